This is an optimization exercise on Yosys and OpenROAD, whose aim is a short achievable clock period and few clock cycles per item, not a production implementation. RTL that was checked went through simulation tests only; none was proved equivalent to the original. Order is by start time. A run may have started before the one above it ended, and the first run may already hold edits. Some runs may be left out. An edit can pass the tests and still lose a function that they never use. Only the layout flow was run in runs 2 and 3; the RTL was not checked for function there.

===== flow/config.mk =====
export PLATFORM = sky130hd
export DESIGN_NAME = link_keeping_drive_vector
export DESIGN_NICKNAME = link_keeping_drive_vector
export VERILOG_FILES = /design/flow/design.v
export SDC_FILE = /design/flow/constraint.sdc
export NUM_CORES = 4
export LEC_CHECK = 0
export CAP_MARGIN = 20
export CORE_MARGIN = 2
export CORE_UTILIZATION = 40
export PLACE_DENSITY = 0.6
export SLEW_MARGIN = 20

===== flow/design.v =====
package lkdv_pkg;
	localparam int unsigned LKDV_MAX_NEIGHBOURS = 8;
	localparam int unsigned CNT_W      = 4;
	localparam int unsigned COORD_W    = 16;
	localparam int unsigned SQ_W       = 32;
	localparam int unsigned ROOT_W     = 16;
	localparam int unsigned DRIVE_W    = 15;
	localparam int unsigned QUO_W      = 15;
endpackage
module lkdv_arith #(
	parameter int unsigned W = 16
) (
	input  logic [W-1:0] a,
	input  logic [W-1:0] b,
	output logic         ge,
	output logic [W-1:0] diff
);
	logic [W:0] delta;
	assign delta = {1'b0, a} - {1'b0, b};
	assign ge    = ~delta[W];
	assign diff  = delta[W-1:0];
endmodule
module lkdv_qualify (
	input  logic        clk,
	input  logic        arst_n,
	input  logic        beat_v,
	input  logic [15:0] beat_x,
	input  logic [15:0] beat_y,
	input  logic        beat_p,
	input  logic        beat_e,
	input  logic [15:0] reach,
	output logic        fr_v,
	output logic        fr_f,
	output logic        fr_sx,
	output logic        fr_sy,
	output logic [15:0] fr_ax,
	output logic [15:0] fr_ay,
	output logic [2:0]  fr_idx,
	output logic [31:0] fr_sq
);
	logic [3:0]  cnt_q;
	logic        v1, e1, c1, sx1, sy1;
	logic [2:0]  idx1;
	logic [15:0] ax1, ay1;
	always_ff @(posedge clk or negedge arst_n) begin
		if (!arst_n) begin
			cnt_q <= '0;
			v1    <= 1'b0;
		end else begin
			v1 <= beat_v;
			if (beat_v) begin
				if (beat_e)
					cnt_q <= '0;
				else if (!cnt_q[3])
					cnt_q <= cnt_q + 4'd1;
			end
		end
	end
	always_ff @(posedge clk) begin
		e1   <= beat_e;
		c1   <= beat_p & ~cnt_q[3];
		idx1 <= cnt_q[2:0];
		sx1  <= beat_x[15];
		sy1  <= beat_y[15];
		ax1  <= beat_x[15] ? (~beat_x + 16'd1) : beat_x;
		ay1  <= beat_y[15] ? (~beat_y + 16'd1) : beat_y;
	end
	logic        v2, e2, c2, sx2, sy2;
	logic [2:0]  idx2;
	logic [15:0] ax2, ay2;
	logic [15:0] xll2, xhh2, yll2, yhh2;
	logic [15:0] xlh2, ylh2;
	always_ff @(posedge clk or negedge arst_n) begin
		if (!arst_n) v2 <= 1'b0;
		else         v2 <= v1;
	end
	always_ff @(posedge clk) begin
		e2   <= e1;
		c2   <= c1;
		idx2 <= idx1;
		sx2  <= sx1;
		sy2  <= sy1;
		ax2  <= ax1;
		ay2  <= ay1;
		xll2 <= ax1[7:0] * ax1[7:0];
		xlh2 <= ax1[7:0] * ax1[15:8];
		xhh2 <= ax1[15:8] * ax1[15:8];
		yll2 <= ay1[7:0] * ay1[7:0];
		ylh2 <= ay1[7:0] * ay1[15:8];
		yhh2 <= ay1[15:8] * ay1[15:8];
	end
	logic        v3, e3, c3, sx3, sy3;
	logic [2:0]  idx3;
	logic [15:0] ax3, ay3;
	logic [30:0] xsq3, ysq3;
	always_ff @(posedge clk or negedge arst_n) begin
		if (!arst_n) v3 <= 1'b0;
		else         v3 <= v2;
	end
	always_ff @(posedge clk) begin
		e3   <= e2;
		c3   <= c2;
		idx3 <= idx2;
		sx3  <= sx2;
		sy3  <= sy2;
		ax3  <= ax2;
		ay3  <= ay2;
		xsq3 <= {xhh2[14:0], 16'd0} + {6'd0, xlh2, 9'd0} + {15'd0, xll2};
		ysq3 <= {yhh2[14:0], 16'd0} + {6'd0, ylh2, 9'd0} + {15'd0, yll2};
	end
	logic        v4, e4, c4, sx4, sy4;
	logic [2:0]  idx4;
	logic [15:0] ax4, ay4;
	logic [31:0] sq4;
	always_ff @(posedge clk or negedge arst_n) begin
		if (!arst_n) v4 <= 1'b0;
		else         v4 <= v3;
	end
	always_ff @(posedge clk) begin
		e4   <= e3;
		c4   <= c3;
		idx4 <= idx3;
		sx4  <= sx3;
		sy4  <= sy3;
		ax4  <= ax3;
		ay4  <= ay3;
		sq4  <= {1'b0, xsq3} + {1'b0, ysq3};
	end
	logic [15:0] rll, rlh, rhh;
	logic [31:0] r2;
	always_ff @(posedge clk or negedge arst_n) begin
		if (!arst_n) begin
			rll <= '0;
			rlh <= '0;
			rhh <= '0;
			r2  <= '0;
		end else begin
			rll <= reach[7:0] * reach[7:0];
			rlh <= reach[7:0] * reach[15:8];
			rhh <= reach[15:8] * reach[15:8];
			r2  <= {rhh, 16'd0} + {7'd0, rlh, 9'd0} + {16'd0, rll};
		end
	end
	logic        v5, e5, q5, sx5, sy5;
	logic [2:0]  idx5;
	logic [15:0] ax5, ay5;
	logic [31:0] sq5;
	always_ff @(posedge clk or negedge arst_n) begin
		if (!arst_n) v5 <= 1'b0;
		else         v5 <= v4;
	end
	always_ff @(posedge clk) begin
		e5   <= e4;
		q5   <= c4 & (sq4 > r2);
		idx5 <= idx4;
		sx5  <= sx4;
		sy5  <= sy4;
		ax5  <= ax4;
		ay5  <= ay4;
		sq5  <= sq4;
	end
	logic        fnd_q;
	logic        h_sx, h_sy;
	logic [2:0]  h_idx;
	logic [15:0] h_ax, h_ay;
	logic [31:0] h_sq;
	always_ff @(posedge clk or negedge arst_n) begin
		if (!arst_n) begin
			fnd_q <= 1'b0;
			fr_v  <= 1'b0;
		end else begin
			fr_v <= v5 & e5;
			if (v5) begin
				if (e5)
					fnd_q <= 1'b0;
				else if (!fnd_q)
					fnd_q <= q5;
			end
		end
	end
	always_ff @(posedge clk) begin
		if (v5 && !e5 && !fnd_q) begin
			h_sx  <= sx5;
			h_sy  <= sy5;
			h_idx <= idx5;
			h_ax  <= ax5;
			h_ay  <= ay5;
			h_sq  <= sq5;
		end
		fr_f   <= fnd_q | q5;
		fr_sx  <= fnd_q ? h_sx  : sx5;
		fr_sy  <= fnd_q ? h_sy  : sy5;
		fr_idx <= fnd_q ? h_idx : idx5;
		fr_ax  <= fnd_q ? h_ax  : ax5;
		fr_ay  <= fnd_q ? h_ay  : ay5;
		fr_sq  <= fnd_q ? h_sq  : sq5;
	end
endmodule
module lkdv_scale (
	input  logic        clk,
	input  logic        arst_n,
	input  logic        in_v,
	input  logic        in_f,
	input  logic        in_sx,
	input  logic        in_sy,
	input  logic [15:0] in_ax,
	input  logic [15:0] in_ay,
	input  logic [2:0]  in_idx,
	input  logic [31:0] in_sq,
	input  logic [14:0] gain,
	output logic        o_v,
	output logic        o_f,
	output logic        o_sx,
	output logic        o_sy,
	output logic [2:0]  o_idx,
	output logic [14:0] o_qx,
	output logic [14:0] o_qy
);
	logic [22:0] pxl, pxh, pyl, pyh;
	assign pxl = gain * in_ax[7:0];
	assign pxh = gain * in_ax[15:8];
	assign pyl = gain * in_ay[7:0];
	assign pyh = gain * in_ay[15:8];
	logic [2:0] s0_a, s0_b, s0_d;
	logic s0_ge;
	assign s0_a = in_sq[31:30];
	assign s0_b = 2'd1;
	lkdv_arith #(.W(3)) u_s0 (.a(s0_a), .b(s0_b), .ge(s0_ge), .diff(s0_d));
	logic [1:0] s0_rem;
	assign s0_rem = s0_ge ? s0_d[1:0] : s0_a[1:0];
	logic [0:0] s0_root;
	assign s0_root = s0_ge;
	logic [29:0] s0_n;
	assign s0_n = in_sq[29:0];
	logic [3:0] s1_a, s1_b, s1_d;
	logic s1_ge;
	assign s1_a = {s0_rem, s0_n[29:28]};
	assign s1_b = {s0_root, 2'b01};
	lkdv_arith #(.W(4)) u_s1 (.a(s1_a), .b(s1_b), .ge(s1_ge), .diff(s1_d));
	logic [2:0] s1_rem;
	assign s1_rem = s1_ge ? s1_d[2:0] : s1_a[2:0];
	logic [1:0] s1_root;
	assign s1_root = {s0_root, s1_ge};
	logic [27:0] s1_n;
	assign s1_n = s0_n[27:0];
	logic [4:0] s2_a, s2_b, s2_d;
	logic s2_ge;
	assign s2_a = {s1_rem, s1_n[27:26]};
	assign s2_b = {s1_root, 2'b01};
	lkdv_arith #(.W(5)) u_s2 (.a(s2_a), .b(s2_b), .ge(s2_ge), .diff(s2_d));
	logic [3:0] s2_rem;
	assign s2_rem = s2_ge ? s2_d[3:0] : s2_a[3:0];
	logic [2:0] s2_root;
	assign s2_root = {s1_root, s2_ge};
	logic [25:0] s2_n;
	assign s2_n = s1_n[25:0];
	logic [5:0] s3_a, s3_b, s3_d;
	logic s3_ge;
	assign s3_a = {s2_rem, s2_n[25:24]};
	assign s3_b = {s2_root, 2'b01};
	lkdv_arith #(.W(6)) u_s3 (.a(s3_a), .b(s3_b), .ge(s3_ge), .diff(s3_d));
	logic [4:0] s3_rem;
	assign s3_rem = s3_ge ? s3_d[4:0] : s3_a[4:0];
	logic [3:0] s3_root;
	assign s3_root = {s2_root, s3_ge};
	logic [23:0] s3_n;
	assign s3_n = s2_n[23:0];
	logic [0:0] p1_v;
	logic [0:0] p1_f;
	logic [0:0] p1_sx;
	logic [0:0] p1_sy;
	logic [2:0] p1_idx;
	logic [23:0] p1_n;
	logic [22:0] p1_pxl;
	logic [22:0] p1_pxh;
	logic [22:0] p1_pyl;
	logic [22:0] p1_pyh;
	logic [4:0] p1_rem;
	logic [3:0] p1_root;
	always_ff @(posedge clk or negedge arst_n) begin
		if (!arst_n) p1_v <= 1'b0;
		else         p1_v <= in_v;
	end
	always_ff @(posedge clk) begin
		p1_f <= in_f;
		p1_sx <= in_sx;
		p1_sy <= in_sy;
		p1_idx <= in_idx;
		p1_n <= s3_n;
		p1_pxl <= pxl;
		p1_pxh <= pxh;
		p1_pyl <= pyl;
		p1_pyh <= pyh;
		p1_rem <= s3_rem;
		p1_root <= s3_root;
	end
	logic [30:0] px, py;
	assign px = {p1_pxh, 8'd0} + {8'd0, p1_pxl};
	assign py = {p1_pyh, 8'd0} + {8'd0, p1_pyl};
	logic [6:0] s4_a, s4_b, s4_d;
	logic s4_ge;
	assign s4_a = {p1_rem, p1_n[23:22]};
	assign s4_b = {p1_root, 2'b01};
	lkdv_arith #(.W(7)) u_s4 (.a(s4_a), .b(s4_b), .ge(s4_ge), .diff(s4_d));
	logic [5:0] s4_rem;
	assign s4_rem = s4_ge ? s4_d[5:0] : s4_a[5:0];
	logic [4:0] s4_root;
	assign s4_root = {p1_root, s4_ge};
	logic [21:0] s4_n;
	assign s4_n = p1_n[21:0];
	logic [7:0] s5_a, s5_b, s5_d;
	logic s5_ge;
	assign s5_a = {s4_rem, s4_n[21:20]};
	assign s5_b = {s4_root, 2'b01};
	lkdv_arith #(.W(8)) u_s5 (.a(s5_a), .b(s5_b), .ge(s5_ge), .diff(s5_d));
	logic [6:0] s5_rem;
	assign s5_rem = s5_ge ? s5_d[6:0] : s5_a[6:0];
	logic [5:0] s5_root;
	assign s5_root = {s4_root, s5_ge};
	logic [19:0] s5_n;
	assign s5_n = s4_n[19:0];
	logic [8:0] s6_a, s6_b, s6_d;
	logic s6_ge;
	assign s6_a = {s5_rem, s5_n[19:18]};
	assign s6_b = {s5_root, 2'b01};
	lkdv_arith #(.W(9)) u_s6 (.a(s6_a), .b(s6_b), .ge(s6_ge), .diff(s6_d));
	logic [7:0] s6_rem;
	assign s6_rem = s6_ge ? s6_d[7:0] : s6_a[7:0];
	logic [6:0] s6_root;
	assign s6_root = {s5_root, s6_ge};
	logic [17:0] s6_n;
	assign s6_n = s5_n[17:0];
	logic [0:0] p2_v;
	logic [0:0] p2_f;
	logic [0:0] p2_sx;
	logic [0:0] p2_sy;
	logic [2:0] p2_idx;
	logic [17:0] p2_n;
	logic [7:0] p2_rem;
	logic [6:0] p2_root;
	logic [30:0] p2_px;
	logic [30:0] p2_py;
	always_ff @(posedge clk or negedge arst_n) begin
		if (!arst_n) p2_v <= 1'b0;
		else         p2_v <= p1_v;
	end
	always_ff @(posedge clk) begin
		p2_f <= p1_f;
		p2_sx <= p1_sx;
		p2_sy <= p1_sy;
		p2_idx <= p1_idx;
		p2_n <= s6_n;
		p2_rem <= s6_rem;
		p2_root <= s6_root;
		p2_px <= px;
		p2_py <= py;
	end
	logic [9:0] s7_a, s7_b, s7_d;
	logic s7_ge;
	assign s7_a = {p2_rem, p2_n[17:16]};
	assign s7_b = {p2_root, 2'b01};
	lkdv_arith #(.W(10)) u_s7 (.a(s7_a), .b(s7_b), .ge(s7_ge), .diff(s7_d));
	logic [8:0] s7_rem;
	assign s7_rem = s7_ge ? s7_d[8:0] : s7_a[8:0];
	logic [7:0] s7_root;
	assign s7_root = {p2_root, s7_ge};
	logic [15:0] s7_n;
	assign s7_n = p2_n[15:0];
	logic [10:0] s8_a, s8_b, s8_d;
	logic s8_ge;
	assign s8_a = {s7_rem, s7_n[15:14]};
	assign s8_b = {s7_root, 2'b01};
	lkdv_arith #(.W(11)) u_s8 (.a(s8_a), .b(s8_b), .ge(s8_ge), .diff(s8_d));
	logic [9:0] s8_rem;
	assign s8_rem = s8_ge ? s8_d[9:0] : s8_a[9:0];
	logic [8:0] s8_root;
	assign s8_root = {s7_root, s8_ge};
	logic [13:0] s8_n;
	assign s8_n = s7_n[13:0];
	logic [11:0] s9_a, s9_b, s9_d;
	logic s9_ge;
	assign s9_a = {s8_rem, s8_n[13:12]};
	assign s9_b = {s8_root, 2'b01};
	lkdv_arith #(.W(12)) u_s9 (.a(s9_a), .b(s9_b), .ge(s9_ge), .diff(s9_d));
	logic [10:0] s9_rem;
	assign s9_rem = s9_ge ? s9_d[10:0] : s9_a[10:0];
	logic [9:0] s9_root;
	assign s9_root = {s8_root, s9_ge};
	logic [11:0] s9_n;
	assign s9_n = s8_n[11:0];
	logic [0:0] p3_v;
	logic [0:0] p3_f;
	logic [0:0] p3_sx;
	logic [0:0] p3_sy;
	logic [2:0] p3_idx;
	logic [11:0] p3_n;
	logic [10:0] p3_rem;
	logic [9:0] p3_root;
	logic [30:0] p3_px;
	logic [30:0] p3_py;
	always_ff @(posedge clk or negedge arst_n) begin
		if (!arst_n) p3_v <= 1'b0;
		else         p3_v <= p2_v;
	end
	always_ff @(posedge clk) begin
		p3_f <= p2_f;
		p3_sx <= p2_sx;
		p3_sy <= p2_sy;
		p3_idx <= p2_idx;
		p3_n <= s9_n;
		p3_rem <= s9_rem;
		p3_root <= s9_root;
		p3_px <= p2_px;
		p3_py <= p2_py;
	end
	logic [12:0] s10_a, s10_b, s10_d;
	logic s10_ge;
	assign s10_a = {p3_rem, p3_n[11:10]};
	assign s10_b = {p3_root, 2'b01};
	lkdv_arith #(.W(13)) u_s10 (.a(s10_a), .b(s10_b), .ge(s10_ge), .diff(s10_d));
	logic [11:0] s10_rem;
	assign s10_rem = s10_ge ? s10_d[11:0] : s10_a[11:0];
	logic [10:0] s10_root;
	assign s10_root = {p3_root, s10_ge};
	logic [9:0] s10_n;
	assign s10_n = p3_n[9:0];
	logic [13:0] s11_a, s11_b, s11_d;
	logic s11_ge;
	assign s11_a = {s10_rem, s10_n[9:8]};
	assign s11_b = {s10_root, 2'b01};
	lkdv_arith #(.W(14)) u_s11 (.a(s11_a), .b(s11_b), .ge(s11_ge), .diff(s11_d));
	logic [12:0] s11_rem;
	assign s11_rem = s11_ge ? s11_d[12:0] : s11_a[12:0];
	logic [11:0] s11_root;
	assign s11_root = {s10_root, s11_ge};
	logic [7:0] s11_n;
	assign s11_n = s10_n[7:0];
	logic [0:0] p4_v;
	logic [0:0] p4_f;
	logic [0:0] p4_sx;
	logic [0:0] p4_sy;
	logic [2:0] p4_idx;
	logic [7:0] p4_n;
	logic [12:0] p4_rem;
	logic [11:0] p4_root;
	logic [30:0] p4_px;
	logic [30:0] p4_py;
	always_ff @(posedge clk or negedge arst_n) begin
		if (!arst_n) p4_v <= 1'b0;
		else         p4_v <= p3_v;
	end
	always_ff @(posedge clk) begin
		p4_f <= p3_f;
		p4_sx <= p3_sx;
		p4_sy <= p3_sy;
		p4_idx <= p3_idx;
		p4_n <= s11_n;
		p4_rem <= s11_rem;
		p4_root <= s11_root;
		p4_px <= p3_px;
		p4_py <= p3_py;
	end
	logic [14:0] s12_a, s12_b, s12_d;
	logic s12_ge;
	assign s12_a = {p4_rem, p4_n[7:6]};
	assign s12_b = {p4_root, 2'b01};
	lkdv_arith #(.W(15)) u_s12 (.a(s12_a), .b(s12_b), .ge(s12_ge), .diff(s12_d));
	logic [13:0] s12_rem;
	assign s12_rem = s12_ge ? s12_d[13:0] : s12_a[13:0];
	logic [12:0] s12_root;
	assign s12_root = {p4_root, s12_ge};
	logic [5:0] s12_n;
	assign s12_n = p4_n[5:0];
	logic [15:0] s13_a, s13_b, s13_d;
	logic s13_ge;
	assign s13_a = {s12_rem, s12_n[5:4]};
	assign s13_b = {s12_root, 2'b01};
	lkdv_arith #(.W(16)) u_s13 (.a(s13_a), .b(s13_b), .ge(s13_ge), .diff(s13_d));
	logic [14:0] s13_rem;
	assign s13_rem = s13_ge ? s13_d[14:0] : s13_a[14:0];
	logic [13:0] s13_root;
	assign s13_root = {s12_root, s13_ge};
	logic [3:0] s13_n;
	assign s13_n = s12_n[3:0];
	logic [0:0] p5_v;
	logic [0:0] p5_f;
	logic [0:0] p5_sx;
	logic [0:0] p5_sy;
	logic [2:0] p5_idx;
	logic [3:0] p5_n;
	logic [14:0] p5_rem;
	logic [13:0] p5_root;
	logic [30:0] p5_px;
	logic [30:0] p5_py;
	always_ff @(posedge clk or negedge arst_n) begin
		if (!arst_n) p5_v <= 1'b0;
		else         p5_v <= p4_v;
	end
	always_ff @(posedge clk) begin
		p5_f <= p4_f;
		p5_sx <= p4_sx;
		p5_sy <= p4_sy;
		p5_idx <= p4_idx;
		p5_n <= s13_n;
		p5_rem <= s13_rem;
		p5_root <= s13_root;
		p5_px <= p4_px;
		p5_py <= p4_py;
	end
	logic [16:0] s14_a, s14_b, s14_d;
	logic s14_ge;
	assign s14_a = {p5_rem, p5_n[3:2]};
	assign s14_b = {p5_root, 2'b01};
	lkdv_arith #(.W(17)) u_s14 (.a(s14_a), .b(s14_b), .ge(s14_ge), .diff(s14_d));
	logic [15:0] s14_rem;
	assign s14_rem = s14_ge ? s14_d[15:0] : s14_a[15:0];
	logic [14:0] s14_root;
	assign s14_root = {p5_root, s14_ge};
	logic [1:0] s14_n;
	assign s14_n = p5_n[1:0];
	logic [17:0] s15_a, s15_b, s15_d;
	logic s15_ge;
	assign s15_a = {s14_rem, s14_n[1:0]};
	assign s15_b = {s14_root, 2'b01};
	lkdv_arith #(.W(18)) u_s15 (.a(s15_a), .b(s15_b), .ge(s15_ge), .diff(s15_d));
	logic [16:0] s15_rem;
	assign s15_rem = s15_ge ? s15_d[16:0] : s15_a[16:0];
	logic [15:0] s15_root;
	assign s15_root = {s14_root, s15_ge};
	logic [0:0] p6_v;
	logic [0:0] p6_f;
	logic [0:0] p6_sx;
	logic [0:0] p6_sy;
	logic [2:0] p6_idx;
	logic [15:0] p6_root;
	logic [30:0] p6_px;
	logic [30:0] p6_py;
	always_ff @(posedge clk or negedge arst_n) begin
		if (!arst_n) p6_v <= 1'b0;
		else         p6_v <= p5_v;
	end
	always_ff @(posedge clk) begin
		p6_f <= p5_f;
		p6_sx <= p5_sx;
		p6_sy <= p5_sy;
		p6_idx <= p5_idx;
		p6_root <= s15_root;
		p6_px <= p5_px;
		p6_py <= p5_py;
	end
	logic [16:0] dx0_a, dx0_b, dx0_d;
	logic dx0_ge;
	assign dx0_a = {p6_px[30:15], p6_px[14:0][14]};
	assign dx0_b = {1'b0, p6_root};
	lkdv_arith #(.W(17)) u_dx0 (.a(dx0_a), .b(dx0_b), .ge(dx0_ge), .diff(dx0_d));
	logic [15:0] dx0_r;
	assign dx0_r = dx0_ge ? dx0_d[15:0] : dx0_a[15:0];
	logic [13:0] dx0_l;
	assign dx0_l = p6_px[14:0][13:0];
	logic dx0_q;
	assign dx0_q = dx0_ge;
	logic [16:0] dy0_a, dy0_b, dy0_d;
	logic dy0_ge;
	assign dy0_a = {p6_py[30:15], p6_py[14:0][14]};
	assign dy0_b = {1'b0, p6_root};
	lkdv_arith #(.W(17)) u_dy0 (.a(dy0_a), .b(dy0_b), .ge(dy0_ge), .diff(dy0_d));
	logic [15:0] dy0_r;
	assign dy0_r = dy0_ge ? dy0_d[15:0] : dy0_a[15:0];
	logic [13:0] dy0_l;
	assign dy0_l = p6_py[14:0][13:0];
	logic dy0_q;
	assign dy0_q = dy0_ge;
	logic [16:0] dx1_a, dx1_b, dx1_d;
	logic dx1_ge;
	assign dx1_a = {dx0_r, dx0_l[13]};
	assign dx1_b = {1'b0, p6_root};
	lkdv_arith #(.W(17)) u_dx1 (.a(dx1_a), .b(dx1_b), .ge(dx1_ge), .diff(dx1_d));
	logic [15:0] dx1_r;
	assign dx1_r = dx1_ge ? dx1_d[15:0] : dx1_a[15:0];
	logic [12:0] dx1_l;
	assign dx1_l = dx0_l[12:0];
	logic [1:0] dx1_q;
	assign dx1_q = {dx0_q, dx1_ge};
	logic [16:0] dy1_a, dy1_b, dy1_d;
	logic dy1_ge;
	assign dy1_a = {dy0_r, dy0_l[13]};
	assign dy1_b = {1'b0, p6_root};
	lkdv_arith #(.W(17)) u_dy1 (.a(dy1_a), .b(dy1_b), .ge(dy1_ge), .diff(dy1_d));
	logic [15:0] dy1_r;
	assign dy1_r = dy1_ge ? dy1_d[15:0] : dy1_a[15:0];
	logic [12:0] dy1_l;
	assign dy1_l = dy0_l[12:0];
	logic [1:0] dy1_q;
	assign dy1_q = {dy0_q, dy1_ge};
	logic [0:0] p7_v;
	logic [0:0] p7_f;
	logic [0:0] p7_sx;
	logic [0:0] p7_sy;
	logic [2:0] p7_idx;
	logic [15:0] p7_root;
	logic [15:0] p7_rx;
	logic [15:0] p7_ry;
	logic [12:0] p7_lx;
	logic [12:0] p7_ly;
	logic [1:0] p7_qx;
	logic [1:0] p7_qy;
	always_ff @(posedge clk or negedge arst_n) begin
		if (!arst_n) p7_v <= 1'b0;
		else         p7_v <= p6_v;
	end
	always_ff @(posedge clk) begin
		p7_f <= p6_f;
		p7_sx <= p6_sx;
		p7_sy <= p6_sy;
		p7_idx <= p6_idx;
		p7_root <= p6_root;
		p7_rx <= dx1_r;
		p7_ry <= dy1_r;
		p7_lx <= dx1_l;
		p7_ly <= dy1_l;
		p7_qx <= dx1_q;
		p7_qy <= dy1_q;
	end
	logic [16:0] dx2_a, dx2_b, dx2_d;
	logic dx2_ge;
	assign dx2_a = {p7_rx, p7_lx[12]};
	assign dx2_b = {1'b0, p7_root};
	lkdv_arith #(.W(17)) u_dx2 (.a(dx2_a), .b(dx2_b), .ge(dx2_ge), .diff(dx2_d));
	logic [15:0] dx2_r;
	assign dx2_r = dx2_ge ? dx2_d[15:0] : dx2_a[15:0];
	logic [11:0] dx2_l;
	assign dx2_l = p7_lx[11:0];
	logic [2:0] dx2_q;
	assign dx2_q = {p7_qx, dx2_ge};
	logic [16:0] dy2_a, dy2_b, dy2_d;
	logic dy2_ge;
	assign dy2_a = {p7_ry, p7_ly[12]};
	assign dy2_b = {1'b0, p7_root};
	lkdv_arith #(.W(17)) u_dy2 (.a(dy2_a), .b(dy2_b), .ge(dy2_ge), .diff(dy2_d));
	logic [15:0] dy2_r;
	assign dy2_r = dy2_ge ? dy2_d[15:0] : dy2_a[15:0];
	logic [11:0] dy2_l;
	assign dy2_l = p7_ly[11:0];
	logic [2:0] dy2_q;
	assign dy2_q = {p7_qy, dy2_ge};
	logic [16:0] dx3_a, dx3_b, dx3_d;
	logic dx3_ge;
	assign dx3_a = {dx2_r, dx2_l[11]};
	assign dx3_b = {1'b0, p7_root};
	lkdv_arith #(.W(17)) u_dx3 (.a(dx3_a), .b(dx3_b), .ge(dx3_ge), .diff(dx3_d));
	logic [15:0] dx3_r;
	assign dx3_r = dx3_ge ? dx3_d[15:0] : dx3_a[15:0];
	logic [10:0] dx3_l;
	assign dx3_l = dx2_l[10:0];
	logic [3:0] dx3_q;
	assign dx3_q = {dx2_q, dx3_ge};
	logic [16:0] dy3_a, dy3_b, dy3_d;
	logic dy3_ge;
	assign dy3_a = {dy2_r, dy2_l[11]};
	assign dy3_b = {1'b0, p7_root};
	lkdv_arith #(.W(17)) u_dy3 (.a(dy3_a), .b(dy3_b), .ge(dy3_ge), .diff(dy3_d));
	logic [15:0] dy3_r;
	assign dy3_r = dy3_ge ? dy3_d[15:0] : dy3_a[15:0];
	logic [10:0] dy3_l;
	assign dy3_l = dy2_l[10:0];
	logic [3:0] dy3_q;
	assign dy3_q = {dy2_q, dy3_ge};
	logic [0:0] p8_v;
	logic [0:0] p8_f;
	logic [0:0] p8_sx;
	logic [0:0] p8_sy;
	logic [2:0] p8_idx;
	logic [15:0] p8_root;
	logic [15:0] p8_rx;
	logic [15:0] p8_ry;
	logic [10:0] p8_lx;
	logic [10:0] p8_ly;
	logic [3:0] p8_qx;
	logic [3:0] p8_qy;
	always_ff @(posedge clk or negedge arst_n) begin
		if (!arst_n) p8_v <= 1'b0;
		else         p8_v <= p7_v;
	end
	always_ff @(posedge clk) begin
		p8_f <= p7_f;
		p8_sx <= p7_sx;
		p8_sy <= p7_sy;
		p8_idx <= p7_idx;
		p8_root <= p7_root;
		p8_rx <= dx3_r;
		p8_ry <= dy3_r;
		p8_lx <= dx3_l;
		p8_ly <= dy3_l;
		p8_qx <= dx3_q;
		p8_qy <= dy3_q;
	end
	logic [16:0] dx4_a, dx4_b, dx4_d;
	logic dx4_ge;
	assign dx4_a = {p8_rx, p8_lx[10]};
	assign dx4_b = {1'b0, p8_root};
	lkdv_arith #(.W(17)) u_dx4 (.a(dx4_a), .b(dx4_b), .ge(dx4_ge), .diff(dx4_d));
	logic [15:0] dx4_r;
	assign dx4_r = dx4_ge ? dx4_d[15:0] : dx4_a[15:0];
	logic [9:0] dx4_l;
	assign dx4_l = p8_lx[9:0];
	logic [4:0] dx4_q;
	assign dx4_q = {p8_qx, dx4_ge};
	logic [16:0] dy4_a, dy4_b, dy4_d;
	logic dy4_ge;
	assign dy4_a = {p8_ry, p8_ly[10]};
	assign dy4_b = {1'b0, p8_root};
	lkdv_arith #(.W(17)) u_dy4 (.a(dy4_a), .b(dy4_b), .ge(dy4_ge), .diff(dy4_d));
	logic [15:0] dy4_r;
	assign dy4_r = dy4_ge ? dy4_d[15:0] : dy4_a[15:0];
	logic [9:0] dy4_l;
	assign dy4_l = p8_ly[9:0];
	logic [4:0] dy4_q;
	assign dy4_q = {p8_qy, dy4_ge};
	logic [16:0] dx5_a, dx5_b, dx5_d;
	logic dx5_ge;
	assign dx5_a = {dx4_r, dx4_l[9]};
	assign dx5_b = {1'b0, p8_root};
	lkdv_arith #(.W(17)) u_dx5 (.a(dx5_a), .b(dx5_b), .ge(dx5_ge), .diff(dx5_d));
	logic [15:0] dx5_r;
	assign dx5_r = dx5_ge ? dx5_d[15:0] : dx5_a[15:0];
	logic [8:0] dx5_l;
	assign dx5_l = dx4_l[8:0];
	logic [5:0] dx5_q;
	assign dx5_q = {dx4_q, dx5_ge};
	logic [16:0] dy5_a, dy5_b, dy5_d;
	logic dy5_ge;
	assign dy5_a = {dy4_r, dy4_l[9]};
	assign dy5_b = {1'b0, p8_root};
	lkdv_arith #(.W(17)) u_dy5 (.a(dy5_a), .b(dy5_b), .ge(dy5_ge), .diff(dy5_d));
	logic [15:0] dy5_r;
	assign dy5_r = dy5_ge ? dy5_d[15:0] : dy5_a[15:0];
	logic [8:0] dy5_l;
	assign dy5_l = dy4_l[8:0];
	logic [5:0] dy5_q;
	assign dy5_q = {dy4_q, dy5_ge};
	logic [0:0] p9_v;
	logic [0:0] p9_f;
	logic [0:0] p9_sx;
	logic [0:0] p9_sy;
	logic [2:0] p9_idx;
	logic [15:0] p9_root;
	logic [15:0] p9_rx;
	logic [15:0] p9_ry;
	logic [8:0] p9_lx;
	logic [8:0] p9_ly;
	logic [5:0] p9_qx;
	logic [5:0] p9_qy;
	always_ff @(posedge clk or negedge arst_n) begin
		if (!arst_n) p9_v <= 1'b0;
		else         p9_v <= p8_v;
	end
	always_ff @(posedge clk) begin
		p9_f <= p8_f;
		p9_sx <= p8_sx;
		p9_sy <= p8_sy;
		p9_idx <= p8_idx;
		p9_root <= p8_root;
		p9_rx <= dx5_r;
		p9_ry <= dy5_r;
		p9_lx <= dx5_l;
		p9_ly <= dy5_l;
		p9_qx <= dx5_q;
		p9_qy <= dy5_q;
	end
	logic [16:0] dx6_a, dx6_b, dx6_d;
	logic dx6_ge;
	assign dx6_a = {p9_rx, p9_lx[8]};
	assign dx6_b = {1'b0, p9_root};
	lkdv_arith #(.W(17)) u_dx6 (.a(dx6_a), .b(dx6_b), .ge(dx6_ge), .diff(dx6_d));
	logic [15:0] dx6_r;
	assign dx6_r = dx6_ge ? dx6_d[15:0] : dx6_a[15:0];
	logic [7:0] dx6_l;
	assign dx6_l = p9_lx[7:0];
	logic [6:0] dx6_q;
	assign dx6_q = {p9_qx, dx6_ge};
	logic [16:0] dy6_a, dy6_b, dy6_d;
	logic dy6_ge;
	assign dy6_a = {p9_ry, p9_ly[8]};
	assign dy6_b = {1'b0, p9_root};
	lkdv_arith #(.W(17)) u_dy6 (.a(dy6_a), .b(dy6_b), .ge(dy6_ge), .diff(dy6_d));
	logic [15:0] dy6_r;
	assign dy6_r = dy6_ge ? dy6_d[15:0] : dy6_a[15:0];
	logic [7:0] dy6_l;
	assign dy6_l = p9_ly[7:0];
	logic [6:0] dy6_q;
	assign dy6_q = {p9_qy, dy6_ge};
	logic [16:0] dx7_a, dx7_b, dx7_d;
	logic dx7_ge;
	assign dx7_a = {dx6_r, dx6_l[7]};
	assign dx7_b = {1'b0, p9_root};
	lkdv_arith #(.W(17)) u_dx7 (.a(dx7_a), .b(dx7_b), .ge(dx7_ge), .diff(dx7_d));
	logic [15:0] dx7_r;
	assign dx7_r = dx7_ge ? dx7_d[15:0] : dx7_a[15:0];
	logic [6:0] dx7_l;
	assign dx7_l = dx6_l[6:0];
	logic [7:0] dx7_q;
	assign dx7_q = {dx6_q, dx7_ge};
	logic [16:0] dy7_a, dy7_b, dy7_d;
	logic dy7_ge;
	assign dy7_a = {dy6_r, dy6_l[7]};
	assign dy7_b = {1'b0, p9_root};
	lkdv_arith #(.W(17)) u_dy7 (.a(dy7_a), .b(dy7_b), .ge(dy7_ge), .diff(dy7_d));
	logic [15:0] dy7_r;
	assign dy7_r = dy7_ge ? dy7_d[15:0] : dy7_a[15:0];
	logic [6:0] dy7_l;
	assign dy7_l = dy6_l[6:0];
	logic [7:0] dy7_q;
	assign dy7_q = {dy6_q, dy7_ge};
	logic [0:0] p10_v;
	logic [0:0] p10_f;
	logic [0:0] p10_sx;
	logic [0:0] p10_sy;
	logic [2:0] p10_idx;
	logic [15:0] p10_root;
	logic [15:0] p10_rx;
	logic [15:0] p10_ry;
	logic [6:0] p10_lx;
	logic [6:0] p10_ly;
	logic [7:0] p10_qx;
	logic [7:0] p10_qy;
	always_ff @(posedge clk or negedge arst_n) begin
		if (!arst_n) p10_v <= 1'b0;
		else         p10_v <= p9_v;
	end
	always_ff @(posedge clk) begin
		p10_f <= p9_f;
		p10_sx <= p9_sx;
		p10_sy <= p9_sy;
		p10_idx <= p9_idx;
		p10_root <= p9_root;
		p10_rx <= dx7_r;
		p10_ry <= dy7_r;
		p10_lx <= dx7_l;
		p10_ly <= dy7_l;
		p10_qx <= dx7_q;
		p10_qy <= dy7_q;
	end
	logic [16:0] dx8_a, dx8_b, dx8_d;
	logic dx8_ge;
	assign dx8_a = {p10_rx, p10_lx[6]};
	assign dx8_b = {1'b0, p10_root};
	lkdv_arith #(.W(17)) u_dx8 (.a(dx8_a), .b(dx8_b), .ge(dx8_ge), .diff(dx8_d));
	logic [15:0] dx8_r;
	assign dx8_r = dx8_ge ? dx8_d[15:0] : dx8_a[15:0];
	logic [5:0] dx8_l;
	assign dx8_l = p10_lx[5:0];
	logic [8:0] dx8_q;
	assign dx8_q = {p10_qx, dx8_ge};
	logic [16:0] dy8_a, dy8_b, dy8_d;
	logic dy8_ge;
	assign dy8_a = {p10_ry, p10_ly[6]};
	assign dy8_b = {1'b0, p10_root};
	lkdv_arith #(.W(17)) u_dy8 (.a(dy8_a), .b(dy8_b), .ge(dy8_ge), .diff(dy8_d));
	logic [15:0] dy8_r;
	assign dy8_r = dy8_ge ? dy8_d[15:0] : dy8_a[15:0];
	logic [5:0] dy8_l;
	assign dy8_l = p10_ly[5:0];
	logic [8:0] dy8_q;
	assign dy8_q = {p10_qy, dy8_ge};
	logic [16:0] dx9_a, dx9_b, dx9_d;
	logic dx9_ge;
	assign dx9_a = {dx8_r, dx8_l[5]};
	assign dx9_b = {1'b0, p10_root};
	lkdv_arith #(.W(17)) u_dx9 (.a(dx9_a), .b(dx9_b), .ge(dx9_ge), .diff(dx9_d));
	logic [15:0] dx9_r;
	assign dx9_r = dx9_ge ? dx9_d[15:0] : dx9_a[15:0];
	logic [4:0] dx9_l;
	assign dx9_l = dx8_l[4:0];
	logic [9:0] dx9_q;
	assign dx9_q = {dx8_q, dx9_ge};
	logic [16:0] dy9_a, dy9_b, dy9_d;
	logic dy9_ge;
	assign dy9_a = {dy8_r, dy8_l[5]};
	assign dy9_b = {1'b0, p10_root};
	lkdv_arith #(.W(17)) u_dy9 (.a(dy9_a), .b(dy9_b), .ge(dy9_ge), .diff(dy9_d));
	logic [15:0] dy9_r;
	assign dy9_r = dy9_ge ? dy9_d[15:0] : dy9_a[15:0];
	logic [4:0] dy9_l;
	assign dy9_l = dy8_l[4:0];
	logic [9:0] dy9_q;
	assign dy9_q = {dy8_q, dy9_ge};
	logic [0:0] p11_v;
	logic [0:0] p11_f;
	logic [0:0] p11_sx;
	logic [0:0] p11_sy;
	logic [2:0] p11_idx;
	logic [15:0] p11_root;
	logic [15:0] p11_rx;
	logic [15:0] p11_ry;
	logic [4:0] p11_lx;
	logic [4:0] p11_ly;
	logic [9:0] p11_qx;
	logic [9:0] p11_qy;
	always_ff @(posedge clk or negedge arst_n) begin
		if (!arst_n) p11_v <= 1'b0;
		else         p11_v <= p10_v;
	end
	always_ff @(posedge clk) begin
		p11_f <= p10_f;
		p11_sx <= p10_sx;
		p11_sy <= p10_sy;
		p11_idx <= p10_idx;
		p11_root <= p10_root;
		p11_rx <= dx9_r;
		p11_ry <= dy9_r;
		p11_lx <= dx9_l;
		p11_ly <= dy9_l;
		p11_qx <= dx9_q;
		p11_qy <= dy9_q;
	end
	logic [16:0] dx10_a, dx10_b, dx10_d;
	logic dx10_ge;
	assign dx10_a = {p11_rx, p11_lx[4]};
	assign dx10_b = {1'b0, p11_root};
	lkdv_arith #(.W(17)) u_dx10 (.a(dx10_a), .b(dx10_b), .ge(dx10_ge), .diff(dx10_d));
	logic [15:0] dx10_r;
	assign dx10_r = dx10_ge ? dx10_d[15:0] : dx10_a[15:0];
	logic [3:0] dx10_l;
	assign dx10_l = p11_lx[3:0];
	logic [10:0] dx10_q;
	assign dx10_q = {p11_qx, dx10_ge};
	logic [16:0] dy10_a, dy10_b, dy10_d;
	logic dy10_ge;
	assign dy10_a = {p11_ry, p11_ly[4]};
	assign dy10_b = {1'b0, p11_root};
	lkdv_arith #(.W(17)) u_dy10 (.a(dy10_a), .b(dy10_b), .ge(dy10_ge), .diff(dy10_d));
	logic [15:0] dy10_r;
	assign dy10_r = dy10_ge ? dy10_d[15:0] : dy10_a[15:0];
	logic [3:0] dy10_l;
	assign dy10_l = p11_ly[3:0];
	logic [10:0] dy10_q;
	assign dy10_q = {p11_qy, dy10_ge};
	logic [16:0] dx11_a, dx11_b, dx11_d;
	logic dx11_ge;
	assign dx11_a = {dx10_r, dx10_l[3]};
	assign dx11_b = {1'b0, p11_root};
	lkdv_arith #(.W(17)) u_dx11 (.a(dx11_a), .b(dx11_b), .ge(dx11_ge), .diff(dx11_d));
	logic [15:0] dx11_r;
	assign dx11_r = dx11_ge ? dx11_d[15:0] : dx11_a[15:0];
	logic [2:0] dx11_l;
	assign dx11_l = dx10_l[2:0];
	logic [11:0] dx11_q;
	assign dx11_q = {dx10_q, dx11_ge};
	logic [16:0] dy11_a, dy11_b, dy11_d;
	logic dy11_ge;
	assign dy11_a = {dy10_r, dy10_l[3]};
	assign dy11_b = {1'b0, p11_root};
	lkdv_arith #(.W(17)) u_dy11 (.a(dy11_a), .b(dy11_b), .ge(dy11_ge), .diff(dy11_d));
	logic [15:0] dy11_r;
	assign dy11_r = dy11_ge ? dy11_d[15:0] : dy11_a[15:0];
	logic [2:0] dy11_l;
	assign dy11_l = dy10_l[2:0];
	logic [11:0] dy11_q;
	assign dy11_q = {dy10_q, dy11_ge};
	logic [0:0] p12_v;
	logic [0:0] p12_f;
	logic [0:0] p12_sx;
	logic [0:0] p12_sy;
	logic [2:0] p12_idx;
	logic [15:0] p12_root;
	logic [15:0] p12_rx;
	logic [15:0] p12_ry;
	logic [2:0] p12_lx;
	logic [2:0] p12_ly;
	logic [11:0] p12_qx;
	logic [11:0] p12_qy;
	always_ff @(posedge clk or negedge arst_n) begin
		if (!arst_n) p12_v <= 1'b0;
		else         p12_v <= p11_v;
	end
	always_ff @(posedge clk) begin
		p12_f <= p11_f;
		p12_sx <= p11_sx;
		p12_sy <= p11_sy;
		p12_idx <= p11_idx;
		p12_root <= p11_root;
		p12_rx <= dx11_r;
		p12_ry <= dy11_r;
		p12_lx <= dx11_l;
		p12_ly <= dy11_l;
		p12_qx <= dx11_q;
		p12_qy <= dy11_q;
	end
	logic [16:0] dx12_a, dx12_b, dx12_d;
	logic dx12_ge;
	assign dx12_a = {p12_rx, p12_lx[2]};
	assign dx12_b = {1'b0, p12_root};
	lkdv_arith #(.W(17)) u_dx12 (.a(dx12_a), .b(dx12_b), .ge(dx12_ge), .diff(dx12_d));
	logic [15:0] dx12_r;
	assign dx12_r = dx12_ge ? dx12_d[15:0] : dx12_a[15:0];
	logic [1:0] dx12_l;
	assign dx12_l = p12_lx[1:0];
	logic [12:0] dx12_q;
	assign dx12_q = {p12_qx, dx12_ge};
	logic [16:0] dy12_a, dy12_b, dy12_d;
	logic dy12_ge;
	assign dy12_a = {p12_ry, p12_ly[2]};
	assign dy12_b = {1'b0, p12_root};
	lkdv_arith #(.W(17)) u_dy12 (.a(dy12_a), .b(dy12_b), .ge(dy12_ge), .diff(dy12_d));
	logic [15:0] dy12_r;
	assign dy12_r = dy12_ge ? dy12_d[15:0] : dy12_a[15:0];
	logic [1:0] dy12_l;
	assign dy12_l = p12_ly[1:0];
	logic [12:0] dy12_q;
	assign dy12_q = {p12_qy, dy12_ge};
	logic [16:0] dx13_a, dx13_b, dx13_d;
	logic dx13_ge;
	assign dx13_a = {dx12_r, dx12_l[1]};
	assign dx13_b = {1'b0, p12_root};
	lkdv_arith #(.W(17)) u_dx13 (.a(dx13_a), .b(dx13_b), .ge(dx13_ge), .diff(dx13_d));
	logic [15:0] dx13_r;
	assign dx13_r = dx13_ge ? dx13_d[15:0] : dx13_a[15:0];
	logic [0:0] dx13_l;
	assign dx13_l = dx12_l[0:0];
	logic [13:0] dx13_q;
	assign dx13_q = {dx12_q, dx13_ge};
	logic [16:0] dy13_a, dy13_b, dy13_d;
	logic dy13_ge;
	assign dy13_a = {dy12_r, dy12_l[1]};
	assign dy13_b = {1'b0, p12_root};
	lkdv_arith #(.W(17)) u_dy13 (.a(dy13_a), .b(dy13_b), .ge(dy13_ge), .diff(dy13_d));
	logic [15:0] dy13_r;
	assign dy13_r = dy13_ge ? dy13_d[15:0] : dy13_a[15:0];
	logic [0:0] dy13_l;
	assign dy13_l = dy12_l[0:0];
	logic [13:0] dy13_q;
	assign dy13_q = {dy12_q, dy13_ge};
	logic [0:0] p13_v;
	logic [0:0] p13_f;
	logic [0:0] p13_sx;
	logic [0:0] p13_sy;
	logic [2:0] p13_idx;
	logic [15:0] p13_root;
	logic [15:0] p13_rx;
	logic [15:0] p13_ry;
	logic [0:0] p13_lx;
	logic [0:0] p13_ly;
	logic [13:0] p13_qx;
	logic [13:0] p13_qy;
	always_ff @(posedge clk or negedge arst_n) begin
		if (!arst_n) p13_v <= 1'b0;
		else         p13_v <= p12_v;
	end
	always_ff @(posedge clk) begin
		p13_f <= p12_f;
		p13_sx <= p12_sx;
		p13_sy <= p12_sy;
		p13_idx <= p12_idx;
		p13_root <= p12_root;
		p13_rx <= dx13_r;
		p13_ry <= dy13_r;
		p13_lx <= dx13_l;
		p13_ly <= dy13_l;
		p13_qx <= dx13_q;
		p13_qy <= dy13_q;
	end
	logic [16:0] dx14_a, dx14_b, dx14_d;
	logic dx14_ge;
	assign dx14_a = {p13_rx, p13_lx[0]};
	assign dx14_b = {1'b0, p13_root};
	lkdv_arith #(.W(17)) u_dx14 (.a(dx14_a), .b(dx14_b), .ge(dx14_ge), .diff(dx14_d));
	logic [14:0] dx14_q;
	assign dx14_q = {p13_qx, dx14_ge};
	logic [16:0] dy14_a, dy14_b, dy14_d;
	logic dy14_ge;
	assign dy14_a = {p13_ry, p13_ly[0]};
	assign dy14_b = {1'b0, p13_root};
	lkdv_arith #(.W(17)) u_dy14 (.a(dy14_a), .b(dy14_b), .ge(dy14_ge), .diff(dy14_d));
	logic [14:0] dy14_q;
	assign dy14_q = {p13_qy, dy14_ge};
	logic [0:0] p14_v;
	logic [0:0] p14_f;
	logic [0:0] p14_sx;
	logic [0:0] p14_sy;
	logic [2:0] p14_idx;
	logic [14:0] p14_qx;
	logic [14:0] p14_qy;
	always_ff @(posedge clk or negedge arst_n) begin
		if (!arst_n) p14_v <= 1'b0;
		else         p14_v <= p13_v;
	end
	always_ff @(posedge clk) begin
		p14_f <= p13_f;
		p14_sx <= p13_sx;
		p14_sy <= p13_sy;
		p14_idx <= p13_idx;
		p14_qx <= dx14_q;
		p14_qy <= dy14_q;
	end
	assign o_v   = p14_v;
	assign o_f   = p14_f;
	assign o_sx  = p14_sx;
	assign o_sy  = p14_sy;
	assign o_idx = p14_idx;
	assign o_qx  = p14_qx;
	assign o_qy  = p14_qy;
endmodule
import lkdv_pkg::*;
module link_keeping_drive_vector (
	input  logic                      clk,
	input  logic                      arst_n,
	input  logic                      psel,
	input  logic                      penable,
	input  logic                      pwrite,
	input  logic [2:0]                paddr,
	input  logic [31:0]               pwdata,
	output logic [31:0]               prdata,
	output logic                      pready,
	input  logic                      in_valid,
	output logic                      in_stall,
	input  logic signed [COORD_W-1:0] offset_x,
	input  logic signed [COORD_W-1:0] offset_y,
	input  logic                      present,
	input  logic                      frame_end,
	output logic                      out_valid,
	input  logic                      out_stall,
	output logic signed [COORD_W-1:0] drive_x,
	output logic signed [COORD_W-1:0] drive_y,
	output logic                      has_signal,
	output logic [CNT_W-1:0]          chosen_index
);
	localparam int unsigned QA_W  = 5;                
	localparam int unsigned OWE_W = QA_W + 1;
	localparam int unsigned LIMIT = (1 << QA_W) - 2;  
	logic [COORD_W-1:0] reach_q;
	logic [DRIVE_W-1:0] gain_q;
	logic [31:0]        prdata_q;
	assign pready = 1'b1;
	always_ff @(posedge clk or negedge arst_n) begin
		if (!arst_n) begin
			reach_q <= '0;
			gain_q  <= '0;
		end else if (psel && penable && pwrite) begin
			if (paddr[2])
				gain_q  <= pwdata[DRIVE_W-1:0];
			else
				reach_q <= pwdata[COORD_W-1:0];
		end
	end
	always_ff @(posedge clk or negedge arst_n) begin
		if (!arst_n)
			prdata_q <= '0;
		else
			prdata_q <= paddr[2] ? {{(32-DRIVE_W){1'b0}}, gain_q} : {{(32-COORD_W){1'b0}}, reach_q};
	end
	assign prdata = prdata_q;
	logic               in_stall_q;
	logic               bv_q, be_q, bp_q;
	logic [COORD_W-1:0] bx_q, by_q;
	always_ff @(posedge clk or negedge arst_n) begin
		if (!arst_n) bv_q <= 1'b0;
		else         bv_q <= in_valid & ~in_stall_q;
	end
	always_ff @(posedge clk) begin
		bx_q <= offset_x;
		by_q <= offset_y;
		bp_q <= present;
		be_q <= frame_end;
	end
	assign in_stall = in_stall_q;
	logic        fr_v, fr_f, fr_sx, fr_sy;
	logic [15:0] fr_ax, fr_ay;
	logic [2:0]  fr_idx;
	logic [31:0] fr_sq;
	lkdv_qualify u_qualify (
		.clk    (clk),
		.arst_n (arst_n),
		.beat_v (bv_q),
		.beat_x (bx_q),
		.beat_y (by_q),
		.beat_p (bp_q),
		.beat_e (be_q),
		.reach  (reach_q),
		.fr_v   (fr_v),
		.fr_f   (fr_f),
		.fr_sx  (fr_sx),
		.fr_sy  (fr_sy),
		.fr_ax  (fr_ax),
		.fr_ay  (fr_ay),
		.fr_idx (fr_idx),
		.fr_sq  (fr_sq)
	);
	logic        sc_v, sc_f, sc_sx, sc_sy;
	logic [2:0]  sc_idx;
	logic [14:0] sc_qx, sc_qy;
	lkdv_scale u_scale (
		.clk    (clk),
		.arst_n (arst_n),
		.in_v   (fr_v),
		.in_f   (fr_f),
		.in_sx  (fr_sx),
		.in_sy  (fr_sy),
		.in_ax  (fr_ax),
		.in_ay  (fr_ay),
		.in_idx (fr_idx),
		.in_sq  (fr_sq),
		.gain   (gain_q),
		.o_v    (sc_v),
		.o_f    (sc_f),
		.o_sx   (sc_sx),
		.o_sy   (sc_sy),
		.o_idx  (sc_idx),
		.o_qx   (sc_qx),
		.o_qy   (sc_qy)
	);
	logic [36:0]     rq_mem [0:(1<<QA_W)-1];
	logic [QA_W:0]   wp_q, rp_q;
	logic [15:0]     res_x, res_y;
	logic [36:0]     rq_head;
	logic            rq_nonempty;
	logic            out_valid_q;
	logic [36:0]     out_q;
	logic            out_load;
	assign res_x = sc_f ? (sc_sx ? (16'd0 - {1'b0, sc_qx}) : {1'b0, sc_qx}) : 16'd0;
	assign res_y = sc_f ? (sc_sy ? (16'd0 - {1'b0, sc_qy}) : {1'b0, sc_qy}) : 16'd0;
	always_ff @(posedge clk) begin
		if (sc_v)
			rq_mem[wp_q[QA_W-1:0]] <= {res_x, res_y, sc_f, sc_f ? {1'b0, sc_idx} : 4'd0};
	end
	assign rq_head     = rq_mem[rp_q[QA_W-1:0]];
	assign rq_nonempty = (wp_q != rp_q);
	assign out_load    = ~out_valid_q | ~out_stall;
	always_ff @(posedge clk or negedge arst_n) begin
		if (!arst_n) begin
			wp_q        <= '0;
			rp_q        <= '0;
			out_valid_q <= 1'b0;
		end else begin
			if (sc_v)
				wp_q <= wp_q + 1'b1;
			if (out_load) begin
				out_valid_q <= rq_nonempty;
				if (rq_nonempty)
					rp_q <= rp_q + 1'b1;
			end
		end
	end
	always_ff @(posedge clk) begin
		if (out_load)
			out_q <= rq_head;
	end
	assign out_valid    = out_valid_q;
	assign drive_x      = out_q[36:21];
	assign drive_y      = out_q[20:5];
	assign has_signal   = out_q[4];
	assign chosen_index = out_q[3:0];
	logic [OWE_W-1:0] owed_q;
	logic [OWE_W-1:0] owed_d;
	logic             pop_q;
	assign owed_d = owed_q + {{(OWE_W-1){1'b0}}, bv_q & be_q} - {{(OWE_W-1){1'b0}}, pop_q};
	always_ff @(posedge clk or negedge arst_n) begin
		if (!arst_n) begin
			owed_q     <= '0;
			pop_q      <= 1'b0;
			in_stall_q <= 1'b0;
		end else begin
			owed_q     <= owed_d;
			pop_q      <= out_valid_q & ~out_stall;
			in_stall_q <= (owed_d >= LIMIT);
		end
	end
endmodule

===== flow/run.sh =====
#!/bin/bash
# synth_recipe.tcl (not shown) runs the flow's synth.tcl, then flattens the netlist and writes it again
# the make line also repeats each setting of config.mk as NAME=value (left out here)
make -C /OpenROAD-flow-scripts/flow DESIGN_CONFIG=/design/flow/config.mk WORK_HOME=/design/flow/orfs CLKGATE_MAP_FILE= SYNTH_SCRIPT=/design/flow/synth_recipe.tcl finish

===== flow/constraint.sdc =====
create_clock -name core_clock -period 11.0 [get_ports {clk}]
set_input_delay 2.2000 -clock core_clock [delete_from_list [all_inputs] [get_ports {clk}]]
set_output_delay 2.2000 -clock core_clock [all_outputs]
set_load 0.01 [all_outputs]

==> flow_metrics.tcl, run 1 <==
set metrics [dict create \
    crit_required_ps 11800 \
    grt.busiest_layer "met2" \
    gr-usage-met3 0.0192 \
    ys_types 91 \
    grt_setup_unrepaired "no" \
    via_per_inst 5.02 \
    grt_pass1_vias 92593 \
    fin_nets 14765 \
    slowest_delay_ps 590 \
    drtPass1Iterations 6 \
    wl_um 337000 \
    fmax_mhz 140 \
    ys_seq_area_frac 0.498 \
    slowest_stage "nand2_1" \
    drive_gt1_frac 0.116 \
    grt_overflow 0 \
    outcome "no timing/DRC/antenna violations" \
    io_buffers 111 \
    globalplace.congestion 0.833 \
    setup_viol 0 \
    cts_buffers 323 \
    final.min_clock_period_ps 7120 \
    cap_violations 0 \
    path_clk_slew_ps 60 \
    post_cts_resized 0 \
    place_hpwl_um 232000 \
    rr_worst_depth 26 \
    yosys.cell_count.top_type "dfxtp_1" \
    clkSinkCount 3178 \
    relSlewSlack 0.202 \
    cp_num_cells 26 \
    ys_ff_latch 3178 \
    coreArea_um2 385000 \
    yosys_warnings 3 \
    hold_depth 0 \
    synth_flop_cell "dfxtp_1" \
    cp_common_cell "nand2_1" \
    end_kind "flip-flop" \
    critical_path.top_delay_family "compound AO/OA/AOI/OAI gates" \
    synth_common_cells "dfxtp_1, edfxtp_1, ha_1" \
    synthTopCellsByArea "edfxtp_1, dfxtp_1, ha_1" \
    worst-path-buf-inv 4 \
    clk_path_buf_depth 4 \
    critPathLaunchType "flip-flop" \
    die-height_um 626 \
    synthToLayoutAreaGrowth_pct 11.8 \
    ant_nets 0 \
    synth_edf_count 1257 \
    synth_top_area_cell "edfxtp_1" \
    root_buffer "clkbuf_16" \
    grt_use_met2 0.286 \
    drc 0 \
    die_area_um2 392000 \
    worst_pin_slew_ps 1200 \
    final-hold-violation-count 0 \
    postCtsHoldBufs 0 \
    crit_type "reg -> reg" \
    fin_tns_setup_ps 0 \
    synth_top_area_frac 0.244 \
    track_usage 0.172 \
    antenna_found_initial 13 \
    skew_ps 121 \
    fin_util 0.449 \
    initial_core_util 0.401 \
    grt_max_degree 137 \
    postSynth.asyncResetShare 0.0538 \
    crit_arrival_ps 7930 \
    grt_pass1_wl_um 530000 \
    synth_area_um2 155000 \
    crit_path_max_fanout 23 \
    vias 91868 \
    cts_tree "done" \
    met1_usage 0.237 \
    netlist_instances 12644 \
    maxSlewViolCount 0 \
    ios 148 \
    clkLatencyLatePin_ps 960 \
    rows 228 \
    hold_class "reg -> reg" \
    fp.dieW_um 626 \
    wire_per_inst_um 18.4 \
    fin_crit_sh 0.647 \
    postCtsSetupRepairBufs 0 \
    ctsHtreeMaxLevel 5 \
    post_synth.cell_area_avg_um2 12.2 \
    drtIter0Drc 6101 \
]
## path summary, 6_finish.rpt
kind | end | startpoint | slack (ps)
min | u_scale.p3_py[18] | u_scale.p2_py[18] | 240
max reg2reg | u_scale.p13_ry[2] | u_scale.p12_root[1] | 3880
min reg2reg | u_scale.p3_py[18] | u_scale.p2_py[18] | 240
max in group asynchronous | u_qualify.r2[19] | arst_n | 8420
max | u_scale.p13_ry[2] | u_scale.p12_root[1] | 3880
min in group asynchronous | prdata_q[5] | arst_n | 1290
## per-stage QoR
stage | setup slack (ps) | hold WS (ps) | instances | instance area, um^2
after floorplan | 4560 | 310 | 12664 | 155000
after global placement | 3720 | 310 | 17725 | 162000
after detailed placement | 3820 | 312 | 17725 | 162000
after CTS | 3770 | 236 | 18309 | 173000
after global routing | 3340 | 250 | 18311 | 173000
final | 3880 | 240 | 18312 | 173000
## area by class of cell
class	count	area, um^2
antenna	2	5.00
fill	35060	213000
timing repair buffer	224	1990
clock buffer	432	8950
tap	5175	6470
inverter	1193	4480
sequential	3178	77100
clock inverter	152	1810
multi-input combinational	7956	72100
## routing by layer
| metal | wire (um) | up-vias | share of wire |
|---|---|---|---|
| li1 | - | 44436 | - |
| met1 | 155000 | 45091 | 0.46 |
| met2 | 157000 | 1831 | 0.47 |
| met3 | 14300 | 510 | 0.042 |
| met4 | 10900 | 0 | 0.032 |
| met5 | 0 | - | 0 |
## layout by cell type, fill, tap and decap left out, types with 66 or more instances in the layout
| cell | n |
|---|---|
| xnor2_1 | 562 |
| xor2_1 | 202 |
| dfxtp_1 | 1749 |
| mux4_2 | 360 |
| buf_4 | 110 |
| nand2b_1 | 105 |
| nor3_1 | 162 |
| nand2_1 | 826 |
| o21ai_0 | 390 |
| edfxtp_1 | 1257 |
| clkdlybuf4s50_1 | 110 |
| clkbuf_16 | 327 |
| and2_1 | 454 |
| a21oi_1 | 587 |
| nor2b_1 | 148 |
| o21a_1 | 126 |
| nand3_1 | 108 |
| mux2_2 | 421 |
| clkbuf_1 | 67 |
| ha_1 | 1209 |
| o21bai_1 | 66 |
| a21o_1 | 185 |
| inv_1 | 1192 |
| nor2_1 | 623 |
| dfrtp_1 | 164 |
| fa_1 | 604 |
## sequential cells by signal (all words and copies together), names as in the netlist, 32 cells and up
signal,flops
out_q,36
u_qualify.sq4,32
u_qualify.fr_sq,32
rq_mem,1152
u_qualify.h_sq,32
u_qualify.sq5,32
## cells by family after synthesis
group,Yosys count,synth area share
and+or+nand+nor,2711,0.0843
buffers and inverters,1530,0.0377
AOI/OAI and AO/OA,1818,0.0741
adders and majority gates,1813,0.176
xor gates and xnor gates,764,0.0433
DFF,3178,0.498
muxes,828,0.0862
other,2,0.0000486
## worst register-to-register path, cell delays in order (launching register included)
cell	delay [ps]
dfxtp_1	440
inv_1	190
ha_1	300
nor2b_1	130
o21a_1	180
o21ai_1	310
a211oi_1	180
a2111oi_0	530
buf_4	220
nor3_1	70
o221ai_1	230
nand2_1	80
buf_4	240
o21ai_1	300
inv_1	80
ha_1	260
nor2b_1	130
o21a_1	180
o21ai_0	300
a21oi_1	190
a211oi_1	440
o2bb2ai_1	240
o21ai_0	260
a31o_2	320
nand2_1	80
nand2_1	590
mux2_2	540
Testbench counts, summed over its fixed seeds: cycles 19,168, frames 4,096.
Power of run 1 is left out: the tool's default activity adds up to more than one toggle a clock period on the data nets, which glitch-free logic cannot reach.
==> run 2, diff against run 1 <==
--- a/flow/design.v
+++ b/flow/design.v
@@ -128,18 +128,11 @@
 	end
 	logic [15:0] rll, rlh, rhh;
 	logic [31:0] r2;
-	always_ff @(posedge clk or negedge arst_n) begin
-		if (!arst_n) begin
-			rll <= '0;
-			rlh <= '0;
-			rhh <= '0;
-			r2  <= '0;
-		end else begin
-			rll <= reach[7:0] * reach[7:0];
-			rlh <= reach[7:0] * reach[15:8];
-			rhh <= reach[15:8] * reach[15:8];
-			r2  <= {rhh, 16'd0} + {7'd0, rlh, 9'd0} + {16'd0, rll};
-		end
+	always_ff @(posedge clk) begin
+		rll <= reach[7:0] * reach[7:0];
+		rlh <= reach[7:0] * reach[15:8];
+		rhh <= reach[15:8] * reach[15:8];
+		r2  <= {rhh, 16'd0} + {7'd0, rlh, 9'd0} + {16'd0, rll};
 	end
 	logic        v5, e5, q5, sx5, sy5;
 	logic [2:0]  idx5;
@@ -216,11 +209,6 @@
 	output logic [14:0] o_qx,
 	output logic [14:0] o_qy
 );
-	logic [22:0] pxl, pxh, pyl, pyh;
-	assign pxl = gain * in_ax[7:0];
-	assign pxh = gain * in_ax[15:8];
-	assign pyl = gain * in_ay[7:0];
-	assign pyh = gain * in_ay[15:8];
 	logic [2:0] s0_a, s0_b, s0_d;
 	logic s0_ge;
 	assign s0_a = in_sq[31:30];
@@ -270,11 +258,9 @@
 	logic [0:0] p1_sx;
 	logic [0:0] p1_sy;
 	logic [2:0] p1_idx;
+	logic [15:0] p1_ax;
+	logic [15:0] p1_ay;
 	logic [23:0] p1_n;
-	logic [22:0] p1_pxl;
-	logic [22:0] p1_pxh;
-	logic [22:0] p1_pyl;
-	logic [22:0] p1_pyh;
 	logic [4:0] p1_rem;
 	logic [3:0] p1_root;
 	always_ff @(posedge clk or negedge arst_n) begin
@@ -286,17 +272,12 @@
 		p1_sx <= in_sx;
 		p1_sy <= in_sy;
 		p1_idx <= in_idx;
+		p1_ax <= in_ax;
+		p1_ay <= in_ay;
 		p1_n <= s3_n;
-		p1_pxl <= pxl;
-		p1_pxh <= pxh;
-		p1_pyl <= pyl;
-		p1_pyh <= pyh;
 		p1_rem <= s3_rem;
 		p1_root <= s3_root;
 	end
-	logic [30:0] px, py;
-	assign px = {p1_pxh, 8'd0} + {8'd0, p1_pxl};
-	assign py = {p1_pyh, 8'd0} + {8'd0, p1_pyl};
 	logic [6:0] s4_a, s4_b, s4_d;
 	logic s4_ge;
 	assign s4_a = {p1_rem, p1_n[23:22]};
@@ -335,11 +316,11 @@
 	logic [0:0] p2_sx;
 	logic [0:0] p2_sy;
 	logic [2:0] p2_idx;
+	logic [15:0] p2_ax;
+	logic [15:0] p2_ay;
 	logic [17:0] p2_n;
 	logic [7:0] p2_rem;
 	logic [6:0] p2_root;
-	logic [30:0] p2_px;
-	logic [30:0] p2_py;
 	always_ff @(posedge clk or negedge arst_n) begin
 		if (!arst_n) p2_v <= 1'b0;
 		else         p2_v <= p1_v;
@@ -349,11 +330,11 @@
 		p2_sx <= p1_sx;
 		p2_sy <= p1_sy;
 		p2_idx <= p1_idx;
+		p2_ax <= p1_ax;
+		p2_ay <= p1_ay;
 		p2_n <= s6_n;
 		p2_rem <= s6_rem;
 		p2_root <= s6_root;
-		p2_px <= px;
-		p2_py <= py;
 	end
 	logic [9:0] s7_a, s7_b, s7_d;
 	logic s7_ge;
@@ -393,11 +374,11 @@
 	logic [0:0] p3_sx;
 	logic [0:0] p3_sy;
 	logic [2:0] p3_idx;
+	logic [15:0] p3_ax;
+	logic [15:0] p3_ay;
 	logic [11:0] p3_n;
 	logic [10:0] p3_rem;
 	logic [9:0] p3_root;
-	logic [30:0] p3_px;
-	logic [30:0] p3_py;
 	always_ff @(posedge clk or negedge arst_n) begin
 		if (!arst_n) p3_v <= 1'b0;
 		else         p3_v <= p2_v;
@@ -407,11 +388,11 @@
 		p3_sx <= p2_sx;
 		p3_sy <= p2_sy;
 		p3_idx <= p2_idx;
+		p3_ax <= p2_ax;
+		p3_ay <= p2_ay;
 		p3_n <= s9_n;
 		p3_rem <= s9_rem;
 		p3_root <= s9_root;
-		p3_px <= p2_px;
-		p3_py <= p2_py;
 	end
 	logic [12:0] s10_a, s10_b, s10_d;
 	logic s10_ge;
@@ -440,11 +421,11 @@
 	logic [0:0] p4_sx;
 	logic [0:0] p4_sy;
 	logic [2:0] p4_idx;
+	logic [15:0] p4_ax;
+	logic [15:0] p4_ay;
 	logic [7:0] p4_n;
 	logic [12:0] p4_rem;
 	logic [11:0] p4_root;
-	logic [30:0] p4_px;
-	logic [30:0] p4_py;
 	always_ff @(posedge clk or negedge arst_n) begin
 		if (!arst_n) p4_v <= 1'b0;
 		else         p4_v <= p3_v;
@@ -454,12 +435,17 @@
 		p4_sx <= p3_sx;
 		p4_sy <= p3_sy;
 		p4_idx <= p3_idx;
+		p4_ax <= p3_ax;
+		p4_ay <= p3_ay;
 		p4_n <= s11_n;
 		p4_rem <= s11_rem;
 		p4_root <= s11_root;
-		p4_px <= p3_px;
-		p4_py <= p3_py;
 	end
+	logic [22:0] pxl, pxh, pyl, pyh;
+	assign pxl = gain * p4_ax[7:0];
+	assign pxh = gain * p4_ax[15:8];
+	assign pyl = gain * p4_ay[7:0];
+	assign pyh = gain * p4_ay[15:8];
 	logic [14:0] s12_a, s12_b, s12_d;
 	logic s12_ge;
 	assign s12_a = {p4_rem, p4_n[7:6]};
@@ -490,8 +476,10 @@
 	logic [3:0] p5_n;
 	logic [14:0] p5_rem;
 	logic [13:0] p5_root;
-	logic [30:0] p5_px;
-	logic [30:0] p5_py;
+	logic [22:0] p5_pxl;
+	logic [22:0] p5_pxh;
+	logic [22:0] p5_pyl;
+	logic [22:0] p5_pyh;
 	always_ff @(posedge clk or negedge arst_n) begin
 		if (!arst_n) p5_v <= 1'b0;
 		else         p5_v <= p4_v;
@@ -504,9 +492,14 @@
 		p5_n <= s13_n;
 		p5_rem <= s13_rem;
 		p5_root <= s13_root;
-		p5_px <= p4_px;
-		p5_py <= p4_py;
+		p5_pxl <= pxl;
+		p5_pxh <= pxh;
+		p5_pyl <= pyl;
+		p5_pyh <= pyh;
 	end
+	logic [30:0] px, py;
+	assign px = {p5_pxh, 8'd0} + {8'd0, p5_pxl};
+	assign py = {p5_pyh, 8'd0} + {8'd0, p5_pyl};
 	logic [16:0] s14_a, s14_b, s14_d;
 	logic s14_ge;
 	assign s14_a = {p5_rem, p5_n[3:2]};
@@ -545,8 +538,8 @@
 		p6_sy <= p5_sy;
 		p6_idx <= p5_idx;
 		p6_root <= s15_root;
-		p6_px <= p5_px;
-		p6_py <= p5_py;
+		p6_px <= px;
+		p6_py <= py;
 	end
 	logic [16:0] dx0_a, dx0_b, dx0_d;
 	logic dx0_ge;
@@ -1124,7 +1117,7 @@
 	output logic                      has_signal,
 	output logic [CNT_W-1:0]          chosen_index
 );
-	localparam int unsigned QA_W  = 5;                
+	localparam int unsigned QA_W  = 4;                
 	localparam int unsigned OWE_W = QA_W + 1;
 	localparam int unsigned LIMIT = (1 << QA_W) - 2;  
 	logic [COORD_W-1:0] reach_q;
@@ -1142,11 +1135,8 @@
 				reach_q <= pwdata[COORD_W-1:0];
 		end
 	end
-	always_ff @(posedge clk or negedge arst_n) begin
-		if (!arst_n)
-			prdata_q <= '0;
-		else
-			prdata_q <= paddr[2] ? {{(32-DRIVE_W){1'b0}}, gain_q} : {{(32-COORD_W){1'b0}}, reach_q};
+	always_ff @(posedge clk) begin
+		prdata_q <= paddr[2] ? {{(32-DRIVE_W){1'b0}}, gain_q} : {{(32-COORD_W){1'b0}}, reach_q};
 	end
 	assign prdata = prdata_q;
 	logic               in_stall_q;
@@ -1211,19 +1201,25 @@
 	logic [36:0]     rq_mem [0:(1<<QA_W)-1];
 	logic [QA_W:0]   wp_q, rp_q;
 	logic [15:0]     res_x, res_y;
+	logic [36:0]     res;
 	logic [36:0]     rq_head;
 	logic            rq_nonempty;
+	logic            head_v;
+	logic [36:0]     head_d;
 	logic            out_valid_q;
 	logic [36:0]     out_q;
 	logic            out_load;
 	assign res_x = sc_f ? (sc_sx ? (16'd0 - {1'b0, sc_qx}) : {1'b0, sc_qx}) : 16'd0;
 	assign res_y = sc_f ? (sc_sy ? (16'd0 - {1'b0, sc_qy}) : {1'b0, sc_qy}) : 16'd0;
+	assign res   = {res_x, res_y, sc_f, sc_f ? {1'b0, sc_idx} : 4'd0};
 	always_ff @(posedge clk) begin
 		if (sc_v)
-			rq_mem[wp_q[QA_W-1:0]] <= {res_x, res_y, sc_f, sc_f ? {1'b0, sc_idx} : 4'd0};
+			rq_mem[wp_q[QA_W-1:0]] <= res;
 	end
 	assign rq_head     = rq_mem[rp_q[QA_W-1:0]];
 	assign rq_nonempty = (wp_q != rp_q);
+	assign head_v      = rq_nonempty | sc_v;
+	assign head_d      = rq_nonempty ? rq_head : res;
 	assign out_load    = ~out_valid_q | ~out_stall;
 	always_ff @(posedge clk or negedge arst_n) begin
 		if (!arst_n) begin
@@ -1234,15 +1230,15 @@
 			if (sc_v)
 				wp_q <= wp_q + 1'b1;
 			if (out_load) begin
-				out_valid_q <= rq_nonempty;
-				if (rq_nonempty)
+				out_valid_q <= head_v;
+				if (head_v)
 					rp_q <= rp_q + 1'b1;
 			end
 		end
 	end
 	always_ff @(posedge clk) begin
 		if (out_load)
-			out_q <= rq_head;
+			out_q <= head_d;
 	end
 	assign out_valid    = out_valid_q;
 	assign drive_x      = out_q[36:21];
==> flow/flow/run.sh (new file) <==
#!/bin/bash
# Standard synthesis and layout; timing repair aims at a tighter period than
# the clock's (setup margin below), which the standard settings cap at 5 ns.
set -euo pipefail
MARGIN=${MARGIN:-7.5}
bash standard.sh synth > synth.log 2>&1
bash standard.sh finish SETUP_SLACK_MARGIN=$MARGIN TNS_END_PERCENT=100 > layout.log 2>&1
==> flow/standard.sh (new file) <==
#!/bin/bash
# synth_recipe.tcl (not shown) runs the flow's synth.tcl, then flattens the netlist and writes it again
# the make line also repeats each setting of config.mk as NAME=value (left out here)
make -C /OpenROAD-flow-scripts/flow DESIGN_CONFIG=/design/flow/config.mk WORK_HOME=/design/flow/orfs CLKGATE_MAP_FILE= SYNTH_SCRIPT=/design/flow/synth_recipe.tcl "${@:-finish}"
removed: flow/run.sh
==> flow_metrics.tcl, run 2 <==
set metrics [dict create \
    drive_gt1_frac 0.296 \
    largest_reg_flops 576 \
    clkSinkCount 2479 \
    vias 90394 \
    root_buffer "clkbuf_16" \
    ys_seq_area_frac 0.436 \
    crit_required_ps 11780 \
    rr_worst_depth 29 \
    netlist_instances 11786 \
    synth_top_area_cell "dfxtp_1" \
    grt_pass1_vias 96377 \
    grt_setup_unrepaired "yes" \
    relSlewSlack 0.287 \
    fin_tns_setup_ps 0 \
    initial_core_util 0.402 \
    ys_types 94 \
    setup_ws_ps 5510 \
    fmax_mhz 182 \
    fin_crit_sh 0.499 \
    drtPass1Iterations 7 \
    crit_arrival_ps 6270 \
    path_clk_slew_ps 70 \
    slowest_stage "or4_1" \
    clk_path_buf_depth 4 \
    final_common_cell "dfxtp_1" \
    track_usage 0.202 \
    hold_class "reg -> reg" \
    drtIter0Drc 4658 \
    critPathLaunchType "flip-flop" \
    wl_um 344000 \
    synth_flop_cell "dfxtp_1" \
    synth_edf_count 681 \
    final_cell_mix "dfxtp_1, inv_1, ha_1" \
    dp_slack_ps 4680 \
    crit_path_max_fanout 7 \
    globalplace.congestion 0.870 \
    cap_violations 0 \
    startpoint "u_scale.p2_rem[0]" \
    post_synth.cell_area_avg_um2 11.1 \
    synth_area_um2 130000 \
    synth_common_cells "dfxtp_1, inv_1, ha_1" \
    maxSlewViolCount 0 \
    end_kind "flip-flop" \
    worstReg2RegEnd "u_scale.p3_rem[10]" \
    rows 209 \
    synth_top_area_frac 0.264 \
    place_hpwl_um 220000 \
    skew_ps 57.8 \
    cts_buffers 274 \
    wire_per_inst_um 19.5 \
    grt_max_degree 64 \
    io_buffers 111 \
    antenna_found_initial 19 \
    postSynth.asyncResetShare 0.0303 \
    grt_overflow 0 \
    grt_pass1_wl_um 529000 \
    coreArea_um2 324000 \
    die-height_um 575 \
    fin_nets 14955 \
    clkLatencyLatePin_ps 900 \
    die_area_um2 331000 \
    setup_viol 0 \
    ff_latch_area_um2 57200 \
    final.min_clock_period_ps 5490 \
    worst_pin_slew_ps 1070 \
    final-hold-violation-count 0 \
    synthToLayoutAreaGrowth_pct 27.7 \
    ctsHtreeMaxLevel 5 \
    crit_type "reg -> reg" \
    multi_input_area_um2 77400 \
    ys_ff_latch 2479 \
    yosys_warnings 3 \
    drc 0 \
    cts_tree "done" \
    r2r_start "u_scale.p2_rem[0]" \
    outcome "no timing/DRC/antenna violations" \
    slowest_delay_ps 390 \
    synthTopCellsByArea "dfxtp_1, edfxtp_1, ha_1" \
    yosys.cell_count.top_type "dfxtp_1" \
    reg2reg_slack_ps 5510 \
    ant_nets 0 \
    fill_cells 27468 \
    via_per_inst 5.12 \
    ios 148 \
    postCtsHoldBufs 0 \
    fp.dieW_um 575 \
    worstSetupEndpoint "u_scale.p3_rem[10]" \
]
## run 2: changes by cell type after synthesis, moves of 31 or more
| cell | change |
|---|---|
| mux4_2 | -180 |
| dfrtp_1 | -96 |
| o21ai_0 | +60 |
| inv_1 | +44 |
| edfxtp_1 | -576 |
| clkbuf_1 | -31 |
## run 2: cell type report
| class | instances | area share |
|---|---|---|
| timing repair inverter | 2 | 0.0000751 |
| timing repair buffer | 1256 | 0.0748 |
| sequential | 2479 | 0.343 |
| clock buffer | 366 | 0.0455 |
| tap | 4325 | 0.0325 |
| clock inverter | 135 | 0.00914 |
| antenna | 30 | 0.000451 |
| inverter | 1236 | 0.0291 |
| multi-input combinational | 7810 | 0.465 |
## run 2: kinds of logic (layout without fill, tap and decap cells)
logic type,after synthesis,count (layout),share of synthesized area
and+or+nand+nor,2722,2734,0.101
xor gates and xnor gates,760,760,0.0510
adders and majority gates,1820,1820,0.209
muxes,621,621,0.0688
AOI/OAI and AO/OA,1850,1857,0.0894
DFF,2479,2479,0.436
other,2,48,0.0000576
buffers and inverters,1532,2995,0.0449
## run 2: worst max-delay path, delay by kind of cell, from the launching register on
kind | cells | cell delay (ps)
fa+ha+maj | 3 | 770
simple gates | 12 | 1930
compound gates | 11 | 1850
flops | 1 | 380
buf+inv | 3 | 440
## run 2: worst min path at each step
stage,start,endpoint,slack (ps),cells after the start
finish,u_scale.p3_ax[13],u_scale.p4_ax[13],310,0
global route,u_qualify.rll[2],u_qualify.r2[2],300,0
CTS,u_qualify.rll[2],u_qualify.r2[2],310,0
detailed placement,u_qualify.ax3[14],u_qualify.ax4[14],310,0
global placement,u_scale.p1_n[2],u_scale.p2_n[2],310,0
floorplan,u_qualify.ax2[0],u_qualify.ax3[0],310,0
## run 2: through the flow
step	hold slack (ps)	instances	util	instance area, um^2
after floorplan	310	11802	-	134000
after global placement	310	16011	0.429	139000
after detailed placement	312	16011	0.429	139000
after CTS	308	17384	0.499	162000
after global routing	300	17637	0.514	167000
final	307	17639	0.514	167000
## run 2: per-layer routing
metal | global-route usage | wire [um] | vias to the layer above
met5 | 0 | 11 | -
met4 | 0.105 | 18400 | 2
met3 | 0.0238 | 13500 | 812
met2 | 0.369 | 176000 | 2093
met1 | 0.231 | 136000 | 44630
li1 | - | - | 42857
## run 2: what timing repair did
item / 4_1_cts / 5_1_grt
pin swaps: 699 / 549
gates resized for setup: 1720 / 707
endpoints found under the hold margin: 0 / 0
cloned: 63 / 2
setup buffers: 809 / 223
endpoints found under the setup margin: 530 / 511
Power of run 2 is left out for the same reason.
==> run 3, diff against run 2 <==
==> flow/design.v (replaced) <==
package lkdv_pkg;
	localparam int unsigned LKDV_MAX_NEIGHBOURS = 8;
	localparam int unsigned CNT_W      = 4;
	localparam int unsigned COORD_W    = 16;
	localparam int unsigned SQ_W       = 32;
	localparam int unsigned ROOT_W     = 16;
	localparam int unsigned DRIVE_W    = 15;
	localparam int unsigned QUO_W      = 15;
endpackage
module lkdv_arith #(
	parameter int unsigned W = 16
) (
	input  logic [W-1:0] a,
	input  logic [W-1:0] b,
	output logic         ge,
	output logic [W-1:0] diff
);
	logic [W:0] delta;
	assign delta = {1'b0, a} - {1'b0, b};
	assign ge    = ~delta[W];
	assign diff  = delta[W-1:0];
endmodule
module lkdv_qualify (
	input  logic        clk,
	input  logic        arst_n,
	input  logic        beat_v,
	input  logic [15:0] beat_x,
	input  logic [15:0] beat_y,
	input  logic        beat_p,
	input  logic        beat_e,
	input  logic [15:0] reach,
	output logic        fr_v,
	output logic        fr_f,
	output logic        fr_sx,
	output logic        fr_sy,
	output logic [15:0] fr_ax,
	output logic [15:0] fr_ay,
	output logic [2:0]  fr_idx,
	output logic [31:0] fr_sq
);
	logic [3:0]  cnt_q;
	logic        v1, e1, c1, sx1, sy1;
	logic [2:0]  idx1;
	logic [15:0] ax1, ay1;
	always_ff @(posedge clk or negedge arst_n) begin
		if (!arst_n) begin
			cnt_q <= '0;
			v1    <= 1'b0;
		end else begin
			v1 <= beat_v;
			if (beat_v) begin
				if (beat_e)
					cnt_q <= '0;
				else if (!cnt_q[3])
					cnt_q <= cnt_q + 4'd1;
			end
		end
	end
	always_ff @(posedge clk) begin
		e1   <= beat_e;
		c1   <= beat_p & ~cnt_q[3];
		idx1 <= cnt_q[2:0];
		sx1  <= beat_x[15];
		sy1  <= beat_y[15];
		ax1  <= beat_x[15] ? (~beat_x + 16'd1) : beat_x;
		ay1  <= beat_y[15] ? (~beat_y + 16'd1) : beat_y;
	end
	logic        v2, e2, c2, sx2, sy2;
	logic [2:0]  idx2;
	logic [15:0] ax2, ay2;
	logic [15:0] xll2, xhh2, yll2, yhh2;
	logic [15:0] xlh2, ylh2;
	always_ff @(posedge clk or negedge arst_n) begin
		if (!arst_n) v2 <= 1'b0;
		else         v2 <= v1;
	end
	always_ff @(posedge clk) begin
		e2   <= e1;
		c2   <= c1;
		idx2 <= idx1;
		sx2  <= sx1;
		sy2  <= sy1;
		ax2  <= ax1;
		ay2  <= ay1;
		xll2 <= ax1[7:0] * ax1[7:0];
		xlh2 <= ax1[7:0] * ax1[15:8];
		xhh2 <= ax1[15:8] * ax1[15:8];
		yll2 <= ay1[7:0] * ay1[7:0];
		ylh2 <= ay1[7:0] * ay1[15:8];
		yhh2 <= ay1[15:8] * ay1[15:8];
	end
	logic        v3, e3, c3, sx3, sy3;
	logic [2:0]  idx3;
	logic [15:0] ax3, ay3;
	logic [30:0] xsq3, ysq3;
	always_ff @(posedge clk or negedge arst_n) begin
		if (!arst_n) v3 <= 1'b0;
		else         v3 <= v2;
	end
	always_ff @(posedge clk) begin
		e3   <= e2;
		c3   <= c2;
		idx3 <= idx2;
		sx3  <= sx2;
		sy3  <= sy2;
		ax3  <= ax2;
		ay3  <= ay2;
		xsq3 <= {xhh2[14:0], 16'd0} + {6'd0, xlh2, 9'd0} + {15'd0, xll2};
		ysq3 <= {yhh2[14:0], 16'd0} + {6'd0, ylh2, 9'd0} + {15'd0, yll2};
	end
	logic        v4, e4, c4, sx4, sy4;
	logic [2:0]  idx4;
	logic [15:0] ax4, ay4;
	logic [31:0] sq4;
	always_ff @(posedge clk or negedge arst_n) begin
		if (!arst_n) v4 <= 1'b0;
		else         v4 <= v3;
	end
	always_ff @(posedge clk) begin
		e4   <= e3;
		c4   <= c3;
		idx4 <= idx3;
		sx4  <= sx3;
		sy4  <= sy3;
		ax4  <= ax3;
		ay4  <= ay3;
		sq4  <= {1'b0, xsq3} + {1'b0, ysq3};
	end
	logic [15:0] rll, rlh, rhh;
	logic [31:0] r2;
	always_ff @(posedge clk) begin
		rll <= reach[7:0] * reach[7:0];
		rlh <= reach[7:0] * reach[15:8];
		rhh <= reach[15:8] * reach[15:8];
		r2  <= {rhh, 16'd0} + {7'd0, rlh, 9'd0} + {16'd0, rll};
	end
	logic        v5, e5, q5, sx5, sy5;
	logic [2:0]  idx5;
	logic [15:0] ax5, ay5;
	logic [31:0] sq5;
	always_ff @(posedge clk or negedge arst_n) begin
		if (!arst_n) v5 <= 1'b0;
		else         v5 <= v4;
	end
	always_ff @(posedge clk) begin
		e5   <= e4;
		q5   <= c4 & (sq4 > r2);
		idx5 <= idx4;
		sx5  <= sx4;
		sy5  <= sy4;
		ax5  <= ax4;
		ay5  <= ay4;
		sq5  <= sq4;
	end
	logic        fnd_q;
	logic        h_sx, h_sy;
	logic [2:0]  h_idx;
	logic [15:0] h_ax, h_ay;
	logic [31:0] h_sq;
	always_ff @(posedge clk or negedge arst_n) begin
		if (!arst_n) begin
			fnd_q <= 1'b0;
			fr_v  <= 1'b0;
		end else begin
			fr_v <= v5 & e5;
			if (v5) begin
				if (e5)
					fnd_q <= 1'b0;
				else if (!fnd_q)
					fnd_q <= q5;
			end
		end
	end
	always_ff @(posedge clk) begin
		if (v5 && !e5 && !fnd_q) begin
			h_sx  <= sx5;
			h_sy  <= sy5;
			h_idx <= idx5;
			h_ax  <= ax5;
			h_ay  <= ay5;
			h_sq  <= sq5;
		end
		fr_f   <= fnd_q | q5;
		fr_sx  <= fnd_q ? h_sx  : sx5;
		fr_sy  <= fnd_q ? h_sy  : sy5;
		fr_idx <= fnd_q ? h_idx : idx5;
		fr_ax  <= fnd_q ? h_ax  : ax5;
		fr_ay  <= fnd_q ? h_ay  : ay5;
		fr_sq  <= fnd_q ? h_sq  : sq5;
	end
endmodule
module lkdv_scale (
	input  logic        clk,
	input  logic        arst_n,
	input  logic        in_v,
	input  logic        in_f,
	input  logic        in_sx,
	input  logic        in_sy,
	input  logic [15:0] in_ax,
	input  logic [15:0] in_ay,
	input  logic [2:0]  in_idx,
	input  logic [31:0] in_sq,
	input  logic [14:0] gain,
	output logic        o_v,
	output logic        o_f,
	output logic        o_sx,
	output logic        o_sy,
	output logic [2:0]  o_idx,
	output logic [14:0] o_qx,
	output logic [14:0] o_qy
);
	logic [2:0] s0_a, s0_b, s0_d;
	logic s0_ge;
	assign s0_a = in_sq[31:30];
	assign s0_b = 2'd1;
	lkdv_arith #(.W(3)) u_s0 (.a(s0_a), .b(s0_b), .ge(s0_ge), .diff(s0_d));
	logic [1:0] s0_rem;
	assign s0_rem = s0_ge ? s0_d[1:0] : s0_a[1:0];
	logic [0:0] s0_root;
	assign s0_root = s0_ge;
	logic [29:0] s0_n;
	assign s0_n = in_sq[29:0];
	logic [3:0] s1_a, s1_b, s1_d;
	logic s1_ge;
	assign s1_a = {s0_rem, s0_n[29:28]};
	assign s1_b = {s0_root, 2'b01};
	lkdv_arith #(.W(4)) u_s1 (.a(s1_a), .b(s1_b), .ge(s1_ge), .diff(s1_d));
	logic [2:0] s1_rem;
	assign s1_rem = s1_ge ? s1_d[2:0] : s1_a[2:0];
	logic [1:0] s1_root;
	assign s1_root = {s0_root, s1_ge};
	logic [27:0] s1_n;
	assign s1_n = s0_n[27:0];
	logic [4:0] s2_a, s2_b, s2_d;
	logic s2_ge;
	assign s2_a = {s1_rem, s1_n[27:26]};
	assign s2_b = {s1_root, 2'b01};
	lkdv_arith #(.W(5)) u_s2 (.a(s2_a), .b(s2_b), .ge(s2_ge), .diff(s2_d));
	logic [3:0] s2_rem;
	assign s2_rem = s2_ge ? s2_d[3:0] : s2_a[3:0];
	logic [2:0] s2_root;
	assign s2_root = {s1_root, s2_ge};
	logic [25:0] s2_n;
	assign s2_n = s1_n[25:0];
	logic [0:0] p1_v;
	logic [0:0] p1_f;
	logic [0:0] p1_sx;
	logic [0:0] p1_sy;
	logic [2:0] p1_idx;
	logic [15:0] p1_ax;
	logic [15:0] p1_ay;
	logic [25:0] p1_n;
	logic [3:0] p1_rem;
	logic [2:0] p1_root;
	always_ff @(posedge clk or negedge arst_n) begin
		if (!arst_n) p1_v <= 1'b0;
		else         p1_v <= in_v;
	end
	always_ff @(posedge clk) begin
		p1_f <= in_f;
		p1_sx <= in_sx;
		p1_sy <= in_sy;
		p1_idx <= in_idx;
		p1_ax <= in_ax;
		p1_ay <= in_ay;
		p1_n <= s2_n;
		p1_rem <= s2_rem;
		p1_root <= s2_root;
	end
	logic [5:0] s3_a, s3_b, s3_d;
	logic s3_ge;
	assign s3_a = {p1_rem, p1_n[25:24]};
	assign s3_b = {p1_root, 2'b01};
	lkdv_arith #(.W(6)) u_s3 (.a(s3_a), .b(s3_b), .ge(s3_ge), .diff(s3_d));
	logic [4:0] s3_rem;
	assign s3_rem = s3_ge ? s3_d[4:0] : s3_a[4:0];
	logic [3:0] s3_root;
	assign s3_root = {p1_root, s3_ge};
	logic [23:0] s3_n;
	assign s3_n = p1_n[23:0];
	logic [6:0] s4_a, s4_b, s4_d;
	logic s4_ge;
	assign s4_a = {s3_rem, s3_n[23:22]};
	assign s4_b = {s3_root, 2'b01};
	lkdv_arith #(.W(7)) u_s4 (.a(s4_a), .b(s4_b), .ge(s4_ge), .diff(s4_d));
	logic [5:0] s4_rem;
	assign s4_rem = s4_ge ? s4_d[5:0] : s4_a[5:0];
	logic [4:0] s4_root;
	assign s4_root = {s3_root, s4_ge};
	logic [21:0] s4_n;
	assign s4_n = s3_n[21:0];
	logic [0:0] p2_v;
	logic [0:0] p2_f;
	logic [0:0] p2_sx;
	logic [0:0] p2_sy;
	logic [2:0] p2_idx;
	logic [15:0] p2_ax;
	logic [15:0] p2_ay;
	logic [21:0] p2_n;
	logic [5:0] p2_rem;
	logic [4:0] p2_root;
	always_ff @(posedge clk or negedge arst_n) begin
		if (!arst_n) p2_v <= 1'b0;
		else         p2_v <= p1_v;
	end
	always_ff @(posedge clk) begin
		p2_f <= p1_f;
		p2_sx <= p1_sx;
		p2_sy <= p1_sy;
		p2_idx <= p1_idx;
		p2_ax <= p1_ax;
		p2_ay <= p1_ay;
		p2_n <= s4_n;
		p2_rem <= s4_rem;
		p2_root <= s4_root;
	end
	logic [7:0] s5_a, s5_b, s5_d;
	logic s5_ge;
	assign s5_a = {p2_rem, p2_n[21:20]};
	assign s5_b = {p2_root, 2'b01};
	lkdv_arith #(.W(8)) u_s5 (.a(s5_a), .b(s5_b), .ge(s5_ge), .diff(s5_d));
	logic [6:0] s5_rem;
	assign s5_rem = s5_ge ? s5_d[6:0] : s5_a[6:0];
	logic [5:0] s5_root;
	assign s5_root = {p2_root, s5_ge};
	logic [19:0] s5_n;
	assign s5_n = p2_n[19:0];
	logic [8:0] s6_a, s6_b, s6_d;
	logic s6_ge;
	assign s6_a = {s5_rem, s5_n[19:18]};
	assign s6_b = {s5_root, 2'b01};
	lkdv_arith #(.W(9)) u_s6 (.a(s6_a), .b(s6_b), .ge(s6_ge), .diff(s6_d));
	logic [7:0] s6_rem;
	assign s6_rem = s6_ge ? s6_d[7:0] : s6_a[7:0];
	logic [6:0] s6_root;
	assign s6_root = {s5_root, s6_ge};
	logic [17:0] s6_n;
	assign s6_n = s5_n[17:0];
	logic [0:0] p3_v;
	logic [0:0] p3_f;
	logic [0:0] p3_sx;
	logic [0:0] p3_sy;
	logic [2:0] p3_idx;
	logic [15:0] p3_ax;
	logic [15:0] p3_ay;
	logic [17:0] p3_n;
	logic [7:0] p3_rem;
	logic [6:0] p3_root;
	always_ff @(posedge clk or negedge arst_n) begin
		if (!arst_n) p3_v <= 1'b0;
		else         p3_v <= p2_v;
	end
	always_ff @(posedge clk) begin
		p3_f <= p2_f;
		p3_sx <= p2_sx;
		p3_sy <= p2_sy;
		p3_idx <= p2_idx;
		p3_ax <= p2_ax;
		p3_ay <= p2_ay;
		p3_n <= s6_n;
		p3_rem <= s6_rem;
		p3_root <= s6_root;
	end
	logic [9:0] s7_a, s7_b, s7_d;
	logic s7_ge;
	assign s7_a = {p3_rem, p3_n[17:16]};
	assign s7_b = {p3_root, 2'b01};
	lkdv_arith #(.W(10)) u_s7 (.a(s7_a), .b(s7_b), .ge(s7_ge), .diff(s7_d));
	logic [8:0] s7_rem;
	assign s7_rem = s7_ge ? s7_d[8:0] : s7_a[8:0];
	logic [7:0] s7_root;
	assign s7_root = {p3_root, s7_ge};
	logic [15:0] s7_n;
	assign s7_n = p3_n[15:0];
	logic [0:0] p4_v;
	logic [0:0] p4_f;
	logic [0:0] p4_sx;
	logic [0:0] p4_sy;
	logic [2:0] p4_idx;
	logic [15:0] p4_ax;
	logic [15:0] p4_ay;
	logic [15:0] p4_n;
	logic [8:0] p4_rem;
	logic [7:0] p4_root;
	always_ff @(posedge clk or negedge arst_n) begin
		if (!arst_n) p4_v <= 1'b0;
		else         p4_v <= p3_v;
	end
	always_ff @(posedge clk) begin
		p4_f <= p3_f;
		p4_sx <= p3_sx;
		p4_sy <= p3_sy;
		p4_idx <= p3_idx;
		p4_ax <= p3_ax;
		p4_ay <= p3_ay;
		p4_n <= s7_n;
		p4_rem <= s7_rem;
		p4_root <= s7_root;
	end
	logic [10:0] s8_a, s8_b, s8_d;
	logic s8_ge;
	assign s8_a = {p4_rem, p4_n[15:14]};
	assign s8_b = {p4_root, 2'b01};
	lkdv_arith #(.W(11)) u_s8 (.a(s8_a), .b(s8_b), .ge(s8_ge), .diff(s8_d));
	logic [9:0] s8_rem;
	assign s8_rem = s8_ge ? s8_d[9:0] : s8_a[9:0];
	logic [8:0] s8_root;
	assign s8_root = {p4_root, s8_ge};
	logic [13:0] s8_n;
	assign s8_n = p4_n[13:0];
	logic [0:0] p5_v;
	logic [0:0] p5_f;
	logic [0:0] p5_sx;
	logic [0:0] p5_sy;
	logic [2:0] p5_idx;
	logic [15:0] p5_ax;
	logic [15:0] p5_ay;
	logic [13:0] p5_n;
	logic [9:0] p5_rem;
	logic [8:0] p5_root;
	always_ff @(posedge clk or negedge arst_n) begin
		if (!arst_n) p5_v <= 1'b0;
		else         p5_v <= p4_v;
	end
	always_ff @(posedge clk) begin
		p5_f <= p4_f;
		p5_sx <= p4_sx;
		p5_sy <= p4_sy;
		p5_idx <= p4_idx;
		p5_ax <= p4_ax;
		p5_ay <= p4_ay;
		p5_n <= s8_n;
		p5_rem <= s8_rem;
		p5_root <= s8_root;
	end
	logic [11:0] s9_a, s9_b, s9_d;
	logic s9_ge;
	assign s9_a = {p5_rem, p5_n[13:12]};
	assign s9_b = {p5_root, 2'b01};
	lkdv_arith #(.W(12)) u_s9 (.a(s9_a), .b(s9_b), .ge(s9_ge), .diff(s9_d));
	logic [10:0] s9_rem;
	assign s9_rem = s9_ge ? s9_d[10:0] : s9_a[10:0];
	logic [9:0] s9_root;
	assign s9_root = {p5_root, s9_ge};
	logic [11:0] s9_n;
	assign s9_n = p5_n[11:0];
	logic [0:0] p6_v;
	logic [0:0] p6_f;
	logic [0:0] p6_sx;
	logic [0:0] p6_sy;
	logic [2:0] p6_idx;
	logic [15:0] p6_ax;
	logic [15:0] p6_ay;
	logic [11:0] p6_n;
	logic [10:0] p6_rem;
	logic [9:0] p6_root;
	always_ff @(posedge clk or negedge arst_n) begin
		if (!arst_n) p6_v <= 1'b0;
		else         p6_v <= p5_v;
	end
	always_ff @(posedge clk) begin
		p6_f <= p5_f;
		p6_sx <= p5_sx;
		p6_sy <= p5_sy;
		p6_idx <= p5_idx;
		p6_ax <= p5_ax;
		p6_ay <= p5_ay;
		p6_n <= s9_n;
		p6_rem <= s9_rem;
		p6_root <= s9_root;
	end
	logic [12:0] s10_a, s10_b, s10_d;
	logic s10_ge;
	assign s10_a = {p6_rem, p6_n[11:10]};
	assign s10_b = {p6_root, 2'b01};
	lkdv_arith #(.W(13)) u_s10 (.a(s10_a), .b(s10_b), .ge(s10_ge), .diff(s10_d));
	logic [11:0] s10_rem;
	assign s10_rem = s10_ge ? s10_d[11:0] : s10_a[11:0];
	logic [10:0] s10_root;
	assign s10_root = {p6_root, s10_ge};
	logic [9:0] s10_n;
	assign s10_n = p6_n[9:0];
	logic [0:0] p7_v;
	logic [0:0] p7_f;
	logic [0:0] p7_sx;
	logic [0:0] p7_sy;
	logic [2:0] p7_idx;
	logic [15:0] p7_ax;
	logic [15:0] p7_ay;
	logic [9:0] p7_n;
	logic [11:0] p7_rem;
	logic [10:0] p7_root;
	always_ff @(posedge clk or negedge arst_n) begin
		if (!arst_n) p7_v <= 1'b0;
		else         p7_v <= p6_v;
	end
	always_ff @(posedge clk) begin
		p7_f <= p6_f;
		p7_sx <= p6_sx;
		p7_sy <= p6_sy;
		p7_idx <= p6_idx;
		p7_ax <= p6_ax;
		p7_ay <= p6_ay;
		p7_n <= s10_n;
		p7_rem <= s10_rem;
		p7_root <= s10_root;
	end
	logic [13:0] s11_a, s11_b, s11_d;
	logic s11_ge;
	assign s11_a = {p7_rem, p7_n[9:8]};
	assign s11_b = {p7_root, 2'b01};
	lkdv_arith #(.W(14)) u_s11 (.a(s11_a), .b(s11_b), .ge(s11_ge), .diff(s11_d));
	logic [12:0] s11_rem;
	assign s11_rem = s11_ge ? s11_d[12:0] : s11_a[12:0];
	logic [11:0] s11_root;
	assign s11_root = {p7_root, s11_ge};
	logic [7:0] s11_n;
	assign s11_n = p7_n[7:0];
	logic [0:0] p8_v;
	logic [0:0] p8_f;
	logic [0:0] p8_sx;
	logic [0:0] p8_sy;
	logic [2:0] p8_idx;
	logic [15:0] p8_ax;
	logic [15:0] p8_ay;
	logic [7:0] p8_n;
	logic [12:0] p8_rem;
	logic [11:0] p8_root;
	always_ff @(posedge clk or negedge arst_n) begin
		if (!arst_n) p8_v <= 1'b0;
		else         p8_v <= p7_v;
	end
	always_ff @(posedge clk) begin
		p8_f <= p7_f;
		p8_sx <= p7_sx;
		p8_sy <= p7_sy;
		p8_idx <= p7_idx;
		p8_ax <= p7_ax;
		p8_ay <= p7_ay;
		p8_n <= s11_n;
		p8_rem <= s11_rem;
		p8_root <= s11_root;
	end
	logic [14:0] s12_a, s12_b, s12_d;
	logic s12_ge;
	assign s12_a = {p8_rem, p8_n[7:6]};
	assign s12_b = {p8_root, 2'b01};
	lkdv_arith #(.W(15)) u_s12 (.a(s12_a), .b(s12_b), .ge(s12_ge), .diff(s12_d));
	logic [13:0] s12_rem;
	assign s12_rem = s12_ge ? s12_d[13:0] : s12_a[13:0];
	logic [12:0] s12_root;
	assign s12_root = {p8_root, s12_ge};
	logic [5:0] s12_n;
	assign s12_n = p8_n[5:0];
	logic [0:0] p9_v;
	logic [0:0] p9_f;
	logic [0:0] p9_sx;
	logic [0:0] p9_sy;
	logic [2:0] p9_idx;
	logic [15:0] p9_ax;
	logic [15:0] p9_ay;
	logic [5:0] p9_n;
	logic [13:0] p9_rem;
	logic [12:0] p9_root;
	always_ff @(posedge clk or negedge arst_n) begin
		if (!arst_n) p9_v <= 1'b0;
		else         p9_v <= p8_v;
	end
	always_ff @(posedge clk) begin
		p9_f <= p8_f;
		p9_sx <= p8_sx;
		p9_sy <= p8_sy;
		p9_idx <= p8_idx;
		p9_ax <= p8_ax;
		p9_ay <= p8_ay;
		p9_n <= s12_n;
		p9_rem <= s12_rem;
		p9_root <= s12_root;
	end
	logic [15:0] s13_a, s13_b, s13_d;
	logic s13_ge;
	assign s13_a = {p9_rem, p9_n[5:4]};
	assign s13_b = {p9_root, 2'b01};
	lkdv_arith #(.W(16)) u_s13 (.a(s13_a), .b(s13_b), .ge(s13_ge), .diff(s13_d));
	logic [14:0] s13_rem;
	assign s13_rem = s13_ge ? s13_d[14:0] : s13_a[14:0];
	logic [13:0] s13_root;
	assign s13_root = {p9_root, s13_ge};
	logic [3:0] s13_n;
	assign s13_n = p9_n[3:0];
	logic [0:0] p10_v;
	logic [0:0] p10_f;
	logic [0:0] p10_sx;
	logic [0:0] p10_sy;
	logic [2:0] p10_idx;
	logic [15:0] p10_ax;
	logic [15:0] p10_ay;
	logic [3:0] p10_n;
	logic [14:0] p10_rem;
	logic [13:0] p10_root;
	always_ff @(posedge clk or negedge arst_n) begin
		if (!arst_n) p10_v <= 1'b0;
		else         p10_v <= p9_v;
	end
	always_ff @(posedge clk) begin
		p10_f <= p9_f;
		p10_sx <= p9_sx;
		p10_sy <= p9_sy;
		p10_idx <= p9_idx;
		p10_ax <= p9_ax;
		p10_ay <= p9_ay;
		p10_n <= s13_n;
		p10_rem <= s13_rem;
		p10_root <= s13_root;
	end
	logic [22:0] pxl, pxh, pyl, pyh;
	assign pxl = gain * p10_ax[7:0];
	assign pxh = gain * p10_ax[15:8];
	assign pyl = gain * p10_ay[7:0];
	assign pyh = gain * p10_ay[15:8];
	logic [16:0] s14_a, s14_b, s14_d;
	logic s14_ge;
	assign s14_a = {p10_rem, p10_n[3:2]};
	assign s14_b = {p10_root, 2'b01};
	lkdv_arith #(.W(17)) u_s14 (.a(s14_a), .b(s14_b), .ge(s14_ge), .diff(s14_d));
	logic [15:0] s14_rem;
	assign s14_rem = s14_ge ? s14_d[15:0] : s14_a[15:0];
	logic [14:0] s14_root;
	assign s14_root = {p10_root, s14_ge};
	logic [1:0] s14_n;
	assign s14_n = p10_n[1:0];
	logic [0:0] p11_v;
	logic [0:0] p11_f;
	logic [0:0] p11_sx;
	logic [0:0] p11_sy;
	logic [2:0] p11_idx;
	logic [1:0] p11_n;
	logic [15:0] p11_rem;
	logic [14:0] p11_root;
	logic [22:0] p11_pxl;
	logic [22:0] p11_pxh;
	logic [22:0] p11_pyl;
	logic [22:0] p11_pyh;
	always_ff @(posedge clk or negedge arst_n) begin
		if (!arst_n) p11_v <= 1'b0;
		else         p11_v <= p10_v;
	end
	always_ff @(posedge clk) begin
		p11_f <= p10_f;
		p11_sx <= p10_sx;
		p11_sy <= p10_sy;
		p11_idx <= p10_idx;
		p11_n <= s14_n;
		p11_rem <= s14_rem;
		p11_root <= s14_root;
		p11_pxl <= pxl;
		p11_pxh <= pxh;
		p11_pyl <= pyl;
		p11_pyh <= pyh;
	end
	logic [30:0] px, py;
	assign px = {p11_pxh, 8'd0} + {8'd0, p11_pxl};
	assign py = {p11_pyh, 8'd0} + {8'd0, p11_pyl};
	logic [17:0] s15_a, s15_b, s15_d;
	logic s15_ge;
	assign s15_a = {p11_rem, p11_n[1:0]};
	assign s15_b = {p11_root, 2'b01};
	lkdv_arith #(.W(18)) u_s15 (.a(s15_a), .b(s15_b), .ge(s15_ge), .diff(s15_d));
	logic [16:0] s15_rem;
	assign s15_rem = s15_ge ? s15_d[16:0] : s15_a[16:0];
	logic [15:0] s15_root;
	assign s15_root = {p11_root, s15_ge};
	logic [0:0] p12_v;
	logic [0:0] p12_f;
	logic [0:0] p12_sx;
	logic [0:0] p12_sy;
	logic [2:0] p12_idx;
	logic [15:0] p12_root;
	logic [30:0] p12_px;
	logic [30:0] p12_py;
	always_ff @(posedge clk or negedge arst_n) begin
		if (!arst_n) p12_v <= 1'b0;
		else         p12_v <= p11_v;
	end
	always_ff @(posedge clk) begin
		p12_f <= p11_f;
		p12_sx <= p11_sx;
		p12_sy <= p11_sy;
		p12_idx <= p11_idx;
		p12_root <= s15_root;
		p12_px <= px;
		p12_py <= py;
	end
	logic [16:0] dx0_a, dx0_b, dx0_d;
	logic dx0_ge;
	assign dx0_a = {p12_px[30:15], p12_px[14:0][14]};
	assign dx0_b = {1'b0, p12_root};
	lkdv_arith #(.W(17)) u_dx0 (.a(dx0_a), .b(dx0_b), .ge(dx0_ge), .diff(dx0_d));
	logic [15:0] dx0_r;
	assign dx0_r = dx0_ge ? dx0_d[15:0] : dx0_a[15:0];
	logic [13:0] dx0_l;
	assign dx0_l = p12_px[14:0][13:0];
	logic dx0_q;
	assign dx0_q = dx0_ge;
	logic [16:0] dy0_a, dy0_b, dy0_d;
	logic dy0_ge;
	assign dy0_a = {p12_py[30:15], p12_py[14:0][14]};
	assign dy0_b = {1'b0, p12_root};
	lkdv_arith #(.W(17)) u_dy0 (.a(dy0_a), .b(dy0_b), .ge(dy0_ge), .diff(dy0_d));
	logic [15:0] dy0_r;
	assign dy0_r = dy0_ge ? dy0_d[15:0] : dy0_a[15:0];
	logic [13:0] dy0_l;
	assign dy0_l = p12_py[14:0][13:0];
	logic dy0_q;
	assign dy0_q = dy0_ge;
	logic [0:0] p13_v;
	logic [0:0] p13_f;
	logic [0:0] p13_sx;
	logic [0:0] p13_sy;
	logic [2:0] p13_idx;
	logic [15:0] p13_root;
	logic [15:0] p13_rx;
	logic [15:0] p13_ry;
	logic [13:0] p13_lx;
	logic [13:0] p13_ly;
	logic [0:0] p13_qx;
	logic [0:0] p13_qy;
	always_ff @(posedge clk or negedge arst_n) begin
		if (!arst_n) p13_v <= 1'b0;
		else         p13_v <= p12_v;
	end
	always_ff @(posedge clk) begin
		p13_f <= p12_f;
		p13_sx <= p12_sx;
		p13_sy <= p12_sy;
		p13_idx <= p12_idx;
		p13_root <= p12_root;
		p13_rx <= dx0_r;
		p13_ry <= dy0_r;
		p13_lx <= dx0_l;
		p13_ly <= dy0_l;
		p13_qx <= dx0_q;
		p13_qy <= dy0_q;
	end
	logic [16:0] dx1_a, dx1_b, dx1_d;
	logic dx1_ge;
	assign dx1_a = {p13_rx, p13_lx[13]};
	assign dx1_b = {1'b0, p13_root};
	lkdv_arith #(.W(17)) u_dx1 (.a(dx1_a), .b(dx1_b), .ge(dx1_ge), .diff(dx1_d));
	logic [15:0] dx1_r;
	assign dx1_r = dx1_ge ? dx1_d[15:0] : dx1_a[15:0];
	logic [12:0] dx1_l;
	assign dx1_l = p13_lx[12:0];
	logic [1:0] dx1_q;
	assign dx1_q = {p13_qx, dx1_ge};
	logic [16:0] dy1_a, dy1_b, dy1_d;
	logic dy1_ge;
	assign dy1_a = {p13_ry, p13_ly[13]};
	assign dy1_b = {1'b0, p13_root};
	lkdv_arith #(.W(17)) u_dy1 (.a(dy1_a), .b(dy1_b), .ge(dy1_ge), .diff(dy1_d));
	logic [15:0] dy1_r;
	assign dy1_r = dy1_ge ? dy1_d[15:0] : dy1_a[15:0];
	logic [12:0] dy1_l;
	assign dy1_l = p13_ly[12:0];
	logic [1:0] dy1_q;
	assign dy1_q = {p13_qy, dy1_ge};
	logic [0:0] p14_v;
	logic [0:0] p14_f;
	logic [0:0] p14_sx;
	logic [0:0] p14_sy;
	logic [2:0] p14_idx;
	logic [15:0] p14_root;
	logic [15:0] p14_rx;
	logic [15:0] p14_ry;
	logic [12:0] p14_lx;
	logic [12:0] p14_ly;
	logic [1:0] p14_qx;
	logic [1:0] p14_qy;
	always_ff @(posedge clk or negedge arst_n) begin
		if (!arst_n) p14_v <= 1'b0;
		else         p14_v <= p13_v;
	end
	always_ff @(posedge clk) begin
		p14_f <= p13_f;
		p14_sx <= p13_sx;
		p14_sy <= p13_sy;
		p14_idx <= p13_idx;
		p14_root <= p13_root;
		p14_rx <= dx1_r;
		p14_ry <= dy1_r;
		p14_lx <= dx1_l;
		p14_ly <= dy1_l;
		p14_qx <= dx1_q;
		p14_qy <= dy1_q;
	end
	logic [16:0] dx2_a, dx2_b, dx2_d;
	logic dx2_ge;
	assign dx2_a = {p14_rx, p14_lx[12]};
	assign dx2_b = {1'b0, p14_root};
	lkdv_arith #(.W(17)) u_dx2 (.a(dx2_a), .b(dx2_b), .ge(dx2_ge), .diff(dx2_d));
	logic [15:0] dx2_r;
	assign dx2_r = dx2_ge ? dx2_d[15:0] : dx2_a[15:0];
	logic [11:0] dx2_l;
	assign dx2_l = p14_lx[11:0];
	logic [2:0] dx2_q;
	assign dx2_q = {p14_qx, dx2_ge};
	logic [16:0] dy2_a, dy2_b, dy2_d;
	logic dy2_ge;
	assign dy2_a = {p14_ry, p14_ly[12]};
	assign dy2_b = {1'b0, p14_root};
	lkdv_arith #(.W(17)) u_dy2 (.a(dy2_a), .b(dy2_b), .ge(dy2_ge), .diff(dy2_d));
	logic [15:0] dy2_r;
	assign dy2_r = dy2_ge ? dy2_d[15:0] : dy2_a[15:0];
	logic [11:0] dy2_l;
	assign dy2_l = p14_ly[11:0];
	logic [2:0] dy2_q;
	assign dy2_q = {p14_qy, dy2_ge};
	logic [0:0] p15_v;
	logic [0:0] p15_f;
	logic [0:0] p15_sx;
	logic [0:0] p15_sy;
	logic [2:0] p15_idx;
	logic [15:0] p15_root;
	logic [15:0] p15_rx;
	logic [15:0] p15_ry;
	logic [11:0] p15_lx;
	logic [11:0] p15_ly;
	logic [2:0] p15_qx;
	logic [2:0] p15_qy;
	always_ff @(posedge clk or negedge arst_n) begin
		if (!arst_n) p15_v <= 1'b0;
		else         p15_v <= p14_v;
	end
	always_ff @(posedge clk) begin
		p15_f <= p14_f;
		p15_sx <= p14_sx;
		p15_sy <= p14_sy;
		p15_idx <= p14_idx;
		p15_root <= p14_root;
		p15_rx <= dx2_r;
		p15_ry <= dy2_r;
		p15_lx <= dx2_l;
		p15_ly <= dy2_l;
		p15_qx <= dx2_q;
		p15_qy <= dy2_q;
	end
	logic [16:0] dx3_a, dx3_b, dx3_d;
	logic dx3_ge;
	assign dx3_a = {p15_rx, p15_lx[11]};
	assign dx3_b = {1'b0, p15_root};
	lkdv_arith #(.W(17)) u_dx3 (.a(dx3_a), .b(dx3_b), .ge(dx3_ge), .diff(dx3_d));
	logic [15:0] dx3_r;
	assign dx3_r = dx3_ge ? dx3_d[15:0] : dx3_a[15:0];
	logic [10:0] dx3_l;
	assign dx3_l = p15_lx[10:0];
	logic [3:0] dx3_q;
	assign dx3_q = {p15_qx, dx3_ge};
	logic [16:0] dy3_a, dy3_b, dy3_d;
	logic dy3_ge;
	assign dy3_a = {p15_ry, p15_ly[11]};
	assign dy3_b = {1'b0, p15_root};
	lkdv_arith #(.W(17)) u_dy3 (.a(dy3_a), .b(dy3_b), .ge(dy3_ge), .diff(dy3_d));
	logic [15:0] dy3_r;
	assign dy3_r = dy3_ge ? dy3_d[15:0] : dy3_a[15:0];
	logic [10:0] dy3_l;
	assign dy3_l = p15_ly[10:0];
	logic [3:0] dy3_q;
	assign dy3_q = {p15_qy, dy3_ge};
	logic [0:0] p16_v;
	logic [0:0] p16_f;
	logic [0:0] p16_sx;
	logic [0:0] p16_sy;
	logic [2:0] p16_idx;
	logic [15:0] p16_root;
	logic [15:0] p16_rx;
	logic [15:0] p16_ry;
	logic [10:0] p16_lx;
	logic [10:0] p16_ly;
	logic [3:0] p16_qx;
	logic [3:0] p16_qy;
	always_ff @(posedge clk or negedge arst_n) begin
		if (!arst_n) p16_v <= 1'b0;
		else         p16_v <= p15_v;
	end
	always_ff @(posedge clk) begin
		p16_f <= p15_f;
		p16_sx <= p15_sx;
		p16_sy <= p15_sy;
		p16_idx <= p15_idx;
		p16_root <= p15_root;
		p16_rx <= dx3_r;
		p16_ry <= dy3_r;
		p16_lx <= dx3_l;
		p16_ly <= dy3_l;
		p16_qx <= dx3_q;
		p16_qy <= dy3_q;
	end
	logic [16:0] dx4_a, dx4_b, dx4_d;
	logic dx4_ge;
	assign dx4_a = {p16_rx, p16_lx[10]};
	assign dx4_b = {1'b0, p16_root};
	lkdv_arith #(.W(17)) u_dx4 (.a(dx4_a), .b(dx4_b), .ge(dx4_ge), .diff(dx4_d));
	logic [15:0] dx4_r;
	assign dx4_r = dx4_ge ? dx4_d[15:0] : dx4_a[15:0];
	logic [9:0] dx4_l;
	assign dx4_l = p16_lx[9:0];
	logic [4:0] dx4_q;
	assign dx4_q = {p16_qx, dx4_ge};
	logic [16:0] dy4_a, dy4_b, dy4_d;
	logic dy4_ge;
	assign dy4_a = {p16_ry, p16_ly[10]};
	assign dy4_b = {1'b0, p16_root};
	lkdv_arith #(.W(17)) u_dy4 (.a(dy4_a), .b(dy4_b), .ge(dy4_ge), .diff(dy4_d));
	logic [15:0] dy4_r;
	assign dy4_r = dy4_ge ? dy4_d[15:0] : dy4_a[15:0];
	logic [9:0] dy4_l;
	assign dy4_l = p16_ly[9:0];
	logic [4:0] dy4_q;
	assign dy4_q = {p16_qy, dy4_ge};
	logic [0:0] p17_v;
	logic [0:0] p17_f;
	logic [0:0] p17_sx;
	logic [0:0] p17_sy;
	logic [2:0] p17_idx;
	logic [15:0] p17_root;
	logic [15:0] p17_rx;
	logic [15:0] p17_ry;
	logic [9:0] p17_lx;
	logic [9:0] p17_ly;
	logic [4:0] p17_qx;
	logic [4:0] p17_qy;
	always_ff @(posedge clk or negedge arst_n) begin
		if (!arst_n) p17_v <= 1'b0;
		else         p17_v <= p16_v;
	end
	always_ff @(posedge clk) begin
		p17_f <= p16_f;
		p17_sx <= p16_sx;
		p17_sy <= p16_sy;
		p17_idx <= p16_idx;
		p17_root <= p16_root;
		p17_rx <= dx4_r;
		p17_ry <= dy4_r;
		p17_lx <= dx4_l;
		p17_ly <= dy4_l;
		p17_qx <= dx4_q;
		p17_qy <= dy4_q;
	end
	logic [16:0] dx5_a, dx5_b, dx5_d;
	logic dx5_ge;
	assign dx5_a = {p17_rx, p17_lx[9]};
	assign dx5_b = {1'b0, p17_root};
	lkdv_arith #(.W(17)) u_dx5 (.a(dx5_a), .b(dx5_b), .ge(dx5_ge), .diff(dx5_d));
	logic [15:0] dx5_r;
	assign dx5_r = dx5_ge ? dx5_d[15:0] : dx5_a[15:0];
	logic [8:0] dx5_l;
	assign dx5_l = p17_lx[8:0];
	logic [5:0] dx5_q;
	assign dx5_q = {p17_qx, dx5_ge};
	logic [16:0] dy5_a, dy5_b, dy5_d;
	logic dy5_ge;
	assign dy5_a = {p17_ry, p17_ly[9]};
	assign dy5_b = {1'b0, p17_root};
	lkdv_arith #(.W(17)) u_dy5 (.a(dy5_a), .b(dy5_b), .ge(dy5_ge), .diff(dy5_d));
	logic [15:0] dy5_r;
	assign dy5_r = dy5_ge ? dy5_d[15:0] : dy5_a[15:0];
	logic [8:0] dy5_l;
	assign dy5_l = p17_ly[8:0];
	logic [5:0] dy5_q;
	assign dy5_q = {p17_qy, dy5_ge};
	logic [0:0] p18_v;
	logic [0:0] p18_f;
	logic [0:0] p18_sx;
	logic [0:0] p18_sy;
	logic [2:0] p18_idx;
	logic [15:0] p18_root;
	logic [15:0] p18_rx;
	logic [15:0] p18_ry;
	logic [8:0] p18_lx;
	logic [8:0] p18_ly;
	logic [5:0] p18_qx;
	logic [5:0] p18_qy;
	always_ff @(posedge clk or negedge arst_n) begin
		if (!arst_n) p18_v <= 1'b0;
		else         p18_v <= p17_v;
	end
	always_ff @(posedge clk) begin
		p18_f <= p17_f;
		p18_sx <= p17_sx;
		p18_sy <= p17_sy;
		p18_idx <= p17_idx;
		p18_root <= p17_root;
		p18_rx <= dx5_r;
		p18_ry <= dy5_r;
		p18_lx <= dx5_l;
		p18_ly <= dy5_l;
		p18_qx <= dx5_q;
		p18_qy <= dy5_q;
	end
	logic [16:0] dx6_a, dx6_b, dx6_d;
	logic dx6_ge;
	assign dx6_a = {p18_rx, p18_lx[8]};
	assign dx6_b = {1'b0, p18_root};
	lkdv_arith #(.W(17)) u_dx6 (.a(dx6_a), .b(dx6_b), .ge(dx6_ge), .diff(dx6_d));
	logic [15:0] dx6_r;
	assign dx6_r = dx6_ge ? dx6_d[15:0] : dx6_a[15:0];
	logic [7:0] dx6_l;
	assign dx6_l = p18_lx[7:0];
	logic [6:0] dx6_q;
	assign dx6_q = {p18_qx, dx6_ge};
	logic [16:0] dy6_a, dy6_b, dy6_d;
	logic dy6_ge;
	assign dy6_a = {p18_ry, p18_ly[8]};
	assign dy6_b = {1'b0, p18_root};
	lkdv_arith #(.W(17)) u_dy6 (.a(dy6_a), .b(dy6_b), .ge(dy6_ge), .diff(dy6_d));
	logic [15:0] dy6_r;
	assign dy6_r = dy6_ge ? dy6_d[15:0] : dy6_a[15:0];
	logic [7:0] dy6_l;
	assign dy6_l = p18_ly[7:0];
	logic [6:0] dy6_q;
	assign dy6_q = {p18_qy, dy6_ge};
	logic [0:0] p19_v;
	logic [0:0] p19_f;
	logic [0:0] p19_sx;
	logic [0:0] p19_sy;
	logic [2:0] p19_idx;
	logic [15:0] p19_root;
	logic [15:0] p19_rx;
	logic [15:0] p19_ry;
	logic [7:0] p19_lx;
	logic [7:0] p19_ly;
	logic [6:0] p19_qx;
	logic [6:0] p19_qy;
	always_ff @(posedge clk or negedge arst_n) begin
		if (!arst_n) p19_v <= 1'b0;
		else         p19_v <= p18_v;
	end
	always_ff @(posedge clk) begin
		p19_f <= p18_f;
		p19_sx <= p18_sx;
		p19_sy <= p18_sy;
		p19_idx <= p18_idx;
		p19_root <= p18_root;
		p19_rx <= dx6_r;
		p19_ry <= dy6_r;
		p19_lx <= dx6_l;
		p19_ly <= dy6_l;
		p19_qx <= dx6_q;
		p19_qy <= dy6_q;
	end
	logic [16:0] dx7_a, dx7_b, dx7_d;
	logic dx7_ge;
	assign dx7_a = {p19_rx, p19_lx[7]};
	assign dx7_b = {1'b0, p19_root};
	lkdv_arith #(.W(17)) u_dx7 (.a(dx7_a), .b(dx7_b), .ge(dx7_ge), .diff(dx7_d));
	logic [15:0] dx7_r;
	assign dx7_r = dx7_ge ? dx7_d[15:0] : dx7_a[15:0];
	logic [6:0] dx7_l;
	assign dx7_l = p19_lx[6:0];
	logic [7:0] dx7_q;
	assign dx7_q = {p19_qx, dx7_ge};
	logic [16:0] dy7_a, dy7_b, dy7_d;
	logic dy7_ge;
	assign dy7_a = {p19_ry, p19_ly[7]};
	assign dy7_b = {1'b0, p19_root};
	lkdv_arith #(.W(17)) u_dy7 (.a(dy7_a), .b(dy7_b), .ge(dy7_ge), .diff(dy7_d));
	logic [15:0] dy7_r;
	assign dy7_r = dy7_ge ? dy7_d[15:0] : dy7_a[15:0];
	logic [6:0] dy7_l;
	assign dy7_l = p19_ly[6:0];
	logic [7:0] dy7_q;
	assign dy7_q = {p19_qy, dy7_ge};
	logic [0:0] p20_v;
	logic [0:0] p20_f;
	logic [0:0] p20_sx;
	logic [0:0] p20_sy;
	logic [2:0] p20_idx;
	logic [15:0] p20_root;
	logic [15:0] p20_rx;
	logic [15:0] p20_ry;
	logic [6:0] p20_lx;
	logic [6:0] p20_ly;
	logic [7:0] p20_qx;
	logic [7:0] p20_qy;
	always_ff @(posedge clk or negedge arst_n) begin
		if (!arst_n) p20_v <= 1'b0;
		else         p20_v <= p19_v;
	end
	always_ff @(posedge clk) begin
		p20_f <= p19_f;
		p20_sx <= p19_sx;
		p20_sy <= p19_sy;
		p20_idx <= p19_idx;
		p20_root <= p19_root;
		p20_rx <= dx7_r;
		p20_ry <= dy7_r;
		p20_lx <= dx7_l;
		p20_ly <= dy7_l;
		p20_qx <= dx7_q;
		p20_qy <= dy7_q;
	end
	logic [16:0] dx8_a, dx8_b, dx8_d;
	logic dx8_ge;
	assign dx8_a = {p20_rx, p20_lx[6]};
	assign dx8_b = {1'b0, p20_root};
	lkdv_arith #(.W(17)) u_dx8 (.a(dx8_a), .b(dx8_b), .ge(dx8_ge), .diff(dx8_d));
	logic [15:0] dx8_r;
	assign dx8_r = dx8_ge ? dx8_d[15:0] : dx8_a[15:0];
	logic [5:0] dx8_l;
	assign dx8_l = p20_lx[5:0];
	logic [8:0] dx8_q;
	assign dx8_q = {p20_qx, dx8_ge};
	logic [16:0] dy8_a, dy8_b, dy8_d;
	logic dy8_ge;
	assign dy8_a = {p20_ry, p20_ly[6]};
	assign dy8_b = {1'b0, p20_root};
	lkdv_arith #(.W(17)) u_dy8 (.a(dy8_a), .b(dy8_b), .ge(dy8_ge), .diff(dy8_d));
	logic [15:0] dy8_r;
	assign dy8_r = dy8_ge ? dy8_d[15:0] : dy8_a[15:0];
	logic [5:0] dy8_l;
	assign dy8_l = p20_ly[5:0];
	logic [8:0] dy8_q;
	assign dy8_q = {p20_qy, dy8_ge};
	logic [0:0] p21_v;
	logic [0:0] p21_f;
	logic [0:0] p21_sx;
	logic [0:0] p21_sy;
	logic [2:0] p21_idx;
	logic [15:0] p21_root;
	logic [15:0] p21_rx;
	logic [15:0] p21_ry;
	logic [5:0] p21_lx;
	logic [5:0] p21_ly;
	logic [8:0] p21_qx;
	logic [8:0] p21_qy;
	always_ff @(posedge clk or negedge arst_n) begin
		if (!arst_n) p21_v <= 1'b0;
		else         p21_v <= p20_v;
	end
	always_ff @(posedge clk) begin
		p21_f <= p20_f;
		p21_sx <= p20_sx;
		p21_sy <= p20_sy;
		p21_idx <= p20_idx;
		p21_root <= p20_root;
		p21_rx <= dx8_r;
		p21_ry <= dy8_r;
		p21_lx <= dx8_l;
		p21_ly <= dy8_l;
		p21_qx <= dx8_q;
		p21_qy <= dy8_q;
	end
	logic [16:0] dx9_a, dx9_b, dx9_d;
	logic dx9_ge;
	assign dx9_a = {p21_rx, p21_lx[5]};
	assign dx9_b = {1'b0, p21_root};
	lkdv_arith #(.W(17)) u_dx9 (.a(dx9_a), .b(dx9_b), .ge(dx9_ge), .diff(dx9_d));
	logic [15:0] dx9_r;
	assign dx9_r = dx9_ge ? dx9_d[15:0] : dx9_a[15:0];
	logic [4:0] dx9_l;
	assign dx9_l = p21_lx[4:0];
	logic [9:0] dx9_q;
	assign dx9_q = {p21_qx, dx9_ge};
	logic [16:0] dy9_a, dy9_b, dy9_d;
	logic dy9_ge;
	assign dy9_a = {p21_ry, p21_ly[5]};
	assign dy9_b = {1'b0, p21_root};
	lkdv_arith #(.W(17)) u_dy9 (.a(dy9_a), .b(dy9_b), .ge(dy9_ge), .diff(dy9_d));
	logic [15:0] dy9_r;
	assign dy9_r = dy9_ge ? dy9_d[15:0] : dy9_a[15:0];
	logic [4:0] dy9_l;
	assign dy9_l = p21_ly[4:0];
	logic [9:0] dy9_q;
	assign dy9_q = {p21_qy, dy9_ge};
	logic [0:0] p22_v;
	logic [0:0] p22_f;
	logic [0:0] p22_sx;
	logic [0:0] p22_sy;
	logic [2:0] p22_idx;
	logic [15:0] p22_root;
	logic [15:0] p22_rx;
	logic [15:0] p22_ry;
	logic [4:0] p22_lx;
	logic [4:0] p22_ly;
	logic [9:0] p22_qx;
	logic [9:0] p22_qy;
	always_ff @(posedge clk or negedge arst_n) begin
		if (!arst_n) p22_v <= 1'b0;
		else         p22_v <= p21_v;
	end
	always_ff @(posedge clk) begin
		p22_f <= p21_f;
		p22_sx <= p21_sx;
		p22_sy <= p21_sy;
		p22_idx <= p21_idx;
		p22_root <= p21_root;
		p22_rx <= dx9_r;
		p22_ry <= dy9_r;
		p22_lx <= dx9_l;
		p22_ly <= dy9_l;
		p22_qx <= dx9_q;
		p22_qy <= dy9_q;
	end
	logic [16:0] dx10_a, dx10_b, dx10_d;
	logic dx10_ge;
	assign dx10_a = {p22_rx, p22_lx[4]};
	assign dx10_b = {1'b0, p22_root};
	lkdv_arith #(.W(17)) u_dx10 (.a(dx10_a), .b(dx10_b), .ge(dx10_ge), .diff(dx10_d));
	logic [15:0] dx10_r;
	assign dx10_r = dx10_ge ? dx10_d[15:0] : dx10_a[15:0];
	logic [3:0] dx10_l;
	assign dx10_l = p22_lx[3:0];
	logic [10:0] dx10_q;
	assign dx10_q = {p22_qx, dx10_ge};
	logic [16:0] dy10_a, dy10_b, dy10_d;
	logic dy10_ge;
	assign dy10_a = {p22_ry, p22_ly[4]};
	assign dy10_b = {1'b0, p22_root};
	lkdv_arith #(.W(17)) u_dy10 (.a(dy10_a), .b(dy10_b), .ge(dy10_ge), .diff(dy10_d));
	logic [15:0] dy10_r;
	assign dy10_r = dy10_ge ? dy10_d[15:0] : dy10_a[15:0];
	logic [3:0] dy10_l;
	assign dy10_l = p22_ly[3:0];
	logic [10:0] dy10_q;
	assign dy10_q = {p22_qy, dy10_ge};
	logic [0:0] p23_v;
	logic [0:0] p23_f;
	logic [0:0] p23_sx;
	logic [0:0] p23_sy;
	logic [2:0] p23_idx;
	logic [15:0] p23_root;
	logic [15:0] p23_rx;
	logic [15:0] p23_ry;
	logic [3:0] p23_lx;
	logic [3:0] p23_ly;
	logic [10:0] p23_qx;
	logic [10:0] p23_qy;
	always_ff @(posedge clk or negedge arst_n) begin
		if (!arst_n) p23_v <= 1'b0;
		else         p23_v <= p22_v;
	end
	always_ff @(posedge clk) begin
		p23_f <= p22_f;
		p23_sx <= p22_sx;
		p23_sy <= p22_sy;
		p23_idx <= p22_idx;
		p23_root <= p22_root;
		p23_rx <= dx10_r;
		p23_ry <= dy10_r;
		p23_lx <= dx10_l;
		p23_ly <= dy10_l;
		p23_qx <= dx10_q;
		p23_qy <= dy10_q;
	end
	logic [16:0] dx11_a, dx11_b, dx11_d;
	logic dx11_ge;
	assign dx11_a = {p23_rx, p23_lx[3]};
	assign dx11_b = {1'b0, p23_root};
	lkdv_arith #(.W(17)) u_dx11 (.a(dx11_a), .b(dx11_b), .ge(dx11_ge), .diff(dx11_d));
	logic [15:0] dx11_r;
	assign dx11_r = dx11_ge ? dx11_d[15:0] : dx11_a[15:0];
	logic [2:0] dx11_l;
	assign dx11_l = p23_lx[2:0];
	logic [11:0] dx11_q;
	assign dx11_q = {p23_qx, dx11_ge};
	logic [16:0] dy11_a, dy11_b, dy11_d;
	logic dy11_ge;
	assign dy11_a = {p23_ry, p23_ly[3]};
	assign dy11_b = {1'b0, p23_root};
	lkdv_arith #(.W(17)) u_dy11 (.a(dy11_a), .b(dy11_b), .ge(dy11_ge), .diff(dy11_d));
	logic [15:0] dy11_r;
	assign dy11_r = dy11_ge ? dy11_d[15:0] : dy11_a[15:0];
	logic [2:0] dy11_l;
	assign dy11_l = p23_ly[2:0];
	logic [11:0] dy11_q;
	assign dy11_q = {p23_qy, dy11_ge};
	logic [0:0] p24_v;
	logic [0:0] p24_f;
	logic [0:0] p24_sx;
	logic [0:0] p24_sy;
	logic [2:0] p24_idx;
	logic [15:0] p24_root;
	logic [15:0] p24_rx;
	logic [15:0] p24_ry;
	logic [2:0] p24_lx;
	logic [2:0] p24_ly;
	logic [11:0] p24_qx;
	logic [11:0] p24_qy;
	always_ff @(posedge clk or negedge arst_n) begin
		if (!arst_n) p24_v <= 1'b0;
		else         p24_v <= p23_v;
	end
	always_ff @(posedge clk) begin
		p24_f <= p23_f;
		p24_sx <= p23_sx;
		p24_sy <= p23_sy;
		p24_idx <= p23_idx;
		p24_root <= p23_root;
		p24_rx <= dx11_r;
		p24_ry <= dy11_r;
		p24_lx <= dx11_l;
		p24_ly <= dy11_l;
		p24_qx <= dx11_q;
		p24_qy <= dy11_q;
	end
	logic [16:0] dx12_a, dx12_b, dx12_d;
	logic dx12_ge;
	assign dx12_a = {p24_rx, p24_lx[2]};
	assign dx12_b = {1'b0, p24_root};
	lkdv_arith #(.W(17)) u_dx12 (.a(dx12_a), .b(dx12_b), .ge(dx12_ge), .diff(dx12_d));
	logic [15:0] dx12_r;
	assign dx12_r = dx12_ge ? dx12_d[15:0] : dx12_a[15:0];
	logic [1:0] dx12_l;
	assign dx12_l = p24_lx[1:0];
	logic [12:0] dx12_q;
	assign dx12_q = {p24_qx, dx12_ge};
	logic [16:0] dy12_a, dy12_b, dy12_d;
	logic dy12_ge;
	assign dy12_a = {p24_ry, p24_ly[2]};
	assign dy12_b = {1'b0, p24_root};
	lkdv_arith #(.W(17)) u_dy12 (.a(dy12_a), .b(dy12_b), .ge(dy12_ge), .diff(dy12_d));
	logic [15:0] dy12_r;
	assign dy12_r = dy12_ge ? dy12_d[15:0] : dy12_a[15:0];
	logic [1:0] dy12_l;
	assign dy12_l = p24_ly[1:0];
	logic [12:0] dy12_q;
	assign dy12_q = {p24_qy, dy12_ge};
	logic [0:0] p25_v;
	logic [0:0] p25_f;
	logic [0:0] p25_sx;
	logic [0:0] p25_sy;
	logic [2:0] p25_idx;
	logic [15:0] p25_root;
	logic [15:0] p25_rx;
	logic [15:0] p25_ry;
	logic [1:0] p25_lx;
	logic [1:0] p25_ly;
	logic [12:0] p25_qx;
	logic [12:0] p25_qy;
	always_ff @(posedge clk or negedge arst_n) begin
		if (!arst_n) p25_v <= 1'b0;
		else         p25_v <= p24_v;
	end
	always_ff @(posedge clk) begin
		p25_f <= p24_f;
		p25_sx <= p24_sx;
		p25_sy <= p24_sy;
		p25_idx <= p24_idx;
		p25_root <= p24_root;
		p25_rx <= dx12_r;
		p25_ry <= dy12_r;
		p25_lx <= dx12_l;
		p25_ly <= dy12_l;
		p25_qx <= dx12_q;
		p25_qy <= dy12_q;
	end
	logic [16:0] dx13_a, dx13_b, dx13_d;
	logic dx13_ge;
	assign dx13_a = {p25_rx, p25_lx[1]};
	assign dx13_b = {1'b0, p25_root};
	lkdv_arith #(.W(17)) u_dx13 (.a(dx13_a), .b(dx13_b), .ge(dx13_ge), .diff(dx13_d));
	logic [15:0] dx13_r;
	assign dx13_r = dx13_ge ? dx13_d[15:0] : dx13_a[15:0];
	logic [0:0] dx13_l;
	assign dx13_l = p25_lx[0:0];
	logic [13:0] dx13_q;
	assign dx13_q = {p25_qx, dx13_ge};
	logic [16:0] dy13_a, dy13_b, dy13_d;
	logic dy13_ge;
	assign dy13_a = {p25_ry, p25_ly[1]};
	assign dy13_b = {1'b0, p25_root};
	lkdv_arith #(.W(17)) u_dy13 (.a(dy13_a), .b(dy13_b), .ge(dy13_ge), .diff(dy13_d));
	logic [15:0] dy13_r;
	assign dy13_r = dy13_ge ? dy13_d[15:0] : dy13_a[15:0];
	logic [0:0] dy13_l;
	assign dy13_l = p25_ly[0:0];
	logic [13:0] dy13_q;
	assign dy13_q = {p25_qy, dy13_ge};
	logic [0:0] p26_v;
	logic [0:0] p26_f;
	logic [0:0] p26_sx;
	logic [0:0] p26_sy;
	logic [2:0] p26_idx;
	logic [15:0] p26_root;
	logic [15:0] p26_rx;
	logic [15:0] p26_ry;
	logic [0:0] p26_lx;
	logic [0:0] p26_ly;
	logic [13:0] p26_qx;
	logic [13:0] p26_qy;
	always_ff @(posedge clk or negedge arst_n) begin
		if (!arst_n) p26_v <= 1'b0;
		else         p26_v <= p25_v;
	end
	always_ff @(posedge clk) begin
		p26_f <= p25_f;
		p26_sx <= p25_sx;
		p26_sy <= p25_sy;
		p26_idx <= p25_idx;
		p26_root <= p25_root;
		p26_rx <= dx13_r;
		p26_ry <= dy13_r;
		p26_lx <= dx13_l;
		p26_ly <= dy13_l;
		p26_qx <= dx13_q;
		p26_qy <= dy13_q;
	end
	logic [16:0] dx14_a, dx14_b, dx14_d;
	logic dx14_ge;
	assign dx14_a = {p26_rx, p26_lx[0]};
	assign dx14_b = {1'b0, p26_root};
	lkdv_arith #(.W(17)) u_dx14 (.a(dx14_a), .b(dx14_b), .ge(dx14_ge), .diff(dx14_d));
	logic [14:0] dx14_q;
	assign dx14_q = {p26_qx, dx14_ge};
	logic [16:0] dy14_a, dy14_b, dy14_d;
	logic dy14_ge;
	assign dy14_a = {p26_ry, p26_ly[0]};
	assign dy14_b = {1'b0, p26_root};
	lkdv_arith #(.W(17)) u_dy14 (.a(dy14_a), .b(dy14_b), .ge(dy14_ge), .diff(dy14_d));
	logic [14:0] dy14_q;
	assign dy14_q = {p26_qy, dy14_ge};
	logic [0:0] p27_v;
	logic [0:0] p27_f;
	logic [0:0] p27_sx;
	logic [0:0] p27_sy;
	logic [2:0] p27_idx;
	logic [14:0] p27_qx;
	logic [14:0] p27_qy;
	always_ff @(posedge clk or negedge arst_n) begin
		if (!arst_n) p27_v <= 1'b0;
		else         p27_v <= p26_v;
	end
	always_ff @(posedge clk) begin
		p27_f <= p26_f;
		p27_sx <= p26_sx;
		p27_sy <= p26_sy;
		p27_idx <= p26_idx;
		p27_qx <= dx14_q;
		p27_qy <= dy14_q;
	end
	assign o_v   = p27_v;
	assign o_f   = p27_f;
	assign o_sx  = p27_sx;
	assign o_sy  = p27_sy;
	assign o_idx = p27_idx;
	assign o_qx  = p27_qx;
	assign o_qy  = p27_qy;
endmodule
import lkdv_pkg::*;
module link_keeping_drive_vector (
	input  logic                      clk,
	input  logic                      arst_n,
	input  logic                      psel,
	input  logic                      penable,
	input  logic                      pwrite,
	input  logic [2:0]                paddr,
	input  logic [31:0]               pwdata,
	output logic [31:0]               prdata,
	output logic                      pready,
	input  logic                      in_valid,
	output logic                      in_stall,
	input  logic signed [COORD_W-1:0] offset_x,
	input  logic signed [COORD_W-1:0] offset_y,
	input  logic                      present,
	input  logic                      frame_end,
	output logic                      out_valid,
	input  logic                      out_stall,
	output logic signed [COORD_W-1:0] drive_x,
	output logic signed [COORD_W-1:0] drive_y,
	output logic                      has_signal,
	output logic [CNT_W-1:0]          chosen_index
);
	localparam int unsigned QA_W  = 5;                
	localparam int unsigned OWE_W = QA_W + 1;
	localparam int unsigned LIMIT = (1 << QA_W) - 2;  
	logic [COORD_W-1:0] reach_q;
	logic [DRIVE_W-1:0] gain_q;
	logic [31:0]        prdata_q;
	assign pready = 1'b1;
	always_ff @(posedge clk or negedge arst_n) begin
		if (!arst_n) begin
			reach_q <= '0;
			gain_q  <= '0;
		end else if (psel && penable && pwrite) begin
			if (paddr[2])
				gain_q  <= pwdata[DRIVE_W-1:0];
			else
				reach_q <= pwdata[COORD_W-1:0];
		end
	end
	always_ff @(posedge clk) begin
		prdata_q <= paddr[2] ? {{(32-DRIVE_W){1'b0}}, gain_q} : {{(32-COORD_W){1'b0}}, reach_q};
	end
	assign prdata = prdata_q;
	logic               in_stall_q;
	logic               bv_q, be_q, bp_q;
	logic [COORD_W-1:0] bx_q, by_q;
	always_ff @(posedge clk or negedge arst_n) begin
		if (!arst_n) bv_q <= 1'b0;
		else         bv_q <= in_valid & ~in_stall_q;
	end
	always_ff @(posedge clk) begin
		bx_q <= offset_x;
		by_q <= offset_y;
		bp_q <= present;
		be_q <= frame_end;
	end
	assign in_stall = in_stall_q;
	logic        fr_v, fr_f, fr_sx, fr_sy;
	logic [15:0] fr_ax, fr_ay;
	logic [2:0]  fr_idx;
	logic [31:0] fr_sq;
	lkdv_qualify u_qualify (
		.clk    (clk),
		.arst_n (arst_n),
		.beat_v (bv_q),
		.beat_x (bx_q),
		.beat_y (by_q),
		.beat_p (bp_q),
		.beat_e (be_q),
		.reach  (reach_q),
		.fr_v   (fr_v),
		.fr_f   (fr_f),
		.fr_sx  (fr_sx),
		.fr_sy  (fr_sy),
		.fr_ax  (fr_ax),
		.fr_ay  (fr_ay),
		.fr_idx (fr_idx),
		.fr_sq  (fr_sq)
	);
	logic        sc_v, sc_f, sc_sx, sc_sy;
	logic [2:0]  sc_idx;
	logic [14:0] sc_qx, sc_qy;
	lkdv_scale u_scale (
		.clk    (clk),
		.arst_n (arst_n),
		.in_v   (fr_v),
		.in_f   (fr_f),
		.in_sx  (fr_sx),
		.in_sy  (fr_sy),
		.in_ax  (fr_ax),
		.in_ay  (fr_ay),
		.in_idx (fr_idx),
		.in_sq  (fr_sq),
		.gain   (gain_q),
		.o_v    (sc_v),
		.o_f    (sc_f),
		.o_sx   (sc_sx),
		.o_sy   (sc_sy),
		.o_idx  (sc_idx),
		.o_qx   (sc_qx),
		.o_qy   (sc_qy)
	);
	logic [36:0]     rq_mem [0:(1<<QA_W)-1];
	logic [QA_W:0]   wp_q, rp_q;
	logic [15:0]     res_x, res_y;
	logic [36:0]     res;
	logic [36:0]     rq_head;
	logic            rq_nonempty;
	logic            head_v;
	logic [36:0]     head_d;
	logic            out_valid_q;
	logic [36:0]     out_q;
	logic            out_load;
	assign res_x = sc_f ? (sc_sx ? (16'd0 - {1'b0, sc_qx}) : {1'b0, sc_qx}) : 16'd0;
	assign res_y = sc_f ? (sc_sy ? (16'd0 - {1'b0, sc_qy}) : {1'b0, sc_qy}) : 16'd0;
	assign res   = {res_x, res_y, sc_f, sc_f ? {1'b0, sc_idx} : 4'd0};
	always_ff @(posedge clk) begin
		if (sc_v)
			rq_mem[wp_q[QA_W-1:0]] <= res;
	end
	assign rq_head     = rq_mem[rp_q[QA_W-1:0]];
	assign rq_nonempty = (wp_q != rp_q);
	assign head_v      = rq_nonempty | sc_v;
	assign head_d      = rq_nonempty ? rq_head : res;
	assign out_load    = ~out_valid_q | ~out_stall;
	always_ff @(posedge clk or negedge arst_n) begin
		if (!arst_n) begin
			wp_q        <= '0;
			rp_q        <= '0;
			out_valid_q <= 1'b0;
		end else begin
			if (sc_v)
				wp_q <= wp_q + 1'b1;
			if (out_load) begin
				out_valid_q <= head_v;
				if (head_v)
					rp_q <= rp_q + 1'b1;
			end
		end
	end
	always_ff @(posedge clk) begin
		if (out_load)
			out_q <= head_d;
	end
	assign out_valid    = out_valid_q;
	assign drive_x      = out_q[36:21];
	assign drive_y      = out_q[20:5];
	assign has_signal   = out_q[4];
	assign chosen_index = out_q[3:0];
	logic [OWE_W-1:0] owed_q;
	logic [OWE_W-1:0] owed_d;
	logic             pop_q;
	assign owed_d = owed_q + {{(OWE_W-1){1'b0}}, bv_q & be_q} - {{(OWE_W-1){1'b0}}, pop_q};
	always_ff @(posedge clk or negedge arst_n) begin
		if (!arst_n) begin
			owed_q     <= '0;
			pop_q      <= 1'b0;
			in_stall_q <= 1'b0;
		end else begin
			owed_q     <= owed_d;
			pop_q      <= out_valid_q & ~out_stall;
			in_stall_q <= (owed_d >= LIMIT);
		end
	end
endmodule
==> flow_metrics.tcl, run 3 <==
set metrics [dict create \
    outcome "no timing/DRC/antenna violations" \
    drc 0 \
    crit_path_max_fanout 7 \
    wire_per_inst_um 18.7 \
    synthToLayoutAreaGrowth_pct 17.7 \
    grt_use_met2 0.304 \
    final_cell_mix "dfxtp_1, inv_1, edfxtp_1" \
    setup_ws_ps 6350 \
    met1_usage 0.218 \
    drtPass1Iterations 6 \
    grt_max_degree 76 \
    fill_cells 38655 \
    vias 105758 \
    grt_pass1_vias 107720 \
    drive_gt1_frac 0.185 \
    crit_type "reg -> reg" \
    cts_buffers 405 \
    synth_area_um2 176000 \
    critPathLaunchType "flip-flop" \
    path_clk_slew_ps 60 \
    synth_top_area_frac 0.311 \
    ys_types 106 \
    dp_slack_ps 5850 \
    track_usage 0.172 \
    fin_crit_sh 0.423 \
    worst_pin_slew_ps 1140 \
    skew_ps 85.4 \
    ant_nets 0 \
    ys_seq_area_frac 0.538 \
    via_per_inst 4.96 \
    fin_nets 16949 \
    worstReg2RegEnd "u_scale.p11_pxl[20]" \
    ys_ff_latch 4085 \
    crit_arrival_ps 5490 \
    synthTopCellsByArea "dfxtp_1, edfxtp_1, ha_1" \
    coreArea_um2 439000 \
    grt_setup_unrepaired "yes" \
    drtIter0Drc 6521 \
    reg2reg_slack_ps 6350 \
    yosys_warnings 3 \
    initial_core_util 0.402 \
    relSlewSlack 0.235 \
    final_common_cell "dfxtp_1" \
    holdWs_ps 251 \
    cts_tree "done" \
    post_synth.cell_area_avg_um2 12.3 \
    cap_violations 0 \
    end_kind "flip-flop" \
    rr_worst_depth 18 \
    synth_top_area_cell "dfxtp_1" \
    place_hpwl_um 258000 \
    yosys.cell_count.top_type "dfxtp_1" \
    multi_input_area_um2 79000 \
    clk_path_buf_depth 4 \
    root_buffer "clkbuf_16" \
    die_area_um2 446000 \
    startpoint "gain_q[9]" \
    die-height_um 668 \
    crit_required_ps 11830 \
    maxSlewViolCount 0 \
    fmax_mhz 215 \
    synth_flop_cell "dfxtp_1" \
    wl_um 398000 \
    postSynth.asyncResetShare 0.0223 \
    ctsHtreeMaxLevel 5 \
    hold_class "reg -> reg" \
    final.min_clock_period_ps 4650 \
    synth_common_cells "dfxtp_1, inv_1, edfxtp_1" \
    worstSetupEndpoint "u_scale.p11_pxl[20]" \
    grt.busiest_layer "met2" \
    fp.dieW_um 668 \
    grt_overflow 0 \
    largest_reg_flops 1152 \
    clkLatencyLatePin_ps 970 \
    netlist_instances 14299 \
    globalplace.congestion 0.832 \
    r2r_start "gain_q[9]" \
    fin_tns_setup_ps 0 \
    ios 148 \
    io_buffers 111 \
    ff_latch_area_um2 95100 \
    clkSinkCount 4085 \
    grt_pass1_wl_um 608000 \
    gr-usage-met3 0.0203 \
    antenna_found_initial 16 \
    final-hold-violation-count 0 \
    rows 243 \
    synth_edf_count 1257 \
    setup_viol 0 \
]
==> run 3: changes by cell type in the layout (fill, tap and decap cells not counted), moves of 102 or more <==
cell	delta
dfxtp_1	+1072
ha_4	-117
inv_1	+291
and2_1	+157
mux4_2	+180
o21ai_0	+253
buf_4	-341
a21oi_1	+219
nor2_1	+102
edfxtp_1	+576
clkbuf_16	+147
buf_6	-171
ha_1	+127
==> run 3: metrics by stage <==
stage               instances  utilization  area (um^2)
floorplan               14317            -       178000
detailed placement      20044        0.423       186000
global placement        20044        0.423       186000
CTS                     21068        0.464       204000
finish                  21318        0.473       208000
global route            21311        0.473       208000
==> run 3: final cells by class <==
cell class / instances / area share
Antenna cell: 39 / 0.000470
Multi-Input combinational cell: 8463 / 0.381
Tap cell: 5880 / 0.0354
Clock buffer: 555 / 0.0554
Clock inverter: 192 / 0.0115
Sequential cell: 4085 / 0.458
Timing Repair Buffer: 697 / 0.0330
Inverter: 1407 / 0.0257
==> run 3: worst min path at each step <==
stage | startpoint | to | slack (ps) | cells past startpoint
2_1_floorplan | u_qualify.ax2[0] | u_qualify.ax3[0] | 310 | 0
3_3_place_gp | u_scale.p4_ay[10] | u_scale.p5_ay[10] | 310 | 0
3_5_place_dp | u_qualify.ax2[3] | u_qualify.ax3[3] | 310 | 0
4_1_cts | u_scale.p14_qx[1] | u_scale.p15_qx[2] | 250 | 0
5_1_grt | u_scale.p14_qx[1] | u_scale.p15_qx[2] | 240 | 0
6_report | u_scale.p12_px[13] | u_scale.p13_lx[13] | 250 | 0
==> run 3: repair_timing <==
item,CTS,global route
hold endpoints to repair,0,0
hold buffers,0,0
gates resized for setup,715,426
endpoints found under the setup margin,342,370
setup buffers,273,192
cloned,4,19
pin swaps,227,321
==> run 3: worst max-delay path: stages, from the launching register on <==
cell      delay [ps]
dfrtp_2          460
buf_12           170
buf_6            150
and2_1           150
fa_1             500
fa_1             440
fa_1             490
inv_1             50
fa_1             470
inv_1             60
ha_4             230
a21o_1           170
a21o_1           190
a21oi_2          150
nand2b_1         130
o32ai_4          330
o21bai_1          90
a21oi_1          160
xnor2_1          130
==> run 3: cell families after synthesis <==
logic type | after synthesis | share of synthesized area
compound gates | 2231 | 0.0795
mux | 747 | 0.0701
buf+inv | 1774 | 0.0396
simple gates | 2913 | 0.0825
other cells | 2 | 0.0000426
flops | 4085 | 0.538
fa+ha+maj | 1814 | 0.154
xor+xnor | 733 | 0.0364
==> run 3: metal layers <==
metal,part of all wire,vias up
met5,0.000040,-
met4,0.035,2
met3,0.043,643
met2,0.49,2097
met1,0.43,52068
li1,-,50948
Power of run 3 is left out for the same reason.
==> run 4, diff against run 3 <==
==> flow/design.v (replaced) <==
package lkdv_pkg;
	localparam int unsigned LKDV_MAX_NEIGHBOURS = 8;
	localparam int unsigned CNT_W      = 4;
	localparam int unsigned COORD_W    = 16;
	localparam int unsigned SQ_W       = 32;
	localparam int unsigned ROOT_W     = 16;
	localparam int unsigned DRIVE_W    = 15;
	localparam int unsigned QUO_W      = 15;
endpackage
module lkdv_arith #(
	parameter int unsigned W = 16
) (
	input  logic [W-1:0] a,
	input  logic [W-1:0] b,
	output logic         ge,
	output logic [W-1:0] diff
);
	logic [W:0] delta;
	assign delta = {1'b0, a} - {1'b0, b};
	assign ge    = ~delta[W];
	assign diff  = delta[W-1:0];
endmodule
module lkdv_qualify (
	input  logic        clk,
	input  logic        arst_n,
	input  logic        beat_v,
	input  logic [15:0] beat_x,
	input  logic [15:0] beat_y,
	input  logic        beat_p,
	input  logic        beat_e,
	input  logic [15:0] reach,
	output logic        fr_v,
	output logic        fr_f,
	output logic        fr_sx,
	output logic        fr_sy,
	output logic [15:0] fr_ax,
	output logic [15:0] fr_ay,
	output logic [2:0]  fr_idx,
	output logic [31:0] fr_sq
);
	logic [3:0]  cnt_q;
	logic        v1, e1, c1, sx1, sy1;
	logic [2:0]  idx1;
	logic [15:0] ax1, ay1;
	always_ff @(posedge clk or negedge arst_n) begin
		if (!arst_n) begin
			cnt_q <= '0;
			v1    <= 1'b0;
		end else begin
			v1 <= beat_v;
			if (beat_v) begin
				if (beat_e)
					cnt_q <= '0;
				else if (!cnt_q[3])
					cnt_q <= cnt_q + 4'd1;
			end
		end
	end
	always_ff @(posedge clk) begin
		e1   <= beat_e;
		c1   <= beat_p & ~cnt_q[3];
		idx1 <= cnt_q[2:0];
		sx1  <= beat_x[15];
		sy1  <= beat_y[15];
		ax1  <= beat_x[15] ? (~beat_x + 16'd1) : beat_x;
		ay1  <= beat_y[15] ? (~beat_y + 16'd1) : beat_y;
	end
	logic        v2, e2, c2, sx2, sy2;
	logic [2:0]  idx2;
	logic [15:0] ax2, ay2;
	logic [11:0] xaa0, xaa1, xab0, xab1, xbb0, xbb1;
	logic [11:0] yaa0, yaa1, yab0, yab1, ybb0, ybb1;
	always_ff @(posedge clk or negedge arst_n) begin
		if (!arst_n) v2 <= 1'b0;
		else         v2 <= v1;
	end
	always_ff @(posedge clk) begin
		e2   <= e1;
		c2   <= c1;
		idx2 <= idx1;
		sx2  <= sx1;
		sy2  <= sy1;
		ax2  <= ax1;
		ay2  <= ay1;
		xaa0 <= ax1[15:8] * ax1[11:8];
		xaa1 <= ax1[15:8] * ax1[15:12];
		xab0 <= ax1[15:8] * ax1[3:0];
		xab1 <= ax1[15:8] * ax1[7:4];
		xbb0 <= ax1[7:0] * ax1[3:0];
		xbb1 <= ax1[7:0] * ax1[7:4];
		yaa0 <= ay1[15:8] * ay1[11:8];
		yaa1 <= ay1[15:8] * ay1[15:12];
		yab0 <= ay1[15:8] * ay1[3:0];
		yab1 <= ay1[15:8] * ay1[7:4];
		ybb0 <= ay1[7:0] * ay1[3:0];
		ybb1 <= ay1[7:0] * ay1[7:4];
	end
	logic        v3, e3, c3, sx3, sy3;
	logic [2:0]  idx3;
	logic [15:0] ax3, ay3;
	logic [15:0] xaa3, xab3, xbb3, yaa3, yab3, ybb3;
	always_ff @(posedge clk or negedge arst_n) begin
		if (!arst_n) v3 <= 1'b0;
		else         v3 <= v2;
	end
	always_ff @(posedge clk) begin
		e3   <= e2;
		c3   <= c2;
		idx3 <= idx2;
		sx3  <= sx2;
		sy3  <= sy2;
		ax3  <= ax2;
		ay3  <= ay2;
		xaa3 <= {xaa1, 4'd0} + {4'd0, xaa0};
		xab3 <= {xab1, 4'd0} + {4'd0, xab0};
		xbb3 <= {xbb1, 4'd0} + {4'd0, xbb0};
		yaa3 <= {yaa1, 4'd0} + {4'd0, yaa0};
		yab3 <= {yab1, 4'd0} + {4'd0, yab0};
		ybb3 <= {ybb1, 4'd0} + {4'd0, ybb0};
	end
	logic        v4, e4, c4, sx4, sy4;
	logic [2:0]  idx4;
	logic [15:0] ax4, ay4;
	logic [30:0] xsq4, ysq4;
	always_ff @(posedge clk or negedge arst_n) begin
		if (!arst_n) v4 <= 1'b0;
		else         v4 <= v3;
	end
	always_ff @(posedge clk) begin
		e4   <= e3;
		c4   <= c3;
		idx4 <= idx3;
		sx4  <= sx3;
		sy4  <= sy3;
		ax4  <= ax3;
		ay4  <= ay3;
		xsq4 <= {xaa3[14:0], 16'd0} + {6'd0, xab3, 9'd0} + {15'd0, xbb3};
		ysq4 <= {yaa3[14:0], 16'd0} + {6'd0, yab3, 9'd0} + {15'd0, ybb3};
	end
	logic        v4b, e4b, c4b, sx4b, sy4b;
	logic [2:0]  idx4b;
	logic [15:0] ax4b, ay4b;
	logic [31:0] sq4;
	always_ff @(posedge clk or negedge arst_n) begin
		if (!arst_n) v4b <= 1'b0;
		else         v4b <= v4;
	end
	always_ff @(posedge clk) begin
		e4b   <= e4;
		c4b   <= c4;
		idx4b <= idx4;
		sx4b  <= sx4;
		sy4b  <= sy4;
		ax4b  <= ax4;
		ay4b  <= ay4;
		sq4   <= {1'b0, xsq4} + {1'b0, ysq4};
	end
	logic [11:0] raa0, raa1, rab0, rab1, rbb0, rbb1;
	logic [15:0] raa, rab, rbb;
	logic [31:0] r2;
	always_ff @(posedge clk) begin
		raa0 <= reach[15:8] * reach[11:8];
		raa1 <= reach[15:8] * reach[15:12];
		rab0 <= reach[15:8] * reach[3:0];
		rab1 <= reach[15:8] * reach[7:4];
		rbb0 <= reach[7:0] * reach[3:0];
		rbb1 <= reach[7:0] * reach[7:4];
		raa  <= {raa1, 4'd0} + {4'd0, raa0};
		rab  <= {rab1, 4'd0} + {4'd0, rab0};
		rbb  <= {rbb1, 4'd0} + {4'd0, rbb0};
		r2   <= {raa, 16'd0} + {7'd0, rab, 9'd0} + {16'd0, rbb};
	end
	logic        v5, e5, q5, sx5, sy5;
	logic [2:0]  idx5;
	logic [15:0] ax5, ay5;
	logic [31:0] sq5;
	assign v5   = v4b;
	assign e5   = e4b;
	assign q5   = c4b & (sq4 > r2);
	assign idx5 = idx4b;
	assign sx5  = sx4b;
	assign sy5  = sy4b;
	assign ax5  = ax4b;
	assign ay5  = ay4b;
	assign sq5  = sq4;
	logic        fnd_q;
	logic        h_sx, h_sy;
	logic [2:0]  h_idx;
	logic [15:0] h_ax, h_ay;
	logic [31:0] h_sq;
	always_ff @(posedge clk or negedge arst_n) begin
		if (!arst_n) begin
			fnd_q <= 1'b0;
			fr_v  <= 1'b0;
		end else begin
			fr_v <= v5 & e5;
			if (v5) begin
				if (e5)
					fnd_q <= 1'b0;
				else if (!fnd_q)
					fnd_q <= q5;
			end
		end
	end
	always_ff @(posedge clk) begin
		if (v5 && !e5 && !fnd_q) begin
			h_sx  <= sx5;
			h_sy  <= sy5;
			h_idx <= idx5;
			h_ax  <= ax5;
			h_ay  <= ay5;
			h_sq  <= sq5;
		end
		fr_f   <= fnd_q | q5;
		fr_sx  <= fnd_q ? h_sx  : sx5;
		fr_sy  <= fnd_q ? h_sy  : sy5;
		fr_idx <= fnd_q ? h_idx : idx5;
		fr_ax  <= fnd_q ? h_ax  : ax5;
		fr_ay  <= fnd_q ? h_ay  : ay5;
		fr_sq  <= fnd_q ? h_sq  : sq5;
	end
endmodule
module lkdv_scale (
	input  logic        clk,
	input  logic        arst_n,
	input  logic        in_v,
	input  logic        in_f,
	input  logic        in_sx,
	input  logic        in_sy,
	input  logic [15:0] in_ax,
	input  logic [15:0] in_ay,
	input  logic [2:0]  in_idx,
	input  logic [31:0] in_sq,
	input  logic [14:0] gain,
	output logic        o_v,
	output logic        o_f,
	output logic        o_sx,
	output logic        o_sy,
	output logic [2:0]  o_idx,
	output logic [14:0] o_qx,
	output logic [14:0] o_qy
);
	logic [14:0] gain_r;
	always_ff @(posedge clk) begin
		gain_r <= gain;
	end
	logic [2:0] s0_a, s0_b, s0_d;
	logic s0_ge;
	assign s0_a = in_sq[31:30];
	assign s0_b = 2'd1;
	lkdv_arith #(.W(3)) u_s0 (.a(s0_a), .b(s0_b), .ge(s0_ge), .diff(s0_d));
	logic [1:0] s0_rem;
	assign s0_rem = s0_ge ? s0_d[1:0] : s0_a[1:0];
	logic [0:0] s0_root;
	assign s0_root = s0_ge;
	logic [29:0] s0_n;
	assign s0_n = in_sq[29:0];
	logic [3:0] s1_a, s1_b, s1_d;
	logic s1_ge;
	assign s1_a = {s0_rem, s0_n[29:28]};
	assign s1_b = {s0_root, 2'b01};
	lkdv_arith #(.W(4)) u_s1 (.a(s1_a), .b(s1_b), .ge(s1_ge), .diff(s1_d));
	logic [2:0] s1_rem;
	assign s1_rem = s1_ge ? s1_d[2:0] : s1_a[2:0];
	logic [1:0] s1_root;
	assign s1_root = {s0_root, s1_ge};
	logic [27:0] s1_n;
	assign s1_n = s0_n[27:0];
	logic [4:0] s2_a, s2_b, s2_d;
	logic s2_ge;
	assign s2_a = {s1_rem, s1_n[27:26]};
	assign s2_b = {s1_root, 2'b01};
	lkdv_arith #(.W(5)) u_s2 (.a(s2_a), .b(s2_b), .ge(s2_ge), .diff(s2_d));
	logic [3:0] s2_rem;
	assign s2_rem = s2_ge ? s2_d[3:0] : s2_a[3:0];
	logic [2:0] s2_root;
	assign s2_root = {s1_root, s2_ge};
	logic [25:0] s2_n;
	assign s2_n = s1_n[25:0];
	logic [5:0] s3_a, s3_b, s3_d;
	logic s3_ge;
	assign s3_a = {s2_rem, s2_n[25:24]};
	assign s3_b = {s2_root, 2'b01};
	lkdv_arith #(.W(6)) u_s3 (.a(s3_a), .b(s3_b), .ge(s3_ge), .diff(s3_d));
	logic [4:0] s3_rem;
	assign s3_rem = s3_ge ? s3_d[4:0] : s3_a[4:0];
	logic [3:0] s3_root;
	assign s3_root = {s2_root, s3_ge};
	logic [23:0] s3_n;
	assign s3_n = s2_n[23:0];
	logic [0:0] p1_v;
	logic [0:0] p1_f;
	logic [0:0] p1_sx;
	logic [0:0] p1_sy;
	logic [2:0] p1_idx;
	logic [15:0] p1_ax;
	logic [15:0] p1_ay;
	logic [23:0] p1_n;
	logic [4:0] p1_rem;
	logic [3:0] p1_root;
	always_ff @(posedge clk or negedge arst_n) begin
		if (!arst_n) p1_v <= 1'b0;
		else         p1_v <= in_v;
	end
	always_ff @(posedge clk) begin
		p1_f <= in_f;
		p1_sx <= in_sx;
		p1_sy <= in_sy;
		p1_idx <= in_idx;
		p1_ax <= in_ax;
		p1_ay <= in_ay;
		p1_n <= s3_n;
		p1_rem <= s3_rem;
		p1_root <= s3_root;
	end
	logic [6:0] s4_a, s4_b, s4_d;
	logic s4_ge;
	assign s4_a = {p1_rem, p1_n[23:22]};
	assign s4_b = {p1_root, 2'b01};
	lkdv_arith #(.W(7)) u_s4 (.a(s4_a), .b(s4_b), .ge(s4_ge), .diff(s4_d));
	logic [5:0] s4_rem;
	assign s4_rem = s4_ge ? s4_d[5:0] : s4_a[5:0];
	logic [4:0] s4_root;
	assign s4_root = {p1_root, s4_ge};
	logic [21:0] s4_n;
	assign s4_n = p1_n[21:0];
	logic [7:0] s5_a, s5_b, s5_d;
	logic s5_ge;
	assign s5_a = {s4_rem, s4_n[21:20]};
	assign s5_b = {s4_root, 2'b01};
	lkdv_arith #(.W(8)) u_s5 (.a(s5_a), .b(s5_b), .ge(s5_ge), .diff(s5_d));
	logic [6:0] s5_rem;
	assign s5_rem = s5_ge ? s5_d[6:0] : s5_a[6:0];
	logic [5:0] s5_root;
	assign s5_root = {s4_root, s5_ge};
	logic [19:0] s5_n;
	assign s5_n = s4_n[19:0];
	logic [0:0] p2_v;
	logic [0:0] p2_f;
	logic [0:0] p2_sx;
	logic [0:0] p2_sy;
	logic [2:0] p2_idx;
	logic [15:0] p2_ax;
	logic [15:0] p2_ay;
	logic [19:0] p2_n;
	logic [6:0] p2_rem;
	logic [5:0] p2_root;
	always_ff @(posedge clk or negedge arst_n) begin
		if (!arst_n) p2_v <= 1'b0;
		else         p2_v <= p1_v;
	end
	always_ff @(posedge clk) begin
		p2_f <= p1_f;
		p2_sx <= p1_sx;
		p2_sy <= p1_sy;
		p2_idx <= p1_idx;
		p2_ax <= p1_ax;
		p2_ay <= p1_ay;
		p2_n <= s5_n;
		p2_rem <= s5_rem;
		p2_root <= s5_root;
	end
	logic [8:0] s6_a, s6_b, s6_d;
	logic s6_ge;
	assign s6_a = {p2_rem, p2_n[19:18]};
	assign s6_b = {p2_root, 2'b01};
	lkdv_arith #(.W(9)) u_s6 (.a(s6_a), .b(s6_b), .ge(s6_ge), .diff(s6_d));
	logic [7:0] s6_rem;
	assign s6_rem = s6_ge ? s6_d[7:0] : s6_a[7:0];
	logic [6:0] s6_root;
	assign s6_root = {p2_root, s6_ge};
	logic [17:0] s6_n;
	assign s6_n = p2_n[17:0];
	logic [0:0] p3_v;
	logic [0:0] p3_f;
	logic [0:0] p3_sx;
	logic [0:0] p3_sy;
	logic [2:0] p3_idx;
	logic [15:0] p3_ax;
	logic [15:0] p3_ay;
	logic [17:0] p3_n;
	logic [7:0] p3_rem;
	logic [6:0] p3_root;
	always_ff @(posedge clk or negedge arst_n) begin
		if (!arst_n) p3_v <= 1'b0;
		else         p3_v <= p2_v;
	end
	always_ff @(posedge clk) begin
		p3_f <= p2_f;
		p3_sx <= p2_sx;
		p3_sy <= p2_sy;
		p3_idx <= p2_idx;
		p3_ax <= p2_ax;
		p3_ay <= p2_ay;
		p3_n <= s6_n;
		p3_rem <= s6_rem;
		p3_root <= s6_root;
	end
	logic [9:0] s7_a, s7_b, s7_d;
	logic s7_ge;
	assign s7_a = {p3_rem, p3_n[17:16]};
	assign s7_b = {p3_root, 2'b01};
	lkdv_arith #(.W(10)) u_s7 (.a(s7_a), .b(s7_b), .ge(s7_ge), .diff(s7_d));
	logic [8:0] s7_rem;
	assign s7_rem = s7_ge ? s7_d[8:0] : s7_a[8:0];
	logic [7:0] s7_root;
	assign s7_root = {p3_root, s7_ge};
	logic [15:0] s7_n;
	assign s7_n = p3_n[15:0];
	logic [0:0] p4_v;
	logic [0:0] p4_f;
	logic [0:0] p4_sx;
	logic [0:0] p4_sy;
	logic [2:0] p4_idx;
	logic [15:0] p4_ax;
	logic [15:0] p4_ay;
	logic [15:0] p4_n;
	logic [8:0] p4_rem;
	logic [7:0] p4_root;
	always_ff @(posedge clk or negedge arst_n) begin
		if (!arst_n) p4_v <= 1'b0;
		else         p4_v <= p3_v;
	end
	always_ff @(posedge clk) begin
		p4_f <= p3_f;
		p4_sx <= p3_sx;
		p4_sy <= p3_sy;
		p4_idx <= p3_idx;
		p4_ax <= p3_ax;
		p4_ay <= p3_ay;
		p4_n <= s7_n;
		p4_rem <= s7_rem;
		p4_root <= s7_root;
	end
	logic [10:0] s8_a, s8_b, s8_d;
	logic s8_ge;
	assign s8_a = {p4_rem, p4_n[15:14]};
	assign s8_b = {p4_root, 2'b01};
	lkdv_arith #(.W(11)) u_s8 (.a(s8_a), .b(s8_b), .ge(s8_ge), .diff(s8_d));
	logic [9:0] s8_rem;
	assign s8_rem = s8_ge ? s8_d[9:0] : s8_a[9:0];
	logic [8:0] s8_root;
	assign s8_root = {p4_root, s8_ge};
	logic [13:0] s8_n;
	assign s8_n = p4_n[13:0];
	logic [0:0] p5_v;
	logic [0:0] p5_f;
	logic [0:0] p5_sx;
	logic [0:0] p5_sy;
	logic [2:0] p5_idx;
	logic [15:0] p5_ax;
	logic [15:0] p5_ay;
	logic [13:0] p5_n;
	logic [9:0] p5_rem;
	logic [8:0] p5_root;
	always_ff @(posedge clk or negedge arst_n) begin
		if (!arst_n) p5_v <= 1'b0;
		else         p5_v <= p4_v;
	end
	always_ff @(posedge clk) begin
		p5_f <= p4_f;
		p5_sx <= p4_sx;
		p5_sy <= p4_sy;
		p5_idx <= p4_idx;
		p5_ax <= p4_ax;
		p5_ay <= p4_ay;
		p5_n <= s8_n;
		p5_rem <= s8_rem;
		p5_root <= s8_root;
	end
	logic [11:0] s9_a, s9_b, s9_d;
	logic s9_ge;
	assign s9_a = {p5_rem, p5_n[13:12]};
	assign s9_b = {p5_root, 2'b01};
	lkdv_arith #(.W(12)) u_s9 (.a(s9_a), .b(s9_b), .ge(s9_ge), .diff(s9_d));
	logic [10:0] s9_rem;
	assign s9_rem = s9_ge ? s9_d[10:0] : s9_a[10:0];
	logic [9:0] s9_root;
	assign s9_root = {p5_root, s9_ge};
	logic [11:0] s9_n;
	assign s9_n = p5_n[11:0];
	logic [0:0] p6_v;
	logic [0:0] p6_f;
	logic [0:0] p6_sx;
	logic [0:0] p6_sy;
	logic [2:0] p6_idx;
	logic [15:0] p6_ax;
	logic [15:0] p6_ay;
	logic [11:0] p6_n;
	logic [10:0] p6_rem;
	logic [9:0] p6_root;
	always_ff @(posedge clk or negedge arst_n) begin
		if (!arst_n) p6_v <= 1'b0;
		else         p6_v <= p5_v;
	end
	always_ff @(posedge clk) begin
		p6_f <= p5_f;
		p6_sx <= p5_sx;
		p6_sy <= p5_sy;
		p6_idx <= p5_idx;
		p6_ax <= p5_ax;
		p6_ay <= p5_ay;
		p6_n <= s9_n;
		p6_rem <= s9_rem;
		p6_root <= s9_root;
	end
	logic [12:0] s10_a, s10_b, s10_d;
	logic s10_ge;
	assign s10_a = {p6_rem, p6_n[11:10]};
	assign s10_b = {p6_root, 2'b01};
	lkdv_arith #(.W(13)) u_s10 (.a(s10_a), .b(s10_b), .ge(s10_ge), .diff(s10_d));
	logic [11:0] s10_rem;
	assign s10_rem = s10_ge ? s10_d[11:0] : s10_a[11:0];
	logic [10:0] s10_root;
	assign s10_root = {p6_root, s10_ge};
	logic [9:0] s10_n;
	assign s10_n = p6_n[9:0];
	logic [0:0] p7_v;
	logic [0:0] p7_f;
	logic [0:0] p7_sx;
	logic [0:0] p7_sy;
	logic [2:0] p7_idx;
	logic [15:0] p7_ax;
	logic [15:0] p7_ay;
	logic [9:0] p7_n;
	logic [11:0] p7_rem;
	logic [10:0] p7_root;
	always_ff @(posedge clk or negedge arst_n) begin
		if (!arst_n) p7_v <= 1'b0;
		else         p7_v <= p6_v;
	end
	always_ff @(posedge clk) begin
		p7_f <= p6_f;
		p7_sx <= p6_sx;
		p7_sy <= p6_sy;
		p7_idx <= p6_idx;
		p7_ax <= p6_ax;
		p7_ay <= p6_ay;
		p7_n <= s10_n;
		p7_rem <= s10_rem;
		p7_root <= s10_root;
	end
	logic [13:0] s11_a, s11_b, s11_d;
	logic s11_ge;
	assign s11_a = {p7_rem, p7_n[9:8]};
	assign s11_b = {p7_root, 2'b01};
	lkdv_arith #(.W(14)) u_s11 (.a(s11_a), .b(s11_b), .ge(s11_ge), .diff(s11_d));
	logic [12:0] s11_rem;
	assign s11_rem = s11_ge ? s11_d[12:0] : s11_a[12:0];
	logic [11:0] s11_root;
	assign s11_root = {p7_root, s11_ge};
	logic [7:0] s11_n;
	assign s11_n = p7_n[7:0];
	logic [0:0] p8_v;
	logic [0:0] p8_f;
	logic [0:0] p8_sx;
	logic [0:0] p8_sy;
	logic [2:0] p8_idx;
	logic [15:0] p8_ax;
	logic [15:0] p8_ay;
	logic [7:0] p8_n;
	logic [12:0] p8_rem;
	logic [11:0] p8_root;
	always_ff @(posedge clk or negedge arst_n) begin
		if (!arst_n) p8_v <= 1'b0;
		else         p8_v <= p7_v;
	end
	always_ff @(posedge clk) begin
		p8_f <= p7_f;
		p8_sx <= p7_sx;
		p8_sy <= p7_sy;
		p8_idx <= p7_idx;
		p8_ax <= p7_ax;
		p8_ay <= p7_ay;
		p8_n <= s11_n;
		p8_rem <= s11_rem;
		p8_root <= s11_root;
	end
	logic [16:0] px0;
	assign px0 = gain_r * p8_ax[1:0];
	logic [16:0] px1;
	assign px1 = gain_r * p8_ax[3:2];
	logic [16:0] px2;
	assign px2 = gain_r * p8_ax[5:4];
	logic [16:0] px3;
	assign px3 = gain_r * p8_ax[7:6];
	logic [16:0] px4;
	assign px4 = gain_r * p8_ax[9:8];
	logic [16:0] px5;
	assign px5 = gain_r * p8_ax[11:10];
	logic [16:0] px6;
	assign px6 = gain_r * p8_ax[13:12];
	logic [16:0] px7;
	assign px7 = gain_r * p8_ax[15:14];
	logic [16:0] py0;
	assign py0 = gain_r * p8_ay[1:0];
	logic [16:0] py1;
	assign py1 = gain_r * p8_ay[3:2];
	logic [16:0] py2;
	assign py2 = gain_r * p8_ay[5:4];
	logic [16:0] py3;
	assign py3 = gain_r * p8_ay[7:6];
	logic [16:0] py4;
	assign py4 = gain_r * p8_ay[9:8];
	logic [16:0] py5;
	assign py5 = gain_r * p8_ay[11:10];
	logic [16:0] py6;
	assign py6 = gain_r * p8_ay[13:12];
	logic [16:0] py7;
	assign py7 = gain_r * p8_ay[15:14];
	logic [14:0] s12_a, s12_b, s12_d;
	logic s12_ge;
	assign s12_a = {p8_rem, p8_n[7:6]};
	assign s12_b = {p8_root, 2'b01};
	lkdv_arith #(.W(15)) u_s12 (.a(s12_a), .b(s12_b), .ge(s12_ge), .diff(s12_d));
	logic [13:0] s12_rem;
	assign s12_rem = s12_ge ? s12_d[13:0] : s12_a[13:0];
	logic [12:0] s12_root;
	assign s12_root = {p8_root, s12_ge};
	logic [5:0] s12_n;
	assign s12_n = p8_n[5:0];
	logic [0:0] p9_v;
	logic [0:0] p9_f;
	logic [0:0] p9_sx;
	logic [0:0] p9_sy;
	logic [2:0] p9_idx;
	logic [5:0] p9_n;
	logic [13:0] p9_rem;
	logic [12:0] p9_root;
	logic [16:0] p9_px0;
	logic [16:0] p9_px1;
	logic [16:0] p9_px2;
	logic [16:0] p9_px3;
	logic [16:0] p9_px4;
	logic [16:0] p9_px5;
	logic [16:0] p9_px6;
	logic [16:0] p9_px7;
	logic [16:0] p9_py0;
	logic [16:0] p9_py1;
	logic [16:0] p9_py2;
	logic [16:0] p9_py3;
	logic [16:0] p9_py4;
	logic [16:0] p9_py5;
	logic [16:0] p9_py6;
	logic [16:0] p9_py7;
	always_ff @(posedge clk or negedge arst_n) begin
		if (!arst_n) p9_v <= 1'b0;
		else         p9_v <= p8_v;
	end
	always_ff @(posedge clk) begin
		p9_f <= p8_f;
		p9_sx <= p8_sx;
		p9_sy <= p8_sy;
		p9_idx <= p8_idx;
		p9_n <= s12_n;
		p9_rem <= s12_rem;
		p9_root <= s12_root;
		p9_px0 <= px0;
		p9_px1 <= px1;
		p9_px2 <= px2;
		p9_px3 <= px3;
		p9_px4 <= px4;
		p9_px5 <= px5;
		p9_px6 <= px6;
		p9_px7 <= px7;
		p9_py0 <= py0;
		p9_py1 <= py1;
		p9_py2 <= py2;
		p9_py3 <= py3;
		p9_py4 <= py4;
		p9_py5 <= py5;
		p9_py6 <= py6;
		p9_py7 <= py7;
	end
	logic [18:0] pxq0;
	assign pxq0 = {p9_px1, 2'd0} + {2'd0, p9_px0};
	logic [18:0] pxq1;
	assign pxq1 = {p9_px3, 2'd0} + {2'd0, p9_px2};
	logic [18:0] pxq2;
	assign pxq2 = {p9_px5, 2'd0} + {2'd0, p9_px4};
	logic [18:0] pxq3;
	assign pxq3 = {p9_px7, 2'd0} + {2'd0, p9_px6};
	logic [18:0] pyq0;
	assign pyq0 = {p9_py1, 2'd0} + {2'd0, p9_py0};
	logic [18:0] pyq1;
	assign pyq1 = {p9_py3, 2'd0} + {2'd0, p9_py2};
	logic [18:0] pyq2;
	assign pyq2 = {p9_py5, 2'd0} + {2'd0, p9_py4};
	logic [18:0] pyq3;
	assign pyq3 = {p9_py7, 2'd0} + {2'd0, p9_py6};
	logic [15:0] s13_a, s13_b, s13_d;
	logic s13_ge;
	assign s13_a = {p9_rem, p9_n[5:4]};
	assign s13_b = {p9_root, 2'b01};
	lkdv_arith #(.W(16)) u_s13 (.a(s13_a), .b(s13_b), .ge(s13_ge), .diff(s13_d));
	logic [14:0] s13_rem;
	assign s13_rem = s13_ge ? s13_d[14:0] : s13_a[14:0];
	logic [13:0] s13_root;
	assign s13_root = {p9_root, s13_ge};
	logic [3:0] s13_n;
	assign s13_n = p9_n[3:0];
	logic [0:0] p10_v;
	logic [0:0] p10_f;
	logic [0:0] p10_sx;
	logic [0:0] p10_sy;
	logic [2:0] p10_idx;
	logic [3:0] p10_n;
	logic [14:0] p10_rem;
	logic [13:0] p10_root;
	logic [18:0] p10_pxq0;
	logic [18:0] p10_pxq1;
	logic [18:0] p10_pxq2;
	logic [18:0] p10_pxq3;
	logic [18:0] p10_pyq0;
	logic [18:0] p10_pyq1;
	logic [18:0] p10_pyq2;
	logic [18:0] p10_pyq3;
	always_ff @(posedge clk or negedge arst_n) begin
		if (!arst_n) p10_v <= 1'b0;
		else         p10_v <= p9_v;
	end
	always_ff @(posedge clk) begin
		p10_f <= p9_f;
		p10_sx <= p9_sx;
		p10_sy <= p9_sy;
		p10_idx <= p9_idx;
		p10_n <= s13_n;
		p10_rem <= s13_rem;
		p10_root <= s13_root;
		p10_pxq0 <= pxq0;
		p10_pxq1 <= pxq1;
		p10_pxq2 <= pxq2;
		p10_pxq3 <= pxq3;
		p10_pyq0 <= pyq0;
		p10_pyq1 <= pyq1;
		p10_pyq2 <= pyq2;
		p10_pyq3 <= pyq3;
	end
	logic [22:0] pxh0;
	assign pxh0 = {p10_pxq1, 4'd0} + {4'd0, p10_pxq0};
	logic [22:0] pxh1;
	assign pxh1 = {p10_pxq3, 4'd0} + {4'd0, p10_pxq2};
	logic [22:0] pyh0;
	assign pyh0 = {p10_pyq1, 4'd0} + {4'd0, p10_pyq0};
	logic [22:0] pyh1;
	assign pyh1 = {p10_pyq3, 4'd0} + {4'd0, p10_pyq2};
	logic [16:0] s14_a, s14_b, s14_d;
	logic s14_ge;
	assign s14_a = {p10_rem, p10_n[3:2]};
	assign s14_b = {p10_root, 2'b01};
	lkdv_arith #(.W(17)) u_s14 (.a(s14_a), .b(s14_b), .ge(s14_ge), .diff(s14_d));
	logic [15:0] s14_rem;
	assign s14_rem = s14_ge ? s14_d[15:0] : s14_a[15:0];
	logic [14:0] s14_root;
	assign s14_root = {p10_root, s14_ge};
	logic [1:0] s14_n;
	assign s14_n = p10_n[1:0];
	logic [0:0] p11_v;
	logic [0:0] p11_f;
	logic [0:0] p11_sx;
	logic [0:0] p11_sy;
	logic [2:0] p11_idx;
	logic [1:0] p11_n;
	logic [15:0] p11_rem;
	logic [14:0] p11_root;
	logic [22:0] p11_pxh0;
	logic [22:0] p11_pxh1;
	logic [22:0] p11_pyh0;
	logic [22:0] p11_pyh1;
	always_ff @(posedge clk or negedge arst_n) begin
		if (!arst_n) p11_v <= 1'b0;
		else         p11_v <= p10_v;
	end
	always_ff @(posedge clk) begin
		p11_f <= p10_f;
		p11_sx <= p10_sx;
		p11_sy <= p10_sy;
		p11_idx <= p10_idx;
		p11_n <= s14_n;
		p11_rem <= s14_rem;
		p11_root <= s14_root;
		p11_pxh0 <= pxh0;
		p11_pxh1 <= pxh1;
		p11_pyh0 <= pyh0;
		p11_pyh1 <= pyh1;
	end
	logic [30:0] px;
	assign px = {p11_pxh1, 8'd0} + {8'd0, p11_pxh0};
	logic [30:0] py;
	assign py = {p11_pyh1, 8'd0} + {8'd0, p11_pyh0};
	logic [17:0] s15_a, s15_b, s15_d;
	logic s15_ge;
	assign s15_a = {p11_rem, p11_n[1:0]};
	assign s15_b = {p11_root, 2'b01};
	lkdv_arith #(.W(18)) u_s15 (.a(s15_a), .b(s15_b), .ge(s15_ge), .diff(s15_d));
	logic [16:0] s15_rem;
	assign s15_rem = s15_ge ? s15_d[16:0] : s15_a[16:0];
	logic [15:0] s15_root;
	assign s15_root = {p11_root, s15_ge};
	logic [0:0] p12_v;
	logic [0:0] p12_f;
	logic [0:0] p12_sx;
	logic [0:0] p12_sy;
	logic [2:0] p12_idx;
	logic [15:0] p12_root;
	logic [30:0] p12_px;
	logic [30:0] p12_py;
	always_ff @(posedge clk or negedge arst_n) begin
		if (!arst_n) p12_v <= 1'b0;
		else         p12_v <= p11_v;
	end
	always_ff @(posedge clk) begin
		p12_f <= p11_f;
		p12_sx <= p11_sx;
		p12_sy <= p11_sy;
		p12_idx <= p11_idx;
		p12_root <= s15_root;
		p12_px <= px;
		p12_py <= py;
	end
	logic [17:0] root3;
	assign root3 = {1'b0, p12_root, 1'b0} + {2'b0, p12_root};
	logic [16:0] dx0_a, dx0_b, dx0_d;
	logic dx0_ge;
	assign dx0_a = {p12_px[30:15], p12_px[14:0][14]};
	assign dx0_b = {1'b0, p12_root};
	lkdv_arith #(.W(17)) u_dx0 (.a(dx0_a), .b(dx0_b), .ge(dx0_ge), .diff(dx0_d));
	logic [15:0] dx0_r;
	assign dx0_r = dx0_ge ? dx0_d[15:0] : dx0_a[15:0];
	logic [13:0] dx0_l;
	assign dx0_l = p12_px[14:0][13:0];
	logic dx0_q;
	assign dx0_q = dx0_ge;
	logic [16:0] dy0_a, dy0_b, dy0_d;
	logic dy0_ge;
	assign dy0_a = {p12_py[30:15], p12_py[14:0][14]};
	assign dy0_b = {1'b0, p12_root};
	lkdv_arith #(.W(17)) u_dy0 (.a(dy0_a), .b(dy0_b), .ge(dy0_ge), .diff(dy0_d));
	logic [15:0] dy0_r;
	assign dy0_r = dy0_ge ? dy0_d[15:0] : dy0_a[15:0];
	logic [13:0] dy0_l;
	assign dy0_l = p12_py[14:0][13:0];
	logic dy0_q;
	assign dy0_q = dy0_ge;
	logic [0:0] p13_v;
	logic [0:0] p13_f;
	logic [0:0] p13_sx;
	logic [0:0] p13_sy;
	logic [2:0] p13_idx;
	logic [15:0] p13_root;
	logic [15:0] p13_rx;
	logic [15:0] p13_ry;
	logic [13:0] p13_lx;
	logic [13:0] p13_ly;
	logic [0:0] p13_qx;
	logic [0:0] p13_qy;
	logic [17:0] p13_root3;
	always_ff @(posedge clk or negedge arst_n) begin
		if (!arst_n) p13_v <= 1'b0;
		else         p13_v <= p12_v;
	end
	always_ff @(posedge clk) begin
		p13_f <= p12_f;
		p13_sx <= p12_sx;
		p13_sy <= p12_sy;
		p13_idx <= p12_idx;
		p13_root <= p12_root;
		p13_rx <= dx0_r;
		p13_ry <= dy0_r;
		p13_lx <= dx0_l;
		p13_ly <= dy0_l;
		p13_qx <= dx0_q;
		p13_qy <= dy0_q;
		p13_root3 <= root3;
	end
	logic [17:0] dx1_t;
	assign dx1_t = {p13_rx, p13_lx[13:12]};
	logic [17:0] dx1_b1, dx1_d1;
	logic dx1_ge1;
	assign dx1_b1 = {2'b0, p13_root};
	lkdv_arith #(.W(18)) u_dx1_1 (.a(dx1_t), .b(dx1_b1), .ge(dx1_ge1), .diff(dx1_d1));
	logic [17:0] dx1_b2, dx1_d2;
	logic dx1_ge2;
	assign dx1_b2 = {1'b0, p13_root, 1'b0};
	lkdv_arith #(.W(18)) u_dx1_2 (.a(dx1_t), .b(dx1_b2), .ge(dx1_ge2), .diff(dx1_d2));
	logic [17:0] dx1_b3, dx1_d3;
	logic dx1_ge3;
	assign dx1_b3 = p13_root3;
	lkdv_arith #(.W(18)) u_dx1_3 (.a(dx1_t), .b(dx1_b3), .ge(dx1_ge3), .diff(dx1_d3));
	logic [15:0] dx1_r;
	assign dx1_r = dx1_ge3 ? dx1_d3[15:0] : dx1_ge2 ? dx1_d2[15:0] : dx1_ge1 ? dx1_d1[15:0] : dx1_t[15:0];
	logic [11:0] dx1_l;
	assign dx1_l = p13_lx[11:0];
	logic [2:0] dx1_q;
	assign dx1_q = {p13_qx, dx1_ge2, dx1_ge3 | (dx1_ge1 & ~dx1_ge2)};
	logic [17:0] dy1_t;
	assign dy1_t = {p13_ry, p13_ly[13:12]};
	logic [17:0] dy1_b1, dy1_d1;
	logic dy1_ge1;
	assign dy1_b1 = {2'b0, p13_root};
	lkdv_arith #(.W(18)) u_dy1_1 (.a(dy1_t), .b(dy1_b1), .ge(dy1_ge1), .diff(dy1_d1));
	logic [17:0] dy1_b2, dy1_d2;
	logic dy1_ge2;
	assign dy1_b2 = {1'b0, p13_root, 1'b0};
	lkdv_arith #(.W(18)) u_dy1_2 (.a(dy1_t), .b(dy1_b2), .ge(dy1_ge2), .diff(dy1_d2));
	logic [17:0] dy1_b3, dy1_d3;
	logic dy1_ge3;
	assign dy1_b3 = p13_root3;
	lkdv_arith #(.W(18)) u_dy1_3 (.a(dy1_t), .b(dy1_b3), .ge(dy1_ge3), .diff(dy1_d3));
	logic [15:0] dy1_r;
	assign dy1_r = dy1_ge3 ? dy1_d3[15:0] : dy1_ge2 ? dy1_d2[15:0] : dy1_ge1 ? dy1_d1[15:0] : dy1_t[15:0];
	logic [11:0] dy1_l;
	assign dy1_l = p13_ly[11:0];
	logic [2:0] dy1_q;
	assign dy1_q = {p13_qy, dy1_ge2, dy1_ge3 | (dy1_ge1 & ~dy1_ge2)};
	logic [0:0] p14_v;
	logic [0:0] p14_f;
	logic [0:0] p14_sx;
	logic [0:0] p14_sy;
	logic [2:0] p14_idx;
	logic [15:0] p14_root;
	logic [15:0] p14_rx;
	logic [15:0] p14_ry;
	logic [11:0] p14_lx;
	logic [11:0] p14_ly;
	logic [2:0] p14_qx;
	logic [2:0] p14_qy;
	logic [17:0] p14_root3;
	always_ff @(posedge clk or negedge arst_n) begin
		if (!arst_n) p14_v <= 1'b0;
		else         p14_v <= p13_v;
	end
	always_ff @(posedge clk) begin
		p14_f <= p13_f;
		p14_sx <= p13_sx;
		p14_sy <= p13_sy;
		p14_idx <= p13_idx;
		p14_root <= p13_root;
		p14_rx <= dx1_r;
		p14_ry <= dy1_r;
		p14_lx <= dx1_l;
		p14_ly <= dy1_l;
		p14_qx <= dx1_q;
		p14_qy <= dy1_q;
		p14_root3 <= p13_root3;
	end
	logic [17:0] dx3_t;
	assign dx3_t = {p14_rx, p14_lx[11:10]};
	logic [17:0] dx3_b1, dx3_d1;
	logic dx3_ge1;
	assign dx3_b1 = {2'b0, p14_root};
	lkdv_arith #(.W(18)) u_dx3_1 (.a(dx3_t), .b(dx3_b1), .ge(dx3_ge1), .diff(dx3_d1));
	logic [17:0] dx3_b2, dx3_d2;
	logic dx3_ge2;
	assign dx3_b2 = {1'b0, p14_root, 1'b0};
	lkdv_arith #(.W(18)) u_dx3_2 (.a(dx3_t), .b(dx3_b2), .ge(dx3_ge2), .diff(dx3_d2));
	logic [17:0] dx3_b3, dx3_d3;
	logic dx3_ge3;
	assign dx3_b3 = p14_root3;
	lkdv_arith #(.W(18)) u_dx3_3 (.a(dx3_t), .b(dx3_b3), .ge(dx3_ge3), .diff(dx3_d3));
	logic [15:0] dx3_r;
	assign dx3_r = dx3_ge3 ? dx3_d3[15:0] : dx3_ge2 ? dx3_d2[15:0] : dx3_ge1 ? dx3_d1[15:0] : dx3_t[15:0];
	logic [9:0] dx3_l;
	assign dx3_l = p14_lx[9:0];
	logic [4:0] dx3_q;
	assign dx3_q = {p14_qx, dx3_ge2, dx3_ge3 | (dx3_ge1 & ~dx3_ge2)};
	logic [17:0] dy3_t;
	assign dy3_t = {p14_ry, p14_ly[11:10]};
	logic [17:0] dy3_b1, dy3_d1;
	logic dy3_ge1;
	assign dy3_b1 = {2'b0, p14_root};
	lkdv_arith #(.W(18)) u_dy3_1 (.a(dy3_t), .b(dy3_b1), .ge(dy3_ge1), .diff(dy3_d1));
	logic [17:0] dy3_b2, dy3_d2;
	logic dy3_ge2;
	assign dy3_b2 = {1'b0, p14_root, 1'b0};
	lkdv_arith #(.W(18)) u_dy3_2 (.a(dy3_t), .b(dy3_b2), .ge(dy3_ge2), .diff(dy3_d2));
	logic [17:0] dy3_b3, dy3_d3;
	logic dy3_ge3;
	assign dy3_b3 = p14_root3;
	lkdv_arith #(.W(18)) u_dy3_3 (.a(dy3_t), .b(dy3_b3), .ge(dy3_ge3), .diff(dy3_d3));
	logic [15:0] dy3_r;
	assign dy3_r = dy3_ge3 ? dy3_d3[15:0] : dy3_ge2 ? dy3_d2[15:0] : dy3_ge1 ? dy3_d1[15:0] : dy3_t[15:0];
	logic [9:0] dy3_l;
	assign dy3_l = p14_ly[9:0];
	logic [4:0] dy3_q;
	assign dy3_q = {p14_qy, dy3_ge2, dy3_ge3 | (dy3_ge1 & ~dy3_ge2)};
	logic [0:0] p15_v;
	logic [0:0] p15_f;
	logic [0:0] p15_sx;
	logic [0:0] p15_sy;
	logic [2:0] p15_idx;
	logic [15:0] p15_root;
	logic [15:0] p15_rx;
	logic [15:0] p15_ry;
	logic [9:0] p15_lx;
	logic [9:0] p15_ly;
	logic [4:0] p15_qx;
	logic [4:0] p15_qy;
	logic [17:0] p15_root3;
	always_ff @(posedge clk or negedge arst_n) begin
		if (!arst_n) p15_v <= 1'b0;
		else         p15_v <= p14_v;
	end
	always_ff @(posedge clk) begin
		p15_f <= p14_f;
		p15_sx <= p14_sx;
		p15_sy <= p14_sy;
		p15_idx <= p14_idx;
		p15_root <= p14_root;
		p15_rx <= dx3_r;
		p15_ry <= dy3_r;
		p15_lx <= dx3_l;
		p15_ly <= dy3_l;
		p15_qx <= dx3_q;
		p15_qy <= dy3_q;
		p15_root3 <= p14_root3;
	end
	logic [17:0] dx5_t;
	assign dx5_t = {p15_rx, p15_lx[9:8]};
	logic [17:0] dx5_b1, dx5_d1;
	logic dx5_ge1;
	assign dx5_b1 = {2'b0, p15_root};
	lkdv_arith #(.W(18)) u_dx5_1 (.a(dx5_t), .b(dx5_b1), .ge(dx5_ge1), .diff(dx5_d1));
	logic [17:0] dx5_b2, dx5_d2;
	logic dx5_ge2;
	assign dx5_b2 = {1'b0, p15_root, 1'b0};
	lkdv_arith #(.W(18)) u_dx5_2 (.a(dx5_t), .b(dx5_b2), .ge(dx5_ge2), .diff(dx5_d2));
	logic [17:0] dx5_b3, dx5_d3;
	logic dx5_ge3;
	assign dx5_b3 = p15_root3;
	lkdv_arith #(.W(18)) u_dx5_3 (.a(dx5_t), .b(dx5_b3), .ge(dx5_ge3), .diff(dx5_d3));
	logic [15:0] dx5_r;
	assign dx5_r = dx5_ge3 ? dx5_d3[15:0] : dx5_ge2 ? dx5_d2[15:0] : dx5_ge1 ? dx5_d1[15:0] : dx5_t[15:0];
	logic [7:0] dx5_l;
	assign dx5_l = p15_lx[7:0];
	logic [6:0] dx5_q;
	assign dx5_q = {p15_qx, dx5_ge2, dx5_ge3 | (dx5_ge1 & ~dx5_ge2)};
	logic [17:0] dy5_t;
	assign dy5_t = {p15_ry, p15_ly[9:8]};
	logic [17:0] dy5_b1, dy5_d1;
	logic dy5_ge1;
	assign dy5_b1 = {2'b0, p15_root};
	lkdv_arith #(.W(18)) u_dy5_1 (.a(dy5_t), .b(dy5_b1), .ge(dy5_ge1), .diff(dy5_d1));
	logic [17:0] dy5_b2, dy5_d2;
	logic dy5_ge2;
	assign dy5_b2 = {1'b0, p15_root, 1'b0};
	lkdv_arith #(.W(18)) u_dy5_2 (.a(dy5_t), .b(dy5_b2), .ge(dy5_ge2), .diff(dy5_d2));
	logic [17:0] dy5_b3, dy5_d3;
	logic dy5_ge3;
	assign dy5_b3 = p15_root3;
	lkdv_arith #(.W(18)) u_dy5_3 (.a(dy5_t), .b(dy5_b3), .ge(dy5_ge3), .diff(dy5_d3));
	logic [15:0] dy5_r;
	assign dy5_r = dy5_ge3 ? dy5_d3[15:0] : dy5_ge2 ? dy5_d2[15:0] : dy5_ge1 ? dy5_d1[15:0] : dy5_t[15:0];
	logic [7:0] dy5_l;
	assign dy5_l = p15_ly[7:0];
	logic [6:0] dy5_q;
	assign dy5_q = {p15_qy, dy5_ge2, dy5_ge3 | (dy5_ge1 & ~dy5_ge2)};
	logic [0:0] p16_v;
	logic [0:0] p16_f;
	logic [0:0] p16_sx;
	logic [0:0] p16_sy;
	logic [2:0] p16_idx;
	logic [15:0] p16_root;
	logic [15:0] p16_rx;
	logic [15:0] p16_ry;
	logic [7:0] p16_lx;
	logic [7:0] p16_ly;
	logic [6:0] p16_qx;
	logic [6:0] p16_qy;
	logic [17:0] p16_root3;
	always_ff @(posedge clk or negedge arst_n) begin
		if (!arst_n) p16_v <= 1'b0;
		else         p16_v <= p15_v;
	end
	always_ff @(posedge clk) begin
		p16_f <= p15_f;
		p16_sx <= p15_sx;
		p16_sy <= p15_sy;
		p16_idx <= p15_idx;
		p16_root <= p15_root;
		p16_rx <= dx5_r;
		p16_ry <= dy5_r;
		p16_lx <= dx5_l;
		p16_ly <= dy5_l;
		p16_qx <= dx5_q;
		p16_qy <= dy5_q;
		p16_root3 <= p15_root3;
	end
	logic [17:0] dx7_t;
	assign dx7_t = {p16_rx, p16_lx[7:6]};
	logic [17:0] dx7_b1, dx7_d1;
	logic dx7_ge1;
	assign dx7_b1 = {2'b0, p16_root};
	lkdv_arith #(.W(18)) u_dx7_1 (.a(dx7_t), .b(dx7_b1), .ge(dx7_ge1), .diff(dx7_d1));
	logic [17:0] dx7_b2, dx7_d2;
	logic dx7_ge2;
	assign dx7_b2 = {1'b0, p16_root, 1'b0};
	lkdv_arith #(.W(18)) u_dx7_2 (.a(dx7_t), .b(dx7_b2), .ge(dx7_ge2), .diff(dx7_d2));
	logic [17:0] dx7_b3, dx7_d3;
	logic dx7_ge3;
	assign dx7_b3 = p16_root3;
	lkdv_arith #(.W(18)) u_dx7_3 (.a(dx7_t), .b(dx7_b3), .ge(dx7_ge3), .diff(dx7_d3));
	logic [15:0] dx7_r;
	assign dx7_r = dx7_ge3 ? dx7_d3[15:0] : dx7_ge2 ? dx7_d2[15:0] : dx7_ge1 ? dx7_d1[15:0] : dx7_t[15:0];
	logic [5:0] dx7_l;
	assign dx7_l = p16_lx[5:0];
	logic [8:0] dx7_q;
	assign dx7_q = {p16_qx, dx7_ge2, dx7_ge3 | (dx7_ge1 & ~dx7_ge2)};
	logic [17:0] dy7_t;
	assign dy7_t = {p16_ry, p16_ly[7:6]};
	logic [17:0] dy7_b1, dy7_d1;
	logic dy7_ge1;
	assign dy7_b1 = {2'b0, p16_root};
	lkdv_arith #(.W(18)) u_dy7_1 (.a(dy7_t), .b(dy7_b1), .ge(dy7_ge1), .diff(dy7_d1));
	logic [17:0] dy7_b2, dy7_d2;
	logic dy7_ge2;
	assign dy7_b2 = {1'b0, p16_root, 1'b0};
	lkdv_arith #(.W(18)) u_dy7_2 (.a(dy7_t), .b(dy7_b2), .ge(dy7_ge2), .diff(dy7_d2));
	logic [17:0] dy7_b3, dy7_d3;
	logic dy7_ge3;
	assign dy7_b3 = p16_root3;
	lkdv_arith #(.W(18)) u_dy7_3 (.a(dy7_t), .b(dy7_b3), .ge(dy7_ge3), .diff(dy7_d3));
	logic [15:0] dy7_r;
	assign dy7_r = dy7_ge3 ? dy7_d3[15:0] : dy7_ge2 ? dy7_d2[15:0] : dy7_ge1 ? dy7_d1[15:0] : dy7_t[15:0];
	logic [5:0] dy7_l;
	assign dy7_l = p16_ly[5:0];
	logic [8:0] dy7_q;
	assign dy7_q = {p16_qy, dy7_ge2, dy7_ge3 | (dy7_ge1 & ~dy7_ge2)};
	logic [0:0] p17_v;
	logic [0:0] p17_f;
	logic [0:0] p17_sx;
	logic [0:0] p17_sy;
	logic [2:0] p17_idx;
	logic [15:0] p17_root;
	logic [15:0] p17_rx;
	logic [15:0] p17_ry;
	logic [5:0] p17_lx;
	logic [5:0] p17_ly;
	logic [8:0] p17_qx;
	logic [8:0] p17_qy;
	logic [17:0] p17_root3;
	always_ff @(posedge clk or negedge arst_n) begin
		if (!arst_n) p17_v <= 1'b0;
		else         p17_v <= p16_v;
	end
	always_ff @(posedge clk) begin
		p17_f <= p16_f;
		p17_sx <= p16_sx;
		p17_sy <= p16_sy;
		p17_idx <= p16_idx;
		p17_root <= p16_root;
		p17_rx <= dx7_r;
		p17_ry <= dy7_r;
		p17_lx <= dx7_l;
		p17_ly <= dy7_l;
		p17_qx <= dx7_q;
		p17_qy <= dy7_q;
		p17_root3 <= p16_root3;
	end
	logic [17:0] dx9_t;
	assign dx9_t = {p17_rx, p17_lx[5:4]};
	logic [17:0] dx9_b1, dx9_d1;
	logic dx9_ge1;
	assign dx9_b1 = {2'b0, p17_root};
	lkdv_arith #(.W(18)) u_dx9_1 (.a(dx9_t), .b(dx9_b1), .ge(dx9_ge1), .diff(dx9_d1));
	logic [17:0] dx9_b2, dx9_d2;
	logic dx9_ge2;
	assign dx9_b2 = {1'b0, p17_root, 1'b0};
	lkdv_arith #(.W(18)) u_dx9_2 (.a(dx9_t), .b(dx9_b2), .ge(dx9_ge2), .diff(dx9_d2));
	logic [17:0] dx9_b3, dx9_d3;
	logic dx9_ge3;
	assign dx9_b3 = p17_root3;
	lkdv_arith #(.W(18)) u_dx9_3 (.a(dx9_t), .b(dx9_b3), .ge(dx9_ge3), .diff(dx9_d3));
	logic [15:0] dx9_r;
	assign dx9_r = dx9_ge3 ? dx9_d3[15:0] : dx9_ge2 ? dx9_d2[15:0] : dx9_ge1 ? dx9_d1[15:0] : dx9_t[15:0];
	logic [3:0] dx9_l;
	assign dx9_l = p17_lx[3:0];
	logic [10:0] dx9_q;
	assign dx9_q = {p17_qx, dx9_ge2, dx9_ge3 | (dx9_ge1 & ~dx9_ge2)};
	logic [17:0] dy9_t;
	assign dy9_t = {p17_ry, p17_ly[5:4]};
	logic [17:0] dy9_b1, dy9_d1;
	logic dy9_ge1;
	assign dy9_b1 = {2'b0, p17_root};
	lkdv_arith #(.W(18)) u_dy9_1 (.a(dy9_t), .b(dy9_b1), .ge(dy9_ge1), .diff(dy9_d1));
	logic [17:0] dy9_b2, dy9_d2;
	logic dy9_ge2;
	assign dy9_b2 = {1'b0, p17_root, 1'b0};
	lkdv_arith #(.W(18)) u_dy9_2 (.a(dy9_t), .b(dy9_b2), .ge(dy9_ge2), .diff(dy9_d2));
	logic [17:0] dy9_b3, dy9_d3;
	logic dy9_ge3;
	assign dy9_b3 = p17_root3;
	lkdv_arith #(.W(18)) u_dy9_3 (.a(dy9_t), .b(dy9_b3), .ge(dy9_ge3), .diff(dy9_d3));
	logic [15:0] dy9_r;
	assign dy9_r = dy9_ge3 ? dy9_d3[15:0] : dy9_ge2 ? dy9_d2[15:0] : dy9_ge1 ? dy9_d1[15:0] : dy9_t[15:0];
	logic [3:0] dy9_l;
	assign dy9_l = p17_ly[3:0];
	logic [10:0] dy9_q;
	assign dy9_q = {p17_qy, dy9_ge2, dy9_ge3 | (dy9_ge1 & ~dy9_ge2)};
	logic [0:0] p18_v;
	logic [0:0] p18_f;
	logic [0:0] p18_sx;
	logic [0:0] p18_sy;
	logic [2:0] p18_idx;
	logic [15:0] p18_root;
	logic [15:0] p18_rx;
	logic [15:0] p18_ry;
	logic [3:0] p18_lx;
	logic [3:0] p18_ly;
	logic [10:0] p18_qx;
	logic [10:0] p18_qy;
	logic [17:0] p18_root3;
	always_ff @(posedge clk or negedge arst_n) begin
		if (!arst_n) p18_v <= 1'b0;
		else         p18_v <= p17_v;
	end
	always_ff @(posedge clk) begin
		p18_f <= p17_f;
		p18_sx <= p17_sx;
		p18_sy <= p17_sy;
		p18_idx <= p17_idx;
		p18_root <= p17_root;
		p18_rx <= dx9_r;
		p18_ry <= dy9_r;
		p18_lx <= dx9_l;
		p18_ly <= dy9_l;
		p18_qx <= dx9_q;
		p18_qy <= dy9_q;
		p18_root3 <= p17_root3;
	end
	logic [17:0] dx11_t;
	assign dx11_t = {p18_rx, p18_lx[3:2]};
	logic [17:0] dx11_b1, dx11_d1;
	logic dx11_ge1;
	assign dx11_b1 = {2'b0, p18_root};
	lkdv_arith #(.W(18)) u_dx11_1 (.a(dx11_t), .b(dx11_b1), .ge(dx11_ge1), .diff(dx11_d1));
	logic [17:0] dx11_b2, dx11_d2;
	logic dx11_ge2;
	assign dx11_b2 = {1'b0, p18_root, 1'b0};
	lkdv_arith #(.W(18)) u_dx11_2 (.a(dx11_t), .b(dx11_b2), .ge(dx11_ge2), .diff(dx11_d2));
	logic [17:0] dx11_b3, dx11_d3;
	logic dx11_ge3;
	assign dx11_b3 = p18_root3;
	lkdv_arith #(.W(18)) u_dx11_3 (.a(dx11_t), .b(dx11_b3), .ge(dx11_ge3), .diff(dx11_d3));
	logic [15:0] dx11_r;
	assign dx11_r = dx11_ge3 ? dx11_d3[15:0] : dx11_ge2 ? dx11_d2[15:0] : dx11_ge1 ? dx11_d1[15:0] : dx11_t[15:0];
	logic [1:0] dx11_l;
	assign dx11_l = p18_lx[1:0];
	logic [12:0] dx11_q;
	assign dx11_q = {p18_qx, dx11_ge2, dx11_ge3 | (dx11_ge1 & ~dx11_ge2)};
	logic [17:0] dy11_t;
	assign dy11_t = {p18_ry, p18_ly[3:2]};
	logic [17:0] dy11_b1, dy11_d1;
	logic dy11_ge1;
	assign dy11_b1 = {2'b0, p18_root};
	lkdv_arith #(.W(18)) u_dy11_1 (.a(dy11_t), .b(dy11_b1), .ge(dy11_ge1), .diff(dy11_d1));
	logic [17:0] dy11_b2, dy11_d2;
	logic dy11_ge2;
	assign dy11_b2 = {1'b0, p18_root, 1'b0};
	lkdv_arith #(.W(18)) u_dy11_2 (.a(dy11_t), .b(dy11_b2), .ge(dy11_ge2), .diff(dy11_d2));
	logic [17:0] dy11_b3, dy11_d3;
	logic dy11_ge3;
	assign dy11_b3 = p18_root3;
	lkdv_arith #(.W(18)) u_dy11_3 (.a(dy11_t), .b(dy11_b3), .ge(dy11_ge3), .diff(dy11_d3));
	logic [15:0] dy11_r;
	assign dy11_r = dy11_ge3 ? dy11_d3[15:0] : dy11_ge2 ? dy11_d2[15:0] : dy11_ge1 ? dy11_d1[15:0] : dy11_t[15:0];
	logic [1:0] dy11_l;
	assign dy11_l = p18_ly[1:0];
	logic [12:0] dy11_q;
	assign dy11_q = {p18_qy, dy11_ge2, dy11_ge3 | (dy11_ge1 & ~dy11_ge2)};
	logic [0:0] p19_v;
	logic [0:0] p19_f;
	logic [0:0] p19_sx;
	logic [0:0] p19_sy;
	logic [2:0] p19_idx;
	logic [15:0] p19_root;
	logic [15:0] p19_rx;
	logic [15:0] p19_ry;
	logic [1:0] p19_lx;
	logic [1:0] p19_ly;
	logic [12:0] p19_qx;
	logic [12:0] p19_qy;
	logic [17:0] p19_root3;
	always_ff @(posedge clk or negedge arst_n) begin
		if (!arst_n) p19_v <= 1'b0;
		else         p19_v <= p18_v;
	end
	always_ff @(posedge clk) begin
		p19_f <= p18_f;
		p19_sx <= p18_sx;
		p19_sy <= p18_sy;
		p19_idx <= p18_idx;
		p19_root <= p18_root;
		p19_rx <= dx11_r;
		p19_ry <= dy11_r;
		p19_lx <= dx11_l;
		p19_ly <= dy11_l;
		p19_qx <= dx11_q;
		p19_qy <= dy11_q;
		p19_root3 <= p18_root3;
	end
	logic [17:0] dx13_t;
	assign dx13_t = {p19_rx, p19_lx[1:0]};
	logic [17:0] dx13_b1, dx13_d1;
	logic dx13_ge1;
	assign dx13_b1 = {2'b0, p19_root};
	lkdv_arith #(.W(18)) u_dx13_1 (.a(dx13_t), .b(dx13_b1), .ge(dx13_ge1), .diff(dx13_d1));
	logic [17:0] dx13_b2, dx13_d2;
	logic dx13_ge2;
	assign dx13_b2 = {1'b0, p19_root, 1'b0};
	lkdv_arith #(.W(18)) u_dx13_2 (.a(dx13_t), .b(dx13_b2), .ge(dx13_ge2), .diff(dx13_d2));
	logic [17:0] dx13_b3, dx13_d3;
	logic dx13_ge3;
	assign dx13_b3 = p19_root3;
	lkdv_arith #(.W(18)) u_dx13_3 (.a(dx13_t), .b(dx13_b3), .ge(dx13_ge3), .diff(dx13_d3));
	logic [14:0] dx13_q;
	assign dx13_q = {p19_qx, dx13_ge2, dx13_ge3 | (dx13_ge1 & ~dx13_ge2)};
	logic [17:0] dy13_t;
	assign dy13_t = {p19_ry, p19_ly[1:0]};
	logic [17:0] dy13_b1, dy13_d1;
	logic dy13_ge1;
	assign dy13_b1 = {2'b0, p19_root};
	lkdv_arith #(.W(18)) u_dy13_1 (.a(dy13_t), .b(dy13_b1), .ge(dy13_ge1), .diff(dy13_d1));
	logic [17:0] dy13_b2, dy13_d2;
	logic dy13_ge2;
	assign dy13_b2 = {1'b0, p19_root, 1'b0};
	lkdv_arith #(.W(18)) u_dy13_2 (.a(dy13_t), .b(dy13_b2), .ge(dy13_ge2), .diff(dy13_d2));
	logic [17:0] dy13_b3, dy13_d3;
	logic dy13_ge3;
	assign dy13_b3 = p19_root3;
	lkdv_arith #(.W(18)) u_dy13_3 (.a(dy13_t), .b(dy13_b3), .ge(dy13_ge3), .diff(dy13_d3));
	logic [14:0] dy13_q;
	assign dy13_q = {p19_qy, dy13_ge2, dy13_ge3 | (dy13_ge1 & ~dy13_ge2)};
	logic [0:0] p20_v;
	logic [0:0] p20_f;
	logic [0:0] p20_sx;
	logic [0:0] p20_sy;
	logic [2:0] p20_idx;
	logic [14:0] p20_qx;
	logic [14:0] p20_qy;
	always_ff @(posedge clk or negedge arst_n) begin
		if (!arst_n) p20_v <= 1'b0;
		else         p20_v <= p19_v;
	end
	always_ff @(posedge clk) begin
		p20_f <= p19_f;
		p20_sx <= p19_sx;
		p20_sy <= p19_sy;
		p20_idx <= p19_idx;
		p20_qx <= dx13_q;
		p20_qy <= dy13_q;
	end
	assign o_v   = p20_v;
	assign o_f   = p20_f;
	assign o_sx  = p20_sx;
	assign o_sy  = p20_sy;
	assign o_idx = p20_idx;
	assign o_qx  = p20_qx;
	assign o_qy  = p20_qy;
endmodule
import lkdv_pkg::*;
module link_keeping_drive_vector (
	input  logic                      clk,
	input  logic                      arst_n,
	input  logic                      psel,
	input  logic                      penable,
	input  logic                      pwrite,
	input  logic [2:0]                paddr,
	input  logic [31:0]               pwdata,
	output logic [31:0]               prdata,
	output logic                      pready,
	input  logic                      in_valid,
	output logic                      in_stall,
	input  logic signed [COORD_W-1:0] offset_x,
	input  logic signed [COORD_W-1:0] offset_y,
	input  logic                      present,
	input  logic                      frame_end,
	output logic                      out_valid,
	input  logic                      out_stall,
	output logic signed [COORD_W-1:0] drive_x,
	output logic signed [COORD_W-1:0] drive_y,
	output logic                      has_signal,
	output logic [CNT_W-1:0]          chosen_index
);
	localparam int unsigned QA_W  = 5;                
	localparam int unsigned OWE_W = QA_W + 1;
	localparam int unsigned LIMIT = (1 << QA_W) - 2;  
	logic [COORD_W-1:0] reach_q;
	logic [DRIVE_W-1:0] gain_q;
	logic [31:0]        prdata_q;
	assign pready = 1'b1;
	always_ff @(posedge clk or negedge arst_n) begin
		if (!arst_n) begin
			reach_q <= '0;
			gain_q  <= '0;
		end else if (psel && penable && pwrite) begin
			if (paddr[2])
				gain_q  <= pwdata[DRIVE_W-1:0];
			else
				reach_q <= pwdata[COORD_W-1:0];
		end
	end
	always_ff @(posedge clk) begin
		prdata_q <= paddr[2] ? {{(32-DRIVE_W){1'b0}}, gain_q} : {{(32-COORD_W){1'b0}}, reach_q};
	end
	assign prdata = prdata_q;
	logic               in_stall_q;
	logic               bv_q, be_q, bp_q;
	logic [COORD_W-1:0] bx_q, by_q;
	always_ff @(posedge clk or negedge arst_n) begin
		if (!arst_n) bv_q <= 1'b0;
		else         bv_q <= in_valid & ~in_stall_q;
	end
	always_ff @(posedge clk) begin
		bx_q <= offset_x;
		by_q <= offset_y;
		bp_q <= present;
		be_q <= frame_end;
	end
	assign in_stall = in_stall_q;
	logic        fr_v, fr_f, fr_sx, fr_sy;
	logic [15:0] fr_ax, fr_ay;
	logic [2:0]  fr_idx;
	logic [31:0] fr_sq;
	lkdv_qualify u_qualify (
		.clk    (clk),
		.arst_n (arst_n),
		.beat_v (bv_q),
		.beat_x (bx_q),
		.beat_y (by_q),
		.beat_p (bp_q),
		.beat_e (be_q),
		.reach  (reach_q),
		.fr_v   (fr_v),
		.fr_f   (fr_f),
		.fr_sx  (fr_sx),
		.fr_sy  (fr_sy),
		.fr_ax  (fr_ax),
		.fr_ay  (fr_ay),
		.fr_idx (fr_idx),
		.fr_sq  (fr_sq)
	);
	logic        sc_v, sc_f, sc_sx, sc_sy;
	logic [2:0]  sc_idx;
	logic [14:0] sc_qx, sc_qy;
	lkdv_scale u_scale (
		.clk    (clk),
		.arst_n (arst_n),
		.in_v   (fr_v),
		.in_f   (fr_f),
		.in_sx  (fr_sx),
		.in_sy  (fr_sy),
		.in_ax  (fr_ax),
		.in_ay  (fr_ay),
		.in_idx (fr_idx),
		.in_sq  (fr_sq),
		.gain   (gain_q),
		.o_v    (sc_v),
		.o_f    (sc_f),
		.o_sx   (sc_sx),
		.o_sy   (sc_sy),
		.o_idx  (sc_idx),
		.o_qx   (sc_qx),
		.o_qy   (sc_qy)
	);
	logic [36:0]     rq_mem [0:(1<<QA_W)-1];
	logic [QA_W:0]   wp_q, rp_q;
	logic [15:0]     res_x, res_y;
	logic [36:0]     res;
	logic [36:0]     rq_head;
	logic            rq_nonempty;
	logic            head_v;
	logic [36:0]     head_d;
	logic            out_valid_q;
	logic [36:0]     out_q;
	logic            out_load;
	assign res_x = sc_f ? (sc_sx ? (16'd0 - {1'b0, sc_qx}) : {1'b0, sc_qx}) : 16'd0;
	assign res_y = sc_f ? (sc_sy ? (16'd0 - {1'b0, sc_qy}) : {1'b0, sc_qy}) : 16'd0;
	assign res   = {res_x, res_y, sc_f, sc_f ? {1'b0, sc_idx} : 4'd0};
	always_ff @(posedge clk) begin
		if (sc_v)
			rq_mem[wp_q[QA_W-1:0]] <= res;
	end
	assign rq_head     = rq_mem[rp_q[QA_W-1:0]];
	assign rq_nonempty = (wp_q != rp_q);
	assign head_v      = rq_nonempty | sc_v;
	assign head_d      = rq_nonempty ? rq_head : res;
	assign out_load    = ~out_valid_q | ~out_stall;
	always_ff @(posedge clk or negedge arst_n) begin
		if (!arst_n) begin
			wp_q        <= '0;
			rp_q        <= '0;
			out_valid_q <= 1'b0;
		end else begin
			if (sc_v)
				wp_q <= wp_q + 1'b1;
			if (out_load) begin
				out_valid_q <= head_v;
				if (head_v)
					rp_q <= rp_q + 1'b1;
			end
		end
	end
	always_ff @(posedge clk) begin
		if (out_load)
			out_q <= head_d;
	end
	assign out_valid    = out_valid_q;
	assign drive_x      = out_q[36:21];
	assign drive_y      = out_q[20:5];
	assign has_signal   = out_q[4];
	assign chosen_index = out_q[3:0];
	logic [OWE_W-1:0] owed_q;
	logic [OWE_W-1:0] owed_d;
	logic             pop_q;
	assign owed_d = owed_q + {{(OWE_W-1){1'b0}}, bv_q & be_q} - {{(OWE_W-1){1'b0}}, pop_q};
	always_ff @(posedge clk or negedge arst_n) begin
		if (!arst_n) begin
			owed_q <= '0;
			pop_q  <= 1'b0;
		end else begin
			owed_q <= owed_d;
			pop_q  <= out_valid_q & ~out_stall;
		end
	end
	always_ff @(posedge clk) begin
		in_stall_q <= (owed_d >= LIMIT);
	end
endmodule
--- a/flow/config.mk
+++ b/flow/config.mk
@@ -5,8 +5,9 @@
 export SDC_FILE = /design/flow/constraint.sdc
 export NUM_CORES = 4
 export LEC_CHECK = 0
+export ABC_CLOCK_PERIOD_IN_PS = 3000
 export CAP_MARGIN = 20
 export CORE_MARGIN = 2
-export CORE_UTILIZATION = 40
-export PLACE_DENSITY = 0.6
+export CORE_UTILIZATION = 60
+export PLACE_DENSITY = 0.72
 export SLEW_MARGIN = 20
==> flow_metrics.tcl, run 4 <==
set metrics [dict create \
    post_synth.cell_area_avg_um2 11.4 \
    crit_arrival_ps 1700 \
    synth_fa_ha_area_frac 0.137 \
    critical_path.top_delay_family "flip-flops" \
    ys_seq_area_frac 0.499 \
    crit_type "reg -> out" \
    yosys_warnings 3 \
    die-height_um 571 \
    fin_tns_setup_ps 0 \
    grt_pass1_wl_um 699000 \
    crit_chain "buf_6" \
    ys_ff_latch 4156 \
    antenna_found_initial 15 \
    io_buffers 111 \
    die_area_um2 326000 \
    hold_class "reg -> reg" \
    clkSinkCount 4156 \
    rows 208 \
    synth_flop_cell "dfxtp_1" \
    path_clk_slew_ps 60 \
    fmax_mhz 256 \
    final.min_clock_period_ps 3900 \
    yosys.area_share.simple 0.102 \
    synthTopCellsByArea "dfxtp_1, edfxtp_1, ha_1" \
    setup_viol 0 \
    track_usage 0.274 \
    synth_compound_area_frac 0.109 \
    grt_pass1_vias 126652 \
    worst-path-buf-inv 1 \
    slowest_stage "edfxtp_1" \
    synth_area_um2 193000 \
    crit_required_ps 8800 \
    coreArea_um2 320000 \
    cts_buffers 401 \
    crit_path_max_fanout 1 \
    yosys.cell_count.top_type "dfxtp_1" \
    drc 0 \
    synthToLayoutAreaGrowth_pct 11.7 \
    final-hold-violation-count 0 \
    outcome "no timing/DRC/antenna violations" \
    wl_um 455000 \
    synthXorXnorAreaFrac 0.0566 \
    slowest_delay_ps 560 \
    wire_per_inst_um 20.7 \
    grt_max_degree 155 \
    fin_nets 19367 \
    relSlewSlack 0.236 \
    via_per_inst 5.75 \
    drtIter0Drc 8509 \
    synth_comb_area_leader "adder cells" \
    ctsHtreeMaxLevel 5 \
    drtPass1Iterations 6 \
    synth_common_cells "dfxtp_1, ha_1, inv_1" \
    muxShareOfSynthArea 0.0618 \
    clkLatencyLatePin_ps 960 \
    skew_ps 73.4 \
    final_cell_mix "dfxtp_1, ha_1, inv_1" \
    grt_setup_unrepaired "yes" \
    globalplace.congestion 0.907 \
    ios 148 \
    cts_tree "done" \
    fin_crit_sh 0.355 \
    drive_gt1_frac 0.112 \
    synth_top_area_cell "dfxtp_1" \
    clk_path_buf_depth 4 \
    maxSlewViolCount 0 \
    netlist_instances 16947 \
    postSynth.asyncResetShare 0.0200 \
    initial_core_util 0.601 \
    synth_top_area_frac 0.293 \
    synth_edf_count 1257 \
    grt_overflow 0 \
    critPathLaunchType "flip-flop" \
    postCtsHoldBufs 0 \
    largest_reg_flops 1152 \
    cap_violations 0 \
    end_kind "output pin" \
    root_buffer "clkbuf_16" \
    ant_nets 0 \
    fp.dieW_um 571 \
    final_common_cell "dfxtp_1" \
    worst_pin_slew_ps 1140 \
    place_hpwl_um 307000 \
    vias 126457 \
    ys_types 95 \
]
run 4: changes by cell type in the layout (fill, tap and decap cells not counted), moves of 110 or more:
cell     delta
xnor2_1   +435
o21ai_0   +123
nand3_1   +158
nor3_1    +200
a21oi_1   +221
nor2_1    +291
ha_1      +623
nand2_1   +168
o21a_1    +110
buf_4     -205
and2_1    +126
fa_1      -317
run 4: kinds of logic after synthesis:
group	count (synthesis)
DFF	4156
AOI/OAI and AO/OA	3217
buffers and inverters	1674
and+or+nand+nor	3971
muxes	714
xor gates and xnor gates	1244
other	2
adders and majority gates	1969
run 4: metal layers:
layer / share of wire / track usage / up-vias
met1: 0.40 / 0.327 / 61080
li1: - / - / 60861
met3: 0.051 / 0.0298 / 1080
met5: 0.00012 / 0 / -
met4: 0.055 / 0.134 / 8
met2: 0.50 / 0.490 / 3428
run 4: through the flow:
step / setup WS (ps) / instances / hold slack, ps / utilization / instance area (um^2)
4_1_cts: 7020 / 21909 / 277 / 0.667 / 214000
5_1_grt: 7030 / 21977 / 288 / 0.672 / 215000
3_5_place_dp: 6510 / 21099 / 312 / 0.621 / 199000
6_report: 7100 / 21983 / 263 / 0.672 / 215000
3_3_place_gp: 6550 / 21099 / 310 / 0.621 / 199000
2_1_floorplan: 7170 / 16963 / 310 / - / 193000
run 4: worst paths after layout:
check / slack, ps / end / cells after the start / start
min in group asynchronous: 1320 / u_qualify.v2 / 1 / arst_n
setup reg to reg: 7540 / u_scale.p19_ry[0] / 12 / u_scale.p18_root3[2]
hold reg to reg: 260 / u_scale.p5_f / 0 / u_scale.p4_f
max in group asynchronous: 8610 / u_qualify.fnd_q / 2 / arst_n
hold / removal: 260 / u_scale.p5_f / 0 / u_scale.p4_f
setup / recovery: 7100 / drive_x[13] / 1 / out_q[34]
run 4: what timing repair did:
item,CTS,global route
setup endpoints to repair,398,417
cloned,1,4
gates resized for setup,446,258
setup buffers,59,59
pin swaps,7,54
run 4: area by class of cell:
cell class                      instances  area [um^2]
Sequential cell                      4156        96400
Clock buffer                          547        11300
Tap cell                             4305         5390
Inverter                             1285         4840
Timing Repair Buffer                  340         3030
Multi-Input combinational cell      11137        91700
Antenna cell                            9         22.5
Clock inverter                        203         2450
Timing Repair inverter                  1         7.51
Fill cell                           23342       105000
Testbench counts for the RTL of run 4, summed over its fixed seeds: cycles 19,328, frames 4,096.
Power of run 4 is not shown: the default activity estimate is doubtful for this run.
==> run 5, diff against run 4 <==
--- a/flow/design.v
+++ b/flow/design.v
@@ -818,8 +818,6 @@
 		p12_px <= px;
 		p12_py <= py;
 	end
-	logic [17:0] root3;
-	assign root3 = {1'b0, p12_root, 1'b0} + {2'b0, p12_root};
 	logic [16:0] dx0_a, dx0_b, dx0_d;
 	logic dx0_ge;
 	assign dx0_a = {p12_px[30:15], p12_px[14:0][14]};
@@ -854,7 +852,6 @@
 	logic [13:0] p13_ly;
 	logic [0:0] p13_qx;
 	logic [0:0] p13_qy;
-	logic [17:0] p13_root3;
 	always_ff @(posedge clk or negedge arst_n) begin
 		if (!arst_n) p13_v <= 1'b0;
 		else         p13_v <= p12_v;
@@ -871,48 +868,29 @@
 		p13_ly <= dy0_l;
 		p13_qx <= dx0_q;
 		p13_qy <= dy0_q;
-		p13_root3 <= root3;
 	end
-	logic [17:0] dx1_t;
-	assign dx1_t = {p13_rx, p13_lx[13:12]};
-	logic [17:0] dx1_b1, dx1_d1;
-	logic dx1_ge1;
-	assign dx1_b1 = {2'b0, p13_root};
-	lkdv_arith #(.W(18)) u_dx1_1 (.a(dx1_t), .b(dx1_b1), .ge(dx1_ge1), .diff(dx1_d1));
-	logic [17:0] dx1_b2, dx1_d2;
-	logic dx1_ge2;
-	assign dx1_b2 = {1'b0, p13_root, 1'b0};
-	lkdv_arith #(.W(18)) u_dx1_2 (.a(dx1_t), .b(dx1_b2), .ge(dx1_ge2), .diff(dx1_d2));
-	logic [17:0] dx1_b3, dx1_d3;
-	logic dx1_ge3;
-	assign dx1_b3 = p13_root3;
-	lkdv_arith #(.W(18)) u_dx1_3 (.a(dx1_t), .b(dx1_b3), .ge(dx1_ge3), .diff(dx1_d3));
+	logic [16:0] dx1_a, dx1_b, dx1_d;
+	logic dx1_ge;
+	assign dx1_a = {p13_rx, p13_lx[13]};
+	assign dx1_b = {1'b0, p13_root};
+	lkdv_arith #(.W(17)) u_dx1 (.a(dx1_a), .b(dx1_b), .ge(dx1_ge), .diff(dx1_d));
 	logic [15:0] dx1_r;
-	assign dx1_r = dx1_ge3 ? dx1_d3[15:0] : dx1_ge2 ? dx1_d2[15:0] : dx1_ge1 ? dx1_d1[15:0] : dx1_t[15:0];
-	logic [11:0] dx1_l;
-	assign dx1_l = p13_lx[11:0];
-	logic [2:0] dx1_q;
-	assign dx1_q = {p13_qx, dx1_ge2, dx1_ge3 | (dx1_ge1 & ~dx1_ge2)};
-	logic [17:0] dy1_t;
-	assign dy1_t = {p13_ry, p13_ly[13:12]};
-	logic [17:0] dy1_b1, dy1_d1;
-	logic dy1_ge1;
-	assign dy1_b1 = {2'b0, p13_root};
-	lkdv_arith #(.W(18)) u_dy1_1 (.a(dy1_t), .b(dy1_b1), .ge(dy1_ge1), .diff(dy1_d1));
-	logic [17:0] dy1_b2, dy1_d2;
-	logic dy1_ge2;
-	assign dy1_b2 = {1'b0, p13_root, 1'b0};
-	lkdv_arith #(.W(18)) u_dy1_2 (.a(dy1_t), .b(dy1_b2), .ge(dy1_ge2), .diff(dy1_d2));
-	logic [17:0] dy1_b3, dy1_d3;
-	logic dy1_ge3;
-	assign dy1_b3 = p13_root3;
-	lkdv_arith #(.W(18)) u_dy1_3 (.a(dy1_t), .b(dy1_b3), .ge(dy1_ge3), .diff(dy1_d3));
+	assign dx1_r = dx1_ge ? dx1_d[15:0] : dx1_a[15:0];
+	logic [12:0] dx1_l;
+	assign dx1_l = p13_lx[12:0];
+	logic [1:0] dx1_q;
+	assign dx1_q = {p13_qx, dx1_ge};
+	logic [16:0] dy1_a, dy1_b, dy1_d;
+	logic dy1_ge;
+	assign dy1_a = {p13_ry, p13_ly[13]};
+	assign dy1_b = {1'b0, p13_root};
+	lkdv_arith #(.W(17)) u_dy1 (.a(dy1_a), .b(dy1_b), .ge(dy1_ge), .diff(dy1_d));
 	logic [15:0] dy1_r;
-	assign dy1_r = dy1_ge3 ? dy1_d3[15:0] : dy1_ge2 ? dy1_d2[15:0] : dy1_ge1 ? dy1_d1[15:0] : dy1_t[15:0];
-	logic [11:0] dy1_l;
-	assign dy1_l = p13_ly[11:0];
-	logic [2:0] dy1_q;
-	assign dy1_q = {p13_qy, dy1_ge2, dy1_ge3 | (dy1_ge1 & ~dy1_ge2)};
+	assign dy1_r = dy1_ge ? dy1_d[15:0] : dy1_a[15:0];
+	logic [12:0] dy1_l;
+	assign dy1_l = p13_ly[12:0];
+	logic [1:0] dy1_q;
+	assign dy1_q = {p13_qy, dy1_ge};
 	logic [0:0] p14_v;
 	logic [0:0] p14_f;
 	logic [0:0] p14_sx;
@@ -921,11 +899,10 @@
 	logic [15:0] p14_root;
 	logic [15:0] p14_rx;
 	logic [15:0] p14_ry;
-	logic [11:0] p14_lx;
-	logic [11:0] p14_ly;
-	logic [2:0] p14_qx;
-	logic [2:0] p14_qy;
-	logic [17:0] p14_root3;
+	logic [12:0] p14_lx;
+	logic [12:0] p14_ly;
+	logic [1:0] p14_qx;
+	logic [1:0] p14_qy;
 	always_ff @(posedge clk or negedge arst_n) begin
 		if (!arst_n) p14_v <= 1'b0;
 		else         p14_v <= p13_v;
@@ -942,48 +919,29 @@
 		p14_ly <= dy1_l;
 		p14_qx <= dx1_q;
 		p14_qy <= dy1_q;
-		p14_root3 <= p13_root3;
 	end
-	logic [17:0] dx3_t;
-	assign dx3_t = {p14_rx, p14_lx[11:10]};
-	logic [17:0] dx3_b1, dx3_d1;
-	logic dx3_ge1;
-	assign dx3_b1 = {2'b0, p14_root};
-	lkdv_arith #(.W(18)) u_dx3_1 (.a(dx3_t), .b(dx3_b1), .ge(dx3_ge1), .diff(dx3_d1));
-	logic [17:0] dx3_b2, dx3_d2;
-	logic dx3_ge2;
-	assign dx3_b2 = {1'b0, p14_root, 1'b0};
-	lkdv_arith #(.W(18)) u_dx3_2 (.a(dx3_t), .b(dx3_b2), .ge(dx3_ge2), .diff(dx3_d2));
-	logic [17:0] dx3_b3, dx3_d3;
-	logic dx3_ge3;
-	assign dx3_b3 = p14_root3;
-	lkdv_arith #(.W(18)) u_dx3_3 (.a(dx3_t), .b(dx3_b3), .ge(dx3_ge3), .diff(dx3_d3));
-	logic [15:0] dx3_r;
-	assign dx3_r = dx3_ge3 ? dx3_d3[15:0] : dx3_ge2 ? dx3_d2[15:0] : dx3_ge1 ? dx3_d1[15:0] : dx3_t[15:0];
-	logic [9:0] dx3_l;
-	assign dx3_l = p14_lx[9:0];
-	logic [4:0] dx3_q;
-	assign dx3_q = {p14_qx, dx3_ge2, dx3_ge3 | (dx3_ge1 & ~dx3_ge2)};
-	logic [17:0] dy3_t;
-	assign dy3_t = {p14_ry, p14_ly[11:10]};
-	logic [17:0] dy3_b1, dy3_d1;
-	logic dy3_ge1;
-	assign dy3_b1 = {2'b0, p14_root};
-	lkdv_arith #(.W(18)) u_dy3_1 (.a(dy3_t), .b(dy3_b1), .ge(dy3_ge1), .diff(dy3_d1));
-	logic [17:0] dy3_b2, dy3_d2;
-	logic dy3_ge2;
-	assign dy3_b2 = {1'b0, p14_root, 1'b0};
-	lkdv_arith #(.W(18)) u_dy3_2 (.a(dy3_t), .b(dy3_b2), .ge(dy3_ge2), .diff(dy3_d2));
-	logic [17:0] dy3_b3, dy3_d3;
-	logic dy3_ge3;
-	assign dy3_b3 = p14_root3;
-	lkdv_arith #(.W(18)) u_dy3_3 (.a(dy3_t), .b(dy3_b3), .ge(dy3_ge3), .diff(dy3_d3));
-	logic [15:0] dy3_r;
-	assign dy3_r = dy3_ge3 ? dy3_d3[15:0] : dy3_ge2 ? dy3_d2[15:0] : dy3_ge1 ? dy3_d1[15:0] : dy3_t[15:0];
-	logic [9:0] dy3_l;
-	assign dy3_l = p14_ly[9:0];
-	logic [4:0] dy3_q;
-	assign dy3_q = {p14_qy, dy3_ge2, dy3_ge3 | (dy3_ge1 & ~dy3_ge2)};
+	logic [16:0] dx2_a, dx2_b, dx2_d;
+	logic dx2_ge;
+	assign dx2_a = {p14_rx, p14_lx[12]};
+	assign dx2_b = {1'b0, p14_root};
+	lkdv_arith #(.W(17)) u_dx2 (.a(dx2_a), .b(dx2_b), .ge(dx2_ge), .diff(dx2_d));
+	logic [15:0] dx2_r;
+	assign dx2_r = dx2_ge ? dx2_d[15:0] : dx2_a[15:0];
+	logic [11:0] dx2_l;
+	assign dx2_l = p14_lx[11:0];
+	logic [2:0] dx2_q;
+	assign dx2_q = {p14_qx, dx2_ge};
+	logic [16:0] dy2_a, dy2_b, dy2_d;
+	logic dy2_ge;
+	assign dy2_a = {p14_ry, p14_ly[12]};
+	assign dy2_b = {1'b0, p14_root};
+	lkdv_arith #(.W(17)) u_dy2 (.a(dy2_a), .b(dy2_b), .ge(dy2_ge), .diff(dy2_d));
+	logic [15:0] dy2_r;
+	assign dy2_r = dy2_ge ? dy2_d[15:0] : dy2_a[15:0];
+	logic [11:0] dy2_l;
+	assign dy2_l = p14_ly[11:0];
+	logic [2:0] dy2_q;
+	assign dy2_q = {p14_qy, dy2_ge};
 	logic [0:0] p15_v;
 	logic [0:0] p15_f;
 	logic [0:0] p15_sx;
@@ -992,11 +950,10 @@
 	logic [15:0] p15_root;
 	logic [15:0] p15_rx;
 	logic [15:0] p15_ry;
-	logic [9:0] p15_lx;
-	logic [9:0] p15_ly;
-	logic [4:0] p15_qx;
-	logic [4:0] p15_qy;
-	logic [17:0] p15_root3;
+	logic [11:0] p15_lx;
+	logic [11:0] p15_ly;
+	logic [2:0] p15_qx;
+	logic [2:0] p15_qy;
 	always_ff @(posedge clk or negedge arst_n) begin
 		if (!arst_n) p15_v <= 1'b0;
 		else         p15_v <= p14_v;
@@ -1007,54 +964,35 @@
 		p15_sy <= p14_sy;
 		p15_idx <= p14_idx;
 		p15_root <= p14_root;
-		p15_rx <= dx3_r;
-		p15_ry <= dy3_r;
-		p15_lx <= dx3_l;
-		p15_ly <= dy3_l;
-		p15_qx <= dx3_q;
-		p15_qy <= dy3_q;
-		p15_root3 <= p14_root3;
-	end
-	logic [17:0] dx5_t;
-	assign dx5_t = {p15_rx, p15_lx[9:8]};
-	logic [17:0] dx5_b1, dx5_d1;
-	logic dx5_ge1;
-	assign dx5_b1 = {2'b0, p15_root};
-	lkdv_arith #(.W(18)) u_dx5_1 (.a(dx5_t), .b(dx5_b1), .ge(dx5_ge1), .diff(dx5_d1));
-	logic [17:0] dx5_b2, dx5_d2;
-	logic dx5_ge2;
-	assign dx5_b2 = {1'b0, p15_root, 1'b0};
-	lkdv_arith #(.W(18)) u_dx5_2 (.a(dx5_t), .b(dx5_b2), .ge(dx5_ge2), .diff(dx5_d2));
-	logic [17:0] dx5_b3, dx5_d3;
-	logic dx5_ge3;
-	assign dx5_b3 = p15_root3;
-	lkdv_arith #(.W(18)) u_dx5_3 (.a(dx5_t), .b(dx5_b3), .ge(dx5_ge3), .diff(dx5_d3));
-	logic [15:0] dx5_r;
-	assign dx5_r = dx5_ge3 ? dx5_d3[15:0] : dx5_ge2 ? dx5_d2[15:0] : dx5_ge1 ? dx5_d1[15:0] : dx5_t[15:0];
-	logic [7:0] dx5_l;
-	assign dx5_l = p15_lx[7:0];
-	logic [6:0] dx5_q;
-	assign dx5_q = {p15_qx, dx5_ge2, dx5_ge3 | (dx5_ge1 & ~dx5_ge2)};
-	logic [17:0] dy5_t;
-	assign dy5_t = {p15_ry, p15_ly[9:8]};
-	logic [17:0] dy5_b1, dy5_d1;
-	logic dy5_ge1;
-	assign dy5_b1 = {2'b0, p15_root};
-	lkdv_arith #(.W(18)) u_dy5_1 (.a(dy5_t), .b(dy5_b1), .ge(dy5_ge1), .diff(dy5_d1));
-	logic [17:0] dy5_b2, dy5_d2;
-	logic dy5_ge2;
-	assign dy5_b2 = {1'b0, p15_root, 1'b0};
-	lkdv_arith #(.W(18)) u_dy5_2 (.a(dy5_t), .b(dy5_b2), .ge(dy5_ge2), .diff(dy5_d2));
-	logic [17:0] dy5_b3, dy5_d3;
-	logic dy5_ge3;
-	assign dy5_b3 = p15_root3;
-	lkdv_arith #(.W(18)) u_dy5_3 (.a(dy5_t), .b(dy5_b3), .ge(dy5_ge3), .diff(dy5_d3));
-	logic [15:0] dy5_r;
-	assign dy5_r = dy5_ge3 ? dy5_d3[15:0] : dy5_ge2 ? dy5_d2[15:0] : dy5_ge1 ? dy5_d1[15:0] : dy5_t[15:0];
-	logic [7:0] dy5_l;
-	assign dy5_l = p15_ly[7:0];
-	logic [6:0] dy5_q;
-	assign dy5_q = {p15_qy, dy5_ge2, dy5_ge3 | (dy5_ge1 & ~dy5_ge2)};
+		p15_rx <= dx2_r;
+		p15_ry <= dy2_r;
+		p15_lx <= dx2_l;
+		p15_ly <= dy2_l;
+		p15_qx <= dx2_q;
+		p15_qy <= dy2_q;
+	end
+	logic [16:0] dx3_a, dx3_b, dx3_d;
+	logic dx3_ge;
+	assign dx3_a = {p15_rx, p15_lx[11]};
+	assign dx3_b = {1'b0, p15_root};
+	lkdv_arith #(.W(17)) u_dx3 (.a(dx3_a), .b(dx3_b), .ge(dx3_ge), .diff(dx3_d));
+	logic [15:0] dx3_r;
+	assign dx3_r = dx3_ge ? dx3_d[15:0] : dx3_a[15:0];
+	logic [10:0] dx3_l;
+	assign dx3_l = p15_lx[10:0];
+	logic [3:0] dx3_q;
+	assign dx3_q = {p15_qx, dx3_ge};
+	logic [16:0] dy3_a, dy3_b, dy3_d;
+	logic dy3_ge;
+	assign dy3_a = {p15_ry, p15_ly[11]};
+	assign dy3_b = {1'b0, p15_root};
+	lkdv_arith #(.W(17)) u_dy3 (.a(dy3_a), .b(dy3_b), .ge(dy3_ge), .diff(dy3_d));
+	logic [15:0] dy3_r;
+	assign dy3_r = dy3_ge ? dy3_d[15:0] : dy3_a[15:0];
+	logic [10:0] dy3_l;
+	assign dy3_l = p15_ly[10:0];
+	logic [3:0] dy3_q;
+	assign dy3_q = {p15_qy, dy3_ge};
 	logic [0:0] p16_v;
 	logic [0:0] p16_f;
 	logic [0:0] p16_sx;
@@ -1063,11 +1001,10 @@
 	logic [15:0] p16_root;
 	logic [15:0] p16_rx;
 	logic [15:0] p16_ry;
-	logic [7:0] p16_lx;
-	logic [7:0] p16_ly;
-	logic [6:0] p16_qx;
-	logic [6:0] p16_qy;
-	logic [17:0] p16_root3;
+	logic [10:0] p16_lx;
+	logic [10:0] p16_ly;
+	logic [3:0] p16_qx;
+	logic [3:0] p16_qy;
 	always_ff @(posedge clk or negedge arst_n) begin
 		if (!arst_n) p16_v <= 1'b0;
 		else         p16_v <= p15_v;
@@ -1078,54 +1015,35 @@
 		p16_sy <= p15_sy;
 		p16_idx <= p15_idx;
 		p16_root <= p15_root;
-		p16_rx <= dx5_r;
-		p16_ry <= dy5_r;
-		p16_lx <= dx5_l;
-		p16_ly <= dy5_l;
-		p16_qx <= dx5_q;
-		p16_qy <= dy5_q;
-		p16_root3 <= p15_root3;
-	end
-	logic [17:0] dx7_t;
-	assign dx7_t = {p16_rx, p16_lx[7:6]};
-	logic [17:0] dx7_b1, dx7_d1;
-	logic dx7_ge1;
-	assign dx7_b1 = {2'b0, p16_root};
-	lkdv_arith #(.W(18)) u_dx7_1 (.a(dx7_t), .b(dx7_b1), .ge(dx7_ge1), .diff(dx7_d1));
-	logic [17:0] dx7_b2, dx7_d2;
-	logic dx7_ge2;
-	assign dx7_b2 = {1'b0, p16_root, 1'b0};
-	lkdv_arith #(.W(18)) u_dx7_2 (.a(dx7_t), .b(dx7_b2), .ge(dx7_ge2), .diff(dx7_d2));
-	logic [17:0] dx7_b3, dx7_d3;
-	logic dx7_ge3;
-	assign dx7_b3 = p16_root3;
-	lkdv_arith #(.W(18)) u_dx7_3 (.a(dx7_t), .b(dx7_b3), .ge(dx7_ge3), .diff(dx7_d3));
-	logic [15:0] dx7_r;
-	assign dx7_r = dx7_ge3 ? dx7_d3[15:0] : dx7_ge2 ? dx7_d2[15:0] : dx7_ge1 ? dx7_d1[15:0] : dx7_t[15:0];
-	logic [5:0] dx7_l;
-	assign dx7_l = p16_lx[5:0];
-	logic [8:0] dx7_q;
-	assign dx7_q = {p16_qx, dx7_ge2, dx7_ge3 | (dx7_ge1 & ~dx7_ge2)};
-	logic [17:0] dy7_t;
-	assign dy7_t = {p16_ry, p16_ly[7:6]};
-	logic [17:0] dy7_b1, dy7_d1;
-	logic dy7_ge1;
-	assign dy7_b1 = {2'b0, p16_root};
-	lkdv_arith #(.W(18)) u_dy7_1 (.a(dy7_t), .b(dy7_b1), .ge(dy7_ge1), .diff(dy7_d1));
-	logic [17:0] dy7_b2, dy7_d2;
-	logic dy7_ge2;
-	assign dy7_b2 = {1'b0, p16_root, 1'b0};
-	lkdv_arith #(.W(18)) u_dy7_2 (.a(dy7_t), .b(dy7_b2), .ge(dy7_ge2), .diff(dy7_d2));
-	logic [17:0] dy7_b3, dy7_d3;
-	logic dy7_ge3;
-	assign dy7_b3 = p16_root3;
-	lkdv_arith #(.W(18)) u_dy7_3 (.a(dy7_t), .b(dy7_b3), .ge(dy7_ge3), .diff(dy7_d3));
-	logic [15:0] dy7_r;
-	assign dy7_r = dy7_ge3 ? dy7_d3[15:0] : dy7_ge2 ? dy7_d2[15:0] : dy7_ge1 ? dy7_d1[15:0] : dy7_t[15:0];
-	logic [5:0] dy7_l;
-	assign dy7_l = p16_ly[5:0];
-	logic [8:0] dy7_q;
-	assign dy7_q = {p16_qy, dy7_ge2, dy7_ge3 | (dy7_ge1 & ~dy7_ge2)};
+		p16_rx <= dx3_r;
+		p16_ry <= dy3_r;
+		p16_lx <= dx3_l;
+		p16_ly <= dy3_l;
+		p16_qx <= dx3_q;
+		p16_qy <= dy3_q;
+	end
+	logic [16:0] dx4_a, dx4_b, dx4_d;
+	logic dx4_ge;
+	assign dx4_a = {p16_rx, p16_lx[10]};
+	assign dx4_b = {1'b0, p16_root};
+	lkdv_arith #(.W(17)) u_dx4 (.a(dx4_a), .b(dx4_b), .ge(dx4_ge), .diff(dx4_d));
+	logic [15:0] dx4_r;
+	assign dx4_r = dx4_ge ? dx4_d[15:0] : dx4_a[15:0];
+	logic [9:0] dx4_l;
+	assign dx4_l = p16_lx[9:0];
+	logic [4:0] dx4_q;
+	assign dx4_q = {p16_qx, dx4_ge};
+	logic [16:0] dy4_a, dy4_b, dy4_d;
+	logic dy4_ge;
+	assign dy4_a = {p16_ry, p16_ly[10]};
+	assign dy4_b = {1'b0, p16_root};
+	lkdv_arith #(.W(17)) u_dy4 (.a(dy4_a), .b(dy4_b), .ge(dy4_ge), .diff(dy4_d));
+	logic [15:0] dy4_r;
+	assign dy4_r = dy4_ge ? dy4_d[15:0] : dy4_a[15:0];
+	logic [9:0] dy4_l;
+	assign dy4_l = p16_ly[9:0];
+	logic [4:0] dy4_q;
+	assign dy4_q = {p16_qy, dy4_ge};
 	logic [0:0] p17_v;
 	logic [0:0] p17_f;
 	logic [0:0] p17_sx;
@@ -1134,11 +1052,10 @@
 	logic [15:0] p17_root;
 	logic [15:0] p17_rx;
 	logic [15:0] p17_ry;
-	logic [5:0] p17_lx;
-	logic [5:0] p17_ly;
-	logic [8:0] p17_qx;
-	logic [8:0] p17_qy;
-	logic [17:0] p17_root3;
+	logic [9:0] p17_lx;
+	logic [9:0] p17_ly;
+	logic [4:0] p17_qx;
+	logic [4:0] p17_qy;
 	always_ff @(posedge clk or negedge arst_n) begin
 		if (!arst_n) p17_v <= 1'b0;
 		else         p17_v <= p16_v;
@@ -1149,54 +1066,35 @@
 		p17_sy <= p16_sy;
 		p17_idx <= p16_idx;
 		p17_root <= p16_root;
-		p17_rx <= dx7_r;
-		p17_ry <= dy7_r;
-		p17_lx <= dx7_l;
-		p17_ly <= dy7_l;
-		p17_qx <= dx7_q;
-		p17_qy <= dy7_q;
-		p17_root3 <= p16_root3;
-	end
-	logic [17:0] dx9_t;
-	assign dx9_t = {p17_rx, p17_lx[5:4]};
-	logic [17:0] dx9_b1, dx9_d1;
-	logic dx9_ge1;
-	assign dx9_b1 = {2'b0, p17_root};
-	lkdv_arith #(.W(18)) u_dx9_1 (.a(dx9_t), .b(dx9_b1), .ge(dx9_ge1), .diff(dx9_d1));
-	logic [17:0] dx9_b2, dx9_d2;
-	logic dx9_ge2;
-	assign dx9_b2 = {1'b0, p17_root, 1'b0};
-	lkdv_arith #(.W(18)) u_dx9_2 (.a(dx9_t), .b(dx9_b2), .ge(dx9_ge2), .diff(dx9_d2));
-	logic [17:0] dx9_b3, dx9_d3;
-	logic dx9_ge3;
-	assign dx9_b3 = p17_root3;
-	lkdv_arith #(.W(18)) u_dx9_3 (.a(dx9_t), .b(dx9_b3), .ge(dx9_ge3), .diff(dx9_d3));
-	logic [15:0] dx9_r;
-	assign dx9_r = dx9_ge3 ? dx9_d3[15:0] : dx9_ge2 ? dx9_d2[15:0] : dx9_ge1 ? dx9_d1[15:0] : dx9_t[15:0];
-	logic [3:0] dx9_l;
-	assign dx9_l = p17_lx[3:0];
-	logic [10:0] dx9_q;
-	assign dx9_q = {p17_qx, dx9_ge2, dx9_ge3 | (dx9_ge1 & ~dx9_ge2)};
-	logic [17:0] dy9_t;
-	assign dy9_t = {p17_ry, p17_ly[5:4]};
-	logic [17:0] dy9_b1, dy9_d1;
-	logic dy9_ge1;
-	assign dy9_b1 = {2'b0, p17_root};
-	lkdv_arith #(.W(18)) u_dy9_1 (.a(dy9_t), .b(dy9_b1), .ge(dy9_ge1), .diff(dy9_d1));
-	logic [17:0] dy9_b2, dy9_d2;
-	logic dy9_ge2;
-	assign dy9_b2 = {1'b0, p17_root, 1'b0};
-	lkdv_arith #(.W(18)) u_dy9_2 (.a(dy9_t), .b(dy9_b2), .ge(dy9_ge2), .diff(dy9_d2));
-	logic [17:0] dy9_b3, dy9_d3;
-	logic dy9_ge3;
-	assign dy9_b3 = p17_root3;
-	lkdv_arith #(.W(18)) u_dy9_3 (.a(dy9_t), .b(dy9_b3), .ge(dy9_ge3), .diff(dy9_d3));
-	logic [15:0] dy9_r;
-	assign dy9_r = dy9_ge3 ? dy9_d3[15:0] : dy9_ge2 ? dy9_d2[15:0] : dy9_ge1 ? dy9_d1[15:0] : dy9_t[15:0];
-	logic [3:0] dy9_l;
-	assign dy9_l = p17_ly[3:0];
-	logic [10:0] dy9_q;
-	assign dy9_q = {p17_qy, dy9_ge2, dy9_ge3 | (dy9_ge1 & ~dy9_ge2)};
+		p17_rx <= dx4_r;
+		p17_ry <= dy4_r;
+		p17_lx <= dx4_l;
+		p17_ly <= dy4_l;
+		p17_qx <= dx4_q;
+		p17_qy <= dy4_q;
+	end
+	logic [16:0] dx5_a, dx5_b, dx5_d;
+	logic dx5_ge;
+	assign dx5_a = {p17_rx, p17_lx[9]};
+	assign dx5_b = {1'b0, p17_root};
+	lkdv_arith #(.W(17)) u_dx5 (.a(dx5_a), .b(dx5_b), .ge(dx5_ge), .diff(dx5_d));
+	logic [15:0] dx5_r;
+	assign dx5_r = dx5_ge ? dx5_d[15:0] : dx5_a[15:0];
+	logic [8:0] dx5_l;
+	assign dx5_l = p17_lx[8:0];
+	logic [5:0] dx5_q;
+	assign dx5_q = {p17_qx, dx5_ge};
+	logic [16:0] dy5_a, dy5_b, dy5_d;
+	logic dy5_ge;
+	assign dy5_a = {p17_ry, p17_ly[9]};
+	assign dy5_b = {1'b0, p17_root};
+	lkdv_arith #(.W(17)) u_dy5 (.a(dy5_a), .b(dy5_b), .ge(dy5_ge), .diff(dy5_d));
+	logic [15:0] dy5_r;
+	assign dy5_r = dy5_ge ? dy5_d[15:0] : dy5_a[15:0];
+	logic [8:0] dy5_l;
+	assign dy5_l = p17_ly[8:0];
+	logic [5:0] dy5_q;
+	assign dy5_q = {p17_qy, dy5_ge};
 	logic [0:0] p18_v;
 	logic [0:0] p18_f;
 	logic [0:0] p18_sx;
@@ -1205,11 +1103,10 @@
 	logic [15:0] p18_root;
 	logic [15:0] p18_rx;
 	logic [15:0] p18_ry;
-	logic [3:0] p18_lx;
-	logic [3:0] p18_ly;
-	logic [10:0] p18_qx;
-	logic [10:0] p18_qy;
-	logic [17:0] p18_root3;
+	logic [8:0] p18_lx;
+	logic [8:0] p18_ly;
+	logic [5:0] p18_qx;
+	logic [5:0] p18_qy;
 	always_ff @(posedge clk or negedge arst_n) begin
 		if (!arst_n) p18_v <= 1'b0;
 		else         p18_v <= p17_v;
@@ -1220,54 +1117,35 @@
 		p18_sy <= p17_sy;
 		p18_idx <= p17_idx;
 		p18_root <= p17_root;
-		p18_rx <= dx9_r;
-		p18_ry <= dy9_r;
-		p18_lx <= dx9_l;
-		p18_ly <= dy9_l;
-		p18_qx <= dx9_q;
-		p18_qy <= dy9_q;
-		p18_root3 <= p17_root3;
-	end
-	logic [17:0] dx11_t;
-	assign dx11_t = {p18_rx, p18_lx[3:2]};
-	logic [17:0] dx11_b1, dx11_d1;
-	logic dx11_ge1;
-	assign dx11_b1 = {2'b0, p18_root};
-	lkdv_arith #(.W(18)) u_dx11_1 (.a(dx11_t), .b(dx11_b1), .ge(dx11_ge1), .diff(dx11_d1));
-	logic [17:0] dx11_b2, dx11_d2;
-	logic dx11_ge2;
-	assign dx11_b2 = {1'b0, p18_root, 1'b0};
-	lkdv_arith #(.W(18)) u_dx11_2 (.a(dx11_t), .b(dx11_b2), .ge(dx11_ge2), .diff(dx11_d2));
-	logic [17:0] dx11_b3, dx11_d3;
-	logic dx11_ge3;
-	assign dx11_b3 = p18_root3;
-	lkdv_arith #(.W(18)) u_dx11_3 (.a(dx11_t), .b(dx11_b3), .ge(dx11_ge3), .diff(dx11_d3));
-	logic [15:0] dx11_r;
-	assign dx11_r = dx11_ge3 ? dx11_d3[15:0] : dx11_ge2 ? dx11_d2[15:0] : dx11_ge1 ? dx11_d1[15:0] : dx11_t[15:0];
-	logic [1:0] dx11_l;
-	assign dx11_l = p18_lx[1:0];
-	logic [12:0] dx11_q;
-	assign dx11_q = {p18_qx, dx11_ge2, dx11_ge3 | (dx11_ge1 & ~dx11_ge2)};
-	logic [17:0] dy11_t;
-	assign dy11_t = {p18_ry, p18_ly[3:2]};
-	logic [17:0] dy11_b1, dy11_d1;
-	logic dy11_ge1;
-	assign dy11_b1 = {2'b0, p18_root};
-	lkdv_arith #(.W(18)) u_dy11_1 (.a(dy11_t), .b(dy11_b1), .ge(dy11_ge1), .diff(dy11_d1));
-	logic [17:0] dy11_b2, dy11_d2;
-	logic dy11_ge2;
-	assign dy11_b2 = {1'b0, p18_root, 1'b0};
-	lkdv_arith #(.W(18)) u_dy11_2 (.a(dy11_t), .b(dy11_b2), .ge(dy11_ge2), .diff(dy11_d2));
-	logic [17:0] dy11_b3, dy11_d3;
-	logic dy11_ge3;
-	assign dy11_b3 = p18_root3;
-	lkdv_arith #(.W(18)) u_dy11_3 (.a(dy11_t), .b(dy11_b3), .ge(dy11_ge3), .diff(dy11_d3));
-	logic [15:0] dy11_r;
-	assign dy11_r = dy11_ge3 ? dy11_d3[15:0] : dy11_ge2 ? dy11_d2[15:0] : dy11_ge1 ? dy11_d1[15:0] : dy11_t[15:0];
-	logic [1:0] dy11_l;
-	assign dy11_l = p18_ly[1:0];
-	logic [12:0] dy11_q;
-	assign dy11_q = {p18_qy, dy11_ge2, dy11_ge3 | (dy11_ge1 & ~dy11_ge2)};
+		p18_rx <= dx5_r;
+		p18_ry <= dy5_r;
+		p18_lx <= dx5_l;
+		p18_ly <= dy5_l;
+		p18_qx <= dx5_q;
+		p18_qy <= dy5_q;
+	end
+	logic [16:0] dx6_a, dx6_b, dx6_d;
+	logic dx6_ge;
+	assign dx6_a = {p18_rx, p18_lx[8]};
+	assign dx6_b = {1'b0, p18_root};
+	lkdv_arith #(.W(17)) u_dx6 (.a(dx6_a), .b(dx6_b), .ge(dx6_ge), .diff(dx6_d));
+	logic [15:0] dx6_r;
+	assign dx6_r = dx6_ge ? dx6_d[15:0] : dx6_a[15:0];
+	logic [7:0] dx6_l;
+	assign dx6_l = p18_lx[7:0];
+	logic [6:0] dx6_q;
+	assign dx6_q = {p18_qx, dx6_ge};
+	logic [16:0] dy6_a, dy6_b, dy6_d;
+	logic dy6_ge;
+	assign dy6_a = {p18_ry, p18_ly[8]};
+	assign dy6_b = {1'b0, p18_root};
+	lkdv_arith #(.W(17)) u_dy6 (.a(dy6_a), .b(dy6_b), .ge(dy6_ge), .diff(dy6_d));
+	logic [15:0] dy6_r;
+	assign dy6_r = dy6_ge ? dy6_d[15:0] : dy6_a[15:0];
+	logic [7:0] dy6_l;
+	assign dy6_l = p18_ly[7:0];
+	logic [6:0] dy6_q;
+	assign dy6_q = {p18_qy, dy6_ge};
 	logic [0:0] p19_v;
 	logic [0:0] p19_f;
 	logic [0:0] p19_sx;
@@ -1276,11 +1154,10 @@
 	logic [15:0] p19_root;
 	logic [15:0] p19_rx;
 	logic [15:0] p19_ry;
-	logic [1:0] p19_lx;
-	logic [1:0] p19_ly;
-	logic [12:0] p19_qx;
-	logic [12:0] p19_qy;
-	logic [17:0] p19_root3;
+	logic [7:0] p19_lx;
+	logic [7:0] p19_ly;
+	logic [6:0] p19_qx;
+	logic [6:0] p19_qy;
 	always_ff @(posedge clk or negedge arst_n) begin
 		if (!arst_n) p19_v <= 1'b0;
 		else         p19_v <= p18_v;
@@ -1291,53 +1168,47 @@
 		p19_sy <= p18_sy;
 		p19_idx <= p18_idx;
 		p19_root <= p18_root;
-		p19_rx <= dx11_r;
-		p19_ry <= dy11_r;
-		p19_lx <= dx11_l;
-		p19_ly <= dy11_l;
-		p19_qx <= dx11_q;
-		p19_qy <= dy11_q;
-		p19_root3 <= p18_root3;
-	end
-	logic [17:0] dx13_t;
-	assign dx13_t = {p19_rx, p19_lx[1:0]};
-	logic [17:0] dx13_b1, dx13_d1;
-	logic dx13_ge1;
-	assign dx13_b1 = {2'b0, p19_root};
-	lkdv_arith #(.W(18)) u_dx13_1 (.a(dx13_t), .b(dx13_b1), .ge(dx13_ge1), .diff(dx13_d1));
-	logic [17:0] dx13_b2, dx13_d2;
-	logic dx13_ge2;
-	assign dx13_b2 = {1'b0, p19_root, 1'b0};
-	lkdv_arith #(.W(18)) u_dx13_2 (.a(dx13_t), .b(dx13_b2), .ge(dx13_ge2), .diff(dx13_d2));
-	logic [17:0] dx13_b3, dx13_d3;
-	logic dx13_ge3;
-	assign dx13_b3 = p19_root3;
-	lkdv_arith #(.W(18)) u_dx13_3 (.a(dx13_t), .b(dx13_b3), .ge(dx13_ge3), .diff(dx13_d3));
-	logic [14:0] dx13_q;
-	assign dx13_q = {p19_qx, dx13_ge2, dx13_ge3 | (dx13_ge1 & ~dx13_ge2)};
-	logic [17:0] dy13_t;
-	assign dy13_t = {p19_ry, p19_ly[1:0]};
-	logic [17:0] dy13_b1, dy13_d1;
-	logic dy13_ge1;
-	assign dy13_b1 = {2'b0, p19_root};
-	lkdv_arith #(.W(18)) u_dy13_1 (.a(dy13_t), .b(dy13_b1), .ge(dy13_ge1), .diff(dy13_d1));
-	logic [17:0] dy13_b2, dy13_d2;
-	logic dy13_ge2;
-	assign dy13_b2 = {1'b0, p19_root, 1'b0};
-	lkdv_arith #(.W(18)) u_dy13_2 (.a(dy13_t), .b(dy13_b2), .ge(dy13_ge2), .diff(dy13_d2));
-	logic [17:0] dy13_b3, dy13_d3;
-	logic dy13_ge3;
-	assign dy13_b3 = p19_root3;
-	lkdv_arith #(.W(18)) u_dy13_3 (.a(dy13_t), .b(dy13_b3), .ge(dy13_ge3), .diff(dy13_d3));
-	logic [14:0] dy13_q;
-	assign dy13_q = {p19_qy, dy13_ge2, dy13_ge3 | (dy13_ge1 & ~dy13_ge2)};
+		p19_rx <= dx6_r;
+		p19_ry <= dy6_r;
+		p19_lx <= dx6_l;
+		p19_ly <= dy6_l;
+		p19_qx <= dx6_q;
+		p19_qy <= dy6_q;
+	end
+	logic [16:0] dx7_a, dx7_b, dx7_d;
+	logic dx7_ge;
+	assign dx7_a = {p19_rx, p19_lx[7]};
+	assign dx7_b = {1'b0, p19_root};
+	lkdv_arith #(.W(17)) u_dx7 (.a(dx7_a), .b(dx7_b), .ge(dx7_ge), .diff(dx7_d));
+	logic [15:0] dx7_r;
+	assign dx7_r = dx7_ge ? dx7_d[15:0] : dx7_a[15:0];
+	logic [6:0] dx7_l;
+	assign dx7_l = p19_lx[6:0];
+	logic [7:0] dx7_q;
+	assign dx7_q = {p19_qx, dx7_ge};
+	logic [16:0] dy7_a, dy7_b, dy7_d;
+	logic dy7_ge;
+	assign dy7_a = {p19_ry, p19_ly[7]};
+	assign dy7_b = {1'b0, p19_root};
+	lkdv_arith #(.W(17)) u_dy7 (.a(dy7_a), .b(dy7_b), .ge(dy7_ge), .diff(dy7_d));
+	logic [15:0] dy7_r;
+	assign dy7_r = dy7_ge ? dy7_d[15:0] : dy7_a[15:0];
+	logic [6:0] dy7_l;
+	assign dy7_l = p19_ly[6:0];
+	logic [7:0] dy7_q;
+	assign dy7_q = {p19_qy, dy7_ge};
 	logic [0:0] p20_v;
 	logic [0:0] p20_f;
 	logic [0:0] p20_sx;
 	logic [0:0] p20_sy;
 	logic [2:0] p20_idx;
-	logic [14:0] p20_qx;
-	logic [14:0] p20_qy;
+	logic [15:0] p20_root;
+	logic [15:0] p20_rx;
+	logic [15:0] p20_ry;
+	logic [6:0] p20_lx;
+	logic [6:0] p20_ly;
+	logic [7:0] p20_qx;
+	logic [7:0] p20_qy;
 	always_ff @(posedge clk or negedge arst_n) begin
 		if (!arst_n) p20_v <= 1'b0;
 		else         p20_v <= p19_v;
@@ -1347,16 +1218,360 @@
 		p20_sx <= p19_sx;
 		p20_sy <= p19_sy;
 		p20_idx <= p19_idx;
-		p20_qx <= dx13_q;
-		p20_qy <= dy13_q;
+		p20_root <= p19_root;
+		p20_rx <= dx7_r;
+		p20_ry <= dy7_r;
+		p20_lx <= dx7_l;
+		p20_ly <= dy7_l;
+		p20_qx <= dx7_q;
+		p20_qy <= dy7_q;
+	end
+	logic [16:0] dx8_a, dx8_b, dx8_d;
+	logic dx8_ge;
+	assign dx8_a = {p20_rx, p20_lx[6]};
+	assign dx8_b = {1'b0, p20_root};
+	lkdv_arith #(.W(17)) u_dx8 (.a(dx8_a), .b(dx8_b), .ge(dx8_ge), .diff(dx8_d));
+	logic [15:0] dx8_r;
+	assign dx8_r = dx8_ge ? dx8_d[15:0] : dx8_a[15:0];
+	logic [5:0] dx8_l;
+	assign dx8_l = p20_lx[5:0];
+	logic [8:0] dx8_q;
+	assign dx8_q = {p20_qx, dx8_ge};
+	logic [16:0] dy8_a, dy8_b, dy8_d;
+	logic dy8_ge;
+	assign dy8_a = {p20_ry, p20_ly[6]};
+	assign dy8_b = {1'b0, p20_root};
+	lkdv_arith #(.W(17)) u_dy8 (.a(dy8_a), .b(dy8_b), .ge(dy8_ge), .diff(dy8_d));
+	logic [15:0] dy8_r;
+	assign dy8_r = dy8_ge ? dy8_d[15:0] : dy8_a[15:0];
+	logic [5:0] dy8_l;
+	assign dy8_l = p20_ly[5:0];
+	logic [8:0] dy8_q;
+	assign dy8_q = {p20_qy, dy8_ge};
+	logic [0:0] p21_v;
+	logic [0:0] p21_f;
+	logic [0:0] p21_sx;
+	logic [0:0] p21_sy;
+	logic [2:0] p21_idx;
+	logic [15:0] p21_root;
+	logic [15:0] p21_rx;
+	logic [15:0] p21_ry;
+	logic [5:0] p21_lx;
+	logic [5:0] p21_ly;
+	logic [8:0] p21_qx;
+	logic [8:0] p21_qy;
+	always_ff @(posedge clk or negedge arst_n) begin
+		if (!arst_n) p21_v <= 1'b0;
+		else         p21_v <= p20_v;
+	end
+	always_ff @(posedge clk) begin
+		p21_f <= p20_f;
+		p21_sx <= p20_sx;
+		p21_sy <= p20_sy;
+		p21_idx <= p20_idx;
+		p21_root <= p20_root;
+		p21_rx <= dx8_r;
+		p21_ry <= dy8_r;
+		p21_lx <= dx8_l;
+		p21_ly <= dy8_l;
+		p21_qx <= dx8_q;
+		p21_qy <= dy8_q;
+	end
+	logic [16:0] dx9_a, dx9_b, dx9_d;
+	logic dx9_ge;
+	assign dx9_a = {p21_rx, p21_lx[5]};
+	assign dx9_b = {1'b0, p21_root};
+	lkdv_arith #(.W(17)) u_dx9 (.a(dx9_a), .b(dx9_b), .ge(dx9_ge), .diff(dx9_d));
+	logic [15:0] dx9_r;
+	assign dx9_r = dx9_ge ? dx9_d[15:0] : dx9_a[15:0];
+	logic [4:0] dx9_l;
+	assign dx9_l = p21_lx[4:0];
+	logic [9:0] dx9_q;
+	assign dx9_q = {p21_qx, dx9_ge};
+	logic [16:0] dy9_a, dy9_b, dy9_d;
+	logic dy9_ge;
+	assign dy9_a = {p21_ry, p21_ly[5]};
+	assign dy9_b = {1'b0, p21_root};
+	lkdv_arith #(.W(17)) u_dy9 (.a(dy9_a), .b(dy9_b), .ge(dy9_ge), .diff(dy9_d));
+	logic [15:0] dy9_r;
+	assign dy9_r = dy9_ge ? dy9_d[15:0] : dy9_a[15:0];
+	logic [4:0] dy9_l;
+	assign dy9_l = p21_ly[4:0];
+	logic [9:0] dy9_q;
+	assign dy9_q = {p21_qy, dy9_ge};
+	logic [0:0] p22_v;
+	logic [0:0] p22_f;
+	logic [0:0] p22_sx;
+	logic [0:0] p22_sy;
+	logic [2:0] p22_idx;
+	logic [15:0] p22_root;
+	logic [15:0] p22_rx;
+	logic [15:0] p22_ry;
+	logic [4:0] p22_lx;
+	logic [4:0] p22_ly;
+	logic [9:0] p22_qx;
+	logic [9:0] p22_qy;
+	always_ff @(posedge clk or negedge arst_n) begin
+		if (!arst_n) p22_v <= 1'b0;
+		else         p22_v <= p21_v;
+	end
+	always_ff @(posedge clk) begin
+		p22_f <= p21_f;
+		p22_sx <= p21_sx;
+		p22_sy <= p21_sy;
+		p22_idx <= p21_idx;
+		p22_root <= p21_root;
+		p22_rx <= dx9_r;
+		p22_ry <= dy9_r;
+		p22_lx <= dx9_l;
+		p22_ly <= dy9_l;
+		p22_qx <= dx9_q;
+		p22_qy <= dy9_q;
+	end
+	logic [16:0] dx10_a, dx10_b, dx10_d;
+	logic dx10_ge;
+	assign dx10_a = {p22_rx, p22_lx[4]};
+	assign dx10_b = {1'b0, p22_root};
+	lkdv_arith #(.W(17)) u_dx10 (.a(dx10_a), .b(dx10_b), .ge(dx10_ge), .diff(dx10_d));
+	logic [15:0] dx10_r;
+	assign dx10_r = dx10_ge ? dx10_d[15:0] : dx10_a[15:0];
+	logic [3:0] dx10_l;
+	assign dx10_l = p22_lx[3:0];
+	logic [10:0] dx10_q;
+	assign dx10_q = {p22_qx, dx10_ge};
+	logic [16:0] dy10_a, dy10_b, dy10_d;
+	logic dy10_ge;
+	assign dy10_a = {p22_ry, p22_ly[4]};
+	assign dy10_b = {1'b0, p22_root};
+	lkdv_arith #(.W(17)) u_dy10 (.a(dy10_a), .b(dy10_b), .ge(dy10_ge), .diff(dy10_d));
+	logic [15:0] dy10_r;
+	assign dy10_r = dy10_ge ? dy10_d[15:0] : dy10_a[15:0];
+	logic [3:0] dy10_l;
+	assign dy10_l = p22_ly[3:0];
+	logic [10:0] dy10_q;
+	assign dy10_q = {p22_qy, dy10_ge};
+	logic [0:0] p23_v;
+	logic [0:0] p23_f;
+	logic [0:0] p23_sx;
+	logic [0:0] p23_sy;
+	logic [2:0] p23_idx;
+	logic [15:0] p23_root;
+	logic [15:0] p23_rx;
+	logic [15:0] p23_ry;
+	logic [3:0] p23_lx;
+	logic [3:0] p23_ly;
+	logic [10:0] p23_qx;
+	logic [10:0] p23_qy;
+	always_ff @(posedge clk or negedge arst_n) begin
+		if (!arst_n) p23_v <= 1'b0;
+		else         p23_v <= p22_v;
+	end
+	always_ff @(posedge clk) begin
+		p23_f <= p22_f;
+		p23_sx <= p22_sx;
+		p23_sy <= p22_sy;
+		p23_idx <= p22_idx;
+		p23_root <= p22_root;
+		p23_rx <= dx10_r;
+		p23_ry <= dy10_r;
+		p23_lx <= dx10_l;
+		p23_ly <= dy10_l;
+		p23_qx <= dx10_q;
+		p23_qy <= dy10_q;
+	end
+	logic [16:0] dx11_a, dx11_b, dx11_d;
+	logic dx11_ge;
+	assign dx11_a = {p23_rx, p23_lx[3]};
+	assign dx11_b = {1'b0, p23_root};
+	lkdv_arith #(.W(17)) u_dx11 (.a(dx11_a), .b(dx11_b), .ge(dx11_ge), .diff(dx11_d));
+	logic [15:0] dx11_r;
+	assign dx11_r = dx11_ge ? dx11_d[15:0] : dx11_a[15:0];
+	logic [2:0] dx11_l;
+	assign dx11_l = p23_lx[2:0];
+	logic [11:0] dx11_q;
+	assign dx11_q = {p23_qx, dx11_ge};
+	logic [16:0] dy11_a, dy11_b, dy11_d;
+	logic dy11_ge;
+	assign dy11_a = {p23_ry, p23_ly[3]};
+	assign dy11_b = {1'b0, p23_root};
+	lkdv_arith #(.W(17)) u_dy11 (.a(dy11_a), .b(dy11_b), .ge(dy11_ge), .diff(dy11_d));
+	logic [15:0] dy11_r;
+	assign dy11_r = dy11_ge ? dy11_d[15:0] : dy11_a[15:0];
+	logic [2:0] dy11_l;
+	assign dy11_l = p23_ly[2:0];
+	logic [11:0] dy11_q;
+	assign dy11_q = {p23_qy, dy11_ge};
+	logic [0:0] p24_v;
+	logic [0:0] p24_f;
+	logic [0:0] p24_sx;
+	logic [0:0] p24_sy;
+	logic [2:0] p24_idx;
+	logic [15:0] p24_root;
+	logic [15:0] p24_rx;
+	logic [15:0] p24_ry;
+	logic [2:0] p24_lx;
+	logic [2:0] p24_ly;
+	logic [11:0] p24_qx;
+	logic [11:0] p24_qy;
+	always_ff @(posedge clk or negedge arst_n) begin
+		if (!arst_n) p24_v <= 1'b0;
+		else         p24_v <= p23_v;
 	end
-	assign o_v   = p20_v;
-	assign o_f   = p20_f;
-	assign o_sx  = p20_sx;
-	assign o_sy  = p20_sy;
-	assign o_idx = p20_idx;
-	assign o_qx  = p20_qx;
-	assign o_qy  = p20_qy;
+	always_ff @(posedge clk) begin
+		p24_f <= p23_f;
+		p24_sx <= p23_sx;
+		p24_sy <= p23_sy;
+		p24_idx <= p23_idx;
+		p24_root <= p23_root;
+		p24_rx <= dx11_r;
+		p24_ry <= dy11_r;
+		p24_lx <= dx11_l;
+		p24_ly <= dy11_l;
+		p24_qx <= dx11_q;
+		p24_qy <= dy11_q;
+	end
+	logic [16:0] dx12_a, dx12_b, dx12_d;
+	logic dx12_ge;
+	assign dx12_a = {p24_rx, p24_lx[2]};
+	assign dx12_b = {1'b0, p24_root};
+	lkdv_arith #(.W(17)) u_dx12 (.a(dx12_a), .b(dx12_b), .ge(dx12_ge), .diff(dx12_d));
+	logic [15:0] dx12_r;
+	assign dx12_r = dx12_ge ? dx12_d[15:0] : dx12_a[15:0];
+	logic [1:0] dx12_l;
+	assign dx12_l = p24_lx[1:0];
+	logic [12:0] dx12_q;
+	assign dx12_q = {p24_qx, dx12_ge};
+	logic [16:0] dy12_a, dy12_b, dy12_d;
+	logic dy12_ge;
+	assign dy12_a = {p24_ry, p24_ly[2]};
+	assign dy12_b = {1'b0, p24_root};
+	lkdv_arith #(.W(17)) u_dy12 (.a(dy12_a), .b(dy12_b), .ge(dy12_ge), .diff(dy12_d));
+	logic [15:0] dy12_r;
+	assign dy12_r = dy12_ge ? dy12_d[15:0] : dy12_a[15:0];
+	logic [1:0] dy12_l;
+	assign dy12_l = p24_ly[1:0];
+	logic [12:0] dy12_q;
+	assign dy12_q = {p24_qy, dy12_ge};
+	logic [0:0] p25_v;
+	logic [0:0] p25_f;
+	logic [0:0] p25_sx;
+	logic [0:0] p25_sy;
+	logic [2:0] p25_idx;
+	logic [15:0] p25_root;
+	logic [15:0] p25_rx;
+	logic [15:0] p25_ry;
+	logic [1:0] p25_lx;
+	logic [1:0] p25_ly;
+	logic [12:0] p25_qx;
+	logic [12:0] p25_qy;
+	always_ff @(posedge clk or negedge arst_n) begin
+		if (!arst_n) p25_v <= 1'b0;
+		else         p25_v <= p24_v;
+	end
+	always_ff @(posedge clk) begin
+		p25_f <= p24_f;
+		p25_sx <= p24_sx;
+		p25_sy <= p24_sy;
+		p25_idx <= p24_idx;
+		p25_root <= p24_root;
+		p25_rx <= dx12_r;
+		p25_ry <= dy12_r;
+		p25_lx <= dx12_l;
+		p25_ly <= dy12_l;
+		p25_qx <= dx12_q;
+		p25_qy <= dy12_q;
+	end
+	logic [16:0] dx13_a, dx13_b, dx13_d;
+	logic dx13_ge;
+	assign dx13_a = {p25_rx, p25_lx[1]};
+	assign dx13_b = {1'b0, p25_root};
+	lkdv_arith #(.W(17)) u_dx13 (.a(dx13_a), .b(dx13_b), .ge(dx13_ge), .diff(dx13_d));
+	logic [15:0] dx13_r;
+	assign dx13_r = dx13_ge ? dx13_d[15:0] : dx13_a[15:0];
+	logic [0:0] dx13_l;
+	assign dx13_l = p25_lx[0:0];
+	logic [13:0] dx13_q;
+	assign dx13_q = {p25_qx, dx13_ge};
+	logic [16:0] dy13_a, dy13_b, dy13_d;
+	logic dy13_ge;
+	assign dy13_a = {p25_ry, p25_ly[1]};
+	assign dy13_b = {1'b0, p25_root};
+	lkdv_arith #(.W(17)) u_dy13 (.a(dy13_a), .b(dy13_b), .ge(dy13_ge), .diff(dy13_d));
+	logic [15:0] dy13_r;
+	assign dy13_r = dy13_ge ? dy13_d[15:0] : dy13_a[15:0];
+	logic [0:0] dy13_l;
+	assign dy13_l = p25_ly[0:0];
+	logic [13:0] dy13_q;
+	assign dy13_q = {p25_qy, dy13_ge};
+	logic [0:0] p26_v;
+	logic [0:0] p26_f;
+	logic [0:0] p26_sx;
+	logic [0:0] p26_sy;
+	logic [2:0] p26_idx;
+	logic [15:0] p26_root;
+	logic [15:0] p26_rx;
+	logic [15:0] p26_ry;
+	logic [0:0] p26_lx;
+	logic [0:0] p26_ly;
+	logic [13:0] p26_qx;
+	logic [13:0] p26_qy;
+	always_ff @(posedge clk or negedge arst_n) begin
+		if (!arst_n) p26_v <= 1'b0;
+		else         p26_v <= p25_v;
+	end
+	always_ff @(posedge clk) begin
+		p26_f <= p25_f;
+		p26_sx <= p25_sx;
+		p26_sy <= p25_sy;
+		p26_idx <= p25_idx;
+		p26_root <= p25_root;
+		p26_rx <= dx13_r;
+		p26_ry <= dy13_r;
+		p26_lx <= dx13_l;
+		p26_ly <= dy13_l;
+		p26_qx <= dx13_q;
+		p26_qy <= dy13_q;
+	end
+	logic [16:0] dx14_a, dx14_b, dx14_d;
+	logic dx14_ge;
+	assign dx14_a = {p26_rx, p26_lx[0]};
+	assign dx14_b = {1'b0, p26_root};
+	lkdv_arith #(.W(17)) u_dx14 (.a(dx14_a), .b(dx14_b), .ge(dx14_ge), .diff(dx14_d));
+	logic [14:0] dx14_q;
+	assign dx14_q = {p26_qx, dx14_ge};
+	logic [16:0] dy14_a, dy14_b, dy14_d;
+	logic dy14_ge;
+	assign dy14_a = {p26_ry, p26_ly[0]};
+	assign dy14_b = {1'b0, p26_root};
+	lkdv_arith #(.W(17)) u_dy14 (.a(dy14_a), .b(dy14_b), .ge(dy14_ge), .diff(dy14_d));
+	logic [14:0] dy14_q;
+	assign dy14_q = {p26_qy, dy14_ge};
+	logic [0:0] p27_v;
+	logic [0:0] p27_f;
+	logic [0:0] p27_sx;
+	logic [0:0] p27_sy;
+	logic [2:0] p27_idx;
+	logic [14:0] p27_qx;
+	logic [14:0] p27_qy;
+	always_ff @(posedge clk or negedge arst_n) begin
+		if (!arst_n) p27_v <= 1'b0;
+		else         p27_v <= p26_v;
+	end
+	always_ff @(posedge clk) begin
+		p27_f <= p26_f;
+		p27_sx <= p26_sx;
+		p27_sy <= p26_sy;
+		p27_idx <= p26_idx;
+		p27_qx <= dx14_q;
+		p27_qy <= dy14_q;
+	end
+	assign o_v   = p27_v;
+	assign o_f   = p27_f;
+	assign o_sx  = p27_sx;
+	assign o_sy  = p27_sy;
+	assign o_idx = p27_idx;
+	assign o_qx  = p27_qx;
+	assign o_qy  = p27_qy;
 endmodule
 import lkdv_pkg::*;
 module link_keeping_drive_vector (
==> flow_metrics.tcl, run 5 <==
set metrics [dict create \
    outcome "no timing/DRC/antenna violations" \
    fin_tns_setup_ps 0 \
    cts_buffers 443 \
    grt_max_degree 96 \
    fp.dieW_um 570 \
    coreArea_um2 318000 \
    drive_gt1_frac 0.124 \
    fin_cells 21053 \
    synth_fa_ha_area_frac 0.120 \
    ctsHtreeMaxLevel 5 \
    crit_chain "buf_2" \
    reg2reg_slack_ps 7580 \
    via_per_inst 5.50 \
    ys_types 94 \
    startpoint "out_q[4]" \
    critPathLaunchType "flip-flop" \
    final.min_clock_period_ps 3980 \
    muxShareOfSynthArea 0.0657 \
    hold_class "reg -> reg" \
    synth_flop_cell "dfxtp_1" \
    relSlewSlack 0.264 \
    grt_pass1_vias 117396 \
    worst-path-buf-inv 1 \
    wire_per_inst_um 18.9 \
    crit_required_ps 8800 \
    synthXorXnorAreaFrac 0.0508 \
    netlist_instances 16024 \
    cap_violations 0 \
    cp_num_cells 1 \
    placed_cell_area_um2 198000 \
    grt_overflow 0 \
    worstSetupEndpoint "has_signal" \
    synth_comb_area_leader "adder cells" \
    path_clk_slew_ps 60 \
    rows 207 \
    critical_path.top_delay_family "flip-flops" \
    rr_worst_depth 15 \
    place_hpwl_um 262000 \
    ant_nets 0 \
    root_buffer "clkbuf_16" \
    grt_pass1_wl_um 626000 \
    setup_viol 0 \
    fin_crit_sh 0.362 \
    drtIter0Drc 7214 \
    skew_ps 121 \
    synth_area_um2 192000 \
    die-height_um 570 \
    crit_arrival_ps 1780 \
    post_synth.cell_area_avg_um2 12.0 \
    slowest_stage "edfxtp_1" \
    yosys.area_share.simple 0.0878 \
    postSynth.asyncResetShare 0.0194 \
    r2r_start "reach_q[1]" \
    hold_start "u_scale.p25_qy[0]" \
    synth_compound_area_frac 0.0914 \
    fin_util 0.678 \
    drc 0 \
    ios 148 \
    crit_type "reg -> out" \
    final_common_cell "dfxtp_1" \
    grt_setup_unrepaired "yes" \
    dp_cells 20086 \
    fin_area_um2 216000 \
    postCtsHoldBufs 0 \
    end_kind "output pin" \
    clkLatencyLatePin_ps 1010 \
    worstReg2RegEnd "u_qualify.rbb1[11]" \
    synth_top_area_frac 0.342 \
    maxSlewViolCount 0 \
    clkSinkCount 4632 \
    ys_ff_latch 4632 \
    cts_tree "done" \
    globalplace.congestion 0.855 \
    io_buffers 111 \
    track_usage 0.243 \
    synth_top_area_cell "dfxtp_1" \
    largest_reg_flops 1152 \
    die_area_um2 325000 \
    fill_cells 22905 \
    antenna_found_initial 14 \
    yosys_warnings 3 \
    synthTopCellsByArea "dfxtp_1, edfxtp_1, ha_1" \
    vias 115738 \
    crit_path_max_fanout 1 \
    yosys.cell_count.top_type "dfxtp_1" \
    wl_um 398000 \
    synth_common_cells "dfxtp_1, ha_1, inv_1" \
    synth_edf_count 1257 \
    slowest_delay_ps 580 \
    final-hold-violation-count 0 \
    drtPass1Iterations 5 \
    worst_pin_slew_ps 1100 \
    ys_seq_area_frac 0.550 \
    fmax_mhz 251 \
    initial_core_util 0.604 \
    fin_nets 18264 \
    synthToLayoutAreaGrowth_pct 12.3 \
    clk_path_buf_depth 4 \
    final_cell_mix "dfxtp_1, ha_1, inv_1" \
]
## run 5: cells by family (layout without fill, tap and decap cells)
family,Yosys count,in the layout
AOI/OAI and AO/OA,2740,2742
buffers and inverters,1693,2518
xor gates and xnor gates,1115,1115
DFF,4632,4632
adders and majority gates,1705,1705
muxes,769,769
and+or+nand+nor,3368,3368
other,2,24
## run 5: per-stage QoR
stage | setup WS (ps) | hold slack, ps
floorplan | 7170 | 310
global placement | 6540 | 310
detailed placement | 6530 | 312
CTS | 6950 | 223
global route | 6970 | 229
finish | 7020 | 211
## run 5: worst min path at each step
| stage | to | slack, ps | cells after the start |
|---|---|---|---|
| after floorplan | u_qualify.ax3[0] | 310 | 0 |
| after global placement | u_scale.p5_f | 310 | 0 |
| after detailed placement | u_qualify.ax3[0] | 310 | 0 |
| after CTS | u_scale.p27_qy[5] | 220 | 0 |
| after global routing | u_scale.p27_qy[5] | 230 | 0 |
| final | u_scale.p26_qy[1] | 210 | 0 |
## run 5: area by class of cell
class                           instances  area [um^2]  share of cell area
Antenna cell                            6         15.0           0.0000696
Clock inverter                        220         2830              0.0131
Multi-Input combinational cell       9717        80900               0.375
Tap cell                             4180         5230              0.0242
Timing Repair Buffer                  345         3080              0.0143
Clock buffer                          609        12800              0.0593
Timing Repair inverter                  2         15.0           0.0000696
Inverter                             1342         5040              0.0234
Sequential cell                      4632       106000               0.491
## run 5: repair_timing
item | 4_1_cts | 5_1_grt
setup buffers | 39 | 86
pin swaps | 6 | 69
gates resized for setup | 357 | 172
setup endpoints to repair | 273 | 357
gates cloned | 4 | 3
## run 5: per-layer routing
metal | GRT usage | vias to the layer above | routed length (um)
met3 | 0.0323 | 783 | 19200
li1 | - | 56703 | -
met5 | 0 | - | 54
met2 | 0.452 | 2737 | 206000
met4 | 0.0971 | 8 | 17000
met1 | 0.281 | 55507 | 156000
Testbench counts for the RTL of run 5, summed over its fixed seeds: cycles 19,552, frames 4,096.
Power of run 5 is not shown: the default activity estimate is doubtful for this run.
==> run 6, diff against run 5 <==
--- a/flow/design.v
+++ b/flow/design.v
@@ -24,8 +24,10 @@
 	input  logic        clk,
 	input  logic        arst_n,
 	input  logic        beat_v,
-	input  logic [15:0] beat_x,
-	input  logic [15:0] beat_y,
+	input  logic        beat_sx,
+	input  logic        beat_sy,
+	input  logic [15:0] beat_ax,
+	input  logic [15:0] beat_ay,
 	input  logic        beat_p,
 	input  logic        beat_e,
 	input  logic [15:0] reach,
@@ -45,26 +47,21 @@
 	always_ff @(posedge clk or negedge arst_n) begin
 		if (!arst_n) begin
 			cnt_q <= '0;
-			v1    <= 1'b0;
-		end else begin
-			v1 <= beat_v;
-			if (beat_v) begin
-				if (beat_e)
-					cnt_q <= '0;
-				else if (!cnt_q[3])
-					cnt_q <= cnt_q + 4'd1;
-			end
+		end else if (beat_v) begin
+			if (beat_e)
+				cnt_q <= '0;
+			else if (!cnt_q[3])
+				cnt_q <= cnt_q + 4'd1;
 		end
 	end
-	always_ff @(posedge clk) begin
-		e1   <= beat_e;
-		c1   <= beat_p & ~cnt_q[3];
-		idx1 <= cnt_q[2:0];
-		sx1  <= beat_x[15];
-		sy1  <= beat_y[15];
-		ax1  <= beat_x[15] ? (~beat_x + 16'd1) : beat_x;
-		ay1  <= beat_y[15] ? (~beat_y + 16'd1) : beat_y;
-	end
+	assign v1   = beat_v;
+	assign e1   = beat_e;
+	assign c1   = beat_p & ~cnt_q[3];
+	assign idx1 = cnt_q[2:0];
+	assign sx1  = beat_sx;
+	assign sy1  = beat_sy;
+	assign ax1  = beat_ax;
+	assign ay1  = beat_ay;
 	logic        v2, e2, c2, sx2, sy2;
 	logic [2:0]  idx2;
 	logic [15:0] ax2, ay2;
@@ -818,6 +815,8 @@
 		p12_px <= px;
 		p12_py <= py;
 	end
+	logic [17:0] root3;
+	assign root3 = {1'b0, p12_root, 1'b0} + {2'b0, p12_root};
 	logic [16:0] dx0_a, dx0_b, dx0_d;
 	logic dx0_ge;
 	assign dx0_a = {p12_px[30:15], p12_px[14:0][14]};
@@ -852,6 +851,7 @@
 	logic [13:0] p13_ly;
 	logic [0:0] p13_qx;
 	logic [0:0] p13_qy;
+	logic [17:0] p13_root3;
 	always_ff @(posedge clk or negedge arst_n) begin
 		if (!arst_n) p13_v <= 1'b0;
 		else         p13_v <= p12_v;
@@ -868,29 +868,48 @@
 		p13_ly <= dy0_l;
 		p13_qx <= dx0_q;
 		p13_qy <= dy0_q;
+		p13_root3 <= root3;
 	end
-	logic [16:0] dx1_a, dx1_b, dx1_d;
-	logic dx1_ge;
-	assign dx1_a = {p13_rx, p13_lx[13]};
-	assign dx1_b = {1'b0, p13_root};
-	lkdv_arith #(.W(17)) u_dx1 (.a(dx1_a), .b(dx1_b), .ge(dx1_ge), .diff(dx1_d));
+	logic [17:0] dx1_t;
+	assign dx1_t = {p13_rx, p13_lx[13:12]};
+	logic [17:0] dx1_b1, dx1_d1;
+	logic dx1_ge1;
+	assign dx1_b1 = {2'b0, p13_root};
+	lkdv_arith #(.W(18)) u_dx1_1 (.a(dx1_t), .b(dx1_b1), .ge(dx1_ge1), .diff(dx1_d1));
+	logic [17:0] dx1_b2, dx1_d2;
+	logic dx1_ge2;
+	assign dx1_b2 = {1'b0, p13_root, 1'b0};
+	lkdv_arith #(.W(18)) u_dx1_2 (.a(dx1_t), .b(dx1_b2), .ge(dx1_ge2), .diff(dx1_d2));
+	logic [17:0] dx1_b3, dx1_d3;
+	logic dx1_ge3;
+	assign dx1_b3 = p13_root3;
+	lkdv_arith #(.W(18)) u_dx1_3 (.a(dx1_t), .b(dx1_b3), .ge(dx1_ge3), .diff(dx1_d3));
 	logic [15:0] dx1_r;
-	assign dx1_r = dx1_ge ? dx1_d[15:0] : dx1_a[15:0];
-	logic [12:0] dx1_l;
-	assign dx1_l = p13_lx[12:0];
-	logic [1:0] dx1_q;
-	assign dx1_q = {p13_qx, dx1_ge};
-	logic [16:0] dy1_a, dy1_b, dy1_d;
-	logic dy1_ge;
-	assign dy1_a = {p13_ry, p13_ly[13]};
-	assign dy1_b = {1'b0, p13_root};
-	lkdv_arith #(.W(17)) u_dy1 (.a(dy1_a), .b(dy1_b), .ge(dy1_ge), .diff(dy1_d));
+	assign dx1_r = dx1_ge3 ? dx1_d3[15:0] : dx1_ge2 ? dx1_d2[15:0] : dx1_ge1 ? dx1_d1[15:0] : dx1_t[15:0];
+	logic [11:0] dx1_l;
+	assign dx1_l = p13_lx[11:0];
+	logic [2:0] dx1_q;
+	assign dx1_q = {p13_qx, dx1_ge2, dx1_ge3 | (dx1_ge1 & ~dx1_ge2)};
+	logic [17:0] dy1_t;
+	assign dy1_t = {p13_ry, p13_ly[13:12]};
+	logic [17:0] dy1_b1, dy1_d1;
+	logic dy1_ge1;
+	assign dy1_b1 = {2'b0, p13_root};
+	lkdv_arith #(.W(18)) u_dy1_1 (.a(dy1_t), .b(dy1_b1), .ge(dy1_ge1), .diff(dy1_d1));
+	logic [17:0] dy1_b2, dy1_d2;
+	logic dy1_ge2;
+	assign dy1_b2 = {1'b0, p13_root, 1'b0};
+	lkdv_arith #(.W(18)) u_dy1_2 (.a(dy1_t), .b(dy1_b2), .ge(dy1_ge2), .diff(dy1_d2));
+	logic [17:0] dy1_b3, dy1_d3;
+	logic dy1_ge3;
+	assign dy1_b3 = p13_root3;
+	lkdv_arith #(.W(18)) u_dy1_3 (.a(dy1_t), .b(dy1_b3), .ge(dy1_ge3), .diff(dy1_d3));
 	logic [15:0] dy1_r;
-	assign dy1_r = dy1_ge ? dy1_d[15:0] : dy1_a[15:0];
-	logic [12:0] dy1_l;
-	assign dy1_l = p13_ly[12:0];
-	logic [1:0] dy1_q;
-	assign dy1_q = {p13_qy, dy1_ge};
+	assign dy1_r = dy1_ge3 ? dy1_d3[15:0] : dy1_ge2 ? dy1_d2[15:0] : dy1_ge1 ? dy1_d1[15:0] : dy1_t[15:0];
+	logic [11:0] dy1_l;
+	assign dy1_l = p13_ly[11:0];
+	logic [2:0] dy1_q;
+	assign dy1_q = {p13_qy, dy1_ge2, dy1_ge3 | (dy1_ge1 & ~dy1_ge2)};
 	logic [0:0] p14_v;
 	logic [0:0] p14_f;
 	logic [0:0] p14_sx;
@@ -899,10 +918,11 @@
 	logic [15:0] p14_root;
 	logic [15:0] p14_rx;
 	logic [15:0] p14_ry;
-	logic [12:0] p14_lx;
-	logic [12:0] p14_ly;
-	logic [1:0] p14_qx;
-	logic [1:0] p14_qy;
+	logic [11:0] p14_lx;
+	logic [11:0] p14_ly;
+	logic [2:0] p14_qx;
+	logic [2:0] p14_qy;
+	logic [17:0] p14_root3;
 	always_ff @(posedge clk or negedge arst_n) begin
 		if (!arst_n) p14_v <= 1'b0;
 		else         p14_v <= p13_v;
@@ -919,29 +939,48 @@
 		p14_ly <= dy1_l;
 		p14_qx <= dx1_q;
 		p14_qy <= dy1_q;
+		p14_root3 <= p13_root3;
 	end
-	logic [16:0] dx2_a, dx2_b, dx2_d;
-	logic dx2_ge;
-	assign dx2_a = {p14_rx, p14_lx[12]};
-	assign dx2_b = {1'b0, p14_root};
-	lkdv_arith #(.W(17)) u_dx2 (.a(dx2_a), .b(dx2_b), .ge(dx2_ge), .diff(dx2_d));
-	logic [15:0] dx2_r;
-	assign dx2_r = dx2_ge ? dx2_d[15:0] : dx2_a[15:0];
-	logic [11:0] dx2_l;
-	assign dx2_l = p14_lx[11:0];
-	logic [2:0] dx2_q;
-	assign dx2_q = {p14_qx, dx2_ge};
-	logic [16:0] dy2_a, dy2_b, dy2_d;
-	logic dy2_ge;
-	assign dy2_a = {p14_ry, p14_ly[12]};
-	assign dy2_b = {1'b0, p14_root};
-	lkdv_arith #(.W(17)) u_dy2 (.a(dy2_a), .b(dy2_b), .ge(dy2_ge), .diff(dy2_d));
-	logic [15:0] dy2_r;
-	assign dy2_r = dy2_ge ? dy2_d[15:0] : dy2_a[15:0];
-	logic [11:0] dy2_l;
-	assign dy2_l = p14_ly[11:0];
-	logic [2:0] dy2_q;
-	assign dy2_q = {p14_qy, dy2_ge};
+	logic [17:0] dx3_t;
+	assign dx3_t = {p14_rx, p14_lx[11:10]};
+	logic [17:0] dx3_b1, dx3_d1;
+	logic dx3_ge1;
+	assign dx3_b1 = {2'b0, p14_root};
+	lkdv_arith #(.W(18)) u_dx3_1 (.a(dx3_t), .b(dx3_b1), .ge(dx3_ge1), .diff(dx3_d1));
+	logic [17:0] dx3_b2, dx3_d2;
+	logic dx3_ge2;
+	assign dx3_b2 = {1'b0, p14_root, 1'b0};
+	lkdv_arith #(.W(18)) u_dx3_2 (.a(dx3_t), .b(dx3_b2), .ge(dx3_ge2), .diff(dx3_d2));
+	logic [17:0] dx3_b3, dx3_d3;
+	logic dx3_ge3;
+	assign dx3_b3 = p14_root3;
+	lkdv_arith #(.W(18)) u_dx3_3 (.a(dx3_t), .b(dx3_b3), .ge(dx3_ge3), .diff(dx3_d3));
+	logic [15:0] dx3_r;
+	assign dx3_r = dx3_ge3 ? dx3_d3[15:0] : dx3_ge2 ? dx3_d2[15:0] : dx3_ge1 ? dx3_d1[15:0] : dx3_t[15:0];
+	logic [9:0] dx3_l;
+	assign dx3_l = p14_lx[9:0];
+	logic [4:0] dx3_q;
+	assign dx3_q = {p14_qx, dx3_ge2, dx3_ge3 | (dx3_ge1 & ~dx3_ge2)};
+	logic [17:0] dy3_t;
+	assign dy3_t = {p14_ry, p14_ly[11:10]};
+	logic [17:0] dy3_b1, dy3_d1;
+	logic dy3_ge1;
+	assign dy3_b1 = {2'b0, p14_root};
+	lkdv_arith #(.W(18)) u_dy3_1 (.a(dy3_t), .b(dy3_b1), .ge(dy3_ge1), .diff(dy3_d1));
+	logic [17:0] dy3_b2, dy3_d2;
+	logic dy3_ge2;
+	assign dy3_b2 = {1'b0, p14_root, 1'b0};
+	lkdv_arith #(.W(18)) u_dy3_2 (.a(dy3_t), .b(dy3_b2), .ge(dy3_ge2), .diff(dy3_d2));
+	logic [17:0] dy3_b3, dy3_d3;
+	logic dy3_ge3;
+	assign dy3_b3 = p14_root3;
+	lkdv_arith #(.W(18)) u_dy3_3 (.a(dy3_t), .b(dy3_b3), .ge(dy3_ge3), .diff(dy3_d3));
+	logic [15:0] dy3_r;
+	assign dy3_r = dy3_ge3 ? dy3_d3[15:0] : dy3_ge2 ? dy3_d2[15:0] : dy3_ge1 ? dy3_d1[15:0] : dy3_t[15:0];
+	logic [9:0] dy3_l;
+	assign dy3_l = p14_ly[9:0];
+	logic [4:0] dy3_q;
+	assign dy3_q = {p14_qy, dy3_ge2, dy3_ge3 | (dy3_ge1 & ~dy3_ge2)};
 	logic [0:0] p15_v;
 	logic [0:0] p15_f;
 	logic [0:0] p15_sx;
@@ -950,10 +989,11 @@
 	logic [15:0] p15_root;
 	logic [15:0] p15_rx;
 	logic [15:0] p15_ry;
-	logic [11:0] p15_lx;
-	logic [11:0] p15_ly;
-	logic [2:0] p15_qx;
-	logic [2:0] p15_qy;
+	logic [9:0] p15_lx;
+	logic [9:0] p15_ly;
+	logic [4:0] p15_qx;
+	logic [4:0] p15_qy;
+	logic [17:0] p15_root3;
 	always_ff @(posedge clk or negedge arst_n) begin
 		if (!arst_n) p15_v <= 1'b0;
 		else         p15_v <= p14_v;
@@ -964,35 +1004,54 @@
 		p15_sy <= p14_sy;
 		p15_idx <= p14_idx;
 		p15_root <= p14_root;
-		p15_rx <= dx2_r;
-		p15_ry <= dy2_r;
-		p15_lx <= dx2_l;
-		p15_ly <= dy2_l;
-		p15_qx <= dx2_q;
-		p15_qy <= dy2_q;
-	end
-	logic [16:0] dx3_a, dx3_b, dx3_d;
-	logic dx3_ge;
-	assign dx3_a = {p15_rx, p15_lx[11]};
-	assign dx3_b = {1'b0, p15_root};
-	lkdv_arith #(.W(17)) u_dx3 (.a(dx3_a), .b(dx3_b), .ge(dx3_ge), .diff(dx3_d));
-	logic [15:0] dx3_r;
-	assign dx3_r = dx3_ge ? dx3_d[15:0] : dx3_a[15:0];
-	logic [10:0] dx3_l;
-	assign dx3_l = p15_lx[10:0];
-	logic [3:0] dx3_q;
-	assign dx3_q = {p15_qx, dx3_ge};
-	logic [16:0] dy3_a, dy3_b, dy3_d;
-	logic dy3_ge;
-	assign dy3_a = {p15_ry, p15_ly[11]};
-	assign dy3_b = {1'b0, p15_root};
-	lkdv_arith #(.W(17)) u_dy3 (.a(dy3_a), .b(dy3_b), .ge(dy3_ge), .diff(dy3_d));
-	logic [15:0] dy3_r;
-	assign dy3_r = dy3_ge ? dy3_d[15:0] : dy3_a[15:0];
-	logic [10:0] dy3_l;
-	assign dy3_l = p15_ly[10:0];
-	logic [3:0] dy3_q;
-	assign dy3_q = {p15_qy, dy3_ge};
+		p15_rx <= dx3_r;
+		p15_ry <= dy3_r;
+		p15_lx <= dx3_l;
+		p15_ly <= dy3_l;
+		p15_qx <= dx3_q;
+		p15_qy <= dy3_q;
+		p15_root3 <= p14_root3;
+	end
+	logic [17:0] dx5_t;
+	assign dx5_t = {p15_rx, p15_lx[9:8]};
+	logic [17:0] dx5_b1, dx5_d1;
+	logic dx5_ge1;
+	assign dx5_b1 = {2'b0, p15_root};
+	lkdv_arith #(.W(18)) u_dx5_1 (.a(dx5_t), .b(dx5_b1), .ge(dx5_ge1), .diff(dx5_d1));
+	logic [17:0] dx5_b2, dx5_d2;
+	logic dx5_ge2;
+	assign dx5_b2 = {1'b0, p15_root, 1'b0};
+	lkdv_arith #(.W(18)) u_dx5_2 (.a(dx5_t), .b(dx5_b2), .ge(dx5_ge2), .diff(dx5_d2));
+	logic [17:0] dx5_b3, dx5_d3;
+	logic dx5_ge3;
+	assign dx5_b3 = p15_root3;
+	lkdv_arith #(.W(18)) u_dx5_3 (.a(dx5_t), .b(dx5_b3), .ge(dx5_ge3), .diff(dx5_d3));
+	logic [15:0] dx5_r;
+	assign dx5_r = dx5_ge3 ? dx5_d3[15:0] : dx5_ge2 ? dx5_d2[15:0] : dx5_ge1 ? dx5_d1[15:0] : dx5_t[15:0];
+	logic [7:0] dx5_l;
+	assign dx5_l = p15_lx[7:0];
+	logic [6:0] dx5_q;
+	assign dx5_q = {p15_qx, dx5_ge2, dx5_ge3 | (dx5_ge1 & ~dx5_ge2)};
+	logic [17:0] dy5_t;
+	assign dy5_t = {p15_ry, p15_ly[9:8]};
+	logic [17:0] dy5_b1, dy5_d1;
+	logic dy5_ge1;
+	assign dy5_b1 = {2'b0, p15_root};
+	lkdv_arith #(.W(18)) u_dy5_1 (.a(dy5_t), .b(dy5_b1), .ge(dy5_ge1), .diff(dy5_d1));
+	logic [17:0] dy5_b2, dy5_d2;
+	logic dy5_ge2;
+	assign dy5_b2 = {1'b0, p15_root, 1'b0};
+	lkdv_arith #(.W(18)) u_dy5_2 (.a(dy5_t), .b(dy5_b2), .ge(dy5_ge2), .diff(dy5_d2));
+	logic [17:0] dy5_b3, dy5_d3;
+	logic dy5_ge3;
+	assign dy5_b3 = p15_root3;
+	lkdv_arith #(.W(18)) u_dy5_3 (.a(dy5_t), .b(dy5_b3), .ge(dy5_ge3), .diff(dy5_d3));
+	logic [15:0] dy5_r;
+	assign dy5_r = dy5_ge3 ? dy5_d3[15:0] : dy5_ge2 ? dy5_d2[15:0] : dy5_ge1 ? dy5_d1[15:0] : dy5_t[15:0];
+	logic [7:0] dy5_l;
+	assign dy5_l = p15_ly[7:0];
+	logic [6:0] dy5_q;
+	assign dy5_q = {p15_qy, dy5_ge2, dy5_ge3 | (dy5_ge1 & ~dy5_ge2)};
 	logic [0:0] p16_v;
 	logic [0:0] p16_f;
 	logic [0:0] p16_sx;
@@ -1001,10 +1060,11 @@
 	logic [15:0] p16_root;
 	logic [15:0] p16_rx;
 	logic [15:0] p16_ry;
-	logic [10:0] p16_lx;
-	logic [10:0] p16_ly;
-	logic [3:0] p16_qx;
-	logic [3:0] p16_qy;
+	logic [7:0] p16_lx;
+	logic [7:0] p16_ly;
+	logic [6:0] p16_qx;
+	logic [6:0] p16_qy;
+	logic [17:0] p16_root3;
 	always_ff @(posedge clk or negedge arst_n) begin
 		if (!arst_n) p16_v <= 1'b0;
 		else         p16_v <= p15_v;
@@ -1015,35 +1075,54 @@
 		p16_sy <= p15_sy;
 		p16_idx <= p15_idx;
 		p16_root <= p15_root;
-		p16_rx <= dx3_r;
-		p16_ry <= dy3_r;
-		p16_lx <= dx3_l;
-		p16_ly <= dy3_l;
-		p16_qx <= dx3_q;
-		p16_qy <= dy3_q;
-	end
-	logic [16:0] dx4_a, dx4_b, dx4_d;
-	logic dx4_ge;
-	assign dx4_a = {p16_rx, p16_lx[10]};
-	assign dx4_b = {1'b0, p16_root};
-	lkdv_arith #(.W(17)) u_dx4 (.a(dx4_a), .b(dx4_b), .ge(dx4_ge), .diff(dx4_d));
-	logic [15:0] dx4_r;
-	assign dx4_r = dx4_ge ? dx4_d[15:0] : dx4_a[15:0];
-	logic [9:0] dx4_l;
-	assign dx4_l = p16_lx[9:0];
-	logic [4:0] dx4_q;
-	assign dx4_q = {p16_qx, dx4_ge};
-	logic [16:0] dy4_a, dy4_b, dy4_d;
-	logic dy4_ge;
-	assign dy4_a = {p16_ry, p16_ly[10]};
-	assign dy4_b = {1'b0, p16_root};
-	lkdv_arith #(.W(17)) u_dy4 (.a(dy4_a), .b(dy4_b), .ge(dy4_ge), .diff(dy4_d));
-	logic [15:0] dy4_r;
-	assign dy4_r = dy4_ge ? dy4_d[15:0] : dy4_a[15:0];
-	logic [9:0] dy4_l;
-	assign dy4_l = p16_ly[9:0];
-	logic [4:0] dy4_q;
-	assign dy4_q = {p16_qy, dy4_ge};
+		p16_rx <= dx5_r;
+		p16_ry <= dy5_r;
+		p16_lx <= dx5_l;
+		p16_ly <= dy5_l;
+		p16_qx <= dx5_q;
+		p16_qy <= dy5_q;
+		p16_root3 <= p15_root3;
+	end
+	logic [17:0] dx7_t;
+	assign dx7_t = {p16_rx, p16_lx[7:6]};
+	logic [17:0] dx7_b1, dx7_d1;
+	logic dx7_ge1;
+	assign dx7_b1 = {2'b0, p16_root};
+	lkdv_arith #(.W(18)) u_dx7_1 (.a(dx7_t), .b(dx7_b1), .ge(dx7_ge1), .diff(dx7_d1));
+	logic [17:0] dx7_b2, dx7_d2;
+	logic dx7_ge2;
+	assign dx7_b2 = {1'b0, p16_root, 1'b0};
+	lkdv_arith #(.W(18)) u_dx7_2 (.a(dx7_t), .b(dx7_b2), .ge(dx7_ge2), .diff(dx7_d2));
+	logic [17:0] dx7_b3, dx7_d3;
+	logic dx7_ge3;
+	assign dx7_b3 = p16_root3;
+	lkdv_arith #(.W(18)) u_dx7_3 (.a(dx7_t), .b(dx7_b3), .ge(dx7_ge3), .diff(dx7_d3));
+	logic [15:0] dx7_r;
+	assign dx7_r = dx7_ge3 ? dx7_d3[15:0] : dx7_ge2 ? dx7_d2[15:0] : dx7_ge1 ? dx7_d1[15:0] : dx7_t[15:0];
+	logic [5:0] dx7_l;
+	assign dx7_l = p16_lx[5:0];
+	logic [8:0] dx7_q;
+	assign dx7_q = {p16_qx, dx7_ge2, dx7_ge3 | (dx7_ge1 & ~dx7_ge2)};
+	logic [17:0] dy7_t;
+	assign dy7_t = {p16_ry, p16_ly[7:6]};
+	logic [17:0] dy7_b1, dy7_d1;
+	logic dy7_ge1;
+	assign dy7_b1 = {2'b0, p16_root};
+	lkdv_arith #(.W(18)) u_dy7_1 (.a(dy7_t), .b(dy7_b1), .ge(dy7_ge1), .diff(dy7_d1));
+	logic [17:0] dy7_b2, dy7_d2;
+	logic dy7_ge2;
+	assign dy7_b2 = {1'b0, p16_root, 1'b0};
+	lkdv_arith #(.W(18)) u_dy7_2 (.a(dy7_t), .b(dy7_b2), .ge(dy7_ge2), .diff(dy7_d2));
+	logic [17:0] dy7_b3, dy7_d3;
+	logic dy7_ge3;
+	assign dy7_b3 = p16_root3;
+	lkdv_arith #(.W(18)) u_dy7_3 (.a(dy7_t), .b(dy7_b3), .ge(dy7_ge3), .diff(dy7_d3));
+	logic [15:0] dy7_r;
+	assign dy7_r = dy7_ge3 ? dy7_d3[15:0] : dy7_ge2 ? dy7_d2[15:0] : dy7_ge1 ? dy7_d1[15:0] : dy7_t[15:0];
+	logic [5:0] dy7_l;
+	assign dy7_l = p16_ly[5:0];
+	logic [8:0] dy7_q;
+	assign dy7_q = {p16_qy, dy7_ge2, dy7_ge3 | (dy7_ge1 & ~dy7_ge2)};
 	logic [0:0] p17_v;
 	logic [0:0] p17_f;
 	logic [0:0] p17_sx;
@@ -1052,10 +1131,11 @@
 	logic [15:0] p17_root;
 	logic [15:0] p17_rx;
 	logic [15:0] p17_ry;
-	logic [9:0] p17_lx;
-	logic [9:0] p17_ly;
-	logic [4:0] p17_qx;
-	logic [4:0] p17_qy;
+	logic [5:0] p17_lx;
+	logic [5:0] p17_ly;
+	logic [8:0] p17_qx;
+	logic [8:0] p17_qy;
+	logic [17:0] p17_root3;
 	always_ff @(posedge clk or negedge arst_n) begin
 		if (!arst_n) p17_v <= 1'b0;
 		else         p17_v <= p16_v;
@@ -1066,35 +1146,54 @@
 		p17_sy <= p16_sy;
 		p17_idx <= p16_idx;
 		p17_root <= p16_root;
-		p17_rx <= dx4_r;
-		p17_ry <= dy4_r;
-		p17_lx <= dx4_l;
-		p17_ly <= dy4_l;
-		p17_qx <= dx4_q;
-		p17_qy <= dy4_q;
-	end
-	logic [16:0] dx5_a, dx5_b, dx5_d;
-	logic dx5_ge;
-	assign dx5_a = {p17_rx, p17_lx[9]};
-	assign dx5_b = {1'b0, p17_root};
-	lkdv_arith #(.W(17)) u_dx5 (.a(dx5_a), .b(dx5_b), .ge(dx5_ge), .diff(dx5_d));
-	logic [15:0] dx5_r;
-	assign dx5_r = dx5_ge ? dx5_d[15:0] : dx5_a[15:0];
-	logic [8:0] dx5_l;
-	assign dx5_l = p17_lx[8:0];
-	logic [5:0] dx5_q;
-	assign dx5_q = {p17_qx, dx5_ge};
-	logic [16:0] dy5_a, dy5_b, dy5_d;
-	logic dy5_ge;
-	assign dy5_a = {p17_ry, p17_ly[9]};
-	assign dy5_b = {1'b0, p17_root};
-	lkdv_arith #(.W(17)) u_dy5 (.a(dy5_a), .b(dy5_b), .ge(dy5_ge), .diff(dy5_d));
-	logic [15:0] dy5_r;
-	assign dy5_r = dy5_ge ? dy5_d[15:0] : dy5_a[15:0];
-	logic [8:0] dy5_l;
-	assign dy5_l = p17_ly[8:0];
-	logic [5:0] dy5_q;
-	assign dy5_q = {p17_qy, dy5_ge};
+		p17_rx <= dx7_r;
+		p17_ry <= dy7_r;
+		p17_lx <= dx7_l;
+		p17_ly <= dy7_l;
+		p17_qx <= dx7_q;
+		p17_qy <= dy7_q;
+		p17_root3 <= p16_root3;
+	end
+	logic [17:0] dx9_t;
+	assign dx9_t = {p17_rx, p17_lx[5:4]};
+	logic [17:0] dx9_b1, dx9_d1;
+	logic dx9_ge1;
+	assign dx9_b1 = {2'b0, p17_root};
+	lkdv_arith #(.W(18)) u_dx9_1 (.a(dx9_t), .b(dx9_b1), .ge(dx9_ge1), .diff(dx9_d1));
+	logic [17:0] dx9_b2, dx9_d2;
+	logic dx9_ge2;
+	assign dx9_b2 = {1'b0, p17_root, 1'b0};
+	lkdv_arith #(.W(18)) u_dx9_2 (.a(dx9_t), .b(dx9_b2), .ge(dx9_ge2), .diff(dx9_d2));
+	logic [17:0] dx9_b3, dx9_d3;
+	logic dx9_ge3;
+	assign dx9_b3 = p17_root3;
+	lkdv_arith #(.W(18)) u_dx9_3 (.a(dx9_t), .b(dx9_b3), .ge(dx9_ge3), .diff(dx9_d3));
+	logic [15:0] dx9_r;
+	assign dx9_r = dx9_ge3 ? dx9_d3[15:0] : dx9_ge2 ? dx9_d2[15:0] : dx9_ge1 ? dx9_d1[15:0] : dx9_t[15:0];
+	logic [3:0] dx9_l;
+	assign dx9_l = p17_lx[3:0];
+	logic [10:0] dx9_q;
+	assign dx9_q = {p17_qx, dx9_ge2, dx9_ge3 | (dx9_ge1 & ~dx9_ge2)};
+	logic [17:0] dy9_t;
+	assign dy9_t = {p17_ry, p17_ly[5:4]};
+	logic [17:0] dy9_b1, dy9_d1;
+	logic dy9_ge1;
+	assign dy9_b1 = {2'b0, p17_root};
+	lkdv_arith #(.W(18)) u_dy9_1 (.a(dy9_t), .b(dy9_b1), .ge(dy9_ge1), .diff(dy9_d1));
+	logic [17:0] dy9_b2, dy9_d2;
+	logic dy9_ge2;
+	assign dy9_b2 = {1'b0, p17_root, 1'b0};
+	lkdv_arith #(.W(18)) u_dy9_2 (.a(dy9_t), .b(dy9_b2), .ge(dy9_ge2), .diff(dy9_d2));
+	logic [17:0] dy9_b3, dy9_d3;
+	logic dy9_ge3;
+	assign dy9_b3 = p17_root3;
+	lkdv_arith #(.W(18)) u_dy9_3 (.a(dy9_t), .b(dy9_b3), .ge(dy9_ge3), .diff(dy9_d3));
+	logic [15:0] dy9_r;
+	assign dy9_r = dy9_ge3 ? dy9_d3[15:0] : dy9_ge2 ? dy9_d2[15:0] : dy9_ge1 ? dy9_d1[15:0] : dy9_t[15:0];
+	logic [3:0] dy9_l;
+	assign dy9_l = p17_ly[3:0];
+	logic [10:0] dy9_q;
+	assign dy9_q = {p17_qy, dy9_ge2, dy9_ge3 | (dy9_ge1 & ~dy9_ge2)};
 	logic [0:0] p18_v;
 	logic [0:0] p18_f;
 	logic [0:0] p18_sx;
@@ -1103,10 +1202,11 @@
 	logic [15:0] p18_root;
 	logic [15:0] p18_rx;
 	logic [15:0] p18_ry;
-	logic [8:0] p18_lx;
-	logic [8:0] p18_ly;
-	logic [5:0] p18_qx;
-	logic [5:0] p18_qy;
+	logic [3:0] p18_lx;
+	logic [3:0] p18_ly;
+	logic [10:0] p18_qx;
+	logic [10:0] p18_qy;
+	logic [17:0] p18_root3;
 	always_ff @(posedge clk or negedge arst_n) begin
 		if (!arst_n) p18_v <= 1'b0;
 		else         p18_v <= p17_v;
@@ -1117,35 +1217,54 @@
 		p18_sy <= p17_sy;
 		p18_idx <= p17_idx;
 		p18_root <= p17_root;
-		p18_rx <= dx5_r;
-		p18_ry <= dy5_r;
-		p18_lx <= dx5_l;
-		p18_ly <= dy5_l;
-		p18_qx <= dx5_q;
-		p18_qy <= dy5_q;
-	end
-	logic [16:0] dx6_a, dx6_b, dx6_d;
-	logic dx6_ge;
-	assign dx6_a = {p18_rx, p18_lx[8]};
-	assign dx6_b = {1'b0, p18_root};
-	lkdv_arith #(.W(17)) u_dx6 (.a(dx6_a), .b(dx6_b), .ge(dx6_ge), .diff(dx6_d));
-	logic [15:0] dx6_r;
-	assign dx6_r = dx6_ge ? dx6_d[15:0] : dx6_a[15:0];
-	logic [7:0] dx6_l;
-	assign dx6_l = p18_lx[7:0];
-	logic [6:0] dx6_q;
-	assign dx6_q = {p18_qx, dx6_ge};
-	logic [16:0] dy6_a, dy6_b, dy6_d;
-	logic dy6_ge;
-	assign dy6_a = {p18_ry, p18_ly[8]};
-	assign dy6_b = {1'b0, p18_root};
-	lkdv_arith #(.W(17)) u_dy6 (.a(dy6_a), .b(dy6_b), .ge(dy6_ge), .diff(dy6_d));
-	logic [15:0] dy6_r;
-	assign dy6_r = dy6_ge ? dy6_d[15:0] : dy6_a[15:0];
-	logic [7:0] dy6_l;
-	assign dy6_l = p18_ly[7:0];
-	logic [6:0] dy6_q;
-	assign dy6_q = {p18_qy, dy6_ge};
+		p18_rx <= dx9_r;
+		p18_ry <= dy9_r;
+		p18_lx <= dx9_l;
+		p18_ly <= dy9_l;
+		p18_qx <= dx9_q;
+		p18_qy <= dy9_q;
+		p18_root3 <= p17_root3;
+	end
+	logic [17:0] dx11_t;
+	assign dx11_t = {p18_rx, p18_lx[3:2]};
+	logic [17:0] dx11_b1, dx11_d1;
+	logic dx11_ge1;
+	assign dx11_b1 = {2'b0, p18_root};
+	lkdv_arith #(.W(18)) u_dx11_1 (.a(dx11_t), .b(dx11_b1), .ge(dx11_ge1), .diff(dx11_d1));
+	logic [17:0] dx11_b2, dx11_d2;
+	logic dx11_ge2;
+	assign dx11_b2 = {1'b0, p18_root, 1'b0};
+	lkdv_arith #(.W(18)) u_dx11_2 (.a(dx11_t), .b(dx11_b2), .ge(dx11_ge2), .diff(dx11_d2));
+	logic [17:0] dx11_b3, dx11_d3;
+	logic dx11_ge3;
+	assign dx11_b3 = p18_root3;
+	lkdv_arith #(.W(18)) u_dx11_3 (.a(dx11_t), .b(dx11_b3), .ge(dx11_ge3), .diff(dx11_d3));
+	logic [15:0] dx11_r;
+	assign dx11_r = dx11_ge3 ? dx11_d3[15:0] : dx11_ge2 ? dx11_d2[15:0] : dx11_ge1 ? dx11_d1[15:0] : dx11_t[15:0];
+	logic [1:0] dx11_l;
+	assign dx11_l = p18_lx[1:0];
+	logic [12:0] dx11_q;
+	assign dx11_q = {p18_qx, dx11_ge2, dx11_ge3 | (dx11_ge1 & ~dx11_ge2)};
+	logic [17:0] dy11_t;
+	assign dy11_t = {p18_ry, p18_ly[3:2]};
+	logic [17:0] dy11_b1, dy11_d1;
+	logic dy11_ge1;
+	assign dy11_b1 = {2'b0, p18_root};
+	lkdv_arith #(.W(18)) u_dy11_1 (.a(dy11_t), .b(dy11_b1), .ge(dy11_ge1), .diff(dy11_d1));
+	logic [17:0] dy11_b2, dy11_d2;
+	logic dy11_ge2;
+	assign dy11_b2 = {1'b0, p18_root, 1'b0};
+	lkdv_arith #(.W(18)) u_dy11_2 (.a(dy11_t), .b(dy11_b2), .ge(dy11_ge2), .diff(dy11_d2));
+	logic [17:0] dy11_b3, dy11_d3;
+	logic dy11_ge3;
+	assign dy11_b3 = p18_root3;
+	lkdv_arith #(.W(18)) u_dy11_3 (.a(dy11_t), .b(dy11_b3), .ge(dy11_ge3), .diff(dy11_d3));
+	logic [15:0] dy11_r;
+	assign dy11_r = dy11_ge3 ? dy11_d3[15:0] : dy11_ge2 ? dy11_d2[15:0] : dy11_ge1 ? dy11_d1[15:0] : dy11_t[15:0];
+	logic [1:0] dy11_l;
+	assign dy11_l = p18_ly[1:0];
+	logic [12:0] dy11_q;
+	assign dy11_q = {p18_qy, dy11_ge2, dy11_ge3 | (dy11_ge1 & ~dy11_ge2)};
 	logic [0:0] p19_v;
 	logic [0:0] p19_f;
 	logic [0:0] p19_sx;
@@ -1154,10 +1273,11 @@
 	logic [15:0] p19_root;
 	logic [15:0] p19_rx;
 	logic [15:0] p19_ry;
-	logic [7:0] p19_lx;
-	logic [7:0] p19_ly;
-	logic [6:0] p19_qx;
-	logic [6:0] p19_qy;
+	logic [1:0] p19_lx;
+	logic [1:0] p19_ly;
+	logic [12:0] p19_qx;
+	logic [12:0] p19_qy;
+	logic [17:0] p19_root3;
 	always_ff @(posedge clk or negedge arst_n) begin
 		if (!arst_n) p19_v <= 1'b0;
 		else         p19_v <= p18_v;
@@ -1168,47 +1288,53 @@
 		p19_sy <= p18_sy;
 		p19_idx <= p18_idx;
 		p19_root <= p18_root;
-		p19_rx <= dx6_r;
-		p19_ry <= dy6_r;
-		p19_lx <= dx6_l;
-		p19_ly <= dy6_l;
-		p19_qx <= dx6_q;
-		p19_qy <= dy6_q;
-	end
-	logic [16:0] dx7_a, dx7_b, dx7_d;
-	logic dx7_ge;
-	assign dx7_a = {p19_rx, p19_lx[7]};
-	assign dx7_b = {1'b0, p19_root};
-	lkdv_arith #(.W(17)) u_dx7 (.a(dx7_a), .b(dx7_b), .ge(dx7_ge), .diff(dx7_d));
-	logic [15:0] dx7_r;
-	assign dx7_r = dx7_ge ? dx7_d[15:0] : dx7_a[15:0];
-	logic [6:0] dx7_l;
-	assign dx7_l = p19_lx[6:0];
-	logic [7:0] dx7_q;
-	assign dx7_q = {p19_qx, dx7_ge};
-	logic [16:0] dy7_a, dy7_b, dy7_d;
-	logic dy7_ge;
-	assign dy7_a = {p19_ry, p19_ly[7]};
-	assign dy7_b = {1'b0, p19_root};
-	lkdv_arith #(.W(17)) u_dy7 (.a(dy7_a), .b(dy7_b), .ge(dy7_ge), .diff(dy7_d));
-	logic [15:0] dy7_r;
-	assign dy7_r = dy7_ge ? dy7_d[15:0] : dy7_a[15:0];
-	logic [6:0] dy7_l;
-	assign dy7_l = p19_ly[6:0];
-	logic [7:0] dy7_q;
-	assign dy7_q = {p19_qy, dy7_ge};
+		p19_rx <= dx11_r;
+		p19_ry <= dy11_r;
+		p19_lx <= dx11_l;
+		p19_ly <= dy11_l;
+		p19_qx <= dx11_q;
+		p19_qy <= dy11_q;
+		p19_root3 <= p18_root3;
+	end
+	logic [17:0] dx13_t;
+	assign dx13_t = {p19_rx, p19_lx[1:0]};
+	logic [17:0] dx13_b1, dx13_d1;
+	logic dx13_ge1;
+	assign dx13_b1 = {2'b0, p19_root};
+	lkdv_arith #(.W(18)) u_dx13_1 (.a(dx13_t), .b(dx13_b1), .ge(dx13_ge1), .diff(dx13_d1));
+	logic [17:0] dx13_b2, dx13_d2;
+	logic dx13_ge2;
+	assign dx13_b2 = {1'b0, p19_root, 1'b0};
+	lkdv_arith #(.W(18)) u_dx13_2 (.a(dx13_t), .b(dx13_b2), .ge(dx13_ge2), .diff(dx13_d2));
+	logic [17:0] dx13_b3, dx13_d3;
+	logic dx13_ge3;
+	assign dx13_b3 = p19_root3;
+	lkdv_arith #(.W(18)) u_dx13_3 (.a(dx13_t), .b(dx13_b3), .ge(dx13_ge3), .diff(dx13_d3));
+	logic [14:0] dx13_q;
+	assign dx13_q = {p19_qx, dx13_ge2, dx13_ge3 | (dx13_ge1 & ~dx13_ge2)};
+	logic [17:0] dy13_t;
+	assign dy13_t = {p19_ry, p19_ly[1:0]};
+	logic [17:0] dy13_b1, dy13_d1;
+	logic dy13_ge1;
+	assign dy13_b1 = {2'b0, p19_root};
+	lkdv_arith #(.W(18)) u_dy13_1 (.a(dy13_t), .b(dy13_b1), .ge(dy13_ge1), .diff(dy13_d1));
+	logic [17:0] dy13_b2, dy13_d2;
+	logic dy13_ge2;
+	assign dy13_b2 = {1'b0, p19_root, 1'b0};
+	lkdv_arith #(.W(18)) u_dy13_2 (.a(dy13_t), .b(dy13_b2), .ge(dy13_ge2), .diff(dy13_d2));
+	logic [17:0] dy13_b3, dy13_d3;
+	logic dy13_ge3;
+	assign dy13_b3 = p19_root3;
+	lkdv_arith #(.W(18)) u_dy13_3 (.a(dy13_t), .b(dy13_b3), .ge(dy13_ge3), .diff(dy13_d3));
+	logic [14:0] dy13_q;
+	assign dy13_q = {p19_qy, dy13_ge2, dy13_ge3 | (dy13_ge1 & ~dy13_ge2)};
 	logic [0:0] p20_v;
 	logic [0:0] p20_f;
 	logic [0:0] p20_sx;
 	logic [0:0] p20_sy;
 	logic [2:0] p20_idx;
-	logic [15:0] p20_root;
-	logic [15:0] p20_rx;
-	logic [15:0] p20_ry;
-	logic [6:0] p20_lx;
-	logic [6:0] p20_ly;
-	logic [7:0] p20_qx;
-	logic [7:0] p20_qy;
+	logic [14:0] p20_qx;
+	logic [14:0] p20_qy;
 	always_ff @(posedge clk or negedge arst_n) begin
 		if (!arst_n) p20_v <= 1'b0;
 		else         p20_v <= p19_v;
@@ -1218,360 +1344,16 @@
 		p20_sx <= p19_sx;
 		p20_sy <= p19_sy;
 		p20_idx <= p19_idx;
-		p20_root <= p19_root;
-		p20_rx <= dx7_r;
-		p20_ry <= dy7_r;
-		p20_lx <= dx7_l;
-		p20_ly <= dy7_l;
-		p20_qx <= dx7_q;
-		p20_qy <= dy7_q;
-	end
-	logic [16:0] dx8_a, dx8_b, dx8_d;
-	logic dx8_ge;
-	assign dx8_a = {p20_rx, p20_lx[6]};
-	assign dx8_b = {1'b0, p20_root};
-	lkdv_arith #(.W(17)) u_dx8 (.a(dx8_a), .b(dx8_b), .ge(dx8_ge), .diff(dx8_d));
-	logic [15:0] dx8_r;
-	assign dx8_r = dx8_ge ? dx8_d[15:0] : dx8_a[15:0];
-	logic [5:0] dx8_l;
-	assign dx8_l = p20_lx[5:0];
-	logic [8:0] dx8_q;
-	assign dx8_q = {p20_qx, dx8_ge};
-	logic [16:0] dy8_a, dy8_b, dy8_d;
-	logic dy8_ge;
-	assign dy8_a = {p20_ry, p20_ly[6]};
-	assign dy8_b = {1'b0, p20_root};
-	lkdv_arith #(.W(17)) u_dy8 (.a(dy8_a), .b(dy8_b), .ge(dy8_ge), .diff(dy8_d));
-	logic [15:0] dy8_r;
-	assign dy8_r = dy8_ge ? dy8_d[15:0] : dy8_a[15:0];
-	logic [5:0] dy8_l;
-	assign dy8_l = p20_ly[5:0];
-	logic [8:0] dy8_q;
-	assign dy8_q = {p20_qy, dy8_ge};
-	logic [0:0] p21_v;
-	logic [0:0] p21_f;
-	logic [0:0] p21_sx;
-	logic [0:0] p21_sy;
-	logic [2:0] p21_idx;
-	logic [15:0] p21_root;
-	logic [15:0] p21_rx;
-	logic [15:0] p21_ry;
-	logic [5:0] p21_lx;
-	logic [5:0] p21_ly;
-	logic [8:0] p21_qx;
-	logic [8:0] p21_qy;
-	always_ff @(posedge clk or negedge arst_n) begin
-		if (!arst_n) p21_v <= 1'b0;
-		else         p21_v <= p20_v;
-	end
-	always_ff @(posedge clk) begin
-		p21_f <= p20_f;
-		p21_sx <= p20_sx;
-		p21_sy <= p20_sy;
-		p21_idx <= p20_idx;
-		p21_root <= p20_root;
-		p21_rx <= dx8_r;
-		p21_ry <= dy8_r;
-		p21_lx <= dx8_l;
-		p21_ly <= dy8_l;
-		p21_qx <= dx8_q;
-		p21_qy <= dy8_q;
-	end
-	logic [16:0] dx9_a, dx9_b, dx9_d;
-	logic dx9_ge;
-	assign dx9_a = {p21_rx, p21_lx[5]};
-	assign dx9_b = {1'b0, p21_root};
-	lkdv_arith #(.W(17)) u_dx9 (.a(dx9_a), .b(dx9_b), .ge(dx9_ge), .diff(dx9_d));
-	logic [15:0] dx9_r;
-	assign dx9_r = dx9_ge ? dx9_d[15:0] : dx9_a[15:0];
-	logic [4:0] dx9_l;
-	assign dx9_l = p21_lx[4:0];
-	logic [9:0] dx9_q;
-	assign dx9_q = {p21_qx, dx9_ge};
-	logic [16:0] dy9_a, dy9_b, dy9_d;
-	logic dy9_ge;
-	assign dy9_a = {p21_ry, p21_ly[5]};
-	assign dy9_b = {1'b0, p21_root};
-	lkdv_arith #(.W(17)) u_dy9 (.a(dy9_a), .b(dy9_b), .ge(dy9_ge), .diff(dy9_d));
-	logic [15:0] dy9_r;
-	assign dy9_r = dy9_ge ? dy9_d[15:0] : dy9_a[15:0];
-	logic [4:0] dy9_l;
-	assign dy9_l = p21_ly[4:0];
-	logic [9:0] dy9_q;
-	assign dy9_q = {p21_qy, dy9_ge};
-	logic [0:0] p22_v;
-	logic [0:0] p22_f;
-	logic [0:0] p22_sx;
-	logic [0:0] p22_sy;
-	logic [2:0] p22_idx;
-	logic [15:0] p22_root;
-	logic [15:0] p22_rx;
-	logic [15:0] p22_ry;
-	logic [4:0] p22_lx;
-	logic [4:0] p22_ly;
-	logic [9:0] p22_qx;
-	logic [9:0] p22_qy;
-	always_ff @(posedge clk or negedge arst_n) begin
-		if (!arst_n) p22_v <= 1'b0;
-		else         p22_v <= p21_v;
-	end
-	always_ff @(posedge clk) begin
-		p22_f <= p21_f;
-		p22_sx <= p21_sx;
-		p22_sy <= p21_sy;
-		p22_idx <= p21_idx;
-		p22_root <= p21_root;
-		p22_rx <= dx9_r;
-		p22_ry <= dy9_r;
-		p22_lx <= dx9_l;
-		p22_ly <= dy9_l;
-		p22_qx <= dx9_q;
-		p22_qy <= dy9_q;
-	end
-	logic [16:0] dx10_a, dx10_b, dx10_d;
-	logic dx10_ge;
-	assign dx10_a = {p22_rx, p22_lx[4]};
-	assign dx10_b = {1'b0, p22_root};
-	lkdv_arith #(.W(17)) u_dx10 (.a(dx10_a), .b(dx10_b), .ge(dx10_ge), .diff(dx10_d));
-	logic [15:0] dx10_r;
-	assign dx10_r = dx10_ge ? dx10_d[15:0] : dx10_a[15:0];
-	logic [3:0] dx10_l;
-	assign dx10_l = p22_lx[3:0];
-	logic [10:0] dx10_q;
-	assign dx10_q = {p22_qx, dx10_ge};
-	logic [16:0] dy10_a, dy10_b, dy10_d;
-	logic dy10_ge;
-	assign dy10_a = {p22_ry, p22_ly[4]};
-	assign dy10_b = {1'b0, p22_root};
-	lkdv_arith #(.W(17)) u_dy10 (.a(dy10_a), .b(dy10_b), .ge(dy10_ge), .diff(dy10_d));
-	logic [15:0] dy10_r;
-	assign dy10_r = dy10_ge ? dy10_d[15:0] : dy10_a[15:0];
-	logic [3:0] dy10_l;
-	assign dy10_l = p22_ly[3:0];
-	logic [10:0] dy10_q;
-	assign dy10_q = {p22_qy, dy10_ge};
-	logic [0:0] p23_v;
-	logic [0:0] p23_f;
-	logic [0:0] p23_sx;
-	logic [0:0] p23_sy;
-	logic [2:0] p23_idx;
-	logic [15:0] p23_root;
-	logic [15:0] p23_rx;
-	logic [15:0] p23_ry;
-	logic [3:0] p23_lx;
-	logic [3:0] p23_ly;
-	logic [10:0] p23_qx;
-	logic [10:0] p23_qy;
-	always_ff @(posedge clk or negedge arst_n) begin
-		if (!arst_n) p23_v <= 1'b0;
-		else         p23_v <= p22_v;
-	end
-	always_ff @(posedge clk) begin
-		p23_f <= p22_f;
-		p23_sx <= p22_sx;
-		p23_sy <= p22_sy;
-		p23_idx <= p22_idx;
-		p23_root <= p22_root;
-		p23_rx <= dx10_r;
-		p23_ry <= dy10_r;
-		p23_lx <= dx10_l;
-		p23_ly <= dy10_l;
-		p23_qx <= dx10_q;
-		p23_qy <= dy10_q;
-	end
-	logic [16:0] dx11_a, dx11_b, dx11_d;
-	logic dx11_ge;
-	assign dx11_a = {p23_rx, p23_lx[3]};
-	assign dx11_b = {1'b0, p23_root};
-	lkdv_arith #(.W(17)) u_dx11 (.a(dx11_a), .b(dx11_b), .ge(dx11_ge), .diff(dx11_d));
-	logic [15:0] dx11_r;
-	assign dx11_r = dx11_ge ? dx11_d[15:0] : dx11_a[15:0];
-	logic [2:0] dx11_l;
-	assign dx11_l = p23_lx[2:0];
-	logic [11:0] dx11_q;
-	assign dx11_q = {p23_qx, dx11_ge};
-	logic [16:0] dy11_a, dy11_b, dy11_d;
-	logic dy11_ge;
-	assign dy11_a = {p23_ry, p23_ly[3]};
-	assign dy11_b = {1'b0, p23_root};
-	lkdv_arith #(.W(17)) u_dy11 (.a(dy11_a), .b(dy11_b), .ge(dy11_ge), .diff(dy11_d));
-	logic [15:0] dy11_r;
-	assign dy11_r = dy11_ge ? dy11_d[15:0] : dy11_a[15:0];
-	logic [2:0] dy11_l;
-	assign dy11_l = p23_ly[2:0];
-	logic [11:0] dy11_q;
-	assign dy11_q = {p23_qy, dy11_ge};
-	logic [0:0] p24_v;
-	logic [0:0] p24_f;
-	logic [0:0] p24_sx;
-	logic [0:0] p24_sy;
-	logic [2:0] p24_idx;
-	logic [15:0] p24_root;
-	logic [15:0] p24_rx;
-	logic [15:0] p24_ry;
-	logic [2:0] p24_lx;
-	logic [2:0] p24_ly;
-	logic [11:0] p24_qx;
-	logic [11:0] p24_qy;
-	always_ff @(posedge clk or negedge arst_n) begin
-		if (!arst_n) p24_v <= 1'b0;
-		else         p24_v <= p23_v;
-	end
-	always_ff @(posedge clk) begin
-		p24_f <= p23_f;
-		p24_sx <= p23_sx;
-		p24_sy <= p23_sy;
-		p24_idx <= p23_idx;
-		p24_root <= p23_root;
-		p24_rx <= dx11_r;
-		p24_ry <= dy11_r;
-		p24_lx <= dx11_l;
-		p24_ly <= dy11_l;
-		p24_qx <= dx11_q;
-		p24_qy <= dy11_q;
-	end
-	logic [16:0] dx12_a, dx12_b, dx12_d;
-	logic dx12_ge;
-	assign dx12_a = {p24_rx, p24_lx[2]};
-	assign dx12_b = {1'b0, p24_root};
-	lkdv_arith #(.W(17)) u_dx12 (.a(dx12_a), .b(dx12_b), .ge(dx12_ge), .diff(dx12_d));
-	logic [15:0] dx12_r;
-	assign dx12_r = dx12_ge ? dx12_d[15:0] : dx12_a[15:0];
-	logic [1:0] dx12_l;
-	assign dx12_l = p24_lx[1:0];
-	logic [12:0] dx12_q;
-	assign dx12_q = {p24_qx, dx12_ge};
-	logic [16:0] dy12_a, dy12_b, dy12_d;
-	logic dy12_ge;
-	assign dy12_a = {p24_ry, p24_ly[2]};
-	assign dy12_b = {1'b0, p24_root};
-	lkdv_arith #(.W(17)) u_dy12 (.a(dy12_a), .b(dy12_b), .ge(dy12_ge), .diff(dy12_d));
-	logic [15:0] dy12_r;
-	assign dy12_r = dy12_ge ? dy12_d[15:0] : dy12_a[15:0];
-	logic [1:0] dy12_l;
-	assign dy12_l = p24_ly[1:0];
-	logic [12:0] dy12_q;
-	assign dy12_q = {p24_qy, dy12_ge};
-	logic [0:0] p25_v;
-	logic [0:0] p25_f;
-	logic [0:0] p25_sx;
-	logic [0:0] p25_sy;
-	logic [2:0] p25_idx;
-	logic [15:0] p25_root;
-	logic [15:0] p25_rx;
-	logic [15:0] p25_ry;
-	logic [1:0] p25_lx;
-	logic [1:0] p25_ly;
-	logic [12:0] p25_qx;
-	logic [12:0] p25_qy;
-	always_ff @(posedge clk or negedge arst_n) begin
-		if (!arst_n) p25_v <= 1'b0;
-		else         p25_v <= p24_v;
-	end
-	always_ff @(posedge clk) begin
-		p25_f <= p24_f;
-		p25_sx <= p24_sx;
-		p25_sy <= p24_sy;
-		p25_idx <= p24_idx;
-		p25_root <= p24_root;
-		p25_rx <= dx12_r;
-		p25_ry <= dy12_r;
-		p25_lx <= dx12_l;
-		p25_ly <= dy12_l;
-		p25_qx <= dx12_q;
-		p25_qy <= dy12_q;
-	end
-	logic [16:0] dx13_a, dx13_b, dx13_d;
-	logic dx13_ge;
-	assign dx13_a = {p25_rx, p25_lx[1]};
-	assign dx13_b = {1'b0, p25_root};
-	lkdv_arith #(.W(17)) u_dx13 (.a(dx13_a), .b(dx13_b), .ge(dx13_ge), .diff(dx13_d));
-	logic [15:0] dx13_r;
-	assign dx13_r = dx13_ge ? dx13_d[15:0] : dx13_a[15:0];
-	logic [0:0] dx13_l;
-	assign dx13_l = p25_lx[0:0];
-	logic [13:0] dx13_q;
-	assign dx13_q = {p25_qx, dx13_ge};
-	logic [16:0] dy13_a, dy13_b, dy13_d;
-	logic dy13_ge;
-	assign dy13_a = {p25_ry, p25_ly[1]};
-	assign dy13_b = {1'b0, p25_root};
-	lkdv_arith #(.W(17)) u_dy13 (.a(dy13_a), .b(dy13_b), .ge(dy13_ge), .diff(dy13_d));
-	logic [15:0] dy13_r;
-	assign dy13_r = dy13_ge ? dy13_d[15:0] : dy13_a[15:0];
-	logic [0:0] dy13_l;
-	assign dy13_l = p25_ly[0:0];
-	logic [13:0] dy13_q;
-	assign dy13_q = {p25_qy, dy13_ge};
-	logic [0:0] p26_v;
-	logic [0:0] p26_f;
-	logic [0:0] p26_sx;
-	logic [0:0] p26_sy;
-	logic [2:0] p26_idx;
-	logic [15:0] p26_root;
-	logic [15:0] p26_rx;
-	logic [15:0] p26_ry;
-	logic [0:0] p26_lx;
-	logic [0:0] p26_ly;
-	logic [13:0] p26_qx;
-	logic [13:0] p26_qy;
-	always_ff @(posedge clk or negedge arst_n) begin
-		if (!arst_n) p26_v <= 1'b0;
-		else         p26_v <= p25_v;
-	end
-	always_ff @(posedge clk) begin
-		p26_f <= p25_f;
-		p26_sx <= p25_sx;
-		p26_sy <= p25_sy;
-		p26_idx <= p25_idx;
-		p26_root <= p25_root;
-		p26_rx <= dx13_r;
-		p26_ry <= dy13_r;
-		p26_lx <= dx13_l;
-		p26_ly <= dy13_l;
-		p26_qx <= dx13_q;
-		p26_qy <= dy13_q;
-	end
-	logic [16:0] dx14_a, dx14_b, dx14_d;
-	logic dx14_ge;
-	assign dx14_a = {p26_rx, p26_lx[0]};
-	assign dx14_b = {1'b0, p26_root};
-	lkdv_arith #(.W(17)) u_dx14 (.a(dx14_a), .b(dx14_b), .ge(dx14_ge), .diff(dx14_d));
-	logic [14:0] dx14_q;
-	assign dx14_q = {p26_qx, dx14_ge};
-	logic [16:0] dy14_a, dy14_b, dy14_d;
-	logic dy14_ge;
-	assign dy14_a = {p26_ry, p26_ly[0]};
-	assign dy14_b = {1'b0, p26_root};
-	lkdv_arith #(.W(17)) u_dy14 (.a(dy14_a), .b(dy14_b), .ge(dy14_ge), .diff(dy14_d));
-	logic [14:0] dy14_q;
-	assign dy14_q = {p26_qy, dy14_ge};
-	logic [0:0] p27_v;
-	logic [0:0] p27_f;
-	logic [0:0] p27_sx;
-	logic [0:0] p27_sy;
-	logic [2:0] p27_idx;
-	logic [14:0] p27_qx;
-	logic [14:0] p27_qy;
-	always_ff @(posedge clk or negedge arst_n) begin
-		if (!arst_n) p27_v <= 1'b0;
-		else         p27_v <= p26_v;
-	end
-	always_ff @(posedge clk) begin
-		p27_f <= p26_f;
-		p27_sx <= p26_sx;
-		p27_sy <= p26_sy;
-		p27_idx <= p26_idx;
-		p27_qx <= dx14_q;
-		p27_qy <= dy14_q;
-	end
-	assign o_v   = p27_v;
-	assign o_f   = p27_f;
-	assign o_sx  = p27_sx;
-	assign o_sy  = p27_sy;
-	assign o_idx = p27_idx;
-	assign o_qx  = p27_qx;
-	assign o_qy  = p27_qy;
+		p20_qx <= dx13_q;
+		p20_qy <= dy13_q;
+	end
+	assign o_v   = p20_v;
+	assign o_f   = p20_f;
+	assign o_sx  = p20_sx;
+	assign o_sy  = p20_sy;
+	assign o_idx = p20_idx;
+	assign o_qx  = p20_qx;
+	assign o_qy  = p20_qy;
 endmodule
 import lkdv_pkg::*;
 module link_keeping_drive_vector (
@@ -1597,7 +1379,7 @@
 	output logic                      has_signal,
 	output logic [CNT_W-1:0]          chosen_index
 );
-	localparam int unsigned QA_W  = 5;                
+	localparam int unsigned QA_W  = 4;                
 	localparam int unsigned OWE_W = QA_W + 1;
 	localparam int unsigned LIMIT = (1 << QA_W) - 2;  
 	logic [COORD_W-1:0] reach_q;
@@ -1620,17 +1402,19 @@
 	end
 	assign prdata = prdata_q;
 	logic               in_stall_q;
-	logic               bv_q, be_q, bp_q;
+	logic               bv_q, be_q, bp_q, bsx_q, bsy_q;
 	logic [COORD_W-1:0] bx_q, by_q;
 	always_ff @(posedge clk or negedge arst_n) begin
 		if (!arst_n) bv_q <= 1'b0;
 		else         bv_q <= in_valid & ~in_stall_q;
 	end
 	always_ff @(posedge clk) begin
-		bx_q <= offset_x;
-		by_q <= offset_y;
-		bp_q <= present;
-		be_q <= frame_end;
+		bsx_q <= offset_x[COORD_W-1];
+		bsy_q <= offset_y[COORD_W-1];
+		bx_q  <= offset_x[COORD_W-1] ? (~offset_x + 1'b1) : offset_x;
+		by_q  <= offset_y[COORD_W-1] ? (~offset_y + 1'b1) : offset_y;
+		bp_q  <= present;
+		be_q  <= frame_end;
 	end
 	assign in_stall = in_stall_q;
 	logic        fr_v, fr_f, fr_sx, fr_sy;
@@ -1641,8 +1425,10 @@
 		.clk    (clk),
 		.arst_n (arst_n),
 		.beat_v (bv_q),
-		.beat_x (bx_q),
-		.beat_y (by_q),
+		.beat_sx(bsx_q),
+		.beat_sy(bsy_q),
+		.beat_ax(bx_q),
+		.beat_ay(by_q),
 		.beat_p (bp_q),
 		.beat_e (be_q),
 		.reach  (reach_q),
@@ -1688,6 +1474,8 @@
 	logic [36:0]     head_d;
 	logic            out_valid_q;
 	logic [36:0]     out_q;
+	logic [36:0]     rq_prev;
+	logic            ov_port_q;
 	logic            out_load;
 	assign res_x = sc_f ? (sc_sx ? (16'd0 - {1'b0, sc_qx}) : {1'b0, sc_qx}) : 16'd0;
 	assign res_y = sc_f ? (sc_sy ? (16'd0 - {1'b0, sc_qy}) : {1'b0, sc_qy}) : 16'd0;
@@ -1706,7 +1494,9 @@
 			wp_q        <= '0;
 			rp_q        <= '0;
 			out_valid_q <= 1'b0;
+			ov_port_q   <= 1'b0;
 		end else begin
+			ov_port_q <= ~out_load | head_v;
 			if (sc_v)
 				wp_q <= wp_q + 1'b1;
 			if (out_load) begin
@@ -1716,11 +1506,11 @@
 			end
 		end
 	end
+	assign rq_prev = rq_mem[rp_q[QA_W-1:0] - 1'b1];
 	always_ff @(posedge clk) begin
-		if (out_load)
-			out_q <= head_d;
+		out_q <= out_load ? head_d : rq_prev;
 	end
-	assign out_valid    = out_valid_q;
+	assign out_valid    = ov_port_q;
 	assign drive_x      = out_q[36:21];
 	assign drive_y      = out_q[20:5];
 	assign has_signal   = out_q[4];
==> flow_metrics.tcl, run 6 <==
set metrics [dict create \
    outcome "no timing/DRC/antenna violations" \
    netlist_instances 16204 \
    relSlewSlack 0.235 \
    synth_edf_count 645 \
    grt_overflow 0 \
    crit_arrival_ps 1570 \
    fin_crit_sh 0.343 \
    postCtsHoldBufs 0 \
    slowest_stage "dfrtp_2" \
    critical_path.top_delay_family "flip-flops" \
    postSynth.asyncResetShare 0.0226 \
    root_buffer "clkbuf_16" \
    synth_top_area_frac 0.325 \
    ios 148 \
    crit_type "reg -> out" \
    drc 0 \
    globalplace.congestion 0.917 \
    worst-path-buf-inv 1 \
    slowest_delay_ps 470 \
    setup_viol 0 \
    fill_cells 21476 \
    post_synth.cell_area_avg_um2 10.7 \
    coreArea_um2 288000 \
    fin_util 0.676 \
    ys_seq_area_frac 0.448 \
    yosys.cell_count.top_type "dfxtp_1" \
    fmax_mhz 265 \
    synthTopCellsByArea "dfxtp_1, ha_1, edfxtp_1" \
    largest_reg_flops 576 \
    vias 118512 \
    path_clk_slew_ps 70 \
    clkLatencyLatePin_ps 960 \
    ant_nets 0 \
    fin_tns_setup_ps 0 \
    ctsHtreeMaxLevel 5 \
    clkSinkCount 3540 \
    initial_core_util 0.603 \
    synth_area_um2 174000 \
    clk_path_buf_depth 4 \
    final-hold-violation-count 0 \
    drtIter0Drc 8055 \
    grt_max_degree 114 \
    fp.dieW_um 542 \
    critPathLaunchType "flip-flop" \
    crit_required_ps 8800 \
    ys_ff_latch 3540 \
    drtPass1Iterations 8 \
    synth_top_area_cell "dfxtp_1" \
    grt_pass1_vias 118411 \
    final_cell_mix "dfxtp_1, ha_1, inv_1" \
    wl_um 408000 \
    hold_class "reg -> reg" \
    skew_ps 88.5 \
    crit_path_max_fanout 1 \
    crit_chain "buf_6" \
    final.min_clock_period_ps 3770 \
    via_per_inst 5.73 \
    io_buffers 111 \
    worst_pin_slew_ps 1140 \
    place_hpwl_um 284000 \
    grt_pass1_wl_um 636000 \
    track_usage 0.273 \
    ys_types 108 \
    cap_violations 0 \
    maxSlewViolCount 0 \
    synth_flop_cell "dfxtp_1" \
    cts_tree "done" \
    wire_per_inst_um 19.7 \
    synth_common_cells "dfxtp_1, ha_1, inv_1" \
    drive_gt1_frac 0.120 \
    cts_buffers 356 \
    synthToLayoutAreaGrowth_pct 12.1 \
    die_area_um2 294000 \
    die-height_um 542 \
    antenna_found_initial 15 \
    final_common_cell "dfxtp_1" \
    rows 197 \
    yosys_warnings 3 \
    fin_nets 18623 \
    end_kind "output pin" \
    grt_setup_unrepaired "yes" \
]
==> run 6: cell count changes after synthesis, moves of 70 or more <==
cell      before   now
xnor2_1      805   875
edfxtp_1    1257   645
a21oi_1      787   895
ha_1        1478  1731
mux2_2       324   225
nand4_1       23    98
o21ai_0      590   712
dfxtp_1     3285  2815
mux2i_1       81   159
==> run 6: routing by layer <==
metal  GRT usage  up-vias  part of all wire
li1            -    57730                 -
met1       0.321    56570              0.40
met2       0.495     3198              0.50
met3      0.0297     1006             0.051
met4       0.129        8             0.054
met5           0        -           0.00012
==> run 6: repair_timing <==
item | CTS | global route
setup endpoints to repair | 445 | 402
pin swaps | 23 | 110
cloned | 8 | 3
setup buffers | 76 | 110
resized for setup | 538 | 333
==> run 6: worst paths after layout <==
kind / start / end / slack (ps) / cells after the start
min in group asynchronous: arst_n / owed_q[4] / 1260 / 1
hold / removal: u_scale.p19_qx[9] / u_scale.p20_qx[11] / 270 / 0
setup / recovery: ov_port_q / out_valid / 7230 / 1
max in group asynchronous: arst_n / rp_q[1] / 8580 / 2
hold reg to reg: u_scale.p19_qx[9] / u_scale.p20_qx[11] / 270 / 0
setup reg to reg: u_scale.p13_root[1] / u_scale.p14_rx[15] / 7510 / 13
==> run 6: layout make-up <==
type                    instances  area, um^2  share of cell area
inverters                    1348        5090              0.0261
clock buffers                 477       10100              0.0518
diodes                         15        37.5            0.000193
repair buffers                370        3640              0.0187
flip-flops and latches       3540       78100               0.401
clock inverters               183        2170              0.0112
repair inverters                2        15.0           0.0000772
multi-input cells           10960       90700               0.466
well taps                    3781        4730              0.0243
==> run 6: kinds of logic after synthesis <==
logic type | Yosys count | synth area share
compound gates | 3185 | 0.118
fa+ha+maj | 1969 | 0.152
simple gates | 3823 | 0.111
xor+xnor | 1216 | 0.0614
flops | 3540 | 0.448
other cells | 2 | 0.0000433
buf+inv | 1725 | 0.0385
mux | 744 | 0.0705
==> run 6: stage by stage <==
step	setup slack (ps)	cell area [um^2]	hold slack (ps)	std cells
2_1_floorplan	7390	174000	310	16220
3_3_place_gp	5880	179000	310	19804
3_5_place_dp	5760	179000	312	19804
4_1_cts	7210	193000	272	20548
5_1_grt	7220	195000	280	20662
6_report	7230	195000	267	20676
Testbench counts for the RTL of run 6, summed over its fixed seeds: cycles 19,296, frames 4,096.
Power of run 6 is not shown: the default activity estimate is doubtful for this run.
==> run 7, diff against run 6 <==
--- a/flow/design.v
+++ b/flow/design.v
@@ -92,10 +92,47 @@
 		ybb0 <= ay1[7:0] * ay1[3:0];
 		ybb1 <= ay1[7:0] * ay1[7:4];
 	end
+	logic [31:0] t0, t1, t2, t3, t4, t5, t6, t7, t8, t9, t10, t11;
+	logic [31:0] s1a, c1a, s1b, c1b, s1c, c1c, s1d, c1d;
+	logic [31:0] s2a, c2a, s2b, c2b;
+	logic [31:0] s3a, c3a, s3b, c3b;
+	logic [31:0] s4, c4, s5, c5;
+	assign t0  = {xaa1, 20'd0};
+	assign t1  = {4'd0, xaa0, 16'd0};
+	assign t2  = {7'd0, xab1, 13'd0};
+	assign t3  = {11'd0, xab0, 9'd0};
+	assign t4  = {16'd0, xbb1, 4'd0};
+	assign t5  = {20'd0, xbb0};
+	assign t6  = {yaa1, 20'd0};
+	assign t7  = {4'd0, yaa0, 16'd0};
+	assign t8  = {7'd0, yab1, 13'd0};
+	assign t9  = {11'd0, yab0, 9'd0};
+	assign t10 = {16'd0, ybb1, 4'd0};
+	assign t11 = {20'd0, ybb0};
+	assign s1a = t0 ^ t1 ^ t2;
+	assign c1a = ((t0 & t1) | (t0 & t2) | (t1 & t2)) << 1;
+	assign s1b = t3 ^ t4 ^ t5;
+	assign c1b = ((t3 & t4) | (t3 & t5) | (t4 & t5)) << 1;
+	assign s1c = t6 ^ t7 ^ t8;
+	assign c1c = ((t6 & t7) | (t6 & t8) | (t7 & t8)) << 1;
+	assign s1d = t9 ^ t10 ^ t11;
+	assign c1d = ((t9 & t10) | (t9 & t11) | (t10 & t11)) << 1;
+	assign s2a = s1a ^ c1a ^ s1b;
+	assign c2a = ((s1a & c1a) | (s1a & s1b) | (c1a & s1b)) << 1;
+	assign s2b = c1b ^ s1c ^ c1c;
+	assign c2b = ((c1b & s1c) | (c1b & c1c) | (s1c & c1c)) << 1;
+	assign s3a = s2a ^ c2a ^ s2b;
+	assign c3a = ((s2a & c2a) | (s2a & s2b) | (c2a & s2b)) << 1;
+	assign s3b = c2b ^ s1d ^ c1d;
+	assign c3b = ((c2b & s1d) | (c2b & c1d) | (s1d & c1d)) << 1;
+	assign s4 = s3a ^ c3a ^ s3b;
+	assign c4 = ((s3a & c3a) | (s3a & s3b) | (c3a & s3b)) << 1;
+	assign s5 = s4 ^ c4 ^ c3b;
+	assign c5 = ((s4 & c4) | (s4 & c3b) | (c4 & c3b)) << 1;
 	logic        v3, e3, c3, sx3, sy3;
 	logic [2:0]  idx3;
 	logic [15:0] ax3, ay3;
-	logic [15:0] xaa3, xab3, xbb3, yaa3, yab3, ybb3;
+	logic [31:0] sum3, cry3;
 	always_ff @(posedge clk or negedge arst_n) begin
 		if (!arst_n) v3 <= 1'b0;
 		else         v3 <= v2;
@@ -108,31 +145,8 @@
 		sy3  <= sy2;
 		ax3  <= ax2;
 		ay3  <= ay2;
-		xaa3 <= {xaa1, 4'd0} + {4'd0, xaa0};
-		xab3 <= {xab1, 4'd0} + {4'd0, xab0};
-		xbb3 <= {xbb1, 4'd0} + {4'd0, xbb0};
-		yaa3 <= {yaa1, 4'd0} + {4'd0, yaa0};
-		yab3 <= {yab1, 4'd0} + {4'd0, yab0};
-		ybb3 <= {ybb1, 4'd0} + {4'd0, ybb0};
-	end
-	logic        v4, e4, c4, sx4, sy4;
-	logic [2:0]  idx4;
-	logic [15:0] ax4, ay4;
-	logic [30:0] xsq4, ysq4;
-	always_ff @(posedge clk or negedge arst_n) begin
-		if (!arst_n) v4 <= 1'b0;
-		else         v4 <= v3;
-	end
-	always_ff @(posedge clk) begin
-		e4   <= e3;
-		c4   <= c3;
-		idx4 <= idx3;
-		sx4  <= sx3;
-		sy4  <= sy3;
-		ax4  <= ax3;
-		ay4  <= ay3;
-		xsq4 <= {xaa3[14:0], 16'd0} + {6'd0, xab3, 9'd0} + {15'd0, xbb3};
-		ysq4 <= {yaa3[14:0], 16'd0} + {6'd0, yab3, 9'd0} + {15'd0, ybb3};
+		sum3 <= s5;
+		cry3 <= c5;
 	end
 	logic        v4b, e4b, c4b, sx4b, sy4b;
 	logic [2:0]  idx4b;
@@ -140,17 +154,17 @@
 	logic [31:0] sq4;
 	always_ff @(posedge clk or negedge arst_n) begin
 		if (!arst_n) v4b <= 1'b0;
-		else         v4b <= v4;
+		else         v4b <= v3;
 	end
 	always_ff @(posedge clk) begin
-		e4b   <= e4;
-		c4b   <= c4;
-		idx4b <= idx4;
-		sx4b  <= sx4;
-		sy4b  <= sy4;
-		ax4b  <= ax4;
-		ay4b  <= ay4;
-		sq4   <= {1'b0, xsq4} + {1'b0, ysq4};
+		e4b   <= e3;
+		c4b   <= c3;
+		idx4b <= idx3;
+		sx4b  <= sx3;
+		sy4b  <= sy3;
+		ax4b  <= ax3;
+		ay4b  <= ay3;
+		sq4   <= sum3 + cry3;
 	end
 	logic [11:0] raa0, raa1, rab0, rab1, rbb0, rbb1;
 	logic [15:0] raa, rab, rbb;
==> flow/flow/run.sh (replaced) <==
#!/bin/bash
# Standard synthesis and layout; timing repair aims at a tighter period than
# the clock's (setup margin below), which the standard settings cap at 5 ns.
# Ports are buffered with buf_4 rather than the smallest buffer cell, which
# on this platform is a delay cell.
set -euo pipefail
MARGIN=${MARGIN:-7.5}
bash standard.sh synth > synth.log 2>&1
bash standard.sh finish SETUP_SLACK_MARGIN=$MARGIN TNS_END_PERCENT=100 \
  "BUFFER_PORTS_ARGS=-buffer_cell sky130_fd_sc_hd__buf_4" > layout.log 2>&1
==> flow_metrics.tcl, run 7 <==
set metrics [dict create \
    fin_nets 18447 \
    coreArea_um2 282000 \
    synth_comb_area_leader "adder cells" \
    grt_pass1_wl_um 628000 \
    critical_path.top_delay_family "flip-flops" \
    hold_path_end "u_scale.p17_qx[6]" \
    postCtsHoldBufs 0 \
    synth_top_area_cell "dfxtp_1" \
    relSlewSlack 0.326 \
    die-height_um 536 \
    yosys.cell_count.top_type "dfxtp_1" \
    setup_viol 0 \
    drtIter0Drc 7777 \
    grt_max_degree 77 \
    gr-usage-met3 0.0350 \
    ctsHtreeMaxLevel 5 \
    place_hpwl_um 279000 \
    r2r_start "reach_q[10]" \
    synthTopCellsByArea "dfxtp_1, ha_1, edfxtp_1" \
    clkSinkCount 3418 \
    synthToLayoutAreaGrowth_pct 12.4 \
    cts_buffers 342 \
    fp.dieW_um 536 \
    setup_ws_ps 7250 \
    end_kind "output pin" \
    ios 148 \
    ys_types 88 \
    yosys_warnings 3 \
    grt.busiest_layer "met2" \
    die_area_um2 288000 \
    yosys.area_share.simple 0.110 \
    dp_slack_ps 6280 \
    skew_ps 92.7 \
    met1_usage 0.334 \
    io_buffers 111 \
    largest_reg_flops 576 \
    crit_type "reg -> out" \
    fin_crit_sh 0.341 \
    fin_tns_setup_ps 0 \
    path_clk_slew_ps 60 \
    crit_required_ps 8800 \
    crit_path_max_fanout 2 \
    critPathLaunchType "flip-flop" \
    ys_seq_area_frac 0.442 \
    vias 116319 \
    crit_arrival_ps 1550 \
    synth_edf_count 645 \
    netlist_instances 15929 \
    fin_cells 20368 \
    drtPass1Iterations 6 \
    final_cell_mix "dfxtp_1, ha_1, inv_1" \
    fill_cells 21005 \
    final_common_cell "dfxtp_1" \
    clkLatencyLatePin_ps 960 \
    grt_pass1_vias 116285 \
    synth_fa_ha_area_frac 0.165 \
    antenna_found_initial 16 \
    post_synth.cell_area_avg_um2 10.7 \
    synthXorXnorAreaFrac 0.0582 \
    reg2reg_slack_ps 7480 \
    cap_violations 0 \
    synth_compound_area_frac 0.117 \
    synth_common_cells "dfxtp_1, ha_1, inv_1" \
    drive_gt1_frac 0.122 \
    ant_nets 0 \
    outcome "no timing/DRC/antenna violations" \
    synth_top_area_frac 0.317 \
    dp_cells 19510 \
    ys_ff_latch 3418 \
    hold_depth 0 \
    hold_start "u_scale.p16_qx[4]" \
    maxSlewViolCount 0 \
    final.min_clock_period_ps 3750 \
    wire_per_inst_um 19.9 \
    root_buffer "clkbuf_16" \
    slowest_delay_ps 490 \
    worst-path-buf-inv 1 \
    postSynth.asyncResetShare 0.0231 \
    cts_tree "done" \
    rows 195 \
    muxShareOfSynthArea 0.0691 \
    worstReg2RegEnd "u_qualify.rab1[11]" \
    initial_core_util 0.603 \
    via_per_inst 5.71 \
    fmax_mhz 267 \
    hold_class "reg -> reg" \
    synth_flop_cell "dfxtp_1" \
    slowest_stage "dfxtp_4" \
    rr_worst_depth 16 \
    grt_overflow 0 \
    globalplace.congestion 0.920 \
    track_usage 0.275 \
    crit_chain "buf_6" \
    grt_setup_unrepaired "yes" \
    drc 0 \
    clk_path_buf_depth 4 \
    final-hold-violation-count 0 \
    synth_area_um2 170000 \
    grt_use_met2 0.485 \
    worst_pin_slew_ps 1010 \
    wl_um 405000 \
]
run 7: worst max-delay path by stage:
stage                     slack [ps]           startpoint  depth (start not counted)                end
after global placement          6370  u_scale.p15_root[1]                         11  u_scale.p16_ry[0]
final                           7250           in_stall_q                          1           in_stall
after floorplan                 7420          offset_y[3]                          7           by_q[13]
after detailed placement        6280  u_scale.p15_root[1]                         11  u_scale.p16_ry[0]
after global routing            7220           in_stall_q                          1           in_stall
after CTS                       7170           in_stall_q                          1           in_stall
run 7: area by class of cell:
type	instances	area, um^2	share of cell area
antenna	19	47.5	0.000249
clock inverter	174	2330	0.0122
multi-input combinational	10812	90000	0.471
tap	3743	4680	0.0245
inverter	1342	5070	0.0265
timing repair buffer	398	3880	0.0203
clock buffer	462	9590	0.0502
sequential	3418	75600	0.395
run 7: metal layers:
metal  up-vias  share of wire
met1     55540           0.40
met2      3182           0.49
met4         6          0.053
met5         -        0.00011
li1      56626              -
met3       965          0.051
run 7: cell families after synthesis:
family / Yosys count
AOI/OAI and AO/OA: 3107
xor gates and xnor gates: 1130
adders and majority gates: 2057
buffers and inverters: 1724
DFF: 3418
muxes: 700
other: 2
and+or+nand+nor: 3791
run 7: per-stage QoR:
step | instance area [um^2] | util | hold WS [ps]
after floorplan | 170000 | - | 310
after global placement | 175000 | 0.621 | 310
after detailed placement | 175000 | 0.621 | 312
after CTS | 189000 | 0.671 | 284
after global routing | 191000 | 0.678 | 294
final | 191000 | 0.678 | 278
run 7: repair_timing:
action	4_1_cts	5_1_grt
endpoints found under the setup margin	383	397
setup buffers	91	93
gates resized for setup	369	323
gates cloned	7	12
pin swaps	35	126
Testbench counts for the RTL of run 7, summed over its fixed seeds: cycles 19,264, frames 4,096.
Power of run 7 is not shown: the default activity estimate is doubtful for this run.
## Run 8: large edit since run 7, in outline
flow/design.v: 1548 -> 1448 lines; modules unchanged: 3
  lkdv_scale: edited, 1138 -> 1038 lines, shown in part
==> module lkdv_scale, changes in run 8, first 65 of 1596 lines <==
@@ -91,6 +91,16 @@
 		p1_rem <= s3_rem;
 		p1_root <= s3_root;
 	end
+	logic [7:0] tb4;
+	assign tb4 = ({p1_root, 1'b0} + p1_root) * 4 + 1'b1;
+	logic [7:0] tb4_0;
+	assign tb4_0 = tb4 + 8'd0;
+	logic [7:0] tb4_1;
+	assign tb4_1 = tb4 + 8'd3;
+	logic [7:0] tb4_2;
+	assign tb4_2 = tb4 + 8'd6;
+	logic [7:0] tb4_3;
+	assign tb4_3 = tb4 + 8'd9;
 	logic [6:0] s4_a, s4_b, s4_d;
 	logic s4_ge;
 	assign s4_a = {p1_rem, p1_n[23:22]};
@@ -113,6 +123,16 @@
 	assign s5_root = {s4_root, s5_ge};
 	logic [19:0] s5_n;
 	assign s5_n = s4_n[19:0];
+	logic [7:0] t3_6;
+	always_comb begin
+		case ({s4_ge, s5_ge})
+			2'd0: t3_6 = tb4_0;
+			2'd1: t3_6 = tb4_1;
+			2'd2: t3_6 = tb4_2;
+			2'd3: t3_6 = tb4_3;
+			default: t3_6 = '0;
+		endcase
+	end
 	logic [0:0] p2_v;
 	logic [0:0] p2_f;
 	logic [0:0] p2_sx;
@@ -123,6 +143,7 @@
 	logic [19:0] p2_n;
 	logic [6:0] p2_rem;
 	logic [5:0] p2_root;
+	logic [7:0] p2_t3;
 	always_ff @(posedge clk or negedge arst_n) begin
 		if (!arst_n) p2_v <= 1'b0;
 		else         p2_v <= p1_v;
@@ -137,18 +158,30 @@
 		p2_n <= s5_n;
 		p2_rem <= s5_rem;
 		p2_root <= s5_root;
+		p2_t3 <= t3_6;
 	end
-	logic [8:0] s6_a, s6_b, s6_d;
-	logic s6_ge;
-	assign s6_a = {p2_rem, p2_n[19:18]};
-	assign s6_b = {p2_root, 2'b01};
-	lkdv_arith #(.W(9)) u_s6 (.a(s6_a), .b(s6_b), .ge(s6_ge), .diff(s6_d));
-	logic [7:0] s6_rem;
-	assign s6_rem = s6_ge ? s6_d[7:0] : s6_a[7:0];
-	logic [6:0] s6_root;
-	assign s6_root = {p2_root, s6_ge};
-	logic [17:0] s6_n;
-	assign s6_n = p2_n[17:0];
+	logic [10:0] q6_t, q6_c1, q6_c2, q6_c3, q6_d1, q6_d2, q6_d3;
+	logic q6_ge1, q6_ge2, q6_ge3;
+	assign q6_t = {p2_rem, p2_n[19:16]};
+	assign q6_c1 = {p2_root, 3'b001};
+	assign q6_c2 = {p2_root, 4'b0100};
+	assign q6_c3 = {p2_t3, 3'b001};
==> flow_metrics.tcl, run 8 <==
set metrics [dict create \
    outcome "no timing/DRC/antenna violations" \
    fmax_mhz 269 \
    io_buffers 111 \
    ys_types 96 \
    fp.dieW_um 532 \
    clkLatencyLatePin_ps 930 \
    postCtsHoldBufs 0 \
    postSynth.asyncResetShare 0.0237 \
    root_buffer "clkbuf_16" \
    synth_edf_count 645 \
    muxShareOfSynthArea 0.0717 \
    wl_um 410000 \
    drc 0 \
    path_clk_slew_ps 60 \
    wire_per_inst_um 20.3 \
    synthXorXnorAreaFrac 0.0646 \
    clk_path_buf_depth 4 \
    initial_core_util 0.603 \
    slowest_delay_ps 440 \
    dp_slack_ps 5810 \
    setup_viol 0 \
    place_hpwl_um 283000 \
    synth_area_um2 167000 \
    die-height_um 532 \
    post_synth.cell_area_avg_um2 10.5 \
    crit_arrival_ps 1520 \
    final-hold-violation-count 0 \
    globalplace.congestion 0.936 \
    track_usage 0.281 \
    end_kind "output pin" \
    drive_gt1_frac 0.119 \
    netlist_instances 15839 \
    fin_tns_setup_ps 0 \
    setup_ws_ps 7280 \
    ctsHtreeMaxLevel 5 \
    drtIter0Drc 8499 \
    grt_max_degree 75 \
    synthTopCellsByArea "dfxtp_1, ha_1, edfxtp_1" \
    final.min_clock_period_ps 3720 \
    clkSinkCount 3118 \
    cap_violations 0 \
    ios 148 \
    die_area_um2 283000 \
    yosys.area_share.simple 0.114 \
    synth_compound_area_frac 0.125 \
    vias 117199 \
    synth_top_area_frac 0.288 \
    final_common_cell "dfxtp_1" \
    worst_pin_slew_ps 1130 \
    critical_path.top_delay_family "flip-flops" \
    crit_chain "buf_6" \
    hold_class "reg -> reg" \
    grt_overflow 0 \
    fin_crit_sh 0.338 \
    final_cell_mix "dfxtp_1, ha_1, inv_1" \
    synth_fa_ha_area_frac 0.173 \
    rows 193 \
    synthToLayoutAreaGrowth_pct 11.8 \
    fin_nets 18403 \
    ff_latch_area_um2 69600 \
    synth_common_cells "dfxtp_1, ha_1, inv_1" \
    yosys.cell_count.top_type "dfxtp_1" \
    critPathLaunchType "flip-flop" \
    coreArea_um2 277000 \
    slowest_stage "dfxtp_4" \
    fill_cells 20948 \
    via_per_inst 5.80 \
    ant_nets 0 \
    synth_comb_area_leader "adder cells" \
    maxSlewViolCount 0 \
    antenna_found_initial 20 \
    crit_path_max_fanout 2 \
    crit_type "reg -> out" \
    grt_pass1_wl_um 634000 \
    crit_required_ps 8800 \
    grt_pass1_vias 115334 \
    drtPass1Iterations 9 \
    worst-path-buf-inv 1 \
    ys_seq_area_frac 0.415 \
    ys_ff_latch 3118 \
    holdWs_ps 283 \
    synth_top_area_cell "dfxtp_1" \
    largest_reg_flops 576 \
    synth_flop_cell "dfxtp_1" \
    cts_tree "done" \
    relSlewSlack 0.245 \
    fin_area_um2 187000 \
    grt_setup_unrepaired "yes" \
    multi_input_area_um2 93200 \
    cts_buffers 319 \
    yosys_warnings 3 \
    placed_cell_area_um2 172000 \
    skew_ps 73.1 \
]
-- run 8: final cells by class --
| class | instances | share of cell area |
|---|---|---|
| Multi-Input combinational cell | 11130 | 0.499 |
| Inverter | 1221 | 0.0247 |
| Clock buffer | 439 | 0.0479 |
| Sequential cell | 3118 | 0.373 |
| Clock inverter | 146 | 0.00903 |
| Antenna cell | 36 | 0.000483 |
| Timing Repair Buffer | 410 | 0.0210 |
| Tap cell | 3705 | 0.0248 |
-- run 8: final timing paths --
path                               startpoint               end  slack (ps)  depth (start not counted)
setup / recovery                   in_stall_q          in_stall        7280                          1
hold / removal               u_qualify.rbb[2]   u_qualify.r2[2]         280                          0
setup reg to reg           u_scale.p1_root[2]  u_scale.p2_t3[7]        7330                         18
hold reg to reg              u_qualify.rbb[2]   u_qualify.r2[2]         280                          0
max in group asynchronous              arst_n           rp_q[0]        8530                          2
min in group asynchronous              arst_n        gain_q[12]        1270                          1
-- run 8: kinds of logic (layout without fill, tap and decap cells) --
group	Yosys count	in the layout
xor+xnor	1232	1232
mux	724	724
simple gates	3779	3780
other cells	2	55
buf+inv	1617	2216
flops	3118	3118
fa+ha+maj	2128	2128
compound gates	3239	3247
-- run 8: per-layer routing --
metal | up-vias | wire length [um] | GRT usage
li1 | 56812 | - | -
met1 | 56077 | 172000 | 0.360
met2 | 3477 | 198000 | 0.485
met3 | 829 | 22000 | 0.0286
met4 | 4 | 18400 | 0.114
met5 | - | 27 | 0
-- run 8: what timing repair did --
item / CTS / global route
setup buffers: 97 / 109
gates resized for setup: 372 / 266
setup endpoints to repair: 395 / 382
pin swaps: 33 / 80
gates cloned: 7 / 12
-- run 8: metrics by stage --
stage          std cells   util
2_1_floorplan      15856      -
3_3_place_gp       19359  0.621
3_5_place_dp       19359  0.621
4_1_cts            20048  0.667
5_1_grt            20193  0.675
6_report           20205  0.675
Testbench counts for the RTL of run 8, summed over its fixed seeds: cycles 19,104, frames 4,096.
Power of run 8 is not shown: the default activity estimate is doubtful for this run.
==> run 9, diff against run 8 <==
--- a/flow/design.v
+++ b/flow/design.v
@@ -324,16 +324,6 @@
 		p1_rem <= s3_rem;
 		p1_root <= s3_root;
 	end
-	logic [7:0] tb4;
-	assign tb4 = ({p1_root, 1'b0} + p1_root) * 4 + 1'b1;
-	logic [7:0] tb4_0;
-	assign tb4_0 = tb4 + 8'd0;
-	logic [7:0] tb4_1;
-	assign tb4_1 = tb4 + 8'd3;
-	logic [7:0] tb4_2;
-	assign tb4_2 = tb4 + 8'd6;
-	logic [7:0] tb4_3;
-	assign tb4_3 = tb4 + 8'd9;
 	logic [6:0] s4_a, s4_b, s4_d;
 	logic s4_ge;
 	assign s4_a = {p1_rem, p1_n[23:22]};
@@ -356,16 +346,6 @@
 	assign s5_root = {s4_root, s5_ge};
 	logic [19:0] s5_n;
 	assign s5_n = s4_n[19:0];
-	logic [7:0] t3_6;
-	always_comb begin
-		case ({s4_ge, s5_ge})
-			2'd0: t3_6 = tb4_0;
-			2'd1: t3_6 = tb4_1;
-			2'd2: t3_6 = tb4_2;
-			2'd3: t3_6 = tb4_3;
-			default: t3_6 = '0;
-		endcase
-	end
 	logic [0:0] p2_v;
 	logic [0:0] p2_f;
 	logic [0:0] p2_sx;
@@ -376,7 +356,6 @@
 	logic [19:0] p2_n;
 	logic [6:0] p2_rem;
 	logic [5:0] p2_root;
-	logic [7:0] p2_t3;
 	always_ff @(posedge clk or negedge arst_n) begin
 		if (!arst_n) p2_v <= 1'b0;
 		else         p2_v <= p1_v;
@@ -391,14 +370,15 @@
 		p2_n <= s5_n;
 		p2_rem <= s5_rem;
 		p2_root <= s5_root;
-		p2_t3 <= t3_6;
 	end
+	logic [7:0] q6_tin;
+	assign q6_tin = {p2_root, 1'b0} + p2_root + 1'b1;
 	logic [10:0] q6_t, q6_c1, q6_c2, q6_c3, q6_d1, q6_d2, q6_d3;
 	logic q6_ge1, q6_ge2, q6_ge3;
 	assign q6_t = {p2_rem, p2_n[19:16]};
 	assign q6_c1 = {p2_root, 3'b001};
 	assign q6_c2 = {p2_root, 4'b0100};
-	assign q6_c3 = {p2_t3, 3'b001};
+	assign q6_c3 = {q6_tin, 3'b001};
 	lkdv_arith #(.W(11)) u_q6_1 (.a(q6_t), .b(q6_c1), .ge(q6_ge1), .diff(q6_d1));
 	lkdv_arith #(.W(11)) u_q6_2 (.a(q6_t), .b(q6_c2), .ge(q6_ge2), .diff(q6_d2));
 	lkdv_arith #(.W(11)) u_q6_3 (.a(q6_t), .b(q6_c3), .ge(q6_ge3), .diff(q6_d3));
@@ -409,10 +389,10 @@
 	logic [7:0] q6_root;
 	assign q6_root = {p2_root, q6_dig};
 	logic [7:0] q6_tm, q6_tp;
-	assign q6_tm = p2_t3 - 1'b1;
-	assign q6_tp = p2_t3 + 1'b1;
+	assign q6_tm = q6_tin - 1'b1;
+	assign q6_tp = q6_tin + 1'b1;
 	logic [9:0] q6_t3;
-	assign q6_t3 = q6_ge3 ? {q6_tp, 2'b10} : q6_ge2 ? {p2_t3, 2'b11} : q6_ge1 ? {p2_t3, 2'b00} : {q6_tm, 2'b01};
+	assign q6_t3 = q6_ge3 ? {q6_tp, 2'b10} : q6_ge2 ? {q6_tin, 2'b11} : q6_ge1 ? {q6_tin, 2'b00} : {q6_tm, 2'b01};
 	logic [15:0] q6_n;
 	assign q6_n = p2_n[15:0];
 	logic [0:0] p3_v;
==> flow/flow/run.sh (replaced) <==
#!/bin/bash
# Standard synthesis and layout; timing repair aims at a tighter period than
# the clock's (setup margin below), which the standard settings cap at 5 ns.
# Ports are buffered with buf_4 rather than the smallest buffer cell, which
# on this platform is a delay cell. The clock tree uses larger sink clusters
# and fewer wire buffers, for a shallower (still balanced) tree.
set -euo pipefail
MARGIN=${MARGIN:-7.5}
bash standard.sh synth > synth.log 2>&1
bash standard.sh finish SETUP_SLACK_MARGIN=$MARGIN TNS_END_PERCENT=100 \
  "BUFFER_PORTS_ARGS=-buffer_cell sky130_fd_sc_hd__buf_4" \
  CTS_BUF_DISTANCE=600 CTS_CLUSTER_SIZE=30 CTS_CLUSTER_DIAMETER=120 > layout.log 2>&1
==> flow_metrics.tcl, run 9 <==
set metrics [dict create \
    synth_flop_cell "dfxtp_1" \
    synth_area_um2 167000 \
    fmax_mhz 277 \
    yosys_warnings 3 \
    wl_um 392000 \
    coreArea_um2 276000 \
    slowest_stage "dfxtp_4" \
    globalplace.congestion 0.912 \
    clk_path_buf_depth 3 \
    worst-path-buf-inv 1 \
    path_clk_slew_ps 110 \
    clkSinkCount 3110 \
    synthTopCellsByArea "dfxtp_1, ha_1, edfxtp_1" \
    initial_core_util 0.603 \
    ys_types 88 \
    track_usage 0.271 \
    final_cell_mix "dfxtp_1, ha_1, inv_1" \
    hold_class "reg -> reg" \
    cts_buffers 117 \
    skew_ps 108 \
    fp.dieW_um 531 \
    ys_ff_latch 3110 \
    fin_crit_sh 0.328 \
    drive_gt1_frac 0.0998 \
    slowest_delay_ps 410 \
    setup_viol 0 \
    synth_edf_count 645 \
    post_synth.cell_area_avg_um2 10.5 \
    end_kind "output pin" \
    worst_pin_slew_ps 1110 \
    via_per_inst 5.76 \
    outcome "no timing/DRC/antenna violations" \
    vias 114560 \
    synthToLayoutAreaGrowth_pct 7.70 \
    crit_required_ps 8800 \
    final-hold-violation-count 0 \
    die_area_um2 282000 \
    root_buffer "clkbuf_16" \
    ys_seq_area_frac 0.415 \
    drc 0 \
    final_common_cell "dfxtp_1" \
    io_buffers 111 \
    grt_pass1_wl_um 607000 \
    cts_tree "done" \
    crit_chain "buf_6" \
    antenna_found_initial 19 \
    drtIter0Drc 8033 \
    postSynth.asyncResetShare 0.0238 \
    clkLatencyLatePin_ps 900 \
    crit_type "reg -> out" \
    maxSlewViolCount 0 \
    grt_overflow 0 \
    rows 193 \
    netlist_instances 15890 \
    drtPass1Iterations 6 \
    wire_per_inst_um 19.7 \
    crit_path_max_fanout 1 \
    fill_cells 21872 \
    critPathLaunchType "flip-flop" \
    synth_top_area_cell "dfxtp_1" \
    ios 148 \
    die-height_um 531 \
    grt_setup_unrepaired "yes" \
    cap_violations 0 \
    final.min_clock_period_ps 3610 \
    synth_common_cells "dfxtp_1, ha_1, inv_1" \
    yosys.cell_count.top_type "dfxtp_1" \
    grt_max_degree 75 \
    largest_reg_flops 576 \
    relSlewSlack 0.263 \
    place_hpwl_um 282000 \
    crit_arrival_ps 1410 \
    fin_nets 18245 \
    ant_nets 0 \
    synth_top_area_frac 0.287 \
    grt_pass1_vias 110895 \
    critical_path.top_delay_family "flip-flops" \
    ctsHtreeMaxLevel 3 \
    fin_tns_setup_ps 0 \
]
==> run 9: changes by cell type in the layout (fill, tap and decap cells not counted), moves of 27 or more <==
cell / delta
nor3_1: +38
clkbuf_16: -207
clkbuf_8: -37
nor2_1: +31
mux2_2: -27
clkinv_2: -38
nand2b_1: +37
inv_1: +50
buf_4: +29
o211ai_1: +33
or3_1: -27
and3_1: -27
==> run 9: area by class of cell <==
| cell class | instances | area (um^2) | area share |
|---|---|---|---|
| multi-input combinational | 11130 | 93000 | 0.519 |
| sequential | 3110 | 69400 | 0.387 |
| inverter | 1261 | 4750 | 0.0265 |
| tap | 3705 | 4640 | 0.0258 |
| timing repair buffer | 423 | 3940 | 0.0220 |
| clock buffer | 173 | 3150 | 0.0175 |
| clock inverter | 18 | 330 | 0.00184 |
| antenna | 60 | 150 | 0.000837 |
==> run 9: timing repair <==
| action | in CTS | in global routing |
|---|---|---|
| setup buffers | 99 | 114 |
| gates cloned | 5 | 13 |
| pin swaps | 32 | 112 |
| hold buffers | 0 | 0 |
| endpoints found under the setup margin | 426 | 379 |
| resized for setup | 381 | 294 |
==> run 9: kinds of logic (layout without fill, tap and decap cells) <==
kind of cell,after synthesis,count (layout),synth area share
XOR/XNOR,1222,1222,0.0642
adder cells (fa/ha/maj),2127,2127,0.174
buffers and inverters,1677,1875,0.0383
flip-flops,3110,3110,0.415
AO/OA/AOI/OAI,3316,3323,0.127
multiplexers,677,677,0.0689
other,2,80,0.0000451
AND/OR/NAND/NOR,3759,3761,0.113
==> run 9: path summary, 6_finish.rpt <==
kind	depth (start not counted)	slack (ps)	endpoint	start
max	1	7390	drive_y[15]	out_q[20]
min	0	220	u_scale.p13_ly[0]	u_scale.p12_ly[0]
max reg2reg	18	7390	u_scale.p3_t3[9]	u_scale.p2_root[1]
min reg2reg	0	220	u_scale.p13_ly[0]	u_scale.p12_ly[0]
max in group asynchronous	2	8630	rp_q[3]	arst_n
min in group asynchronous	1	1260	gain_q[1]	arst_n
==> run 9: metal layers <==
layer | vias to the layer above | share of wire | wire (um) | GRT usage
met5 | - | 0 | 0 | 0
met4 | 0 | 0.041 | 16300 | 0.100
met3 | 545 | 0.047 | 18300 | 0.0235
met2 | 2848 | 0.49 | 190000 | 0.472
met1 | 54913 | 0.43 | 167000 | 0.352
li1 | 56254 | - | - | -
==> run 9: through the flow <==
step / setup slack (ps) / util / instances / hold slack (ps) / area, um^2
finish: 7390 / 0.649 / 19880 / 225 / 179000
global route: 7260 / 0.649 / 19874 / 234 / 179000
CTS: 7330 / 0.641 / 19693 / 217 / 177000
detailed placement: 5840 / 0.621 / 19398 / 312 / 172000
global placement: 5980 / 0.621 / 19398 / 310 / 172000
floorplan: 7420 / - / 15908 / 310 / 167000
Testbench counts for the RTL of run 9, summed over its fixed seeds: cycles 19,104, frames 4,096.
Power of run 9 is not shown: the default activity estimate is doubtful for this run.
==> run 10: too many edits to list; what changed since run 9 <==
flow/design.v: 1428 -> 1467 lines; modules unchanged: 3
  lkdv_scale: edited, 1018 -> 1057 lines, shown in part
==> module lkdv_scale, changes in run 10, first 68 of 1490 lines <==
@@ -102,17 +102,6 @@
 	assign s4_root = {p1_root, s4_ge};
 	logic [21:0] s4_n;
 	assign s4_n = p1_n[21:0];
-	logic [7:0] s5_a, s5_b, s5_d;
-	logic s5_ge;
-	assign s5_a = {s4_rem, s4_n[21:20]};
-	assign s5_b = {s4_root, 2'b01};
-	lkdv_arith #(.W(8)) u_s5 (.a(s5_a), .b(s5_b), .ge(s5_ge), .diff(s5_d));
-	logic [6:0] s5_rem;
-	assign s5_rem = s5_ge ? s5_d[6:0] : s5_a[6:0];
-	logic [5:0] s5_root;
-	assign s5_root = {s4_root, s5_ge};
-	logic [19:0] s5_n;
-	assign s5_n = s4_n[19:0];
 	logic [0:0] p2_v;
 	logic [0:0] p2_f;
 	logic [0:0] p2_sx;
@@ -120,9 +109,9 @@
 	logic [2:0] p2_idx;
 	logic [15:0] p2_ax;
 	logic [15:0] p2_ay;
-	logic [19:0] p2_n;
-	logic [6:0] p2_rem;
-	logic [5:0] p2_root;
+	logic [21:0] p2_n;
+	logic [5:0] p2_rem;
+	logic [4:0] p2_root;
 	always_ff @(posedge clk or negedge arst_n) begin
 		if (!arst_n) p2_v <= 1'b0;
 		else         p2_v <= p1_v;
@@ -134,34 +123,35 @@
 		p2_idx <= p1_idx;
 		p2_ax <= p1_ax;
 		p2_ay <= p1_ay;
-		p2_n <= s5_n;
-		p2_rem <= s5_rem;
-		p2_root <= s5_root;
+		p2_n <= s4_n;
+		p2_rem <= s4_rem;
+		p2_root <= s4_root;
+	end
+	logic [7:0] tb5;
+	assign tb5 = ({p2_root, 1'b0} + p2_root) * 2 + 1'b1;
+	logic [7:0] tb5_0;
+	assign tb5_0 = tb5 + 8'd0;
+	logic [7:0] tb5_1;
+	assign tb5_1 = tb5 + 8'd3;
+	logic [7:0] s5_a, s5_b, s5_d;
+	logic s5_ge;
+	assign s5_a = {p2_rem, p2_n[21:20]};
+	assign s5_b = {p2_root, 2'b01};
+	lkdv_arith #(.W(8)) u_s5 (.a(s5_a), .b(s5_b), .ge(s5_ge), .diff(s5_d));
+	logic [6:0] s5_rem;
+	assign s5_rem = s5_ge ? s5_d[6:0] : s5_a[6:0];
+	logic [5:0] s5_root;
+	assign s5_root = {p2_root, s5_ge};
+	logic [19:0] s5_n;
+	assign s5_n = p2_n[19:0];
+	logic [7:0] t3_6;
+	always_comb begin
+		case ({s5_ge})
+			1'd0: t3_6 = tb5_0;
+			1'd1: t3_6 = tb5_1;
+			default: t3_6 = '0;
+		endcase
 	end
-	logic [7:0] q6_tin;
==> flow_metrics.tcl, run 10 <==
set metrics [dict create \
    critPathLaunchType "flip-flop" \
    grt_pass1_wl_um 612000 \
    gr-usage-met3 0.0226 \
    vias 115664 \
    slowest_delay_ps 460 \
    fin_tns_setup_ps 0 \
    synth_top_area_frac 0.294 \
    via_per_inst 5.78 \
    fin_crit_sh 0.334 \
    ys_ff_latch 3189 \
    globalplace.congestion 0.914 \
    largest_reg_flops 576 \
    ys_types 91 \
    grt.busiest_layer "met2" \
    place_hpwl_um 284000 \
    final_common_cell "dfxtp_1" \
    post_synth.cell_area_avg_um2 10.5 \
    coreArea_um2 279000 \
    crit_arrival_ps 1470 \
    path_clk_slew_ps 110 \
    cts_buffers 119 \
    setup_viol 0 \
    fmax_mhz 273 \
    grt_use_met2 0.469 \
    maxSlewViolCount 1 \
    wl_um 399000 \
    ctsHtreeMaxLevel 3 \
    crit_chain "buf_6" \
    die_area_um2 285000 \
    crit_required_ps 8800 \
    drtPass1Iterations 6 \
    worst-path-buf-inv 1 \
    grt_pass1_vias 112738 \
    synth_flop_cell "dfxtp_1" \
    fp.dieW_um 534 \
    ios 148 \
    slowest_stage "dfrtp_2" \
    root_buffer "clkbuf_16" \
    fin_nets 18409 \
    cap_violations 1 \
    synthToLayoutAreaGrowth_pct 7.73 \
    synth_common_cells "dfxtp_1, ha_1, inv_1" \
    final-hold-violation-count 0 \
    clk_path_buf_depth 3 \
    netlist_instances 16024 \
    yosys.cell_count.top_type "dfxtp_1" \
    drtIter0Drc 8197 \
    rows 194 \
    wire_per_inst_um 19.9 \
    synth_top_area_cell "dfxtp_1" \
    drive_gt1_frac 0.0993 \
    antenna_found_initial 17 \
    grt_max_degree 104 \
    grt_setup_unrepaired "yes" \
    postCtsHoldBufs 0 \
    initial_core_util 0.603 \
    crit_type "reg -> out" \
    met1_usage 0.349 \
    critical_path.top_delay_family "flip-flops" \
    synth_area_um2 168000 \
    synthTopCellsByArea "dfxtp_1, ha_1, edfxtp_1" \
    postSynth.asyncResetShare 0.0235 \
    yosys_warnings 3 \
    skew_ps 77.8 \
    synth_edf_count 645 \
    end_kind "output pin" \
    worst_pin_slew_ps 1500 \
    final_cell_mix "dfxtp_1, ha_1, inv_1" \
    die-height_um 534 \
    io_buffers 111 \
    crit_path_max_fanout 1 \
    failed_checks "max-capacitance violations, max-slew violations" \
    ys_seq_area_frac 0.420 \
    outcome "complete, but fails checks" \
    clkSinkCount 3189 \
    hold_class "reg -> reg" \
    drc 0 \
    grt_overflow 0 \
    relSlewSlack -0.00744 \
    track_usage 0.270 \
    cts_tree "done" \
    final.min_clock_period_ps 3670 \
    clkLatencyLatePin_ps 870 \
    ant_nets 0 \
]
==> run 10: area by class of cell <==
cell class              count  area, um^2
diodes                      9        22.5
flip-flops and latches   3189       71000
well taps                3724        4660
repair buffers            419        3950
clock inverters            15         284
inverters                1334        5040
fillers                 21990       97900
multi-input cells       11144       93100
clock buffers             177        3220
==> run 10: what timing repair did <==
action | CTS | global route
resized for setup | 363 | 316
pin swaps | 25 | 128
setup endpoints to repair | 392 | 350
cloned | 7 | 22
setup buffers | 65 | 141
==> run 10: stage by stage <==
| stage | hold slack (ps) | setup slack, ps | utilization | instance area, um^2 | cells |
|---|---|---|---|---|---|
| finish | 274 | 7330 | 0.649 | 181000 | 20011 |
| global route | 282 | 7280 | 0.649 | 181000 | 20006 |
| CTS | 269 | 7250 | 0.640 | 179000 | 19838 |
| detailed placement | 312 | 6090 | 0.621 | 173000 | 19574 |
| global placement | 310 | 6110 | 0.621 | 173000 | 19573 |
| floorplan | 310 | 7460 | - | 168000 | 16042 |
==> run 10: layer usage <==
layer,share of wire,vias up,routed length [um]
li1,-,56629,-
met2,0.48,2849,193000
met5,0,-,0
met1,0.42,55513,169000
met3,0.046,673,18400
met4,0.045,0,18100
==> run 10: cell families (layout without fill, tap and decap cells) <==
group           after synthesis  after routing  share of synthesized area
other cells                   2             29                  0.0000446
mux                         659            659                     0.0671
simple gates               3780           3781                      0.112
compound gates             3324           3341                      0.126
flops                      3189           3189                      0.420
fa+ha+maj                  2126           2126                      0.172
xor+xnor                   1217           1217                     0.0634
buf+inv                    1727           1945                     0.0391
==> run 10: final timing paths <==
check | start | endpoint | slack, ps | depth (start not counted)
setup reg to reg | reach_q[9] | u_qualify.rab1[11] | 7530 | 16
max in group asynchronous | arst_n | u_qualify.fnd_q | 8430 | 2
min in group asynchronous | arst_n | reach_q[4] | 1260 | 1
setup / recovery | ov_port_q | out_valid | 7330 | 1
hold / removal | u_scale.p7_pxh0[3] | u_scale.p8_px[3] | 270 | 0
hold reg to reg | u_scale.p7_pxh0[3] | u_scale.p8_px[3] | 270 | 0
Testbench counts for the RTL of run 10, summed over its fixed seeds: cycles 19,136, frames 4,096.
Power of run 10 is not shown: the default activity estimate is doubtful for this run.
==> run 11, diff against run 10 <==
--- a/flow/flow/run.sh
+++ b/flow/flow/run.sh
@@ -9,4 +9,4 @@
 bash standard.sh synth > synth.log 2>&1
 bash standard.sh finish SETUP_SLACK_MARGIN=$MARGIN TNS_END_PERCENT=100 \
   "BUFFER_PORTS_ARGS=-buffer_cell sky130_fd_sc_hd__buf_4" \
-  CTS_BUF_DISTANCE=600 CTS_CLUSTER_SIZE=30 CTS_CLUSTER_DIAMETER=120 > layout.log 2>&1
+  CTS_BUF_DISTANCE=600 CTS_CLUSTER_SIZE=22 CTS_CLUSTER_DIAMETER=100 > layout.log 2>&1
==> flow_metrics.tcl, run 11 <==
set metrics [dict create \
    vias 116571 \
    postCtsHoldBufs 0 \
    largest_reg_flops 576 \
    ys_types 91 \
    fin_crit_sh 0.338 \
    worst_pin_slew_ps 1320 \
    grt_pass1_vias 113918 \
    globalplace.congestion 0.914 \
    die_area_um2 285000 \
    grt_pass1_wl_um 617000 \
    clkLatencyLatePin_ps 940 \
    clkSinkCount 3189 \
    hold_start "u_qualify.ay2[5]" \
    ctsHtreeMaxLevel 4 \
    final_cell_mix "dfxtp_1, ha_1, inv_1" \
    wl_um 400000 \
    skew_ps 45.1 \
    cts_tree "done" \
    place_hpwl_um 284000 \
    synth_common_cells "dfxtp_1, ha_1, inv_1" \
    synth_edf_count 645 \
    coreArea_um2 279000 \
    yosys.area_share.simple 0.112 \
    worstReg2RegEnd "u_qualify.raa1[11]" \
    grt_overflow 0 \
    final.min_clock_period_ps 3710 \
    grt_max_degree 104 \
    io_buffers 111 \
    critical_path.top_delay_family "flip-flops" \
    drive_gt1_frac 0.104 \
    relSlewSlack 0.109 \
    rr_worst_depth 14 \
    slowest_stage "dfrtp_2" \
    maxSlewViolCount 0 \
    initial_core_util 0.603 \
    root_buffer "clkbuf_16" \
    fmax_mhz 269 \
    reg2reg_slack_ps 7550 \
    synthToLayoutAreaGrowth_pct 8.80 \
    crit_path_max_fanout 1 \
    track_usage 0.273 \
    drtPass1Iterations 6 \
    end_kind "output pin" \
    placed_cell_area_um2 173000 \
    via_per_inst 5.79 \
    slowest_delay_ps 460 \
    fin_area_um2 183000 \
    hold_depth 0 \
    synth_top_area_cell "dfxtp_1" \
    synth_fa_ha_area_frac 0.172 \
    r2r_start "reach_q[8]" \
    crit_chain "buf_6" \
    synthTopCellsByArea "dfxtp_1, ha_1, edfxtp_1" \
    yosys_warnings 3 \
    synthXorXnorAreaFrac 0.0634 \
    ios 148 \
    cap_violations 0 \
    synth_compound_area_frac 0.126 \
    ys_ff_latch 3189 \
    yosys.cell_count.top_type "dfxtp_1" \
    fin_nets 18484 \
    netlist_instances 16024 \
    crit_type "reg -> out" \
    fin_tns_setup_ps 0 \
    die-height_um 534 \
    outcome "no timing/DRC/antenna violations" \
    crit_required_ps 8800 \
    hold_path_end "u_qualify.ay3[5]" \
    synth_comb_area_leader "adder cells" \
    critPathLaunchType "flip-flop" \
    muxShareOfSynthArea 0.0671 \
    ys_seq_area_frac 0.420 \
    fp.dieW_um 534 \
    postSynth.asyncResetShare 0.0235 \
    path_clk_slew_ps 90 \
    setup_viol 0 \
    cts_buffers 170 \
    synth_flop_cell "dfxtp_1" \
    post_synth.cell_area_avg_um2 10.5 \
    antenna_found_initial 19 \
    clk_path_buf_depth 3 \
    drtIter0Drc 8279 \
    drc 0 \
    wire_per_inst_um 19.9 \
    rows 194 \
    synth_top_area_frac 0.294 \
    crit_arrival_ps 1510 \
    worst-path-buf-inv 1 \
    fill_cells 21741 \
    grt_setup_unrepaired "yes" \
    final_common_cell "dfxtp_1" \
    synth_area_um2 168000 \
    ant_nets 0 \
    holdWs_ps 298 \
    hold_class "reg -> reg" \
    final-hold-violation-count 0 \
]
## run 11: cell types whose count changed in the layout (fill, tap and decap cells not counted), moves of 5 or more
cell / delta
buf_12: +5
buf_4: +25
clkbuf_1: +16
clkbuf_16: +50
diode_2: +10
o21ai_0: +11
o21ai_1: -8
## run 11: logic make-up after synthesis
kind of cell | after synthesis
simple gates | 3780
compound gates | 3324
flops | 3189
fa+ha+maj | 2126
buf+inv | 1727
xor+xnor | 1217
mux | 659
other cells | 2
## run 11: final cells by class
cell class	instances	area (um^2)	share of cell area
multi-input combinational	11142	93000	0.508
sequential	3189	71000	0.388
inverter	1334	5050	0.0276
tap	3724	4660	0.0255
clock buffer	246	4590	0.0251
timing repair buffer	445	4190	0.0229
clock inverter	32	522	0.00285
antenna	19	47.5	0.000260
## run 11: timing repair
item,4_1_cts,5_1_grt
endpoints found under the setup margin,391,368
gates cloned,7,18
pin swaps,31,126
resized for setup,362,298
setup buffers,79,156
## run 11: how the worst max path moves through the flow
stage,endpoint,slack (ps),depth (start not counted),startpoint
finish,out_valid,7290,1,ov_port_q
global route,out_valid,7240,1,ov_port_q
CTS,out_valid,7210,1,ov_port_q
detailed placement,out_q[2],6090,8,rp_q[1]
global placement,out_q[8],6110,8,rp_q[1]
floorplan,bx_q[13],7460,7,offset_x[3]
## run 11: metal layers
layer | track usage | wire [um]
met2 | 0.471 | 194000
met5 | 0 | 20
met4 | 0.112 | 18300
met1 | 0.350 | 169000
met3 | 0.0280 | 19000
## run 11: per-stage QoR
| stage | utilization | worst slack [ps] | std cells |
|---|---|---|---|
| after floorplan | - | 7460 | 16042 |
| after global placement | 0.621 | 6110 | 19573 |
| after detailed placement | 0.621 | 6090 | 19574 |
| after CTS | 0.646 | 7210 | 19938 |
| after global routing | 0.656 | 7240 | 20117 |
| final | 0.656 | 7290 | 20131 |
Power of run 11 is not shown: the default activity estimate is doubtful for this run.
==> run 12, diff against run 11 <==
--- a/flow/flow/run.sh
+++ b/flow/flow/run.sh
@@ -9,4 +9,4 @@
 bash standard.sh synth > synth.log 2>&1
 bash standard.sh finish SETUP_SLACK_MARGIN=$MARGIN TNS_END_PERCENT=100 \
   "BUFFER_PORTS_ARGS=-buffer_cell sky130_fd_sc_hd__buf_4" \
-  CTS_BUF_DISTANCE=600 CTS_CLUSTER_SIZE=22 CTS_CLUSTER_DIAMETER=100 > layout.log 2>&1
+  CTS_BUF_DISTANCE=600 CTS_CLUSTER_SIZE=30 CTS_CLUSTER_DIAMETER=120 > layout.log 2>&1
--- a/flow/config.mk
+++ b/flow/config.mk
@@ -6,8 +6,8 @@
 export NUM_CORES = 4
 export LEC_CHECK = 0
 export ABC_CLOCK_PERIOD_IN_PS = 3000
-export CAP_MARGIN = 20
+export CAP_MARGIN = 35
 export CORE_MARGIN = 2
 export CORE_UTILIZATION = 60
 export PLACE_DENSITY = 0.72
-export SLEW_MARGIN = 20
+export SLEW_MARGIN = 35
==> flow_metrics.tcl, run 12 <==
set metrics [dict create \
    rows 194 \
    crit_path_max_fanout 1 \
    cts_tree "done" \
    fin_util 0.650 \
    cap_violations 0 \
    track_usage 0.270 \
    cts_buffers 119 \
    crit_type "reg -> out" \
    ff_latch_area_um2 71000 \
    crit_required_ps 8800 \
    initial_core_util 0.603 \
    clkLatencyLatePin_ps 870 \
    grt.busiest_layer "met2" \
    synth_fa_ha_area_frac 0.172 \
    yosys_warnings 3 \
    dp_slack_ps 6520 \
    hold_class "reg -> reg" \
    grt_max_degree 75 \
    synthXorXnorAreaFrac 0.0634 \
    fin_area_um2 182000 \
    crit_chain "buf_6" \
    synth_compound_area_frac 0.126 \
    drive_gt1_frac 0.102 \
    wl_um 399000 \
    crit_arrival_ps 1460 \
    synth_area_um2 168000 \
    muxShareOfSynthArea 0.0671 \
    critical_path.top_delay_family "flip-flops" \
    ctsHtreeMaxLevel 3 \
    synth_top_area_cell "dfxtp_1" \
    synth_common_cells "dfxtp_1, ha_1, inv_1" \
    met1_usage 0.351 \
    io_buffers 111 \
    ys_types 91 \
    final_common_cell "dfxtp_1" \
    synthToLayoutAreaGrowth_pct 7.91 \
    die_area_um2 285000 \
    coreArea_um2 279000 \
    via_per_inst 5.78 \
    gr-usage-met3 0.0243 \
    synthTopCellsByArea "dfxtp_1, ha_1, edfxtp_1" \
    ys_seq_area_frac 0.420 \
    fin_tns_setup_ps 0 \
    placed_cell_area_um2 174000 \
    critPathLaunchType "flip-flop" \
    ios 148 \
    slowest_stage "dfrtp_2" \
    grt_pass1_vias 112695 \
    ys_ff_latch 3189 \
    setup_ws_ps 7340 \
    post_synth.cell_area_avg_um2 10.5 \
    outcome "no timing/DRC/antenna violations" \
    grt_pass1_wl_um 614000 \
    slowest_delay_ps 470 \
    fin_nets 18430 \
    yosys.cell_count.top_type "dfxtp_1" \
    final-hold-violation-count 0 \
    grt_use_met2 0.468 \
    end_kind "output pin" \
    grt_overflow 0 \
    wire_per_inst_um 19.9 \
    synth_top_area_frac 0.294 \
    worst-path-buf-inv 1 \
    fill_cells 21927 \
    clkSinkCount 3189 \
    postCtsHoldBufs 0 \
    yosys.area_share.simple 0.112 \
    fp.dieW_um 534 \
    place_hpwl_um 285000 \
    ant_nets 0 \
    final_cell_mix "dfxtp_1, ha_1, inv_1" \
    antenna_found_initial 18 \
    clk_path_buf_depth 3 \
    vias 115868 \
    globalplace.congestion 0.914 \
    drtPass1Iterations 6 \
    path_clk_slew_ps 110 \
    fin_crit_sh 0.333 \
    largest_reg_flops 576 \
    root_buffer "clkbuf_16" \
    netlist_instances 16024 \
    multi_input_area_um2 93000 \
    synth_comb_area_leader "adder cells" \
    drc 0 \
    setup_viol 0 \
    grt_setup_unrepaired "yes" \
    maxSlewViolCount 0 \
    worst_pin_slew_ps 1220 \
    drtIter0Drc 8526 \
    final.min_clock_period_ps 3660 \
    fmax_mhz 273 \
    die-height_um 534 \
    relSlewSlack 0.180 \
    synth_flop_cell "dfxtp_1" \
    skew_ps 68.5 \
    postSynth.asyncResetShare 0.0235 \
    synth_edf_count 645 \
]
[run 12: cell counts after synthesis]
Identical to the previous run, type by type.
[run 12: metal layers]
metal,wire (um),vias to the layer above,part of all wire
li1,-,56654,-
met1,169000,55514,0.42
met2,193000,3038,0.48
met3,18900,662,0.047
met4,18400,0,0.046
met5,0,-,0
[run 12: what timing repair did]
action,4_1_cts,5_1_grt
gates resized for setup,360,301
pin swaps,30,114
endpoints found under the setup margin,378,338
cloned,13,12
setup buffers,68,156
[run 12: cell type report]
class | count | area share
multi-input cells | 11142 | 0.512
flip-flops and latches | 3189 | 0.391
inverters | 1334 | 0.0278
well taps | 3724 | 0.0257
repair buffers | 442 | 0.0235
clock buffers | 175 | 0.0176
clock inverters | 17 | 0.00185
diodes | 19 | 0.000262
[run 12: cells by family after synthesis]
kind of cell | after synthesis
buf+inv | 1727
simple gates | 3780
mux | 659
flops | 3189
other cells | 2
xor+xnor | 1217
compound gates | 3324
fa+ha+maj | 2126
[run 12: per-stage QoR]
step | hold WS (ps) | std cells
2_1_floorplan | 310 | 16042
3_3_place_gp | 310 | 19573
3_5_place_dp | 312 | 19582
4_1_cts | 288 | 19855
5_1_grt | 294 | 20031
6_report | 275 | 20042
[run 12: worst paths after layout]
kind                       cells past startpoint              start  slack [ps]           endpoint
max                                            1          ov_port_q        7340          out_valid
min                                            0  u_scale.p14_qy[2]         270  u_scale.p15_qy[4]
max reg2reg                                   14  u_scale.p12_ly[6]        7490  u_scale.p13_ry[0]
min reg2reg                                    0  u_scale.p14_qy[2]         270  u_scale.p15_qy[4]
max in group asynchronous                      2             arst_n        8430    u_qualify.fnd_q
min in group asynchronous                      1             arst_n        1270          gain_q[0]
Power of run 12 is not shown: the default activity estimate is doubtful for this run.
==> run 13, diff against run 12 <==
--- a/flow/flow/run.sh
+++ b/flow/flow/run.sh
@@ -9,4 +9,4 @@
 bash standard.sh synth > synth.log 2>&1
 bash standard.sh finish SETUP_SLACK_MARGIN=$MARGIN TNS_END_PERCENT=100 \
   "BUFFER_PORTS_ARGS=-buffer_cell sky130_fd_sc_hd__buf_4" \
-  CTS_BUF_DISTANCE=600 CTS_CLUSTER_SIZE=30 CTS_CLUSTER_DIAMETER=120 > layout.log 2>&1
+  CTS_BUF_DISTANCE=600 CTS_CLUSTER_SIZE=22 CTS_CLUSTER_DIAMETER=100 > layout.log 2>&1
==> flow_metrics.tcl, run 13 <==
set metrics [dict create \
    critical_path.top_delay_family "flip-flops" \
    critPathLaunchType "flip-flop" \
    final_cell_mix "dfxtp_1, ha_1, inv_1" \
    grt_pass1_vias 113571 \
    end_kind "output pin" \
    final.min_clock_period_ps 3700 \
    synthToLayoutAreaGrowth_pct 8.72 \
    via_per_inst 5.78 \
    drtPass1Iterations 8 \
    die_area_um2 285000 \
    grt_overflow 0 \
    dp_slack_ps 6520 \
    worst_pin_slew_ps 1210 \
    fin_tns_setup_ps 0 \
    slowest_stage "dfrtp_2" \
    placed_cell_area_um2 174000 \
    fp.dieW_um 534 \
    hold_class "reg -> reg" \
    io_buffers 111 \
    yosys.cell_count.top_type "dfxtp_1" \
    cap_violations 0 \
    outcome "no timing/DRC/antenna violations" \
    grt_pass1_wl_um 619000 \
    coreArea_um2 279000 \
    drc 0 \
    wl_um 401000 \
    synth_top_area_cell "dfxtp_1" \
    maxSlewViolCount 0 \
    clk_path_buf_depth 3 \
    synth_area_um2 168000 \
    initial_core_util 0.603 \
    fin_nets 18465 \
    ys_seq_area_frac 0.420 \
    post_synth.cell_area_avg_um2 10.5 \
    clkSinkCount 3189 \
    place_hpwl_um 285000 \
    track_usage 0.273 \
    clkLatencyLatePin_ps 930 \
    final_common_cell "dfxtp_1" \
    ys_types 91 \
    antenna_found_initial 17 \
    fmax_mhz 270 \
    root_buffer "clkbuf_16" \
    drive_gt1_frac 0.104 \
    relSlewSlack 0.187 \
    die-height_um 534 \
    crit_required_ps 8800 \
    postSynth.asyncResetShare 0.0235 \
    synth_common_cells "dfxtp_1, ha_1, inv_1" \
    globalplace.congestion 0.914 \
    final-hold-violation-count 0 \
    postCtsHoldBufs 0 \
    fin_crit_sh 0.336 \
    crit_arrival_ps 1500 \
    fin_area_um2 183000 \
    synth_flop_cell "dfxtp_1" \
    worst-path-buf-inv 1 \
    ios 148 \
    drtIter0Drc 8203 \
    setup_viol 0 \
    ant_nets 0 \
    synthTopCellsByArea "dfxtp_1, ha_1, edfxtp_1" \
    cts_tree "done" \
    ctsHtreeMaxLevel 4 \
    synth_top_area_frac 0.294 \
    largest_reg_flops 576 \
    crit_chain "buf_6" \
    crit_path_max_fanout 1 \
    wire_per_inst_um 20.0 \
    path_clk_slew_ps 90 \
    crit_type "reg -> out" \
    vias 116191 \
    slowest_delay_ps 460 \
    skew_ps 45.6 \
    cts_buffers 170 \
    rows 194 \
    synth_edf_count 645 \
    grt_setup_unrepaired "yes" \
    ys_ff_latch 3189 \
    setup_ws_ps 7300 \
    yosys_warnings 3 \
    grt_max_degree 104 \
    netlist_instances 16024 \
]
## run 13: area by class of cell
cell class / count / area (um^2)
clock inverter: 27 / 389
tap: 3724 / 4660
multi-input combinational: 11141 / 93100
timing repair buffer: 427 / 4080
sequential: 3189 / 71000
fill: 21725 / 96200
clock buffer: 248 / 4640
inverter: 1334 / 5040
antenna: 16 / 40.0
## run 13: per-layer routing
| layer | global-route usage | routed length, um | vias to the layer above |
|---|---|---|---|
| met2 | 0.470 | 193000 | 3180 |
| li1 | - | - | 56810 |
| met5 | 0 | 25 | - |
| met3 | 0.0280 | 20100 | 767 |
| met4 | 0.122 | 20000 | 4 |
| met1 | 0.349 | 169000 | 55430 |
## run 13: path summary, 6_finish.rpt
path	from	end	slack, ps	cells past startpoint
setup / recovery	ov_port_q	out_valid	7300	1
hold / removal	u_scale.p9_lx[2]	u_scale.p10_lx[2]	300	0
setup reg to reg	reach_q[9]	u_qualify.rab1[11]	7510	16
hold reg to reg	u_scale.p9_lx[2]	u_scale.p10_lx[2]	300	0
max in group asynchronous	arst_n	u_qualify.fnd_q	8460	2
min in group asynchronous	arst_n	reach_q[4]	1240	1
## run 13: cells by family (layout without fill, tap and decap cells)
| logic type | count (synthesis) | count (layout) | share of synthesized area |
|---|---|---|---|
| fa+ha+maj | 2126 | 2126 | 0.172 |
| flops | 3189 | 3189 | 0.420 |
| xor+xnor | 1217 | 1217 | 0.0634 |
| compound gates | 3324 | 3338 | 0.126 |
| mux | 659 | 659 | 0.0671 |
| buf+inv | 1727 | 2036 | 0.0391 |
| simple gates | 3780 | 3781 | 0.112 |
| other cells | 2 | 36 | 0.0000446 |
## run 13: repair_timing
item,4_1_cts,5_1_grt
pin swaps,28,111
resized for setup,348,303
setup buffers,60,149
cloned,10,14
endpoints found under the setup margin,370,334
## run 13: through the flow
| stage | hold WS [ps] | std cells | util |
|---|---|---|---|
| 2_1_floorplan | 310 | 16042 | - |
| 3_3_place_gp | 310 | 19573 | 0.621 |
| 3_5_place_dp | 312 | 19582 | 0.622 |
| 4_1_cts | 307 | 19927 | 0.646 |
| 5_1_grt | 304 | 20100 | 0.655 |
| 6_report | 297 | 20106 | 0.655 |
Power of run 13 is not shown: the default activity estimate is doubtful for this run.

-- port drivers added, routing unchanged --
The flow's constraints put no driver on any port. The routed layouts listed below were extracted and timed again, unchanged, in two steps. Step 1 (the two cells are an assumption about what drives the block):
set clk [get_ports {clk}]
set_driving_cell -lib_cell sky130_fd_sc_hd__clkbuf_16 $clk
set_driving_cell -lib_cell sky130_fd_sc_hd__buf_2 [delete_from_list [all_inputs] $clk]
Step 2 also shifts input and output timing later by t, the mid clock arrival at the registers, as if the neighbouring blocks saw the same clock. Slacks: ideal ports / drivers / drivers and shift; pairs: ideal ports / drivers.
| run | t (ns) | setup slack, ns | hold slack, ns | cell pins on the clock port's net |
|---|---|---|---|---|
| run 1 | 1.014 | 3.878 / 3.878 / 3.878 | 0.240 / 0.240 / 0.240 | 1 |
| run 2 | 0.982 | 5.510 / 5.510 / 5.510 | 0.307 / 0.307 / 0.307 | 1 |
| run 3 | 1.051 | 6.347 / 6.347 / 6.347 | 0.251 / 0.251 / 0.251 | 1 |
| run 4 | 1.021 | 7.097 / 6.998 / 6.998 | 0.263 / 0.263 / 0.263 | 1 |
| run 5 | 1.055 | 7.021 / 6.918 / 6.907 | 0.211 / 0.211 / 0.211 | 1 |
| run 6 | 1.012 | 7.231 / 7.132 / 6.629 | 0.267 / 0.267 / 0.267 | 1 |
| run 7 | 1.015 | 7.254 / 7.150 / 6.924 | 0.278 / 0.278 / 0.278 | 1 |
| run 8 | 0.999 | 7.284 / 7.182 / 6.972 | 0.283 / 0.283 / 0.283 | 1 |
| run 9 | 0.948 | 7.387 / 7.287 / 7.069 | 0.225 / 0.225 / 0.225 | 1 |
| run 10 | 0.938 | 7.331 / 7.226 / 7.045 | 0.274 / 0.274 / 0.274 | 1 |
| run 11 | 1.020 | 7.286 / 7.184 / 7.014 | 0.298 / 0.298 / 0.298 | 1 |
| run 12 | 0.947 | 7.339 / 7.242 / 7.151 | 0.275 / 0.275 / 0.275 | 1 |
| run 13 | 0.995 | 7.300 / 7.198 / 7.138 | 0.297 / 0.297 / 0.297 | 1 |
For run 6, which loses most, drivers alone change the setup slack by -0.099 ns; drivers and shift together by -0.602 ns.
